Context: an optimization exercise on an open-source flow, tuned for small area, a short achievable clock period and few clock cycles. The choices shown serve that exercise and are no tape-out recipe.
Only simulation tests tie the RTL to the original design; equivalence was not proved.
Runs are listed by start time; runs that overlapped did not see each other's results, and the first one shown may already differ from the original design.
The series may have gaps, and a smaller design here may also do less where the tests do not look.

<file path="design/flow/config.mk">
export PLATFORM = sky130hd
export DESIGN_NAME = ex_stage
export DESIGN_NICKNAME = ex_stage
export VERILOG_FILES = /design/flow/design.v
export SDC_FILE = /design/flow/constraint.sdc
export NUM_CORES = 4
export LEC_CHECK = 0
export CAP_MARGIN = 20
export CORE_MARGIN = 2
export CORE_UTILIZATION = 40
export SETUP_SLACK_MARGIN = 0.3
export SLEW_MARGIN = 20
</file>
<file path="design/flow/run.sh">
#!/bin/bash
# synth_recipe.tcl (not shown) runs the flow's synth.tcl, then flattens the netlist and writes it again
# the make line also repeats each setting of config.mk as NAME=value (left out here)
make -C /OpenROAD-flow-scripts/flow DESIGN_CONFIG=/design/flow/config.mk WORK_HOME=/design/flow/orfs CLKGATE_MAP_FILE= SYNTH_SCRIPT=/design/flow/synth_recipe.tcl finish
</file>
<file path="design/flow/constraint.sdc">
create_clock -name core_clock -period 21.0 [get_ports {clk}]
set_input_delay 4.2000 -clock core_clock [delete_from_list [all_inputs] [get_ports {clk}]]
set_output_delay 4.2000 -clock core_clock [all_outputs]
set_load 0.01 [all_outputs]
</file>
<file path="design/flow/design.v">
`timescale 1ns/100ps
package ex_pkg;
    typedef logic [32-1:0] xlen_t;
    typedef enum logic [4:0] {
        OP_ADD,
        OP_SUB,
        OP_SLT,
        OP_SLTU,
        OP_AND,
        OP_OR,
        OP_XOR,
        OP_SLL,
        OP_SRL,
        OP_SRA,
        OP_MUL,
        OP_MULH,
        OP_MULHSU,
        OP_MULHU,
        OP_DIV,
        OP_DIVU,
        OP_REM,
        OP_REMU
    } ex_op_t;
    typedef enum logic [1:0] {
        UNIT_ALU,
        UNIT_MUL,
        UNIT_DIV
    } ex_unit_t;
    typedef struct packed {
        ex_unit_t unit;
        ex_op_t   op;
        xlen_t    mag_a;       
        xlen_t    mag_b;
        logic     neg_a;
        logic     neg_b;
        logic     want_high;   
        logic     want_rem;
    } ex_prep_t;
    typedef struct packed {
        xlen_t quo_mag;
        xlen_t rem_mag;
        logic  valid;
    } ex_div_out_t;
endpackage
`timescale 1ns/100ps
module ex_operand_prep (
    input  ex_pkg::ex_op_t   op,
    input  ex_pkg::xlen_t    op1,
    input  ex_pkg::xlen_t    op2,
    output ex_pkg::ex_prep_t prep
);
    ex_pkg::ex_unit_t unit;
    logic     sign_a;   
    logic     sign_b;
    logic     want_high;
    logic     want_rem;
    logic     neg_a;
    logic     neg_b;
    always_comb begin
        unit      = ex_pkg::UNIT_ALU;
        sign_a    = 1'b0;
        sign_b    = 1'b0;
        want_high = 1'b0;
        want_rem  = 1'b0;
        case (op)
            ex_pkg::OP_MUL: unit = ex_pkg::UNIT_MUL;   
            ex_pkg::OP_MULH: begin
                unit      = ex_pkg::UNIT_MUL;
                want_high = 1'b1;
                sign_a    = 1'b1;
                sign_b    = 1'b1;
            end
            ex_pkg::OP_MULHSU: begin
                unit      = ex_pkg::UNIT_MUL;
                want_high = 1'b1;
                sign_a    = 1'b1;
            end
            ex_pkg::OP_MULHU: begin
                unit      = ex_pkg::UNIT_MUL;
                want_high = 1'b1;
            end
            ex_pkg::OP_DIV: begin
                unit   = ex_pkg::UNIT_DIV;
                sign_a = 1'b1;
                sign_b = 1'b1;
            end
            ex_pkg::OP_DIVU: unit = ex_pkg::UNIT_DIV;
            ex_pkg::OP_REM: begin
                unit     = ex_pkg::UNIT_DIV;
                want_rem = 1'b1;
                sign_a   = 1'b1;
                sign_b   = 1'b1;
            end
            ex_pkg::OP_REMU: begin
                unit     = ex_pkg::UNIT_DIV;
                want_rem = 1'b1;
            end
            default: unit = ex_pkg::UNIT_ALU;
        endcase
    end
    assign neg_a = sign_a & op1[32-1];
    assign neg_b = sign_b & op2[32-1];
    assign prep.unit      = unit;
    assign prep.op        = op;
    assign prep.mag_a     = neg_a ? (~op1 + 1'b1) : op1;
    assign prep.mag_b     = neg_b ? (~op2 + 1'b1) : op2;
    assign prep.neg_a     = neg_a;
    assign prep.neg_b     = neg_b;
    assign prep.want_high = want_high;
    assign prep.want_rem  = want_rem;
endmodule
`timescale 1ns/100ps
module ex_alu (
    input  ex_pkg::ex_prep_t prep,
    input  ex_pkg::xlen_t    op1,
    input  ex_pkg::xlen_t    op2,
    output ex_pkg::xlen_t    alu_res,
    output ex_pkg::xlen_t    addr_res
);
    function automatic logic [32-1:0] bit_rev(input logic [32-1:0] v);
        logic [32-1:0] r;
        for (int i = 0; i < 32; i++) begin
            r[i] = v[32-1-i];
        end
        bit_rev = r;
    endfunction
    logic                   is_sub;
    logic                   is_sll;
    ex_pkg::xlen_t                  add_b;
    ex_pkg::xlen_t                  sum;
    logic                   slt;
    logic                   sltu;
    logic [5-1:0] shamt;
    logic                   fill;
    ex_pkg::xlen_t                  sh_in;
    ex_pkg::xlen_t                  sh_s1;
    ex_pkg::xlen_t                  sh_s2;
    ex_pkg::xlen_t                  sh_s3;
    ex_pkg::xlen_t                  sh_res;
    assign is_sub = (prep.op == ex_pkg::OP_SUB);
    assign add_b  = is_sub ? ~op2 : op2;
    assign sum    = op1 + add_b + is_sub;   
    assign addr_res = op1 + op2;
    assign slt  = $signed(op1) < $signed(op2);
    assign sltu = op1 < op2;
    assign is_sll = (prep.op == ex_pkg::OP_SLL);
    assign shamt  = op2[5-1:0];
    assign fill   = (prep.op == ex_pkg::OP_SRA) & op1[32-1];
    assign sh_in  = is_sll ? bit_rev(op1) : op1;
    always_comb begin
        case (shamt[4:3])
            2'd0: sh_s1 = sh_in;
            2'd1: sh_s1 = {{8{fill}}, sh_in[32-1:8]};
            2'd2: sh_s1 = {{16{fill}}, sh_in[32-1:16]};
            default: sh_s1 = {{24{fill}}, sh_in[32-1:24]};
        endcase
        sh_s2 = shamt[2] ? {{4{fill}}, sh_s1[32-1:4]} : sh_s1;
        case (shamt[1:0])
            2'd0: sh_s3 = sh_s2;
            2'd1: sh_s3 = {fill, sh_s2[32-1:1]};
            2'd2: sh_s3 = {{2{fill}}, sh_s2[32-1:2]};
            default: sh_s3 = {{3{fill}}, sh_s2[32-1:3]};
        endcase
    end
    assign sh_res = is_sll ? bit_rev(sh_s3) : sh_s3;
    always_comb begin
        case (prep.op)
            ex_pkg::OP_ADD, ex_pkg::OP_SUB:         alu_res = sum;
            ex_pkg::OP_SLT:                 alu_res = {{(32-1){1'b0}}, slt};
            ex_pkg::OP_SLTU:                alu_res = {{(32-1){1'b0}}, sltu};
            ex_pkg::OP_AND:                 alu_res = op1 & op2;
            ex_pkg::OP_OR:                  alu_res = op1 | op2;
            ex_pkg::OP_XOR:                 alu_res = op1 ^ op2;
            ex_pkg::OP_SLL, ex_pkg::OP_SRL, ex_pkg::OP_SRA: alu_res = sh_res;
            default:                alu_res = '0;
        endcase
    end
endmodule
`timescale 1ns/100ps
module ex_multiplier (
    input  ex_pkg::ex_prep_t prep,
    output ex_pkg::xlen_t    mul_res
);
    logic [2*32-1:0] prod_mag;
    logic [2*32-1:0] prod;
    logic                  prod_neg;
    assign prod_mag = prep.mag_a * prep.mag_b;
    assign prod_neg = prep.neg_a ^ prep.neg_b;
    assign prod     = prod_neg ? (~prod_mag + 1'b1) : prod_mag;
    assign mul_res = prep.want_high ? prod[2*32-1:32]
                                    : prod[32-1:0];
endmodule
`timescale 1ns/100ps
module ex_divider (
    input  logic                clk,
    input  logic                rst_n,
    input  logic                d_hready,
    input  ex_pkg::ex_prep_t    prep,
    output ex_pkg::ex_div_out_t div_out,
    output logic                div_busy
);
    function automatic logic [6-1:0] lead_one_pos(input logic [32-1:0] v);
        logic [6-1:0] n;
        n = 6'(32);
        for (int i = 0; i < 32; i++) begin
            if (v[i]) begin
                n = 6'(32 - 1 - i);
            end
        end
        lead_one_pos = n;
    endfunction
    logic [6-1:0] pos_a;
    logic [6-1:0] pos_b;
    logic [6-1:0] align_k;
    logic [6-1:0] cnt_q;
    logic                 busy_q;
    logic                 valid_q;
    logic                 start;
    logic                 div_zero;
    logic                 fits;
    ex_pkg::xlen_t                rem_q;
    ex_pkg::xlen_t                quo_q;
    ex_pkg::xlen_t                dvs_q;
    ex_pkg::xlen_t                rem_diff;
    assign pos_a    = lead_one_pos(prep.mag_a);
    assign pos_b    = lead_one_pos(prep.mag_b);
    assign div_zero = (prep.mag_b == '0);
    assign align_k  = (!div_zero && (pos_b > pos_a)) ? (pos_b - pos_a) : '0;
    assign start = (prep.unit == ex_pkg::UNIT_DIV) && d_hready && !busy_q && !valid_q;
    assign fits     = (rem_q >= dvs_q);
    assign rem_diff = rem_q - dvs_q;
    always_ff @(posedge clk) begin
        if (!rst_n) begin
            busy_q  <= 1'b0;
            valid_q <= 1'b0;
            cnt_q   <= '0;
        end else if (start) begin
            busy_q <= 1'b1;
            cnt_q  <= align_k;   
        end else if (busy_q) begin
            if (cnt_q == '0) begin
                busy_q  <= 1'b0;
                valid_q <= 1'b1;
            end else begin
                cnt_q <= cnt_q - 1'b1;
            end
        end else if (prep.unit != ex_pkg::UNIT_DIV) begin
            valid_q <= 1'b0;   
        end
    end
    always_ff @(posedge clk) begin
        if (start) begin
            rem_q <= prep.mag_a;
            dvs_q <= prep.mag_b << align_k;
            quo_q <= div_zero ? '1 : '0;   
        end else if (busy_q) begin
            quo_q <= {quo_q[32-2:0], fits};
            dvs_q <= dvs_q >> 1;
            if (fits) begin
                rem_q <= rem_diff;
            end
        end
    end
    assign div_out.quo_mag = quo_q;
    assign div_out.rem_mag = rem_q;
    assign div_out.valid   = valid_q;
    assign div_busy        = busy_q;
endmodule
`timescale 1ns/100ps
module ex_result_select (
    input  ex_pkg::ex_prep_t    prep,
    input  ex_pkg::xlen_t       alu_res,
    input  ex_pkg::xlen_t       mul_res,
    input  ex_pkg::ex_div_out_t div_out,
    output ex_pkg::xlen_t       ex_res
);
    logic  neg_quo;
    ex_pkg::xlen_t quo;
    ex_pkg::xlen_t rem;
    ex_pkg::xlen_t div_res;
    assign neg_quo = (prep.neg_a ^ prep.neg_b) && (prep.mag_b != '0);
    assign quo = neg_quo ? (~div_out.quo_mag + 1'b1) : div_out.quo_mag;
    assign rem = prep.neg_a ? (~div_out.rem_mag + 1'b1) : div_out.rem_mag;   
    assign div_res = prep.want_rem ? rem : quo;
    always_comb begin
        case (prep.unit)
            ex_pkg::UNIT_MUL: ex_res = mul_res;
            ex_pkg::UNIT_DIV: ex_res = div_out.valid ? div_res : '0;   
            default:  ex_res = alu_res;
        endcase
    end
endmodule
`timescale 1ns/100ps
module ex_stage (
    input  logic           clk,
    input  logic           rst_n,
    input  logic           d_hready,
    input  ex_pkg::ex_op_t op,
    input  ex_pkg::xlen_t  op1,
    input  ex_pkg::xlen_t  op2,
    output ex_pkg::xlen_t  ex_res,
    output ex_pkg::xlen_t  addr_res,
    output logic           div_busy
);
    ex_pkg::ex_prep_t    prep;
    ex_pkg::xlen_t       alu_res;
    ex_pkg::xlen_t       mul_res;
    ex_pkg::ex_div_out_t div_out;
    ex_operand_prep u_operand_prep (
        .op   (op),
        .op1  (op1),
        .op2  (op2),
        .prep (prep)
    );
    ex_alu u_alu (
        .prep     (prep),
        .op1      (op1),
        .op2      (op2),
        .alu_res  (alu_res),
        .addr_res (addr_res)
    );
    ex_multiplier u_multiplier (
        .prep    (prep),
        .mul_res (mul_res)
    );
    ex_divider u_divider (
        .clk      (clk),
        .rst_n    (rst_n),
        .d_hready (d_hready),
        .prep     (prep),
        .div_out  (div_out),
        .div_busy (div_busy)
    );
    ex_result_select u_result_select (
        .prep    (prep),
        .alu_res (alu_res),
        .mul_res (mul_res),
        .div_out (div_out),
        .ex_res  (ex_res)
    );
endmodule
</file>
==> flow_summary.toml, run 1 <==
[critical_path]
worstPathArrival_ns = 16.30
regToRegStartpoint = "u_divider.rem_q[2]"
slowest_delay_ns = 0.62
cpMaxStageDelayCell = "ha_1"
cp_common_cell = "buf_4"
crit_type = "primary input to primary output"
reg2reg_to = "u_divider.rem_q[4]"
cp_max_fo = 20
required_ns = 16.80
rrSetupSlack_ns = 16.62
rr_worst_depth = 14
endpoint_kind = "primary output"
critPathLaunchType = "primary input"

[timing]
slew_headroom_pct = 19.0
fin_crit_sh_pct = 97.6
rsz0062_at_grt = "false"
whs_ns = 0.558
hold_viol_final = 0
fin_skew_ns = 0.00657
period_needed_ns = 20.50
fin_ws_ns = 0.502
tightest_slew_ns = 1.22
setup_violations = 0
slew_viol_final = 0
max_clock_freq_ghz = 0.0488

[synth]
synthesis.area_sq_um = 55500
synth_cell_types = 105
yosys.area.top_type_share_pct = 32.5
synth_edf_count = 96
yosysTopAreaCell = "fa_1"
yosys_warnings = 4
yosys_register_bits = 104
synth.area.top_cells = "fa_1 32%, ha_1 10%, inv_1 7.3%"
netlist_instances = 6853
avgSynthCellArea_sq_um = 8.09
async_reset_ff_share_pct = 0
ys.flop_type = "edfxtp_1"
seq_area_frac_synth_pct = 5.49

[floorplanning]
die_x_um = 376
die_h_um = 376
start_util_pct = 40.3
die_area_sq_um = 142000
row_count = 136
io_pins = 137
core_sq_um = 137000

[clock_tree]
worstSkewPairLatency_ns = 0.37
cts_tree = "done"
clock_path_buffers = 2
clock-sinks = 104
cts.root.buffer_cell = "clkbuf_16"
clk_pin_slew_worst_paths_ns = 0.08
cts_buffers = 9
h-tree-depth = 3

[finish]
final_area_sq_um = 63500
nets = 8550
area_growth_pct = 14.4
fillers = 13666
drive_gt1_share_pct = 11.3

[drt]
drtIter0Drc = 6521
drt-total-wl_um = 274000
routedWlPerCell_um = 30.6
via_per_inst = 6.15
antenna_left = 0
drc = 0
detail_route.first_pass.iterations = 8
vias = 55038

[grt]
grt_start_max_net_pins = 65
grt_overflow = 0
grt_antenna_before_repair = 27
grt_usage_pct = 38.4
grt_pass1_vias = 54523
grt_first_pass_wirelength_um = 390000

[placement]
placedInstanceArea_sq_um = 62400
gp_congestion = 1.11
place_hpwl_um = 228000
dpl_worst_slack_ns = 0.184
portBuffers = 136

[worst_hold_path]
holdPathEnd = "u_divider.cnt_q[0]"
hp-start = "u_divider.cnt_q[0]"
min_path_cells = 2
min_path_type = "flip-flop to flip-flop"

[run]
cap_violations = 0

[status]
status = "no timing/DRC/antenna violations"
==> cells by family (layout without fill, tap and decap cells) <==
| logic type | Yosys count | count (layout) | synth area share (%) |
|---|---|---|---|
| xor+xnor | 358 | 358 | 5.67 |
| flops | 104 | 104 | 5.49 |
| buf+inv | 1479 | 1766 | 10.1 |
| compound gates | 1263 | 1263 | 15.4 |
| other cells | 0 | 13 | 0 |
| simple gates | 2143 | 2143 | 17.0 |
| fa+ha+maj | 1343 | 1343 | 42.5 |
| mux | 163 | 163 | 3.88 |
==> synthesized netlist by cell type, drive strengths merged, types with 14 or more instances <==
library cell / number
inv: 1078
fa: 900
nand2: 816
nor2: 773
ha: 443
clkbuf: 354
a21oi: 280
xnor2: 270
o21ai: 244
mux2i: 104
edfxtp: 96
nand3: 95
nor3: 90
xor2: 88
a21o: 77
o211ai: 70
o22ai: 70
o31ai: 62
a31oi: 55
nor4: 52
buf: 45
nand4: 45
o21a: 45
a211oi: 44
nand2b: 43
and2: 38
mux4: 38
or3: 36
a221oi: 30
or4: 30
o21bai: 28
and3: 27
o221ai: 22
mux2: 21
a22oi: 19
nor2b: 19
o41ai: 19
or2: 19
a21boi: 18
o311ai: 16
a221o: 15
a222oi: 14
nand3b: 14
==> stage by stage <==
stage	std cells	utilization (%)	TNS [ns]
global placement	8898	45.3	-0.833
CTS	8915	45.6	0
finish	8947	46.2	0
detailed placement	8899	45.4	0
floorplan	6853	-	0
global route	8934	46.1	0
==> flip-flops by register name, indices dropped and copies added, names as in the netlist <==
register and flops:
u_divider.valid_q 1, u_divider.busy_q 1, u_divider.quo_q 32, u_divider.cnt_q 6, u_divider.rem_q 32, u_divider.dvs_q 32
==> worst max path at each step <==
stage | from | end | slack [ns] | cells past startpoint
finish | op1[1] | ex_res[28] | 0.50 | 40
global route | op1[0] | ex_res[14] | 0.25 | 44
CTS | op2[14] | ex_res[29] | 0.30 | 38
detailed placement | op1[1] | ex_res[29] | 0.18 | 38
global placement | op1[17] | ex_res[26] | -0.20 | 39
floorplan | op2[0] | ex_res[27] | 1.69 | 38
==> area by class of cell <==
cell class                      count  area, sq um  area share, %
Multi-Input combinational cell   5270        48100           75.8
Clock buffer                       11          233          0.367
Sequential cell                   104         3040           4.80
Inverter                         1080         4060           6.39
Clock inverter                      5         65.1          0.103
Tap cell                         1794         2240           3.54
Timing Repair Buffer              670         5660           8.92
Antenna cell                       13         32.5         0.0513
==> layer usage <==
layer	GRT usage, %	wire (um)
met2	58.2	118000
met1	48.7	104000
met4	23.1	20500
met5	0	133
met3	10.7	31400
==> what timing repair did <==
item,in CTS,in global routing
pin swaps,0,16
endpoints found under the setup margin,8,27
resized for setup,3,65
hold buffers,0,0
setup buffers,0,19
==> cells in the final DEF, fill, tap and decap left out, drive strengths merged, types with 28 or more instances in the layout <==
| master | synthesis | final |
|---|---|---|
| xor2 | 88 | 88 |
| a211oi | 44 | 44 |
| and2 | 38 | 38 |
| buf | 45 | 536 |
| a21oi | 280 | 280 |
| a221oi | 30 | 30 |
| inv | 1078 | 1078 |
| nor3 | 90 | 90 |
| edfxtp | 96 | 96 |
| clkdlybuf4s50 | 0 | 132 |
| mux2i | 104 | 104 |
| o22ai | 70 | 70 |
| a21o | 77 | 77 |
| nand2b | 43 | 43 |
| nor2 | 773 | 773 |
| o21ai | 244 | 244 |
| nor4 | 52 | 52 |
| fa | 900 | 900 |
| o31ai | 62 | 62 |
| nand4 | 45 | 45 |
| or3 | 36 | 36 |
| nand3 | 95 | 95 |
| a31oi | 55 | 55 |
| o21a | 45 | 45 |
| mux4 | 38 | 38 |
| o211ai | 70 | 70 |
| or4 | 30 | 30 |
| ha | 443 | 443 |
| o21bai | 28 | 28 |
| xnor2 | 270 | 270 |
| nand2 | 816 | 816 |
==> worst max-delay path: cells and delay by family <==
family                     cells  cell delay [ns]
adders and majority gates      9             4.39
buffers and inverters         13             2.97
and+or+nand+nor               10             2.25
AOI/OAI and AO/OA              6             2.02
xor gates and xnor gates       2             0.43
Testbench counts, summed over its fixed seeds: cycles 10,270.
Power of run 1 is left out: the tool's default activity adds up to more than one toggle a clock period on the data nets, which glitch-free logic cannot reach.
==> run 2, diff against run 1 <==
==> design/flow/design.v (replaced) <==
`timescale 1ns/100ps
package ex_pkg;
    typedef logic [32-1:0] xlen_t;
    typedef enum logic [4:0] {
        OP_ADD,
        OP_SUB,
        OP_SLT,
        OP_SLTU,
        OP_AND,
        OP_OR,
        OP_XOR,
        OP_SLL,
        OP_SRL,
        OP_SRA,
        OP_MUL,
        OP_MULH,
        OP_MULHSU,
        OP_MULHU,
        OP_DIV,
        OP_DIVU,
        OP_REM,
        OP_REMU
    } ex_op_t;
    typedef enum logic [1:0] {
        UNIT_ALU,
        UNIT_MUL,
        UNIT_DIV
    } ex_unit_t;
    typedef struct packed {
        ex_unit_t unit;
        ex_op_t   op;
        logic     sign_a;      
        logic     sign_b;
        logic     neg_a;       
        logic     neg_b;
        logic     want_high;   
        logic     want_rem;
    } ex_prep_t;
endpackage
`timescale 1ns/100ps
module ex_operand_prep (
    input  ex_pkg::ex_op_t   op,
    input  ex_pkg::xlen_t    op1,
    input  ex_pkg::xlen_t    op2,
    output ex_pkg::ex_prep_t prep
);
    ex_pkg::ex_unit_t unit;
    logic     sign_a;   
    logic     sign_b;
    logic     want_high;
    logic     want_rem;
    always_comb begin
        unit      = ex_pkg::UNIT_ALU;
        sign_a    = 1'b0;
        sign_b    = 1'b0;
        want_high = 1'b0;
        want_rem  = 1'b0;
        case (op)
            ex_pkg::OP_MUL: unit = ex_pkg::UNIT_MUL;   
            ex_pkg::OP_MULH: begin
                unit      = ex_pkg::UNIT_MUL;
                want_high = 1'b1;
                sign_a    = 1'b1;
                sign_b    = 1'b1;
            end
            ex_pkg::OP_MULHSU: begin
                unit      = ex_pkg::UNIT_MUL;
                want_high = 1'b1;
                sign_a    = 1'b1;
            end
            ex_pkg::OP_MULHU: begin
                unit      = ex_pkg::UNIT_MUL;
                want_high = 1'b1;
            end
            ex_pkg::OP_DIV: begin
                unit   = ex_pkg::UNIT_DIV;
                sign_a = 1'b1;
                sign_b = 1'b1;
            end
            ex_pkg::OP_DIVU: unit = ex_pkg::UNIT_DIV;
            ex_pkg::OP_REM: begin
                unit     = ex_pkg::UNIT_DIV;
                want_rem = 1'b1;
                sign_a   = 1'b1;
                sign_b   = 1'b1;
            end
            ex_pkg::OP_REMU: begin
                unit     = ex_pkg::UNIT_DIV;
                want_rem = 1'b1;
            end
            default: unit = ex_pkg::UNIT_ALU;
        endcase
    end
    assign prep.unit      = unit;
    assign prep.op        = op;
    assign prep.sign_a    = sign_a;
    assign prep.sign_b    = sign_b;
    assign prep.neg_a     = sign_a & op1[32-1];
    assign prep.neg_b     = sign_b & op2[32-1];
    assign prep.want_high = want_high;
    assign prep.want_rem  = want_rem;
endmodule
`timescale 1ns/100ps
module ex_alu (
    input  ex_pkg::ex_prep_t prep,
    input  ex_pkg::xlen_t    op1,
    input  ex_pkg::xlen_t    op2,
    output ex_pkg::xlen_t    alu_res,
    output ex_pkg::xlen_t    addr_res
);
    function automatic logic [32-1:0] bit_rev(input logic [32-1:0] v);
        logic [32-1:0] r;
        for (int i = 0; i < 32; i++) begin
            r[i] = v[32-1-i];
        end
        bit_rev = r;
    endfunction
    logic                   is_sll;
    logic [32:0]      diff;
    logic                   slt;
    logic                   sltu;
    logic [5-1:0] shamt;
    logic                   fill;
    ex_pkg::xlen_t          sh_in;
    ex_pkg::xlen_t          sh_s1;
    ex_pkg::xlen_t          sh_s2;
    ex_pkg::xlen_t          sh_s3;
    ex_pkg::xlen_t          sh_res;
    assign addr_res = op1 + op2;
    assign diff = {1'b0, op1} - {1'b0, op2};
    assign sltu = diff[32];
    assign slt  = (op1[32-1] ^ op2[32-1]) ? op1[32-1] : diff[32-1];
    assign is_sll = (prep.op == ex_pkg::OP_SLL);
    assign shamt  = op2[5-1:0];
    assign fill   = (prep.op == ex_pkg::OP_SRA) & op1[32-1];
    assign sh_in  = is_sll ? bit_rev(op1) : op1;
    always_comb begin
        case (shamt[4:3])
            2'd0: sh_s1 = sh_in;
            2'd1: sh_s1 = {{8{fill}}, sh_in[32-1:8]};
            2'd2: sh_s1 = {{16{fill}}, sh_in[32-1:16]};
            default: sh_s1 = {{24{fill}}, sh_in[32-1:24]};
        endcase
        sh_s2 = shamt[2] ? {{4{fill}}, sh_s1[32-1:4]} : sh_s1;
        case (shamt[1:0])
            2'd0: sh_s3 = sh_s2;
            2'd1: sh_s3 = {fill, sh_s2[32-1:1]};
            2'd2: sh_s3 = {{2{fill}}, sh_s2[32-1:2]};
            default: sh_s3 = {{3{fill}}, sh_s2[32-1:3]};
        endcase
    end
    assign sh_res = is_sll ? bit_rev(sh_s3) : sh_s3;
    always_comb begin
        case (prep.op)
            ex_pkg::OP_ADD:                 alu_res = addr_res;
            ex_pkg::OP_SUB:                 alu_res = diff[32-1:0];
            ex_pkg::OP_SLT:                 alu_res = {{(32-1){1'b0}}, slt};
            ex_pkg::OP_SLTU:                alu_res = {{(32-1){1'b0}}, sltu};
            ex_pkg::OP_AND:                 alu_res = op1 & op2;
            ex_pkg::OP_OR:                  alu_res = op1 | op2;
            ex_pkg::OP_XOR:                 alu_res = op1 ^ op2;
            ex_pkg::OP_SLL, ex_pkg::OP_SRL, ex_pkg::OP_SRA: alu_res = sh_res;
            default:                alu_res = '0;
        endcase
    end
endmodule
`timescale 1ns/100ps
module ex_multiplier (
    input  logic [32:0] x,
    input  logic [32:0] y,
    output logic [63:0] p
);
    logic [35:0] yy;
    logic [34:0] xx;
    logic [16:0] one, two, neg;
    logic [33:0] pp [17];
    logic [63:0] ra, rb;
    assign yy = {y[32], y[32], y, 1'b0};
    assign xx = {x, 1'b0};
    genvar gi, gj;
    generate
        for (gi = 0; gi < 17; gi++) begin : g_enc
            logic b0, b1, b2;
            assign b0 = yy[2*gi];
            assign b1 = yy[2*gi+1];
            assign b2 = yy[2*gi+2];
            assign one[gi] = b0 ^ b1;
            assign two[gi] = (b2 & ~b1 & ~b0) | (~b2 & b1 & b0);
            assign neg[gi] = b2;
            for (gj = 0; gj <= 33; gj++) begin : g_pp
                if (gj < 33)
                    assign pp[gi][gj] = ((one[gi] & xx[gj+1]) | (two[gi] & xx[gj])) ^ neg[gi];
                else
                    assign pp[gi][gj] = ((one[gi] & xx[33]) | (two[gi] & xx[33])) ^ neg[gi];
            end
        end
    endgenerate
    logic s1, c2;
    logic s3, c4;
    logic s5, c6;
    logic s7, c8;
    logic s9, c10;
    logic s11, c12;
    logic s13, c14;
    logic s15, c16;
    logic s17, c18;
    logic s19, c20;
    logic s21, c22;
    logic s23, c24;
    logic s25, c26;
    logic s27, c28;
    logic s29, c30;
    logic s31, c32;
    logic s33, c34;
    logic s35, c36;
    logic s37, c38;
    logic s39, c40;
    logic s41, c42;
    logic s43, c44;
    logic s45, c46;
    logic s47, c48;
    logic s49, c50;
    logic s51, c52;
    logic s53, c54;
    logic s55, c56;
    logic s57, c58;
    logic s59, c60;
    logic s61, c62;
    logic s63, c64;
    logic s65, c66;
    logic s67, c68;
    logic s69, c70;
    logic s71, c72;
    logic s73, c74;
    logic s75, c76;
    logic s77, c78;
    logic s79, c80;
    logic s81, c82;
    logic s83, c84;
    logic s85, c86;
    logic s87, c88;
    logic s89, c90;
    logic s91, c92;
    logic s93, c94;
    logic s95, c96;
    logic s97, c98;
    logic s99, c100;
    logic s101, c102;
    logic s103, c104;
    logic s105, c106;
    logic s107, c108;
    logic s109, c110;
    logic s111, c112;
    logic s113, c114;
    logic s115, c116;
    logic s117, c118;
    logic s119, c120;
    logic s121, c122;
    logic s123, c124;
    logic s125, c126;
    logic s127, c128;
    logic s129, c130;
    logic s131, c132;
    logic s133, c134;
    logic s135, c136;
    logic s137, c138;
    logic s139, c140;
    logic s141, c142;
    logic s143, c144;
    logic s145, c146;
    logic s147, c148;
    logic s149, c150;
    logic s151, c152;
    logic s153, c154;
    logic s155, c156;
    logic s157, c158;
    logic s159, c160;
    logic s161, c162;
    logic s163, c164;
    logic s165, c166;
    logic s167, c168;
    logic s169, c170;
    logic s171, c172;
    logic s173, c174;
    logic s175, c176;
    logic s177, c178;
    logic s179, c180;
    logic s181, c182;
    logic s183, c184;
    logic s185, c186;
    logic s187, c188;
    logic s189, c190;
    logic s191, c192;
    logic s193, c194;
    logic s195, c196;
    logic s197, c198;
    logic s199, c200;
    logic s201, c202;
    logic s203, c204;
    logic s205, c206;
    logic s207, c208;
    logic s209, c210;
    logic s211, c212;
    logic s213, c214;
    logic s215, c216;
    logic s217, c218;
    logic s219, c220;
    logic s221, c222;
    logic s223, c224;
    logic s225, c226;
    logic s227, c228;
    logic s229, c230;
    logic s231, c232;
    logic s233, c234;
    logic s235, c236;
    logic s237, c238;
    logic s239, c240;
    logic s241, c242;
    logic s243, c244;
    logic s245, c246;
    logic s247, c248;
    logic s249, c250;
    logic s251, c252;
    logic s253, c254;
    logic s255, c256;
    logic s257, c258;
    logic s259, c260;
    logic s261, c262;
    logic s263, c264;
    logic s265, c266;
    logic s267, c268;
    logic s269, c270;
    logic s271, c272;
    logic s273, c274;
    logic s275, c276;
    logic s277, c278;
    logic s279, c280;
    logic s281, c282;
    logic s283, c284;
    logic s285, c286;
    logic s287, c288;
    logic s289, c290;
    logic s291, c292;
    logic s293, c294;
    logic s295, c296;
    logic s297, c298;
    logic s299, c300;
    logic s301, c302;
    logic s303, c304;
    logic s305, c306;
    logic s307, c308;
    logic s309, c310;
    logic s311, c312;
    logic s313, c314;
    logic s315, c316;
    logic s317, c318;
    logic s319, c320;
    logic s321, c322;
    logic s323, c324;
    logic s325, c326;
    logic s327, c328;
    logic s329, c330;
    logic s331, c332;
    logic s333, c334;
    logic s335, c336;
    logic s337, c338;
    logic s339, c340;
    logic s341, c342;
    logic s343, c344;
    logic s345, c346;
    logic s347, c348;
    logic s349, c350;
    logic s351, c352;
    logic s353, c354;
    logic s355, c356;
    logic s357, c358;
    logic s359, c360;
    logic s361, c362;
    logic s363, c364;
    logic s365, c366;
    logic s367, c368;
    logic s369, c370;
    logic s371, c372;
    logic s373, c374;
    logic s375, c376;
    logic s377, c378;
    logic s379, c380;
    logic s381, c382;
    logic s383, c384;
    logic s385, c386;
    logic s387, c388;
    logic s389, c390;
    logic s391, c392;
    logic s393, c394;
    logic s395, c396;
    logic s397, c398;
    logic s399, c400;
    logic s401, c402;
    logic s403, c404;
    logic s405, c406;
    logic s407, c408;
    logic s409, c410;
    logic s411, c412;
    logic s413, c414;
    logic s415, c416;
    logic s417, c418;
    logic s419, c420;
    logic s421, c422;
    logic s423, c424;
    logic s425, c426;
    logic s427, c428;
    logic s429, c430;
    logic s431, c432;
    logic s433, c434;
    logic s435, c436;
    logic s437, c438;
    logic s439, c440;
    logic s441, c442;
    logic s443, c444;
    logic s445, c446;
    logic s447, c448;
    logic s449, c450;
    logic s451, c452;
    logic s453, c454;
    logic s455, c456;
    logic s457, c458;
    logic s459, c460;
    logic s461, c462;
    logic s463, c464;
    logic s465, c466;
    logic s467, c468;
    logic s469, c470;
    logic s471, c472;
    logic s473, c474;
    logic s475, c476;
    logic s477, c478;
    logic s479, c480;
    logic s481, c482;
    logic s483, c484;
    logic s485, c486;
    logic s487, c488;
    logic s489, c490;
    logic s491, c492;
    logic s493, c494;
    logic s495, c496;
    logic s497, c498;
    logic s499, c500;
    logic s501, c502;
    logic s503, c504;
    logic s505, c506;
    logic s507, c508;
    logic s509, c510;
    logic s511, c512;
    logic s513, c514;
    logic s515, c516;
    logic s517, c518;
    logic s519, c520;
    logic s521, c522;
    logic s523, c524;
    logic s525, c526;
    logic s527, c528;
    logic s529, c530;
    logic s531, c532;
    logic s533, c534;
    logic s535, c536;
    logic s537, c538;
    logic s539, c540;
    logic s541, c542;
    logic s543, c544;
    logic s545, c546;
    logic s547, c548;
    logic s549, c550;
    logic s551, c552;
    logic s553, c554;
    logic s555, c556;
    logic s557, c558;
    logic s559, c560;
    logic s561, c562;
    logic s563, c564;
    logic s565, c566;
    logic s567, c568;
    logic s569, c570;
    logic s571, c572;
    logic s573, c574;
    logic s575, c576;
    logic s577, c578;
    logic s579, c580;
    logic s581, c582;
    logic s583, c584;
    logic s585, c586;
    logic s587, c588;
    logic s589, c590;
    logic s591, c592;
    logic s593, c594;
    logic s595, c596;
    logic s597, c598;
    logic s599, c600;
    logic s601, c602;
    logic s603, c604;
    logic s605, c606;
    logic s607, c608;
    logic s609, c610;
    logic s611, c612;
    logic s613, c614;
    logic s615, c616;
    logic s617, c618;
    logic s619, c620;
    logic s621, c622;
    logic s623, c624;
    logic s625, c626;
    logic s627, c628;
    logic s629, c630;
    logic s631, c632;
    logic s633, c634;
    logic s635, c636;
    logic s637, c638;
    logic s639, c640;
    logic s641, c642;
    logic s643, c644;
    logic s645, c646;
    logic s647, c648;
    logic s649, c650;
    logic s651, c652;
    logic s653, c654;
    logic s655, c656;
    logic s657, c658;
    logic s659, c660;
    logic s661, c662;
    logic s663, c664;
    logic s665, c666;
    logic s667, c668;
    logic s669, c670;
    logic s671, c672;
    logic s673, c674;
    logic s675, c676;
    logic s677, c678;
    logic s679, c680;
    logic s681, c682;
    logic s683, c684;
    logic s685, c686;
    logic s687, c688;
    logic s689, c690;
    logic s691, c692;
    logic s693, c694;
    logic s695, c696;
    logic s697, c698;
    logic s699, c700;
    logic s701, c702;
    logic s703, c704;
    logic s705, c706;
    logic s707, c708;
    logic s709, c710;
    logic s711, c712;
    logic s713, c714;
    logic s715, c716;
    logic s717, c718;
    logic s719, c720;
    logic s721, c722;
    logic s723, c724;
    logic s725, c726;
    logic s727, c728;
    logic s729, c730;
    logic s731, c732;
    logic s733, c734;
    logic s735, c736;
    logic s737, c738;
    logic s739, c740;
    logic s741, c742;
    logic s743, c744;
    logic s745, c746;
    logic s747, c748;
    logic s749, c750;
    logic s751, c752;
    logic s753, c754;
    logic s755, c756;
    logic s757, c758;
    logic s759, c760;
    logic s761, c762;
    logic s763, c764;
    logic s765, c766;
    logic s767, c768;
    logic s769, c770;
    logic s771, c772;
    logic s773, c774;
    logic s775, c776;
    logic s777, c778;
    logic s779, c780;
    logic s781, c782;
    logic s783, c784;
    logic s785, c786;
    logic s787, c788;
    logic s789, c790;
    logic s791, c792;
    logic s793, c794;
    logic s795, c796;
    logic s797, c798;
    logic s799, c800;
    logic s801, c802;
    logic s803, c804;
    logic s805, c806;
    logic s807, c808;
    logic s809, c810;
    logic s811, c812;
    logic s813, c814;
    logic s815, c816;
    logic s817, c818;
    logic s819, c820;
    logic s821, c822;
    logic s823, c824;
    logic s825, c826;
    logic s827, c828;
    logic s829, c830;
    logic s831, c832;
    logic s833, c834;
    logic s835, c836;
    logic s837, c838;
    logic s839, c840;
    logic s841, c842;
    logic s843, c844;
    logic s845, c846;
    logic s847, c848;
    logic s849, c850;
    logic s851, c852;
    logic s853, c854;
    logic s855, c856;
    logic s857, c858;
    logic s859, c860;
    logic s861, c862;
    logic s863, c864;
    logic s865, c866;
    logic s867, c868;
    logic s869, c870;
    logic s871, c872;
    logic s873, c874;
    logic s875, c876;
    logic s877, c878;
    logic s879, c880;
    logic s881, c882;
    logic s883, c884;
    logic s885, c886;
    logic s887, c888;
    logic s889, c890;
    logic s891, c892;
    logic s893, c894;
    logic s895, c896;
    logic s897, c898;
    logic s899, c900;
    logic s901, c902;
    logic s903, c904;
    logic s905, c906;
    logic s907, c908;
    logic s909, c910;
    logic s911, c912;
    logic s913, c914;
    logic s915, c916;
    logic s917, c918;
    logic s919, c920;
    logic s921, c922;
    logic s923, c924;
    logic s925, c926;
    logic s927, c928;
    logic s929, c930;
    logic s931, c932;
    logic s933, c934;
    logic s935, c936;
    logic s937, c938;
    logic s939, c940;
    logic s941, c942;
    logic s943, c944;
    logic s945, c946;
    logic s947, c948;
    logic s949, c950;
    logic s951, c952;
    logic s953, c954;
    logic s955, c956;
    logic s957, c958;
    logic s959, c960;
    logic s961, c962;
    logic s963, c964;
    logic s965, c966;
    logic s967, c968;
    logic s969, c970;
    logic s971, c972;
    logic s973, c974;
    logic s975, c976;
    logic s977, c978;
    logic s979, c980;
    logic s981, c982;
    logic s983, c984;
    logic s985, c986;
    logic s987, c988;
    logic s989, c990;
    logic s991, c992;
    logic s993, c994;
    logic s995, c996;
    logic s997, c998;
    logic s999, c1000;
    logic s1001, c1002;
    logic s1003, c1004;
    logic s1005, c1006;
    logic s1007, c1008;
    logic s1009, c1010;
    logic s1011, c1012;
    logic s1013, c1014;
    logic s1015, c1016;
    logic s1017, c1018;
    logic s1019, c1020;
    logic s1021, c1022;
    logic s1023, c1024;
    logic s1025, c1026;
    logic s1027, c1028;
    logic s1029, c1030;
    logic s1031, c1032;
    logic s1033, c1034;
    logic s1035, c1036;
    logic s1037, c1038;
    logic s1039, c1040;
    logic s1041, c1042;
    logic s1043, c1044;
    logic s1045, c1046;
    logic s1047, c1048;
    logic s1049, c1050;
    logic s1051, c1052;
    logic s1053, c1054;
    assign s1 = neg[12] ^ pp[0][24];
    assign c2 = neg[12] & pp[0][24];
    assign s3 = pp[0][25] ^ pp[1][23];
    assign c4 = pp[0][25] & pp[1][23];
    assign s5 = neg[13] ^ pp[0][26] ^ pp[1][24];
    assign c6 = (neg[13] & pp[0][26]) | (pp[1][24] & (neg[13] ^ pp[0][26]));
    assign s7 = pp[2][22] ^ pp[3][20];
    assign c8 = pp[2][22] & pp[3][20];
    assign s9 = pp[0][27] ^ pp[1][25] ^ pp[2][23];
    assign c10 = (pp[0][27] & pp[1][25]) | (pp[2][23] & (pp[0][27] ^ pp[1][25]));
    assign s11 = pp[3][21] ^ pp[4][19];
    assign c12 = pp[3][21] & pp[4][19];
    assign s13 = neg[14] ^ pp[0][28] ^ pp[1][26];
    assign c14 = (neg[14] & pp[0][28]) | (pp[1][26] & (neg[14] ^ pp[0][28]));
    assign s15 = pp[2][24] ^ pp[3][22] ^ pp[4][20];
    assign c16 = (pp[2][24] & pp[3][22]) | (pp[4][20] & (pp[2][24] ^ pp[3][22]));
    assign s17 = pp[5][18] ^ pp[6][16];
    assign c18 = pp[5][18] & pp[6][16];
    assign s19 = pp[0][29] ^ pp[1][27] ^ pp[2][25];
    assign c20 = (pp[0][29] & pp[1][27]) | (pp[2][25] & (pp[0][29] ^ pp[1][27]));
    assign s21 = pp[3][23] ^ pp[4][21] ^ pp[5][19];
    assign c22 = (pp[3][23] & pp[4][21]) | (pp[5][19] & (pp[3][23] ^ pp[4][21]));
    assign s23 = pp[6][17] ^ pp[7][15];
    assign c24 = pp[6][17] & pp[7][15];
    assign s25 = neg[15] ^ pp[0][30] ^ pp[1][28];
    assign c26 = (neg[15] & pp[0][30]) | (pp[1][28] & (neg[15] ^ pp[0][30]));
    assign s27 = pp[2][26] ^ pp[3][24] ^ pp[4][22];
    assign c28 = (pp[2][26] & pp[3][24]) | (pp[4][22] & (pp[2][26] ^ pp[3][24]));
    assign s29 = pp[5][20] ^ pp[6][18] ^ pp[7][16];
    assign c30 = (pp[5][20] & pp[6][18]) | (pp[7][16] & (pp[5][20] ^ pp[6][18]));
    assign s31 = pp[8][14] ^ pp[9][12];
    assign c32 = pp[8][14] & pp[9][12];
    assign s33 = pp[0][31] ^ pp[1][29] ^ pp[2][27];
    assign c34 = (pp[0][31] & pp[1][29]) | (pp[2][27] & (pp[0][31] ^ pp[1][29]));
    assign s35 = pp[3][25] ^ pp[4][23] ^ pp[5][21];
    assign c36 = (pp[3][25] & pp[4][23]) | (pp[5][21] & (pp[3][25] ^ pp[4][23]));
    assign s37 = pp[6][19] ^ pp[7][17] ^ pp[8][15];
    assign c38 = (pp[6][19] & pp[7][17]) | (pp[8][15] & (pp[6][19] ^ pp[7][17]));
    assign s39 = pp[9][13] ^ pp[10][11];
    assign c40 = pp[9][13] & pp[10][11];
    assign s41 = neg[16] ^ pp[0][32] ^ pp[1][30];
    assign c42 = (neg[16] & pp[0][32]) | (pp[1][30] & (neg[16] ^ pp[0][32]));
    assign s43 = pp[2][28] ^ pp[3][26] ^ pp[4][24];
    assign c44 = (pp[2][28] & pp[3][26]) | (pp[4][24] & (pp[2][28] ^ pp[3][26]));
    assign s45 = pp[5][22] ^ pp[6][20] ^ pp[7][18];
    assign c46 = (pp[5][22] & pp[6][20]) | (pp[7][18] & (pp[5][22] ^ pp[6][20]));
    assign s47 = pp[8][16] ^ pp[9][14] ^ pp[10][12];
    assign c48 = (pp[8][16] & pp[9][14]) | (pp[10][12] & (pp[8][16] ^ pp[9][14]));
    assign s49 = pp[11][10] ^ pp[12][8];
    assign c50 = pp[11][10] & pp[12][8];
    assign s51 = 1'b1 ^ ~pp[0][33] ^ pp[1][31];
    assign c52 = (1'b1 & ~pp[0][33]) | (pp[1][31] & (1'b1 ^ ~pp[0][33]));
    assign s53 = pp[2][29] ^ pp[3][27] ^ pp[4][25];
    assign c54 = (pp[2][29] & pp[3][27]) | (pp[4][25] & (pp[2][29] ^ pp[3][27]));
    assign s55 = pp[5][23] ^ pp[6][21] ^ pp[7][19];
    assign c56 = (pp[5][23] & pp[6][21]) | (pp[7][19] & (pp[5][23] ^ pp[6][21]));
    assign s57 = pp[8][17] ^ pp[9][15] ^ pp[10][13];
    assign c58 = (pp[8][17] & pp[9][15]) | (pp[10][13] & (pp[8][17] ^ pp[9][15]));
    assign s59 = pp[11][11] ^ pp[12][9] ^ pp[13][7];
    assign c60 = (pp[11][11] & pp[12][9]) | (pp[13][7] & (pp[11][11] ^ pp[12][9]));
    assign s61 = 1'b1 ^ pp[1][32] ^ pp[2][30];
    assign c62 = (1'b1 & pp[1][32]) | (pp[2][30] & (1'b1 ^ pp[1][32]));
    assign s63 = pp[3][28] ^ pp[4][26] ^ pp[5][24];
    assign c64 = (pp[3][28] & pp[4][26]) | (pp[5][24] & (pp[3][28] ^ pp[4][26]));
    assign s65 = pp[6][22] ^ pp[7][20] ^ pp[8][18];
    assign c66 = (pp[6][22] & pp[7][20]) | (pp[8][18] & (pp[6][22] ^ pp[7][20]));
    assign s67 = pp[9][16] ^ pp[10][14] ^ pp[11][12];
    assign c68 = (pp[9][16] & pp[10][14]) | (pp[11][12] & (pp[9][16] ^ pp[10][14]));
    assign s69 = pp[12][10] ^ pp[13][8];
    assign c70 = pp[12][10] & pp[13][8];
    assign s71 = ~pp[1][33] ^ pp[2][31] ^ pp[3][29];
    assign c72 = (~pp[1][33] & pp[2][31]) | (pp[3][29] & (~pp[1][33] ^ pp[2][31]));
    assign s73 = pp[4][27] ^ pp[5][25] ^ pp[6][23];
    assign c74 = (pp[4][27] & pp[5][25]) | (pp[6][23] & (pp[4][27] ^ pp[5][25]));
    assign s75 = pp[7][21] ^ pp[8][19] ^ pp[9][17];
    assign c76 = (pp[7][21] & pp[8][19]) | (pp[9][17] & (pp[7][21] ^ pp[8][19]));
    assign s77 = pp[10][15] ^ pp[11][13] ^ pp[12][11];
    assign c78 = (pp[10][15] & pp[11][13]) | (pp[12][11] & (pp[10][15] ^ pp[11][13]));
    assign s79 = 1'b1 ^ pp[2][32] ^ pp[3][30];
    assign c80 = (1'b1 & pp[2][32]) | (pp[3][30] & (1'b1 ^ pp[2][32]));
    assign s81 = pp[4][28] ^ pp[5][26] ^ pp[6][24];
    assign c82 = (pp[4][28] & pp[5][26]) | (pp[6][24] & (pp[4][28] ^ pp[5][26]));
    assign s83 = pp[7][22] ^ pp[8][20] ^ pp[9][18];
    assign c84 = (pp[7][22] & pp[8][20]) | (pp[9][18] & (pp[7][22] ^ pp[8][20]));
    assign s85 = pp[10][16] ^ pp[11][14];
    assign c86 = pp[10][16] & pp[11][14];
    assign s87 = ~pp[2][33] ^ pp[3][31] ^ pp[4][29];
    assign c88 = (~pp[2][33] & pp[3][31]) | (pp[4][29] & (~pp[2][33] ^ pp[3][31]));
    assign s89 = pp[5][27] ^ pp[6][25] ^ pp[7][23];
    assign c90 = (pp[5][27] & pp[6][25]) | (pp[7][23] & (pp[5][27] ^ pp[6][25]));
    assign s91 = pp[8][21] ^ pp[9][19] ^ pp[10][17];
    assign c92 = (pp[8][21] & pp[9][19]) | (pp[10][17] & (pp[8][21] ^ pp[9][19]));
    assign s93 = 1'b1 ^ pp[3][32] ^ pp[4][30];
    assign c94 = (1'b1 & pp[3][32]) | (pp[4][30] & (1'b1 ^ pp[3][32]));
    assign s95 = pp[5][28] ^ pp[6][26] ^ pp[7][24];
    assign c96 = (pp[5][28] & pp[6][26]) | (pp[7][24] & (pp[5][28] ^ pp[6][26]));
    assign s97 = pp[8][22] ^ pp[9][20];
    assign c98 = pp[8][22] & pp[9][20];
    assign s99 = ~pp[3][33] ^ pp[4][31] ^ pp[5][29];
    assign c100 = (~pp[3][33] & pp[4][31]) | (pp[5][29] & (~pp[3][33] ^ pp[4][31]));
    assign s101 = pp[6][27] ^ pp[7][25] ^ pp[8][23];
    assign c102 = (pp[6][27] & pp[7][25]) | (pp[8][23] & (pp[6][27] ^ pp[7][25]));
    assign s103 = 1'b1 ^ pp[4][32] ^ pp[5][30];
    assign c104 = (1'b1 & pp[4][32]) | (pp[5][30] & (1'b1 ^ pp[4][32]));
    assign s105 = pp[6][28] ^ pp[7][26];
    assign c106 = pp[6][28] & pp[7][26];
    assign s107 = ~pp[4][33] ^ pp[5][31] ^ pp[6][29];
    assign c108 = (~pp[4][33] & pp[5][31]) | (pp[6][29] & (~pp[4][33] ^ pp[5][31]));
    assign s109 = 1'b1 ^ pp[5][32];
    assign c110 = 1'b1 & pp[5][32];
    assign s111 = neg[8] ^ pp[0][16];
    assign c112 = neg[8] & pp[0][16];
    assign s113 = pp[0][17] ^ pp[1][15];
    assign c114 = pp[0][17] & pp[1][15];
    assign s115 = neg[9] ^ pp[0][18] ^ pp[1][16];
    assign c116 = (neg[9] & pp[0][18]) | (pp[1][16] & (neg[9] ^ pp[0][18]));
    assign s117 = pp[2][14] ^ pp[3][12];
    assign c118 = pp[2][14] & pp[3][12];
    assign s119 = pp[0][19] ^ pp[1][17] ^ pp[2][15];
    assign c120 = (pp[0][19] & pp[1][17]) | (pp[2][15] & (pp[0][19] ^ pp[1][17]));
    assign s121 = pp[3][13] ^ pp[4][11];
    assign c122 = pp[3][13] & pp[4][11];
    assign s123 = neg[10] ^ pp[0][20] ^ pp[1][18];
    assign c124 = (neg[10] & pp[0][20]) | (pp[1][18] & (neg[10] ^ pp[0][20]));
    assign s125 = pp[2][16] ^ pp[3][14] ^ pp[4][12];
    assign c126 = (pp[2][16] & pp[3][14]) | (pp[4][12] & (pp[2][16] ^ pp[3][14]));
    assign s127 = pp[5][10] ^ pp[6][8];
    assign c128 = pp[5][10] & pp[6][8];
    assign s129 = pp[0][21] ^ pp[1][19] ^ pp[2][17];
    assign c130 = (pp[0][21] & pp[1][19]) | (pp[2][17] & (pp[0][21] ^ pp[1][19]));
    assign s131 = pp[3][15] ^ pp[4][13] ^ pp[5][11];
    assign c132 = (pp[3][15] & pp[4][13]) | (pp[5][11] & (pp[3][15] ^ pp[4][13]));
    assign s133 = pp[6][9] ^ pp[7][7];
    assign c134 = pp[6][9] & pp[7][7];
    assign s135 = neg[11] ^ pp[0][22] ^ pp[1][20];
    assign c136 = (neg[11] & pp[0][22]) | (pp[1][20] & (neg[11] ^ pp[0][22]));
    assign s137 = pp[2][18] ^ pp[3][16] ^ pp[4][14];
    assign c138 = (pp[2][18] & pp[3][16]) | (pp[4][14] & (pp[2][18] ^ pp[3][16]));
    assign s139 = pp[5][12] ^ pp[6][10] ^ pp[7][8];
    assign c140 = (pp[5][12] & pp[6][10]) | (pp[7][8] & (pp[5][12] ^ pp[6][10]));
    assign s141 = pp[8][6] ^ pp[9][4];
    assign c142 = pp[8][6] & pp[9][4];
    assign s143 = pp[0][23] ^ pp[1][21] ^ pp[2][19];
    assign c144 = (pp[0][23] & pp[1][21]) | (pp[2][19] & (pp[0][23] ^ pp[1][21]));
    assign s145 = pp[3][17] ^ pp[4][15] ^ pp[5][13];
    assign c146 = (pp[3][17] & pp[4][15]) | (pp[5][13] & (pp[3][17] ^ pp[4][15]));
    assign s147 = pp[6][11] ^ pp[7][9] ^ pp[8][7];
    assign c148 = (pp[6][11] & pp[7][9]) | (pp[8][7] & (pp[6][11] ^ pp[7][9]));
    assign s149 = pp[9][5] ^ pp[10][3];
    assign c150 = pp[9][5] & pp[10][3];
    assign s151 = pp[1][22] ^ pp[2][20] ^ pp[3][18];
    assign c152 = (pp[1][22] & pp[2][20]) | (pp[3][18] & (pp[1][22] ^ pp[2][20]));
    assign s153 = pp[4][16] ^ pp[5][14] ^ pp[6][12];
    assign c154 = (pp[4][16] & pp[5][14]) | (pp[6][12] & (pp[4][16] ^ pp[5][14]));
    assign s155 = pp[7][10] ^ pp[8][8] ^ pp[9][6];
    assign c156 = (pp[7][10] & pp[8][8]) | (pp[9][6] & (pp[7][10] ^ pp[8][8]));
    assign s157 = pp[10][4] ^ pp[11][2] ^ pp[12][0];
    assign c158 = (pp[10][4] & pp[11][2]) | (pp[12][0] & (pp[10][4] ^ pp[11][2]));
    assign s159 = pp[2][21] ^ pp[3][19] ^ pp[4][17];
    assign c160 = (pp[2][21] & pp[3][19]) | (pp[4][17] & (pp[2][21] ^ pp[3][19]));
    assign s161 = pp[5][15] ^ pp[6][13] ^ pp[7][11];
    assign c162 = (pp[5][15] & pp[6][13]) | (pp[7][11] & (pp[5][15] ^ pp[6][13]));
    assign s163 = pp[8][9] ^ pp[9][7] ^ pp[10][5];
    assign c164 = (pp[8][9] & pp[9][7]) | (pp[10][5] & (pp[8][9] ^ pp[9][7]));
    assign s165 = pp[11][3] ^ pp[12][1] ^ c2;
    assign c166 = (pp[11][3] & pp[12][1]) | (c2 & (pp[11][3] ^ pp[12][1]));
    assign s167 = pp[4][18] ^ pp[5][16] ^ pp[6][14];
    assign c168 = (pp[4][18] & pp[5][16]) | (pp[6][14] & (pp[4][18] ^ pp[5][16]));
    assign s169 = pp[7][12] ^ pp[8][10] ^ pp[9][8];
    assign c170 = (pp[7][12] & pp[8][10]) | (pp[9][8] & (pp[7][12] ^ pp[8][10]));
    assign s171 = pp[10][6] ^ pp[11][4] ^ pp[12][2];
    assign c172 = (pp[10][6] & pp[11][4]) | (pp[12][2] & (pp[10][6] ^ pp[11][4]));
    assign s173 = pp[13][0] ^ c4 ^ s7;
    assign c174 = (pp[13][0] & c4) | (s7 & (pp[13][0] ^ c4));
    assign s175 = pp[5][17] ^ pp[6][15] ^ pp[7][13];
    assign c176 = (pp[5][17] & pp[6][15]) | (pp[7][13] & (pp[5][17] ^ pp[6][15]));
    assign s177 = pp[8][11] ^ pp[9][9] ^ pp[10][7];
    assign c178 = (pp[8][11] & pp[9][9]) | (pp[10][7] & (pp[8][11] ^ pp[9][9]));
    assign s179 = pp[11][5] ^ pp[12][3] ^ pp[13][1];
    assign c180 = (pp[11][5] & pp[12][3]) | (pp[13][1] & (pp[11][5] ^ pp[12][3]));
    assign s181 = c8 ^ s11 ^ c6;
    assign c182 = (c8 & s11) | (c6 & (c8 ^ s11));
    assign s183 = pp[7][14] ^ pp[8][12] ^ pp[9][10];
    assign c184 = (pp[7][14] & pp[8][12]) | (pp[9][10] & (pp[7][14] ^ pp[8][12]));
    assign s185 = pp[10][8] ^ pp[11][6] ^ pp[12][4];
    assign c186 = (pp[10][8] & pp[11][6]) | (pp[12][4] & (pp[10][8] ^ pp[11][6]));
    assign s187 = pp[13][2] ^ pp[14][0] ^ c12;
    assign c188 = (pp[13][2] & pp[14][0]) | (c12 & (pp[13][2] ^ pp[14][0]));
    assign s189 = s17 ^ c10 ^ s13;
    assign c190 = (s17 & c10) | (s13 & (s17 ^ c10));
    assign s191 = pp[8][13] ^ pp[9][11] ^ pp[10][9];
    assign c192 = (pp[8][13] & pp[9][11]) | (pp[10][9] & (pp[8][13] ^ pp[9][11]));
    assign s193 = pp[11][7] ^ pp[12][5] ^ pp[13][3];
    assign c194 = (pp[11][7] & pp[12][5]) | (pp[13][3] & (pp[11][7] ^ pp[12][5]));
    assign s195 = pp[14][1] ^ c18 ^ s23;
    assign c196 = (pp[14][1] & c18) | (s23 & (pp[14][1] ^ c18));
    assign s197 = c14 ^ c16 ^ s19;
    assign c198 = (c14 & c16) | (s19 & (c14 ^ c16));
    assign s199 = pp[10][10] ^ pp[11][8] ^ pp[12][6];
    assign c200 = (pp[10][10] & pp[11][8]) | (pp[12][6] & (pp[10][10] ^ pp[11][8]));
    assign s201 = pp[13][4] ^ pp[14][2] ^ pp[15][0];
    assign c202 = (pp[13][4] & pp[14][2]) | (pp[15][0] & (pp[13][4] ^ pp[14][2]));
    assign s203 = c24 ^ s31 ^ c20;
    assign c204 = (c24 & s31) | (c20 & (c24 ^ s31));
    assign s205 = c22 ^ s25 ^ s27;
    assign c206 = (c22 & s25) | (s27 & (c22 ^ s25));
    assign s207 = pp[11][9] ^ pp[12][7] ^ pp[13][5];
    assign c208 = (pp[11][9] & pp[12][7]) | (pp[13][5] & (pp[11][9] ^ pp[12][7]));
    assign s209 = pp[14][3] ^ pp[15][1] ^ c32;
    assign c210 = (pp[14][3] & pp[15][1]) | (c32 & (pp[14][3] ^ pp[15][1]));
    assign s211 = s39 ^ c26 ^ c28;
    assign c212 = (s39 & c26) | (c28 & (s39 ^ c26));
    assign s213 = c30 ^ s33 ^ s35;
    assign c214 = (c30 & s33) | (s35 & (c30 ^ s33));
    assign s215 = pp[13][6] ^ pp[14][4] ^ pp[15][2];
    assign c216 = (pp[13][6] & pp[14][4]) | (pp[15][2] & (pp[13][6] ^ pp[14][4]));
    assign s217 = pp[16][0] ^ c40 ^ s49;
    assign c218 = (pp[16][0] & c40) | (s49 & (pp[16][0] ^ c40));
    assign s219 = c34 ^ c36 ^ c38;
    assign c220 = (c34 & c36) | (c38 & (c34 ^ c36));
    assign s221 = s41 ^ s43 ^ s45;
    assign c222 = (s41 & s43) | (s45 & (s41 ^ s43));
    assign s223 = pp[14][5] ^ pp[15][3] ^ pp[16][1];
    assign c224 = (pp[14][5] & pp[15][3]) | (pp[16][1] & (pp[14][5] ^ pp[15][3]));
    assign s225 = c50 ^ c42 ^ c44;
    assign c226 = (c50 & c42) | (c44 & (c50 ^ c42));
    assign s227 = c46 ^ c48 ^ s51;
    assign c228 = (c46 & c48) | (s51 & (c46 ^ c48));
    assign s229 = s53 ^ s55 ^ s57;
    assign c230 = (s53 & s55) | (s57 & (s53 ^ s55));
    assign s231 = pp[14][6] ^ pp[15][4] ^ pp[16][2];
    assign c232 = (pp[14][6] & pp[15][4]) | (pp[16][2] & (pp[14][6] ^ pp[15][4]));
    assign s233 = s69 ^ c52 ^ c54;
    assign c234 = (s69 & c52) | (c54 & (s69 ^ c52));
    assign s235 = c56 ^ c58 ^ c60;
    assign c236 = (c56 & c58) | (c60 & (c56 ^ c58));
    assign s237 = s61 ^ s63 ^ s65;
    assign c238 = (s61 & s63) | (s65 & (s61 ^ s63));
    assign s239 = pp[13][9] ^ pp[14][7] ^ pp[15][5];
    assign c240 = (pp[13][9] & pp[14][7]) | (pp[15][5] & (pp[13][9] ^ pp[14][7]));
    assign s241 = pp[16][3] ^ c70 ^ c62;
    assign c242 = (pp[16][3] & c70) | (c62 & (pp[16][3] ^ c70));
    assign s243 = c64 ^ c66 ^ c68;
    assign c244 = (c64 & c66) | (c68 & (c64 ^ c66));
    assign s245 = s71 ^ s73 ^ s75;
    assign c246 = (s71 & s73) | (s75 & (s71 ^ s73));
    assign s247 = pp[12][12] ^ pp[13][10] ^ pp[14][8];
    assign c248 = (pp[12][12] & pp[13][10]) | (pp[14][8] & (pp[12][12] ^ pp[13][10]));
    assign s249 = pp[15][6] ^ pp[16][4] ^ s85;
    assign c250 = (pp[15][6] & pp[16][4]) | (s85 & (pp[15][6] ^ pp[16][4]));
    assign s251 = c72 ^ c74 ^ c76;
    assign c252 = (c72 & c74) | (c76 & (c72 ^ c74));
    assign s253 = c78 ^ s79 ^ s81;
    assign c254 = (c78 & s79) | (s81 & (c78 ^ s79));
    assign s255 = pp[11][15] ^ pp[12][13] ^ pp[13][11];
    assign c256 = (pp[11][15] & pp[12][13]) | (pp[13][11] & (pp[11][15] ^ pp[12][13]));
    assign s257 = pp[14][9] ^ pp[15][7] ^ pp[16][5];
    assign c258 = (pp[14][9] & pp[15][7]) | (pp[16][5] & (pp[14][9] ^ pp[15][7]));
    assign s259 = c86 ^ c80 ^ c82;
    assign c260 = (c86 & c80) | (c82 & (c86 ^ c80));
    assign s261 = c84 ^ s87 ^ s89;
    assign c262 = (c84 & s87) | (s89 & (c84 ^ s87));
    assign s263 = pp[10][18] ^ pp[11][16] ^ pp[12][14];
    assign c264 = (pp[10][18] & pp[11][16]) | (pp[12][14] & (pp[10][18] ^ pp[11][16]));
    assign s265 = pp[13][12] ^ pp[14][10] ^ pp[15][8];
    assign c266 = (pp[13][12] & pp[14][10]) | (pp[15][8] & (pp[13][12] ^ pp[14][10]));
    assign s267 = pp[16][6] ^ s97 ^ c88;
    assign c268 = (pp[16][6] & s97) | (c88 & (pp[16][6] ^ s97));
    assign s269 = c90 ^ c92 ^ s93;
    assign c270 = (c90 & c92) | (s93 & (c90 ^ c92));
    assign s271 = pp[9][21] ^ pp[10][19] ^ pp[11][17];
    assign c272 = (pp[9][21] & pp[10][19]) | (pp[11][17] & (pp[9][21] ^ pp[10][19]));
    assign s273 = pp[12][15] ^ pp[13][13] ^ pp[14][11];
    assign c274 = (pp[12][15] & pp[13][13]) | (pp[14][11] & (pp[12][15] ^ pp[13][13]));
    assign s275 = pp[15][9] ^ pp[16][7] ^ c98;
    assign c276 = (pp[15][9] & pp[16][7]) | (c98 & (pp[15][9] ^ pp[16][7]));
    assign s277 = c94 ^ c96 ^ s99;
    assign c278 = (c94 & c96) | (s99 & (c94 ^ c96));
    assign s279 = pp[8][24] ^ pp[9][22] ^ pp[10][20];
    assign c280 = (pp[8][24] & pp[9][22]) | (pp[10][20] & (pp[8][24] ^ pp[9][22]));
    assign s281 = pp[11][18] ^ pp[12][16] ^ pp[13][14];
    assign c282 = (pp[11][18] & pp[12][16]) | (pp[13][14] & (pp[11][18] ^ pp[12][16]));
    assign s283 = pp[14][12] ^ pp[15][10] ^ pp[16][8];
    assign c284 = (pp[14][12] & pp[15][10]) | (pp[16][8] & (pp[14][12] ^ pp[15][10]));
    assign s285 = s105 ^ c100 ^ c102;
    assign c286 = (s105 & c100) | (c102 & (s105 ^ c100));
    assign s287 = pp[7][27] ^ pp[8][25] ^ pp[9][23];
    assign c288 = (pp[7][27] & pp[8][25]) | (pp[9][23] & (pp[7][27] ^ pp[8][25]));
    assign s289 = pp[10][21] ^ pp[11][19] ^ pp[12][17];
    assign c290 = (pp[10][21] & pp[11][19]) | (pp[12][17] & (pp[10][21] ^ pp[11][19]));
    assign s291 = pp[13][15] ^ pp[14][13] ^ pp[15][11];
    assign c292 = (pp[13][15] & pp[14][13]) | (pp[15][11] & (pp[13][15] ^ pp[14][13]));
    assign s293 = pp[16][9] ^ c106 ^ c104;
    assign c294 = (pp[16][9] & c106) | (c104 & (pp[16][9] ^ c106));
    assign s295 = pp[6][30] ^ pp[7][28] ^ pp[8][26];
    assign c296 = (pp[6][30] & pp[7][28]) | (pp[8][26] & (pp[6][30] ^ pp[7][28]));
    assign s297 = pp[9][24] ^ pp[10][22] ^ pp[11][20];
    assign c298 = (pp[9][24] & pp[10][22]) | (pp[11][20] & (pp[9][24] ^ pp[10][22]));
    assign s299 = pp[12][18] ^ pp[13][16] ^ pp[14][14];
    assign c300 = (pp[12][18] & pp[13][16]) | (pp[14][14] & (pp[12][18] ^ pp[13][16]));
    assign s301 = pp[15][12] ^ pp[16][10] ^ s109;
    assign c302 = (pp[15][12] & pp[16][10]) | (s109 & (pp[15][12] ^ pp[16][10]));
    assign s303 = ~pp[5][33] ^ pp[6][31] ^ pp[7][29];
    assign c304 = (~pp[5][33] & pp[6][31]) | (pp[7][29] & (~pp[5][33] ^ pp[6][31]));
    assign s305 = pp[8][27] ^ pp[9][25] ^ pp[10][23];
    assign c306 = (pp[8][27] & pp[9][25]) | (pp[10][23] & (pp[8][27] ^ pp[9][25]));
    assign s307 = pp[11][21] ^ pp[12][19] ^ pp[13][17];
    assign c308 = (pp[11][21] & pp[12][19]) | (pp[13][17] & (pp[11][21] ^ pp[12][19]));
    assign s309 = pp[14][15] ^ pp[15][13] ^ pp[16][11];
    assign c310 = (pp[14][15] & pp[15][13]) | (pp[16][11] & (pp[14][15] ^ pp[15][13]));
    assign s311 = 1'b1 ^ pp[6][32] ^ pp[7][30];
    assign c312 = (1'b1 & pp[6][32]) | (pp[7][30] & (1'b1 ^ pp[6][32]));
    assign s313 = pp[8][28] ^ pp[9][26] ^ pp[10][24];
    assign c314 = (pp[8][28] & pp[9][26]) | (pp[10][24] & (pp[8][28] ^ pp[9][26]));
    assign s315 = pp[11][22] ^ pp[12][20] ^ pp[13][18];
    assign c316 = (pp[11][22] & pp[12][20]) | (pp[13][18] & (pp[11][22] ^ pp[12][20]));
    assign s317 = pp[14][16] ^ pp[15][14];
    assign c318 = pp[14][16] & pp[15][14];
    assign s319 = ~pp[6][33] ^ pp[7][31] ^ pp[8][29];
    assign c320 = (~pp[6][33] & pp[7][31]) | (pp[8][29] & (~pp[6][33] ^ pp[7][31]));
    assign s321 = pp[9][27] ^ pp[10][25] ^ pp[11][23];
    assign c322 = (pp[9][27] & pp[10][25]) | (pp[11][23] & (pp[9][27] ^ pp[10][25]));
    assign s323 = pp[12][21] ^ pp[13][19] ^ pp[14][17];
    assign c324 = (pp[12][21] & pp[13][19]) | (pp[14][17] & (pp[12][21] ^ pp[13][19]));
    assign s325 = 1'b1 ^ pp[7][32] ^ pp[8][30];
    assign c326 = (1'b1 & pp[7][32]) | (pp[8][30] & (1'b1 ^ pp[7][32]));
    assign s327 = pp[9][28] ^ pp[10][26] ^ pp[11][24];
    assign c328 = (pp[9][28] & pp[10][26]) | (pp[11][24] & (pp[9][28] ^ pp[10][26]));
    assign s329 = pp[12][22] ^ pp[13][20];
    assign c330 = pp[12][22] & pp[13][20];
    assign s331 = ~pp[7][33] ^ pp[8][31] ^ pp[9][29];
    assign c332 = (~pp[7][33] & pp[8][31]) | (pp[9][29] & (~pp[7][33] ^ pp[8][31]));
    assign s333 = pp[10][27] ^ pp[11][25] ^ pp[12][23];
    assign c334 = (pp[10][27] & pp[11][25]) | (pp[12][23] & (pp[10][27] ^ pp[11][25]));
    assign s335 = 1'b1 ^ pp[8][32] ^ pp[9][30];
    assign c336 = (1'b1 & pp[8][32]) | (pp[9][30] & (1'b1 ^ pp[8][32]));
    assign s337 = pp[10][28] ^ pp[11][26];
    assign c338 = pp[10][28] & pp[11][26];
    assign s339 = ~pp[8][33] ^ pp[9][31] ^ pp[10][29];
    assign c340 = (~pp[8][33] & pp[9][31]) | (pp[10][29] & (~pp[8][33] ^ pp[9][31]));
    assign s341 = 1'b1 ^ pp[9][32];
    assign c342 = 1'b1 & pp[9][32];
    assign s343 = neg[5] ^ pp[0][10];
    assign c344 = neg[5] & pp[0][10];
    assign s345 = pp[0][11] ^ pp[1][9];
    assign c346 = pp[0][11] & pp[1][9];
    assign s347 = neg[6] ^ pp[0][12] ^ pp[1][10];
    assign c348 = (neg[6] & pp[0][12]) | (pp[1][10] & (neg[6] ^ pp[0][12]));
    assign s349 = pp[2][8] ^ pp[3][6];
    assign c350 = pp[2][8] & pp[3][6];
    assign s351 = pp[0][13] ^ pp[1][11] ^ pp[2][9];
    assign c352 = (pp[0][13] & pp[1][11]) | (pp[2][9] & (pp[0][13] ^ pp[1][11]));
    assign s353 = pp[3][7] ^ pp[4][5];
    assign c354 = pp[3][7] & pp[4][5];
    assign s355 = neg[7] ^ pp[0][14] ^ pp[1][12];
    assign c356 = (neg[7] & pp[0][14]) | (pp[1][12] & (neg[7] ^ pp[0][14]));
    assign s357 = pp[2][10] ^ pp[3][8] ^ pp[4][6];
    assign c358 = (pp[2][10] & pp[3][8]) | (pp[4][6] & (pp[2][10] ^ pp[3][8]));
    assign s359 = pp[5][4] ^ pp[6][2];
    assign c360 = pp[5][4] & pp[6][2];
    assign s361 = pp[0][15] ^ pp[1][13] ^ pp[2][11];
    assign c362 = (pp[0][15] & pp[1][13]) | (pp[2][11] & (pp[0][15] ^ pp[1][13]));
    assign s363 = pp[3][9] ^ pp[4][7] ^ pp[5][5];
    assign c364 = (pp[3][9] & pp[4][7]) | (pp[5][5] & (pp[3][9] ^ pp[4][7]));
    assign s365 = pp[6][3] ^ pp[7][1];
    assign c366 = pp[6][3] & pp[7][1];
    assign s367 = pp[1][14] ^ pp[2][12] ^ pp[3][10];
    assign c368 = (pp[1][14] & pp[2][12]) | (pp[3][10] & (pp[1][14] ^ pp[2][12]));
    assign s369 = pp[4][8] ^ pp[5][6] ^ pp[6][4];
    assign c370 = (pp[4][8] & pp[5][6]) | (pp[6][4] & (pp[4][8] ^ pp[5][6]));
    assign s371 = pp[7][2] ^ pp[8][0] ^ s111;
    assign c372 = (pp[7][2] & pp[8][0]) | (s111 & (pp[7][2] ^ pp[8][0]));
    assign s373 = pp[2][13] ^ pp[3][11] ^ pp[4][9];
    assign c374 = (pp[2][13] & pp[3][11]) | (pp[4][9] & (pp[2][13] ^ pp[3][11]));
    assign s375 = pp[5][7] ^ pp[6][5] ^ pp[7][3];
    assign c376 = (pp[5][7] & pp[6][5]) | (pp[7][3] & (pp[5][7] ^ pp[6][5]));
    assign s377 = pp[8][1] ^ c112 ^ s113;
    assign c378 = (pp[8][1] & c112) | (s113 & (pp[8][1] ^ c112));
    assign s379 = pp[4][10] ^ pp[5][8] ^ pp[6][6];
    assign c380 = (pp[4][10] & pp[5][8]) | (pp[6][6] & (pp[4][10] ^ pp[5][8]));
    assign s381 = pp[7][4] ^ pp[8][2] ^ pp[9][0];
    assign c382 = (pp[7][4] & pp[8][2]) | (pp[9][0] & (pp[7][4] ^ pp[8][2]));
    assign s383 = c114 ^ s117 ^ s115;
    assign c384 = (c114 & s117) | (s115 & (c114 ^ s117));
    assign s385 = pp[5][9] ^ pp[6][7] ^ pp[7][5];
    assign c386 = (pp[5][9] & pp[6][7]) | (pp[7][5] & (pp[5][9] ^ pp[6][7]));
    assign s387 = pp[8][3] ^ pp[9][1] ^ c118;
    assign c388 = (pp[8][3] & pp[9][1]) | (c118 & (pp[8][3] ^ pp[9][1]));
    assign s389 = s121 ^ c116 ^ s119;
    assign c390 = (s121 & c116) | (s119 & (s121 ^ c116));
    assign s391 = pp[7][6] ^ pp[8][4] ^ pp[9][2];
    assign c392 = (pp[7][6] & pp[8][4]) | (pp[9][2] & (pp[7][6] ^ pp[8][4]));
    assign s393 = pp[10][0] ^ c122 ^ s127;
    assign c394 = (pp[10][0] & c122) | (s127 & (pp[10][0] ^ c122));
    assign s395 = c120 ^ s123 ^ s125;
    assign c396 = (c120 & s123) | (s125 & (c120 ^ s123));
    assign s397 = pp[8][5] ^ pp[9][3] ^ pp[10][1];
    assign c398 = (pp[8][5] & pp[9][3]) | (pp[10][1] & (pp[8][5] ^ pp[9][3]));
    assign s399 = c128 ^ s133 ^ c124;
    assign c400 = (c128 & s133) | (c124 & (c128 ^ s133));
    assign s401 = c126 ^ s129 ^ s131;
    assign c402 = (c126 & s129) | (s131 & (c126 ^ s129));
    assign s403 = pp[10][2] ^ pp[11][0] ^ c134;
    assign c404 = (pp[10][2] & pp[11][0]) | (c134 & (pp[10][2] ^ pp[11][0]));
    assign s405 = s141 ^ c130 ^ c132;
    assign c406 = (s141 & c130) | (c132 & (s141 ^ c130));
    assign s407 = s135 ^ s137 ^ s139;
    assign c408 = (s135 & s137) | (s139 & (s135 ^ s137));
    assign s409 = pp[11][1] ^ c142 ^ s149;
    assign c410 = (pp[11][1] & c142) | (s149 & (pp[11][1] ^ c142));
    assign s411 = c136 ^ c138 ^ c140;
    assign c412 = (c136 & c138) | (c140 & (c136 ^ c138));
    assign s413 = s143 ^ s145 ^ s147;
    assign c414 = (s143 & s145) | (s147 & (s143 ^ s145));
    assign s415 = c150 ^ s1 ^ c144;
    assign c416 = (c150 & s1) | (c144 & (c150 ^ s1));
    assign s417 = c146 ^ c148 ^ s151;
    assign c418 = (c146 & c148) | (s151 & (c146 ^ c148));
    assign s419 = s153 ^ s155 ^ s157;
    assign c420 = (s153 & s155) | (s157 & (s153 ^ s155));
    assign s421 = s3 ^ c152 ^ c154;
    assign c422 = (s3 & c152) | (c154 & (s3 ^ c152));
    assign s423 = c156 ^ c158 ^ s159;
    assign c424 = (c156 & c158) | (s159 & (c156 ^ c158));
    assign s425 = s161 ^ s163 ^ s165;
    assign c426 = (s161 & s163) | (s165 & (s161 ^ s163));
    assign s427 = c160 ^ c162 ^ c164;
    assign c428 = (c160 & c162) | (c164 & (c160 ^ c162));
    assign s429 = s167 ^ s169 ^ s171;
    assign c430 = (s167 & s169) | (s171 & (s167 ^ s169));
    assign s431 = s5 ^ c166 ^ s173;
    assign c432 = (s5 & c166) | (s173 & (s5 ^ c166));
    assign s433 = c168 ^ c170 ^ c172;
    assign c434 = (c168 & c170) | (c172 & (c168 ^ c170));
    assign s435 = s175 ^ s177 ^ s179;
    assign c436 = (s175 & s177) | (s179 & (s175 ^ s177));
    assign s437 = s9 ^ c174 ^ s181;
    assign c438 = (s9 & c174) | (s181 & (s9 ^ c174));
    assign s439 = c176 ^ c178 ^ c180;
    assign c440 = (c176 & c178) | (c180 & (c176 ^ c178));
    assign s441 = s183 ^ s185 ^ s15;
    assign c442 = (s183 & s185) | (s15 & (s183 ^ s185));
    assign s443 = s187 ^ c182 ^ s189;
    assign c444 = (s187 & c182) | (s189 & (s187 ^ c182));
    assign s445 = c184 ^ c186 ^ s191;
    assign c446 = (c184 & c186) | (s191 & (c184 ^ c186));
    assign s447 = s193 ^ s21 ^ c188;
    assign c448 = (s193 & s21) | (c188 & (s193 ^ s21));
    assign s449 = s195 ^ c190 ^ s197;
    assign c450 = (s195 & c190) | (s197 & (s195 ^ c190));
    assign s451 = c192 ^ c194 ^ s199;
    assign c452 = (c192 & c194) | (s199 & (c192 ^ c194));
    assign s453 = s201 ^ s29 ^ c196;
    assign c454 = (s201 & s29) | (c196 & (s201 ^ s29));
    assign s455 = c198 ^ s203 ^ s205;
    assign c456 = (c198 & s203) | (s205 & (c198 ^ s203));
    assign s457 = c200 ^ c202 ^ s207;
    assign c458 = (c200 & c202) | (s207 & (c200 ^ c202));
    assign s459 = s37 ^ s209 ^ c204;
    assign c460 = (s37 & s209) | (c204 & (s37 ^ s209));
    assign s461 = c206 ^ s211 ^ s213;
    assign c462 = (c206 & s211) | (s213 & (c206 ^ s211));
    assign s463 = c208 ^ s215 ^ s47;
    assign c464 = (c208 & s215) | (s47 & (c208 ^ s215));
    assign s465 = c210 ^ c212 ^ s217;
    assign c466 = (c210 & c212) | (s217 & (c210 ^ c212));
    assign s467 = c214 ^ s219 ^ s221;
    assign c468 = (c214 & s219) | (s221 & (c214 ^ s219));
    assign s469 = c216 ^ s223 ^ s59;
    assign c470 = (c216 & s223) | (s59 & (c216 ^ s223));
    assign s471 = c218 ^ c220 ^ c222;
    assign c472 = (c218 & c220) | (c222 & (c218 ^ c220));
    assign s473 = s225 ^ s227 ^ s229;
    assign c474 = (s225 & s227) | (s229 & (s225 ^ s227));
    assign s475 = c224 ^ s231 ^ s67;
    assign c476 = (c224 & s231) | (s67 & (c224 ^ s231));
    assign s477 = c226 ^ c228 ^ c230;
    assign c478 = (c226 & c228) | (c230 & (c226 ^ c228));
    assign s479 = s233 ^ s235 ^ s237;
    assign c480 = (s233 & s235) | (s237 & (s233 ^ s235));
    assign s481 = c232 ^ s239 ^ s77;
    assign c482 = (c232 & s239) | (s77 & (c232 ^ s239));
    assign s483 = c234 ^ c236 ^ c238;
    assign c484 = (c234 & c236) | (c238 & (c234 ^ c236));
    assign s485 = s241 ^ s243 ^ s245;
    assign c486 = (s241 & s243) | (s245 & (s241 ^ s243));
    assign s487 = c240 ^ s247 ^ s83;
    assign c488 = (c240 & s247) | (s83 & (c240 ^ s247));
    assign s489 = c242 ^ c244 ^ s249;
    assign c490 = (c242 & c244) | (s249 & (c242 ^ c244));
    assign s491 = c246 ^ s251 ^ s253;
    assign c492 = (c246 & s251) | (s253 & (c246 ^ s251));
    assign s493 = c248 ^ s255 ^ s257;
    assign c494 = (c248 & s255) | (s257 & (c248 ^ s255));
    assign s495 = s91 ^ c250 ^ c252;
    assign c496 = (s91 & c250) | (c252 & (s91 ^ c250));
    assign s497 = c254 ^ s259 ^ s261;
    assign c498 = (c254 & s259) | (s261 & (c254 ^ s259));
    assign s499 = c256 ^ c258 ^ s263;
    assign c500 = (c256 & c258) | (s263 & (c256 ^ c258));
    assign s501 = s265 ^ s95 ^ c260;
    assign c502 = (s265 & s95) | (c260 & (s265 ^ s95));
    assign s503 = c262 ^ s267 ^ s269;
    assign c504 = (c262 & s267) | (s269 & (c262 ^ s267));
    assign s505 = c264 ^ c266 ^ s271;
    assign c506 = (c264 & c266) | (s271 & (c264 ^ c266));
    assign s507 = s273 ^ s101 ^ s275;
    assign c508 = (s273 & s101) | (s275 & (s273 ^ s101));
    assign s509 = c268 ^ c270 ^ s277;
    assign c510 = (c268 & c270) | (s277 & (c268 ^ c270));
    assign s511 = c272 ^ c274 ^ s279;
    assign c512 = (c272 & c274) | (s279 & (c272 ^ c274));
    assign s513 = s281 ^ s283 ^ s103;
    assign c514 = (s281 & s283) | (s103 & (s281 ^ s283));
    assign s515 = c276 ^ c278 ^ s285;
    assign c516 = (c276 & c278) | (s285 & (c276 ^ c278));
    assign s517 = c280 ^ c282 ^ c284;
    assign c518 = (c280 & c282) | (c284 & (c280 ^ c282));
    assign s519 = s287 ^ s289 ^ s291;
    assign c520 = (s287 & s289) | (s291 & (s287 ^ s289));
    assign s521 = s107 ^ c286 ^ s293;
    assign c522 = (s107 & c286) | (s293 & (s107 ^ c286));
    assign s523 = c288 ^ c290 ^ c292;
    assign c524 = (c288 & c290) | (c292 & (c288 ^ c290));
    assign s525 = c108 ^ s295 ^ s297;
    assign c526 = (c108 & s295) | (s297 & (c108 ^ s295));
    assign s527 = s299 ^ c294 ^ s301;
    assign c528 = (s299 & c294) | (s301 & (s299 ^ c294));
    assign s529 = c110 ^ c296 ^ c298;
    assign c530 = (c110 & c296) | (c298 & (c110 ^ c296));
    assign s531 = c300 ^ s303 ^ s305;
    assign c532 = (c300 & s303) | (s305 & (c300 ^ s303));
    assign s533 = s307 ^ s309 ^ c302;
    assign c534 = (s307 & s309) | (c302 & (s307 ^ s309));
    assign s535 = pp[16][12] ^ s317 ^ c304;
    assign c536 = (pp[16][12] & s317) | (c304 & (pp[16][12] ^ s317));
    assign s537 = c306 ^ c308 ^ c310;
    assign c538 = (c306 & c308) | (c310 & (c306 ^ c308));
    assign s539 = s311 ^ s313 ^ s315;
    assign c540 = (s311 & s313) | (s315 & (s311 ^ s313));
    assign s541 = pp[15][15] ^ pp[16][13] ^ c318;
    assign c542 = (pp[15][15] & pp[16][13]) | (c318 & (pp[15][15] ^ pp[16][13]));
    assign s543 = c312 ^ c314 ^ c316;
    assign c544 = (c312 & c314) | (c316 & (c312 ^ c314));
    assign s545 = s319 ^ s321 ^ s323;
    assign c546 = (s319 & s321) | (s323 & (s319 ^ s321));
    assign s547 = pp[14][18] ^ pp[15][16] ^ pp[16][14];
    assign c548 = (pp[14][18] & pp[15][16]) | (pp[16][14] & (pp[14][18] ^ pp[15][16]));
    assign s549 = s329 ^ c320 ^ c322;
    assign c550 = (s329 & c320) | (c322 & (s329 ^ c320));
    assign s551 = c324 ^ s325 ^ s327;
    assign c552 = (c324 & s325) | (s327 & (c324 ^ s325));
    assign s553 = pp[13][21] ^ pp[14][19] ^ pp[15][17];
    assign c554 = (pp[13][21] & pp[14][19]) | (pp[15][17] & (pp[13][21] ^ pp[14][19]));
    assign s555 = pp[16][15] ^ c330 ^ c326;
    assign c556 = (pp[16][15] & c330) | (c326 & (pp[16][15] ^ c330));
    assign s557 = c328 ^ s331 ^ s333;
    assign c558 = (c328 & s331) | (s333 & (c328 ^ s331));
    assign s559 = pp[12][24] ^ pp[13][22] ^ pp[14][20];
    assign c560 = (pp[12][24] & pp[13][22]) | (pp[14][20] & (pp[12][24] ^ pp[13][22]));
    assign s561 = pp[15][18] ^ pp[16][16] ^ s337;
    assign c562 = (pp[15][18] & pp[16][16]) | (s337 & (pp[15][18] ^ pp[16][16]));
    assign s563 = c332 ^ c334 ^ s335;
    assign c564 = (c332 & c334) | (s335 & (c332 ^ c334));
    assign s565 = pp[11][27] ^ pp[12][25] ^ pp[13][23];
    assign c566 = (pp[11][27] & pp[12][25]) | (pp[13][23] & (pp[11][27] ^ pp[12][25]));
    assign s567 = pp[14][21] ^ pp[15][19] ^ pp[16][17];
    assign c568 = (pp[14][21] & pp[15][19]) | (pp[16][17] & (pp[14][21] ^ pp[15][19]));
    assign s569 = c338 ^ c336 ^ s339;
    assign c570 = (c338 & c336) | (s339 & (c338 ^ c336));
    assign s571 = pp[10][30] ^ pp[11][28] ^ pp[12][26];
    assign c572 = (pp[10][30] & pp[11][28]) | (pp[12][26] & (pp[10][30] ^ pp[11][28]));
    assign s573 = pp[13][24] ^ pp[14][22] ^ pp[15][20];
    assign c574 = (pp[13][24] & pp[14][22]) | (pp[15][20] & (pp[13][24] ^ pp[14][22]));
    assign s575 = pp[16][18] ^ s341 ^ c340;
    assign c576 = (pp[16][18] & s341) | (c340 & (pp[16][18] ^ s341));
    assign s577 = ~pp[9][33] ^ pp[10][31] ^ pp[11][29];
    assign c578 = (~pp[9][33] & pp[10][31]) | (pp[11][29] & (~pp[9][33] ^ pp[10][31]));
    assign s579 = pp[12][27] ^ pp[13][25] ^ pp[14][23];
    assign c580 = (pp[12][27] & pp[13][25]) | (pp[14][23] & (pp[12][27] ^ pp[13][25]));
    assign s581 = pp[15][21] ^ pp[16][19] ^ c342;
    assign c582 = (pp[15][21] & pp[16][19]) | (c342 & (pp[15][21] ^ pp[16][19]));
    assign s583 = 1'b1 ^ pp[10][32] ^ pp[11][30];
    assign c584 = (1'b1 & pp[10][32]) | (pp[11][30] & (1'b1 ^ pp[10][32]));
    assign s585 = pp[12][28] ^ pp[13][26] ^ pp[14][24];
    assign c586 = (pp[12][28] & pp[13][26]) | (pp[14][24] & (pp[12][28] ^ pp[13][26]));
    assign s587 = pp[15][22] ^ pp[16][20];
    assign c588 = pp[15][22] & pp[16][20];
    assign s589 = ~pp[10][33] ^ pp[11][31] ^ pp[12][29];
    assign c590 = (~pp[10][33] & pp[11][31]) | (pp[12][29] & (~pp[10][33] ^ pp[11][31]));
    assign s591 = pp[13][27] ^ pp[14][25] ^ pp[15][23];
    assign c592 = (pp[13][27] & pp[14][25]) | (pp[15][23] & (pp[13][27] ^ pp[14][25]));
    assign s593 = 1'b1 ^ pp[11][32] ^ pp[12][30];
    assign c594 = (1'b1 & pp[11][32]) | (pp[12][30] & (1'b1 ^ pp[11][32]));
    assign s595 = pp[13][28] ^ pp[14][26];
    assign c596 = pp[13][28] & pp[14][26];
    assign s597 = ~pp[11][33] ^ pp[12][31] ^ pp[13][29];
    assign c598 = (~pp[11][33] & pp[12][31]) | (pp[13][29] & (~pp[11][33] ^ pp[12][31]));
    assign s599 = 1'b1 ^ pp[12][32];
    assign c600 = 1'b1 & pp[12][32];
    assign s601 = neg[3] ^ pp[0][6];
    assign c602 = neg[3] & pp[0][6];
    assign s603 = pp[0][7] ^ pp[1][5];
    assign c604 = pp[0][7] & pp[1][5];
    assign s605 = neg[4] ^ pp[0][8] ^ pp[1][6];
    assign c606 = (neg[4] & pp[0][8]) | (pp[1][6] & (neg[4] ^ pp[0][8]));
    assign s607 = pp[2][4] ^ pp[3][2];
    assign c608 = pp[2][4] & pp[3][2];
    assign s609 = pp[0][9] ^ pp[1][7] ^ pp[2][5];
    assign c610 = (pp[0][9] & pp[1][7]) | (pp[2][5] & (pp[0][9] ^ pp[1][7]));
    assign s611 = pp[3][3] ^ pp[4][1];
    assign c612 = pp[3][3] & pp[4][1];
    assign s613 = pp[1][8] ^ pp[2][6] ^ pp[3][4];
    assign c614 = (pp[1][8] & pp[2][6]) | (pp[3][4] & (pp[1][8] ^ pp[2][6]));
    assign s615 = pp[4][2] ^ pp[5][0] ^ s343;
    assign c616 = (pp[4][2] & pp[5][0]) | (s343 & (pp[4][2] ^ pp[5][0]));
    assign s617 = pp[2][7] ^ pp[3][5] ^ pp[4][3];
    assign c618 = (pp[2][7] & pp[3][5]) | (pp[4][3] & (pp[2][7] ^ pp[3][5]));
    assign s619 = pp[5][1] ^ c344 ^ s345;
    assign c620 = (pp[5][1] & c344) | (s345 & (pp[5][1] ^ c344));
    assign s621 = pp[4][4] ^ pp[5][2] ^ pp[6][0];
    assign c622 = (pp[4][4] & pp[5][2]) | (pp[6][0] & (pp[4][4] ^ pp[5][2]));
    assign s623 = c346 ^ s349 ^ s347;
    assign c624 = (c346 & s349) | (s347 & (c346 ^ s349));
    assign s625 = pp[5][3] ^ pp[6][1] ^ c350;
    assign c626 = (pp[5][3] & pp[6][1]) | (c350 & (pp[5][3] ^ pp[6][1]));
    assign s627 = s353 ^ c348 ^ s351;
    assign c628 = (s353 & c348) | (s351 & (s353 ^ c348));
    assign s629 = pp[7][0] ^ c354 ^ s359;
    assign c630 = (pp[7][0] & c354) | (s359 & (pp[7][0] ^ c354));
    assign s631 = c352 ^ s355 ^ s357;
    assign c632 = (c352 & s355) | (s357 & (c352 ^ s355));
    assign s633 = c360 ^ s365 ^ c356;
    assign c634 = (c360 & s365) | (c356 & (c360 ^ s365));
    assign s635 = c358 ^ s361 ^ s363;
    assign c636 = (c358 & s361) | (s363 & (c358 ^ s361));
    assign s637 = c366 ^ c362 ^ c364;
    assign c638 = (c366 & c362) | (c364 & (c366 ^ c362));
    assign s639 = s367 ^ s369 ^ s371;
    assign c640 = (s367 & s369) | (s371 & (s367 ^ s369));
    assign s641 = c368 ^ c370 ^ s373;
    assign c642 = (c368 & c370) | (s373 & (c368 ^ c370));
    assign s643 = s375 ^ c372 ^ s377;
    assign c644 = (s375 & c372) | (s377 & (s375 ^ c372));
    assign s645 = c374 ^ c376 ^ s379;
    assign c646 = (c374 & c376) | (s379 & (c374 ^ c376));
    assign s647 = s381 ^ c378 ^ s383;
    assign c648 = (s381 & c378) | (s383 & (s381 ^ c378));
    assign s649 = c380 ^ c382 ^ s385;
    assign c650 = (c380 & c382) | (s385 & (c380 ^ c382));
    assign s651 = s387 ^ c384 ^ s389;
    assign c652 = (s387 & c384) | (s389 & (s387 ^ c384));
    assign s653 = c386 ^ s391 ^ c388;
    assign c654 = (c386 & s391) | (c388 & (c386 ^ s391));
    assign s655 = s393 ^ c390 ^ s395;
    assign c656 = (s393 & c390) | (s395 & (s393 ^ c390));
    assign s657 = c392 ^ s397 ^ c394;
    assign c658 = (c392 & s397) | (c394 & (c392 ^ s397));
    assign s659 = c396 ^ s399 ^ s401;
    assign c660 = (c396 & s399) | (s401 & (c396 ^ s399));
    assign s661 = c398 ^ s403 ^ c400;
    assign c662 = (c398 & s403) | (c400 & (c398 ^ s403));
    assign s663 = c402 ^ s405 ^ s407;
    assign c664 = (c402 & s405) | (s407 & (c402 ^ s405));
    assign s665 = c404 ^ c406 ^ s409;
    assign c666 = (c404 & c406) | (s409 & (c404 ^ c406));
    assign s667 = c408 ^ s411 ^ s413;
    assign c668 = (c408 & s411) | (s413 & (c408 ^ s411));
    assign s669 = c410 ^ c412 ^ c414;
    assign c670 = (c410 & c412) | (c414 & (c410 ^ c412));
    assign s671 = s415 ^ s417 ^ s419;
    assign c672 = (s415 & s417) | (s419 & (s415 ^ s417));
    assign s673 = c416 ^ c418 ^ c420;
    assign c674 = (c416 & c418) | (c420 & (c416 ^ c418));
    assign s675 = s421 ^ s423 ^ s425;
    assign c676 = (s421 & s423) | (s425 & (s421 ^ s423));
    assign s677 = c422 ^ c424 ^ s427;
    assign c678 = (c422 & c424) | (s427 & (c422 ^ c424));
    assign s679 = s429 ^ c426 ^ s431;
    assign c680 = (s429 & c426) | (s431 & (s429 ^ c426));
    assign s681 = c428 ^ c430 ^ s433;
    assign c682 = (c428 & c430) | (s433 & (c428 ^ c430));
    assign s683 = s435 ^ c432 ^ s437;
    assign c684 = (s435 & c432) | (s437 & (s435 ^ c432));
    assign s685 = c434 ^ c436 ^ s439;
    assign c686 = (c434 & c436) | (s439 & (c434 ^ c436));
    assign s687 = s441 ^ c438 ^ s443;
    assign c688 = (s441 & c438) | (s443 & (s441 ^ c438));
    assign s689 = c440 ^ c442 ^ s445;
    assign c690 = (c440 & c442) | (s445 & (c440 ^ c442));
    assign s691 = s447 ^ c444 ^ s449;
    assign c692 = (s447 & c444) | (s449 & (s447 ^ c444));
    assign s693 = c446 ^ s451 ^ c448;
    assign c694 = (c446 & s451) | (c448 & (c446 ^ s451));
    assign s695 = s453 ^ c450 ^ s455;
    assign c696 = (s453 & c450) | (s455 & (s453 ^ c450));
    assign s697 = c452 ^ s457 ^ c454;
    assign c698 = (c452 & s457) | (c454 & (c452 ^ s457));
    assign s699 = s459 ^ c456 ^ s461;
    assign c700 = (s459 & c456) | (s461 & (s459 ^ c456));
    assign s701 = c458 ^ s463 ^ c460;
    assign c702 = (c458 & s463) | (c460 & (c458 ^ s463));
    assign s703 = s465 ^ c462 ^ s467;
    assign c704 = (s465 & c462) | (s467 & (s465 ^ c462));
    assign s705 = c464 ^ s469 ^ c466;
    assign c706 = (c464 & s469) | (c466 & (c464 ^ s469));
    assign s707 = c468 ^ s471 ^ s473;
    assign c708 = (c468 & s471) | (s473 & (c468 ^ s471));
    assign s709 = c470 ^ s475 ^ c472;
    assign c710 = (c470 & s475) | (c472 & (c470 ^ s475));
    assign s711 = c474 ^ s477 ^ s479;
    assign c712 = (c474 & s477) | (s479 & (c474 ^ s477));
    assign s713 = c476 ^ s481 ^ c478;
    assign c714 = (c476 & s481) | (c478 & (c476 ^ s481));
    assign s715 = c480 ^ s483 ^ s485;
    assign c716 = (c480 & s483) | (s485 & (c480 ^ s483));
    assign s717 = c482 ^ s487 ^ c484;
    assign c718 = (c482 & s487) | (c484 & (c482 ^ s487));
    assign s719 = s489 ^ c486 ^ s491;
    assign c720 = (s489 & c486) | (s491 & (s489 ^ c486));
    assign s721 = c488 ^ s493 ^ c490;
    assign c722 = (c488 & s493) | (c490 & (c488 ^ s493));
    assign s723 = s495 ^ c492 ^ s497;
    assign c724 = (s495 & c492) | (s497 & (s495 ^ c492));
    assign s725 = c494 ^ s499 ^ c496;
    assign c726 = (c494 & s499) | (c496 & (c494 ^ s499));
    assign s727 = s501 ^ c498 ^ s503;
    assign c728 = (s501 & c498) | (s503 & (s501 ^ c498));
    assign s729 = c500 ^ s505 ^ c502;
    assign c730 = (c500 & s505) | (c502 & (c500 ^ s505));
    assign s731 = s507 ^ c504 ^ s509;
    assign c732 = (s507 & c504) | (s509 & (s507 ^ c504));
    assign s733 = c506 ^ s511 ^ s513;
    assign c734 = (c506 & s511) | (s513 & (c506 ^ s511));
    assign s735 = c508 ^ c510 ^ s515;
    assign c736 = (c508 & c510) | (s515 & (c508 ^ c510));
    assign s737 = c512 ^ c514 ^ s517;
    assign c738 = (c512 & c514) | (s517 & (c512 ^ c514));
    assign s739 = s519 ^ c516 ^ s521;
    assign c740 = (s519 & c516) | (s521 & (s519 ^ c516));
    assign s741 = c518 ^ c520 ^ s523;
    assign c742 = (c518 & c520) | (s523 & (c518 ^ c520));
    assign s743 = s525 ^ c522 ^ s527;
    assign c744 = (s525 & c522) | (s527 & (s525 ^ c522));
    assign s745 = c524 ^ c526 ^ s529;
    assign c746 = (c524 & c526) | (s529 & (c524 ^ c526));
    assign s747 = s531 ^ c528 ^ s533;
    assign c748 = (s531 & c528) | (s533 & (s531 ^ c528));
    assign s749 = c530 ^ c532 ^ s535;
    assign c750 = (c530 & c532) | (s535 & (c530 ^ c532));
    assign s751 = s537 ^ s539 ^ c534;
    assign c752 = (s537 & s539) | (c534 & (s537 ^ s539));
    assign s753 = s541 ^ c536 ^ c538;
    assign c754 = (s541 & c536) | (c538 & (s541 ^ c536));
    assign s755 = c540 ^ s543 ^ s545;
    assign c756 = (c540 & s543) | (s545 & (c540 ^ s543));
    assign s757 = s547 ^ c542 ^ c544;
    assign c758 = (s547 & c542) | (c544 & (s547 ^ c542));
    assign s759 = c546 ^ s549 ^ s551;
    assign c760 = (c546 & s549) | (s551 & (c546 ^ s549));
    assign s761 = c548 ^ s553 ^ c550;
    assign c762 = (c548 & s553) | (c550 & (c548 ^ s553));
    assign s763 = c552 ^ s555 ^ s557;
    assign c764 = (c552 & s555) | (s557 & (c552 ^ s555));
    assign s765 = c554 ^ s559 ^ c556;
    assign c766 = (c554 & s559) | (c556 & (c554 ^ s559));
    assign s767 = s561 ^ c558 ^ s563;
    assign c768 = (s561 & c558) | (s563 & (s561 ^ c558));
    assign s769 = c560 ^ s565 ^ s567;
    assign c770 = (c560 & s565) | (s567 & (c560 ^ s565));
    assign s771 = c562 ^ c564 ^ s569;
    assign c772 = (c562 & c564) | (s569 & (c562 ^ c564));
    assign s773 = c566 ^ c568 ^ s571;
    assign c774 = (c566 & c568) | (s571 & (c566 ^ c568));
    assign s775 = s573 ^ c570 ^ s575;
    assign c776 = (s573 & c570) | (s575 & (s573 ^ c570));
    assign s777 = c572 ^ c574 ^ s577;
    assign c778 = (c572 & c574) | (s577 & (c572 ^ c574));
    assign s779 = s579 ^ s581 ^ c576;
    assign c780 = (s579 & s581) | (c576 & (s579 ^ s581));
    assign s781 = s587 ^ c578 ^ c580;
    assign c782 = (s587 & c578) | (c580 & (s587 ^ c578));
    assign s783 = s583 ^ s585 ^ c582;
    assign c784 = (s583 & s585) | (c582 & (s583 ^ s585));
    assign s785 = pp[16][21] ^ c588 ^ c584;
    assign c786 = (pp[16][21] & c588) | (c584 & (pp[16][21] ^ c588));
    assign s787 = c586 ^ s589 ^ s591;
    assign c788 = (c586 & s589) | (s591 & (c586 ^ s589));
    assign s789 = pp[15][24] ^ pp[16][22] ^ s595;
    assign c790 = (pp[15][24] & pp[16][22]) | (s595 & (pp[15][24] ^ pp[16][22]));
    assign s791 = c590 ^ c592 ^ s593;
    assign c792 = (c590 & c592) | (s593 & (c590 ^ c592));
    assign s793 = pp[14][27] ^ pp[15][25] ^ pp[16][23];
    assign c794 = (pp[14][27] & pp[15][25]) | (pp[16][23] & (pp[14][27] ^ pp[15][25]));
    assign s795 = c596 ^ c594 ^ s597;
    assign c796 = (c596 & c594) | (s597 & (c596 ^ c594));
    assign s797 = pp[13][30] ^ pp[14][28] ^ pp[15][26];
    assign c798 = (pp[13][30] & pp[14][28]) | (pp[15][26] & (pp[13][30] ^ pp[14][28]));
    assign s799 = pp[16][24] ^ s599 ^ c598;
    assign c800 = (pp[16][24] & s599) | (c598 & (pp[16][24] ^ s599));
    assign s801 = ~pp[12][33] ^ pp[13][31] ^ pp[14][29];
    assign c802 = (~pp[12][33] & pp[13][31]) | (pp[14][29] & (~pp[12][33] ^ pp[13][31]));
    assign s803 = pp[15][27] ^ pp[16][25] ^ c600;
    assign c804 = (pp[15][27] & pp[16][25]) | (c600 & (pp[15][27] ^ pp[16][25]));
    assign s805 = 1'b1 ^ pp[13][32] ^ pp[14][30];
    assign c806 = (1'b1 & pp[13][32]) | (pp[14][30] & (1'b1 ^ pp[13][32]));
    assign s807 = pp[15][28] ^ pp[16][26];
    assign c808 = pp[15][28] & pp[16][26];
    assign s809 = ~pp[13][33] ^ pp[14][31] ^ pp[15][29];
    assign c810 = (~pp[13][33] & pp[14][31]) | (pp[15][29] & (~pp[13][33] ^ pp[14][31]));
    assign s811 = 1'b1 ^ pp[14][32];
    assign c812 = 1'b1 & pp[14][32];
    assign s813 = neg[2] ^ pp[0][4];
    assign c814 = neg[2] & pp[0][4];
    assign s815 = pp[0][5] ^ pp[1][3];
    assign c816 = pp[0][5] & pp[1][3];
    assign s817 = pp[1][4] ^ pp[2][2] ^ pp[3][0];
    assign c818 = (pp[1][4] & pp[2][2]) | (pp[3][0] & (pp[1][4] ^ pp[2][2]));
    assign s819 = pp[2][3] ^ pp[3][1] ^ c602;
    assign c820 = (pp[2][3] & pp[3][1]) | (c602 & (pp[2][3] ^ pp[3][1]));
    assign s821 = pp[4][0] ^ c604 ^ s607;
    assign c822 = (pp[4][0] & c604) | (s607 & (pp[4][0] ^ c604));
    assign s823 = c608 ^ s611 ^ c606;
    assign c824 = (c608 & s611) | (c606 & (c608 ^ s611));
    assign s825 = c612 ^ c610 ^ s613;
    assign c826 = (c612 & c610) | (s613 & (c612 ^ c610));
    assign s827 = c614 ^ s617 ^ c616;
    assign c828 = (c614 & s617) | (c616 & (c614 ^ s617));
    assign s829 = c618 ^ s621 ^ c620;
    assign c830 = (c618 & s621) | (c620 & (c618 ^ s621));
    assign s831 = c622 ^ s625 ^ c624;
    assign c832 = (c622 & s625) | (c624 & (c622 ^ s625));
    assign s833 = c626 ^ s629 ^ c628;
    assign c834 = (c626 & s629) | (c628 & (c626 ^ s629));
    assign s835 = c630 ^ c632 ^ s633;
    assign c836 = (c630 & c632) | (s633 & (c630 ^ c632));
    assign s837 = c634 ^ c636 ^ s637;
    assign c838 = (c634 & c636) | (s637 & (c634 ^ c636));
    assign s839 = c638 ^ s641 ^ c640;
    assign c840 = (c638 & s641) | (c640 & (c638 ^ s641));
    assign s841 = c642 ^ s645 ^ c644;
    assign c842 = (c642 & s645) | (c644 & (c642 ^ s645));
    assign s843 = c646 ^ s649 ^ c648;
    assign c844 = (c646 & s649) | (c648 & (c646 ^ s649));
    assign s845 = c650 ^ s653 ^ c652;
    assign c846 = (c650 & s653) | (c652 & (c650 ^ s653));
    assign s847 = c654 ^ s657 ^ c656;
    assign c848 = (c654 & s657) | (c656 & (c654 ^ s657));
    assign s849 = c658 ^ s661 ^ c660;
    assign c850 = (c658 & s661) | (c660 & (c658 ^ s661));
    assign s851 = c662 ^ s665 ^ c664;
    assign c852 = (c662 & s665) | (c664 & (c662 ^ s665));
    assign s853 = c666 ^ c668 ^ s669;
    assign c854 = (c666 & c668) | (s669 & (c666 ^ c668));
    assign s855 = c670 ^ c672 ^ s673;
    assign c856 = (c670 & c672) | (s673 & (c670 ^ c672));
    assign s857 = c674 ^ s677 ^ c676;
    assign c858 = (c674 & s677) | (c676 & (c674 ^ s677));
    assign s859 = c678 ^ s681 ^ c680;
    assign c860 = (c678 & s681) | (c680 & (c678 ^ s681));
    assign s861 = c682 ^ s685 ^ c684;
    assign c862 = (c682 & s685) | (c684 & (c682 ^ s685));
    assign s863 = c686 ^ s689 ^ c688;
    assign c864 = (c686 & s689) | (c688 & (c686 ^ s689));
    assign s865 = c690 ^ s693 ^ c692;
    assign c866 = (c690 & s693) | (c692 & (c690 ^ s693));
    assign s867 = c694 ^ s697 ^ c696;
    assign c868 = (c694 & s697) | (c696 & (c694 ^ s697));
    assign s869 = c698 ^ s701 ^ c700;
    assign c870 = (c698 & s701) | (c700 & (c698 ^ s701));
    assign s871 = c702 ^ s705 ^ c704;
    assign c872 = (c702 & s705) | (c704 & (c702 ^ s705));
    assign s873 = c706 ^ s709 ^ c708;
    assign c874 = (c706 & s709) | (c708 & (c706 ^ s709));
    assign s875 = c710 ^ s713 ^ c712;
    assign c876 = (c710 & s713) | (c712 & (c710 ^ s713));
    assign s877 = c714 ^ s717 ^ c716;
    assign c878 = (c714 & s717) | (c716 & (c714 ^ s717));
    assign s879 = c718 ^ s721 ^ c720;
    assign c880 = (c718 & s721) | (c720 & (c718 ^ s721));
    assign s881 = c722 ^ s725 ^ c724;
    assign c882 = (c722 & s725) | (c724 & (c722 ^ s725));
    assign s883 = c726 ^ s729 ^ c728;
    assign c884 = (c726 & s729) | (c728 & (c726 ^ s729));
    assign s885 = s733 ^ c730 ^ c732;
    assign c886 = (s733 & c730) | (c732 & (s733 ^ c730));
    assign s887 = c734 ^ s737 ^ c736;
    assign c888 = (c734 & s737) | (c736 & (c734 ^ s737));
    assign s889 = c738 ^ s741 ^ c740;
    assign c890 = (c738 & s741) | (c740 & (c738 ^ s741));
    assign s891 = c742 ^ s745 ^ c744;
    assign c892 = (c742 & s745) | (c744 & (c742 ^ s745));
    assign s893 = c746 ^ s749 ^ c748;
    assign c894 = (c746 & s749) | (c748 & (c746 ^ s749));
    assign s895 = c750 ^ s753 ^ c752;
    assign c896 = (c750 & s753) | (c752 & (c750 ^ s753));
    assign s897 = c754 ^ s757 ^ c756;
    assign c898 = (c754 & s757) | (c756 & (c754 ^ s757));
    assign s899 = c758 ^ s761 ^ c760;
    assign c900 = (c758 & s761) | (c760 & (c758 ^ s761));
    assign s901 = c762 ^ s765 ^ c764;
    assign c902 = (c762 & s765) | (c764 & (c762 ^ s765));
    assign s903 = s769 ^ c766 ^ c768;
    assign c904 = (s769 & c766) | (c768 & (s769 ^ c766));
    assign s905 = c770 ^ s773 ^ c772;
    assign c906 = (c770 & s773) | (c772 & (c770 ^ s773));
    assign s907 = c774 ^ s777 ^ c776;
    assign c908 = (c774 & s777) | (c776 & (c774 ^ s777));
    assign s909 = c778 ^ s781 ^ s783;
    assign c910 = (c778 & s781) | (s783 & (c778 ^ s781));
    assign s911 = c782 ^ s785 ^ s787;
    assign c912 = (c782 & s785) | (s787 & (c782 ^ s785));
    assign s913 = c786 ^ s789 ^ c788;
    assign c914 = (c786 & s789) | (c788 & (c786 ^ s789));
    assign s915 = s793 ^ c790 ^ c792;
    assign c916 = (s793 & c790) | (c792 & (s793 ^ c790));
    assign s917 = c794 ^ s797 ^ c796;
    assign c918 = (c794 & s797) | (c796 & (c794 ^ s797));
    assign s919 = c798 ^ s801 ^ s803;
    assign c920 = (c798 & s801) | (s803 & (c798 ^ s801));
    assign s921 = s807 ^ c802 ^ s805;
    assign c922 = (s807 & c802) | (s805 & (s807 ^ c802));
    assign s923 = pp[16][27] ^ c808 ^ c806;
    assign c924 = (pp[16][27] & c808) | (c806 & (pp[16][27] ^ c808));
    assign s925 = pp[15][30] ^ pp[16][28] ^ s811;
    assign c926 = (pp[15][30] & pp[16][28]) | (s811 & (pp[15][30] ^ pp[16][28]));
    assign s927 = ~pp[14][33] ^ pp[15][31] ^ pp[16][29];
    assign c928 = (~pp[14][33] & pp[15][31]) | (pp[16][29] & (~pp[14][33] ^ pp[15][31]));
    assign s929 = 1'b1 ^ pp[15][32];
    assign c930 = 1'b1 & pp[15][32];
    assign s931 = neg[1] ^ pp[0][2];
    assign c932 = neg[1] & pp[0][2];
    assign s933 = pp[0][3] ^ pp[1][1];
    assign c934 = pp[0][3] & pp[1][1];
    assign s935 = pp[1][2] ^ pp[2][0] ^ s813;
    assign c936 = (pp[1][2] & pp[2][0]) | (s813 & (pp[1][2] ^ pp[2][0]));
    assign s937 = pp[2][1] ^ c814 ^ s815;
    assign c938 = (pp[2][1] & c814) | (s815 & (pp[2][1] ^ c814));
    assign s939 = c816 ^ s601 ^ s817;
    assign c940 = (c816 & s601) | (s817 & (c816 ^ s601));
    assign s941 = s603 ^ c818 ^ s819;
    assign c942 = (s603 & c818) | (s819 & (s603 ^ c818));
    assign s943 = s605 ^ c820 ^ s821;
    assign c944 = (s605 & c820) | (s821 & (s605 ^ c820));
    assign s945 = s609 ^ c822 ^ s823;
    assign c946 = (s609 & c822) | (s823 & (s609 ^ c822));
    assign s947 = c824 ^ s615 ^ s825;
    assign c948 = (c824 & s615) | (s825 & (c824 ^ s615));
    assign s949 = s619 ^ c826 ^ s827;
    assign c950 = (s619 & c826) | (s827 & (s619 ^ c826));
    assign s951 = s623 ^ c828 ^ s829;
    assign c952 = (s623 & c828) | (s829 & (s623 ^ c828));
    assign s953 = s627 ^ c830 ^ s831;
    assign c954 = (s627 & c830) | (s831 & (s627 ^ c830));
    assign s955 = s631 ^ c832 ^ s833;
    assign c956 = (s631 & c832) | (s833 & (s631 ^ c832));
    assign s957 = s635 ^ c834 ^ s835;
    assign c958 = (s635 & c834) | (s835 & (s635 ^ c834));
    assign s959 = c836 ^ s639 ^ s837;
    assign c960 = (c836 & s639) | (s837 & (c836 ^ s639));
    assign s961 = c838 ^ s643 ^ s839;
    assign c962 = (c838 & s643) | (s839 & (c838 ^ s643));
    assign s963 = s647 ^ c840 ^ s841;
    assign c964 = (s647 & c840) | (s841 & (s647 ^ c840));
    assign s965 = s651 ^ c842 ^ s843;
    assign c966 = (s651 & c842) | (s843 & (s651 ^ c842));
    assign s967 = s655 ^ c844 ^ s845;
    assign c968 = (s655 & c844) | (s845 & (s655 ^ c844));
    assign s969 = s659 ^ c846 ^ s847;
    assign c970 = (s659 & c846) | (s847 & (s659 ^ c846));
    assign s971 = s663 ^ c848 ^ s849;
    assign c972 = (s663 & c848) | (s849 & (s663 ^ c848));
    assign s973 = s667 ^ c850 ^ s851;
    assign c974 = (s667 & c850) | (s851 & (s667 ^ c850));
    assign s975 = s671 ^ c852 ^ s853;
    assign c976 = (s671 & c852) | (s853 & (s671 ^ c852));
    assign s977 = s675 ^ c854 ^ s855;
    assign c978 = (s675 & c854) | (s855 & (s675 ^ c854));
    assign s979 = c856 ^ s679 ^ s857;
    assign c980 = (c856 & s679) | (s857 & (c856 ^ s679));
    assign s981 = s683 ^ c858 ^ s859;
    assign c982 = (s683 & c858) | (s859 & (s683 ^ c858));
    assign s983 = s687 ^ c860 ^ s861;
    assign c984 = (s687 & c860) | (s861 & (s687 ^ c860));
    assign s985 = s691 ^ c862 ^ s863;
    assign c986 = (s691 & c862) | (s863 & (s691 ^ c862));
    assign s987 = s695 ^ c864 ^ s865;
    assign c988 = (s695 & c864) | (s865 & (s695 ^ c864));
    assign s989 = s699 ^ c866 ^ s867;
    assign c990 = (s699 & c866) | (s867 & (s699 ^ c866));
    assign s991 = s703 ^ c868 ^ s869;
    assign c992 = (s703 & c868) | (s869 & (s703 ^ c868));
    assign s993 = s707 ^ c870 ^ s871;
    assign c994 = (s707 & c870) | (s871 & (s707 ^ c870));
    assign s995 = s711 ^ c872 ^ s873;
    assign c996 = (s711 & c872) | (s873 & (s711 ^ c872));
    assign s997 = s715 ^ c874 ^ s875;
    assign c998 = (s715 & c874) | (s875 & (s715 ^ c874));
    assign s999 = s719 ^ c876 ^ s877;
    assign c1000 = (s719 & c876) | (s877 & (s719 ^ c876));
    assign s1001 = s723 ^ c878 ^ s879;
    assign c1002 = (s723 & c878) | (s879 & (s723 ^ c878));
    assign s1003 = s727 ^ c880 ^ s881;
    assign c1004 = (s727 & c880) | (s881 & (s727 ^ c880));
    assign s1005 = s731 ^ c882 ^ s883;
    assign c1006 = (s731 & c882) | (s883 & (s731 ^ c882));
    assign s1007 = s735 ^ c884 ^ s885;
    assign c1008 = (s735 & c884) | (s885 & (s735 ^ c884));
    assign s1009 = s739 ^ c886 ^ s887;
    assign c1010 = (s739 & c886) | (s887 & (s739 ^ c886));
    assign s1011 = s743 ^ c888 ^ s889;
    assign c1012 = (s743 & c888) | (s889 & (s743 ^ c888));
    assign s1013 = s747 ^ c890 ^ s891;
    assign c1014 = (s747 & c890) | (s891 & (s747 ^ c890));
    assign s1015 = s751 ^ c892 ^ s893;
    assign c1016 = (s751 & c892) | (s893 & (s751 ^ c892));
    assign s1017 = s755 ^ c894 ^ s895;
    assign c1018 = (s755 & c894) | (s895 & (s755 ^ c894));
    assign s1019 = s759 ^ c896 ^ s897;
    assign c1020 = (s759 & c896) | (s897 & (s759 ^ c896));
    assign s1021 = s763 ^ c898 ^ s899;
    assign c1022 = (s763 & c898) | (s899 & (s763 ^ c898));
    assign s1023 = s767 ^ c900 ^ s901;
    assign c1024 = (s767 & c900) | (s901 & (s767 ^ c900));
    assign s1025 = s771 ^ c902 ^ s903;
    assign c1026 = (s771 & c902) | (s903 & (s771 ^ c902));
    assign s1027 = s775 ^ c904 ^ s905;
    assign c1028 = (s775 & c904) | (s905 & (s775 ^ c904));
    assign s1029 = s779 ^ c906 ^ s907;
    assign c1030 = (s779 & c906) | (s907 & (s779 ^ c906));
    assign s1031 = c780 ^ s909 ^ c908;
    assign c1032 = (c780 & s909) | (c908 & (c780 ^ s909));
    assign s1033 = c784 ^ s911 ^ c910;
    assign c1034 = (c784 & s911) | (c910 & (c784 ^ s911));
    assign s1035 = s791 ^ c912 ^ s913;
    assign c1036 = (s791 & c912) | (s913 & (s791 ^ c912));
    assign s1037 = s795 ^ c914 ^ s915;
    assign c1038 = (s795 & c914) | (s915 & (s795 ^ c914));
    assign s1039 = s799 ^ c916 ^ s917;
    assign c1040 = (s799 & c916) | (s917 & (s799 ^ c916));
    assign s1041 = c800 ^ s919 ^ c918;
    assign c1042 = (c800 & s919) | (c918 & (c800 ^ s919));
    assign s1043 = c804 ^ s921 ^ c920;
    assign c1044 = (c804 & s921) | (c920 & (c804 ^ s921));
    assign s1045 = s809 ^ c922 ^ s923;
    assign c1046 = (s809 & c922) | (s923 & (s809 ^ c922));
    assign s1047 = c810 ^ c924 ^ s925;
    assign c1048 = (c810 & c924) | (s925 & (c810 ^ c924));
    assign s1049 = c812 ^ s927 ^ c926;
    assign c1050 = (c812 & s927) | (c926 & (c812 ^ s927));
    assign s1051 = pp[16][30] ^ s929 ^ c928;
    assign c1052 = (pp[16][30] & s929) | (c928 & (pp[16][30] ^ s929));
    assign s1053 = ~pp[15][33] ^ pp[16][31] ^ c930;
    assign c1054 = (~pp[15][33] & pp[16][31]) | (c930 & (~pp[15][33] ^ pp[16][31]));
    assign ra[0] = neg[0];
    assign rb[0] = pp[0][0];
    assign ra[1] = pp[0][1];
    assign rb[1] = 1'b0;
    assign ra[2] = s931;
    assign rb[2] = pp[1][0];
    assign ra[3] = c932;
    assign rb[3] = s933;
    assign ra[4] = c934;
    assign rb[4] = s935;
    assign ra[5] = c936;
    assign rb[5] = s937;
    assign ra[6] = c938;
    assign rb[6] = s939;
    assign ra[7] = c940;
    assign rb[7] = s941;
    assign ra[8] = c942;
    assign rb[8] = s943;
    assign ra[9] = c944;
    assign rb[9] = s945;
    assign ra[10] = c946;
    assign rb[10] = s947;
    assign ra[11] = c948;
    assign rb[11] = s949;
    assign ra[12] = c950;
    assign rb[12] = s951;
    assign ra[13] = c952;
    assign rb[13] = s953;
    assign ra[14] = c954;
    assign rb[14] = s955;
    assign ra[15] = c956;
    assign rb[15] = s957;
    assign ra[16] = c958;
    assign rb[16] = s959;
    assign ra[17] = c960;
    assign rb[17] = s961;
    assign ra[18] = c962;
    assign rb[18] = s963;
    assign ra[19] = c964;
    assign rb[19] = s965;
    assign ra[20] = c966;
    assign rb[20] = s967;
    assign ra[21] = c968;
    assign rb[21] = s969;
    assign ra[22] = c970;
    assign rb[22] = s971;
    assign ra[23] = c972;
    assign rb[23] = s973;
    assign ra[24] = c974;
    assign rb[24] = s975;
    assign ra[25] = c976;
    assign rb[25] = s977;
    assign ra[26] = c978;
    assign rb[26] = s979;
    assign ra[27] = c980;
    assign rb[27] = s981;
    assign ra[28] = c982;
    assign rb[28] = s983;
    assign ra[29] = c984;
    assign rb[29] = s985;
    assign ra[30] = c986;
    assign rb[30] = s987;
    assign ra[31] = c988;
    assign rb[31] = s989;
    assign ra[32] = c990;
    assign rb[32] = s991;
    assign ra[33] = c992;
    assign rb[33] = s993;
    assign ra[34] = c994;
    assign rb[34] = s995;
    assign ra[35] = c996;
    assign rb[35] = s997;
    assign ra[36] = c998;
    assign rb[36] = s999;
    assign ra[37] = c1000;
    assign rb[37] = s1001;
    assign ra[38] = c1002;
    assign rb[38] = s1003;
    assign ra[39] = c1004;
    assign rb[39] = s1005;
    assign ra[40] = c1006;
    assign rb[40] = s1007;
    assign ra[41] = c1008;
    assign rb[41] = s1009;
    assign ra[42] = c1010;
    assign rb[42] = s1011;
    assign ra[43] = c1012;
    assign rb[43] = s1013;
    assign ra[44] = c1014;
    assign rb[44] = s1015;
    assign ra[45] = c1016;
    assign rb[45] = s1017;
    assign ra[46] = c1018;
    assign rb[46] = s1019;
    assign ra[47] = c1020;
    assign rb[47] = s1021;
    assign ra[48] = c1022;
    assign rb[48] = s1023;
    assign ra[49] = c1024;
    assign rb[49] = s1025;
    assign ra[50] = c1026;
    assign rb[50] = s1027;
    assign ra[51] = c1028;
    assign rb[51] = s1029;
    assign ra[52] = c1030;
    assign rb[52] = s1031;
    assign ra[53] = c1032;
    assign rb[53] = s1033;
    assign ra[54] = c1034;
    assign rb[54] = s1035;
    assign ra[55] = c1036;
    assign rb[55] = s1037;
    assign ra[56] = c1038;
    assign rb[56] = s1039;
    assign ra[57] = c1040;
    assign rb[57] = s1041;
    assign ra[58] = c1042;
    assign rb[58] = s1043;
    assign ra[59] = c1044;
    assign rb[59] = s1045;
    assign ra[60] = c1046;
    assign rb[60] = s1047;
    assign ra[61] = c1048;
    assign rb[61] = s1049;
    assign ra[62] = c1050;
    assign rb[62] = s1051;
    assign ra[63] = c1052;
    assign rb[63] = s1053;
    assign p = ra + rb;
endmodule
`timescale 1ns/100ps
module ex_divider (
    input  logic                clk,
    input  logic                rst_n,
    input  logic                d_hready,
    input  ex_pkg::ex_prep_t    prep,
    input  ex_pkg::xlen_t       op1,
    input  ex_pkg::xlen_t       op2,
    output ex_pkg::xlen_t       div_res,
    output logic                div_busy
);
    localparam int LR = 2;
    localparam int R  = 1 << LR;
    localparam int CW = 5 - LR;           
    function automatic logic [6-1:0] lzc(input logic [32-1:0] v);
        logic [6-1:0] n;
        n = 6'(32);
        for (int i = 0; i < 32; i++) begin
            if (v[i]) begin
                n = 6'(32 - 1 - i);
            end
        end
        lzc = n;
    endfunction
    logic                 is_div;
    logic                 start;
    logic                 busy_q;
    logic                 valid_q;
    logic [CW-1:0]        cnt_q;
    logic [2*32-1:0] x_q;            
    logic [2*32-1:0] x_init;
    logic [2*32-1:0] x_step;
    logic                 div_zero;
    ex_pkg::xlen_t        mag_a;
    logic [6-1:0] lz_a;
    logic [6-1:0] lz_b;
    logic [6-1:0] k;
    logic [CW-1:0]        m;
    logic [32:0]    addend;          
    logic                 cin;
    logic                 neg_b_q;         
    ex_pkg::xlen_t        sel;
    logic                 neg_res;
    assign is_div   = (prep.unit == ex_pkg::UNIT_DIV);
    assign start    = is_div && d_hready && !busy_q && !valid_q;
    assign div_zero = (op2 == '0);
    assign mag_a = prep.neg_a ? (~op1 + 1'b1) : op1;
    assign lz_a  = lzc(mag_a);
    assign lz_b  = lzc(op2 ^ {32{prep.neg_b}});
    always_comb begin
        if (div_zero || lz_b <= lz_a) k = '0;
        else if (lz_b - lz_a > 6'(31)) k = 6'(31);
        else k = lz_b - lz_a;
    end
    assign m = k[4:LR];    
    always_comb begin
        logic [3*32-1:0] t;
        t = {32'(0), mag_a, {32{div_zero}}} << {~m, {LR{1'b0}}};
        x_init = t[3*32-1:32];
    end
    assign addend = {1'b1, op2 ^ {32{~neg_b_q}}};
    assign cin    = ~neg_b_q;
    always_comb begin
        logic [32-1:0] p;
        logic [32-1:0] q;
        logic [32:0]   ps;
        logic [32+1:0] t;
        p = x_q[2*32-1:32];
        q = x_q[32-1:0];
        for (int i = 0; i < R; i++) begin
            ps = {p, q[32-1]};
            t  = {1'b0, ps} + {1'b0, addend} + (32+2)'(cin);
            q  = {q[32-2:0], t[32+1]};
            p  = t[32+1] ? t[32-1:0] : ps[32-1:0];
        end
        x_step = {p, q};
    end
    always_ff @(posedge clk) begin
        if (!rst_n) begin
            busy_q  <= 1'b0;
            valid_q <= 1'b0;
            cnt_q   <= '0;
        end else if (start) begin
            busy_q <= 1'b1;
            cnt_q  <= m;
        end else if (busy_q) begin
            if (cnt_q == '0) begin
                busy_q  <= 1'b0;
                valid_q <= 1'b1;
            end else begin
                cnt_q <= cnt_q - 1'b1;
            end
        end else if (!is_div) begin
            valid_q <= 1'b0;   
        end
    end
    always_ff @(posedge clk) begin
        if (start) begin
            x_q     <= x_init;
            neg_b_q <= prep.neg_b;
        end else if (busy_q) begin
            x_q <= x_step;
        end
    end
    assign sel     = prep.want_rem ? x_q[2*32-1:32] : x_q[32-1:0];
    assign neg_res = prep.want_rem ? prep.neg_a : ((prep.neg_a ^ prep.neg_b) & ~div_zero);
    assign div_res = neg_res ? (~sel + 1'b1) : sel;
    assign div_busy = busy_q;
endmodule
`timescale 1ns/100ps
module ex_result_select (
    input  ex_pkg::ex_prep_t    prep,
    input  ex_pkg::xlen_t       alu_res,
    input  ex_pkg::xlen_t       mul_res,
    input  ex_pkg::xlen_t       div_res,
    output ex_pkg::xlen_t       ex_res
);
    always_comb begin
        case (prep.unit)
            ex_pkg::UNIT_MUL: ex_res = mul_res;
            ex_pkg::UNIT_DIV: ex_res = div_res;
            default:  ex_res = alu_res;
        endcase
    end
endmodule
`timescale 1ns/100ps
module ex_stage (
    input  logic           clk,
    input  logic           rst_n,
    input  logic           d_hready,
    input  ex_pkg::ex_op_t op,
    input  ex_pkg::xlen_t  op1,
    input  ex_pkg::xlen_t  op2,
    output ex_pkg::xlen_t  ex_res,
    output ex_pkg::xlen_t  addr_res,
    output logic           div_busy
);
    ex_pkg::ex_prep_t    prep;
    ex_pkg::xlen_t       alu_res;
    ex_pkg::xlen_t       mul_res;
    ex_pkg::xlen_t       div_res;
    logic [63:0]         prod;
    ex_operand_prep u_operand_prep (
        .op   (op),
        .op1  (op1),
        .op2  (op2),
        .prep (prep)
    );
    ex_alu u_alu (
        .prep     (prep),
        .op1      (op1),
        .op2      (op2),
        .alu_res  (alu_res),
        .addr_res (addr_res)
    );
    ex_multiplier u_multiplier (
        .x (prep.sign_a ? {op1[31], op1} : {1'b0, op1}),
        .y (prep.sign_b ? {op2[31], op2} : {1'b0, op2}),
        .p (prod)
    );
    assign mul_res = prep.want_high ? prod[63:32] : prod[31:0];
    ex_divider u_divider (
        .clk      (clk),
        .rst_n    (rst_n),
        .d_hready (d_hready),
        .prep     (prep),
        .op1      (op1),
        .op2      (op2),
        .div_res  (div_res),
        .div_busy (div_busy)
    );
    ex_result_select u_result_select (
        .prep    (prep),
        .alu_res (alu_res),
        .mul_res (mul_res),
        .div_res (div_res),
        .ex_res  (ex_res)
    );
endmodule
--- a/design/flow/config.mk
+++ b/design/flow/config.mk
@@ -5,6 +5,7 @@
 export SDC_FILE = /design/flow/constraint.sdc
 export NUM_CORES = 4
 export LEC_CHECK = 0
+export ABC_AREA = 1
 export CAP_MARGIN = 20
 export CORE_MARGIN = 2
 export CORE_UTILIZATION = 40
==> flow_summary.toml, run 2 <==
[synth]
ys.flop_type = "edfxtp_1"
seq_area_frac_synth_pct = 4.31
synth_edf_count = 65
synth_cell_types = 75
synth.area.top_cells = "fa_1 20%, xor2_1 13%, ha_1 9.3%"
synth_most_common_cell = "nand2_1"
synthesis.area_sq_um = 47600
async_reset_ff_share_pct = 0
avgSynthCellArea_sq_um = 6.82
synthTopCellsByCount = "1137 x nand2_1, 1033 x inv_1, 681 x xor2_1, 523 x o22ai_1, 476 x fa_1"
yosys.area.top_type_share_pct = 20.0
yosys_warnings = 6
yosysTopAreaCell = "fa_1"
yosys_register_bits = 70
netlist_instances = 6976

[critical_path]
required_ns = 16.80
reg2reg_to = "u_divider.x_q[62]"
cp_max_fo = 46
cp_common_cell = "inv_1"
critPathLaunchType = "primary input"
worstPathArrival_ns = 14.23
slowest_delay_ns = 0.83
rrSetupSlack_ns = 6.54
crit_family = "adder cells"
crit_buf_inv = 14
endpoint_kind = "primary output"
crit_type = "primary input to primary output"
cpMaxStageDelayCell = "a221oi_1"
rr_worst_depth = 67
regToRegStartpoint = "u_divider.neg_b_q"

[finish]
final_cell_mix = "1135 x nand2_1, 1030 x inv_1, 681 x xor2_1"
largest_reg_flops = 64
reg_top3 = "u_divider.x_q: 64 flops, u_divider.cnt_q: 3 flops"
nets = 7740
area_growth_pct = 6.55
drive_gt1_share_pct = 4.72
final_common_cell = "nand2_1"
regMostFlops = "u_divider.x_q"

[floorplanning]
die_area_sq_um = 122000
die_h_um = 349
row_count = 126
die_x_um = 349
start_util_pct = 40.3
io_pins = 137
core_sq_um = 118000

[grt]
grt_usage_pct = 39.1
grt_overflow = 0
grt_start_max_net_pins = 78
grt_antenna_before_repair = 9
grt_first_pass_wirelength_um = 351000
grt_pass1_vias = 51171

[drt]
drt-total-wl_um = 245000
detail_route.first_pass.iterations = 9
via_per_inst = 6.28
drtIter0Drc = 6711
drc = 0
antenna_left = 0
vias = 52620
routedWlPerCell_um = 29.2

[run]
cap_violations = 0

[timing]
period_needed_ns = 18.43
max_clock_freq_ghz = 0.0543
tightest_slew_ns = 1.20
slew_headroom_pct = 19.4
fin_skew_ns = 0.00991
setup_violations = 0
rsz0062_at_grt = "false"
final.setup.tns_ns = 0
slew_viol_final = 0
hold_viol_final = 0
fin_crit_sh_pct = 87.7

[worst_hold_path]
holdPathEnd = "u_divider.cnt_q[1]"
hp-start = "u_divider.cnt_q[1]"
min_path_type = "flip-flop to flip-flop"
min_path_cells = 2

[clock_tree]
clk_pin_slew_worst_paths_ns = 0.07
cts-resized-gates = 0
cts_tree = "done"
h-tree-depth = 3
post_cts_buffers = 0
clock_path_buffers = 2
worstSkewPairLatency_ns = 0.36
postCtsHoldBufs = 0
cts.root.buffer_cell = "clkbuf_16"
clock-sinks = 70
cts_buffers = 9

[placement]
place_hpwl_um = 185000
gp_congestion = 1.07
portBuffers = 136

[status]
status = "no timing/DRC/antenna violations"
-- run 2: cell types whose count changed after synthesis, sizes merged, moves of 89 or more --
cell and delta:
a21oi +160, fa -424, ha -89, mux2i -100, nand2 +326, nand3 +94, nor2 -374, o21ai +329
o22ai +453, xnor2 -179, xor2 +593
-- run 2: final cells by class --
cell class / count / area [sq um]
diodes: 3 / 7.51
well taps: 1536 / 1920
clock buffers: 9 / 225
fillers: 12501 / 67400
repair buffers: 303 / 2550
flip-flops and latches: 70 / 2050
clock inverters: 7 / 76.3
multi-input cells: 5377 / 39800
inverters: 1077 / 4050
-- run 2: how the worst max path moves through the flow --
stage | to | cells past startpoint | slack [ns] | from
final | ex_res[6] | 34 | 2.57 | op2[0]
after global routing | u_divider.x_q[62] | 68 | 1.57 | op2[30]
after CTS | ex_res[6] | 31 | 3.01 | op2[10]
after detailed placement | u_divider.x_q[62] | 68 | 2.71 | op2[30]
after global placement | u_divider.x_q[62] | 68 | 2.14 | op2[24]
after floorplan | ex_res[24] | 31 | 5.58 | op2[3]
-- run 2: logic make-up after synthesis --
logic type	after synthesis	synth area share (%)
multiplexers	4	0.0841
buffers and inverters	1529	12.2
adder cells (fa/ha/maj)	830	29.3
XOR/XNOR	772	14.2
AND/OR/NAND/NOR	1900	16.5
AO/OA/AOI/OAI	1871	23.3
flip-flops	70	4.31
-- run 2: worst reg2reg max path: cells and delay by family, from the launching register on --
kind,cells,cell delay (ns)
fa+ha+maj,4,1.31
flops,1,0.36
compound gates,30,5.53
simple gates,25,3.65
xor+xnor,2,1.05
buf+inv,6,2.40
-- run 2: layer usage --
layer	up-vias	share of wire (%)	GRT usage [%]
li1	22855	-	-
met1	25123	38	50.1
met5	-	0.0098	0
met4	4	7.7	24.0
met2	3703	41	58.2
met3	935	13	10.6
-- run 2: through the flow --
step,setup WS (ns),hold slack (ns),instances,cell area [sq um],util (%)
6_report,2.57,0.499,8382,50700,42.9
5_1_grt,1.57,0.528,8379,50700,42.9
4_1_cts,3.01,0.503,8379,50700,42.9
3_5_place_dp,2.71,0.493,8363,50400,42.7
3_3_place_gp,2.14,0.479,8363,50400,42.6
2_1_floorplan,5.58,0.460,6976,47600,-
Testbench counts for the RTL of run 2, summed over its fixed seeds: cycles 7,562.
Power of run 2 is left out for the same reason.
==> run 3, diff against run 2 <==
--- a/design/flow/design.v
+++ b/design/flow/design.v
@@ -35,6 +35,8 @@
         logic     neg_b;
         logic     want_high;   
         logic     want_rem;
+        logic     shift;       
+        logic     shift_l;     
     } ex_prep_t;
 endpackage
 `timescale 1ns/100ps
@@ -49,13 +51,35 @@
     logic     sign_b;
     logic     want_high;
     logic     want_rem;
+    logic     shift;
+    logic     shift_l;
+    logic     shamt_nz;
+    assign shamt_nz = |op2[5-1:0];
     always_comb begin
         unit      = ex_pkg::UNIT_ALU;
         sign_a    = 1'b0;
         sign_b    = 1'b0;
         want_high = 1'b0;
         want_rem  = 1'b0;
+        shift     = 1'b0;
+        shift_l   = 1'b0;
         case (op)
+            ex_pkg::OP_SLL: begin
+                unit    = ex_pkg::UNIT_MUL;
+                shift   = 1'b1;
+                shift_l = 1'b1;
+            end
+            ex_pkg::OP_SRL: begin
+                unit      = ex_pkg::UNIT_MUL;
+                shift     = 1'b1;
+                want_high = shamt_nz;
+            end
+            ex_pkg::OP_SRA: begin
+                unit      = ex_pkg::UNIT_MUL;
+                shift     = 1'b1;
+                want_high = shamt_nz;
+                sign_a    = 1'b1;
+            end
             ex_pkg::OP_MUL: unit = ex_pkg::UNIT_MUL;   
             ex_pkg::OP_MULH: begin
                 unit      = ex_pkg::UNIT_MUL;
@@ -99,6 +123,8 @@
     assign prep.neg_b     = sign_b & op2[32-1];
     assign prep.want_high = want_high;
     assign prep.want_rem  = want_rem;
+    assign prep.shift     = shift;
+    assign prep.shift_l   = shift_l;
 endmodule
 `timescale 1ns/100ps
 module ex_alu (
@@ -108,48 +134,27 @@
     output ex_pkg::xlen_t    alu_res,
     output ex_pkg::xlen_t    addr_res
 );
-    function automatic logic [32-1:0] bit_rev(input logic [32-1:0] v);
-        logic [32-1:0] r;
-        for (int i = 0; i < 32; i++) begin
-            r[i] = v[32-1-i];
-        end
-        bit_rev = r;
-    endfunction
-    logic                   is_sll;
     logic [32:0]      diff;
     logic                   slt;
     logic                   sltu;
-    logic [5-1:0] shamt;
-    logic                   fill;
-    ex_pkg::xlen_t          sh_in;
-    ex_pkg::xlen_t          sh_s1;
-    ex_pkg::xlen_t          sh_s2;
-    ex_pkg::xlen_t          sh_s3;
-    ex_pkg::xlen_t          sh_res;
-    assign addr_res = op1 + op2;
-    assign diff = {1'b0, op1} - {1'b0, op2};
+    logic                   unused_c0;
+    logic                   unused_c1;
+    ex_pfx_add #(.W(32), .SKL(0)) u_add (
+        .a    (op1),
+        .b    (op2),
+        .cin  (1'b0),
+        .sum  (addr_res),
+        .cout (unused_c0)
+    );
+    ex_pfx_add #(.W(32+1), .SKL(0)) u_sub (
+        .a    ({1'b0, op1}),
+        .b    ({1'b1, ~op2}),
+        .cin  (1'b1),
+        .sum  (diff),
+        .cout (unused_c1)
+    );
     assign sltu = diff[32];
     assign slt  = (op1[32-1] ^ op2[32-1]) ? op1[32-1] : diff[32-1];
-    assign is_sll = (prep.op == ex_pkg::OP_SLL);
-    assign shamt  = op2[5-1:0];
-    assign fill   = (prep.op == ex_pkg::OP_SRA) & op1[32-1];
-    assign sh_in  = is_sll ? bit_rev(op1) : op1;
-    always_comb begin
-        case (shamt[4:3])
-            2'd0: sh_s1 = sh_in;
-            2'd1: sh_s1 = {{8{fill}}, sh_in[32-1:8]};
-            2'd2: sh_s1 = {{16{fill}}, sh_in[32-1:16]};
-            default: sh_s1 = {{24{fill}}, sh_in[32-1:24]};
-        endcase
-        sh_s2 = shamt[2] ? {{4{fill}}, sh_s1[32-1:4]} : sh_s1;
-        case (shamt[1:0])
-            2'd0: sh_s3 = sh_s2;
-            2'd1: sh_s3 = {fill, sh_s2[32-1:1]};
-            2'd2: sh_s3 = {{2{fill}}, sh_s2[32-1:2]};
-            default: sh_s3 = {{3{fill}}, sh_s2[32-1:3]};
-        endcase
-    end
-    assign sh_res = is_sll ? bit_rev(sh_s3) : sh_s3;
     always_comb begin
         case (prep.op)
             ex_pkg::OP_ADD:                 alu_res = addr_res;
@@ -159,11 +164,60 @@
             ex_pkg::OP_AND:                 alu_res = op1 & op2;
             ex_pkg::OP_OR:                  alu_res = op1 | op2;
             ex_pkg::OP_XOR:                 alu_res = op1 ^ op2;
-            ex_pkg::OP_SLL, ex_pkg::OP_SRL, ex_pkg::OP_SRA: alu_res = sh_res;
             default:                alu_res = '0;
         endcase
     end
 endmodule
+module ex_pfx_add #(
+    parameter int W   = 32,
+    parameter int SKL = 0
+) (
+    input  logic [W-1:0] a,
+    input  logic [W-1:0] b,
+    input  logic         cin,
+    output logic [W-1:0] sum,
+    output logic         cout
+);
+    logic [W-1:0] p0;
+    logic [W-1:0] g;
+    logic [W-1:0] p;
+    logic [W:0]   c;
+    always_comb begin
+        p0 = a ^ b;
+        g  = a & b;
+        p  = p0;
+        g[0] = g[0] | (p0[0] & cin);
+        if (SKL != 0) begin
+            for (int l = 1; l < W; l = l * 2) begin
+                for (int j = 0; j < W; j++) begin
+                    if ((j / l) % 2 == 1) begin
+                        g[j] = g[j] | (p[j] & g[(j / l) * l - 1]);
+                        p[j] = p[j] & p[(j / l) * l - 1];
+                    end
+                end
+            end
+        end else begin
+            for (int l = 1; l < W; l = l * 2) begin
+                for (int j = 2 * l - 1; j < W; j = j + 2 * l) begin
+                    g[j] = g[j] | (p[j] & g[j - l]);
+                    p[j] = p[j] & p[j - l];
+                end
+            end
+            for (int l = W; l >= 2; l = l / 2) begin
+                for (int j = l + l / 2 - 1; j < W; j = j + l) begin
+                    g[j] = g[j] | (p[j] & g[j - l / 2]);
+                    p[j] = p[j] & p[j - l / 2];
+                end
+            end
+        end
+        c[0] = cin;
+        for (int j = 0; j < W; j++) begin
+            c[j + 1] = g[j];
+        end
+        sum  = p0 ^ c[W-1:0];
+        cout = c[W];
+    end
+endmodule
 `timescale 1ns/100ps
 module ex_multiplier (
     input  logic [32:0] x,
@@ -1921,14 +1975,31 @@
     localparam int R  = 1 << LR;
     localparam int CW = 5 - LR;           
     function automatic logic [6-1:0] lzc(input logic [32-1:0] v);
-        logic [6-1:0] n;
-        n = 6'(32);
-        for (int i = 0; i < 32; i++) begin
-            if (v[i]) begin
-                n = 6'(32 - 1 - i);
+        logic [15:0] v16;
+        logic [7:0]  v8;
+        logic [3:0]  v4;
+        logic [1:0]  v2;
+        logic z16, z8, z4, z2;
+        z16 = (v[31:16] == 16'd0);
+        v16 = z16 ? v[15:0] : v[31:16];
+        z8  = (v16[15:8] == 8'd0);
+        v8  = z8 ? v16[7:0] : v16[15:8];
+        z4  = (v8[7:4] == 4'd0);
+        v4  = z4 ? v8[3:0] : v8[7:4];
+        z2  = (v4[3:2] == 2'd0);
+        v2  = z2 ? v4[1:0] : v4[3:2];
+        if (v == '0) lzc = 6'(32);
+        else         lzc = {1'b0, z16, z8, z4, z2, ~v2[1]};
+    endfunction
+    function automatic logic [32-1:0] cneg(input logic [32-1:0] v, input logic c);
+        logic [32-1:0] o;
+        o = v;
+        for (int l = 1; l < 32; l = l * 2) begin
+            for (int j = 32 - 1; j >= l; j--) begin
+                o[j] = o[j] | o[j - l];
             end
         end
-        lzc = n;
+        cneg = v ^ ({o[32-2:0], 1'b0} & {32{c}});
     endfunction
     logic                 is_div;
     logic                 start;
@@ -1952,7 +2023,7 @@
     assign is_div   = (prep.unit == ex_pkg::UNIT_DIV);
     assign start    = is_div && d_hready && !busy_q && !valid_q;
     assign div_zero = (op2 == '0);
-    assign mag_a = prep.neg_a ? (~op1 + 1'b1) : op1;
+    assign mag_a = cneg(op1, prep.neg_a);
     assign lz_a  = lzc(mag_a);
     assign lz_b  = lzc(op2 ^ {32{prep.neg_b}});
     always_comb begin
@@ -1968,21 +2039,29 @@
     end
     assign addend = {1'b1, op2 ^ {32{~neg_b_q}}};
     assign cin    = ~neg_b_q;
-    always_comb begin
-        logic [32-1:0] p;
-        logic [32-1:0] q;
-        logic [32:0]   ps;
-        logic [32+1:0] t;
-        p = x_q[2*32-1:32];
-        q = x_q[32-1:0];
-        for (int i = 0; i < R; i++) begin
-            ps = {p, q[32-1]};
-            t  = {1'b0, ps} + {1'b0, addend} + (32+2)'(cin);
-            q  = {q[32-2:0], t[32+1]};
-            p  = t[32+1] ? t[32-1:0] : ps[32-1:0];
+    logic [32:0] st_ps  [R];
+    logic [32:0] st_sum [R];
+    logic              st_fit [R];
+    logic [32-1:0] st_p [R+1];
+    logic [32-1:0] st_q [R+1];
+    assign st_p[0] = x_q[2*32-1:32];
+    assign st_q[0] = x_q[32-1:0];
+    genvar gi;
+    generate
+        for (gi = 0; gi < R; gi++) begin : g_step
+            assign st_ps[gi] = {st_p[gi], st_q[gi][32-1]};
+            ex_pfx_add #(.W(32+1), .SKL(0)) u_step (
+                .a    (st_ps[gi]),
+                .b    (addend),
+                .cin  (cin),
+                .sum  (st_sum[gi]),
+                .cout (st_fit[gi])
+            );
+            assign st_q[gi+1] = {st_q[gi][32-2:0], st_fit[gi]};
+            assign st_p[gi+1] = st_fit[gi] ? st_sum[gi][32-1:0] : st_ps[gi][32-1:0];
         end
-        x_step = {p, q};
-    end
+    endgenerate
+    assign x_step = {st_p[R], st_q[R]};
     always_ff @(posedge clk) begin
         if (!rst_n) begin
             busy_q  <= 1'b0;
@@ -2012,7 +2091,7 @@
     end
     assign sel     = prep.want_rem ? x_q[2*32-1:32] : x_q[32-1:0];
     assign neg_res = prep.want_rem ? prep.neg_a : ((prep.neg_a ^ prep.neg_b) & ~div_zero);
-    assign div_res = neg_res ? (~sel + 1'b1) : sel;
+    assign div_res = cneg(sel, neg_res);
     assign div_busy = busy_q;
 endmodule
 `timescale 1ns/100ps
@@ -2048,6 +2127,8 @@
     ex_pkg::xlen_t       mul_res;
     ex_pkg::xlen_t       div_res;
     logic [63:0]         prod;
+    logic [4:0]          pow;
+    logic [32:0]         mul_y;
     ex_operand_prep u_operand_prep (
         .op   (op),
         .op1  (op1),
@@ -2061,9 +2142,11 @@
         .alu_res  (alu_res),
         .addr_res (addr_res)
     );
+    assign pow   = prep.shift_l ? op2[4:0] : (~op2[4:0] + 5'd1);
+    assign mul_y = prep.shift ? (33'd1 << pow) : (prep.sign_b ? {op2[31], op2} : {1'b0, op2});
     ex_multiplier u_multiplier (
         .x (prep.sign_a ? {op1[31], op1} : {1'b0, op1}),
-        .y (prep.sign_b ? {op2[31], op2} : {1'b0, op2}),
+        .y (mul_y),
         .p (prod)
     );
     assign mul_res = prep.want_high ? prod[63:32] : prod[31:0];
==> flow_summary.toml, run 3 <==
[clock_tree]
worstSkewPairLatency_ns = 0.36
cts.root.buffer_cell = "clkbuf_16"
clock-sinks = 70
cts_buffers = 9
cts_tree = "done"
post_cts_buffers = 0
h-tree-depth = 3
postCtsHoldBufs = 0
clock_path_buffers = 2
clk_pin_slew_worst_paths_ns = 0.07
cts-resized-gates = 0

[drt]
routedWlPerCell_um = 29.1
detail_route.first_pass.iterations = 6
antenna_left = 0
vias = 47476
via_per_inst = 6.14
drt-total-wl_um = 225000
drtIter0Drc = 5655
drc = 0

[timing]
max_clock_freq_ghz = 0.0515
slew_viol_final = 0
hold_viol_final = 0
tightest_slew_ns = 1.29
fin_skew_ns = 0.00881
rsz0062_at_grt = "false"
fin_crit_sh_pct = 92.5
final.setup.tns_ns = 0
slew_headroom_pct = 13.1
setup_violations = 0
period_needed_ns = 19.42

[floorplanning]
start_util_pct = 40.4
die_area_sq_um = 117000
die_h_um = 342
io_pins = 137
core_sq_um = 113000
die_x_um = 342
row_count = 123

[synth]
synthXorXnorAreaFrac_pct = 13.5
yosys_warnings = 16
synth_most_common_cell = "nand2_1"
yosys.area.top_type_share_pct = 24.9
seq_area_frac_synth_pct = 4.50
netlist_instances = 6314
synth_cell_types = 66
avgSynthCellArea_sq_um = 7.22
synth.area.top_cells = "fa_1 25%, xor2_1 12%, ha_1 9.4%"
synthTopCellsByCount = "972 x nand2_1, 916 x inv_1, 637 x xor2_1, 566 x fa_1, 543 x o22ai_1"
synthesis.area_sq_um = 45600
synth_adder_area_share_pct = 34.3
yosysTopAreaCell = "fa_1"
synthMuxAreaShare_pct = 0.0878
yosys_register_bits = 70
ys.flop_type = "edfxtp_1"
synth-simple-area-share_pct = 16.4
async_reset_ff_share_pct = 0
synth_compound_area_share_pct = 19.7
synth_edf_count = 65
synth_comb_area_leader = "adder cells"

[finish]
seq_area_sq_um = 2050
final_common_cell = "nand2_1"
final_cell_mix = "970 x nand2_1, 915 x inv_1, 637 x xor2_1"
largest_reg_flops = 64
area_growth_pct = 7.19
nets = 7208
reg_top3 = "u_divider.x_q: 64 flops, u_divider.cnt_q: 3 flops"
drive_gt1_share_pct = 4.89
multiInputGateArea_sq_um = 38500
regMostFlops = "u_divider.x_q"
fillers = 11793

[critical_path]
worstPathArrival_ns = 15.22
critPathLaunchType = "primary input"
required_ns = 16.80
cp_common_cell = "nand2_1"
crit_type = "primary input to primary output"
endpoint_kind = "primary output"
cpMaxStageDelayCell = "inv_2"
rr_worst_depth = 56
slowest_delay_ns = 0.68
cp_max_fo = 30

[worst_hold_path]
min_path_type = "flip-flop to flip-flop"
min_path_cells = 2

[grt]
grt_first_pass_wirelength_um = 323000
grt_usage_pct = 37.7
grt_pass1_vias = 46011
grt_antenna_before_repair = 16
grt_start_max_net_pins = 65
grt_overflow = 0

[placement]
gp_congestion = 1.08
place_hpwl_um = 177000
portBuffers = 136

[status]
status = "no timing/DRC/antenna violations"

[run]
cap_violations = 0
==> run 3: kinds of logic after synthesis <==
logic type	count (synthesis)
adder cells (fa/ha/maj)	910
AND/OR/NAND/NOR	1767
buffers and inverters	1361
XOR/XNOR	702
AO/OA/AOI/OAI	1500
multiplexers	4
flip-flops	70
==> run 3: worst max-delay path, delay by kind of cell <==
family	cells	cell delay, ns
buffers and inverters	11	3.55
and+or+nand+nor	16	2.46
adders and majority gates	6	2.81
AOI/OAI and AO/OA	7	1.95
xor gates and xnor gates	1	0.19
==> run 3: final timing paths <==
path	startpoint	end	slack [ns]
setup / recovery	op[2]	ex_res[18]	1.58
hold / removal	u_divider.valid_q	u_divider.valid_q	0.53
setup reg to reg	u_divider.neg_b_q	u_divider.x_q[63]	5.74
hold reg to reg	u_divider.valid_q	u_divider.valid_q	0.53
==> run 3: routing by layer <==
| metal | up-vias | wire (um) | global-route usage [%] |
|---|---|---|---|
| met4 | 28 | 17400 | 23.3 |
| met2 | 2896 | 97400 | 58.1 |
| met3 | 751 | 24600 | 9.66 |
| li1 | 20683 | - | - |
| met1 | 23118 | 85600 | 47.2 |
| met5 | - | 177 | 0 |
==> run 3: per-stage QoR <==
step	worst slack [ns]	instance area [sq um]	instances	hold WS (ns)	utilization, %
finish	1.58	48900	7732	0.527	43.3
global route	0.833	48900	7731	0.574	43.3
CTS	1.82	48800	7729	0.527	43.3
detailed placement	1.84	48500	7713	0.513	43.0
global placement	1.90	48500	7713	0.522	43.0
floorplan	5.33	45600	6314	0.496	-
==> run 3: layout make-up <==
cell class | count | area share [%]
flip-flops and latches | 70 | 4.20
well taps | 1500 | 3.84
clock inverters | 4 | 0.0589
clock buffers | 12 | 0.548
repair buffers | 283 | 5.10
multi-input cells | 4883 | 78.7
diodes | 1 | 0.00512
inverters | 979 | 7.52
Testbench counts for the RTL of run 3, summed over its fixed seeds: cycles 7,562.
Power of run 3 is left out for the same reason.
==> run 4, diff against run 3 <==
==> design/flow/design.v (replaced) <==
`timescale 1ns/100ps
package ex_pkg;
    typedef logic [32-1:0] xlen_t;
    typedef enum logic [4:0] {
        OP_ADD,
        OP_SUB,
        OP_SLT,
        OP_SLTU,
        OP_AND,
        OP_OR,
        OP_XOR,
        OP_SLL,
        OP_SRL,
        OP_SRA,
        OP_MUL,
        OP_MULH,
        OP_MULHSU,
        OP_MULHU,
        OP_DIV,
        OP_DIVU,
        OP_REM,
        OP_REMU
    } ex_op_t;
    typedef enum logic [1:0] {
        UNIT_ALU,
        UNIT_MUL,
        UNIT_DIV
    } ex_unit_t;
    typedef struct packed {
        ex_unit_t unit;
        ex_op_t   op;
        logic     sign_a;      
        logic     sign_b;
        logic     neg_a;       
        logic     neg_b;
        logic     want_high;   
        logic     want_rem;
        logic     shift;       
        logic     shift_l;     
    } ex_prep_t;
endpackage
`timescale 1ns/100ps
module ex_operand_prep (
    input  ex_pkg::ex_op_t   op,
    input  ex_pkg::xlen_t    op1,
    input  ex_pkg::xlen_t    op2,
    output ex_pkg::ex_prep_t prep
);
    ex_pkg::ex_unit_t unit;
    logic     sign_a;   
    logic     sign_b;
    logic     want_high;
    logic     want_rem;
    logic     shift;
    logic     shift_l;
    logic     shamt_nz;
    assign shamt_nz = |op2[5-1:0];
    always_comb begin
        unit      = ex_pkg::UNIT_ALU;
        sign_a    = 1'b0;
        sign_b    = 1'b0;
        want_high = 1'b0;
        want_rem  = 1'b0;
        shift     = 1'b0;
        shift_l   = 1'b0;
        case (op)
            ex_pkg::OP_SLL: begin
                unit    = ex_pkg::UNIT_MUL;
                shift   = 1'b1;
                shift_l = 1'b1;
            end
            ex_pkg::OP_SRL: begin
                unit      = ex_pkg::UNIT_MUL;
                shift     = 1'b1;
                want_high = shamt_nz;
            end
            ex_pkg::OP_SRA: begin
                unit      = ex_pkg::UNIT_MUL;
                shift     = 1'b1;
                want_high = shamt_nz;
                sign_a    = 1'b1;
            end
            ex_pkg::OP_MUL: unit = ex_pkg::UNIT_MUL;   
            ex_pkg::OP_MULH: begin
                unit      = ex_pkg::UNIT_MUL;
                want_high = 1'b1;
                sign_a    = 1'b1;
                sign_b    = 1'b1;
            end
            ex_pkg::OP_MULHSU: begin
                unit      = ex_pkg::UNIT_MUL;
                want_high = 1'b1;
                sign_a    = 1'b1;
            end
            ex_pkg::OP_MULHU: begin
                unit      = ex_pkg::UNIT_MUL;
                want_high = 1'b1;
            end
            ex_pkg::OP_DIV: begin
                unit   = ex_pkg::UNIT_DIV;
                sign_a = 1'b1;
                sign_b = 1'b1;
            end
            ex_pkg::OP_DIVU: unit = ex_pkg::UNIT_DIV;
            ex_pkg::OP_REM: begin
                unit     = ex_pkg::UNIT_DIV;
                want_rem = 1'b1;
                sign_a   = 1'b1;
                sign_b   = 1'b1;
            end
            ex_pkg::OP_REMU: begin
                unit     = ex_pkg::UNIT_DIV;
                want_rem = 1'b1;
            end
            default: unit = ex_pkg::UNIT_ALU;
        endcase
    end
    assign prep.unit      = unit;
    assign prep.op        = op;
    assign prep.sign_a    = sign_a;
    assign prep.sign_b    = sign_b;
    assign prep.neg_a     = sign_a & op1[32-1];
    assign prep.neg_b     = sign_b & op2[32-1];
    assign prep.want_high = want_high;
    assign prep.want_rem  = want_rem;
    assign prep.shift     = shift;
    assign prep.shift_l   = shift_l;
endmodule
`timescale 1ns/100ps
module ex_alu (
    input  ex_pkg::ex_prep_t prep,
    input  ex_pkg::xlen_t    op1,
    input  ex_pkg::xlen_t    op2,
    output ex_pkg::xlen_t    alu_res,
    output ex_pkg::xlen_t    addr_res
);
    logic [32:0]      diff;
    logic                   slt;
    logic                   sltu;
    logic [32+1:0]    add_r;
    logic [32+1:0]    sub_r;
    function automatic logic [32+1:0] add33(input logic [32:0] a,
                                                  input logic [32:0] b,
                                                  input logic cin);
        logic [32:0] p0;
        logic [32:0] g;
        logic [32:0] p;
        p0 = a ^ b;
        g  = a & b;
        p  = p0;
        g[0] = g[0] | (p0[0] & cin);
        for (int l = 1; l <= 32; l = l * 2) begin
            for (int j = 2 * l - 1; j <= 32; j = j + 2 * l) begin
                g[j] = g[j] | (p[j] & g[j - l]);
                p[j] = p[j] & p[j - l];
            end
        end
        for (int l = 64; l >= 2; l = l / 2) begin
            for (int j = l + l / 2 - 1; j <= 32; j = j + l) begin
                g[j] = g[j] | (p[j] & g[j - l / 2]);
                p[j] = p[j] & p[j - l / 2];
            end
        end
        add33 = {g[32], p0 ^ {g[32-1:0], cin}};
    endfunction
    assign add_r    = add33({1'b0, op1}, {1'b0, op2}, 1'b0);
    assign addr_res = add_r[32-1:0];
    assign sub_r = add33({1'b0, op1}, {1'b1, ~op2}, 1'b1);
    assign diff  = sub_r[32:0];
    assign sltu = diff[32];
    assign slt  = (op1[32-1] ^ op2[32-1]) ? op1[32-1] : diff[32-1];
    always_comb begin
        case (prep.op)
            ex_pkg::OP_ADD:                 alu_res = addr_res;
            ex_pkg::OP_SUB:                 alu_res = diff[32-1:0];
            ex_pkg::OP_SLT:                 alu_res = {{(32-1){1'b0}}, slt};
            ex_pkg::OP_SLTU:                alu_res = {{(32-1){1'b0}}, sltu};
            ex_pkg::OP_AND:                 alu_res = op1 & op2;
            ex_pkg::OP_OR:                  alu_res = op1 | op2;
            ex_pkg::OP_XOR:                 alu_res = op1 ^ op2;
            default:                alu_res = '0;
        endcase
    end
endmodule
`timescale 1ns/100ps
module ex_multiplier (
    input  logic [32:0] x,
    input  logic [32:0] y,
    output logic [63:0] p
);
    logic [35:0] yy;
    logic [34:0] xx;
    logic [16:0] one, two, neg;
    logic [33:0] pp [17];
    logic [63:0] ra, rb;
    assign yy = {y[32], y[32], y, 1'b0};
    assign xx = {x, 1'b0};
    genvar gi, gj;
    generate
        for (gi = 0; gi < 17; gi++) begin : g_enc
            logic b0, b1, b2;
            assign b0 = yy[2*gi];
            assign b1 = yy[2*gi+1];
            assign b2 = yy[2*gi+2];
            assign one[gi] = b0 ^ b1;
            assign two[gi] = (b2 & ~b1 & ~b0) | (~b2 & b1 & b0);
            assign neg[gi] = b2;
            for (gj = 0; gj <= 33; gj++) begin : g_pp
                if (gj < 33)
                    assign pp[gi][gj] = ((one[gi] & xx[gj+1]) | (two[gi] & xx[gj])) ^ neg[gi];
                else
                    assign pp[gi][gj] = ((one[gi] & xx[33]) | (two[gi] & xx[33])) ^ neg[gi];
            end
        end
    endgenerate
    logic s1, c2;
    logic s3, c4;
    logic s5, c6;
    logic s7, c8;
    logic s9, c10;
    logic s11, c12;
    logic s13, c14;
    logic s15, c16;
    logic s17, c18;
    logic s19, c20;
    logic s21, c22;
    logic s23, c24;
    logic s25, c26;
    logic s27, c28;
    logic s29, c30;
    logic s31, c32;
    logic s33, c34;
    logic s35, c36;
    logic s37, c38;
    logic s39, c40;
    logic s41, c42;
    logic s43, c44;
    logic s45, c46;
    logic s47, c48;
    logic s49, c50;
    logic s51, c52;
    logic s53, c54;
    logic s55, c56;
    logic s57, c58;
    logic s59, c60;
    logic s61, c62;
    logic s63, c64;
    logic s65, c66;
    logic s67, c68;
    logic s69, c70;
    logic s71, c72;
    logic s73, c74;
    logic s75, c76;
    logic s77, c78;
    logic s79, c80;
    logic s81, c82;
    logic s83, c84;
    logic s85, c86;
    logic s87, c88;
    logic s89, c90;
    logic s91, c92;
    logic s93, c94;
    logic s95, c96;
    logic s97, c98;
    logic s99, c100;
    logic s101, c102;
    logic s103, c104;
    logic s105, c106;
    logic s107, c108;
    logic s109, c110;
    logic s111, c112;
    logic s113, c114;
    logic s115, c116;
    logic s117, c118;
    logic s119, c120;
    logic s121, c122;
    logic s123, c124;
    logic s125, c126;
    logic s127, c128;
    logic s129, c130;
    logic s131, c132;
    logic s133, c134;
    logic s135, c136;
    logic s137, c138;
    logic s139, c140;
    logic s141, c142;
    logic s143, c144;
    logic s145, c146;
    logic s147, c148;
    logic s149, c150;
    logic s151, c152;
    logic s153, c154;
    logic s155, c156;
    logic s157, c158;
    logic s159, c160;
    logic s161, c162;
    logic s163, c164;
    logic s165, c166;
    logic s167, c168;
    logic s169, c170;
    logic s171, c172;
    logic s173, c174;
    logic s175, c176;
    logic s177, c178;
    logic s179, c180;
    logic s181, c182;
    logic s183, c184;
    logic s185, c186;
    logic s187, c188;
    logic s189, c190;
    logic s191, c192;
    logic s193, c194;
    logic s195, c196;
    logic s197, c198;
    logic s199, c200;
    logic s201, c202;
    logic s203, c204;
    logic s205, c206;
    logic s207, c208;
    logic s209, c210;
    logic s211, c212;
    logic s213, c214;
    logic s215, c216;
    logic s217, c218;
    logic s219, c220;
    logic s221, c222;
    logic s223, c224;
    logic s225, c226;
    logic s227, c228;
    logic s229, c230;
    logic s231, c232;
    logic s233, c234;
    logic s235, c236;
    logic s237, c238;
    logic s239, c240;
    logic s241, c242;
    logic s243, c244;
    logic s245, c246;
    logic s247, c248;
    logic s249, c250;
    logic s251, c252;
    logic s253, c254;
    logic s255, c256;
    logic s257, c258;
    logic s259, c260;
    logic s261, c262;
    logic s263, c264;
    logic s265, c266;
    logic s267, c268;
    logic s269, c270;
    logic s271, c272;
    logic s273, c274;
    logic s275, c276;
    logic s277, c278;
    logic s279, c280;
    logic s281, c282;
    logic s283, c284;
    logic s285, c286;
    logic s287, c288;
    logic s289, c290;
    logic s291, c292;
    logic s293, c294;
    logic s295, c296;
    logic s297, c298;
    logic s299, c300;
    logic s301, c302;
    logic s303, c304;
    logic s305, c306;
    logic s307, c308;
    logic s309, c310;
    logic s311, c312;
    logic s313, c314;
    logic s315, c316;
    logic s317, c318;
    logic s319, c320;
    logic s321, c322;
    logic s323, c324;
    logic s325, c326;
    logic s327, c328;
    logic s329, c330;
    logic s331, c332;
    logic s333, c334;
    logic s335, c336;
    logic s337, c338;
    logic s339, c340;
    logic s341, c342;
    logic s343, c344;
    logic s345, c346;
    logic s347, c348;
    logic s349, c350;
    logic s351, c352;
    logic s353, c354;
    logic s355, c356;
    logic s357, c358;
    logic s359, c360;
    logic s361, c362;
    logic s363, c364;
    logic s365, c366;
    logic s367, c368;
    logic s369, c370;
    logic s371, c372;
    logic s373, c374;
    logic s375, c376;
    logic s377, c378;
    logic s379, c380;
    logic s381, c382;
    logic s383, c384;
    logic s385, c386;
    logic s387, c388;
    logic s389, c390;
    logic s391, c392;
    logic s393, c394;
    logic s395, c396;
    logic s397, c398;
    logic s399, c400;
    logic s401, c402;
    logic s403, c404;
    logic s405, c406;
    logic s407, c408;
    logic s409, c410;
    logic s411, c412;
    logic s413, c414;
    logic s415, c416;
    logic s417, c418;
    logic s419, c420;
    logic s421, c422;
    logic s423, c424;
    logic s425, c426;
    logic s427, c428;
    logic s429, c430;
    logic s431, c432;
    logic s433, c434;
    logic s435, c436;
    logic s437, c438;
    logic s439, c440;
    logic s441, c442;
    logic s443, c444;
    logic s445, c446;
    logic s447, c448;
    logic s449, c450;
    logic s451, c452;
    logic s453, c454;
    logic s455, c456;
    logic s457, c458;
    logic s459, c460;
    logic s461, c462;
    logic s463, c464;
    logic s465, c466;
    logic s467, c468;
    logic s469, c470;
    logic s471, c472;
    logic s473, c474;
    logic s475, c476;
    logic s477, c478;
    logic s479, c480;
    logic s481, c482;
    logic s483, c484;
    logic s485, c486;
    logic s487, c488;
    logic s489, c490;
    logic s491, c492;
    logic s493, c494;
    logic s495, c496;
    logic s497, c498;
    logic s499, c500;
    logic s501, c502;
    logic s503, c504;
    logic s505, c506;
    logic s507, c508;
    logic s509, c510;
    logic s511, c512;
    logic s513, c514;
    logic s515, c516;
    logic s517, c518;
    logic s519, c520;
    logic s521, c522;
    logic s523, c524;
    logic s525, c526;
    logic s527, c528;
    logic s529, c530;
    logic s531, c532;
    logic s533, c534;
    logic s535, c536;
    logic s537, c538;
    logic s539, c540;
    logic s541, c542;
    logic s543, c544;
    logic s545, c546;
    logic s547, c548;
    logic s549, c550;
    logic s551, c552;
    logic s553, c554;
    logic s555, c556;
    logic s557, c558;
    logic s559, c560;
    logic s561, c562;
    logic s563, c564;
    logic s565, c566;
    logic s567, c568;
    logic s569, c570;
    logic s571, c572;
    logic s573, c574;
    logic s575, c576;
    logic s577, c578;
    logic s579, c580;
    logic s581, c582;
    logic s583, c584;
    logic s585, c586;
    logic s587, c588;
    logic s589, c590;
    logic s591, c592;
    logic s593, c594;
    logic s595, c596;
    logic s597, c598;
    logic s599, c600;
    logic s601, c602;
    logic s603, c604;
    logic s605, c606;
    logic s607, c608;
    logic s609, c610;
    logic s611, c612;
    logic s613, c614;
    logic s615, c616;
    logic s617, c618;
    logic s619, c620;
    logic s621, c622;
    logic s623, c624;
    logic s625, c626;
    logic s627, c628;
    logic s629, c630;
    logic s631, c632;
    logic s633, c634;
    logic s635, c636;
    logic s637, c638;
    logic s639, c640;
    logic s641, c642;
    logic s643, c644;
    logic s645, c646;
    logic s647, c648;
    logic s649, c650;
    logic s651, c652;
    logic s653, c654;
    logic s655, c656;
    logic s657, c658;
    logic s659, c660;
    logic s661, c662;
    logic s663, c664;
    logic s665, c666;
    logic s667, c668;
    logic s669, c670;
    logic s671, c672;
    logic s673, c674;
    logic s675, c676;
    logic s677, c678;
    logic s679, c680;
    logic s681, c682;
    logic s683, c684;
    logic s685, c686;
    logic s687, c688;
    logic s689, c690;
    logic s691, c692;
    logic s693, c694;
    logic s695, c696;
    logic s697, c698;
    logic s699, c700;
    logic s701, c702;
    logic s703, c704;
    logic s705, c706;
    logic s707, c708;
    logic s709, c710;
    logic s711, c712;
    logic s713, c714;
    logic s715, c716;
    logic s717, c718;
    logic s719, c720;
    logic s721, c722;
    logic s723, c724;
    logic s725, c726;
    logic s727, c728;
    logic s729, c730;
    logic s731, c732;
    logic s733, c734;
    logic s735, c736;
    logic s737, c738;
    logic s739, c740;
    logic s741, c742;
    logic s743, c744;
    logic s745, c746;
    logic s747, c748;
    logic s749, c750;
    logic s751, c752;
    logic s753, c754;
    logic s755, c756;
    logic s757, c758;
    logic s759, c760;
    logic s761, c762;
    logic s763, c764;
    logic s765, c766;
    logic s767, c768;
    logic s769, c770;
    logic s771, c772;
    logic s773, c774;
    logic s775, c776;
    logic s777, c778;
    logic s779, c780;
    logic s781, c782;
    logic s783, c784;
    logic s785, c786;
    logic s787, c788;
    logic s789, c790;
    logic s791, c792;
    logic s793, c794;
    logic s795, c796;
    logic s797, c798;
    logic s799, c800;
    logic s801, c802;
    logic s803, c804;
    logic s805, c806;
    logic s807, c808;
    logic s809, c810;
    logic s811, c812;
    logic s813, c814;
    logic s815, c816;
    logic s817, c818;
    logic s819, c820;
    logic s821, c822;
    logic s823, c824;
    logic s825, c826;
    logic s827, c828;
    logic s829, c830;
    logic s831, c832;
    logic s833, c834;
    logic s835, c836;
    logic s837, c838;
    logic s839, c840;
    logic s841, c842;
    logic s843, c844;
    logic s845, c846;
    logic s847, c848;
    logic s849, c850;
    logic s851, c852;
    logic s853, c854;
    logic s855, c856;
    logic s857, c858;
    logic s859, c860;
    logic s861, c862;
    logic s863, c864;
    logic s865, c866;
    logic s867, c868;
    logic s869, c870;
    logic s871, c872;
    logic s873, c874;
    logic s875, c876;
    logic s877, c878;
    logic s879, c880;
    logic s881, c882;
    logic s883, c884;
    logic s885, c886;
    logic s887, c888;
    logic s889, c890;
    logic s891, c892;
    logic s893, c894;
    logic s895, c896;
    logic s897, c898;
    logic s899, c900;
    logic s901, c902;
    logic s903, c904;
    logic s905, c906;
    logic s907, c908;
    logic s909, c910;
    logic s911, c912;
    logic s913, c914;
    logic s915, c916;
    logic s917, c918;
    logic s919, c920;
    logic s921, c922;
    logic s923, c924;
    logic s925, c926;
    logic s927, c928;
    logic s929, c930;
    logic s931, c932;
    logic s933, c934;
    logic s935, c936;
    logic s937, c938;
    logic s939, c940;
    logic s941, c942;
    logic s943, c944;
    logic s945, c946;
    logic s947, c948;
    logic s949, c950;
    logic s951, c952;
    logic s953, c954;
    logic s955, c956;
    logic s957, c958;
    logic s959, c960;
    logic s961, c962;
    logic s963, c964;
    logic s965, c966;
    logic s967, c968;
    logic s969, c970;
    logic s971, c972;
    logic s973, c974;
    logic s975, c976;
    logic s977, c978;
    logic s979, c980;
    logic s981, c982;
    logic s983, c984;
    logic s985, c986;
    logic s987, c988;
    logic s989, c990;
    logic s991, c992;
    logic s993, c994;
    logic s995, c996;
    logic s997, c998;
    logic s999, c1000;
    logic s1001, c1002;
    logic s1003, c1004;
    logic s1005, c1006;
    logic s1007, c1008;
    logic s1009, c1010;
    logic s1011, c1012;
    logic s1013, c1014;
    logic s1015, c1016;
    logic s1017, c1018;
    logic s1019, c1020;
    logic s1021, c1022;
    logic s1023, c1024;
    logic s1025, c1026;
    logic s1027, c1028;
    logic s1029, c1030;
    logic s1031, c1032;
    logic s1033, c1034;
    logic s1035, c1036;
    logic s1037, c1038;
    logic s1039, c1040;
    logic s1041, c1042;
    logic s1043, c1044;
    logic s1045, c1046;
    logic s1047, c1048;
    logic s1049, c1050;
    logic s1051, c1052;
    logic s1053, c1054;
    ex_ha u_s1 (.a(neg[12]), .b(pp[0][24]), .s(s1), .co(c2));
    ex_ha u_s3 (.a(pp[0][25]), .b(pp[1][23]), .s(s3), .co(c4));
    ex_fa u_s5 (.a(neg[13]), .b(pp[0][26]), .c(pp[1][24]), .s(s5), .co(c6));
    ex_ha u_s7 (.a(pp[2][22]), .b(pp[3][20]), .s(s7), .co(c8));
    ex_fa u_s9 (.a(pp[0][27]), .b(pp[1][25]), .c(pp[2][23]), .s(s9), .co(c10));
    ex_ha u_s11 (.a(pp[3][21]), .b(pp[4][19]), .s(s11), .co(c12));
    ex_fa u_s13 (.a(neg[14]), .b(pp[0][28]), .c(pp[1][26]), .s(s13), .co(c14));
    ex_fa u_s15 (.a(pp[2][24]), .b(pp[3][22]), .c(pp[4][20]), .s(s15), .co(c16));
    ex_ha u_s17 (.a(pp[5][18]), .b(pp[6][16]), .s(s17), .co(c18));
    ex_fa u_s19 (.a(pp[0][29]), .b(pp[1][27]), .c(pp[2][25]), .s(s19), .co(c20));
    ex_fa u_s21 (.a(pp[3][23]), .b(pp[4][21]), .c(pp[5][19]), .s(s21), .co(c22));
    ex_ha u_s23 (.a(pp[6][17]), .b(pp[7][15]), .s(s23), .co(c24));
    ex_fa u_s25 (.a(neg[15]), .b(pp[0][30]), .c(pp[1][28]), .s(s25), .co(c26));
    ex_fa u_s27 (.a(pp[2][26]), .b(pp[3][24]), .c(pp[4][22]), .s(s27), .co(c28));
    ex_fa u_s29 (.a(pp[5][20]), .b(pp[6][18]), .c(pp[7][16]), .s(s29), .co(c30));
    ex_ha u_s31 (.a(pp[8][14]), .b(pp[9][12]), .s(s31), .co(c32));
    ex_fa u_s33 (.a(pp[0][31]), .b(pp[1][29]), .c(pp[2][27]), .s(s33), .co(c34));
    ex_fa u_s35 (.a(pp[3][25]), .b(pp[4][23]), .c(pp[5][21]), .s(s35), .co(c36));
    ex_fa u_s37 (.a(pp[6][19]), .b(pp[7][17]), .c(pp[8][15]), .s(s37), .co(c38));
    ex_ha u_s39 (.a(pp[9][13]), .b(pp[10][11]), .s(s39), .co(c40));
    ex_fa u_s41 (.a(neg[16]), .b(pp[0][32]), .c(pp[1][30]), .s(s41), .co(c42));
    ex_fa u_s43 (.a(pp[2][28]), .b(pp[3][26]), .c(pp[4][24]), .s(s43), .co(c44));
    ex_fa u_s45 (.a(pp[5][22]), .b(pp[6][20]), .c(pp[7][18]), .s(s45), .co(c46));
    ex_fa u_s47 (.a(pp[8][16]), .b(pp[9][14]), .c(pp[10][12]), .s(s47), .co(c48));
    ex_ha u_s49 (.a(pp[11][10]), .b(pp[12][8]), .s(s49), .co(c50));
    ex_fa u_s51 (.a(1'b1), .b(~pp[0][33]), .c(pp[1][31]), .s(s51), .co(c52));
    ex_fa u_s53 (.a(pp[2][29]), .b(pp[3][27]), .c(pp[4][25]), .s(s53), .co(c54));
    ex_fa u_s55 (.a(pp[5][23]), .b(pp[6][21]), .c(pp[7][19]), .s(s55), .co(c56));
    ex_fa u_s57 (.a(pp[8][17]), .b(pp[9][15]), .c(pp[10][13]), .s(s57), .co(c58));
    ex_fa u_s59 (.a(pp[11][11]), .b(pp[12][9]), .c(pp[13][7]), .s(s59), .co(c60));
    ex_fa u_s61 (.a(1'b1), .b(pp[1][32]), .c(pp[2][30]), .s(s61), .co(c62));
    ex_fa u_s63 (.a(pp[3][28]), .b(pp[4][26]), .c(pp[5][24]), .s(s63), .co(c64));
    ex_fa u_s65 (.a(pp[6][22]), .b(pp[7][20]), .c(pp[8][18]), .s(s65), .co(c66));
    ex_fa u_s67 (.a(pp[9][16]), .b(pp[10][14]), .c(pp[11][12]), .s(s67), .co(c68));
    ex_ha u_s69 (.a(pp[12][10]), .b(pp[13][8]), .s(s69), .co(c70));
    ex_fa u_s71 (.a(~pp[1][33]), .b(pp[2][31]), .c(pp[3][29]), .s(s71), .co(c72));
    ex_fa u_s73 (.a(pp[4][27]), .b(pp[5][25]), .c(pp[6][23]), .s(s73), .co(c74));
    ex_fa u_s75 (.a(pp[7][21]), .b(pp[8][19]), .c(pp[9][17]), .s(s75), .co(c76));
    ex_fa u_s77 (.a(pp[10][15]), .b(pp[11][13]), .c(pp[12][11]), .s(s77), .co(c78));
    ex_fa u_s79 (.a(1'b1), .b(pp[2][32]), .c(pp[3][30]), .s(s79), .co(c80));
    ex_fa u_s81 (.a(pp[4][28]), .b(pp[5][26]), .c(pp[6][24]), .s(s81), .co(c82));
    ex_fa u_s83 (.a(pp[7][22]), .b(pp[8][20]), .c(pp[9][18]), .s(s83), .co(c84));
    ex_ha u_s85 (.a(pp[10][16]), .b(pp[11][14]), .s(s85), .co(c86));
    ex_fa u_s87 (.a(~pp[2][33]), .b(pp[3][31]), .c(pp[4][29]), .s(s87), .co(c88));
    ex_fa u_s89 (.a(pp[5][27]), .b(pp[6][25]), .c(pp[7][23]), .s(s89), .co(c90));
    ex_fa u_s91 (.a(pp[8][21]), .b(pp[9][19]), .c(pp[10][17]), .s(s91), .co(c92));
    ex_fa u_s93 (.a(1'b1), .b(pp[3][32]), .c(pp[4][30]), .s(s93), .co(c94));
    ex_fa u_s95 (.a(pp[5][28]), .b(pp[6][26]), .c(pp[7][24]), .s(s95), .co(c96));
    ex_ha u_s97 (.a(pp[8][22]), .b(pp[9][20]), .s(s97), .co(c98));
    ex_fa u_s99 (.a(~pp[3][33]), .b(pp[4][31]), .c(pp[5][29]), .s(s99), .co(c100));
    ex_fa u_s101 (.a(pp[6][27]), .b(pp[7][25]), .c(pp[8][23]), .s(s101), .co(c102));
    ex_fa u_s103 (.a(1'b1), .b(pp[4][32]), .c(pp[5][30]), .s(s103), .co(c104));
    ex_ha u_s105 (.a(pp[6][28]), .b(pp[7][26]), .s(s105), .co(c106));
    ex_fa u_s107 (.a(~pp[4][33]), .b(pp[5][31]), .c(pp[6][29]), .s(s107), .co(c108));
    ex_ha u_s109 (.a(1'b1), .b(pp[5][32]), .s(s109), .co(c110));
    ex_ha u_s111 (.a(neg[8]), .b(pp[0][16]), .s(s111), .co(c112));
    ex_ha u_s113 (.a(pp[0][17]), .b(pp[1][15]), .s(s113), .co(c114));
    ex_fa u_s115 (.a(neg[9]), .b(pp[0][18]), .c(pp[1][16]), .s(s115), .co(c116));
    ex_ha u_s117 (.a(pp[2][14]), .b(pp[3][12]), .s(s117), .co(c118));
    ex_fa u_s119 (.a(pp[0][19]), .b(pp[1][17]), .c(pp[2][15]), .s(s119), .co(c120));
    ex_ha u_s121 (.a(pp[3][13]), .b(pp[4][11]), .s(s121), .co(c122));
    ex_fa u_s123 (.a(neg[10]), .b(pp[0][20]), .c(pp[1][18]), .s(s123), .co(c124));
    ex_fa u_s125 (.a(pp[2][16]), .b(pp[3][14]), .c(pp[4][12]), .s(s125), .co(c126));
    ex_ha u_s127 (.a(pp[5][10]), .b(pp[6][8]), .s(s127), .co(c128));
    ex_fa u_s129 (.a(pp[0][21]), .b(pp[1][19]), .c(pp[2][17]), .s(s129), .co(c130));
    ex_fa u_s131 (.a(pp[3][15]), .b(pp[4][13]), .c(pp[5][11]), .s(s131), .co(c132));
    ex_ha u_s133 (.a(pp[6][9]), .b(pp[7][7]), .s(s133), .co(c134));
    ex_fa u_s135 (.a(neg[11]), .b(pp[0][22]), .c(pp[1][20]), .s(s135), .co(c136));
    ex_fa u_s137 (.a(pp[2][18]), .b(pp[3][16]), .c(pp[4][14]), .s(s137), .co(c138));
    ex_fa u_s139 (.a(pp[5][12]), .b(pp[6][10]), .c(pp[7][8]), .s(s139), .co(c140));
    ex_ha u_s141 (.a(pp[8][6]), .b(pp[9][4]), .s(s141), .co(c142));
    ex_fa u_s143 (.a(pp[0][23]), .b(pp[1][21]), .c(pp[2][19]), .s(s143), .co(c144));
    ex_fa u_s145 (.a(pp[3][17]), .b(pp[4][15]), .c(pp[5][13]), .s(s145), .co(c146));
    ex_fa u_s147 (.a(pp[6][11]), .b(pp[7][9]), .c(pp[8][7]), .s(s147), .co(c148));
    ex_ha u_s149 (.a(pp[9][5]), .b(pp[10][3]), .s(s149), .co(c150));
    ex_fa u_s151 (.a(pp[1][22]), .b(pp[2][20]), .c(pp[3][18]), .s(s151), .co(c152));
    ex_fa u_s153 (.a(pp[4][16]), .b(pp[5][14]), .c(pp[6][12]), .s(s153), .co(c154));
    ex_fa u_s155 (.a(pp[7][10]), .b(pp[8][8]), .c(pp[9][6]), .s(s155), .co(c156));
    ex_fa u_s157 (.a(pp[10][4]), .b(pp[11][2]), .c(pp[12][0]), .s(s157), .co(c158));
    ex_fa u_s159 (.a(pp[2][21]), .b(pp[3][19]), .c(pp[4][17]), .s(s159), .co(c160));
    ex_fa u_s161 (.a(pp[5][15]), .b(pp[6][13]), .c(pp[7][11]), .s(s161), .co(c162));
    ex_fa u_s163 (.a(pp[8][9]), .b(pp[9][7]), .c(pp[10][5]), .s(s163), .co(c164));
    ex_fa u_s165 (.a(pp[11][3]), .b(pp[12][1]), .c(c2), .s(s165), .co(c166));
    ex_fa u_s167 (.a(pp[4][18]), .b(pp[5][16]), .c(pp[6][14]), .s(s167), .co(c168));
    ex_fa u_s169 (.a(pp[7][12]), .b(pp[8][10]), .c(pp[9][8]), .s(s169), .co(c170));
    ex_fa u_s171 (.a(pp[10][6]), .b(pp[11][4]), .c(pp[12][2]), .s(s171), .co(c172));
    ex_fa u_s173 (.a(pp[13][0]), .b(c4), .c(s7), .s(s173), .co(c174));
    ex_fa u_s175 (.a(pp[5][17]), .b(pp[6][15]), .c(pp[7][13]), .s(s175), .co(c176));
    ex_fa u_s177 (.a(pp[8][11]), .b(pp[9][9]), .c(pp[10][7]), .s(s177), .co(c178));
    ex_fa u_s179 (.a(pp[11][5]), .b(pp[12][3]), .c(pp[13][1]), .s(s179), .co(c180));
    ex_fa u_s181 (.a(c8), .b(s11), .c(c6), .s(s181), .co(c182));
    ex_fa u_s183 (.a(pp[7][14]), .b(pp[8][12]), .c(pp[9][10]), .s(s183), .co(c184));
    ex_fa u_s185 (.a(pp[10][8]), .b(pp[11][6]), .c(pp[12][4]), .s(s185), .co(c186));
    ex_fa u_s187 (.a(pp[13][2]), .b(pp[14][0]), .c(c12), .s(s187), .co(c188));
    ex_fa u_s189 (.a(s17), .b(c10), .c(s13), .s(s189), .co(c190));
    ex_fa u_s191 (.a(pp[8][13]), .b(pp[9][11]), .c(pp[10][9]), .s(s191), .co(c192));
    ex_fa u_s193 (.a(pp[11][7]), .b(pp[12][5]), .c(pp[13][3]), .s(s193), .co(c194));
    ex_fa u_s195 (.a(pp[14][1]), .b(c18), .c(s23), .s(s195), .co(c196));
    ex_fa u_s197 (.a(c14), .b(c16), .c(s19), .s(s197), .co(c198));
    ex_fa u_s199 (.a(pp[10][10]), .b(pp[11][8]), .c(pp[12][6]), .s(s199), .co(c200));
    ex_fa u_s201 (.a(pp[13][4]), .b(pp[14][2]), .c(pp[15][0]), .s(s201), .co(c202));
    ex_fa u_s203 (.a(c24), .b(s31), .c(c20), .s(s203), .co(c204));
    ex_fa u_s205 (.a(c22), .b(s25), .c(s27), .s(s205), .co(c206));
    ex_fa u_s207 (.a(pp[11][9]), .b(pp[12][7]), .c(pp[13][5]), .s(s207), .co(c208));
    ex_fa u_s209 (.a(pp[14][3]), .b(pp[15][1]), .c(c32), .s(s209), .co(c210));
    ex_fa u_s211 (.a(s39), .b(c26), .c(c28), .s(s211), .co(c212));
    ex_fa u_s213 (.a(c30), .b(s33), .c(s35), .s(s213), .co(c214));
    ex_fa u_s215 (.a(pp[13][6]), .b(pp[14][4]), .c(pp[15][2]), .s(s215), .co(c216));
    ex_fa u_s217 (.a(pp[16][0]), .b(c40), .c(s49), .s(s217), .co(c218));
    ex_fa u_s219 (.a(c34), .b(c36), .c(c38), .s(s219), .co(c220));
    ex_fa u_s221 (.a(s41), .b(s43), .c(s45), .s(s221), .co(c222));
    ex_fa u_s223 (.a(pp[14][5]), .b(pp[15][3]), .c(pp[16][1]), .s(s223), .co(c224));
    ex_fa u_s225 (.a(c50), .b(c42), .c(c44), .s(s225), .co(c226));
    ex_fa u_s227 (.a(c46), .b(c48), .c(s51), .s(s227), .co(c228));
    ex_fa u_s229 (.a(s53), .b(s55), .c(s57), .s(s229), .co(c230));
    ex_fa u_s231 (.a(pp[14][6]), .b(pp[15][4]), .c(pp[16][2]), .s(s231), .co(c232));
    ex_fa u_s233 (.a(s69), .b(c52), .c(c54), .s(s233), .co(c234));
    ex_fa u_s235 (.a(c56), .b(c58), .c(c60), .s(s235), .co(c236));
    ex_fa u_s237 (.a(s61), .b(s63), .c(s65), .s(s237), .co(c238));
    ex_fa u_s239 (.a(pp[13][9]), .b(pp[14][7]), .c(pp[15][5]), .s(s239), .co(c240));
    ex_fa u_s241 (.a(pp[16][3]), .b(c70), .c(c62), .s(s241), .co(c242));
    ex_fa u_s243 (.a(c64), .b(c66), .c(c68), .s(s243), .co(c244));
    ex_fa u_s245 (.a(s71), .b(s73), .c(s75), .s(s245), .co(c246));
    ex_fa u_s247 (.a(pp[12][12]), .b(pp[13][10]), .c(pp[14][8]), .s(s247), .co(c248));
    ex_fa u_s249 (.a(pp[15][6]), .b(pp[16][4]), .c(s85), .s(s249), .co(c250));
    ex_fa u_s251 (.a(c72), .b(c74), .c(c76), .s(s251), .co(c252));
    ex_fa u_s253 (.a(c78), .b(s79), .c(s81), .s(s253), .co(c254));
    ex_fa u_s255 (.a(pp[11][15]), .b(pp[12][13]), .c(pp[13][11]), .s(s255), .co(c256));
    ex_fa u_s257 (.a(pp[14][9]), .b(pp[15][7]), .c(pp[16][5]), .s(s257), .co(c258));
    ex_fa u_s259 (.a(c86), .b(c80), .c(c82), .s(s259), .co(c260));
    ex_fa u_s261 (.a(c84), .b(s87), .c(s89), .s(s261), .co(c262));
    ex_fa u_s263 (.a(pp[10][18]), .b(pp[11][16]), .c(pp[12][14]), .s(s263), .co(c264));
    ex_fa u_s265 (.a(pp[13][12]), .b(pp[14][10]), .c(pp[15][8]), .s(s265), .co(c266));
    ex_fa u_s267 (.a(pp[16][6]), .b(s97), .c(c88), .s(s267), .co(c268));
    ex_fa u_s269 (.a(c90), .b(c92), .c(s93), .s(s269), .co(c270));
    ex_fa u_s271 (.a(pp[9][21]), .b(pp[10][19]), .c(pp[11][17]), .s(s271), .co(c272));
    ex_fa u_s273 (.a(pp[12][15]), .b(pp[13][13]), .c(pp[14][11]), .s(s273), .co(c274));
    ex_fa u_s275 (.a(pp[15][9]), .b(pp[16][7]), .c(c98), .s(s275), .co(c276));
    ex_fa u_s277 (.a(c94), .b(c96), .c(s99), .s(s277), .co(c278));
    ex_fa u_s279 (.a(pp[8][24]), .b(pp[9][22]), .c(pp[10][20]), .s(s279), .co(c280));
    ex_fa u_s281 (.a(pp[11][18]), .b(pp[12][16]), .c(pp[13][14]), .s(s281), .co(c282));
    ex_fa u_s283 (.a(pp[14][12]), .b(pp[15][10]), .c(pp[16][8]), .s(s283), .co(c284));
    ex_fa u_s285 (.a(s105), .b(c100), .c(c102), .s(s285), .co(c286));
    ex_fa u_s287 (.a(pp[7][27]), .b(pp[8][25]), .c(pp[9][23]), .s(s287), .co(c288));
    ex_fa u_s289 (.a(pp[10][21]), .b(pp[11][19]), .c(pp[12][17]), .s(s289), .co(c290));
    ex_fa u_s291 (.a(pp[13][15]), .b(pp[14][13]), .c(pp[15][11]), .s(s291), .co(c292));
    ex_fa u_s293 (.a(pp[16][9]), .b(c106), .c(c104), .s(s293), .co(c294));
    ex_fa u_s295 (.a(pp[6][30]), .b(pp[7][28]), .c(pp[8][26]), .s(s295), .co(c296));
    ex_fa u_s297 (.a(pp[9][24]), .b(pp[10][22]), .c(pp[11][20]), .s(s297), .co(c298));
    ex_fa u_s299 (.a(pp[12][18]), .b(pp[13][16]), .c(pp[14][14]), .s(s299), .co(c300));
    ex_fa u_s301 (.a(pp[15][12]), .b(pp[16][10]), .c(s109), .s(s301), .co(c302));
    ex_fa u_s303 (.a(~pp[5][33]), .b(pp[6][31]), .c(pp[7][29]), .s(s303), .co(c304));
    ex_fa u_s305 (.a(pp[8][27]), .b(pp[9][25]), .c(pp[10][23]), .s(s305), .co(c306));
    ex_fa u_s307 (.a(pp[11][21]), .b(pp[12][19]), .c(pp[13][17]), .s(s307), .co(c308));
    ex_fa u_s309 (.a(pp[14][15]), .b(pp[15][13]), .c(pp[16][11]), .s(s309), .co(c310));
    ex_fa u_s311 (.a(1'b1), .b(pp[6][32]), .c(pp[7][30]), .s(s311), .co(c312));
    ex_fa u_s313 (.a(pp[8][28]), .b(pp[9][26]), .c(pp[10][24]), .s(s313), .co(c314));
    ex_fa u_s315 (.a(pp[11][22]), .b(pp[12][20]), .c(pp[13][18]), .s(s315), .co(c316));
    ex_ha u_s317 (.a(pp[14][16]), .b(pp[15][14]), .s(s317), .co(c318));
    ex_fa u_s319 (.a(~pp[6][33]), .b(pp[7][31]), .c(pp[8][29]), .s(s319), .co(c320));
    ex_fa u_s321 (.a(pp[9][27]), .b(pp[10][25]), .c(pp[11][23]), .s(s321), .co(c322));
    ex_fa u_s323 (.a(pp[12][21]), .b(pp[13][19]), .c(pp[14][17]), .s(s323), .co(c324));
    ex_fa u_s325 (.a(1'b1), .b(pp[7][32]), .c(pp[8][30]), .s(s325), .co(c326));
    ex_fa u_s327 (.a(pp[9][28]), .b(pp[10][26]), .c(pp[11][24]), .s(s327), .co(c328));
    ex_ha u_s329 (.a(pp[12][22]), .b(pp[13][20]), .s(s329), .co(c330));
    ex_fa u_s331 (.a(~pp[7][33]), .b(pp[8][31]), .c(pp[9][29]), .s(s331), .co(c332));
    ex_fa u_s333 (.a(pp[10][27]), .b(pp[11][25]), .c(pp[12][23]), .s(s333), .co(c334));
    ex_fa u_s335 (.a(1'b1), .b(pp[8][32]), .c(pp[9][30]), .s(s335), .co(c336));
    ex_ha u_s337 (.a(pp[10][28]), .b(pp[11][26]), .s(s337), .co(c338));
    ex_fa u_s339 (.a(~pp[8][33]), .b(pp[9][31]), .c(pp[10][29]), .s(s339), .co(c340));
    ex_ha u_s341 (.a(1'b1), .b(pp[9][32]), .s(s341), .co(c342));
    ex_ha u_s343 (.a(neg[5]), .b(pp[0][10]), .s(s343), .co(c344));
    ex_ha u_s345 (.a(pp[0][11]), .b(pp[1][9]), .s(s345), .co(c346));
    ex_fa u_s347 (.a(neg[6]), .b(pp[0][12]), .c(pp[1][10]), .s(s347), .co(c348));
    ex_ha u_s349 (.a(pp[2][8]), .b(pp[3][6]), .s(s349), .co(c350));
    ex_fa u_s351 (.a(pp[0][13]), .b(pp[1][11]), .c(pp[2][9]), .s(s351), .co(c352));
    ex_ha u_s353 (.a(pp[3][7]), .b(pp[4][5]), .s(s353), .co(c354));
    ex_fa u_s355 (.a(neg[7]), .b(pp[0][14]), .c(pp[1][12]), .s(s355), .co(c356));
    ex_fa u_s357 (.a(pp[2][10]), .b(pp[3][8]), .c(pp[4][6]), .s(s357), .co(c358));
    ex_ha u_s359 (.a(pp[5][4]), .b(pp[6][2]), .s(s359), .co(c360));
    ex_fa u_s361 (.a(pp[0][15]), .b(pp[1][13]), .c(pp[2][11]), .s(s361), .co(c362));
    ex_fa u_s363 (.a(pp[3][9]), .b(pp[4][7]), .c(pp[5][5]), .s(s363), .co(c364));
    ex_ha u_s365 (.a(pp[6][3]), .b(pp[7][1]), .s(s365), .co(c366));
    ex_fa u_s367 (.a(pp[1][14]), .b(pp[2][12]), .c(pp[3][10]), .s(s367), .co(c368));
    ex_fa u_s369 (.a(pp[4][8]), .b(pp[5][6]), .c(pp[6][4]), .s(s369), .co(c370));
    ex_fa u_s371 (.a(pp[7][2]), .b(pp[8][0]), .c(s111), .s(s371), .co(c372));
    ex_fa u_s373 (.a(pp[2][13]), .b(pp[3][11]), .c(pp[4][9]), .s(s373), .co(c374));
    ex_fa u_s375 (.a(pp[5][7]), .b(pp[6][5]), .c(pp[7][3]), .s(s375), .co(c376));
    ex_fa u_s377 (.a(pp[8][1]), .b(c112), .c(s113), .s(s377), .co(c378));
    ex_fa u_s379 (.a(pp[4][10]), .b(pp[5][8]), .c(pp[6][6]), .s(s379), .co(c380));
    ex_fa u_s381 (.a(pp[7][4]), .b(pp[8][2]), .c(pp[9][0]), .s(s381), .co(c382));
    ex_fa u_s383 (.a(c114), .b(s117), .c(s115), .s(s383), .co(c384));
    ex_fa u_s385 (.a(pp[5][9]), .b(pp[6][7]), .c(pp[7][5]), .s(s385), .co(c386));
    ex_fa u_s387 (.a(pp[8][3]), .b(pp[9][1]), .c(c118), .s(s387), .co(c388));
    ex_fa u_s389 (.a(s121), .b(c116), .c(s119), .s(s389), .co(c390));
    ex_fa u_s391 (.a(pp[7][6]), .b(pp[8][4]), .c(pp[9][2]), .s(s391), .co(c392));
    ex_fa u_s393 (.a(pp[10][0]), .b(c122), .c(s127), .s(s393), .co(c394));
    ex_fa u_s395 (.a(c120), .b(s123), .c(s125), .s(s395), .co(c396));
    ex_fa u_s397 (.a(pp[8][5]), .b(pp[9][3]), .c(pp[10][1]), .s(s397), .co(c398));
    ex_fa u_s399 (.a(c128), .b(s133), .c(c124), .s(s399), .co(c400));
    ex_fa u_s401 (.a(c126), .b(s129), .c(s131), .s(s401), .co(c402));
    ex_fa u_s403 (.a(pp[10][2]), .b(pp[11][0]), .c(c134), .s(s403), .co(c404));
    ex_fa u_s405 (.a(s141), .b(c130), .c(c132), .s(s405), .co(c406));
    ex_fa u_s407 (.a(s135), .b(s137), .c(s139), .s(s407), .co(c408));
    ex_fa u_s409 (.a(pp[11][1]), .b(c142), .c(s149), .s(s409), .co(c410));
    ex_fa u_s411 (.a(c136), .b(c138), .c(c140), .s(s411), .co(c412));
    ex_fa u_s413 (.a(s143), .b(s145), .c(s147), .s(s413), .co(c414));
    ex_fa u_s415 (.a(c150), .b(s1), .c(c144), .s(s415), .co(c416));
    ex_fa u_s417 (.a(c146), .b(c148), .c(s151), .s(s417), .co(c418));
    ex_fa u_s419 (.a(s153), .b(s155), .c(s157), .s(s419), .co(c420));
    ex_fa u_s421 (.a(s3), .b(c152), .c(c154), .s(s421), .co(c422));
    ex_fa u_s423 (.a(c156), .b(c158), .c(s159), .s(s423), .co(c424));
    ex_fa u_s425 (.a(s161), .b(s163), .c(s165), .s(s425), .co(c426));
    ex_fa u_s427 (.a(c160), .b(c162), .c(c164), .s(s427), .co(c428));
    ex_fa u_s429 (.a(s167), .b(s169), .c(s171), .s(s429), .co(c430));
    ex_fa u_s431 (.a(s5), .b(c166), .c(s173), .s(s431), .co(c432));
    ex_fa u_s433 (.a(c168), .b(c170), .c(c172), .s(s433), .co(c434));
    ex_fa u_s435 (.a(s175), .b(s177), .c(s179), .s(s435), .co(c436));
    ex_fa u_s437 (.a(s9), .b(c174), .c(s181), .s(s437), .co(c438));
    ex_fa u_s439 (.a(c176), .b(c178), .c(c180), .s(s439), .co(c440));
    ex_fa u_s441 (.a(s183), .b(s185), .c(s15), .s(s441), .co(c442));
    ex_fa u_s443 (.a(s187), .b(c182), .c(s189), .s(s443), .co(c444));
    ex_fa u_s445 (.a(c184), .b(c186), .c(s191), .s(s445), .co(c446));
    ex_fa u_s447 (.a(s193), .b(s21), .c(c188), .s(s447), .co(c448));
    ex_fa u_s449 (.a(s195), .b(c190), .c(s197), .s(s449), .co(c450));
    ex_fa u_s451 (.a(c192), .b(c194), .c(s199), .s(s451), .co(c452));
    ex_fa u_s453 (.a(s201), .b(s29), .c(c196), .s(s453), .co(c454));
    ex_fa u_s455 (.a(c198), .b(s203), .c(s205), .s(s455), .co(c456));
    ex_fa u_s457 (.a(c200), .b(c202), .c(s207), .s(s457), .co(c458));
    ex_fa u_s459 (.a(s37), .b(s209), .c(c204), .s(s459), .co(c460));
    ex_fa u_s461 (.a(c206), .b(s211), .c(s213), .s(s461), .co(c462));
    ex_fa u_s463 (.a(c208), .b(s215), .c(s47), .s(s463), .co(c464));
    ex_fa u_s465 (.a(c210), .b(c212), .c(s217), .s(s465), .co(c466));
    ex_fa u_s467 (.a(c214), .b(s219), .c(s221), .s(s467), .co(c468));
    ex_fa u_s469 (.a(c216), .b(s223), .c(s59), .s(s469), .co(c470));
    ex_fa u_s471 (.a(c218), .b(c220), .c(c222), .s(s471), .co(c472));
    ex_fa u_s473 (.a(s225), .b(s227), .c(s229), .s(s473), .co(c474));
    ex_fa u_s475 (.a(c224), .b(s231), .c(s67), .s(s475), .co(c476));
    ex_fa u_s477 (.a(c226), .b(c228), .c(c230), .s(s477), .co(c478));
    ex_fa u_s479 (.a(s233), .b(s235), .c(s237), .s(s479), .co(c480));
    ex_fa u_s481 (.a(c232), .b(s239), .c(s77), .s(s481), .co(c482));
    ex_fa u_s483 (.a(c234), .b(c236), .c(c238), .s(s483), .co(c484));
    ex_fa u_s485 (.a(s241), .b(s243), .c(s245), .s(s485), .co(c486));
    ex_fa u_s487 (.a(c240), .b(s247), .c(s83), .s(s487), .co(c488));
    ex_fa u_s489 (.a(c242), .b(c244), .c(s249), .s(s489), .co(c490));
    ex_fa u_s491 (.a(c246), .b(s251), .c(s253), .s(s491), .co(c492));
    ex_fa u_s493 (.a(c248), .b(s255), .c(s257), .s(s493), .co(c494));
    ex_fa u_s495 (.a(s91), .b(c250), .c(c252), .s(s495), .co(c496));
    ex_fa u_s497 (.a(c254), .b(s259), .c(s261), .s(s497), .co(c498));
    ex_fa u_s499 (.a(c256), .b(c258), .c(s263), .s(s499), .co(c500));
    ex_fa u_s501 (.a(s265), .b(s95), .c(c260), .s(s501), .co(c502));
    ex_fa u_s503 (.a(c262), .b(s267), .c(s269), .s(s503), .co(c504));
    ex_fa u_s505 (.a(c264), .b(c266), .c(s271), .s(s505), .co(c506));
    ex_fa u_s507 (.a(s273), .b(s101), .c(s275), .s(s507), .co(c508));
    ex_fa u_s509 (.a(c268), .b(c270), .c(s277), .s(s509), .co(c510));
    ex_fa u_s511 (.a(c272), .b(c274), .c(s279), .s(s511), .co(c512));
    ex_fa u_s513 (.a(s281), .b(s283), .c(s103), .s(s513), .co(c514));
    ex_fa u_s515 (.a(c276), .b(c278), .c(s285), .s(s515), .co(c516));
    ex_fa u_s517 (.a(c280), .b(c282), .c(c284), .s(s517), .co(c518));
    ex_fa u_s519 (.a(s287), .b(s289), .c(s291), .s(s519), .co(c520));
    ex_fa u_s521 (.a(s107), .b(c286), .c(s293), .s(s521), .co(c522));
    ex_fa u_s523 (.a(c288), .b(c290), .c(c292), .s(s523), .co(c524));
    ex_fa u_s525 (.a(c108), .b(s295), .c(s297), .s(s525), .co(c526));
    ex_fa u_s527 (.a(s299), .b(c294), .c(s301), .s(s527), .co(c528));
    ex_fa u_s529 (.a(c110), .b(c296), .c(c298), .s(s529), .co(c530));
    ex_fa u_s531 (.a(c300), .b(s303), .c(s305), .s(s531), .co(c532));
    ex_fa u_s533 (.a(s307), .b(s309), .c(c302), .s(s533), .co(c534));
    ex_fa u_s535 (.a(pp[16][12]), .b(s317), .c(c304), .s(s535), .co(c536));
    ex_fa u_s537 (.a(c306), .b(c308), .c(c310), .s(s537), .co(c538));
    ex_fa u_s539 (.a(s311), .b(s313), .c(s315), .s(s539), .co(c540));
    ex_fa u_s541 (.a(pp[15][15]), .b(pp[16][13]), .c(c318), .s(s541), .co(c542));
    ex_fa u_s543 (.a(c312), .b(c314), .c(c316), .s(s543), .co(c544));
    ex_fa u_s545 (.a(s319), .b(s321), .c(s323), .s(s545), .co(c546));
    ex_fa u_s547 (.a(pp[14][18]), .b(pp[15][16]), .c(pp[16][14]), .s(s547), .co(c548));
    ex_fa u_s549 (.a(s329), .b(c320), .c(c322), .s(s549), .co(c550));
    ex_fa u_s551 (.a(c324), .b(s325), .c(s327), .s(s551), .co(c552));
    ex_fa u_s553 (.a(pp[13][21]), .b(pp[14][19]), .c(pp[15][17]), .s(s553), .co(c554));
    ex_fa u_s555 (.a(pp[16][15]), .b(c330), .c(c326), .s(s555), .co(c556));
    ex_fa u_s557 (.a(c328), .b(s331), .c(s333), .s(s557), .co(c558));
    ex_fa u_s559 (.a(pp[12][24]), .b(pp[13][22]), .c(pp[14][20]), .s(s559), .co(c560));
    ex_fa u_s561 (.a(pp[15][18]), .b(pp[16][16]), .c(s337), .s(s561), .co(c562));
    ex_fa u_s563 (.a(c332), .b(c334), .c(s335), .s(s563), .co(c564));
    ex_fa u_s565 (.a(pp[11][27]), .b(pp[12][25]), .c(pp[13][23]), .s(s565), .co(c566));
    ex_fa u_s567 (.a(pp[14][21]), .b(pp[15][19]), .c(pp[16][17]), .s(s567), .co(c568));
    ex_fa u_s569 (.a(c338), .b(c336), .c(s339), .s(s569), .co(c570));
    ex_fa u_s571 (.a(pp[10][30]), .b(pp[11][28]), .c(pp[12][26]), .s(s571), .co(c572));
    ex_fa u_s573 (.a(pp[13][24]), .b(pp[14][22]), .c(pp[15][20]), .s(s573), .co(c574));
    ex_fa u_s575 (.a(pp[16][18]), .b(s341), .c(c340), .s(s575), .co(c576));
    ex_fa u_s577 (.a(~pp[9][33]), .b(pp[10][31]), .c(pp[11][29]), .s(s577), .co(c578));
    ex_fa u_s579 (.a(pp[12][27]), .b(pp[13][25]), .c(pp[14][23]), .s(s579), .co(c580));
    ex_fa u_s581 (.a(pp[15][21]), .b(pp[16][19]), .c(c342), .s(s581), .co(c582));
    ex_fa u_s583 (.a(1'b1), .b(pp[10][32]), .c(pp[11][30]), .s(s583), .co(c584));
    ex_fa u_s585 (.a(pp[12][28]), .b(pp[13][26]), .c(pp[14][24]), .s(s585), .co(c586));
    ex_ha u_s587 (.a(pp[15][22]), .b(pp[16][20]), .s(s587), .co(c588));
    ex_fa u_s589 (.a(~pp[10][33]), .b(pp[11][31]), .c(pp[12][29]), .s(s589), .co(c590));
    ex_fa u_s591 (.a(pp[13][27]), .b(pp[14][25]), .c(pp[15][23]), .s(s591), .co(c592));
    ex_fa u_s593 (.a(1'b1), .b(pp[11][32]), .c(pp[12][30]), .s(s593), .co(c594));
    ex_ha u_s595 (.a(pp[13][28]), .b(pp[14][26]), .s(s595), .co(c596));
    ex_fa u_s597 (.a(~pp[11][33]), .b(pp[12][31]), .c(pp[13][29]), .s(s597), .co(c598));
    ex_ha u_s599 (.a(1'b1), .b(pp[12][32]), .s(s599), .co(c600));
    ex_ha u_s601 (.a(neg[3]), .b(pp[0][6]), .s(s601), .co(c602));
    ex_ha u_s603 (.a(pp[0][7]), .b(pp[1][5]), .s(s603), .co(c604));
    ex_fa u_s605 (.a(neg[4]), .b(pp[0][8]), .c(pp[1][6]), .s(s605), .co(c606));
    ex_ha u_s607 (.a(pp[2][4]), .b(pp[3][2]), .s(s607), .co(c608));
    ex_fa u_s609 (.a(pp[0][9]), .b(pp[1][7]), .c(pp[2][5]), .s(s609), .co(c610));
    ex_ha u_s611 (.a(pp[3][3]), .b(pp[4][1]), .s(s611), .co(c612));
    ex_fa u_s613 (.a(pp[1][8]), .b(pp[2][6]), .c(pp[3][4]), .s(s613), .co(c614));
    ex_fa u_s615 (.a(pp[4][2]), .b(pp[5][0]), .c(s343), .s(s615), .co(c616));
    ex_fa u_s617 (.a(pp[2][7]), .b(pp[3][5]), .c(pp[4][3]), .s(s617), .co(c618));
    ex_fa u_s619 (.a(pp[5][1]), .b(c344), .c(s345), .s(s619), .co(c620));
    ex_fa u_s621 (.a(pp[4][4]), .b(pp[5][2]), .c(pp[6][0]), .s(s621), .co(c622));
    ex_fa u_s623 (.a(c346), .b(s349), .c(s347), .s(s623), .co(c624));
    ex_fa u_s625 (.a(pp[5][3]), .b(pp[6][1]), .c(c350), .s(s625), .co(c626));
    ex_fa u_s627 (.a(s353), .b(c348), .c(s351), .s(s627), .co(c628));
    ex_fa u_s629 (.a(pp[7][0]), .b(c354), .c(s359), .s(s629), .co(c630));
    ex_fa u_s631 (.a(c352), .b(s355), .c(s357), .s(s631), .co(c632));
    ex_fa u_s633 (.a(c360), .b(s365), .c(c356), .s(s633), .co(c634));
    ex_fa u_s635 (.a(c358), .b(s361), .c(s363), .s(s635), .co(c636));
    ex_fa u_s637 (.a(c366), .b(c362), .c(c364), .s(s637), .co(c638));
    ex_fa u_s639 (.a(s367), .b(s369), .c(s371), .s(s639), .co(c640));
    ex_fa u_s641 (.a(c368), .b(c370), .c(s373), .s(s641), .co(c642));
    ex_fa u_s643 (.a(s375), .b(c372), .c(s377), .s(s643), .co(c644));
    ex_fa u_s645 (.a(c374), .b(c376), .c(s379), .s(s645), .co(c646));
    ex_fa u_s647 (.a(s381), .b(c378), .c(s383), .s(s647), .co(c648));
    ex_fa u_s649 (.a(c380), .b(c382), .c(s385), .s(s649), .co(c650));
    ex_fa u_s651 (.a(s387), .b(c384), .c(s389), .s(s651), .co(c652));
    ex_fa u_s653 (.a(c386), .b(s391), .c(c388), .s(s653), .co(c654));
    ex_fa u_s655 (.a(s393), .b(c390), .c(s395), .s(s655), .co(c656));
    ex_fa u_s657 (.a(c392), .b(s397), .c(c394), .s(s657), .co(c658));
    ex_fa u_s659 (.a(c396), .b(s399), .c(s401), .s(s659), .co(c660));
    ex_fa u_s661 (.a(c398), .b(s403), .c(c400), .s(s661), .co(c662));
    ex_fa u_s663 (.a(c402), .b(s405), .c(s407), .s(s663), .co(c664));
    ex_fa u_s665 (.a(c404), .b(c406), .c(s409), .s(s665), .co(c666));
    ex_fa u_s667 (.a(c408), .b(s411), .c(s413), .s(s667), .co(c668));
    ex_fa u_s669 (.a(c410), .b(c412), .c(c414), .s(s669), .co(c670));
    ex_fa u_s671 (.a(s415), .b(s417), .c(s419), .s(s671), .co(c672));
    ex_fa u_s673 (.a(c416), .b(c418), .c(c420), .s(s673), .co(c674));
    ex_fa u_s675 (.a(s421), .b(s423), .c(s425), .s(s675), .co(c676));
    ex_fa u_s677 (.a(c422), .b(c424), .c(s427), .s(s677), .co(c678));
    ex_fa u_s679 (.a(s429), .b(c426), .c(s431), .s(s679), .co(c680));
    ex_fa u_s681 (.a(c428), .b(c430), .c(s433), .s(s681), .co(c682));
    ex_fa u_s683 (.a(s435), .b(c432), .c(s437), .s(s683), .co(c684));
    ex_fa u_s685 (.a(c434), .b(c436), .c(s439), .s(s685), .co(c686));
    ex_fa u_s687 (.a(s441), .b(c438), .c(s443), .s(s687), .co(c688));
    ex_fa u_s689 (.a(c440), .b(c442), .c(s445), .s(s689), .co(c690));
    ex_fa u_s691 (.a(s447), .b(c444), .c(s449), .s(s691), .co(c692));
    ex_fa u_s693 (.a(c446), .b(s451), .c(c448), .s(s693), .co(c694));
    ex_fa u_s695 (.a(s453), .b(c450), .c(s455), .s(s695), .co(c696));
    ex_fa u_s697 (.a(c452), .b(s457), .c(c454), .s(s697), .co(c698));
    ex_fa u_s699 (.a(s459), .b(c456), .c(s461), .s(s699), .co(c700));
    ex_fa u_s701 (.a(c458), .b(s463), .c(c460), .s(s701), .co(c702));
    ex_fa u_s703 (.a(s465), .b(c462), .c(s467), .s(s703), .co(c704));
    ex_fa u_s705 (.a(c464), .b(s469), .c(c466), .s(s705), .co(c706));
    ex_fa u_s707 (.a(c468), .b(s471), .c(s473), .s(s707), .co(c708));
    ex_fa u_s709 (.a(c470), .b(s475), .c(c472), .s(s709), .co(c710));
    ex_fa u_s711 (.a(c474), .b(s477), .c(s479), .s(s711), .co(c712));
    ex_fa u_s713 (.a(c476), .b(s481), .c(c478), .s(s713), .co(c714));
    ex_fa u_s715 (.a(c480), .b(s483), .c(s485), .s(s715), .co(c716));
    ex_fa u_s717 (.a(c482), .b(s487), .c(c484), .s(s717), .co(c718));
    ex_fa u_s719 (.a(s489), .b(c486), .c(s491), .s(s719), .co(c720));
    ex_fa u_s721 (.a(c488), .b(s493), .c(c490), .s(s721), .co(c722));
    ex_fa u_s723 (.a(s495), .b(c492), .c(s497), .s(s723), .co(c724));
    ex_fa u_s725 (.a(c494), .b(s499), .c(c496), .s(s725), .co(c726));
    ex_fa u_s727 (.a(s501), .b(c498), .c(s503), .s(s727), .co(c728));
    ex_fa u_s729 (.a(c500), .b(s505), .c(c502), .s(s729), .co(c730));
    ex_fa u_s731 (.a(s507), .b(c504), .c(s509), .s(s731), .co(c732));
    ex_fa u_s733 (.a(c506), .b(s511), .c(s513), .s(s733), .co(c734));
    ex_fa u_s735 (.a(c508), .b(c510), .c(s515), .s(s735), .co(c736));
    ex_fa u_s737 (.a(c512), .b(c514), .c(s517), .s(s737), .co(c738));
    ex_fa u_s739 (.a(s519), .b(c516), .c(s521), .s(s739), .co(c740));
    ex_fa u_s741 (.a(c518), .b(c520), .c(s523), .s(s741), .co(c742));
    ex_fa u_s743 (.a(s525), .b(c522), .c(s527), .s(s743), .co(c744));
    ex_fa u_s745 (.a(c524), .b(c526), .c(s529), .s(s745), .co(c746));
    ex_fa u_s747 (.a(s531), .b(c528), .c(s533), .s(s747), .co(c748));
    ex_fa u_s749 (.a(c530), .b(c532), .c(s535), .s(s749), .co(c750));
    ex_fa u_s751 (.a(s537), .b(s539), .c(c534), .s(s751), .co(c752));
    ex_fa u_s753 (.a(s541), .b(c536), .c(c538), .s(s753), .co(c754));
    ex_fa u_s755 (.a(c540), .b(s543), .c(s545), .s(s755), .co(c756));
    ex_fa u_s757 (.a(s547), .b(c542), .c(c544), .s(s757), .co(c758));
    ex_fa u_s759 (.a(c546), .b(s549), .c(s551), .s(s759), .co(c760));
    ex_fa u_s761 (.a(c548), .b(s553), .c(c550), .s(s761), .co(c762));
    ex_fa u_s763 (.a(c552), .b(s555), .c(s557), .s(s763), .co(c764));
    ex_fa u_s765 (.a(c554), .b(s559), .c(c556), .s(s765), .co(c766));
    ex_fa u_s767 (.a(s561), .b(c558), .c(s563), .s(s767), .co(c768));
    ex_fa u_s769 (.a(c560), .b(s565), .c(s567), .s(s769), .co(c770));
    ex_fa u_s771 (.a(c562), .b(c564), .c(s569), .s(s771), .co(c772));
    ex_fa u_s773 (.a(c566), .b(c568), .c(s571), .s(s773), .co(c774));
    ex_fa u_s775 (.a(s573), .b(c570), .c(s575), .s(s775), .co(c776));
    ex_fa u_s777 (.a(c572), .b(c574), .c(s577), .s(s777), .co(c778));
    ex_fa u_s779 (.a(s579), .b(s581), .c(c576), .s(s779), .co(c780));
    ex_fa u_s781 (.a(s587), .b(c578), .c(c580), .s(s781), .co(c782));
    ex_fa u_s783 (.a(s583), .b(s585), .c(c582), .s(s783), .co(c784));
    ex_fa u_s785 (.a(pp[16][21]), .b(c588), .c(c584), .s(s785), .co(c786));
    ex_fa u_s787 (.a(c586), .b(s589), .c(s591), .s(s787), .co(c788));
    ex_fa u_s789 (.a(pp[15][24]), .b(pp[16][22]), .c(s595), .s(s789), .co(c790));
    ex_fa u_s791 (.a(c590), .b(c592), .c(s593), .s(s791), .co(c792));
    ex_fa u_s793 (.a(pp[14][27]), .b(pp[15][25]), .c(pp[16][23]), .s(s793), .co(c794));
    ex_fa u_s795 (.a(c596), .b(c594), .c(s597), .s(s795), .co(c796));
    ex_fa u_s797 (.a(pp[13][30]), .b(pp[14][28]), .c(pp[15][26]), .s(s797), .co(c798));
    ex_fa u_s799 (.a(pp[16][24]), .b(s599), .c(c598), .s(s799), .co(c800));
    ex_fa u_s801 (.a(~pp[12][33]), .b(pp[13][31]), .c(pp[14][29]), .s(s801), .co(c802));
    ex_fa u_s803 (.a(pp[15][27]), .b(pp[16][25]), .c(c600), .s(s803), .co(c804));
    ex_fa u_s805 (.a(1'b1), .b(pp[13][32]), .c(pp[14][30]), .s(s805), .co(c806));
    ex_ha u_s807 (.a(pp[15][28]), .b(pp[16][26]), .s(s807), .co(c808));
    ex_fa u_s809 (.a(~pp[13][33]), .b(pp[14][31]), .c(pp[15][29]), .s(s809), .co(c810));
    ex_ha u_s811 (.a(1'b1), .b(pp[14][32]), .s(s811), .co(c812));
    ex_ha u_s813 (.a(neg[2]), .b(pp[0][4]), .s(s813), .co(c814));
    ex_ha u_s815 (.a(pp[0][5]), .b(pp[1][3]), .s(s815), .co(c816));
    ex_fa u_s817 (.a(pp[1][4]), .b(pp[2][2]), .c(pp[3][0]), .s(s817), .co(c818));
    ex_fa u_s819 (.a(pp[2][3]), .b(pp[3][1]), .c(c602), .s(s819), .co(c820));
    ex_fa u_s821 (.a(pp[4][0]), .b(c604), .c(s607), .s(s821), .co(c822));
    ex_fa u_s823 (.a(c608), .b(s611), .c(c606), .s(s823), .co(c824));
    ex_fa u_s825 (.a(c612), .b(c610), .c(s613), .s(s825), .co(c826));
    ex_fa u_s827 (.a(c614), .b(s617), .c(c616), .s(s827), .co(c828));
    ex_fa u_s829 (.a(c618), .b(s621), .c(c620), .s(s829), .co(c830));
    ex_fa u_s831 (.a(c622), .b(s625), .c(c624), .s(s831), .co(c832));
    ex_fa u_s833 (.a(c626), .b(s629), .c(c628), .s(s833), .co(c834));
    ex_fa u_s835 (.a(c630), .b(c632), .c(s633), .s(s835), .co(c836));
    ex_fa u_s837 (.a(c634), .b(c636), .c(s637), .s(s837), .co(c838));
    ex_fa u_s839 (.a(c638), .b(s641), .c(c640), .s(s839), .co(c840));
    ex_fa u_s841 (.a(c642), .b(s645), .c(c644), .s(s841), .co(c842));
    ex_fa u_s843 (.a(c646), .b(s649), .c(c648), .s(s843), .co(c844));
    ex_fa u_s845 (.a(c650), .b(s653), .c(c652), .s(s845), .co(c846));
    ex_fa u_s847 (.a(c654), .b(s657), .c(c656), .s(s847), .co(c848));
    ex_fa u_s849 (.a(c658), .b(s661), .c(c660), .s(s849), .co(c850));
    ex_fa u_s851 (.a(c662), .b(s665), .c(c664), .s(s851), .co(c852));
    ex_fa u_s853 (.a(c666), .b(c668), .c(s669), .s(s853), .co(c854));
    ex_fa u_s855 (.a(c670), .b(c672), .c(s673), .s(s855), .co(c856));
    ex_fa u_s857 (.a(c674), .b(s677), .c(c676), .s(s857), .co(c858));
    ex_fa u_s859 (.a(c678), .b(s681), .c(c680), .s(s859), .co(c860));
    ex_fa u_s861 (.a(c682), .b(s685), .c(c684), .s(s861), .co(c862));
    ex_fa u_s863 (.a(c686), .b(s689), .c(c688), .s(s863), .co(c864));
    ex_fa u_s865 (.a(c690), .b(s693), .c(c692), .s(s865), .co(c866));
    ex_fa u_s867 (.a(c694), .b(s697), .c(c696), .s(s867), .co(c868));
    ex_fa u_s869 (.a(c698), .b(s701), .c(c700), .s(s869), .co(c870));
    ex_fa u_s871 (.a(c702), .b(s705), .c(c704), .s(s871), .co(c872));
    ex_fa u_s873 (.a(c706), .b(s709), .c(c708), .s(s873), .co(c874));
    ex_fa u_s875 (.a(c710), .b(s713), .c(c712), .s(s875), .co(c876));
    ex_fa u_s877 (.a(c714), .b(s717), .c(c716), .s(s877), .co(c878));
    ex_fa u_s879 (.a(c718), .b(s721), .c(c720), .s(s879), .co(c880));
    ex_fa u_s881 (.a(c722), .b(s725), .c(c724), .s(s881), .co(c882));
    ex_fa u_s883 (.a(c726), .b(s729), .c(c728), .s(s883), .co(c884));
    ex_fa u_s885 (.a(s733), .b(c730), .c(c732), .s(s885), .co(c886));
    ex_fa u_s887 (.a(c734), .b(s737), .c(c736), .s(s887), .co(c888));
    ex_fa u_s889 (.a(c738), .b(s741), .c(c740), .s(s889), .co(c890));
    ex_fa u_s891 (.a(c742), .b(s745), .c(c744), .s(s891), .co(c892));
    ex_fa u_s893 (.a(c746), .b(s749), .c(c748), .s(s893), .co(c894));
    ex_fa u_s895 (.a(c750), .b(s753), .c(c752), .s(s895), .co(c896));
    ex_fa u_s897 (.a(c754), .b(s757), .c(c756), .s(s897), .co(c898));
    ex_fa u_s899 (.a(c758), .b(s761), .c(c760), .s(s899), .co(c900));
    ex_fa u_s901 (.a(c762), .b(s765), .c(c764), .s(s901), .co(c902));
    ex_fa u_s903 (.a(s769), .b(c766), .c(c768), .s(s903), .co(c904));
    ex_fa u_s905 (.a(c770), .b(s773), .c(c772), .s(s905), .co(c906));
    ex_fa u_s907 (.a(c774), .b(s777), .c(c776), .s(s907), .co(c908));
    ex_fa u_s909 (.a(c778), .b(s781), .c(s783), .s(s909), .co(c910));
    ex_fa u_s911 (.a(c782), .b(s785), .c(s787), .s(s911), .co(c912));
    ex_fa u_s913 (.a(c786), .b(s789), .c(c788), .s(s913), .co(c914));
    ex_fa u_s915 (.a(s793), .b(c790), .c(c792), .s(s915), .co(c916));
    ex_fa u_s917 (.a(c794), .b(s797), .c(c796), .s(s917), .co(c918));
    ex_fa u_s919 (.a(c798), .b(s801), .c(s803), .s(s919), .co(c920));
    ex_fa u_s921 (.a(s807), .b(c802), .c(s805), .s(s921), .co(c922));
    ex_fa u_s923 (.a(pp[16][27]), .b(c808), .c(c806), .s(s923), .co(c924));
    ex_fa u_s925 (.a(pp[15][30]), .b(pp[16][28]), .c(s811), .s(s925), .co(c926));
    ex_fa u_s927 (.a(~pp[14][33]), .b(pp[15][31]), .c(pp[16][29]), .s(s927), .co(c928));
    ex_ha u_s929 (.a(1'b1), .b(pp[15][32]), .s(s929), .co(c930));
    ex_ha u_s931 (.a(neg[1]), .b(pp[0][2]), .s(s931), .co(c932));
    ex_ha u_s933 (.a(pp[0][3]), .b(pp[1][1]), .s(s933), .co(c934));
    ex_fa u_s935 (.a(pp[1][2]), .b(pp[2][0]), .c(s813), .s(s935), .co(c936));
    ex_fa u_s937 (.a(pp[2][1]), .b(c814), .c(s815), .s(s937), .co(c938));
    ex_fa u_s939 (.a(c816), .b(s601), .c(s817), .s(s939), .co(c940));
    ex_fa u_s941 (.a(s603), .b(c818), .c(s819), .s(s941), .co(c942));
    ex_fa u_s943 (.a(s605), .b(c820), .c(s821), .s(s943), .co(c944));
    ex_fa u_s945 (.a(s609), .b(c822), .c(s823), .s(s945), .co(c946));
    ex_fa u_s947 (.a(c824), .b(s615), .c(s825), .s(s947), .co(c948));
    ex_fa u_s949 (.a(s619), .b(c826), .c(s827), .s(s949), .co(c950));
    ex_fa u_s951 (.a(s623), .b(c828), .c(s829), .s(s951), .co(c952));
    ex_fa u_s953 (.a(s627), .b(c830), .c(s831), .s(s953), .co(c954));
    ex_fa u_s955 (.a(s631), .b(c832), .c(s833), .s(s955), .co(c956));
    ex_fa u_s957 (.a(s635), .b(c834), .c(s835), .s(s957), .co(c958));
    ex_fa u_s959 (.a(c836), .b(s639), .c(s837), .s(s959), .co(c960));
    ex_fa u_s961 (.a(c838), .b(s643), .c(s839), .s(s961), .co(c962));
    ex_fa u_s963 (.a(s647), .b(c840), .c(s841), .s(s963), .co(c964));
    ex_fa u_s965 (.a(s651), .b(c842), .c(s843), .s(s965), .co(c966));
    ex_fa u_s967 (.a(s655), .b(c844), .c(s845), .s(s967), .co(c968));
    ex_fa u_s969 (.a(s659), .b(c846), .c(s847), .s(s969), .co(c970));
    ex_fa u_s971 (.a(s663), .b(c848), .c(s849), .s(s971), .co(c972));
    ex_fa u_s973 (.a(s667), .b(c850), .c(s851), .s(s973), .co(c974));
    ex_fa u_s975 (.a(s671), .b(c852), .c(s853), .s(s975), .co(c976));
    ex_fa u_s977 (.a(s675), .b(c854), .c(s855), .s(s977), .co(c978));
    ex_fa u_s979 (.a(c856), .b(s679), .c(s857), .s(s979), .co(c980));
    ex_fa u_s981 (.a(s683), .b(c858), .c(s859), .s(s981), .co(c982));
    ex_fa u_s983 (.a(s687), .b(c860), .c(s861), .s(s983), .co(c984));
    ex_fa u_s985 (.a(s691), .b(c862), .c(s863), .s(s985), .co(c986));
    ex_fa u_s987 (.a(s695), .b(c864), .c(s865), .s(s987), .co(c988));
    ex_fa u_s989 (.a(s699), .b(c866), .c(s867), .s(s989), .co(c990));
    ex_fa u_s991 (.a(s703), .b(c868), .c(s869), .s(s991), .co(c992));
    ex_fa u_s993 (.a(s707), .b(c870), .c(s871), .s(s993), .co(c994));
    ex_fa u_s995 (.a(s711), .b(c872), .c(s873), .s(s995), .co(c996));
    ex_fa u_s997 (.a(s715), .b(c874), .c(s875), .s(s997), .co(c998));
    ex_fa u_s999 (.a(s719), .b(c876), .c(s877), .s(s999), .co(c1000));
    ex_fa u_s1001 (.a(s723), .b(c878), .c(s879), .s(s1001), .co(c1002));
    ex_fa u_s1003 (.a(s727), .b(c880), .c(s881), .s(s1003), .co(c1004));
    ex_fa u_s1005 (.a(s731), .b(c882), .c(s883), .s(s1005), .co(c1006));
    ex_fa u_s1007 (.a(s735), .b(c884), .c(s885), .s(s1007), .co(c1008));
    ex_fa u_s1009 (.a(s739), .b(c886), .c(s887), .s(s1009), .co(c1010));
    ex_fa u_s1011 (.a(s743), .b(c888), .c(s889), .s(s1011), .co(c1012));
    ex_fa u_s1013 (.a(s747), .b(c890), .c(s891), .s(s1013), .co(c1014));
    ex_fa u_s1015 (.a(s751), .b(c892), .c(s893), .s(s1015), .co(c1016));
    ex_fa u_s1017 (.a(s755), .b(c894), .c(s895), .s(s1017), .co(c1018));
    ex_fa u_s1019 (.a(s759), .b(c896), .c(s897), .s(s1019), .co(c1020));
    ex_fa u_s1021 (.a(s763), .b(c898), .c(s899), .s(s1021), .co(c1022));
    ex_fa u_s1023 (.a(s767), .b(c900), .c(s901), .s(s1023), .co(c1024));
    ex_fa u_s1025 (.a(s771), .b(c902), .c(s903), .s(s1025), .co(c1026));
    ex_fa u_s1027 (.a(s775), .b(c904), .c(s905), .s(s1027), .co(c1028));
    ex_fa u_s1029 (.a(s779), .b(c906), .c(s907), .s(s1029), .co(c1030));
    ex_fa u_s1031 (.a(c780), .b(s909), .c(c908), .s(s1031), .co(c1032));
    ex_fa u_s1033 (.a(c784), .b(s911), .c(c910), .s(s1033), .co(c1034));
    ex_fa u_s1035 (.a(s791), .b(c912), .c(s913), .s(s1035), .co(c1036));
    ex_fa u_s1037 (.a(s795), .b(c914), .c(s915), .s(s1037), .co(c1038));
    ex_fa u_s1039 (.a(s799), .b(c916), .c(s917), .s(s1039), .co(c1040));
    ex_fa u_s1041 (.a(c800), .b(s919), .c(c918), .s(s1041), .co(c1042));
    ex_fa u_s1043 (.a(c804), .b(s921), .c(c920), .s(s1043), .co(c1044));
    ex_fa u_s1045 (.a(s809), .b(c922), .c(s923), .s(s1045), .co(c1046));
    ex_fa u_s1047 (.a(c810), .b(c924), .c(s925), .s(s1047), .co(c1048));
    ex_fa u_s1049 (.a(c812), .b(s927), .c(c926), .s(s1049), .co(c1050));
    ex_fa u_s1051 (.a(pp[16][30]), .b(s929), .c(c928), .s(s1051), .co(c1052));
    ex_fa u_s1053 (.a(~pp[15][33]), .b(pp[16][31]), .c(c930), .s(s1053), .co(c1054));
    assign ra[0] = neg[0];
    assign rb[0] = pp[0][0];
    assign ra[1] = pp[0][1];
    assign rb[1] = 1'b0;
    assign ra[2] = s931;
    assign rb[2] = pp[1][0];
    assign ra[3] = c932;
    assign rb[3] = s933;
    assign ra[4] = c934;
    assign rb[4] = s935;
    assign ra[5] = c936;
    assign rb[5] = s937;
    assign ra[6] = c938;
    assign rb[6] = s939;
    assign ra[7] = c940;
    assign rb[7] = s941;
    assign ra[8] = c942;
    assign rb[8] = s943;
    assign ra[9] = c944;
    assign rb[9] = s945;
    assign ra[10] = c946;
    assign rb[10] = s947;
    assign ra[11] = c948;
    assign rb[11] = s949;
    assign ra[12] = c950;
    assign rb[12] = s951;
    assign ra[13] = c952;
    assign rb[13] = s953;
    assign ra[14] = c954;
    assign rb[14] = s955;
    assign ra[15] = c956;
    assign rb[15] = s957;
    assign ra[16] = c958;
    assign rb[16] = s959;
    assign ra[17] = c960;
    assign rb[17] = s961;
    assign ra[18] = c962;
    assign rb[18] = s963;
    assign ra[19] = c964;
    assign rb[19] = s965;
    assign ra[20] = c966;
    assign rb[20] = s967;
    assign ra[21] = c968;
    assign rb[21] = s969;
    assign ra[22] = c970;
    assign rb[22] = s971;
    assign ra[23] = c972;
    assign rb[23] = s973;
    assign ra[24] = c974;
    assign rb[24] = s975;
    assign ra[25] = c976;
    assign rb[25] = s977;
    assign ra[26] = c978;
    assign rb[26] = s979;
    assign ra[27] = c980;
    assign rb[27] = s981;
    assign ra[28] = c982;
    assign rb[28] = s983;
    assign ra[29] = c984;
    assign rb[29] = s985;
    assign ra[30] = c986;
    assign rb[30] = s987;
    assign ra[31] = c988;
    assign rb[31] = s989;
    assign ra[32] = c990;
    assign rb[32] = s991;
    assign ra[33] = c992;
    assign rb[33] = s993;
    assign ra[34] = c994;
    assign rb[34] = s995;
    assign ra[35] = c996;
    assign rb[35] = s997;
    assign ra[36] = c998;
    assign rb[36] = s999;
    assign ra[37] = c1000;
    assign rb[37] = s1001;
    assign ra[38] = c1002;
    assign rb[38] = s1003;
    assign ra[39] = c1004;
    assign rb[39] = s1005;
    assign ra[40] = c1006;
    assign rb[40] = s1007;
    assign ra[41] = c1008;
    assign rb[41] = s1009;
    assign ra[42] = c1010;
    assign rb[42] = s1011;
    assign ra[43] = c1012;
    assign rb[43] = s1013;
    assign ra[44] = c1014;
    assign rb[44] = s1015;
    assign ra[45] = c1016;
    assign rb[45] = s1017;
    assign ra[46] = c1018;
    assign rb[46] = s1019;
    assign ra[47] = c1020;
    assign rb[47] = s1021;
    assign ra[48] = c1022;
    assign rb[48] = s1023;
    assign ra[49] = c1024;
    assign rb[49] = s1025;
    assign ra[50] = c1026;
    assign rb[50] = s1027;
    assign ra[51] = c1028;
    assign rb[51] = s1029;
    assign ra[52] = c1030;
    assign rb[52] = s1031;
    assign ra[53] = c1032;
    assign rb[53] = s1033;
    assign ra[54] = c1034;
    assign rb[54] = s1035;
    assign ra[55] = c1036;
    assign rb[55] = s1037;
    assign ra[56] = c1038;
    assign rb[56] = s1039;
    assign ra[57] = c1040;
    assign rb[57] = s1041;
    assign ra[58] = c1042;
    assign rb[58] = s1043;
    assign ra[59] = c1044;
    assign rb[59] = s1045;
    assign ra[60] = c1046;
    assign rb[60] = s1047;
    assign ra[61] = c1048;
    assign rb[61] = s1049;
    assign ra[62] = c1050;
    assign rb[62] = s1051;
    assign ra[63] = c1052;
    assign rb[63] = s1053;
    assign p = ra + rb;
endmodule
module ex_fa (input logic a, input logic b, input logic c, output logic s, output logic co);
    assign s  = a ^ b ^ c;
    assign co = (a & b) | (c & (a ^ b));
endmodule
module ex_ha (input logic a, input logic b, output logic s, output logic co);
    assign s  = a ^ b;
    assign co = a & b;
endmodule
`timescale 1ns/100ps
module ex_divider (
    input  logic                clk,
    input  logic                rst_n,
    input  logic                d_hready,
    input  ex_pkg::ex_prep_t    prep,
    input  ex_pkg::xlen_t       op1,
    input  ex_pkg::xlen_t       op2,
    output ex_pkg::xlen_t       div_res,
    output logic                div_busy
);
    localparam int LR = 2;
    localparam int R  = 1 << LR;
    localparam int CW = 5 - LR;           
    function automatic logic [6-1:0] lzc(input logic [32-1:0] v);
        logic [15:0] v16;
        logic [7:0]  v8;
        logic [3:0]  v4;
        logic [1:0]  v2;
        logic z16, z8, z4, z2;
        z16 = (v[31:16] == 16'd0);
        v16 = z16 ? v[15:0] : v[31:16];
        z8  = (v16[15:8] == 8'd0);
        v8  = z8 ? v16[7:0] : v16[15:8];
        z4  = (v8[7:4] == 4'd0);
        v4  = z4 ? v8[3:0] : v8[7:4];
        z2  = (v4[3:2] == 2'd0);
        v2  = z2 ? v4[1:0] : v4[3:2];
        if (v == '0) lzc = 6'(32);
        else         lzc = {1'b0, z16, z8, z4, z2, ~v2[1]};
    endfunction
    function automatic logic [32+1:0] add33(input logic [32:0] a,
                                                  input logic [32:0] b,
                                                  input logic cin);
        logic [32:0] p0;
        logic [32:0] g;
        logic [32:0] p;
        p0 = a ^ b;
        g  = a & b;
        p  = p0;
        g[0] = g[0] | (p0[0] & cin);
        for (int l = 1; l <= 32; l = l * 2) begin
            for (int j = 2 * l - 1; j <= 32; j = j + 2 * l) begin
                g[j] = g[j] | (p[j] & g[j - l]);
                p[j] = p[j] & p[j - l];
            end
        end
        for (int l = 64; l >= 2; l = l / 2) begin
            for (int j = l + l / 2 - 1; j <= 32; j = j + l) begin
                g[j] = g[j] | (p[j] & g[j - l / 2]);
                p[j] = p[j] & p[j - l / 2];
            end
        end
        add33 = {g[32], p0 ^ {g[32-1:0], cin}};
    endfunction
    function automatic logic [32-1:0] cneg(input logic [32-1:0] v, input logic c);
        logic [32-1:0] o;
        o = v;
        for (int l = 1; l < 32; l = l * 2) begin
            for (int j = 32 - 1; j >= l; j--) begin
                o[j] = o[j] | o[j - l];
            end
        end
        cneg = v ^ ({o[32-2:0], 1'b0} & {32{c}});
    endfunction
    logic                 is_div;
    logic                 start;
    logic                 busy_q;
    logic                 valid_q;
    logic [CW-1:0]        cnt_q;
    logic [2*32-1:0] x_q;            
    logic [2*32-1:0] x_init;
    logic [2*32-1:0] x_step;
    logic                 div_zero;
    ex_pkg::xlen_t        mag_a;
    logic [6-1:0] lz_a;
    logic [6-1:0] lz_b;
    logic [6-1:0] k;
    logic [CW-1:0]        m;
    logic [32:0]    addend;          
    logic                 cin;
    logic                 neg_b_q;         
    ex_pkg::xlen_t        sel;
    logic                 neg_res;
    assign is_div   = (prep.unit == ex_pkg::UNIT_DIV);
    assign start    = is_div && d_hready && !busy_q && !valid_q;
    assign div_zero = (op2 == '0);
    assign mag_a = cneg(op1, prep.neg_a);
    assign lz_a  = lzc(mag_a);
    assign lz_b  = lzc(op2 ^ {32{prep.neg_b}});
    always_comb begin
        if (div_zero || lz_b <= lz_a) k = '0;
        else if (lz_b - lz_a > 6'(31)) k = 6'(31);
        else k = lz_b - lz_a;
    end
    assign m = k[4:LR];    
    always_comb begin
        logic [3*32-1:0] t;
        t = {32'(0), mag_a, {32{div_zero}}} << {~m, {LR{1'b0}}};
        x_init = t[3*32-1:32];
    end
    assign addend = {1'b1, op2 ^ {32{~neg_b_q}}};
    assign cin    = ~neg_b_q;
    logic [32:0] st_ps  [R];
    logic [32:0] st_sum [R];
    logic              st_fit [R];
    logic [32+1:0] st_r [R];
    logic [32-1:0] st_p [R+1];
    logic [32-1:0] st_q [R+1];
    assign st_p[0] = x_q[2*32-1:32];
    assign st_q[0] = x_q[32-1:0];
    genvar gi;
    generate
        for (gi = 0; gi < R; gi++) begin : g_step
            assign st_ps[gi] = {st_p[gi], st_q[gi][32-1]};
            assign st_r[gi]   = add33(st_ps[gi], addend, cin);
            assign st_sum[gi] = st_r[gi][32:0];
            assign st_fit[gi] = st_r[gi][32+1];
            assign st_q[gi+1] = {st_q[gi][32-2:0], st_fit[gi]};
            assign st_p[gi+1] = st_fit[gi] ? st_sum[gi][32-1:0] : st_ps[gi][32-1:0];
        end
    endgenerate
    assign x_step = {st_p[R], st_q[R]};
    always_ff @(posedge clk) begin
        if (!rst_n) begin
            busy_q  <= 1'b0;
            valid_q <= 1'b0;
            cnt_q   <= '0;
        end else if (start) begin
            busy_q <= 1'b1;
            cnt_q  <= m;
        end else if (busy_q) begin
            if (cnt_q == '0) begin
                busy_q  <= 1'b0;
                valid_q <= 1'b1;
            end else begin
                cnt_q <= cnt_q - 1'b1;
            end
        end else if (!is_div) begin
            valid_q <= 1'b0;   
        end
    end
    always_ff @(posedge clk) begin
        if (start) begin
            x_q     <= x_init;
            neg_b_q <= prep.neg_b;
        end else if (busy_q) begin
            x_q <= x_step;
        end
    end
    assign sel     = prep.want_rem ? x_q[2*32-1:32] : x_q[32-1:0];
    assign neg_res = prep.want_rem ? prep.neg_a : ((prep.neg_a ^ prep.neg_b) & ~div_zero);
    assign div_res = cneg(sel, neg_res);
    assign div_busy = busy_q;
endmodule
`timescale 1ns/100ps
module ex_result_select (
    input  ex_pkg::ex_prep_t    prep,
    input  ex_pkg::xlen_t       alu_res,
    input  ex_pkg::xlen_t       mul_res,
    input  ex_pkg::xlen_t       div_res,
    output ex_pkg::xlen_t       ex_res
);
    always_comb begin
        case (prep.unit)
            ex_pkg::UNIT_MUL: ex_res = mul_res;
            ex_pkg::UNIT_DIV: ex_res = div_res;
            default:  ex_res = alu_res;
        endcase
    end
endmodule
`timescale 1ns/100ps
module ex_stage (
    input  logic           clk,
    input  logic           rst_n,
    input  logic           d_hready,
    input  ex_pkg::ex_op_t op,
    input  ex_pkg::xlen_t  op1,
    input  ex_pkg::xlen_t  op2,
    output ex_pkg::xlen_t  ex_res,
    output ex_pkg::xlen_t  addr_res,
    output logic           div_busy
);
    ex_pkg::ex_prep_t    prep;
    ex_pkg::xlen_t       alu_res;
    ex_pkg::xlen_t       mul_res;
    ex_pkg::xlen_t       div_res;
    logic [63:0]         prod;
    logic [4:0]          pow;
    logic [32:0]         mul_y;
    ex_operand_prep u_operand_prep (
        .op   (op),
        .op1  (op1),
        .op2  (op2),
        .prep (prep)
    );
    ex_alu u_alu (
        .prep     (prep),
        .op1      (op1),
        .op2      (op2),
        .alu_res  (alu_res),
        .addr_res (addr_res)
    );
    assign pow   = prep.shift_l ? op2[4:0] : (~op2[4:0] + 5'd1);
    assign mul_y = prep.shift ? (33'd1 << pow) : (prep.sign_b ? {op2[31], op2} : {1'b0, op2});
    ex_multiplier u_multiplier (
        .x (prep.sign_a ? {op1[31], op1} : {1'b0, op1}),
        .y (mul_y),
        .p (prod)
    );
    assign mul_res = prep.want_high ? prod[63:32] : prod[31:0];
    ex_divider u_divider (
        .clk      (clk),
        .rst_n    (rst_n),
        .d_hready (d_hready),
        .prep     (prep),
        .op1      (op1),
        .op2      (op2),
        .div_res  (div_res),
        .div_busy (div_busy)
    );
    ex_result_select u_result_select (
        .prep    (prep),
        .alu_res (alu_res),
        .mul_res (mul_res),
        .div_res (div_res),
        .ex_res  (ex_res)
    );
endmodule
--- a/design/flow/config.mk
+++ b/design/flow/config.mk
@@ -9,5 +9,7 @@
 export CAP_MARGIN = 20
 export CORE_MARGIN = 2
 export CORE_UTILIZATION = 40
-export SETUP_SLACK_MARGIN = 0.3
+export SETUP_SLACK_MARGIN = 5
 export SLEW_MARGIN = 20
+export SYNTH_HIERARCHICAL = 1
+export SYNTH_MINIMUM_KEEP_SIZE = 0
==> flow_summary.toml, run 4 <==
[status]
status = "no timing/DRC/antenna violations"

[critical_path]
cp_max_fo = 8
slowest_delay_ns = 0.62
cpMaxStageDelayCell = "fa_1"
required_ns = 16.80
crit_cells = 34
crit_type = "primary input to primary output"
worstPathArrival_ns = 11.82
crit_family = "adder cells"
cp_common_cell = "fa_1"
critPathLaunchType = "primary input"
rr_worst_depth = 56
crit_path_start = "op2[4]"
endpoint_kind = "primary output"
regToRegStartpoint = "u_divider.neg_b_q"
crit_buf_inv = 9

[clock_tree]
cts_buffers = 9
worstSkewPairLatency_ns = 0.35
postCtsHoldBufs = 0
h-tree-depth = 3
clock_path_buffers = 2
clock-sinks = 70
cts_tree = "done"
cts.root.buffer_cell = "clkbuf_16"
clk_pin_slew_worst_paths_ns = 0.06

[drt]
drtIter0Drc = 6021
antenna_left = 0
drc = 0
via_per_inst = 6.11
routedWlPerCell_um = 26.7
vias = 48349
detail_route.first_pass.iterations = 7
drt-total-wl_um = 211000

[finish]
multiInputGateArea_sq_um = 43000
drive_gt1_share_pct = 18.8
fillers = 11233
final_cell_mix = "1171 x nand2_1, 629 x xor2_1, 556 x inv_1"
regMostFlops = "u_divider.x_q"
reg_top3 = "u_divider.x_q: 64 flops, u_divider.cnt_q: 3 flops"
area_growth_pct = 20.0
final_common_cell = "nand2_1"
largest_reg_flops = 64
nets = 7381
seq_area_sq_um = 2050

[floorplanning]
core_sq_um = 114000
io_pins = 137
die_area_sq_um = 118000
start_util_pct = 40.3
die_x_um = 343
row_count = 124
die_h_um = 343

[synth]
yosys_register_bits = 70
synthesis.area_sq_um = 46000
ys.flop_type = "edfxtp_1"
synthTopCellsByCount = "1310 x nand2_1, 657 x xor2_1, 610 x inv_1, 578 x fa_1, 535 x o22ai_1"
yosys.area.top_type_share_pct = 25.2
async_reset_ff_share_pct = 0
synth_most_common_cell = "nand2_1"
synth.area.top_cells = "fa_1 25%, xor2_1 13%, nand2_1 11%"
seq_area_frac_synth_pct = 4.46
netlist_instances = 6246
yosys_warnings = 19
yosysTopAreaCell = "fa_1"
synth_cell_types = 68
avgSynthCellArea_sq_um = 7.36
synth_edf_count = 65

[placement]
gp_congestion = 1.07
place_hpwl_um = 152000
portBuffers = 136

[timing]
hold_viol_final = 0
fin_skew_ns = 0.00757
final.setup.tns_ns = 0
fin_crit_sh_pct = 76.3
tightest_slew_ns = 1.13
period_needed_ns = 16.02
setup_violations = 0
slew_headroom_pct = 24.6
rsz0062_at_grt = "true"
slew_viol_final = 0
max_clock_freq_ghz = 0.0624

[grt]
grt_overflow = 0
grt_pass1_vias = 47110
grt_first_pass_wirelength_um = 308000
grt_use_met2_pct = 51.8
use_met3_pct = 10.3
grt_antenna_before_repair = 6
grt_start_max_net_pins = 65
grt_use_met1_pct = 45.5
grt_usage_pct = 34.9
grt.busiest_layer = "met2"

[worst_hold_path]
hp-start = "u_divider.cnt_q[1]"
min_path_cells = 2
min_path_type = "flip-flop to flip-flop"

[run]
cap_violations = 0
-- run 4: routing by layer --
layer	routed length, um	part of all wire [%]
met1	81500	39
met2	88900	42
met3	26900	13
met4	13800	6.6
met5	26	0.012
-- run 4: final timing paths --
path / endpoint / slack (ns)
worst max register to register: u_divider.x_q[61] / 9.30
worst min-delay path: u_divider.cnt_q[1] / 0.47
worst min register to register: u_divider.cnt_q[1] / 0.47
worst max-delay path: ex_res[2] / 4.98
-- run 4: per-module statistics from Yosys, one instance, submodules excluded --
module	area (sq um)	times used	flops+latches	cells
ex_operand_prep	280	1	0	54
ex_multiplier	14800	1	0	2497
ex_divider	14500	1	70	2161
ex_alu	4260	1	0	590
ex_fa	20.0	481	0	1
ex_stage	1110	1	0	207
ex_ha	12.5	46	0	1
ex_result_select	878	1	0	210
-- run 4: area by class of cell --
type                    count  share of cell area, %
diodes                      5                 0.0227
flip-flops and latches     70                   3.72
repair buffers            509                   9.83
clock buffers              10                  0.415
multi-input cells        5158                   77.9
well taps                1512                   3.43
clock inverters             6                  0.129
inverters                 643                   4.47
repair inverters            3                 0.0317
-- run 4: worst reg2reg max path: cells and delay by family, from the launching register on --
| family | cells | cell delay (ns) |
|---|---|---|
| flip-flops | 1 | 0.32 |
| adder cells (fa/ha/maj) | 4 | 1.70 |
| AO/OA/AOI/OAI | 16 | 3.78 |
| XOR/XNOR | 1 | 0.39 |
| AND/OR/NAND/NOR | 27 | 3.52 |
| buffers and inverters | 8 | 1.76 |
-- run 4: repair_timing --
action                                  4_1_cts  5_1_grt
gates cloned                                 34        5
gates resized for setup                     602      475
setup buffers                               118       74
endpoints found under the setup margin       65       65
pin swaps                                    88      182
-- run 4: logic make-up (layout without fill, tap and decap cells) --
logic type,count (synthesis),in the layout,synth area share (%)
DFF,70,70,4.46
and+or+nand+nor,2127,2135,19.3
xor gates and xnor gates,758,758,14.4
muxes,47,47,1.11
AOI/OAI and AO/OA,1286,1287,16.9
buffers and inverters,1042,1171,9.36
adders and majority gates,915,915,34.3
other,1,21,0.00816
-- run 4: stage by stage --
| stage | hold slack (ns) | setup slack (ns) | instance area, sq um | utilization, % | instances |
|---|---|---|---|---|---|
| finish | 0.471 | 4.98 | 55200 | 48.3 | 7916 |
| global route | 0.505 | 4.80 | 55200 | 48.3 | 7911 |
| CTS | 0.470 | 4.84 | 53000 | 46.4 | 7832 |
| detailed placement | 0.461 | 2.39 | 48700 | 42.7 | 7664 |
| global placement | 0.457 | 2.45 | 48700 | 42.7 | 7664 |
| floorplan | 0.440 | 5.88 | 46000 | - | 6261 |
Testbench counts for the RTL of run 4, summed over its fixed seeds: cycles 7,562.
Power of run 4 is left out for the same reason.
==> run 5, diff against run 4 <==
--- a/design/flow/config.mk
+++ b/design/flow/config.mk
@@ -11,5 +11,3 @@
 export CORE_UTILIZATION = 40
 export SETUP_SLACK_MARGIN = 5
 export SLEW_MARGIN = 20
-export SYNTH_HIERARCHICAL = 1
-export SYNTH_MINIMUM_KEEP_SIZE = 0
==> flow_summary.toml, run 5 <==
[status]
status = "no timing/DRC/antenna violations"

[timing]
hold_viol_final = 0
fin_crit_sh_pct = 78.3
period_needed_ns = 16.44
max_clock_freq_ghz = 0.0608
final.setup.tns_ns = 0
setup_violations = 0
slew_viol_final = 0
rsz0062_at_grt = "true"
whs_ns = 0.483
slew_headroom_pct = 12.5
tightest_slew_ns = 1.30
fin_skew_ns = 0.00913

[synth]
yosys.area.top_type_share_pct = 24.8
synthesis.area_sq_um = 45700
synth_cell_types = 69
avgSynthCellArea_sq_um = 7.23
synth_edf_count = 65
synthTopCellsByCount = "969 x nand2_1, 947 x inv_1, 642 x xor2_1, 566 x fa_1, 563 x o22ai_1"
netlist_instances = 6328
seq_area_frac_synth_pct = 4.49
yosysTopAreaCell = "fa_1"
ys.flop_type = "edfxtp_1"
yosys_warnings = 13
yosys_register_bits = 70
synth.area.top_cells = "fa_1 25%, xor2_1 12%, ha_1 9.4%"
synth_most_common_cell = "nand2_1"
async_reset_ff_share_pct = 0

[drt]
met1Wirelength_um = 91200
via_per_inst = 6.18
antenna_left = 0
drc = 0
drtIter0Drc = 6641
detail_route.first_pass.iterations = 6
drt-total-wl_um = 233000
routed.top_layer = "met5"
routedWlPerCell_um = 28.9
vias = 49647
dr_wl_met2_um = 94200
met3_length_um = 32000

[finish]
regMostFlops = "u_divider.x_q"
nets = 7495
final_common_cell = "inv_1"
largest_reg_flops = 64
area_growth_pct = 19.6
final_cell_mix = "904 x inv_1, 897 x nand2_1, 617 x xor2_1"
final_area_sq_um = 54700
reg_top3 = "u_divider.x_q: 64 flops, u_divider.cnt_q: 3 flops"
drive_gt1_share_pct = 16.4
finalNonFillerCells = 8033

[floorplanning]
die_h_um = 342
start_util_pct = 40.2
die_x_um = 342
die_area_sq_um = 117000
row_count = 124
io_pins = 137
core_sq_um = 114000

[critical_path]
endpoint_kind = "primary output"
crit_type = "primary input to primary output"
worstPathArrival_ns = 12.24
required_ns = 16.80
critPathLaunchType = "primary input"
cp_max_fo = 23

[worst_hold_path]
min_path_type = "flip-flop to flip-flop"

[placement]
portBuffers = 136
place_hpwl_um = 174000
gp_congestion = 1.07
placedInstanceArea_sq_um = 48800
place_inst = 7748

[grt]
grt_overflow = 0
grt_start_max_net_pins = 66
grt_usage_pct = 38.6
grt_pass1_vias = 48122
grt_first_pass_wirelength_um = 333000
grt_antenna_before_repair = 7

[run]
cap_violations = 0

[clock_tree]
clock_path_buffers = 2
cts_buffers = 9
clock-sinks = 70
h-tree-depth = 3
worstSkewPairLatency_ns = 0.35
clk_pin_slew_worst_paths_ns = 0.06
cts_tree = "done"
postCtsHoldBufs = 0
cts.root.buffer_cell = "clkbuf_16"
==> run 5: cell types whose count changed in the layout (fill, tap and decap cells not counted), moves of 37 or more <==
cell / change
nand2_2: -57
inv_1: +348
o21ai_0: +37
buf_4: +60
a21oi_1: +54
nand2_1: -274
==> run 5: worst max-delay path: stages <==
cell	delay [ns]
clkdlybuf4s50_1	0.82
clkinv_1	0.78
buf_4	0.54
o22ai_2	0.23
xor2_1	0.20
fa_1	0.49
fa_2	0.59
fa_2	0.49
fa_2	0.41
fa_2	0.55
fa_2	0.46
ha_4	0.31
nand2_4	0.07
nor2_4	0.12
inv_2	0.06
nor4_4	0.30
nand3_1	0.13
nand3_2	0.15
nand4_1	0.10
o211ai_1	0.18
buf_4	0.19
nor2_2	0.03
nor2_2	0.13
nor2_1	0.05
o32ai_1	0.23
nand2_1	0.10
nand2_2	0.16
buf_6	0.12
==> run 5: logic make-up (layout without fill, tap and decap cells) <==
group / count (synthesis) / after routing / share of synthesized area (%)
compound gates: 1470 / 1473 / 19.3
other cells: 0 / 3 / 0
flops: 70 / 70 / 4.49
fa+ha+maj: 910 / 910 / 34.2
buf+inv: 1390 / 1576 / 11.8
simple gates: 1768 / 1769 / 16.4
mux: 4 / 4 / 0.0876
xor+xnor: 716 / 716 / 13.8
==> run 5: final cells by class <==
cell class | instances | area [sq um]
multi-input cells | 4872 | 41100
clock inverters | 7 | 88.8
inverters | 1013 | 3990
flip-flops and latches | 70 | 2050
clock buffers | 9 | 225
diodes | 3 | 7.51
repair buffers | 541 | 5250
well taps | 1512 | 1890
fillers | 11442 | 59200
repair inverters | 6 | 48.8
==> run 5: final timing paths <==
check	startpoint	to	slack, ns	cells past startpoint
worst max register to register	u_divider.neg_b_q	u_divider.x_q[63]	8.40	64
worst min-delay path	u_divider.cnt_q[1]	u_divider.cnt_q[1]	0.48	2
worst max-delay path	op1[15]	ex_res[14]	4.56	28
worst min register to register	u_divider.cnt_q[1]	u_divider.cnt_q[1]	0.48	2
==> run 5: routing by layer <==
layer,up-vias,global-route usage (%)
met5,-,0
met4,8,18.6
met2,3557,55.7
met1,24091,52.1
li1,21215,-
met3,776,12.1
==> run 5: timing repair <==
action,CTS,global route
endpoints found under the setup margin,65,65
gates resized for setup,680,275
pin swaps,163,126
setup buffers,199,47
gates cloned,17,1
==> run 5: stage by stage <==
| stage | utilization, % | setup slack (ns) |
|---|---|---|
| 6_report | 48.0 | 4.56 |
| 5_1_grt | 48.0 | 4.39 |
| 2_1_floorplan | - | 5.06 |
| 4_1_cts | 46.9 | 4.74 |
| 3_5_place_dp | 42.8 | 1.63 |
| 3_3_place_gp | 42.8 | 1.53 |
Power of run 5 is left out for the same reason.
==> run 6, diff against run 5 <==
--- a/design/flow/design.v
+++ b/design/flow/design.v
@@ -132,13 +132,12 @@
     input  ex_pkg::xlen_t    op1,
     input  ex_pkg::xlen_t    op2,
     output ex_pkg::xlen_t    alu_res,
+    input  logic [32:0] diff,      
     output ex_pkg::xlen_t    addr_res
 );
-    logic [32:0]      diff;
     logic                   slt;
     logic                   sltu;
     logic [32+1:0]    add_r;
-    logic [32+1:0]    sub_r;
     function automatic logic [32+1:0] add33(input logic [32:0] a,
                                                   input logic [32:0] b,
                                                   input logic cin);
@@ -165,8 +164,6 @@
     endfunction
     assign add_r    = add33({1'b0, op1}, {1'b0, op2}, 1'b0);
     assign addr_res = add_r[32-1:0];
-    assign sub_r = add33({1'b0, op1}, {1'b1, ~op2}, 1'b1);
-    assign diff  = sub_r[32:0];
     assign sltu = diff[32];
     assign slt  = (op1[32-1] ^ op2[32-1]) ? op1[32-1] : diff[32-1];
     always_comb begin
@@ -1414,6 +1411,7 @@
     input  ex_pkg::xlen_t       op1,
     input  ex_pkg::xlen_t       op2,
     output ex_pkg::xlen_t       div_res,
+    output logic [32:0]   sub_res,         
     output logic                div_busy
 );
     localparam int LR = 2;
@@ -1506,8 +1504,8 @@
         t = {32'(0), mag_a, {32{div_zero}}} << {~m, {LR{1'b0}}};
         x_init = t[3*32-1:32];
     end
-    assign addend = {1'b1, op2 ^ {32{~neg_b_q}}};
-    assign cin    = ~neg_b_q;
+    assign addend = {1'b1, op2 ^ {32{~(busy_q & neg_b_q)}}};
+    assign cin    = ~(busy_q & neg_b_q);
     logic [32:0] st_ps  [R];
     logic [32:0] st_sum [R];
     logic              st_fit [R];
@@ -1519,7 +1517,10 @@
     genvar gi;
     generate
         for (gi = 0; gi < R; gi++) begin : g_step
-            assign st_ps[gi] = {st_p[gi], st_q[gi][32-1]};
+            if (gi == 0)
+                assign st_ps[gi] = busy_q ? {st_p[gi], st_q[gi][32-1]} : {1'b0, op1};
+            else
+                assign st_ps[gi] = {st_p[gi], st_q[gi][32-1]};
             assign st_r[gi]   = add33(st_ps[gi], addend, cin);
             assign st_sum[gi] = st_r[gi][32:0];
             assign st_fit[gi] = st_r[gi][32+1];
@@ -1527,7 +1528,8 @@
             assign st_p[gi+1] = st_fit[gi] ? st_sum[gi][32-1:0] : st_ps[gi][32-1:0];
         end
     endgenerate
-    assign x_step = {st_p[R], st_q[R]};
+    assign x_step  = {st_p[R], st_q[R]};
+    assign sub_res = {~st_fit[0], st_sum[0][32-1:0]};
     always_ff @(posedge clk) begin
         if (!rst_n) begin
             busy_q  <= 1'b0;
@@ -1594,6 +1596,7 @@
     ex_pkg::xlen_t       div_res;
     logic [63:0]         prod;
     logic [4:0]          pow;
+    logic [32:0]         sub_res;
     logic [32:0]         mul_y;
     ex_operand_prep u_operand_prep (
         .op   (op),
@@ -1606,6 +1609,7 @@
         .op1      (op1),
         .op2      (op2),
         .alu_res  (alu_res),
+        .diff     (sub_res),
         .addr_res (addr_res)
     );
     assign pow   = prep.shift_l ? op2[4:0] : (~op2[4:0] + 5'd1);
@@ -1624,6 +1628,7 @@
         .op1      (op1),
         .op2      (op2),
         .div_res  (div_res),
+        .sub_res  (sub_res),
         .div_busy (div_busy)
     );
     ex_result_select u_result_select (
--- a/design/flow/config.mk
+++ b/design/flow/config.mk
@@ -11,3 +11,5 @@
 export CORE_UTILIZATION = 40
 export SETUP_SLACK_MARGIN = 5
 export SLEW_MARGIN = 20
+export SYNTH_HIERARCHICAL = 1
+export SYNTH_MINIMUM_KEEP_SIZE = 0
==> flow_summary.toml, run 6 <==
[grt]
grt_antenna_before_repair = 13
grt_first_pass_wirelength_um = 317000
grt_pass1_vias = 46712
grt_overflow = 0
grt_start_max_net_pins = 65
grt_usage_pct = 36.7

[clock_tree]
clk_pin_slew_worst_paths_ns = 0.06
cts_buffers = 9
postCtsHoldBufs = 0
clock-sinks = 70
cts_tree = "done"
h-tree-depth = 3
cts.root.buffer_cell = "clkbuf_16"
clock_path_buffers = 2
worstSkewPairLatency_ns = 0.36

[placement]
portBuffers = 136
gp_congestion = 1.02
place_hpwl_um = 158000

[synth]
avgSynthCellArea_sq_um = 7.37
synthTopCellsByCount = "1307 x nand2_1, 662 x xor2_1, 602 x inv_1, 561 x fa_1, 516 x o22ai_1"
synth.area.top_cells = "fa_1 25%, xor2_1 13%, nand2_1 11%"
synthesis.area_sq_um = 45400
synth_edf_count = 65
yosys_warnings = 19
yosys_register_bits = 70
yosys.area.top_type_share_pct = 24.8
seq_area_frac_synth_pct = 4.52
yosysTopAreaCell = "fa_1"
synth_cell_types = 68
netlist_instances = 6158
ys.flop_type = "edfxtp_1"
async_reset_ff_share_pct = 0
synth_most_common_cell = "nand2_1"

[drt]
drtIter0Drc = 6916
via_per_inst = 6.26
vias = 49001
drc = 0
antenna_left = 0
drt-total-wl_um = 225000
detail_route.first_pass.iterations = 13
routedWlPerCell_um = 28.7

[timing]
tightest_slew_ns = 1.13
slew_headroom_pct = 23.8
period_needed_ns = 15.96
hold_viol_final = 0
fin_skew_ns = 0.0117
slew_viol_final = 0
setup_violations = 0
max_clock_freq_ghz = 0.0627
final.setup.tns_ns = 0
rsz0062_at_grt = "true"
fin_crit_sh_pct = 76.0

[floorplanning]
die_h_um = 341
row_count = 123
die_area_sq_um = 116000
start_util_pct = 40.3
core_sq_um = 112000
die_x_um = 341
io_pins = 137

[worst_hold_path]
hp-start = "u_divider.cnt_q[1]"
min_path_cells = 2
holdPathEnd = "u_divider.cnt_q[1]"
min_path_type = "flip-flop to flip-flop"

[finish]
area_growth_pct = 20.5
final_common_cell = "nand2_1"
final_cell_mix = "1178 x nand2_1, 642 x xor2_1, 567 x inv_1"
regMostFlops = "u_divider.x_q"
fillers = 10937
nets = 7260
reg_top3 = "u_divider.x_q: 64 flops, u_divider.cnt_q: 3 flops"
drive_gt1_share_pct = 19.7
largest_reg_flops = 64

[critical_path]
reg2reg_to = "u_divider.x_q[54]"
rr_worst_depth = 52
rrSetupSlack_ns = 8.73
crit_type = "primary input to primary output"
slowest_delay_ns = 0.59
cpMaxStageDelayCell = "fa_2"
endpoint_kind = "primary output"
worstPathArrival_ns = 11.76
regToRegStartpoint = "u_divider.busy_q"
critPathLaunchType = "primary input"
cp_max_fo = 7
required_ns = 16.80

[status]
status = "no timing/DRC/antenna violations"

[run]
cap_violations = 0
run 6: timing repair:
item | in CTS | in global routing
pin swaps | 148 | 215
gates cloned | 30 | 11
setup buffers | 128 | 73
endpoints found under the setup margin | 65 | 65
gates resized for setup | 571 | 454
run 6: cell type report:
| class | count | area (sq um) | area share (%) |
|---|---|---|---|
| timing repair buffer | 521 | 5610 | 10.3 |
| inverter | 635 | 2420 | 4.42 |
| timing repair inverter | 1 | 7.51 | 0.0137 |
| multi-input combinational | 5083 | 42300 | 77.5 |
| clock inverter | 7 | 105 | 0.192 |
| clock buffer | 9 | 225 | 0.412 |
| sequential | 70 | 2050 | 3.76 |
| antenna | 5 | 12.5 | 0.0229 |
| tap | 1500 | 1880 | 3.43 |
run 6: kinds of logic after synthesis:
logic type                 count (synthesis)  synth area share [%]
AOI/OAI and AO/OA                       1296                  17.7
xor gates and xnor gates                 754                  14.6
adders and majority gates                867                  33.2
buffers and inverters                   1032                  9.49
DFF                                       70                  4.52
muxes                                     44                  1.06
other                                      1               0.00827
and+or+nand+nor                         2094                  19.5
run 6: how the worst max path moves through the flow:
| stage | depth (start not counted) | end | slack (ns) | from |
|---|---|---|---|---|
| 2_1_floorplan | 40 | ex_res[25] | 5.88 | op[1] |
| 3_3_place_gp | 41 | ex_res[25] | 2.61 | op[1] |
| 6_report | 40 | ex_res[17] | 5.04 | op[3] |
| 4_1_cts | 42 | ex_res[25] | 4.96 | op2[0] |
| 5_1_grt | 44 | ex_res[17] | 4.85 | op[1] |
| 3_5_place_dp | 41 | ex_res[25] | 2.58 | op[1] |
run 6: metrics by stage:
step | std cells | setup WS (ns) | hold WS (ns) | area, sq um | util (%)
after floorplan | 6173 | 5.88 | 0.440 | 45400 | -
after global placement | 7567 | 2.61 | 0.457 | 48000 | 42.7
after detailed placement | 7567 | 2.58 | 0.462 | 48000 | 42.7
after CTS | 7741 | 4.96 | 0.472 | 52300 | 46.5
after global routing | 7826 | 4.85 | 0.499 | 54600 | 48.6
final | 7831 | 5.04 | 0.469 | 54700 | 48.6
run 6: worst max-delay path, delay by kind of cell:
| kind | cells | cell delay, ns |
|---|---|---|
| xor+xnor | 1 | 0.33 |
| fa+ha+maj | 7 | 3.26 |
| buf+inv | 10 | 1.28 |
| mux | 1 | 0.31 |
| simple gates | 14 | 1.19 |
| compound gates | 7 | 1.15 |
run 6: Yosys stat by module, one instance, submodules excluded:
module,cells,times used
ex_divider,2235,1
ex_multiplier,2497,1
ex_alu,428,1
ex_stage,207,1
ex_result_select,210,1
ex_operand_prep,54,1
ex_fa,1,481
ex_ha,1,46
run 6: layer usage:
layer	GRT usage [%]	wire, um	up-vias
met5	0	207	-
met1	46.9	83400	23519
met3	11.8	31100	994
met2	54.5	92800	3747
met4	20.6	17300	16
li1	-	-	20725
Testbench counts for the RTL of run 6, summed over its fixed seeds: cycles 7,562.
Power of run 6 is left out for the same reason.
==> run 7, diff against run 6 <==
--- a/design/flow/config.mk
+++ b/design/flow/config.mk
@@ -9,7 +9,7 @@
 export CAP_MARGIN = 20
 export CORE_MARGIN = 2
 export CORE_UTILIZATION = 40
-export SETUP_SLACK_MARGIN = 5
+export SETUP_SLACK_MARGIN = 4
 export SLEW_MARGIN = 20
 export SYNTH_HIERARCHICAL = 1
 export SYNTH_MINIMUM_KEEP_SIZE = 0
==> flow_summary.toml, run 7 <==
[finish]
regMostFlops = "u_divider.x_q"
final_cell_mix = "1245 x nand2_1, 654 x xor2_1, 598 x inv_1"
final_common_cell = "nand2_1"
reg_top3 = "u_divider.x_q: 64 flops, u_divider.cnt_q: 3 flops"
largest_reg_flops = 64
area_growth_pct = 13.4
nets = 7124
drive_gt1_share_pct = 11.9

[synth]
netlist_instances = 6158
yosysTopAreaCell = "fa_1"
seq_area_frac_synth_pct = 4.52
synth_edf_count = 65
yosys_warnings = 19
synth_cell_types = 68
synth-simple-area-share_pct = 19.5
synthesis.area_sq_um = 45400
ys.flop_type = "edfxtp_1"
synth_adder_area_share_pct = 33.2
synth_most_common_cell = "nand2_1"
async_reset_ff_share_pct = 0
synthTopCellsByCount = "1307 x nand2_1, 662 x xor2_1, 602 x inv_1, 561 x fa_1, 516 x o22ai_1"
synth_compound_area_share_pct = 17.7
synth_comb_area_leader = "adder cells"
yosys.area.top_type_share_pct = 24.8
synthMuxAreaShare_pct = 1.06
yosys_register_bits = 70
synth.area.top_cells = "fa_1 25%, xor2_1 13%, nand2_1 11%"
synthXorXnorAreaFrac_pct = 14.6
avgSynthCellArea_sq_um = 7.37

[clock_tree]
postCtsHoldBufs = 0
cts_tree = "done"
worstSkewPairLatency_ns = 0.36
clock_path_buffers = 2
clk_pin_slew_worst_paths_ns = 0.06
cts.root.buffer_cell = "clkbuf_16"
cts_buffers = 9
h-tree-depth = 3
clock-sinks = 70

[timing]
period_needed_ns = 17.04
max_clock_freq_ghz = 0.0587
fin_skew_ns = 0.0137
setup_violations = 0
slew_viol_final = 0
tightest_slew_ns = 1.11
hold_viol_final = 0
rsz0062_at_grt = "true"
fin_crit_sh_pct = 81.1
final.setup.tns_ns = 0
slew_headroom_pct = 25.9

[critical_path]
slowest_delay_ns = 0.58
endpoint_kind = "primary output"
cp_max_fo = 9
crit_family = "adder cells"
critPathLaunchType = "primary input"
cpMaxStageDelayCell = "fa_1"
crit_type = "primary input to primary output"
cp_common_cell = "nand2_1"
crit_buf_inv = 6
worstPathArrival_ns = 12.84
required_ns = 16.80

[drt]
drtIter0Drc = 6470
drc = 0
detail_route.first_pass.iterations = 8
vias = 47583
drt-total-wl_um = 217000
antenna_left = 0
via_per_inst = 6.19
routedWlPerCell_um = 28.2

[floorplanning]
io_pins = 137
die_x_um = 341
start_util_pct = 40.3
die_h_um = 341
row_count = 123
die_area_sq_um = 116000
core_sq_um = 112000

[grt]
grt_overflow = 0
grt_first_pass_wirelength_um = 310000
grt_antenna_before_repair = 7
grt_usage_pct = 35.8
grt_pass1_vias = 45775
grt_start_max_net_pins = 65

[run]
cap_violations = 0

[worst_hold_path]
min_path_type = "flip-flop to flip-flop"

[placement]
gp_congestion = 1.02
portBuffers = 136
place_hpwl_um = 158000

[status]
status = "no timing/DRC/antenna violations"
[run 7: cell types whose count changed in the layout (fill, tap and decap cells not counted), sizes merged]
cell	delta
buf	-135
clkbuf	-14
clkdlybuf4s15	-4
clkdlybuf4s50	+22
clkinv	-1
clkinvlp	+1
diode	-2
dlygate4sd2	-16
dlymetal6s2s	+15
nand2	-4
[run 7: timing repair]
action	4_1_cts	5_1_grt
setup buffers	38	40
gates cloned	22	6
pin swaps	15	37
hold endpoints to repair	0	0
endpoints found under the setup margin	65	65
resized for setup	187	215
[run 7: worst paths after layout]
kind | depth (start not counted) | to | start | slack, ns
hold / removal | 2 | u_divider.cnt_q[1] | u_divider.cnt_q[1] | 0.47
setup / recovery | 39 | ex_res[25] | op2[0] | 3.96
hold reg to reg | 2 | u_divider.cnt_q[1] | u_divider.cnt_q[1] | 0.47
setup reg to reg | 50 | u_divider.x_q[54] | u_divider.busy_q | 8.20
[run 7: layer usage]
| layer | share of wire, % | track usage, % |
|---|---|---|
| met2 | 42 | 53.3 |
| met1 | 38 | 46.7 |
| met5 | 0.11 | 0.858 |
| met3 | 13 | 9.70 |
| met4 | 7.2 | 19.9 |
[run 7: Yosys stat by module (local to each module, per instance)]
module | copies in the design | area (sq um) | cells inside
ex_operand_prep | 1 | 280 | 54
ex_divider | 1 | 15000 | 2235
ex_ha | 46 | 12.5 | 1
ex_result_select | 1 | 878 | 210
ex_stage | 1 | 1110 | 207
ex_alu | 1 | 3140 | 428
ex_multiplier | 1 | 14800 | 2497
ex_fa | 481 | 20.0 | 1
[run 7: layout make-up]
class | count | area, sq um
clock buffers | 9 | 225
repair inverters | 1 | 7.51
diodes | 3 | 7.51
repair buffers | 389 | 4310
inverters | 635 | 2400
flip-flops and latches | 70 | 2050
fillers | 11334 | 61100
clock inverters | 7 | 105
multi-input cells | 5079 | 40400
well taps | 1500 | 1880
[run 7: worst min-delay path: stages (launching register included)]
cell,delay [ns]
dfxtp_1,0.31
nand2_1,0.06
a21oi_1,0.06
[run 7: cells by family (layout without fill, tap and decap cells)]
group                      Yosys count  after routing
and+or+nand+nor                   2094           2101
AOI/OAI and AO/OA                 1296           1297
buffers and inverters             1032           1041
adders and majority gates          867            867
xor gates and xnor gates           754            754
DFF                                 70             70
muxes                               44             44
other                                1             19
[run 7: per-stage QoR]
stage	utilization (%)	setup slack, ns	area (sq um)	hold WS, ns	instances
6_report	45.7	3.96	51400	0.469	7693
5_1_grt	45.7	3.77	51400	0.499	7690
4_1_cts	44.5	3.97	50000	0.472	7643
3_5_place_dp	42.7	2.58	48000	0.462	7567
3_3_place_gp	42.7	2.61	48000	0.457	7567
2_1_floorplan	-	5.88	45400	0.440	6173
Power of run 7 is left out for the same reason.
==> run 8, diff against run 7 <==
--- a/design/flow/config.mk
+++ b/design/flow/config.mk
@@ -8,8 +8,9 @@
 export ABC_AREA = 1
 export CAP_MARGIN = 20
 export CORE_MARGIN = 2
-export CORE_UTILIZATION = 40
-export SETUP_SLACK_MARGIN = 4
+export CORE_UTILIZATION = 65
+export PLACE_DENSITY = 0.75
+export SETUP_SLACK_MARGIN = 5
 export SLEW_MARGIN = 20
 export SYNTH_HIERARCHICAL = 1
 export SYNTH_MINIMUM_KEEP_SIZE = 0
==> flow_summary.toml, run 8 <==
[placement]
place_hpwl_um = 146000
gp_congestion = 1.10
portBuffers = 136

[synth]
async_reset_ff_share_pct = 0
yosys.area.top_type_share_pct = 24.8
synth_most_common_cell = "nand2_1"
synth-simple-area-share_pct = 19.5
seq_area_frac_synth_pct = 4.52
synthTopCellsByCount = "1307 x nand2_1, 662 x xor2_1, 602 x inv_1, 561 x fa_1, 516 x o22ai_1"
synth_comb_area_leader = "adder cells"
synth.area.top_cells = "fa_1 25%, xor2_1 13%, nand2_1 11%"
yosysTopAreaCell = "fa_1"
synthesis.area_sq_um = 45400
avgSynthCellArea_sq_um = 7.37
ys.flop_type = "edfxtp_1"
synth_adder_area_share_pct = 33.2
synthMuxAreaShare_pct = 1.06
synthXorXnorAreaFrac_pct = 14.6
synth_edf_count = 65
synth_cell_types = 68
yosys_warnings = 19
yosys_register_bits = 70
netlist_instances = 6158
synth_compound_area_share_pct = 17.7

[grt]
grt_first_pass_wirelength_um = 375000
grt_usage_pct = 72.1
grt_start_max_net_pins = 65
grt_overflow = 9
grt_pass1_vias = 55049

[clock_tree]
cts_buffers = 9
clock-sinks = 70
cts.root.buffer_cell = "clkbuf_16"
clock_path_buffers = 2
postCtsHoldBufs = 0
h-tree-depth = 3

[status]
status = "did not finish"
lastStage = "global routing (5_1_grt)"
tool.error = "[ERROR GRT-0116] Global routing finished with congestion. Check the congestion regions in the DRC Viewer."

[floorplanning]
die_x_um = 268
die_h_um = 268
start_util_pct = 65.9
row_count = 96
io_pins = 137
## run 8: cell counts after synthesis
Identical to the previous run, type by type.
## run 8: routing by layer
layer	track usage [%]	GRT overflow
met1	73.5	0
met2	88.0	2
met3	56.9	0
met4	66.0	7
met5	40.9	0
## run 8: cells by family after synthesis
| group | Yosys count |
|---|---|
| mux | 44 |
| other cells | 1 |
| xor+xnor | 754 |
| simple gates | 2094 |
| compound gates | 1296 |
| buf+inv | 1032 |
| fa+ha+maj | 867 |
| flops | 70 |
## run 8: worst min path at each step
| stage | start | slack, ns | depth (start not counted) | end |
|---|---|---|---|---|
| floorplan | u_divider.valid_q | 0.44 | 2 | u_divider.valid_q |
| global placement | u_divider.cnt_q[1] | 0.45 | 2 | u_divider.cnt_q[1] |
| CTS | u_divider.cnt_q[1] | 0.47 | 2 | u_divider.cnt_q[1] |
| detailed placement | u_divider.cnt_q[1] | 0.46 | 2 | u_divider.cnt_q[1] |
## run 8: repair_timing
action | 4_1_cts
setup buffers | 116
gates cloned | 37
endpoints found under the setup margin | 65
resized for setup | 531
pin swaps | 140
## run 8: Yosys stat by module, one instance, submodules excluded
module            flip-flops and latches  area (sq um)  cells inside
ex_divider                            70         15000          2235
ex_ha                                  0          12.5             1
ex_stage                               0          1110           207
ex_alu                                 0          3140           428
ex_result_select                       0           878           210
ex_operand_prep                        0           280            54
ex_multiplier                          0         14800          2497
ex_fa                                  0          20.0             1
## run 8: through the flow
| stage | hold WS, ns | area [sq um] | util, % | setup WS, ns | std cells |
|---|---|---|---|---|---|
| after floorplan | 0.440 | 45400 | - | 5.88 | 6173 |
| after global placement | 0.455 | 47200 | 68.5 | 2.57 | 6977 |
| after detailed placement | 0.457 | 47200 | 68.5 | 2.56 | 6977 |
| after CTS | 0.466 | 51400 | 74.7 | 5.00 | 7146 |
==> run 9, diff against run 8 <==
--- a/design/flow/design.v
+++ b/design/flow/design.v
@@ -1487,10 +1487,12 @@
     logic                 neg_b_q;         
     ex_pkg::xlen_t        sel;
     logic                 neg_res;
+    ex_pkg::xlen_t        neg_out;
     assign is_div   = (prep.unit == ex_pkg::UNIT_DIV);
     assign start    = is_div && d_hready && !busy_q && !valid_q;
     assign div_zero = (op2 == '0);
-    assign mag_a = cneg(op1, prep.neg_a);
+    assign neg_out = cneg(valid_q ? sel : op1, valid_q ? neg_res : prep.neg_a);
+    assign mag_a   = neg_out;
     assign lz_a  = lzc(mag_a);
     assign lz_b  = lzc(op2 ^ {32{prep.neg_b}});
     always_comb begin
@@ -1500,9 +1502,20 @@
     end
     assign m = k[4:LR];    
     always_comb begin
-        logic [3*32-1:0] t;
-        t = {32'(0), mag_a, {32{div_zero}}} << {~m, {LR{1'b0}}};
-        x_init = t[3*32-1:32];
+        logic [32-1:0] rot;
+        logic [32-1:0] hi;
+        logic [2*32-1:0] rr;
+        logic [4:0]          s;
+        s   = {~m, {LR{1'b0}}};
+        rot = mag_a;
+        for (int b = 4; b >= LR; b--) begin
+            rr = {rot, rot} << (1 << b);
+            if (s[b]) rot = rr[2*32-1:32];
+        end
+        for (int j = 0; j < 32; j++) begin
+            hi[j] = (5'(j) >= s);
+        end
+        x_init = {rot & ~hi, (rot & hi) | ({32{div_zero}} & ~hi)};
     end
     assign addend = {1'b1, op2 ^ {32{~(busy_q & neg_b_q)}}};
     assign cin    = ~(busy_q & neg_b_q);
@@ -1559,7 +1572,7 @@
     end
     assign sel     = prep.want_rem ? x_q[2*32-1:32] : x_q[32-1:0];
     assign neg_res = prep.want_rem ? prep.neg_a : ((prep.neg_a ^ prep.neg_b) & ~div_zero);
-    assign div_res = cneg(sel, neg_res);
+    assign div_res = neg_out;
     assign div_busy = busy_q;
 endmodule
 `timescale 1ns/100ps
==> design/flow/flow/run.sh (new file) <==
#!/bin/bash
# The standard layout (standard.sh: the standard synthesis and ORFS steps,
# the standard flow's clock period and constraints), with two changes to how the layout is
# made: the port buffers are buf_2 cells instead of the slow delay-buffer cell
# buffer_ports picks by default (every port still gets its buffer), and the
# timing repair may aim for the setup slack in flow/setup_margin.txt.
set -euo pipefail
margin=$(cat flow/setup_margin.txt)
export BUFFER_PORTS_ARGS="-buffer_cell sky130_fd_sc_hd__buf_2"
sed -E "s/SETUP_SLACK_MARGIN=[0-9.]+/SETUP_SLACK_MARGIN=${margin}/" standard.sh > standard_margin.sh
grep -q "SETUP_SLACK_MARGIN=${margin}" standard_margin.sh
bash standard_margin.sh finish > flow_make.log 2>&1
test -f out/final.def
==> design/flow/flow/setup_margin.txt (new file) <==
5
==> design/flow/standard.sh (new file) <==
#!/bin/bash
# synth_recipe.tcl (not shown) runs the flow's synth.tcl, then flattens the netlist and writes it again
# the make line also repeats each setting of config.mk as NAME=value (left out here)
make -C /OpenROAD-flow-scripts/flow DESIGN_CONFIG=/design/flow/config.mk WORK_HOME=/design/flow/orfs CLKGATE_MAP_FILE= SYNTH_SCRIPT=/design/flow/synth_recipe.tcl "${@:-finish}"
--- a/design/flow/config.mk
+++ b/design/flow/config.mk
@@ -8,8 +8,7 @@
 export ABC_AREA = 1
 export CAP_MARGIN = 20
 export CORE_MARGIN = 2
-export CORE_UTILIZATION = 65
-export PLACE_DENSITY = 0.75
+export CORE_UTILIZATION = 40
 export SETUP_SLACK_MARGIN = 5
 export SLEW_MARGIN = 20
 export SYNTH_HIERARCHICAL = 1
removed: design/flow/run.sh
==> flow_summary.toml, run 9 <==
[status]
status = "no timing/DRC/antenna violations"

[clock_tree]
cts.root.buffer_cell = "clkbuf_16"
clock_path_buffers = 2
clock-sinks = 70
worstSkewPairLatency_ns = 0.36
cts_tree = "done"
h-tree-depth = 3
cts_buffers = 9
clk_pin_slew_worst_paths_ns = 0.07

[critical_path]
rrSetupSlack_ns = 8.02
crit_family = "adder cells"
slowest_delay_ns = 0.58
critPathLaunchType = "primary input"
endpoint_kind = "primary output"
cp_max_fo = 6
rr_worst_depth = 64
reg2reg_to = "u_divider.x_q[41]"
worstPathArrival_ns = 11.85
crit_buf_inv = 12
crit_type = "primary input to primary output"
cpMaxStageDelayCell = "fa_1"
required_ns = 16.80
regToRegStartpoint = "u_divider.busy_q"

[floorplanning]
core_sq_um = 112000
die_h_um = 340
die_x_um = 340
row_count = 123
die_area_sq_um = 116000
start_util_pct = 40.3
io_pins = 137

[finish]
reg_top3 = "u_divider.x_q: 64 flops, u_divider.cnt_q: 3 flops"
final_common_cell = "nand2_1"
area_growth_pct = 18.2
regMostFlops = "u_divider.x_q"
drive_gt1_share_pct = 18.5
nets = 7341
final_cell_mix = "1406 x nand2_1, 635 x xor2_1, 564 x inv_1"
largest_reg_flops = 64

[synth]
synthesis.area_sq_um = 45200
synth_edf_count = 65
seq_area_frac_synth_pct = 4.54
synthTopCellsByCount = "1510 x nand2_1, 646 x xor2_1, 595 x inv_1, 561 x fa_1, 512 x o22ai_1"
synth.area.top_cells = "fa_1 25%, nand2_1 13%, xor2_1 13%"
yosys_warnings = 19
yosysTopAreaCell = "fa_1"
yosys_register_bits = 70
yosys.area.top_type_share_pct = 24.8
netlist_instances = 6278
synth_most_common_cell = "nand2_1"
synth_cell_types = 62
avgSynthCellArea_sq_um = 7.20
ys.flop_type = "edfxtp_1"
async_reset_ff_share_pct = 0

[grt]
grt_antenna_before_repair = 10
grt_pass1_vias = 47817
grt_overflow = 0
grt_first_pass_wirelength_um = 324000
grt_usage_pct = 37.8
grt_start_max_net_pins = 65

[drt]
antenna_left = 0
vias = 49443
drtIter0Drc = 6637
drt-total-wl_um = 229000
via_per_inst = 6.25
drc = 0
detail_route.first_pass.iterations = 9
routedWlPerCell_um = 29.0

[timing]
fin_crit_sh_pct = 76.4
max_clock_freq_ghz = 0.0623
slew_viol_final = 0
rsz0062_at_grt = "true"
fin_ws_ns = 4.95
slew_headroom_pct = 25.6
tightest_slew_ns = 1.10
fin_skew_ns = 0.0117
setup_violations = 0
final.setup.tns_ns = 0
period_needed_ns = 16.05
whs_ns = 0.474
hold_viol_final = 0

[placement]
dpl_worst_slack_ns = 2.70
gp_congestion = 1.05
portBuffers = 136
place_hpwl_um = 164000

[worst_hold_path]
min_path_type = "flip-flop to flip-flop"
holdPathEnd = "u_divider.cnt_q[1]"
min_path_cells = 2
hp-start = "u_divider.cnt_q[1]"

[run]
cap_violations = 0
## run 9: Yosys stat by module (local to each module, per instance)
module / copies in the design / cell area, sq um
ex_multiplier: 1 / 14800
ex_operand_prep: 1 / 280
ex_fa: 481 / 20.0
ex_divider: 1 / 14800
ex_ha: 46 / 12.5
ex_result_select: 1 / 878
ex_stage: 1 / 1110
ex_alu: 1 / 3140
## run 9: tightest hold or removal path: cells and delay by family (launching register included)
family          cells  cell delay (ns)
simple gates        1             0.06
compound gates      1             0.06
flops               1             0.31
## run 9: worst max path at each step
| stage | startpoint | to | slack [ns] | cells after the start |
|---|---|---|---|---|
| after floorplan | op[1] | ex_res[25] | 5.88 | 40 |
| after global placement | op[3] | ex_res[28] | 2.64 | 38 |
| after detailed placement | op[3] | ex_res[26] | 2.70 | 37 |
| after CTS | op[3] | ex_res[7] | 4.99 | 37 |
| after global routing | op[0] | ex_res[23] | 4.77 | 42 |
| final | op[4] | ex_res[22] | 4.95 | 42 |
## run 9: through the flow
step                std cells  util [%]  cell area, sq um
floorplan                6293         -             45300
global placement         7653      41.9             47000
detailed placement       7653      41.9             47000
CTS                      7777      44.9             50400
global route             7907      47.6             53400
finish                   7912      47.6             53400
## run 9: final cells by class
| type | count | area [sq um] |
|---|---|---|
| Antenna cell | 5 | 12.5 |
| Clock buffer | 10 | 229 |
| Clock inverter | 6 | 93.8 |
| Fill cell | 11191 | 58900 |
| Inverter | 619 | 2360 |
| Multi-Input combinational cell | 5204 | 41700 |
| Sequential cell | 70 | 2050 |
| Tap cell | 1500 | 1880 |
| Timing Repair Buffer | 497 | 5100 |
| Timing Repair inverter | 1 | 8.76 |
## run 9: routing by layer
metal  part of all wire (%)  wire length [um]  GRT usage, %  up-vias
met3                     12             27200          10.7     1168
met4                    9.7             22400          27.5        4
met2                     43             99700          59.6     3690
li1                       -                 -             -    20879
met1                     35             80000          43.9    23702
met5                  0.034                77        0.0817        -
## run 9: cell families after synthesis
kind of cell             after synthesis  share of synthesized area, %
XOR/XNOR                             726                          14.1
other                                  1                       0.00829
multiplexers                          39                         0.952
AND/OR/NAND/NOR                     2319                          21.1
AO/OA/AOI/OAI                       1233                          16.6
adder cells (fa/ha/maj)              867                          33.3
flip-flops                            70                          4.54
buffers and inverters               1023                          9.39
## run 9: what timing repair did
| action | in CTS | in global routing |
|---|---|---|
| setup buffers | 77 | 116 |
| hold endpoints to repair | 0 | 0 |
| gates resized for setup | 363 | 448 |
| endpoints found under the setup margin | 65 | 65 |
| hold buffers | 0 | 0 |
| pin swaps | 76 | 217 |
| gates cloned | 31 | 14 |
Testbench counts for the RTL of run 9, summed over its fixed seeds: cycles 7,562.
Power of run 9 is left out for the same reason.
==> run 10, diff against run 9 <==
--- a/design/flow/config.mk
+++ b/design/flow/config.mk
@@ -8,7 +8,7 @@
 export ABC_AREA = 1
 export CAP_MARGIN = 20
 export CORE_MARGIN = 2
-export CORE_UTILIZATION = 40
+export CORE_UTILIZATION = 55
 export SETUP_SLACK_MARGIN = 5
 export SLEW_MARGIN = 20
 export SYNTH_HIERARCHICAL = 1
==> flow_summary.toml, run 10 <==
[status]
status = "no timing/DRC/antenna violations"

[synth]
async_reset_ff_share_pct = 0
synth_most_common_cell = "nand2_1"
yosysTopAreaCell = "fa_1"
yosys_register_bits = 70
avgSynthCellArea_sq_um = 7.20
synthTopCellsByCount = "1510 x nand2_1, 646 x xor2_1, 595 x inv_1, 561 x fa_1, 512 x o22ai_1"
netlist_instances = 6278
yosys.area.top_type_share_pct = 24.8
yosys_warnings = 19
synthesis.area_sq_um = 45200
seq_area_frac_synth_pct = 4.54
synth.area.top_cells = "fa_1 25%, nand2_1 13%, xor2_1 13%"
ys.flop_type = "edfxtp_1"
synth_cell_types = 62
synth_edf_count = 65

[finish]
final_common_cell = "nand2_1"
fin_util_pct = 64.0
final_cell_mix = "1409 x nand2_1, 639 x xor2_1, 558 x inv_1"
drive_gt1_share_pct = 17.5
multiInputGateArea_sq_um = 41600
seq_area_sq_um = 2050
largest_reg_flops = 64
area_growth_pct = 15.6
nets = 7310
reg_top3 = "u_divider.x_q: 64 flops, u_divider.cnt_q: 3 flops"
regMostFlops = "u_divider.x_q"
fillers = 7378

[grt]
grt_overflow = 0
grt_use_met1_pct = 58.1
grt_pass1_vias = 48168
grt_antenna_before_repair = 12
use_met3_pct = 15.9
grt_usage_pct = 50.9
grt_start_max_net_pins = 65
grt_use_met2_pct = 76.1
grt.busiest_layer = "met2"
grt_first_pass_wirelength_um = 320000

[placement]
portBuffers = 136
place_hpwl_um = 154000
gp_congestion = 1.08
dpl_worst_slack_ns = 2.64

[floorplanning]
die_h_um = 291
die_x_um = 291
die_area_sq_um = 84500
row_count = 105
core_sq_um = 81700
start_util_pct = 55.3
io_pins = 137

[drt]
antenna_left = 0
vias = 49703
routedWlPerCell_um = 30.0
drt-total-wl_um = 224000
drc = 0
detail_route.first_pass.iterations = 17
via_per_inst = 6.67
drtIter0Drc = 6946

[timing]
hold_viol_final = 0
tightest_slew_ns = 1.27
rsz0062_at_grt = "true"
slew_viol_final = 0
final.setup.tns_ns = 0
fin_crit_sh_pct = 76.4
period_needed_ns = 16.04
max_clock_freq_ghz = 0.0623
fin_skew_ns = 0.0135
setup_violations = 0
slew_headroom_pct = 14.8
whs_ns = 0.466
fin_ws_ns = 4.96

[critical_path]
endpoint_kind = "primary output"
slowest_delay_ns = 0.56
crit_buf_inv = 6
crit_family = "adder cells"
required_ns = 16.80
cp_max_fo = 7
critPathLaunchType = "primary input"
crit_type = "primary input to primary output"
worstPathArrival_ns = 11.84
cpMaxStageDelayCell = "fa_1"
cp_common_cell = "nand2_1"

[worst_hold_path]
min_path_type = "flip-flop to flip-flop"

[clock_tree]
cts_buffers = 9
clock_path_buffers = 2
clk_pin_slew_worst_paths_ns = 0.05
clock-sinks = 70
h-tree-depth = 3
postCtsHoldBufs = 0
cts_tree = "done"
cts.root.buffer_cell = "clkbuf_16"
worstSkewPairLatency_ns = 0.35

[run]
cap_violations = 0
run 10: cell types whose count changed in the layout (fill, tap and decap cells not counted), sizes merged, moves of 4 or more:
cell,change
inv,-9
buf,-29
clkinvlp,+5
bufbuf,-4
clkbuf,-5
clkinv,+8
run 10: cell type report:
cell class	instances	area share, %
diodes	6	0.0287
clock buffers	9	0.431
clock inverters	7	0.141
inverters	619	4.50
multi-input cells	5208	79.6
flip-flops and latches	70	3.93
well taps	1070	2.56
repair buffers	460	8.74
repair inverters	3	0.0407
run 10: worst reg2reg max path, delay by kind of cell (launching register included):
kind,cells,cell delay [ns]
compound gates,16,3.49
xor+xnor,2,0.79
fa+ha+maj,5,1.91
buf+inv,9,1.78
flops,1,0.30
mux,1,0.36
simple gates,31,3.87
run 10: final timing paths:
check                                         from            endpoint  slack, ns  cells past startpoint
worst min-delay path            u_divider.cnt_q[1]  u_divider.cnt_q[1]       0.47                      2
worst min register to register  u_divider.cnt_q[1]  u_divider.cnt_q[1]       0.47                      2
worst max register to register    u_divider.busy_q   u_divider.x_q[53]       8.27                     64
worst max-delay path                        op2[0]          ex_res[23]       4.96                     38
run 10: through the flow:
stage	area (sq um)	cells
CTS	49400	7328
finish	52300	7452
global placement	46300	7197
detailed placement	46300	7197
floorplan	45300	6293
global route	52300	7448
run 10: modules after synthesis, one instance, submodules excluded:
| module | copies in the design | flip-flops and latches |
|---|---|---|
| ex_alu | 1 | 0 |
| ex_divider | 1 | 70 |
| ex_fa | 481 | 0 |
| ex_ha | 46 | 0 |
| ex_multiplier | 1 | 0 |
| ex_operand_prep | 1 | 0 |
| ex_result_select | 1 | 0 |
| ex_stage | 1 | 0 |
run 10: timing repair:
| action | in CTS | in global routing |
|---|---|---|
| endpoints found under the hold margin | 0 | 0 |
| gates resized for setup | 296 | 439 |
| cloned | 31 | 14 |
| endpoints found under the setup margin | 65 | 65 |
| setup buffers | 84 | 103 |
| pin swaps | 57 | 174 |
run 10: kinds of logic after synthesis:
logic type      synth area share [%]
fa+ha+maj                       33.3
compound gates                  16.6
mux                            0.952
simple gates                    21.1
buf+inv                         9.39
other cells                  0.00829
xor+xnor                        14.1
flops                           4.54
run 10: per-layer routing:
layer	share of wire [%]	wire, um
met1	33	74200
met2	42	94000
met3	13	28300
met4	12	27100
met5	0.13	286
Power of run 10 is left out for the same reason.
==> run 11, diff against run 10 <==
--- a/design/flow/design.v
+++ b/design/flow/design.v
@@ -46,85 +46,26 @@
     input  ex_pkg::xlen_t    op2,
     output ex_pkg::ex_prep_t prep
 );
-    ex_pkg::ex_unit_t unit;
-    logic     sign_a;   
-    logic     sign_b;
-    logic     want_high;
-    logic     want_rem;
-    logic     shift;
-    logic     shift_l;
-    logic     shamt_nz;
+    logic [4:0] o;
+    logic       is_div;
+    logic       is_mul;     
+    logic       shamt_nz;
+    logic       signed_div;
+    assign o        = op;
     assign shamt_nz = |op2[5-1:0];
-    always_comb begin
-        unit      = ex_pkg::UNIT_ALU;
-        sign_a    = 1'b0;
-        sign_b    = 1'b0;
-        want_high = 1'b0;
-        want_rem  = 1'b0;
-        shift     = 1'b0;
-        shift_l   = 1'b0;
-        case (op)
-            ex_pkg::OP_SLL: begin
-                unit    = ex_pkg::UNIT_MUL;
-                shift   = 1'b1;
-                shift_l = 1'b1;
-            end
-            ex_pkg::OP_SRL: begin
-                unit      = ex_pkg::UNIT_MUL;
-                shift     = 1'b1;
-                want_high = shamt_nz;
-            end
-            ex_pkg::OP_SRA: begin
-                unit      = ex_pkg::UNIT_MUL;
-                shift     = 1'b1;
-                want_high = shamt_nz;
-                sign_a    = 1'b1;
-            end
-            ex_pkg::OP_MUL: unit = ex_pkg::UNIT_MUL;   
-            ex_pkg::OP_MULH: begin
-                unit      = ex_pkg::UNIT_MUL;
-                want_high = 1'b1;
-                sign_a    = 1'b1;
-                sign_b    = 1'b1;
-            end
-            ex_pkg::OP_MULHSU: begin
-                unit      = ex_pkg::UNIT_MUL;
-                want_high = 1'b1;
-                sign_a    = 1'b1;
-            end
-            ex_pkg::OP_MULHU: begin
-                unit      = ex_pkg::UNIT_MUL;
-                want_high = 1'b1;
-            end
-            ex_pkg::OP_DIV: begin
-                unit   = ex_pkg::UNIT_DIV;
-                sign_a = 1'b1;
-                sign_b = 1'b1;
-            end
-            ex_pkg::OP_DIVU: unit = ex_pkg::UNIT_DIV;
-            ex_pkg::OP_REM: begin
-                unit     = ex_pkg::UNIT_DIV;
-                want_rem = 1'b1;
-                sign_a   = 1'b1;
-                sign_b   = 1'b1;
-            end
-            ex_pkg::OP_REMU: begin
-                unit     = ex_pkg::UNIT_DIV;
-                want_rem = 1'b1;
-            end
-            default: unit = ex_pkg::UNIT_ALU;
-        endcase
-    end
-    assign prep.unit      = unit;
-    assign prep.op        = op;
-    assign prep.sign_a    = sign_a;
-    assign prep.sign_b    = sign_b;
-    assign prep.neg_a     = sign_a & op1[32-1];
-    assign prep.neg_b     = sign_b & op2[32-1];
-    assign prep.want_high = want_high;
-    assign prep.want_rem  = want_rem;
-    assign prep.shift     = shift;
-    assign prep.shift_l   = shift_l;
+    assign is_div = o[4] | (o[3:1] == 3'b111);                             
+    assign is_mul = (o[3] & ~(o[2] & o[1])) | (o[3:0] == 4'b0111);         
+    assign prep.unit    = is_div ? ex_pkg::UNIT_DIV : (is_mul ? ex_pkg::UNIT_MUL : ex_pkg::UNIT_ALU);
+    assign prep.op      = op;
+    assign prep.shift   = (o[3:0] == 4'b0111) | (o[3:1] == 3'b100);        
+    assign prep.shift_l = (o[3:0] == 4'b0111);                             
+    assign prep.sign_a = o[0] ^ o[2];
+    assign prep.sign_b = ~o[2];
+    assign prep.want_high = (o[3] & o[2]) | (o[3] & o[1] & o[0]) | (o[3] & ~o[2] & ~o[1] & shamt_nz);
+    assign signed_div    = ~o[0];
+    assign prep.neg_a    = signed_div & op1[32-1];
+    assign prep.neg_b    = signed_div & op2[32-1];
+    assign prep.want_rem = o[4];
 endmodule
 `timescale 1ns/100ps
 module ex_alu (
@@ -1392,7 +1333,19 @@
     assign rb[62] = s1051;
     assign ra[63] = c1052;
     assign rb[63] = s1053;
-    assign p = ra + rb;
+    logic [63:0] pg, gg, pp0;
+    always_comb begin
+        pp0 = ra ^ rb;
+        gg = ra & rb;
+        pg = pp0;
+        for (int l = 1; l < 64; l = l * 2)
+            for (int j = 0; j < 64; j++)
+                if ((j / l) % 2 == 1) begin
+                    gg[j] = gg[j] | (pg[j] & gg[(j / l) * l - 1]);
+                    pg[j] = pg[j] & pg[(j / l) * l - 1];
+                end
+    end
+    assign p = pp0 ^ {gg[62:0], 1'b0};
 endmodule
 module ex_fa (input logic a, input logic b, input logic c, output logic s, output logic co);
     assign s  = a ^ b ^ c;
@@ -1471,6 +1424,7 @@
     logic                 is_div;
     logic                 start;
     logic                 busy_q;
+    logic                 dividing;
     logic                 valid_q;
     logic [CW-1:0]        cnt_q;
     logic [2*32-1:0] x_q;            
@@ -1517,8 +1471,9 @@
         end
         x_init = {rot & ~hi, (rot & hi) | ({32{div_zero}} & ~hi)};
     end
-    assign addend = {1'b1, op2 ^ {32{~(busy_q & neg_b_q)}}};
-    assign cin    = ~(busy_q & neg_b_q);
+    assign dividing = busy_q & (prep.op[4] | (prep.op[3:1] == 3'b111));    
+    assign addend   = {1'b1, op2 ^ {32{~(dividing & neg_b_q)}}};
+    assign cin      = ~(dividing & neg_b_q);
     logic [32:0] st_ps  [R];
     logic [32:0] st_sum [R];
     logic              st_fit [R];
@@ -1531,7 +1486,7 @@
     generate
         for (gi = 0; gi < R; gi++) begin : g_step
             if (gi == 0)
-                assign st_ps[gi] = busy_q ? {st_p[gi], st_q[gi][32-1]} : {1'b0, op1};
+                assign st_ps[gi] = dividing ? {st_p[gi], st_q[gi][32-1]} : {1'b0, op1};
             else
                 assign st_ps[gi] = {st_p[gi], st_q[gi][32-1]};
             assign st_r[gi]   = add33(st_ps[gi], addend, cin);
@@ -1579,17 +1534,22 @@
 module ex_result_select (
     input  ex_pkg::ex_prep_t    prep,
     input  ex_pkg::xlen_t       alu_res,
-    input  ex_pkg::xlen_t       mul_res,
+    input  logic [63:0]         prod,
     input  ex_pkg::xlen_t       div_res,
     output ex_pkg::xlen_t       ex_res
 );
-    always_comb begin
-        case (prep.unit)
-            ex_pkg::UNIT_MUL: ex_res = mul_res;
-            ex_pkg::UNIT_DIV: ex_res = div_res;
-            default:  ex_res = alu_res;
-        endcase
-    end
+    logic sel_hi;
+    logic sel_lo;
+    logic sel_div;
+    logic sel_alu;
+    assign sel_hi  = (prep.unit == ex_pkg::UNIT_MUL) &  prep.want_high;
+    assign sel_lo  = (prep.unit == ex_pkg::UNIT_MUL) & ~prep.want_high;
+    assign sel_div = (prep.unit == ex_pkg::UNIT_DIV);
+    assign sel_alu = ~sel_hi & ~sel_lo & ~sel_div;
+    assign ex_res = ({32{sel_hi}}  & prod[63:32])
+                  | ({32{sel_lo}}  & prod[31:0])
+                  | ({32{sel_div}} & div_res)
+                  | ({32{sel_alu}} & alu_res);
 endmodule
 `timescale 1ns/100ps
 module ex_stage (
@@ -1605,10 +1565,9 @@
 );
     ex_pkg::ex_prep_t    prep;
     ex_pkg::xlen_t       alu_res;
-    ex_pkg::xlen_t       mul_res;
     ex_pkg::xlen_t       div_res;
     logic [63:0]         prod;
-    logic [4:0]          pow;
+    logic [32:0]         sh_y;
     logic [32:0]         sub_res;
     logic [32:0]         mul_y;
     ex_operand_prep u_operand_prep (
@@ -1625,14 +1584,19 @@
         .diff     (sub_res),
         .addr_res (addr_res)
     );
-    assign pow   = prep.shift_l ? op2[4:0] : (~op2[4:0] + 5'd1);
-    assign mul_y = prep.shift ? (33'd1 << pow) : (prep.sign_b ? {op2[31], op2} : {1'b0, op2});
+    always_comb begin
+        for (int j = 0; j < 33; j++) begin
+            if (j == 32)            sh_y[j] = 1'b0;
+            else if (prep.shift_l)  sh_y[j] = (op2[4:0] == 5'(j));
+            else                    sh_y[j] = (op2[4:0] == 5'((32 - j) % 32));
+        end
+    end
+    assign mul_y = prep.shift ? sh_y : (prep.sign_b ? {op2[31], op2} : {1'b0, op2});
     ex_multiplier u_multiplier (
         .x (prep.sign_a ? {op1[31], op1} : {1'b0, op1}),
         .y (mul_y),
         .p (prod)
     );
-    assign mul_res = prep.want_high ? prod[63:32] : prod[31:0];
     ex_divider u_divider (
         .clk      (clk),
         .rst_n    (rst_n),
@@ -1647,7 +1611,7 @@
     ex_result_select u_result_select (
         .prep    (prep),
         .alu_res (alu_res),
-        .mul_res (mul_res),
+        .prod    (prod),
         .div_res (div_res),
         .ex_res  (ex_res)
     );
==> flow_summary.toml, run 11 <==
[floorplanning]
start_util_pct = 55.7
die_h_um = 287
core_sq_um = 79300
io_pins = 137
die_x_um = 287
die_area_sq_um = 82600
row_count = 103

[critical_path]
slowest_delay_ns = 0.60
cpMaxStageDelayCell = "ha_2"
cp_max_fo = 16
worstPathArrival_ns = 11.72
crit_type = "primary input to primary output"
rr_worst_depth = 73
required_ns = 16.80
endpoint_kind = "primary output"
critPathLaunchType = "primary input"
cp_common_cell = "nand2_1"

[synth]
synth_most_common_cell = "nand2_1"
synth_cell_types = 64
async_reset_ff_share_pct = 0
seq_area_frac_synth_pct = 4.65
synthesis.area_sq_um = 44200
synthTopCellsByCount = "1396 x nand2_1, 657 x xor2_1, 591 x inv_1, 566 x fa_1, 517 x o22ai_1"
yosys_warnings = 18
avgSynthCellArea_sq_um = 7.30
yosys_register_bits = 70
synth.area.top_cells = "fa_1 26%, xor2_1 13%, nand2_1 12%"
ys.flop_type = "edfxtp_1"
netlist_instances = 6053
synth_edf_count = 65
yosysTopAreaCell = "fa_1"
yosys.area.top_type_share_pct = 25.7

[drt]
drc = 0
detail_route.first_pass.iterations = 13
antenna_left = 0
vias = 47364
drt-total-wl_um = 216000
via_per_inst = 6.66
routedWlPerCell_um = 30.4
drtIter0Drc = 6751

[finish]
area_growth_pct = 11.2
drive_gt1_share_pct = 12.3
fin_util_pct = 61.9
largest_reg_flops = 64
nets = 6987
final_cell_mix = "1346 x nand2_1, 646 x xor2_1, 580 x inv_1"
reg_top3 = "u_divider.x_q: 64 flops, u_divider.cnt_q: 3 flops"
regMostFlops = "u_divider.x_q"
final_common_cell = "nand2_1"

[grt]
grt_first_pass_wirelength_um = 296000
grt_pass1_vias = 44827
grt_antenna_before_repair = 16
grt_usage_pct = 48.9
grt_start_max_net_pins = 65
grt_overflow = 0

[placement]
portBuffers = 136
gp_congestion = 1.04
place_hpwl_um = 144000

[clock_tree]
clock_path_buffers = 2
cts.root.buffer_cell = "clkbuf_16"
worstSkewPairLatency_ns = 0.36
clock-sinks = 70
cts_buffers = 9
clk_pin_slew_worst_paths_ns = 0.05
postCtsHoldBufs = 0
h-tree-depth = 3
cts_tree = "done"

[timing]
slew_headroom_pct = 17.1
whs_ns = 0.505
fin_crit_sh_pct = 75.8
hold_viol_final = 0
tightest_slew_ns = 1.23
period_needed_ns = 15.92
final.setup.tns_ns = 0
setup_violations = 0
max_clock_freq_ghz = 0.0628
rsz0062_at_grt = "true"
fin_skew_ns = 0.0152
slew_viol_final = 0

[run]
cap_violations = 0

[worst_hold_path]
min_path_cells = 2
min_path_type = "flip-flop to flip-flop"

[status]
status = "no timing/DRC/antenna violations"
-- run 11: cell count changes after synthesis, moves of 30 or more --
cell      previous run  this run
buf_2              107       147
nand3_1            249       364
nor2_1             387       273
clkbuf_1           210       173
a21oi_1            208       170
mux2_2              30         0
nand2_1           1510      1396
o21ai_0            275       224
-- run 11: what timing repair did --
item                       CTS  global route
resized for setup          219           176
setup buffers               25            66
cloned                      13            33
setup endpoints to repair   66            65
pin swaps                    8            42
-- run 11: cell families (layout without fill, tap and decap cells) --
family | Yosys count | in the layout | share of synthesized area, %
buffers and inverters | 1035 | 1011 | 9.84
AND/OR/NAND/NOR | 2239 | 2246 | 21.6
adder cells (fa/ha/maj) | 869 | 869 | 34.2
XOR/XNOR | 709 | 709 | 14.1
flip-flops | 70 | 70 | 4.65
multiplexers | 7 | 7 | 0.159
other | 1 | 27 | 0.00849
AO/OA/AOI/OAI | 1123 | 1123 | 15.4
-- run 11: Yosys stat by module (local to each module, per instance) --
module            cells  flip-flops and latches  area [sq um]  times used
ex_fa                 1                       0          20.0         481
ex_operand_prep      35                       0           173           1
ex_alu              426                       0          2860           1
ex_stage            224                       0           952           1
ex_ha                 1                       0          12.5          46
ex_multiplier      2236                       0         13700           1
ex_result_select    249                       0          1250           1
ex_divider         2356                      70         15000           1
-- run 11: path summary, 6_finish.rpt --
check	from	end	slack (ns)
max	op[0]	ex_res[26]	5.08
min	u_divider.cnt_q[2]	u_divider.cnt_q[2]	0.50
max reg2reg	u_divider.busy_q	u_divider.x_q[44]	9.08
min reg2reg	u_divider.cnt_q[2]	u_divider.cnt_q[2]	0.50
-- run 11: critical path: cells and delay by family --
kind	cells	cell delay (ns)
buf+inv	9	1.78
simple gates	19	2.23
compound gates	2	0.27
fa+ha+maj	6	2.98
xor+xnor	1	0.22
-- run 11: area by class of cell --
cell class | instances | area [sq um]
Clock inverter | 6 | 67.6
Timing Repair inverter | 3 | 22.5
Antenna cell | 11 | 27.5
Sequential cell | 70 | 2050
Tap cell | 1050 | 1310
Multi-Input combinational cell | 4970 | 39200
Inverter | 617 | 2350
Fill cell | 7415 | 30200
Timing Repair Buffer | 375 | 3850
Clock buffer | 10 | 229
-- run 11: routing by layer --
layer  part of all wire, %  track usage (%)  vias up
met2                    41             72.8     3813
met4                    12             45.1       14
met1                    33             56.3    22384
li1                      -                -    19891
met5                  0.10                0        -
met3                    13             14.8     1262
-- run 11: stage by stage --
| stage | std cells | setup WS [ns] | instance area, sq um |
|---|---|---|---|
| global route | 7102 | 4.85 | 49100 |
| global placement | 6946 | 1.70 | 45200 |
| floorplan | 6068 | 5.77 | 44200 |
| CTS | 7000 | 5.00 | 46900 |
| finish | 7112 | 5.08 | 49100 |
| detailed placement | 6946 | 1.47 | 45200 |
Testbench counts for the RTL of run 11, summed over its fixed seeds: cycles 7,562.
Power of run 11 is left out for the same reason.
==> run 12, diff against run 11 <==
--- a/design/flow/design.v
+++ b/design/flow/design.v
@@ -73,12 +73,13 @@
     input  ex_pkg::xlen_t    op1,
     input  ex_pkg::xlen_t    op2,
     output ex_pkg::xlen_t    alu_res,
-    input  logic [32:0] diff,      
     output ex_pkg::xlen_t    addr_res
 );
+    logic [32:0]      diff;
     logic                   slt;
     logic                   sltu;
     logic [32+1:0]    add_r;
+    logic [32+1:0]    sub_r;
     function automatic logic [32+1:0] add33(input logic [32:0] a,
                                                   input logic [32:0] b,
                                                   input logic cin);
@@ -105,6 +106,8 @@
     endfunction
     assign add_r    = add33({1'b0, op1}, {1'b0, op2}, 1'b0);
     assign addr_res = add_r[32-1:0];
+    assign sub_r = add33({1'b0, op1}, {1'b1, ~op2}, 1'b1);
+    assign diff  = sub_r[32:0];
     assign sltu = diff[32];
     assign slt  = (op1[32-1] ^ op2[32-1]) ? op1[32-1] : diff[32-1];
     always_comb begin
@@ -1364,7 +1367,6 @@
     input  ex_pkg::xlen_t       op1,
     input  ex_pkg::xlen_t       op2,
     output ex_pkg::xlen_t       div_res,
-    output logic [32:0]   sub_res,         
     output logic                div_busy
 );
     localparam int LR = 2;
@@ -1424,7 +1426,6 @@
     logic                 is_div;
     logic                 start;
     logic                 busy_q;
-    logic                 dividing;
     logic                 valid_q;
     logic [CW-1:0]        cnt_q;
     logic [2*32-1:0] x_q;            
@@ -1471,9 +1472,8 @@
         end
         x_init = {rot & ~hi, (rot & hi) | ({32{div_zero}} & ~hi)};
     end
-    assign dividing = busy_q & (prep.op[4] | (prep.op[3:1] == 3'b111));    
-    assign addend   = {1'b1, op2 ^ {32{~(dividing & neg_b_q)}}};
-    assign cin      = ~(dividing & neg_b_q);
+    assign addend = {1'b1, op2 ^ {32{~neg_b_q}}};
+    assign cin    = ~neg_b_q;
     logic [32:0] st_ps  [R];
     logic [32:0] st_sum [R];
     logic              st_fit [R];
@@ -1485,10 +1485,7 @@
     genvar gi;
     generate
         for (gi = 0; gi < R; gi++) begin : g_step
-            if (gi == 0)
-                assign st_ps[gi] = dividing ? {st_p[gi], st_q[gi][32-1]} : {1'b0, op1};
-            else
-                assign st_ps[gi] = {st_p[gi], st_q[gi][32-1]};
+            assign st_ps[gi] = {st_p[gi], st_q[gi][32-1]};
             assign st_r[gi]   = add33(st_ps[gi], addend, cin);
             assign st_sum[gi] = st_r[gi][32:0];
             assign st_fit[gi] = st_r[gi][32+1];
@@ -1496,8 +1493,7 @@
             assign st_p[gi+1] = st_fit[gi] ? st_sum[gi][32-1:0] : st_ps[gi][32-1:0];
         end
     endgenerate
-    assign x_step  = {st_p[R], st_q[R]};
-    assign sub_res = {~st_fit[0], st_sum[0][32-1:0]};
+    assign x_step = {st_p[R], st_q[R]};
     always_ff @(posedge clk) begin
         if (!rst_n) begin
             busy_q  <= 1'b0;
@@ -1568,7 +1564,6 @@
     ex_pkg::xlen_t       div_res;
     logic [63:0]         prod;
     logic [32:0]         sh_y;
-    logic [32:0]         sub_res;
     logic [32:0]         mul_y;
     ex_operand_prep u_operand_prep (
         .op   (op),
@@ -1581,7 +1576,6 @@
         .op1      (op1),
         .op2      (op2),
         .alu_res  (alu_res),
-        .diff     (sub_res),
         .addr_res (addr_res)
     );
     always_comb begin
@@ -1605,7 +1599,6 @@
         .op1      (op1),
         .op2      (op2),
         .div_res  (div_res),
-        .sub_res  (sub_res),
         .div_busy (div_busy)
     );
     ex_result_select u_result_select (
==> flow_summary.toml, run 12 <==
[critical_path]
required_ns = 16.80
cpMaxStageDelayCell = "fa_1"
crit_type = "primary input to primary output"
rr_worst_depth = 61
reg2reg_to = "u_divider.x_q[62]"
regToRegStartpoint = "u_divider.neg_b_q"
slowest_delay_ns = 0.72
rrSetupSlack_ns = 8.51
cp_common_cell = "nand2_1"
cp_max_fo = 20
critPathLaunchType = "primary input"
crit_cells = 36
crit_path_start = "op[2]"
crit_end = "ex_res[19]"
crit_family = "adder cells"
endpoint_kind = "primary output"
crit_buf_inv = 10
worstPathArrival_ns = 11.75

[synth]
yosysTopAreaCell = "fa_1"
avgSynthCellArea_sq_um = 7.37
synth_edf_count = 65
netlist_instances = 6125
ys.flop_type = "edfxtp_1"
seq_area_frac_synth_pct = 4.55
yosys.area.top_type_share_pct = 25.9
yosys_register_bits = 70
synth.area.top_cells = "fa_1 26%, xor2_1 13%, nand2_1 12%"
synthTopCellsByCount = "1394 x nand2_1, 646 x xor2_1, 595 x inv_1, 583 x fa_1, 537 x o22ai_1"
synthesis.area_sq_um = 45100
synth_most_common_cell = "nand2_1"
synth_cell_types = 60
async_reset_ff_share_pct = 0
yosys_warnings = 18

[grt]
grt_overflow = 0
grt_pass1_vias = 44491
grt_start_max_net_pins = 65
grt_first_pass_wirelength_um = 289000
grt_usage_pct = 45.4
grt_antenna_before_repair = 12

[drt]
detail_route.first_pass.iterations = 8
drc = 0
antenna_left = 0
drt-total-wl_um = 200000
drtIter0Drc = 6035
routedWlPerCell_um = 28.0
via_per_inst = 6.42
vias = 45874

[timing]
fin_skew_ns = 0.0117
slew_headroom_pct = 30.8
setup_violations = 0
hold_viol_final = 0
period_needed_ns = 15.95
final.setup.tns_ns = 0
fin_crit_sh_pct = 75.9
max_clock_freq_ghz = 0.0627
tightest_slew_ns = 1.04
slew_viol_final = 0
rsz0062_at_grt = "false"

[floorplanning]
start_util_pct = 55.2
row_count = 105
die_area_sq_um = 84400
die_h_um = 290
core_sq_um = 81700
io_pins = 137
die_x_um = 290

[finish]
final_cell_mix = "1338 x nand2_1, 636 x xor2_1, 588 x inv_1"
area_growth_pct = 9.14
multiInputGateArea_sq_um = 40000
nets = 7062
largest_reg_flops = 64
seq_area_sq_um = 2050
finalNonFillerCells = 7149
reg_top3 = "u_divider.x_q: 64 flops, u_divider.cnt_q: 3 flops"
final_common_cell = "nand2_1"
fin_util_pct = 60.3
fillers = 7814
drive_gt1_share_pct = 12.0
regMostFlops = "u_divider.x_q"

[clock_tree]
clk_pin_slew_worst_paths_ns = 0.06
cts.root.buffer_cell = "clkbuf_16"
h-tree-depth = 3
clock_path_buffers = 2
worstSkewPairLatency_ns = 0.36
clock-sinks = 70
cts_tree = "done"
cts_buffers = 9

[placement]
place_hpwl_um = 141000
portBuffers = 136
place_inst = 7038
gp_congestion = 1.02

[worst_hold_path]
min_path_type = "flip-flop to flip-flop"

[status]
status = "no timing/DRC/antenna violations"

[run]
cap_violations = 0
## run 12: final cells by class
type | count | share of cell area (%)
well taps | 1070 | 2.72
repair inverters | 1 | 0.0152
repair buffers | 331 | 6.40
multi-input cells | 5032 | 81.2
diodes | 1 | 0.00508
clock buffers | 12 | 0.610
flip-flops and latches | 70 | 4.17
inverters | 628 | 4.85
clock inverters | 4 | 0.0635
## run 12: logic make-up (layout without fill, tap and decap cells)
logic type	Yosys count	in the layout	share of synthesized area (%)
XOR/XNOR	722	722	14.0
AO/OA/AOI/OAI	1119	1120	15.0
other	1	17	0.00831
multiplexers	7	7	0.155
adder cells (fa/ha/maj)	917	917	35.1
flip-flops	70	70	4.55
AND/OR/NAND/NOR	2242	2250	21.4
buffers and inverters	1047	976	9.70
## run 12: what timing repair did
action / 4_1_cts / 5_1_grt
setup buffers: 12 / 48
hold buffers: 0 / 0
resized for setup: 158 / 201
pin swaps: 9 / 40
endpoints found under the setup margin: 65 / 65
gates cloned: 5 / 29
## run 12: per-layer routing
metal	track usage, %	routed length (um)
met5	1.82	298
met3	11.6	23400
met2	69.0	84400
met1	56.0	72600
met4	33.1	19500
## run 12: through the flow
step,hold slack [ns],setup WS [ns],area (sq um)
after floorplan,0.471,6.25,45200
after global placement,0.491,2.50,46200
after detailed placement,0.486,2.20,46200
after CTS,0.496,5.00,47400
after global routing,0.535,4.87,49300
final,0.494,5.05,49300
## run 12: worst min-delay path by stage
stage | start | endpoint | slack [ns] | cells past startpoint
2_1_floorplan | u_divider.cnt_q[2] | u_divider.cnt_q[2] | 0.47 | 2
3_3_place_gp | u_divider.cnt_q[2] | u_divider.cnt_q[2] | 0.49 | 2
3_5_place_dp | u_divider.cnt_q[2] | u_divider.cnt_q[2] | 0.49 | 2
4_1_cts | u_divider.cnt_q[2] | u_divider.cnt_q[2] | 0.50 | 2
5_1_grt | u_divider.cnt_q[2] | u_divider.cnt_q[2] | 0.53 | 2
6_report | u_divider.cnt_q[2] | u_divider.cnt_q[2] | 0.49 | 2
## run 12: worst min-delay path, cell delays in order, from the launching register on
cell and delay (ns):
dfxtp_1 0.33, nand2_1 0.07, a21oi_1 0.05
## run 12: Yosys stat by module (local to each module, per instance)
module            times used  flops+latches  cells
ex_divider                 1             70   2274
ex_operand_prep            1              0     35
ex_ha                     46              0      1
ex_multiplier              1              0   2236
ex_result_select           1              0    249
ex_fa                    481              0      1
ex_alu                     1              0    580
ex_stage                   1              0    224
Testbench counts for the RTL of run 12, summed over its fixed seeds: cycles 7,562.
Power of run 12 is left out for the same reason.
==> run 13, diff against run 12 <==
--- a/design/flow/design.v
+++ b/design/flow/design.v
@@ -127,6 +127,9 @@
 module ex_multiplier (
     input  logic [32:0] x,
     input  logic [32:0] y,
+    input  logic        sh,        
+    input  logic [16:0] sh_one,    
+    input  logic [16:0] sh_two,
     output logic [63:0] p
 );
     logic [35:0] yy;
@@ -143,9 +146,9 @@
             assign b0 = yy[2*gi];
             assign b1 = yy[2*gi+1];
             assign b2 = yy[2*gi+2];
-            assign one[gi] = b0 ^ b1;
-            assign two[gi] = (b2 & ~b1 & ~b0) | (~b2 & b1 & b0);
-            assign neg[gi] = b2;
+            assign one[gi] = ((b0 ^ b1) & ~sh) | sh_one[gi];
+            assign two[gi] = (((b2 & ~b1 & ~b0) | (~b2 & b1 & b0)) & ~sh) | sh_two[gi];
+            assign neg[gi] = b2 & ~sh;
             for (gj = 0; gj <= 33; gj++) begin : g_pp
                 if (gj < 33)
                     assign pp[gi][gj] = ((one[gi] & xx[gj+1]) | (two[gi] & xx[gj])) ^ neg[gi];
@@ -1563,8 +1566,8 @@
     ex_pkg::xlen_t       alu_res;
     ex_pkg::xlen_t       div_res;
     logic [63:0]         prod;
-    logic [32:0]         sh_y;
-    logic [32:0]         mul_y;
+    logic [16:0]         sh_one;
+    logic [16:0]         sh_two;
     ex_operand_prep u_operand_prep (
         .op   (op),
         .op1  (op1),
@@ -1579,17 +1582,24 @@
         .addr_res (addr_res)
     );
     always_comb begin
-        for (int j = 0; j < 33; j++) begin
-            if (j == 32)            sh_y[j] = 1'b0;
-            else if (prep.shift_l)  sh_y[j] = (op2[4:0] == 5'(j));
-            else                    sh_y[j] = (op2[4:0] == 5'((32 - j) % 32));
+        for (int i = 0; i < 17; i++) begin
+            sh_one[i] = 1'b0;
+            sh_two[i] = 1'b0;
+            if (i < 16) begin
+                sh_one[i] = prep.shift & (prep.shift_l ? (op2[4:0] == 5'(2 * i))
+                                                        : (op2[4:0] == 5'((32 - 2 * i) % 32)));
+                sh_two[i] = prep.shift & (prep.shift_l ? (op2[4:0] == 5'(2 * i + 1))
+                                                        : (op2[4:0] == 5'(31 - 2 * i)));
+            end
         end
     end
-    assign mul_y = prep.shift ? sh_y : (prep.sign_b ? {op2[31], op2} : {1'b0, op2});
     ex_multiplier u_multiplier (
-        .x (prep.sign_a ? {op1[31], op1} : {1'b0, op1}),
-        .y (mul_y),
-        .p (prod)
+        .x      (prep.sign_a ? {op1[31], op1} : {1'b0, op1}),
+        .y      (prep.sign_b ? {op2[31], op2} : {1'b0, op2}),
+        .sh     (prep.shift),
+        .sh_one (sh_one),
+        .sh_two (sh_two),
+        .p      (prod)
     );
     ex_divider u_divider (
         .clk      (clk),
==> flow_summary.toml, run 13 <==
[status]
status = "no timing/DRC/antenna violations"

[finish]
final_common_cell = "nand2_1"
drive_gt1_share_pct = 9.69
regMostFlops = "u_divider.x_q"
final_cell_mix = "1299 x nand2_1, 680 x xor2_1, 589 x inv_1"
fillers = 7922
antennaDiodeCount = 0
area_growth_pct = 5.56
fin_util_pct = 58.7
nets = 7054
reg_top3 = "u_divider.x_q: 64 flops, u_divider.cnt_q: 3 flops"
largest_reg_flops = 64

[placement]
portBuffers = 136
place_hpwl_um = 138000
gp_congestion = 1.08

[synth]
synthesis.area_sq_um = 45700
yosys.area.top_type_share_pct = 25.5
synth_most_common_cell = "nand2_1"
seq_area_frac_synth_pct = 4.49
avgSynthCellArea_sq_um = 7.42
synth_cell_types = 70
netlist_instances = 6153
yosys_register_bits = 70
yosysTopAreaCell = "fa_1"
ys.flop_type = "edfxtp_1"
yosys_warnings = 18
synthTopCellsByCount = "1308 x nand2_1, 693 x xor2_1, 592 x inv_1, 583 x fa_1, 570 x o22ai_1"
synth_edf_count = 65
async_reset_ff_share_pct = 0
synth.area.top_cells = "fa_1 26%, xor2_1 13%, nand2_1 11%"

[timing]
period_needed_ns = 15.80
slew_headroom_pct = 22.6
slew_viol_final = 0
whs_ns = 0.467
rsz0062_at_grt = "true"
final.setup.tns_ns = 0
fin_skew_ns = 0.00843
hold_viol_final = 0
tightest_slew_ns = 1.16
fin_crit_sh_pct = 75.3
max_clock_freq_ghz = 0.0633
setup_violations = 0

[critical_path]
cp_common_cell = "nand2_1"
cpMaxStageDelayCell = "fa_1"
crit_type = "primary input to primary output"
cp_max_fo = 22
worstPathArrival_ns = 11.60
critPathLaunchType = "primary input"
required_ns = 16.80
endpoint_kind = "primary output"
slowest_delay_ns = 0.58

[clock_tree]
clock-sinks = 70
postCtsHoldBufs = 0
cts_tree = "done"
cts_buffers = 9
h-tree-depth = 3
clock_path_buffers = 2
cts.root.buffer_cell = "clkbuf_16"
worstSkewPairLatency_ns = 0.34
clk_pin_slew_worst_paths_ns = 0.06

[drt]
drtIter0Drc = 5846
via_per_inst = 6.40
vias = 45709
detail_route.first_pass.iterations = 8
drt-total-wl_um = 191000
drc = 0
routedWlPerCell_um = 26.8
antenna_left = 0

[floorplanning]
start_util_pct = 55.6
core_sq_um = 82100
die_x_um = 292
die_area_sq_um = 85400
io_pins = 137
row_count = 105
die_h_um = 292

[worst_hold_path]
min_path_type = "flip-flop to flip-flop"

[grt]
grt_overflow = 0
grt_usage_pct = 43.7
grt_first_pass_wirelength_um = 281000
grt_start_max_net_pins = 67
grt_pass1_vias = 44530
grt_antenna_before_repair = 3

[run]
cap_violations = 0
-- run 13: cell types whose count changed after synthesis, sizes merged, moves of 11 or more --
cell,change
nand2,-89
xor2,+47
nor2,+45
o22ai,+33
clkinv,+29
o21ai,-24
a31oi,+17
a211oi,-15
inv,+15
or2,-13
clkbuf,-11
-- run 13: path summary, 6_finish.rpt --
kind | from | to | slack (ns) | cells after the start
setup / recovery | op[1] | ex_res[26] | 5.20 | 37
hold / removal | u_divider.cnt_q[1] | u_divider.cnt_q[1] | 0.47 | 2
setup reg to reg | u_divider.neg_b_q | u_divider.x_q[63] | 9.04 | 68
hold reg to reg | u_divider.cnt_q[1] | u_divider.cnt_q[1] | 0.47 | 2
-- run 13: per-module statistics from Yosys (local to each module, per instance) --
| module | cells inside | flops+latches | area, sq um | times used |
|---|---|---|---|---|
| ex_operand_prep | 35 | 0 | 173 | 1 |
| ex_fa | 1 | 0 | 20.0 | 481 |
| ex_stage | 211 | 0 | 891 | 1 |
| ex_ha | 1 | 0 | 12.5 | 46 |
| ex_result_select | 249 | 0 | 1250 | 1 |
| ex_divider | 2226 | 70 | 14500 | 1 |
| ex_alu | 580 | 0 | 4170 | 1 |
| ex_multiplier | 2325 | 0 | 14500 | 1 |
-- run 13: worst max-delay path, delay by kind of cell --
family	cells	cell delay [ns]
adders and majority gates	7	3.18
and+or+nand+nor	18	2.03
AOI/OAI and AO/OA	2	0.23
buffers and inverters	9	1.72
xor gates and xnor gates	1	0.21
-- run 13: cell families (layout without fill, tap and decap cells) --
logic type      Yosys count  in the layout  share of synthesized area (%)
flops                    70             70                           4.49
mux                      10             10                          0.219
simple gates           2175           2177                           20.5
other cells               2             18                         0.0164
buf+inv                1080            979                           10.0
fa+ha+maj               917            917                           34.7
compound gates         1129           1129                           15.3
xor+xnor                770            770                           14.8
-- run 13: per-layer routing --
| layer | wire, um | GRT usage (%) |
|---|---|---|
| met5 | 40 | 0 |
| met4 | 14000 | 25.2 |
| met3 | 24900 | 12.9 |
| met2 | 80900 | 66.0 |
| met1 | 71700 | 55.6 |
-- run 13: area by class of cell --
| cell class | instances | area (sq um) | share of cell area (%) |
|---|---|---|---|
| Multi-Input combinational cell | 5021 | 39600 | 82.2 |
| Inverter | 672 | 2670 | 5.54 |
| Timing Repair Buffer | 286 | 2160 | 4.48 |
| Sequential cell | 70 | 2050 | 4.26 |
| Tap cell | 1070 | 1340 | 2.78 |
| Clock buffer | 10 | 229 | 0.475 |
| Clock inverter | 6 | 85.1 | 0.176 |
| Timing Repair inverter | 5 | 42.5 | 0.0882 |
-- run 13: per-stage QoR --
step / instances / setup WS, ns / area (sq um)
finish: 7140 / 5.20 / 48200
global route: 7140 / 4.94 / 48200
CTS: 7108 / 5.01 / 47300
detailed placement: 7081 / 3.29 / 46600
global placement: 7081 / 3.46 / 46600
floorplan: 6169 / 6.36 / 45700
-- run 13: what timing repair did --
action | 4_1_cts | 5_1_grt
setup endpoints to repair | 65 | 65
setup buffers | 7 | 23
pin swaps | 3 | 7
gates resized for setup | 67 | 121
gates cloned | 4 | 9
hold endpoints to repair | 0 | 0
Testbench counts for the RTL of run 13, summed over its fixed seeds: cycles 7,562.
Power of run 13 is left out for the same reason.
==> run 14, diff against run 13 <==
--- a/design/flow/design.v
+++ b/design/flow/design.v
@@ -73,13 +73,12 @@
     input  ex_pkg::xlen_t    op1,
     input  ex_pkg::xlen_t    op2,
     output ex_pkg::xlen_t    alu_res,
+    input  logic [32:0] diff,      
     output ex_pkg::xlen_t    addr_res
 );
-    logic [32:0]      diff;
     logic                   slt;
     logic                   sltu;
     logic [32+1:0]    add_r;
-    logic [32+1:0]    sub_r;
     function automatic logic [32+1:0] add33(input logic [32:0] a,
                                                   input logic [32:0] b,
                                                   input logic cin);
@@ -106,8 +105,6 @@
     endfunction
     assign add_r    = add33({1'b0, op1}, {1'b0, op2}, 1'b0);
     assign addr_res = add_r[32-1:0];
-    assign sub_r = add33({1'b0, op1}, {1'b1, ~op2}, 1'b1);
-    assign diff  = sub_r[32:0];
     assign sltu = diff[32];
     assign slt  = (op1[32-1] ^ op2[32-1]) ? op1[32-1] : diff[32-1];
     always_comb begin
@@ -1370,6 +1367,7 @@
     input  ex_pkg::xlen_t       op1,
     input  ex_pkg::xlen_t       op2,
     output ex_pkg::xlen_t       div_res,
+    output logic [32:0]   sub_res,         
     output logic                div_busy
 );
     localparam int LR = 2;
@@ -1429,6 +1427,7 @@
     logic                 is_div;
     logic                 start;
     logic                 busy_q;
+    logic                 dividing;
     logic                 valid_q;
     logic [CW-1:0]        cnt_q;
     logic [2*32-1:0] x_q;            
@@ -1475,8 +1474,9 @@
         end
         x_init = {rot & ~hi, (rot & hi) | ({32{div_zero}} & ~hi)};
     end
-    assign addend = {1'b1, op2 ^ {32{~neg_b_q}}};
-    assign cin    = ~neg_b_q;
+    assign dividing = busy_q & (prep.op[4] | (prep.op[3:1] == 3'b111));    
+    assign addend   = {1'b1, op2 ^ {32{~(dividing & neg_b_q)}}};
+    assign cin      = ~(dividing & neg_b_q);
     logic [32:0] st_ps  [R];
     logic [32:0] st_sum [R];
     logic              st_fit [R];
@@ -1488,7 +1488,10 @@
     genvar gi;
     generate
         for (gi = 0; gi < R; gi++) begin : g_step
-            assign st_ps[gi] = {st_p[gi], st_q[gi][32-1]};
+            if (gi == 0)
+                assign st_ps[gi] = dividing ? {st_p[gi], st_q[gi][32-1]} : {1'b0, op1};
+            else
+                assign st_ps[gi] = {st_p[gi], st_q[gi][32-1]};
             assign st_r[gi]   = add33(st_ps[gi], addend, cin);
             assign st_sum[gi] = st_r[gi][32:0];
             assign st_fit[gi] = st_r[gi][32+1];
@@ -1496,7 +1499,8 @@
             assign st_p[gi+1] = st_fit[gi] ? st_sum[gi][32-1:0] : st_ps[gi][32-1:0];
         end
     endgenerate
-    assign x_step = {st_p[R], st_q[R]};
+    assign x_step  = {st_p[R], st_q[R]};
+    assign sub_res = {~st_fit[0], st_sum[0][32-1:0]};
     always_ff @(posedge clk) begin
         if (!rst_n) begin
             busy_q  <= 1'b0;
@@ -1568,6 +1572,7 @@
     logic [63:0]         prod;
     logic [16:0]         sh_one;
     logic [16:0]         sh_two;
+    logic [32:0]         sub_res;
     ex_operand_prep u_operand_prep (
         .op   (op),
         .op1  (op1),
@@ -1579,6 +1584,7 @@
         .op1      (op1),
         .op2      (op2),
         .alu_res  (alu_res),
+        .diff     (sub_res),
         .addr_res (addr_res)
     );
     always_comb begin
@@ -1609,6 +1615,7 @@
         .op1      (op1),
         .op2      (op2),
         .div_res  (div_res),
+        .sub_res  (sub_res),
         .div_busy (div_busy)
     );
     ex_result_select u_result_select (
==> flow_summary.toml, run 14 <==
[status]
status = "no timing/DRC/antenna violations"

[grt]
grt_usage_pct = 49.3
grt_antenna_before_repair = 10
grt_start_max_net_pins = 65
grt_first_pass_wirelength_um = 307000
grt_pass1_vias = 46165
grt_overflow = 0

[critical_path]
slowest_delay_ns = 0.59
crit_cells = 35
cp_common_cell = "nand2_1"
required_ns = 16.80
rr_worst_depth = 66
critPathLaunchType = "primary input"
worstPathArrival_ns = 11.73
crit_buf_inv = 11
cpMaxStageDelayCell = "fa_1"
endpoint_kind = "primary output"
crit_family = "adder cells"
crit_type = "primary input to primary output"
cp_max_fo = 33

[floorplanning]
io_pins = 137
row_count = 105
die_area_sq_um = 84500
start_util_pct = 55.3
core_sq_um = 81700
die_h_um = 291
die_x_um = 291

[synth]
netlist_instances = 6201
seq_area_frac_synth_pct = 4.54
yosys_warnings = 18
synth_cell_types = 67
synth_most_common_cell = "nand2_1"
yosysTopAreaCell = "fa_1"
synth.area.top_cells = "fa_1 25%, xor2_1 14%, nand2_1 11%"
synthTopCellsByCount = "1350 x nand2_1, 706 x xor2_1, 673 x inv_1, 566 x fa_1, 550 x o22ai_1"
ys.flop_type = "edfxtp_1"
synthesis.area_sq_um = 45200
yosys.area.top_type_share_pct = 25.1
synth_edf_count = 65
yosys_register_bits = 70
avgSynthCellArea_sq_um = 7.29
async_reset_ff_share_pct = 0

[timing]
fin_crit_sh_pct = 75.9
setup_violations = 0
max_clock_freq_ghz = 0.0628
slew_headroom_pct = 23.4
fin_skew_ns = 0.0146
rsz0062_at_grt = "true"
period_needed_ns = 15.93
hold_viol_final = 0
slew_viol_final = 0
final.setup.tns_ns = 0
tightest_slew_ns = 1.15

[drt]
drtIter0Drc = 6126
drt-total-wl_um = 215000
vias = 47633
routedWlPerCell_um = 29.7
via_per_inst = 6.57
drc = 0
detail_route.first_pass.iterations = 8
antenna_left = 0

[placement]
portBuffers = 136
gp_congestion = 1.10
place_hpwl_um = 149000

[finish]
drive_gt1_share_pct = 10.9
reg_top3 = "u_divider.x_q: 64 flops, u_divider.cnt_q: 3 flops"
final_cell_mix = "1336 x nand2_1, 697 x xor2_1, 665 x inv_1"
largest_reg_flops = 64
final_common_cell = "nand2_1"
regMostFlops = "u_divider.x_q"
nets = 7109
fillers = 7848
area_growth_pct = 7.71

[clock_tree]
worstSkewPairLatency_ns = 0.37
clock_path_buffers = 2
cts_buffers = 9
cts.root.buffer_cell = "clkbuf_16"
clock-sinks = 70
clk_pin_slew_worst_paths_ns = 0.06
postCtsHoldBufs = 0
cts_tree = "done"
h-tree-depth = 3

[run]
cap_violations = 0

[worst_hold_path]
min_path_cells = 2
min_path_type = "flip-flop to flip-flop"
==> run 14: final cells by class <==
class / instances / area, sq um / area share, %
Sequential cell: 70 / 2050 / 4.22
Inverter: 747 / 2930 / 6.02
Clock buffer: 10 / 229 / 0.470
Clock inverter: 6 / 110 / 0.226
Timing Repair inverter: 8 / 70.1 / 0.144
Multi-Input combinational cell: 4997 / 39100 / 80.4
Timing Repair Buffer: 335 / 2820 / 5.79
Antenna cell: 6 / 15.0 / 0.0308
Tap cell: 1070 / 1340 / 2.75
==> run 14: repair_timing <==
item                                   CTS  global route
setup endpoints to repair               65            65
endpoints found under the hold margin    0             0
gates resized for setup                135           152
setup buffers                           16            48
gates cloned                            10            16
pin swaps                                6            24
==> run 14: modules after synthesis, one instance, submodules excluded, excerpt <==
module	cell area (sq um)	cells	copies in the design
ex_alu	2860	426	1
ex_divider	15400	2428	1
ex_fa	20.0	1	481
ex_ha	12.5	1	46
ex_multiplier	14500	2325	1
ex_operand_prep	173	35	1
ex_stage	891	211	1
==> run 14: metal layers <==
metal  vias to the layer above  share of wire (%)  wire length, um  GRT usage, %
met5                         -              0.086              186          1.30
met4                        10                 11            24100          41.9
met3                      1235                 13            28700          16.1
met2                      3784                 42            89800          73.5
met1                     22421                 34            72300          57.3
li1                      20183                  -                -             -
==> run 14: cells by family (layout without fill, tap and decap cells) <==
| group | Yosys count | after routing | share of synthesized area [%] |
|---|---|---|---|
| compound gates | 1115 | 1115 | 15.2 |
| xor+xnor | 760 | 760 | 14.7 |
| fa+ha+maj | 869 | 869 | 33.4 |
| buf+inv | 1154 | 1106 | 10.8 |
| flops | 70 | 70 | 4.54 |
| mux | 5 | 5 | 0.111 |
| other cells | 2 | 24 | 0.0166 |
| simple gates | 2226 | 2230 | 21.1 |
==> run 14: worst register-to-register path, delay by kind of cell, from the launching register on <==
| kind | cells | cell delay, ns |
|---|---|---|
| buffers and inverters | 14 | 2.07 |
| AOI/OAI and AO/OA | 17 | 3.26 |
| DFF | 1 | 0.55 |
| and+or+nand+nor | 27 | 2.75 |
| adders and majority gates | 6 | 2.11 |
| xor gates and xnor gates | 2 | 0.72 |
==> run 14: final timing paths <==
| check | slack (ns) | startpoint | endpoint |
|---|---|---|---|
| hold reg to reg | 0.46 | u_divider.cnt_q[1] | u_divider.cnt_q[1] |
| hold / removal | 0.46 | u_divider.cnt_q[1] | u_divider.cnt_q[1] |
| setup / recovery | 5.07 | op[1] | ex_res[1] |
| setup reg to reg | 9.25 | u_divider.busy_q | u_divider.x_q[59] |
==> run 14: per-stage QoR <==
stage	utilization (%)	cells	worst slack (ns)	hold slack, ns	area (sq um)
after floorplan	-	6217	5.65	0.445	45300
after detailed placement	56.5	7137	1.75	0.459	46200
after global placement	56.5	7137	2.05	0.457	46200
final	59.6	7249	5.07	0.464	48700
after CTS	58.0	7179	5.02	0.468	47400
after global routing	59.6	7243	4.95	0.509	48700
Testbench counts for the RTL of run 14, summed over its fixed seeds: cycles 7,562.
Power of run 14 is left out for the same reason.
==> run 15, diff against run 14 <==
==> design/flow/design.v: back to that of run 13 <==
==> design/flow/flow/setup_margin.txt (replaced) <==
5.5
==> flow_summary.toml, run 15 <==
[status]
status = "no timing/DRC/antenna violations"

[critical_path]
critPathLaunchType = "primary input"
crit_family = "adder cells"
worstPathArrival_ns = 11.25
crit_type = "primary input to primary output"
rr_worst_depth = 70
cpMaxStageDelayCell = "fa_2"
endpoint_kind = "primary output"
cp_common_cell = "nand2_1"
reg2reg_to = "u_divider.x_q[63]"
crit_cells = 35
regToRegStartpoint = "u_divider.neg_b_q"
rrSetupSlack_ns = 9.41
required_ns = 16.80
crit_buf_inv = 10
slowest_delay_ns = 0.65
crit_end = "ex_res[30]"
crit_path_start = "op[2]"
cp_max_fo = 33

[floorplanning]
die_x_um = 292
row_count = 105
start_util_pct = 55.6
core_sq_um = 82100
die_h_um = 292
io_pins = 137
die_area_sq_um = 85400

[synth]
avgSynthCellArea_sq_um = 7.42
seq_area_frac_synth_pct = 4.49
yosys.area.top_type_share_pct = 25.5
netlist_instances = 6153
synthTopCellsByCount = "1308 x nand2_1, 693 x xor2_1, 592 x inv_1, 583 x fa_1, 570 x o22ai_1"
yosys_register_bits = 70
yosysTopAreaCell = "fa_1"
synth.area.top_cells = "fa_1 26%, xor2_1 13%, nand2_1 11%"
async_reset_ff_share_pct = 0
synth_edf_count = 65
ys.flop_type = "edfxtp_1"
synth_most_common_cell = "nand2_1"
synthesis.area_sq_um = 45700
yosys_warnings = 18
synth_cell_types = 70

[run]
cap_violations = 0

[timing]
tightest_slew_ns = 1.19
hold_viol_final = 0
rsz0062_at_grt = "true"
setup_violations = 0
slew_headroom_pct = 20.5
max_clock_freq_ghz = 0.0647
fin_skew_ns = 0.00946
fin_crit_sh_pct = 73.6
period_needed_ns = 15.45
final.setup.tns_ns = 0
slew_viol_final = 0

[clock_tree]
h-tree-depth = 3
cts_buffers = 9
worstSkewPairLatency_ns = 0.34
cts.root.buffer_cell = "clkbuf_16"
clock-sinks = 70
clk_pin_slew_worst_paths_ns = 0.06
cts_tree = "done"
clock_path_buffers = 2
postCtsHoldBufs = 0

[grt]
grt_usage_pct = 44.4
grt_antenna_before_repair = 2
grt_overflow = 0
grt_pass1_vias = 44979
grt_first_pass_wirelength_um = 285000
grt_start_max_net_pins = 67

[drt]
detail_route.first_pass.iterations = 8
routedWlPerCell_um = 27.5
antenna_left = 0
drtIter0Drc = 6037
drc = 0
drt-total-wl_um = 198000
vias = 46342
via_per_inst = 6.42

[finish]
drive_gt1_share_pct = 13.2
reg_top3 = "u_divider.x_q: 64 flops, u_divider.cnt_q: 3 flops"
regMostFlops = "u_divider.x_q"
seq_area_sq_um = 2050
final_common_cell = "nand2_1"
largest_reg_flops = 64
area_growth_pct = 10.0
nets = 7126
fillers = 7657
multiInputGateArea_sq_um = 40600
final_cell_mix = "1271 x nand2_1, 673 x xor2_1, 584 x inv_1"

[placement]
portBuffers = 136
place_hpwl_um = 138000
gp_congestion = 1.08

[worst_hold_path]
min_path_type = "flip-flop to flip-flop"
==> run 15: cell count changes after synthesis, moves of 11 or more <==
cell      change
o21ai_0      -34
xor2_1       -13
inv_1        -81
nand3_1      -18
a22oi_1      -15
fa_1         +17
o211ai_1     +22
a21oi_1      +11
ha_1         +31
nand2_1      -42
or2_2        +13
xnor2_1      +23
o22ai_1      +20
o21ai_1      +11
==> run 15: kinds of logic (layout without fill, tap and decap cells) <==
group	Yosys count	in the layout	share of synthesized area, %
AND/OR/NAND/NOR	2175	2180	20.5
multiplexers	10	10	0.219
other	2	19	0.0164
AO/OA/AOI/OAI	1129	1129	15.3
flip-flops	70	70	4.49
adder cells (fa/ha/maj)	917	917	34.7
buffers and inverters	1080	1048	10.0
XOR/XNOR	770	770	14.8
==> run 15: worst reg2reg max path: cells and delay by family, from the launching register on <==
kind / cells / cell delay [ns]
AO/OA/AOI/OAI: 21 / 3.63
XOR/XNOR: 2 / 0.51
adder cells (fa/ha/maj): 5 / 1.96
buffers and inverters: 11 / 1.85
flip-flops: 1 / 0.32
AND/OR/NAND/NOR: 31 / 3.04
==> run 15: layer usage <==
layer  vias up  GRT usage [%]  share of wire [%]
met1     22140           56.0                 37
met3       767           14.0                 14
met5         -           1.02              0.094
met4         6           26.2                7.5
li1      20180              -                  -
met2      3249           66.7                 42
==> run 15: metrics by stage <==
| stage | cell area (sq um) | util, % | setup WS [ns] | std cells | hold WS [ns] |
|---|---|---|---|---|---|
| 2_1_floorplan | 45700 | - | 6.36 | 6169 | 0.445 |
| 3_3_place_gp | 46600 | 56.8 | 3.46 | 7081 | 0.456 |
| 3_5_place_dp | 46600 | 56.8 | 3.29 | 7081 | 0.463 |
| 4_1_cts | 48200 | 58.7 | 5.48 | 7141 | 0.472 |
| 5_1_grt | 50300 | 61.2 | 5.38 | 7212 | 0.499 |
| 6_report | 50300 | 61.2 | 5.55 | 7213 | 0.471 |
==> run 15: Yosys stat by module, one instance, submodules excluded <==
| module | times used | area (sq um) | cells inside | flops+latches |
|---|---|---|---|---|
| ex_stage | 1 | 891 | 211 | 0 |
| ex_ha | 46 | 12.5 | 1 | 0 |
| ex_divider | 1 | 14500 | 2226 | 70 |
| ex_result_select | 1 | 1250 | 249 | 0 |
| ex_operand_prep | 1 | 173 | 35 | 0 |
| ex_alu | 1 | 4170 | 580 | 0 |
| ex_multiplier | 1 | 14500 | 2325 | 0 |
| ex_fa | 481 | 20.0 | 1 | 0 |
==> run 15: cell type report <==
cell class	instances	area share, %
repair inverters	8	0.147
multi-input cells	5024	80.7
inverters	672	5.40
clock buffers	10	0.456
repair buffers	352	6.34
flip-flops and latches	70	4.08
clock inverters	6	0.169
well taps	1070	2.66
diodes	1	0.00498
==> run 15: how the worst min path moves through the flow <==
stage / cells after the start / end / start / slack [ns]
2_1_floorplan: 2 / u_divider.cnt_q[1] / u_divider.cnt_q[1] / 0.45
3_3_place_gp: 2 / u_divider.cnt_q[1] / u_divider.cnt_q[1] / 0.46
3_5_place_dp: 2 / u_divider.cnt_q[1] / u_divider.cnt_q[1] / 0.46
4_1_cts: 2 / u_divider.cnt_q[1] / u_divider.cnt_q[1] / 0.47
5_1_grt: 2 / u_divider.cnt_q[1] / u_divider.cnt_q[1] / 0.50
6_report: 2 / u_divider.cnt_q[1] / u_divider.cnt_q[1] / 0.47
==> run 15: timing repair <==
item | CTS | global route
resized for setup | 176 | 276
setup buffers | 32 | 58
setup endpoints to repair | 65 | 65
cloned | 12 | 13
endpoints found under the hold margin | 0 | 0
pin swaps | 15 | 76
Testbench counts for the RTL of run 15, summed over its fixed seeds: cycles 7,562.
Power of run 15 is left out for the same reason.

-- what the ideal ports hide --
In the flow no input, the clock included, has a driving cell. The finished layouts below were timed again as built, in two steps.
Step 1 (the two cells are an assumption about what drives the block):
set clk [get_ports {clk}]
set_driving_cell -lib_cell sky130_fd_sc_hd__clkbuf_16 $clk
set_driving_cell -lib_cell sky130_fd_sc_hd__buf_2 [delete_from_list [all_inputs] $clk]
Step 2 also shifts input and output timing later by t, the mid clock arrival at the registers, as if the neighbouring blocks saw the same clock.
Three values: no drivers, after step 1, after step 2; two values: the first two.
run | t, ns | slack for setup (ns) | clock arrival spread, ns | slew at the worst register clock pin (ns)
run 1 | 0.428 | 0.502 / 0.473 / 0.473 | 0.008 / 0.007 | 0.08 / 0.08
run 2 | 0.401 | 2.574 / 2.552 / 2.516 | 0.010 / 0.010 | 0.07 / 0.07
run 3 | 0.411 | 1.576 / 1.550 / 1.465 | 0.009 / 0.009 | 0.07 / 0.07
run 4 | 0.393 | 4.979 / 4.952 / 4.952 | 0.007 / 0.008 | 0.07 / 0.07
run 5 | 0.388 | 4.565 / 4.509 / 4.509 | 0.009 / 0.010 | 0.06 / 0.06
run 6 | 0.385 | 5.042 / 4.992 / 4.992 | 0.012 / 0.012 | 0.07 / 0.07
run 7 | 0.389 | 3.963 / 3.940 / 3.940 | 0.014 / 0.013 | 0.07 / 0.07
run 9 | 0.407 | 4.950 / 4.912 / 4.912 | 0.011 / 0.011 | 0.07 / 0.07
run 10 | 0.387 | 4.957 / 4.846 / 4.846 | 0.014 / 0.013 | 0.07 / 0.07
run 11 | 0.400 | 5.079 / 5.046 / 5.046 | 0.015 / 0.016 | 0.07 / 0.07
run 12 | 0.398 | 5.053 / 4.964 / 4.964 | 0.011 / 0.012 | 0.07 / 0.07
run 13 | 0.369 | 5.197 / 5.168 / 5.168 | 0.008 / 0.008 | 0.06 / 0.06
run 14 | 0.414 | 5.067 / 5.037 / 5.037 | 0.014 / 0.015 | 0.07 / 0.07
run 15 | 0.367 | 5.546 / 5.519 / 5.519 | 0.009 / 0.009 | 0.06 / 0.06
After both steps setup and hold are still met in every run listed.
